This is an optimization exercise on Yosys and OpenROAD, whose aim is small area, a short achievable clock period and few clock cycles, not a production implementation.
Where RTL was checked, it was by simulation tests only, not by an equivalence proof against the original.
The runs stand in the order in which they began. Some may have run side by side, so a run need not build on the results above it, and the first need not be the original design.
The series may have gaps, and a smaller design here may also do less where the tests do not look.
Only the layout flow was run in runs 14 to 17, 19, 21, 23 to 25, 27 to 29, 31, 33 to 44, 46, 51, 54 to 56 and 58; the RTL was not checked for function there.
Power figures rest on the tool's default switching activity, not on a simulated workload.

==> design/flow/design.v <==
`default_nettype none
package framing_pkg;
  localparam logic [7:0] start_byte  = 8'h7D;
  localparam logic [7:0] stop_byte   = 8'h7E;
  localparam logic [7:0] escape_byte = 8'h7F;
  localparam int num_lanes  = 4;
  localparam int lane_idx_w = $clog2(num_lanes);
  localparam int lane_fifo_depth = 16;
  localparam int fifo_ptr_w      = $clog2(lane_fifo_depth);
  localparam logic [1:0] st_start = 2'd0;
  localparam logic [1:0] st_body  = 2'd1;
  localparam logic [1:0] st_stop  = 2'd2;
endpackage
`default_nettype wire
`timescale 1ns/1ps
`default_nettype none
import framing_pkg::*;
module escaper (
  input  logic       aclk,
  input  logic       aresetn,
  input  logic       target_tvalid,
  output logic       target_tready,
  input  logic [7:0] target_tdata,
  input  logic       target_tlast,
  output logic       initiator_tvalid,
  input  logic       initiator_tready,
  output logic [7:0] initiator_tdata,
  output logic       initiator_tlast
);
  logic reserved;
  logic esc_sent;
  logic insert_valid;
  logic insert_xfer;
  logic data_xfer;
  assign reserved = (target_tdata == start_byte) || (target_tdata == stop_byte)
                 || (target_tdata == escape_byte);
  assign insert_valid = target_tvalid && reserved && !esc_sent;
  assign insert_xfer  = insert_valid && initiator_tready;
  assign data_xfer    = target_tvalid && target_tready;
  always_ff @(posedge aclk or negedge aresetn) begin
    if (!aresetn) begin
      esc_sent <= 1'b0;
    end else if (insert_xfer) begin
      esc_sent <= 1'b1;
    end else if (data_xfer) begin
      esc_sent <= 1'b0;
    end
  end
  assign initiator_tvalid = target_tvalid;
  assign initiator_tdata  = insert_valid ? escape_byte : target_tdata;
  assign initiator_tlast  = insert_valid ? 1'b0 : target_tlast;
  assign target_tready = insert_valid ? 1'b0 : initiator_tready;
endmodule
`default_nettype wire
`timescale 1ns/1ps
`default_nettype none
import framing_pkg::*;
module frame_encoder (
  input  logic       aclk,
  input  logic       aresetn,
  input  logic       pkt_tvalid,
  output logic       pkt_tready,
  input  logic [7:0] pkt_tdata,
  input  logic       pkt_tlast,
  output logic       frame_tvalid,
  input  logic       frame_tready,
  output logic [7:0] frame_tdata,
  output logic       frame_tlast
);
  logic                  esc_tvalid;
  logic                  esc_tready;
  logic [7:0]            esc_tdata;
  logic                  esc_tlast;
  logic [1:0]            state;
  logic                  hold_valid;
  logic [7:0]            hold_data;
  logic                  hold_last;
  logic                  wr_valid;
  logic                  wr_en;
  logic [7:0]            wr_data;
  logic                  wr_last;
  logic                  body_last;
  logic                  full;
  logic                  rd_en;
  logic [8:0]            mem [lane_fifo_depth];
  logic [fifo_ptr_w-1:0] wr_ptr;
  logic [fifo_ptr_w-1:0] rd_ptr;
  logic [fifo_ptr_w:0]   count;
  escaper u_escaper (
    .aclk             (aclk),
    .aresetn          (aresetn),
    .target_tvalid    (pkt_tvalid),
    .target_tready    (pkt_tready),
    .target_tdata     (pkt_tdata),
    .target_tlast     (pkt_tlast),
    .initiator_tvalid (esc_tvalid),
    .initiator_tready (esc_tready),
    .initiator_tdata  (esc_tdata),
    .initiator_tlast  (esc_tlast)
  );
  always_comb begin
    wr_valid = 1'b0;
    wr_data  = stop_byte;
    wr_last  = 1'b0;
    case (state)
      st_start: begin
        wr_valid = esc_tvalid;
        wr_data  = start_byte;
      end
      st_body: begin
        wr_valid = hold_valid || esc_tvalid;
        wr_data  = hold_valid ? hold_data : esc_tdata;
      end
      st_stop: begin
        wr_valid = 1'b1;
        wr_last  = 1'b1;
      end
      default: wr_valid = 1'b0;
    endcase
  end
  assign wr_en     = wr_valid && !full;
  assign body_last = hold_valid ? hold_last : esc_tlast;
  assign esc_tready = !full && (state == st_start || (state == st_body && !hold_valid));
  always_ff @(posedge aclk or negedge aresetn) begin
    if (!aresetn) begin
      state      <= st_start;
      hold_valid <= 1'b0;
    end else if (wr_en) begin
      case (state)
        st_start: begin
          state      <= st_body;
          hold_valid <= 1'b1;
        end
        st_body: begin
          hold_valid <= 1'b0;
          if (body_last) begin
            state <= st_stop;
          end
        end
        default: state <= st_start;
      endcase
    end
  end
  always_ff @(posedge aclk) begin
    if (state == st_start && wr_en) begin
      hold_data <= esc_tdata;
      hold_last <= esc_tlast;
    end
  end
  always_ff @(posedge aclk) begin
    if (wr_en) begin
      mem[wr_ptr] <= {wr_last, wr_data};
    end
  end
  always_ff @(posedge aclk or negedge aresetn) begin
    if (!aresetn) begin
      wr_ptr <= '0;
      rd_ptr <= '0;
      count  <= '0;
    end else begin
      if (wr_en) begin
        wr_ptr <= wr_ptr + 1'b1;
      end
      if (rd_en) begin
        rd_ptr <= rd_ptr + 1'b1;
      end
      count <= count + {fifo_ptr_w'(0), wr_en} - {fifo_ptr_w'(0), rd_en};
    end
  end
  assign full         = (count == (fifo_ptr_w + 1)'(lane_fifo_depth));
  assign frame_tvalid = (count != '0);
  assign frame_tdata  = mem[rd_ptr][7:0];
  assign frame_tlast  = mem[rd_ptr][8];
  assign rd_en        = frame_tvalid && frame_tready;
endmodule
`default_nettype wire
`timescale 1ns/1ps
`default_nettype none
import framing_pkg::*;
module packet_dispatcher (
  input  logic                   aclk,
  input  logic                   aresetn,
  input  logic                   up_tvalid,
  output logic                   up_tready,
  input  logic [7:0]             up_tdata,
  input  logic                   up_tlast,
  output logic [num_lanes-1:0]   lanes_tvalid,
  input  logic [num_lanes-1:0]   lanes_tready,
  output logic [8*num_lanes-1:0] lanes_tdata,
  output logic [num_lanes-1:0]   lanes_tlast
);
  logic [lane_idx_w-1:0] ptr;
  logic [num_lanes-1:0]  sel;
  logic                  last_xfer;
  for (genvar i = 0; i < num_lanes; i++) begin : g_lane
    assign sel[i] = (ptr == lane_idx_w'(i));
    assign lanes_tvalid[i]       = up_tvalid && sel[i];
    assign lanes_tdata[8*i +: 8] = up_tdata;
    assign lanes_tlast[i]        = up_tlast;
  end
  assign up_tready = lanes_tready[ptr];
  assign last_xfer = up_tvalid && up_tready && up_tlast;
  always_ff @(posedge aclk or negedge aresetn) begin
    if (!aresetn) begin
      ptr <= '0;
    end else if (last_xfer) begin
      if (ptr == lane_idx_w'(num_lanes - 1)) begin
        ptr <= '0;
      end else begin
        ptr <= ptr + 1'b1;
      end
    end
  end
endmodule
`default_nettype wire
`timescale 1ns/1ps
`default_nettype none
import framing_pkg::*;
module frame_merger (
  input  logic                   aclk,
  input  logic                   aresetn,
  input  logic [num_lanes-1:0]   lanes_tvalid,
  output logic [num_lanes-1:0]   lanes_tready,
  input  logic [8*num_lanes-1:0] lanes_tdata,
  input  logic [num_lanes-1:0]   lanes_tlast,
  output logic                   out_tvalid,
  output logic [7:0]             out_tdata,
  output logic                   out_tlast,
  input  logic                   out_tready
);
  logic [lane_idx_w-1:0] ptr;
  logic                  out_xfer;
  for (genvar i = 0; i < num_lanes; i++) begin : g_lane
    assign lanes_tready[i] = out_tready && (ptr == lane_idx_w'(i));
  end
  assign out_tvalid = lanes_tvalid[ptr];
  assign out_tdata  = lanes_tdata[8*ptr +: 8];
  assign out_tlast  = lanes_tlast[ptr];
  assign out_xfer   = out_tvalid && out_tready;
  always_ff @(posedge aclk or negedge aresetn) begin
    if (!aresetn) begin
      ptr <= '0;
    end else if (out_xfer) begin
      if (out_tlast) begin
        if (ptr == lane_idx_w'(num_lanes - 1)) begin
          ptr <= '0;
        end else begin
          ptr <= ptr + 1'b1;
        end
      end
    end
  end
endmodule
`default_nettype wire
`timescale 1ns/1ps
`default_nettype none
import framing_pkg::*;
module link_framer_top (
  input  logic       aclk,
  input  logic       aresetn,
  input  logic       in_tvalid,
  output logic       in_tready,
  input  logic [7:0] in_tdata,
  input  logic       in_tlast,
  output logic       out_tvalid,
  input  logic       out_tready,
  output logic [7:0] out_tdata,
  output logic       out_tlast
);
  logic [num_lanes-1:0]   lane_tvalid;
  logic [num_lanes-1:0]   lane_tready;
  logic [8*num_lanes-1:0] lane_tdata;
  logic [num_lanes-1:0]   lane_tlast;
  logic [num_lanes-1:0]   frame_tvalid;
  logic [num_lanes-1:0]   frame_tready;
  logic [8*num_lanes-1:0] frame_tdata;
  logic [num_lanes-1:0]   frame_tlast;
  packet_dispatcher u_dispatcher (
    .aclk         (aclk),
    .aresetn      (aresetn),
    .up_tvalid    (in_tvalid),
    .up_tready    (in_tready),
    .up_tdata     (in_tdata),
    .up_tlast     (in_tlast),
    .lanes_tvalid (lane_tvalid),
    .lanes_tready (lane_tready),
    .lanes_tdata  (lane_tdata),
    .lanes_tlast  (lane_tlast)
  );
  for (genvar i = 0; i < num_lanes; i++) begin : g_enc
    frame_encoder u_encoder (
      .aclk         (aclk),
      .aresetn      (aresetn),
      .pkt_tvalid   (lane_tvalid[i]),
      .pkt_tready   (lane_tready[i]),
      .pkt_tdata    (lane_tdata[8*i +: 8]),
      .pkt_tlast    (lane_tlast[i]),
      .frame_tvalid (frame_tvalid[i]),
      .frame_tready (frame_tready[i]),
      .frame_tdata  (frame_tdata[8*i +: 8]),
      .frame_tlast  (frame_tlast[i])
    );
  end
  frame_merger u_merger (
    .aclk         (aclk),
    .aresetn      (aresetn),
    .lanes_tvalid (frame_tvalid),
    .lanes_tready (frame_tready),
    .lanes_tdata  (frame_tdata),
    .lanes_tlast  (frame_tlast),
    .out_tvalid   (out_tvalid),
    .out_tdata    (out_tdata),
    .out_tlast    (out_tlast),
    .out_tready   (out_tready)
  );
endmodule
`default_nettype wire
==> design/flow/run.sh <==
#!/bin/bash
# synth_recipe.tcl (not shown) runs the flow's synth.tcl, then flattens the netlist and writes it again
# the make line also repeats each setting of config.mk as NAME=value (left out here)
make -C /OpenROAD-flow-scripts/flow DESIGN_CONFIG=/design/flow/config.mk WORK_HOME=/design/flow/orfs CLKGATE_MAP_FILE= SYNTH_SCRIPT=/design/flow/synth_recipe.tcl finish
==> design/flow/config.mk <==
export PLATFORM = sky130hd
export DESIGN_NAME = link_framer_top
export DESIGN_NICKNAME = link_framer_top
export VERILOG_FILES = /design/flow/design.v
export SDC_FILE = /design/flow/constraint.sdc
export NUM_CORES = 4
export LEC_CHECK = 0
export CAP_MARGIN = 20
export CORE_MARGIN = 2
export CORE_UTILIZATION = 40
export SLEW_MARGIN = 20
==> design/flow/constraint.sdc <==
create_clock -name core_clock -period 4.5 [get_ports {aclk}]
set_input_delay 0.9000 -clock core_clock [delete_from_list [all_inputs] [get_ports {aclk}]]
set_output_delay 0.9000 -clock core_clock [all_outputs]
set_load 0.01 [all_outputs]
==> flow_summary.ini, run 1 <==
[sta]
fin_setup_tns_ns = 0
finalMaxSlewViolations = 0
fin_crit_ns = 4.361
fin_ws_ns = 0.1392
hold_viol = 0
finalSetupViolCount = 0
fmax_mhz = 229.3
fin_skew_ns = 0.02854
finalCritPeriodShare_pct = 96.91
tightest_slew_ns = 0.9605
slew_headroom_pct = 35.84
rsz0062_at_grt = no

[detailed_routing]
ant_nets = 0
drt_pass1_iterations = 5
via_per_inst = 5.405
wirelength_um = 60800
wl_per_cell_um = 23.39
vias = 14047
drc_errors = 0
drt_iter0_drc = 1208

[pwr]
p_sw_share_pct = 31.64
p_clk_share_pct = 27.2
p_int_w = 0.01544
totalPowerFinal_w = 0.02258
pwr-share-seq_pct = 40.8
power.switching_w = 0.007144
power.density_mw_per_mm2 = 690.3
leakage_nw = 10.86
power_frac_comb_pct = 32.0
peakVddDrop_mv = 0.3814

[floorplanning]
dieArea_sq_mm = 0.07299
core-area_sq_mm = 0.07003
chipWidth_um = 270.2
die_y_um = 270.2
start_util_pct = 40.47
io_pins = 24
rows = 97

[hold_path]
hp-class = input port to asynchronous set/reset pin

[global_routing]
grtUsageTotal_pct = 16.78
antenna_found_initial = 3
first_global_vias = 14446
grt_overflow = 0
grt_pass1_wl_um = 91850
grt_max_degree = 47

[clocking]
cts.clk_slew.worst_paths_ns = 0.06
cts_hold_buf = 0
clockBufferDepth = 3
cts_buffers = 73
cts_root_buffer = clkbuf_16
tritoncts = built
cts_max_level = 3
clk_latency_ns = 0.61
numClockSinks = 684

[cells_and_area]
areaGrowthSynthToFinish_pct = 15.42
final_nets = 1669
final_area_sq_mm = 0.03271
nFillCells = 5889
fin_util_pct = 46.71
layout-drive-gt1-share_pct = 24.49

[critical_path]
arrival_ns = 3.46
ff2ff_path_depth = 12
rr_endpoint = g_enc[0].u_encoder.count[4]
rr_startpoint = g_enc[0].u_encoder.count[2]
crit_type = register to output port
startpoint_type = register
cp-end-kind = output port
required_ns = 3.60
r2r_slack_ns = 1.34
path_max_fanout = 20

[logic_synthesis]
synth_edf_count = 612
yosys-mux-area-fraction_pct = 15.71
yosysSeqAreaShare_pct = 71.21
synth_area_leaders = edfxtp_1 (65%), mux4_2 (13%), dfrtp_1 (6.4%)
synth_comb_area_leader = multiplexers
synth_xor_area_share_pct = 1.236
synth_top_flop_cell = edfxtp_1
synth-simple-area-share_pct = 4.738
synthesis.nets = 1572
synthAdderAreaFrac_pct = 2.578
synth_top_cell_area_share_pct = 64.85
synth-compound-area-share_pct = 2.331
synth-seq-cells = 684
async_reset_ff_share_pct = 10.53
synth_area_leader_cell = edfxtp_1
postSynthAreaPerCell_sq_um = 18.85
synth.distinct_cells = 58
syn-cell-area_sq_mm = 0.02834
syn_inst = 1503
ys_warn_count = 4

[flow_run]
drv_cap = 0

[place]
hpwl_um = 39860
gp_congestion = 0.7823
placed_cell_area_sq_mm = 0.03016
numPortBuffers = 23
pre_cts_ws_ns = 0.2607

[outcome]
status = no timing/DRC/antenna violations
-- critical path: stages, from the launching register on --
cell	delay, ns
dfrtp_2	0.44
buf_16	0.23
mux4_2	0.53
mux4_2	0.52
a22o_1	0.33
a221o_1	0.31
clkdlybuf4s50_1	0.49
-- Yosys cell counts, drive strengths merged, types with 9 or more instances --
library cell,n
edfxtp,612
buf,31
nor4,14
xnor2,28
nor2b,18
a21o,9
nor2,56
clkbuf,70
a21oi,32
and2,11
and3,18
xor2,12
ha,52
a22oi,9
inv,45
nand2,62
dfrtp,72
nor3,20
nand3,10
mux4,173
nand4,10
mux2i,42
-- layout make-up --
type                    instances  area (sq um)  area share [%]
flip-flops and latches        684         20190           61.73
multi-input cells             672          7605           23.25
clock buffers                  90          1954           5.975
well taps                     940          1176           3.596
repair buffers                123          1104           3.374
clock inverters                43         503.0           1.538
inverters                      46         172.7          0.5279
diodes                          1         2.502        0.007651
-- power by group through the flow --
stage | sequential [W] | combinational, W | clock (W)
2_1_floorplan | 0.00876 | 0.00518 | 0
3_3_place_gp | 0.00933 | 0.00702 | 0
3_5_place_dp | 0.00938 | 0.00718 | 0
4_1_cts | 0.00924 | 0.00725 | 0.00626
5_1_grt | 0.00934 | 0.00786 | 0.00651
6_report | 0.00921 | 0.00723 | 0.00614
-- per-layer routing --
metal / vias up / GRT usage [%] / wire length, um
li1: 6178 / - / -
met1: 7447 / 23.59 / 26860
met2: 332 / 27.08 / 29610
met3: 86 / 2.996 / 3051
met4: 4 / 4.565 / 1246
met5: - / 0 / 33
-- timing repair --
| item | in CTS | in global routing |
|---|---|---|
| gates resized for setup | 3 | 4 |
| setup buffers | 1 | 2 |
| hold endpoints to repair | 0 | 0 |
| endpoints found under the setup margin | 8 | 5 |
| cloned | 0 | 1 |
-- logic make-up (layout without fill, tap and decap cells) --
group | after synthesis | in the layout
other | 0 | 1
buffers and inverters | 147 | 302
muxes | 223 | 223
and+or+nand+nor | 257 | 257
DFF | 684 | 684
AOI/OAI and AO/OA | 96 | 96
adders and majority gates | 56 | 56
xor gates and xnor gates | 40 | 40
-- worst max-delay path by stage --
stage               slack [ns]                          from  cells after the start                          end
floorplan                 1.16                     in_tvalid                     14  g_enc[1].u_encoder.count[4]
detailed placement        0.26                   in_tdata[5]                      7                    in_tready
CTS                       0.02  g_enc[1].u_encoder.rd_ptr[1]                      6                 out_tdata[1]
finish                    0.14  g_enc[0].u_encoder.rd_ptr[0]                      6                 out_tdata[0]
global placement          0.34                   in_tdata[5]                      7                    in_tready
global route              0.02  g_enc[0].u_encoder.rd_ptr[0]                      6                 out_tdata[0]
-- through the flow --
stage               cells  hold WS, ns
finish               2599       0.3470
global route         2599       0.3708
CTS                  2595       0.3523
detailed placement   2461       0.4835
global placement     2461       0.4894
floorplan            1503       0.4534
-- placed cells by master (no fill, tap or decap), drive strengths merged, types with 20 or more instances in the layout --
cell	synthesis	layout
nor3	20	20
buf	31	100
xnor2	28	28
clkinv	1	32
nor2	56	56
clkdlybuf4s50	0	22
inv	45	46
a21oi	32	32
mux4	173	173
edfxtp	612	612
nand2	62	62
ha	52	52
mux2i	42	42
clkbuf	70	91
dfrtp	72	72
-- sequential cells by signal (all words and copies together) (netlist names) --
| name | count |
|---|---|
| g_enc.u_encoder.state | 8 |
| g_enc.u_encoder.u_escaper.esc_sent | 4 |
| g_enc.u_encoder.wr_ptr | 16 |
| u_dispatcher.ptr | 2 |
| g_enc.u_encoder.mem | 576 |
| g_enc.u_encoder.hold_valid | 4 |
| g_enc.u_encoder.hold_last | 4 |
| u_merger.ptr | 2 |
| g_enc.u_encoder.hold_data | 32 |
| g_enc.u_encoder.count | 20 |
| g_enc.u_encoder.rd_ptr | 16 |
Testbench counts, summed over its fixed seeds: cycles 66,967.
==> run 2: changes to the inputs <==
==> design/flow/design.v (replaced) <==
`default_nettype none
package framing_pkg;
  localparam logic [7:0] start_byte  = 8'h7D;
  localparam logic [7:0] stop_byte   = 8'h7E;
  localparam logic [7:0] escape_byte = 8'h7F;
  localparam int num_lanes  = 4;
  localparam int lane_idx_w = $clog2(num_lanes);
  localparam int lane_fifo_depth = 16;
  localparam int fifo_ptr_w      = $clog2(lane_fifo_depth);
  localparam logic [1:0] st_start = 2'd0;
  localparam logic [1:0] st_body  = 2'd1;
  localparam logic [1:0] st_stop  = 2'd2;
endpackage
`default_nettype wire
`timescale 1ns/1ps
`default_nettype none
import framing_pkg::*;
module link_framer_top #(
  parameter int DEPTH = 2
) (
  input  logic       aclk,
  input  logic       aresetn,
  input  logic       in_tvalid,
  output logic       in_tready,
  input  logic [7:0] in_tdata,
  input  logic       in_tlast,
  output logic       out_tvalid,
  input  logic       out_tready,
  output logic [7:0] out_tdata,
  output logic       out_tlast
);
  localparam int AW = (DEPTH > 1) ? $clog2(DEPTH) : 1;
  logic [8:0]    mem [DEPTH];
  logic [AW-1:0] wr_ptr;
  logic [AW-1:0] rd_ptr;
  logic [AW:0]   count;
  logic          wr_en;
  logic          rd_en;
  logic          empty;
  logic [8:0]    head;
  logic          head_rsv;
  logic [1:0]    state;
  logic          esc_sent;
  logic          load;
  assign empty     = (count == '0);
  assign in_tready = (count != (AW + 1)'(DEPTH));
  assign wr_en     = in_tvalid && in_tready;
  always_ff @(posedge aclk) begin
    if (wr_en) begin
      mem[wr_ptr] <= {in_tlast, in_tdata};
    end
  end
  assign head     = mem[rd_ptr];
  assign head_rsv = (head[7:0] == start_byte) || (head[7:0] == stop_byte)
                 || (head[7:0] == escape_byte);
  assign load  = !out_tvalid || out_tready;
  assign rd_en = load && (state == st_body) && !empty && !(head_rsv && !esc_sent);
  always_ff @(posedge aclk or negedge aresetn) begin
    if (!aresetn) begin
      wr_ptr <= '0;
      rd_ptr <= '0;
      count  <= '0;
    end else begin
      if (wr_en) begin
        wr_ptr <= (wr_ptr == AW'(DEPTH - 1)) ? '0 : wr_ptr + 1'b1;
      end
      if (rd_en) begin
        rd_ptr <= (rd_ptr == AW'(DEPTH - 1)) ? '0 : rd_ptr + 1'b1;
      end
      count <= count + {AW'(0), wr_en} - {AW'(0), rd_en};
    end
  end
  always_ff @(posedge aclk or negedge aresetn) begin
    if (!aresetn) begin
      state      <= st_start;
      esc_sent   <= 1'b0;
      out_tvalid <= 1'b0;
      out_tdata  <= '0;
      out_tlast  <= 1'b0;
    end else if (load) begin
      out_tvalid <= 1'b0;
      out_tlast  <= 1'b0;
      case (state)
        st_start: begin
          if (!empty) begin
            out_tvalid <= 1'b1;
            out_tdata  <= start_byte;
            state      <= st_body;
          end
        end
        st_body: begin
          if (!empty) begin
            out_tvalid <= 1'b1;
            if (head_rsv && !esc_sent) begin
              out_tdata <= escape_byte;
              esc_sent  <= 1'b1;
            end else begin
              out_tdata <= head[7:0];
              esc_sent  <= 1'b0;
              if (head[8]) begin
                state <= st_stop;
              end
            end
          end
        end
        default: begin
          out_tvalid <= 1'b1;
          out_tdata  <= stop_byte;
          out_tlast  <= 1'b1;
          state      <= st_start;
        end
      endcase
    end
  end
endmodule
`default_nettype wire
==> run 2 against run 1 <==
Net effect: utilization is 7.0 points higher; via count shrank 94%; synthesized cell count down 93%; global-route usage fell by 2.9 points; register-to-register slack better by 0.83 ns; critical path type is now input port to register; critical endpoint is now count[1]; largest cell class unchanged.
==> flow_summary.ini, run 2 <==
[place]
hpwl_um = 1817
numPortBuffers = 23
gp_congestion = 0.7366
dp.cells = 172
placed_cell_area_sq_mm = 0.001715

[logic_synthesis]
synthesis.nets = 119
syn-cell-area_sq_mm = 0.001433
synth_top_cell_area_share_pct = 37.73
synth_area_leader_cell = edfxtp_1
yosysSeqAreaShare_pct = 67.42
synth-seq-cells = 35
postSynthAreaPerCell_sq_um = 13.78
synth.distinct_cells = 29
async_reset_ff_share_pct = 48.57
syn_inst = 104
synth_commonest_cells = edfxtp_1 (18), dfrtp_1 (17), nor2_1 (11), nand2_1 (9), mux2i_1 (7)
ys_warn_count = 1
synth_area_leaders = edfxtp_1 (38%), dfrtp_1 (30%), mux2i_1 (4.9%)
synth_top_flop_cell = edfxtp_1
yosysMostFrequentCell = edfxtp_1
synth_edf_count = 18

[clocking]
tritoncts = built
numClockSinks = 35
cts_hold_buf = 0
cts_buffers = 5
post_cts_buffers = 0
cts.clk_slew.worst_paths_ns = 0.11
ctsResizeCount = 0
clockBufferDepth = 2
cts_root_buffer = clkbuf_4
clk_latency_ns = 0.34
cts_max_level = 2

[critical_path]
required_ns = 4.77
rr_endpoint = count[1]
ff2ff_path_depth = 9
cp-end-kind = register
crit_type = input port to register
r2r_slack_ns = 2.17
endpoint = count[1]
rr_startpoint = rd_ptr
arrival_ns = 2.72
startpoint_type = input port
cp-startpoint = out_tready
path_max_fanout = 6

[sta]
fin_crit_ns = 2.451
rsz0062_at_grt = no
finalSetupViolCount = 0
fmax_mhz = 408.0
fin_setup_tns_ns = 0
slew_headroom_pct = 49.89
holdWs_ns = 0.4984
tightest_slew_ns = 0.7488
finalCritPeriodShare_pct = 54.47
finalMaxSlewViolations = 0
hold_viol = 0
fin_skew_ns = 0.006641

[pwr]
p_comb_w = 0.000380
power.switching_w = 0.0003793
p_int_w = 0.0008145
power_frac_comb_pct = 31.8
peakVddDrop_mv = 0.2410
leakage_nw = 0.6959
power.density_mw_per_mm2 = 655.7
p_sw_share_pct = 31.77
pg_seq_w = 0.000533
p_clk_share_pct = 23.5
pwr-share-seq_pct = 44.7
pg_clk_w = 0.000280
top_power_group = sequential cells

[cells_and_area]
final_cell_mix = clkdlybuf4s50_1 (23), edfxtp_1 (18), dfrtp_1 (17)
largest_reg_flops = 18
antenna_cells = 0
areaGrowthSynthToFinish_pct = 27.07
final_cells = 180
final_common_cell = clkdlybuf4s50_1
layout-drive-gt1-share_pct = 8.955
final_area_sq_mm = 0.001821
top_regs = mem x18, out_tdata x8
final_nets = 148
regMostFlops = mem
nFillCells = 287
fin_util_pct = 53.71

[floorplanning]
io_pins = 24
rows = 21
dieArea_sq_mm = 0.004076
chipWidth_um = 63.85
core-area_sq_mm = 0.003390
start_util_pct = 42.27
die_y_um = 63.85

[hold_path]
min_to = out_tdata[7]
hp-start = out_tdata[7]
holdPathStages = 2
hp-class = register to register

[global_routing]
grt_pass1_wl_um = 4236
grt_overflow = 0
grtUsageTotal_pct = 13.91
first_global_vias = 924
antenna_found_initial = 0
grt_max_degree = 18

[outcome]
status = no timing/DRC/antenna violations

[flow_run]
drv_cap = 0

[detailed_routing]
wirelength_um = 2415
ant_nets = 0
via_per_inst = 4.917
drc_errors = 0
drt_pass1_iterations = 4
wl_per_cell_um = 13.42
drt_iter0_drc = 58
vias = 885
==> run 2: cell types whose count changed after synthesis, moves of 35 or more <==
| cell | change |
|---|---|
| nand2_1 | -53 |
| mux2i_1 | -35 |
| edfxtp_1 | -594 |
| ha_1 | -50 |
| dfrtp_1 | -55 |
| clkbuf_1 | -70 |
| inv_1 | -44 |
| nor2_1 | -45 |
| mux4_2 | -161 |
==> run 2: cell type report <==
cell class | instances | area [sq um] | share of cell area (%)
repair buffers | 23 | 230.2 | 12.65
well taps | 46 | 57.56 | 3.162
multi-input cells | 67 | 457.9 | 25.15
clock inverters | 3 | 67.56 | 3.711
flip-flops and latches | 35 | 965.9 | 53.06
clock buffers | 5 | 37.54 | 2.062
inverters | 1 | 3.754 | 0.2062
==> run 2: stage by stage <==
stage          setup slack, ns  total power, W
3_5_place_dp             1.687       0.0009280
3_3_place_gp             1.773       0.0009171
5_1_grt                  1.956        0.001280
6_report                 2.049        0.001194
2_1_floorplan            2.276       0.0007702
4_1_cts                  2.046        0.001210
==> run 2: layer usage <==
metal | up-vias | part of all wire (%) | global-route usage [%]
met4 | 0 | 1.4 | 4.891
met3 | 5 | 6.1 | 6.866
li1 | 446 | - | -
met2 | 24 | 46 | 20.70
met5 | - | 0 | 0
met1 | 410 | 46 | 17.52
==> run 2: kinds of logic after synthesis <==
| logic type | after synthesis | synth area share [%] |
|---|---|---|
| and+or+nand+nor | 35 | 12.40 |
| adders and majority gates | 2 | 1.746 |
| DFF | 35 | 67.42 |
| xor gates and xnor gates | 4 | 2.446 |
| muxes | 9 | 6.463 |
| buffers and inverters | 2 | 0.6108 |
| AOI/OAI and AO/OA | 17 | 8.909 |
==> run 2: worst max-delay path, stage by stage <==
cell,delay (ns)
clkdlybuf4s50_1,0.48
nand2b_1,0.15
o21ai_1,0.18
nor3_2,0.27
ha_1,0.27
inv_1,0.06
ha_1,0.14
xnor2_1,0.13
xnor2_1,0.13
Testbench counts for the RTL of run 2, summed over its fixed seeds: cycles 76,918.
==> run 3: changes to the inputs <==
==> design/flow/design.v (replaced) <==
`default_nettype none
package framing_pkg;
  localparam logic [7:0] start_byte  = 8'h7D;
  localparam logic [7:0] stop_byte   = 8'h7E;
  localparam logic [7:0] escape_byte = 8'h7F;
endpackage
`default_nettype wire
`timescale 1ns/1ps
`default_nettype none
import framing_pkg::*;
module link_framer_top (
  input  logic       aclk,
  input  logic       aresetn,
  input  logic       in_tvalid,
  output logic       in_tready,
  input  logic [7:0] in_tdata,
  input  logic       in_tlast,
  output logic       out_tvalid,
  input  logic       out_tready,
  output logic [7:0] out_tdata,
  output logic       out_tlast
);
  logic s1;
  logic s0;
  logic rsv;
  logic esc_now;
  logic out_xfer;
  assign rsv     = (in_tdata[7:2] == 6'b011111) && (in_tdata[1:0] != 2'b00);
  assign esc_now = !s1 && rsv;
  assign out_tvalid     = in_tvalid || (s1 && !s0);
  assign out_tlast      = s1 && !s0;
  assign out_tdata[7]   = s0 && in_tdata[7];
  assign out_tdata[6:2] = s0 ? in_tdata[6:2] : 5'b11111;
  assign out_tdata[1]   = s0 ? (in_tdata[1] || esc_now) : s1;
  assign out_tdata[0]   = s0 ? (in_tdata[0] || esc_now) : !s1;
  assign in_tready = out_tready && s0 && !esc_now;
  assign out_xfer  = out_tvalid && out_tready;
  always_ff @(posedge aclk or negedge aresetn) begin
    if (!aresetn) begin
      s1 <= 1'b0;
      s0 <= 1'b0;
    end else if (out_xfer) begin
      case ({s1, s0})
        2'b00: begin
          s0 <= 1'b1;
        end
        2'b01: begin
          s1 <= rsv || in_tlast;
          s0 <= rsv || !in_tlast;
        end
        2'b11: begin
          s1 <= in_tlast;
          s0 <= !in_tlast;
        end
        default: begin
          s1 <= 1'b0;
        end
      endcase
    end
  end
endmodule
`default_nettype wire
==> run 3 against run 2 <==
Net effect: the run now fails in power grid generation; synthesized area is 84% lower; synthesized cell count fell by 72%.
==> flow_summary.ini, run 3 <==
[logic_synthesis]
synth_edf_count = 0
syn_inst = 29
ys_warn_count = 1
yosys-mux-area-fraction_pct = 0
synth_area_leader_cell = dfrtp_1
synth_commonest_cells = nand2b_1 (5), a31oi_1 (4)
syn-cell-area_sq_um = 226.5
synth_comb_area_leader = simple AND/OR/NAND/NOR gates
async_reset_ff_share_pct = 100.0
synth-seq-cells = 2
synth_top_flop_cell = dfrtp_1
synthAdderAreaFrac_pct = 0
synth_top_cell_area_share_pct = 22.10
synth.distinct_cells = 18
yosysSeqAreaShare_pct = 22.10
synth-compound-area-share_pct = 24.86
synth_area_leaders = dfrtp_1 (22%), nand2b_1 (14%), a31oi_1 (11%)
synthesis.nets = 42
postSynthAreaPerCell_sq_um = 7.809
synth_xor_area_share_pct = 0
yosysMostFrequentCell = nand2b_1
synth-simple-area-share_pct = 46.41

[outcome]
status = aborted with a tool error
haltStage = power grid generation
first-error = [ERROR PDN-0185] Insufficient width (23.46 um) to add straps on layer met4 in grid "grid" with total strap width 15.2 um and offset 13.6 um.

[floorplanning]
chipWidth_um = 27.80
rows = 8
start_util_pct = 44.36
die_y_um = 27.80
run 3: kinds of logic after synthesis:
family,after synthesis
AO/OA/AOI/OAI,8
flip-flops,2
buffers and inverters,3
AND/OR/NAND/NOR,16
Testbench counts for the RTL of run 3, summed over its fixed seeds: cycles 80,218.
==> run 4: changes to the inputs <==
--- a/design/flow/config.mk
+++ b/design/flow/config.mk
@@ -9,3 +9,4 @@
 export CORE_MARGIN = 2
 export CORE_UTILIZATION = 40
+export SETUP_SLACK_MARGIN = 2.0
 export SLEW_MARGIN = 20
==> run 4 against run 3 <==
Net effect: the run again fails in power grid generation; synthesized cell count unchanged; synthesized area unchanged.
==> flow_summary.ini, run 4 <==
[logic_synthesis]
async_reset_ff_share_pct = 100.0
synthesis.nets = 42
synth.distinct_cells = 18
synth_top_flop_cell = dfrtp_1
synth_area_leaders = dfrtp_1 (22%), nand2b_1 (14%), a31oi_1 (11%)
ys_warn_count = 1
postSynthAreaPerCell_sq_um = 7.809
synth_commonest_cells = nand2b_1 (5), a31oi_1 (4)
synth_area_leader_cell = dfrtp_1
yosysSeqAreaShare_pct = 22.10
synth_top_cell_area_share_pct = 22.10
syn-cell-area_sq_um = 226.5
synth-seq-cells = 2
yosysMostFrequentCell = nand2b_1
syn_inst = 29
synth_edf_count = 0

[floorplanning]
start_util_pct = 44.36
rows = 8
chipWidth_um = 27.80
die_y_um = 27.80

[outcome]
status = aborted with a tool error
haltStage = power grid generation
first-error = [ERROR PDN-0185] Insufficient width (23.46 um) to add straps on layer met4 in grid "grid" with total strap width 15.2 um and offset 13.6 um.
==> run 4: kinds of logic after synthesis <==
family                 after synthesis  share of synthesized area, %
buffers and inverters                3                         6.632
AND/OR/NAND/NOR                     16                         46.42
flip-flops                           2                         22.10
AO/OA/AOI/OAI                        8                         24.86
==> run 5: changes to the inputs <==
--- a/design/flow/config.mk
+++ b/design/flow/config.mk
@@ -7,6 +7,5 @@
 export LEC_CHECK = 0
 export CAP_MARGIN = 20
-export CORE_MARGIN = 2
-export CORE_UTILIZATION = 40
-export SETUP_SLACK_MARGIN = 2.0
+export CORE_AREA = 3 3 39 39
+export DIE_AREA = 0 0 42 42
 export SLEW_MARGIN = 20
==> run 5 against run 4 <==
Net effect: now clean on timing, DRC and antenna; synthesized cell count unchanged; synthesized area unchanged.
==> flow_summary.ini, run 5 <==
[clocking]
clockBufferDepth = 2
cts_max_level = 1
tritoncts = built
clk_latency_ns = 0.22
ctsResizeCount = 0
cts_hold_buf = 0
cts_root_buffer = clkbuf_4
cts.clk_slew.worst_paths_ns = 0.03
post_cts_buffers = 0
cts_buffers = 3
numClockSinks = 2

[sta]
finalSetupViolCount = 0
hold_viol = 0
holdWs_ns = 0.6697
finalCritPeriodShare_pct = 73.98
fin_ws_ns = 1.171
fin_setup_tns_ns = 0
slew_headroom_pct = 73.59
fin_crit_ns = 3.329
fmax_mhz = 300.4
rsz0062_at_grt = no
tightest_slew_ns = 0.3962
fin_skew_ns = 0.002222
finalMaxSlewViolations = 0

[floorplanning]
rows = 12
core-area_sq_mm = 0.001156
chipWidth_um = 42
start_util_pct = 19.59
dieArea_sq_mm = 0.001764
die_y_um = 42
io_pins = 24

[global_routing]
grt_pass1_wl_um = 1117
grt_max_degree = 16
first_global_vias = 265
grt_overflow = 0
grtUsageTotal_pct = 7.862
antenna_found_initial = 0

[pwr]
peakVddDrop_mv = 0.2721
totalPowerFinal_w = 0.0001712
leakage_nw = 0.2031
power.density_mw_per_mm2 = 349.9

[place]
numPortBuffers = 23
pre_cts_ws_ns = 1.164
hpwl_um = 555.4
gp_congestion = 0.7285

[detailed_routing]
via_per_inst = 4.456
drt_iter0_drc = 1
drt_pass1_iterations = 2
drc_errors = 0
vias = 303
wl_per_cell_um = 9.735
wirelength_um = 662
ant_nets = 0

[critical_path]
ff2ff_path_depth = 3
rr_startpoint = s1
path_max_fanout = 3
rr_endpoint = s1
required_ns = 3.60
crit_type = input port to output port
arrival_ns = 2.43
cp-end-kind = output port
startpoint_type = input port
r2r_slack_ns = 3.46

[logic_synthesis]
synth_edf_count = 0
syn_inst = 29
synth.distinct_cells = 18
synth_area_leaders = dfrtp_1 (22%), nand2b_1 (14%), a31oi_1 (11%)
yosysSeqAreaShare_pct = 22.10
synth-seq-cells = 2
async_reset_ff_share_pct = 100.0
synthesis.nets = 42
synth_top_cell_area_share_pct = 22.10
postSynthAreaPerCell_sq_um = 7.809
syn-cell-area_sq_um = 226.5
synth_commonest_cells = nand2b_1 (5), a31oi_1 (4)
synth_area_leader_cell = dfrtp_1
yosysMostFrequentCell = nand2b_1
synth_top_flop_cell = dfrtp_1
ys_warn_count = 1

[cells_and_area]
nFillCells = 117
final_nets = 69
final_cell_mix = clkdlybuf4s50_1 (23), nand2b_1 (5), a31oi_1 (4)
layout-drive-gt1-share_pct = 16.67
final_common_cell = clkdlybuf4s50_1
seq_area_sq_um = 50.05
multi_input_area_sq_um = 161.4
antenna_cells = 0
areaGrowthSynthToFinish_pct = 116.0
top_regs = s0 x1, s1 x1

[flow_run]
drv_cap = 0

[hold_path]
min_to = s0
holdPathStages = 3
hp-start = s1
hp-class = register to register

[outcome]
status = no timing/DRC/antenna violations
run 5: worst max path at each step:
stage | from | end | slack (ns) | cells after the start
after global routing | in_tdata[5] | out_tdata[0] | 1.09 | 5
final | in_tdata[5] | out_tdata[0] | 1.17 | 5
after floorplan | in_tdata[7] | out_tdata[0] | 2.08 | 3
after CTS | in_tdata[5] | out_tdata[0] | 1.16 | 5
after detailed placement | in_tdata[5] | out_tdata[0] | 1.16 | 5
after global placement | in_tdata[5] | out_tdata[0] | 1.16 | 5
run 5: area by class of cell:
cell class / instances / area share (%)
repair buffers: 23 / 47.06
multi-input cells: 24 / 32.99
flip-flops and latches: 2 / 10.23
clock buffers: 3 / 4.604
well taps: 14 / 3.581
inverters: 2 / 1.535
run 5: worst max-delay path, cell delays in order:
cell and delay [ns]:
clkdlybuf4s50_1 0.46, and4b_2 0.27, nand3_1 0.08, a31oi_1 0.17
clkdlybuf4s50_1 0.55
run 5: cells by family after synthesis:
logic type	share of synthesized area, %
simple gates	46.42
flops	22.10
buf+inv	6.632
compound gates	24.86
run 5: through the flow:
step                area [sq um]  util, %  instances
floorplan                  226.5        -         29
global placement           466.7    40.37         65
detailed placement         466.7    40.37         65
CTS                        489.2    42.32         68
global route               489.2    42.32         68
finish                     489.2    42.32         68
run 5: power breakdown:
| group | internal [W] | switching, W |
|---|---|---|
| logic | 0.0000607 | 0.0000352 |
| registers | 0.0000239 | 0.0000131 |
| clock network | 0.0000293 | 0.00000890 |
run 5: per-layer routing:
| metal | wire length [um] | up-vias | global-route usage (%) |
|---|---|---|---|
| met1 | 347 | 126 | 10.03 |
| met3 | 66 | 0 | 5.150 |
| li1 | - | 160 | - |
| met2 | 248 | 17 | 11.73 |
| met5 | 0 | - | 0 |
| met4 | 0 | 0 | 0 |
==> run 6: changes to the inputs <==
--- a/design/flow/config.mk
+++ b/design/flow/config.mk
@@ -9,3 +9,4 @@
 export CORE_AREA = 3 3 39 39
 export DIE_AREA = 0 0 42 42
+export SETUP_SLACK_MARGIN = 2.6
 export SLEW_MARGIN = 20
==> run 6 against run 5 <==
Net effect: sequential cell count is the same; clock skew decreased by 0.0021 ns; sequential share of layout area is 1.7 points lower; clock-buffer cell count stayed put; worst hold slack better by 0.011 ns; first-iteration DRC count rose by 100%; die area stayed put; design area up 29%; cell count is 7.4% higher; setup slack improved by 0.72 ns.
==> flow_summary.ini, run 6 <==
[clocking]
cts_max_level = 1
clockBufferDepth = 2
cts.clk_slew.worst_paths_ns = 0.03
clk_latency_ns = 0.21
tritoncts = built
cts_root_buffer = clkbuf_4
numClockSinks = 2
cts_buffers = 3

[pwr]
power.density_mw_per_mm2 = 346.9
p_comb_w = 0.000149
pg_clk_w = 0.0000372
leakage_nw = 0.3022
p_clk_share_pct = 17.0
peakVddDrop_mv = 0.1377
p_sw_share_pct = 36.89
power_frac_comb_pct = 68.3
p_int_w = 0.0001381
pg_seq_w = 0.0000321
power.switching_w = 0.00008072
top_power_group = combinational cells
pwr-share-seq_pct = 14.7

[global_routing]
met3_usage_pct = 1.288
grt_overflow = 0
grtUsageTotal_pct = 9.692
grt_pass1_wl_um = 1352
first_global_vias = 331
gr-max-usage-layer = met2
grt_max_degree = 15
met2_usage_pct = 15.43
antenna_found_initial = 0
globalRouteMet1Util_pct = 11.48

[critical_path]
crit_type = input port to output port
crit_chain = buf_6 -> and4b_2 -> o211ai_2 -> and3_4 -> buf_6
arrival_ns = 1.71
ff2ff_path_depth = 4
r2r_slack_ns = 3.31
required_ns = 3.60
rr_endpoint = s1
path_max_fanout = 3
cp-end-kind = output port
critPathSlowestCell = and4b_2
cpMostUsedCell = buf_6
startpoint_type = input port
worst_path_largest_cell_delay_ns = 0.32
rr_startpoint = s1

[sta]
hold_viol = 0
holdWs_ns = 0.6808
finalMaxSlewViolations = 0
rsz0062_at_grt = yes
finalCritPeriodShare_pct = 58.04
finalSetupViolCount = 0
tightest_slew_ns = 0.2508
fmax_mhz = 382.9
slew_headroom_pct = 83.28
fin_skew_ns = 0.0001287
fin_setup_tns_ns = 0
fin_crit_ns = 2.612

[cells_and_area]
final_cell_mix = buf_6 (16), nand2b_4 (5), buf_4 (5)
final_common_cell = buf_6
antenna_cells = 0
areaGrowthSynthToFinish_pct = 178.5
multi_input_area_sq_um = 245.2
top_regs = s0 x1, s1 x1
seq_area_sq_um = 53.80
nFillCells = 100
final_nets = 74
layout-drive-gt1-share_pct = 74.58

[logic_synthesis]
yosysSeqAreaShare_pct = 22.10
synthAdderAreaFrac_pct = 0
synth-seq-cells = 2
synthesis.nets = 42
synth_area_leader_cell = dfrtp_1
postSynthAreaPerCell_sq_um = 7.809
synth-simple-area-share_pct = 46.41
synth_comb_area_leader = simple AND/OR/NAND/NOR gates
synth_top_cell_area_share_pct = 22.10
synth_commonest_cells = nand2b_1 (5), a31oi_1 (4)
yosys-mux-area-fraction_pct = 0
syn_inst = 29
synth-compound-area-share_pct = 24.86
synth.distinct_cells = 18
syn-cell-area_sq_um = 226.5
ys_warn_count = 1
synth_edf_count = 0
async_reset_ff_share_pct = 100.0
synth_top_flop_cell = dfrtp_1
yosysMostFrequentCell = nand2b_1
synth_xor_area_share_pct = 0
synth_area_leaders = dfrtp_1 (22%), nand2b_1 (14%), a31oi_1 (11%)

[detailed_routing]
wirelength_um = 825
vias = 334
wl_per_cell_um = 11.30
ant_nets = 0
drt_pass1_iterations = 4
drt_iter0_drc = 2
drc_errors = 0
via_per_inst = 4.575

[floorplanning]
die_y_um = 42
dieArea_sq_mm = 0.001764
start_util_pct = 19.59
io_pins = 24
chipWidth_um = 42
rows = 12
core-area_sq_mm = 0.001156

[hold_path]
hp-start = s1
hp-class = register to register
min_to = s1
holdPathStages = 3

[place]
numPortBuffers = 23
gp_congestion = 0.6949
hpwl_um = 629.8

[flow_run]
drv_cap = 0

[outcome]
status = no timing/DRC/antenna violations
## run 6: cell counts after synthesis
No cell type changed its count.
## run 6: critical path: cells and delay by family
| kind | cells | cell delay (ns) |
|---|---|---|
| compound gates | 1 | 0.10 |
| buf+inv | 2 | 0.20 |
| simple gates | 2 | 0.51 |
## run 6: cells by family (layout without fill, tap and decap cells)
logic type | count (synthesis) | in the layout
and+or+nand+nor | 16 | 16
AOI/OAI and AO/OA | 8 | 8
buffers and inverters | 3 | 33
DFF | 2 | 2
## run 6: worst max path at each step
stage	startpoint	endpoint	slack, ns	depth (start not counted)
final	in_tdata[7]	in_tready	1.89	5
after global routing	in_tdata[7]	in_tready	1.86	5
after CTS	in_tdata[7]	out_tdata[0]	1.87	5
after detailed placement	in_tdata[4]	out_tdata[0]	1.13	5
after global placement	in_tdata[4]	out_tdata[0]	1.14	5
after floorplan	in_tdata[7]	in_tready	2.13	3
## run 6: timing repair
| action | 4_1_cts | 5_1_grt |
|---|---|---|
| gates resized for setup | 98 | 0 |
| setup endpoints to repair | 11 | 11 |
| pin swaps | 9 | 5 |
| hold buffers | 0 | 0 |
| setup buffers | 3 | 2 |
## run 6: cell type report
class | count | share of cell area [%]
Sequential cell | 2 | 8.532
Inverter | 2 | 1.190
Multi-Input combinational cell | 24 | 38.89
Tap cell | 14 | 2.778
Clock buffer | 3 | 3.571
Timing Repair Buffer | 28 | 45.04
## run 6: stage by stage
step | area (sq um) | util [%] | setup slack, ns | cells | power (W)
floorplan | 296.5 | - | 2.127 | 29 | 0.0001041
global placement | 536.8 | 46.43 | 1.138 | 65 | 0.0001628
detailed placement | 536.8 | 46.43 | 1.126 | 65 | 0.0001637
CTS | 615.6 | 53.25 | 1.875 | 71 | 0.0002177
global route | 630.6 | 54.55 | 1.864 | 73 | 0.0002357
finish | 630.6 | 54.55 | 1.888 | 73 | 0.0002188
## run 6: per-layer routing
metal	share of wire, %	wire length, um	vias to the layer above
met2	50	414	15
met1	43	355	149
met4	0	0	0
li1	-	-	170
met3	6.5	54	0
met5	0	0	-
==> run 7: changes to the inputs <==
--- a/design/flow/config.mk
+++ b/design/flow/config.mk
@@ -9,4 +9,4 @@
 export CORE_AREA = 3 3 39 39
 export DIE_AREA = 0 0 42 42
-export SETUP_SLACK_MARGIN = 2.6
+export SETUP_SLACK_MARGIN = 2.0
 export SLEW_MARGIN = 20
==> run 7 against run 6 <==
Net effect: design area fell by 31%; highest routed layer unchanged; maximum frequency up 0.37%; combinational power down about 50%; sequential cell count unchanged; critical endpoint unchanged; wire length shrank 16%; cell count fell by 6.8%; worst hold slack worse by 0.029 ns; power shrank 31%; sequential share of layout area grew 3.2 points.
==> flow_summary.ini, run 7 <==
[global_routing]
grt_pass1_wl_um = 1117
first_global_vias = 260
grt_overflow = 0
grt_max_degree = 16
grtUsageTotal_pct = 7.862
antenna_found_initial = 0

[sta]
rsz0062_at_grt = yes
fin_crit_ns = 2.602
slew_headroom_pct = 84.71
tightest_slew_ns = 0.2293
fin_setup_tns_ns = 0
fin_ws_ns = 1.898
fin_skew_ns = 0.001923
fmax_mhz = 384.3
holdWs_ns = 0.6513
finalCritPeriodShare_pct = 57.83
finalMaxSlewViolations = 0
hold_viol = 0
finalSetupViolCount = 0

[logic_synthesis]
synth_top_flop_cell = dfrtp_1
synth_area_leader_cell = dfrtp_1
synth_commonest_cells = nand2b_1 (5), a31oi_1 (4)
synth-seq-cells = 2
synthesis.nets = 42
syn_inst = 29
synth_top_cell_area_share_pct = 22.10
async_reset_ff_share_pct = 100.0
postSynthAreaPerCell_sq_um = 7.809
synth_area_leaders = dfrtp_1 (22%), nand2b_1 (14%), a31oi_1 (11%)
syn-cell-area_sq_um = 226.5
yosysSeqAreaShare_pct = 22.10
yosysMostFrequentCell = nand2b_1
synth.distinct_cells = 18
synth_edf_count = 0
ys_warn_count = 1

[detailed_routing]
via_per_inst = 4.441
drt_pass1_iterations = 2
dr.max_layer_used = met3
vias = 302
wirelength_um = 691
drt_iter0_drc = 1
ant_nets = 0
drc_errors = 0
met1Wirelength_um = 343
wl_per_cell_um = 10.16
wl_met2_um = 283
met3_length_um = 64

[cells_and_area]
final_nets = 69
areaGrowthSynthToFinish_pct = 92.27
final_area_sq_um = 435.4
nFillCells = 120
antenna_cells = 0
final_cell_mix = dlygate4sd2_1 (9), buf_2 (9), nand2b_1 (5)
fin_util_pct = 37.66
top_regs = s0 x1, s1 x1
seq_area_sq_um = 51.30
layout-drive-gt1-share_pct = 37.04
final_cells = 68
multi_input_area_sq_um = 161.4

[place]
dp.cells = 65
pre_cts_ws_ns = 1.164
placed_cell_area_sq_um = 466.7
numPortBuffers = 23
gp_congestion = 0.7285
hpwl_um = 555.4

[floorplanning]
start_util_pct = 19.59
dieArea_sq_mm = 0.001764
core-area_sq_mm = 0.001156
rows = 12
chipWidth_um = 42
io_pins = 24
die_y_um = 42

[critical_path]
startpoint_type = input port
cp-startpoint = in_tdata[7]
rr_endpoint = s0
path_max_fanout = 3
arrival_ns = 1.70
cp-end-kind = output port
r2r_slack_ns = 3.45
required_ns = 3.60
endpoint = in_tready
ff2ff_path_depth = 3
crit_type = input port to output port
rr_startpoint = s1

[flow_run]
drv_cap = 0

[pwr]
totalPowerFinal_w = 0.0001515
pwr-share-seq_pct = 25.1
p_clk_share_pct = 25.3
power.switching_w = 0.00005693
power.density_mw_per_mm2 = 348.0
peakVddDrop_mv = 0.1803
p_int_w = 0.00009459
power_frac_comb_pct = 49.7
leakage_nw = 0.2128
p_sw_share_pct = 37.57

[clocking]
cts_root_buffer = clkbuf_4
numClockSinks = 2
cts_max_level = 1
post_cts_buffers = 0
tritoncts = built
clk_latency_ns = 0.22
cts.clk_slew.worst_paths_ns = 0.03
clockBufferDepth = 2
cts_buffers = 3

[outcome]
status = no timing/DRC/antenna violations

[hold_path]
hp-start = s0
hp-class = register to register
run 7: cell count changes in the layout (fill, tap and decap cells not counted), sizes merged:
| cell | previous run | this run |
|---|---|---|
| dlygate4sd2 | 3 | 9 |
| clkdlybuf4s15 | 0 | 1 |
| clkdlybuf4s50 | 2 | 3 |
| buf | 23 | 10 |
run 7: how the worst min path moves through the flow:
stage / to / slack, ns / depth (start not counted)
floorplan: s0 / 0.60 / 0
global placement: s1 / 0.67 / 3
detailed placement: s0 / 0.67 / 3
CTS: s0 / 0.68 / 3
global route: s0 / 0.69 / 1
finish: s0 / 0.65 / 1
run 7: area by class of cell:
| type | count | area share, % |
|---|---|---|
| Inverter | 2 | 1.724 |
| Tap cell | 14 | 4.023 |
| Sequential cell | 2 | 11.78 |
| Timing Repair Buffer | 23 | 40.23 |
| Clock buffer | 3 | 5.172 |
| Multi-Input combinational cell | 24 | 37.07 |
run 7: critical path, cell delays in order:
cell and delay, ns:
buf_6 0.09, and4b_2 0.30, o211ai_2 0.11, and3_1 0.18
buf_2 0.13
run 7: cell families (layout without fill, tap and decap cells):
family	after synthesis	count (layout)	synth area share (%)
AOI/OAI and AO/OA	8	8	24.86
buffers and inverters	3	28	6.632
DFF	2	2	22.10
and+or+nand+nor	16	16	46.42
run 7: repair_timing:
item                       CTS  global route
setup endpoints to repair   10             4
hold buffers                 0             0
gates cloned                 0             0
pin swaps                    6             1
gates resized for setup     46             1
run 7: per-layer routing:
metal | up-vias | track usage [%]
li1 | 158 | -
met1 | 127 | 10.28
met2 | 17 | 11.73
met3 | 0 | 4.721
met4 | 0 | 0
met5 | - | 0
run 7: power by group through the flow:
stage	clock network [W]	registers [W]	logic (W)
2_1_floorplan	0	0.0000295	0.0000487
5_1_grt	0.0000437	0.0000405	0.0000834
6_report	0.0000383	0.0000380	0.0000752
3_5_place_dp	0	0.0000373	0.0000971
4_1_cts	0.0000396	0.0000372	0.0000766
3_3_place_gp	0	0.0000377	0.0000970
==> run 8: changes to the inputs <==
--- a/design/flow/config.mk
+++ b/design/flow/config.mk
@@ -8,4 +8,5 @@
 export CAP_MARGIN = 20
 export CORE_AREA = 3 3 39 39
+export CTS_BUF_LIST = sky130_fd_sc_hd__clkbuf_1
 export DIE_AREA = 0 0 42 42
 export SETUP_SLACK_MARGIN = 2.0
==> run 8 against run 7 <==
Net effect: maximum frequency about the same; non-clock buffer count is the same; combinational power hardly changed; synthesized cell count unchanged; clock-buffer cell count did not move; critical endpoint unchanged; largest power group unchanged.
==> flow_summary.ini, run 8 <==
[cells_and_area]
final_cell_mix = dlygate4sd2_1 (9), buf_2 (9), nand2b_1 (5)
antenna_cells = 0
areaGrowthSynthToFinish_pct = 87.29
nFillCells = 119
layout-drive-gt1-share_pct = 31.48
final_nets = 69
top_regs = s0 x1, s1 x1
final_area_sq_um = 424.2

[place]
gp_congestion = 0.7285
hpwl_um = 555.4
placed_cell_area_sq_um = 466.7
numPortBuffers = 23

[floorplanning]
rows = 12
start_util_pct = 19.59
core-area_sq_mm = 0.001156
chipWidth_um = 42
dieArea_sq_mm = 0.001764
io_pins = 24
die_y_um = 42

[detailed_routing]
ant_nets = 0
wl_per_cell_um = 10.57
vias = 297
drt_iter0_drc = 1
drt_pass1_iterations = 2
via_per_inst = 4.368
drc_errors = 0
wirelength_um = 719

[sta]
fin_setup_tns_ns = 0
hold_viol = 0
rsz0062_at_grt = yes
fin_crit_ns = 2.602
holdWs_ns = 0.6645
finalSetupViolCount = 0
fmax_mhz = 384.3
tightest_slew_ns = 0.2321
fin_skew_ns = 0.004893
slew_headroom_pct = 84.52
finalMaxSlewViolations = 0
finalCritPeriodShare_pct = 57.83

[logic_synthesis]
synthesis.nets = 42
synth_commonest_cells = nand2b_1 (5), a31oi_1 (4)
synth_top_cell_area_share_pct = 22.10
async_reset_ff_share_pct = 100.0
synth-seq-cells = 2
syn_inst = 29
ys_warn_count = 1
synth_area_leader_cell = dfrtp_1
postSynthAreaPerCell_sq_um = 7.809
yosysMostFrequentCell = nand2b_1
synth.distinct_cells = 18
syn-cell-area_sq_um = 226.5
synth_area_leaders = dfrtp_1 (22%), nand2b_1 (14%), a31oi_1 (11%)
synth_top_flop_cell = dfrtp_1
synth_edf_count = 0
yosysSeqAreaShare_pct = 22.10

[global_routing]
globalRouteMet1Util_pct = 10.28
antenna_found_initial = 0
grt_pass1_wl_um = 1145
gr-max-usage-layer = met2
met2_usage_pct = 12.04
first_global_vias = 265
grt_overflow = 0
grtUsageTotal_pct = 8.216
met3_usage_pct = 4.721
grt_max_degree = 16

[clocking]
clk_latency_ns = 0.20
clockBufferDepth = 2
cts_root_buffer = clkbuf_1
cts_buffers = 3
numClockSinks = 2
post_cts_buffers = 0
tritoncts = built
cts_max_level = 1
cts.clk_slew.worst_paths_ns = 0.05

[pwr]
power.switching_w = 0.00005799
leakage_nw = 0.2025
power_frac_comb_pct = 56.2
pwr-share-seq_pct = 28.4
power.density_mw_per_mm2 = 316.1
p_clk_share_pct = 15.4
totalPowerFinal_w = 0.0001341
peakVddDrop_mv = 0.1217
p_int_w = 0.00007611
p_sw_share_pct = 43.24

[critical_path]
crit_type = input port to output port
path_max_fanout = 3
required_ns = 3.60
startpoint_type = input port
critPathBufInv = 2
crit_chain = buf_6 -> and4b_2 -> o211ai_2 -> and3_1 -> buf_2
cp-end-kind = output port
r2r_slack_ns = 3.44
critPathSlowestCell = and4b_2
worst_path_largest_cell_delay_ns = 0.30
arrival_ns = 1.70
crit_family = simple AND/OR/NAND/NOR gates

[flow_run]
drv_cap = 0

[hold_path]
hp-class = register to register

[outcome]
status = no timing/DRC/antenna violations
-- run 8: power groups by stage --
| stage | sequential, W | clock [W] | combinational (W) |
|---|---|---|---|
| after floorplan | 0.0000295 | 0 | 0.0000487 |
| after global routing | 0.0000407 | 0.0000263 | 0.0000837 |
| final | 0.0000381 | 0.0000206 | 0.0000754 |
| after CTS | 0.0000371 | 0.0000219 | 0.0000766 |
| after global placement | 0.0000377 | 0 | 0.0000970 |
| after detailed placement | 0.0000373 | 0 | 0.0000971 |
-- run 8: repair_timing --
action | in CTS | in global routing
resized for setup | 46 | 1
gates cloned | 0 | 0
pin swaps | 6 | 1
setup endpoints to repair | 10 | 4
hold buffers | 0 | 0
-- run 8: metal layers --
layer | wire length [um] | up-vias
li1 | - | 156
met1 | 354 | 124
met2 | 299 | 17
met3 | 64 | 0
met4 | 0 | 0
met5 | 0 | -
-- run 8: layout make-up --
class / instances / area, sq um / share of cell area [%]
flip-flops and latches: 2 / 51.30 / 12.09
repair buffers: 23 / 175.2 / 41.30
clock buffers: 3 / 11.26 / 2.655
inverters: 2 / 7.507 / 1.770
well taps: 14 / 17.52 / 4.130
multi-input cells: 24 / 161.4 / 38.05
-- run 8: metrics by stage --
step	util, %	instances	worst slack, ns
6_report	36.69	68	1.898
2_1_floorplan	-	29	2.084
4_1_cts	36.58	68	1.893
5_1_grt	36.69	68	1.844
3_3_place_gp	40.37	65	1.161
3_5_place_dp	40.37	65	1.164
-- run 8: kinds of logic after synthesis --
group | after synthesis | share of synthesized area, %
and+or+nand+nor | 16 | 46.42
AOI/OAI and AO/OA | 8 | 24.86
buffers and inverters | 3 | 6.632
DFF | 2 | 22.10
-- run 8: worst paths after layout --
path                        startpoint         to  depth (start not counted)
setup / recovery           in_tdata[7]  in_tready                          5
hold / removal                      s0         s0                          1
setup reg to reg                    s1         s0                          3
hold reg to reg                     s0         s0                          1
max in group asynchronous      aresetn         s0                          1
min in group asynchronous      aresetn         s0                          1
==> run 9: changes to the inputs <==
--- a/design/flow/config.mk
+++ b/design/flow/config.mk
@@ -6,7 +6,7 @@
 export NUM_CORES = 4
 export LEC_CHECK = 0
+export ABC_AREA = 1
 export CAP_MARGIN = 20
 export CORE_AREA = 3 3 39 39
-export CTS_BUF_LIST = sky130_fd_sc_hd__clkbuf_1
 export DIE_AREA = 0 0 42 42
 export SETUP_SLACK_MARGIN = 2.0
==> run 9 against run 8 <==
Net effect: die area unchanged; clock power increased by 91%; clock skew decreased by 0.0049 ns; first-iteration DRC count increased by 100%; non-clock buffer count increased by 3; worst hold slack got worse by 0.11 ns; utilization increased by 10 points; via count increased by 22%; global-route usage increased by 1.1 points; sequential share of layout area decreased by 2.9 points; wire length increased by 2.4%; cell count increased by 34%; critical path type unchanged; critical endpoint is now out_tdata[2]; largest cell class unchanged.
==> flow_summary.ini, run 9 <==
[clocking]
cts_max_level = 1
clockBufferDepth = 2
cts_buffers = 3
numClockSinks = 2
tritoncts = built
clk_latency_ns = 0.22
cts.clk_slew.worst_paths_ns = 0.03
cts_root_buffer = clkbuf_4

[hold_path]
holdPathStages = 2
hp-class = register to register
min_to = s1
hp-start = s1

[logic_synthesis]
synth_top_flop_cell = dfrtp_1
synth_top_cell_area_share_pct = 30.14
synth_area_leader_cell = nand2_1
postSynthAreaPerCell_sq_um = 5.448
synthAdderAreaFrac_pct = 0
syn-cell-area_sq_um = 261.5
synth-seq-cells = 2
synth_edf_count = 0
async_reset_ff_share_pct = 100.0
synth_comb_area_leader = simple AND/OR/NAND/NOR gates
synth_commonest_cells = nand2_1 (21), inv_1 (9), nor2_1 (3), or2_2 (3)
synth_area_leaders = nand2_1 (30%), dfrtp_1 (19%), inv_1 (13%)
yosysSeqAreaShare_pct = 19.14
synth-compound-area-share_pct = 0
synth_xor_area_share_pct = 0
syn_inst = 48
synth.distinct_cells = 12
yosys-mux-area-fraction_pct = 0
synth-simple-area-share_pct = 65.07
yosysMostFrequentCell = nand2_1
ys_warn_count = 1
synthesis.nets = 61

[sta]
rsz0062_at_grt = yes
hold_viol = 0
slew_headroom_pct = 83.40
fin_skew_ns = 0.00003245
fin_setup_tns_ns = 0
fin_crit_ns = 2.453
tightest_slew_ns = 0.2490
fmax_mhz = 407.7
finalCritPeriodShare_pct = 54.50
finalMaxSlewViolations = 0
finalSetupViolCount = 0

[floorplanning]
core-area_sq_mm = 0.001156
dieArea_sq_mm = 0.001764
rows = 12
die_y_um = 42
start_util_pct = 22.62
chipWidth_um = 42
io_pins = 24

[critical_path]
r2r_slack_ns = 3.39
required_ns = 3.60
crit_type = input port to output port
crit_chain = buf_6 -> or2_2 -> dlygate4sd2_1
rr_startpoint = s1
critPathBufInv = 2
worst_path_largest_cell_delay_ns = 0.29
cp-end-kind = output port
ff2ff_path_depth = 8
crit_family = buffers and inverters
startpoint_type = input port
critPathSlowestCell = dlygate4sd2_1
rr_endpoint = s1
path_max_fanout = 2
arrival_ns = 1.55

[pwr]
p_sw_share_pct = 38.45
power.switching_w = 0.00005905
totalPowerFinal_w = 0.0001536
power_frac_comb_pct = 54.6
leakage_nw = 0.3255
peakVddDrop_mv = 0.1397
pwr-share-seq_pct = 19.8
p_clk_share_pct = 25.7
p_int_w = 0.00009452
power.density_mw_per_mm2 = 282.8

[detailed_routing]
wl_met2_um = 380
drc_errors = 0
dr.max_layer_used = met3
vias = 362
met1Wirelength_um = 296
wirelength_um = 736
drt_iter0_drc = 2
via_per_inst = 3.978
met3_length_um = 59
drt_pass1_iterations = 3
wl_per_cell_um = 8.088
ant_nets = 0

[global_routing]
grt_pass1_wl_um = 1221
first_global_vias = 319
met3_usage_pct = 3.433
globalRouteMet1Util_pct = 10.26
antenna_found_initial = 0
grtUsageTotal_pct = 9.356
grt_overflow = 0
gr-max-usage-layer = met2
met2_usage_pct = 14.20
grt_max_degree = 9

[place]
hpwl_um = 619.1
numPortBuffers = 23
gp_congestion = 0.6714

[outcome]
status = no timing/DRC/antenna violations

[cells_and_area]
final_common_cell = nand2_1
top_regs = s0 x1, s1 x1
layout-drive-gt1-share_pct = 41.56
final_cell_mix = nand2_1 (19), inv_1 (8), dlygate4sd2_1 (8)
antenna_cells = 0
areaGrowthSynthToFinish_pct = 107.7
final_nets = 92

[flow_run]
drv_cap = 0
## run 9: metrics by stage
stage | instances | utilization [%] | setup slack (ns) | hold slack [ns] | area, sq um
CTS | 90 | 45.24 | 2.002 | 0.5607 | 523.0
detailed placement | 85 | 44.05 | 1.195 | 0.5540 | 509.2
finish | 91 | 46.97 | 2.047 | 0.5521 | 543.0
global route | 91 | 46.97 | 1.988 | 0.6147 | 543.0
floorplan | 48 | - | 2.250 | 0.5232 | 261.5
global placement | 85 | 44.05 | 1.201 | 0.5490 | 509.2
## run 9: timing repair
action,CTS,global route
hold buffers,0,0
setup endpoints to repair,10,2
cloned,0,0
gates resized for setup,60,2
setup buffers,2,1
endpoints found under the hold margin,0,0
pin swaps,9,6
## run 9: worst register-to-register path, delay by kind of cell, from the launching register on
kind | cells | cell delay (ns)
buffers and inverters | 2 | 0.24
flip-flops | 1 | 0.40
AND/OR/NAND/NOR | 6 | 0.40
## run 9: cell type report
| class | instances | area [sq um] |
|---|---|---|
| repair buffers | 26 | 226.5 |
| fillers | 132 | 613.1 |
| clock buffers | 3 | 22.52 |
| inverters | 11 | 41.29 |
| multi-input cells | 35 | 185.2 |
| flip-flops and latches | 2 | 50.05 |
| well taps | 14 | 17.52 |
## run 9: worst max path at each step
stage | from | to | slack [ns] | depth (start not counted)
global placement | in_tdata[3] | out_tdata[0] | 1.20 | 8
global route | in_tdata[4] | out_tdata[1] | 1.99 | 8
finish | in_tdata[2] | out_tdata[2] | 2.05 | 3
floorplan | in_tdata[4] | out_tdata[0] | 2.25 | 6
detailed placement | in_tdata[3] | out_tdata[0] | 1.20 | 8
CTS | in_tdata[2] | out_tdata[1] | 2.00 | 8
## run 9: power groups by stage
stage	clock network, W	registers (W)	logic, W
2_1_floorplan	0	0.0000287	0.0000446
3_3_place_gp	0	0.0000304	0.0000963
3_5_place_dp	0	0.0000303	0.0000968
4_1_cts	0.0000423	0.0000304	0.0000850
5_1_grt	0.0000432	0.0000315	0.0000937
6_report	0.0000394	0.0000303	0.0000838
==> run 10: changes to the inputs <==
--- a/design/flow/config.mk
+++ b/design/flow/config.mk
@@ -6,8 +6,7 @@
 export NUM_CORES = 4
 export LEC_CHECK = 0
-export ABC_AREA = 1
 export CAP_MARGIN = 20
 export CORE_AREA = 3 3 39 39
 export DIE_AREA = 0 0 42 42
-export SETUP_SLACK_MARGIN = 2.0
+export SETUP_SLACK_MARGIN = 1.5
 export SLEW_MARGIN = 20
==> run 10 against run 9 <==
Net effect: largest power group unchanged; largest cell class unchanged; power increased by 5.3%; via count shrank 17%; clock skew increased by 0.0022 ns; clock power decreased by 3%; global-route usage down 1.7 points; sequential cell count stayed put; synthesized area down 13%; non-clock buffer count fell by 3; critical path type unchanged; sequential power increased by 22%; first-iteration DRC count down 50%; critical path depth up 2; still clean.
==> flow_summary.ini, run 10 <==
[critical_path]
arrival_ns = 2.04
rr_startpoint = s1
worst_path_largest_cell_delay_ns = 0.47
critPathBufInv = 2
cp-end-kind = output port
crit_chain = clkdlybuf4s50_1 -> and4b_2 -> o211ai_2 -> and3_1 -> buf_2
ff2ff_path_depth = 3
path_max_fanout = 3
r2r_slack_ns = 3.45
startpoint_type = input port
required_ns = 3.60
crit_family = buffers and inverters
rr_endpoint = s1
crit_type = input port to output port
critPathSlowestCell = clkdlybuf4s50_1

[floorplanning]
io_pins = 24
start_util_pct = 19.59
die_y_um = 42
dieArea_sq_mm = 0.001764
core-area_sq_mm = 0.001156
rows = 12
chipWidth_um = 42

[global_routing]
grt_pass1_wl_um = 1090
grt_max_degree = 16
grtUsageTotal_pct = 7.686
antenna_found_initial = 0
first_global_vias = 262
grt_overflow = 0

[hold_path]
holdPathStages = 3
hp-start = s1
min_to = s0
hp-class = register to register

[logic_synthesis]
synth_xor_area_share_pct = 0
synth_edf_count = 0
yosysMostFrequentCell = nand2b_1
synth_top_flop_cell = dfrtp_1
yosysSeqAreaShare_pct = 22.10
synth_top_cell_area_share_pct = 22.10
ys_warn_count = 1
yosys-mux-area-fraction_pct = 0
synth_area_leader_cell = dfrtp_1
synth_commonest_cells = nand2b_1 (5), a31oi_1 (4)
synth_comb_area_leader = simple AND/OR/NAND/NOR gates
synth_area_leaders = dfrtp_1 (22%), nand2b_1 (14%), a31oi_1 (11%)
syn-cell-area_sq_um = 226.5
postSynthAreaPerCell_sq_um = 7.809
synthAdderAreaFrac_pct = 0
synth.distinct_cells = 18
async_reset_ff_share_pct = 100.0
syn_inst = 29
synth-seq-cells = 2
synth-compound-area-share_pct = 24.86
synthesis.nets = 42
synth-simple-area-share_pct = 46.41

[clocking]
tritoncts = built
cts_buffers = 3
clockBufferDepth = 2
clk_latency_ns = 0.22
cts_max_level = 1
cts_root_buffer = clkbuf_4
cts_hold_buf = 0
cts.clk_slew.worst_paths_ns = 0.03
numClockSinks = 2
post_cts_buffers = 0

[sta]
fin_crit_ns = 2.941
tightest_slew_ns = 0.4031
finalSetupViolCount = 0
fmax_mhz = 340.0
hold_viol = 0
finalCritPeriodShare_pct = 65.36
rsz0062_at_grt = no
fin_skew_ns = 0.002222
slew_headroom_pct = 73.13
fin_setup_tns_ns = 0
finalMaxSlewViolations = 0

[detailed_routing]
wirelength_um = 672
drt_pass1_iterations = 2
vias = 299
ant_nets = 0
drt_iter0_drc = 1
drc_errors = 0
wl_per_cell_um = 9.882
via_per_inst = 4.397

[pwr]
power.density_mw_per_mm2 = 336.6
p_comb_w = 0.0000863
pg_seq_w = 0.0000371
power.switching_w = 0.00005710
peakVddDrop_mv = 0.2726
leakage_nw = 0.2324
p_clk_share_pct = 23.6
top_power_group = combinational cells
p_int_w = 0.0001046
power_frac_comb_pct = 53.4
pg_clk_w = 0.0000382
p_sw_share_pct = 35.31
pwr-share-seq_pct = 23.0

[cells_and_area]
top_regs = s0 x1, s1 x1
final_nets = 69
final_cell_mix = clkdlybuf4s50_1 (16), nand2b_1 (5), a31oi_1 (4)
layout-drive-gt1-share_pct = 22.22
nFillCells = 116
antenna_cells = 0
areaGrowthSynthToFinish_pct = 112.2
fin_util_pct = 41.56
final_cells = 68
final_common_cell = clkdlybuf4s50_1

[place]
numPortBuffers = 23
dp.cells = 65
gp_congestion = 0.7285
hpwl_um = 555.4

[flow_run]
drv_cap = 0

[outcome]
status = no timing/DRC/antenna violations
==> run 10: worst max-delay path by stage <==
stage / slack (ns) / cells after the start / startpoint / to
2_1_floorplan: 2.08 / 3 / in_tdata[7] / out_tdata[0]
3_3_place_gp: 1.16 / 5 / in_tdata[5] / out_tdata[0]
3_5_place_dp: 1.16 / 5 / in_tdata[5] / out_tdata[0]
4_1_cts: 1.44 / 5 / in_tdata[6] / out_tdata[0]
5_1_grt: 1.50 / 5 / in_tdata[6] / in_tready
6_report: 1.56 / 5 / in_tdata[6] / in_tready
==> run 10: area by class of cell <==
type / instances / area [sq um] / share of cell area [%]
Timing Repair Buffer: 23 / 221.5 / 46.09
Multi-Input combinational cell: 24 / 161.4 / 33.59
Sequential cell: 2 / 50.05 / 10.42
Clock buffer: 3 / 22.52 / 4.687
Tap cell: 14 / 17.52 / 3.646
Inverter: 2 / 7.507 / 1.562
==> run 10: what timing repair did <==
| action | 4_1_cts | 5_1_grt |
|---|---|---|
| endpoints found under the hold margin | 0 | 0 |
| pin swaps | 2 | 2 |
| resized for setup | 10 | 5 |
| setup endpoints to repair | 4 | 2 |
==> run 10: kinds of logic (layout without fill, tap and decap cells) <==
| logic type | count (synthesis) | after routing |
|---|---|---|
| flops | 2 | 2 |
| buf+inv | 3 | 28 |
| compound gates | 8 | 8 |
| simple gates | 16 | 16 |
==> run 10: through the flow <==
stage | cell area (sq um) | worst slack, ns | total power, W | hold WS [ns]
2_1_floorplan | 226.5 | 2.084 | 0.00007823 | 0.6044
3_5_place_dp | 466.7 | 1.164 | 0.0001344 | 0.6698
5_1_grt | 480.5 | 1.502 | 0.0001768 | 0.7492
4_1_cts | 476.7 | 1.436 | 0.0001658 | 0.6777
3_3_place_gp | 466.7 | 1.161 | 0.0001347 | 0.6672
6_report | 480.5 | 1.559 | 0.0001617 | 0.6695
==> run 10: layer usage <==
metal | wire length [um] | up-vias | track usage [%]
met3 | 66 | 0 | 4.721
met1 | 352 | 124 | 9.769
met2 | 254 | 17 | 11.73
li1 | - | 158 | -
met5 | 0 | - | 0
met4 | 0 | 0 | 0
==> run 11: changes to the inputs <==
--- a/design/flow/config.mk
+++ b/design/flow/config.mk
@@ -6,7 +6,8 @@
 export NUM_CORES = 4
 export LEC_CHECK = 0
+export ABC_CLOCK_PERIOD_IN_PS = 500
 export CAP_MARGIN = 20
 export CORE_AREA = 3 3 39 39
 export DIE_AREA = 0 0 42 42
-export SETUP_SLACK_MARGIN = 1.5
+export SETUP_SLACK_MARGIN = 2.0
 export SLEW_MARGIN = 20
==> run 11 against run 10 <==
Net effect: still clean; sequential share of layout area is 1.4 points higher; worst hold slack worse by 0.018 ns; global-route usage is 0.18 points higher; sequential cell count stayed put; clock power hardly changed; cell count stayed put; setup slack better by 0.34 ns; die area stayed put; first-iteration DRC count stayed put; wire length is 2.8% higher; largest cell class unchanged; largest power group unchanged.
==> flow_summary.ini, run 11 <==
[sta]
holdWs_ns = 0.6513
rsz0062_at_grt = yes
fin_ws_ns = 1.898
tightest_slew_ns = 0.2293
finalCritPeriodShare_pct = 57.83
finalSetupViolCount = 0
fin_setup_tns_ns = 0
slew_headroom_pct = 84.71
fin_crit_ns = 2.602
fmax_mhz = 384.3
fin_skew_ns = 0.001923
hold_viol = 0
finalMaxSlewViolations = 0

[detailed_routing]
met1Wirelength_um = 343
ant_nets = 0
wl_met2_um = 283
drt_pass1_iterations = 2
vias = 302
dr.max_layer_used = met3
wl_per_cell_um = 10.16
met3_length_um = 64
drc_errors = 0
drt_iter0_drc = 1
wirelength_um = 691
via_per_inst = 4.441

[floorplanning]
io_pins = 24
dieArea_sq_mm = 0.001764
start_util_pct = 19.59
die_y_um = 42
rows = 12
core-area_sq_mm = 0.001156
chipWidth_um = 42

[hold_path]
hp-class = register to register
holdPathStages = 1
min_to = s0
hp-start = s0

[logic_synthesis]
synth_area_leader_cell = dfrtp_1
synthesis.nets = 42
synth_top_cell_area_share_pct = 22.10
synth-seq-cells = 2
synth_area_leaders = dfrtp_1 (22%), nand2b_1 (14%), a31oi_1 (11%)
synth.distinct_cells = 18
yosysMostFrequentCell = nand2b_1
ys_warn_count = 1
syn_inst = 29
synth_commonest_cells = nand2b_1 (5), a31oi_1 (4)
postSynthAreaPerCell_sq_um = 7.809
syn-cell-area_sq_um = 226.5
async_reset_ff_share_pct = 100.0
synth_top_flop_cell = dfrtp_1
yosysSeqAreaShare_pct = 22.10
synth_edf_count = 0

[cells_and_area]
final_cell_mix = dlygate4sd2_1 (9), buf_2 (9), nand2b_1 (5)
nFillCells = 120
final_nets = 69
top_regs = s0 x1, s1 x1
antenna_cells = 0
areaGrowthSynthToFinish_pct = 92.27
layout-drive-gt1-share_pct = 37.04
fin_util_pct = 37.66

[critical_path]
crit_type = input port to output port
cp-end-kind = output port
ff2ff_path_depth = 3
arrival_ns = 1.70
endpoint = in_tready
r2r_slack_ns = 3.45
path_max_fanout = 3
crit_chain = buf_6 -> and4b_2 -> o211ai_2 -> and3_1 -> buf_2
critPathSlowestCell = and4b_2
required_ns = 3.60
rr_startpoint = s1
worst_path_largest_cell_delay_ns = 0.30
rr_endpoint = s0
cp-startpoint = in_tdata[7]
startpoint_type = input port

[place]
pre_cts_ws_ns = 1.164
numPortBuffers = 23
hpwl_um = 555.4
gp_congestion = 0.7285

[pwr]
p_clk_share_pct = 25.3
p_int_w = 0.00009459
peakVddDrop_mv = 0.1803
leakage_nw = 0.2128
power_frac_comb_pct = 49.7
p_sw_share_pct = 37.57
pwr-share-seq_pct = 25.1
power.switching_w = 0.00005693
power.density_mw_per_mm2 = 348.0
totalPowerFinal_w = 0.0001515

[clocking]
cts_hold_buf = 0
post_cts_buffers = 0
cts_buffers = 3
tritoncts = built
cts_max_level = 1
cts_root_buffer = clkbuf_4
clk_latency_ns = 0.22
numClockSinks = 2
cts.clk_slew.worst_paths_ns = 0.03
clockBufferDepth = 2

[global_routing]
grt_max_degree = 16
first_global_vias = 260
grt_overflow = 0
grtUsageTotal_pct = 7.862
grt_pass1_wl_um = 1117
antenna_found_initial = 0

[outcome]
status = no timing/DRC/antenna violations

[flow_run]
drv_cap = 0
[run 11: changes by cell type in the layout (fill, tap and decap cells not counted), sizes merged]
cell and delta:
clkdlybuf4s50 -13, buf +8, dlygate4sd2 +8, dlymetal6s2s -3, clkbuf -1, clkdlybuf4s15 +1
[run 11: power by group through the flow]
stage | clock [W] | sequential [W] | combinational [W]
final | 0.0000383 | 0.0000380 | 0.0000752
after global routing | 0.0000437 | 0.0000405 | 0.0000834
after CTS | 0.0000396 | 0.0000372 | 0.0000766
after detailed placement | 0 | 0.0000373 | 0.0000971
after global placement | 0 | 0.0000377 | 0.0000970
after floorplan | 0 | 0.0000295 | 0.0000487
[run 11: repair_timing]
| action | in CTS | in global routing |
|---|---|---|
| pin swaps | 6 | 1 |
| setup endpoints to repair | 10 | 4 |
| resized for setup | 46 | 1 |
[run 11: cell families after synthesis]
logic type	synth area share (%)
buffers and inverters	6.632
and+or+nand+nor	46.42
AOI/OAI and AO/OA	24.86
DFF	22.10
[run 11: metrics by stage]
step | instances | instance area (sq um)
2_1_floorplan | 29 | 226.5
3_3_place_gp | 65 | 466.7
3_5_place_dp | 65 | 466.7
4_1_cts | 68 | 434.2
5_1_grt | 68 | 435.4
6_report | 68 | 435.4
[run 11: layer usage]
layer  vias up  global-route usage [%]
met4         0                       0
met3         0                   4.721
li1        158                       -
met5         -                       0
met2        17                   11.73
met1       127                   10.28
[run 11: area by class of cell]
| type | count | area, sq um | share of cell area (%) |
|---|---|---|---|
| clock buffer | 3 | 22.52 | 5.172 |
| inverter | 2 | 7.507 | 1.724 |
| multi-input combinational | 24 | 161.4 | 37.07 |
| sequential | 2 | 51.30 | 11.78 |
| tap | 14 | 17.52 | 4.023 |
| timing repair buffer | 23 | 175.2 | 40.23 |
[run 11: critical path, delay by kind of cell]
kind | cells | cell delay [ns]
and+or+nand+nor | 2 | 0.48
AOI/OAI and AO/OA | 1 | 0.11
buffers and inverters | 2 | 0.22
==> run 12: changes to the inputs <==
==> design/flow/flow/run.sh (new file) <==
#!/bin/bash
# The standard layout (standard.sh: standard synthesis, floorplan,
# power grid, placement, CTS, routing), with the port buffers that global
# placement inserts made the smallest buffer; repair_timing still sizes up
# the ones on critical paths. make's full output goes to standard.log.
set -euo pipefail
bash standard.sh BUFFER_PORTS_ARGS="-buffer_cell sky130_fd_sc_hd__buf_1" finish > standard.log 2>&1
==> design/flow/standard.sh (new file) <==
#!/bin/bash
# synth_recipe.tcl (not shown) runs the flow's synth.tcl, then flattens the netlist and writes it again
# the make line also repeats each setting of config.mk as NAME=value (left out here)
make -C /OpenROAD-flow-scripts/flow DESIGN_CONFIG=/design/flow/config.mk WORK_HOME=/design/flow/orfs CLKGATE_MAP_FILE= SYNTH_SCRIPT=/design/flow/synth_recipe.tcl "${@:-finish}"
--- a/design/flow/config.mk
+++ b/design/flow/config.mk
@@ -6,7 +6,7 @@
 export NUM_CORES = 4
 export LEC_CHECK = 0
-export ABC_CLOCK_PERIOD_IN_PS = 500
 export CAP_MARGIN = 20
 export CORE_AREA = 3 3 39 39
+export CTS_BUF_LIST = sky130_fd_sc_hd__clkbuf_1
 export DIE_AREA = 0 0 42 42
 export SETUP_SLACK_MARGIN = 2.0
removed: design/flow/run.sh
==> run 12 against run 11 <==
Net effect: register-to-register slack got worse by 0.22 ns; worst hold slack got worse by 0.17 ns; first-iteration DRC count increased to 5.0 times the previous value; still clean; cell count increased by 2.9%; via count increased by 8.9%; global-route usage increased by 0.70 points; die area unchanged; synthesized area unchanged; synthesized cell count unchanged; largest cell class is now multi-input gates; clock-buffer cell count unchanged.
==> flow_summary.ini, run 12 <==
[outcome]
status = no timing/DRC/antenna violations

[floorplanning]
core-area_sq_mm = 0.001156
start_util_pct = 19.59
chipWidth_um = 42
die_y_um = 42
rows = 12
dieArea_sq_mm = 0.001764
io_pins = 24

[critical_path]
required_ns = 3.60
crit_chain = buf_1 -> and4b_2 -> o211ai_2 -> and3_1 -> buf_2
critPathSlowestCell = and4b_2
path_max_fanout = 3
worst_path_largest_cell_delay_ns = 0.30
arrival_ns = 1.68
cp-end-kind = output port
startpoint_type = input port
crit_type = input port to output port

[clocking]
cts_hold_buf = 0
tritoncts = built
numClockSinks = 2
cts.clk_slew.worst_paths_ns = 0.04
clk_latency_ns = 0.19
cts_root_buffer = clkbuf_1
ctsResizeCount = 3
post_cts_buffers = 1
cts_buffers = 3
cts_max_level = 1
clockBufferDepth = 2

[pwr]
leakage_nw = 0.1465
peakVddDrop_mv = 0.2041
totalPowerFinal_w = 0.0001214
power.density_mw_per_mm2 = 344.2

[logic_synthesis]
synth_commonest_cells = nand2b_1 (5), a31oi_1 (4)
postSynthAreaPerCell_sq_um = 7.809
syn-cell-area_sq_um = 226.5
synthesis.nets = 42
syn_inst = 29
synth-seq-cells = 2
synth_top_cell_area_share_pct = 22.10
synth_area_leader_cell = dfrtp_1
ys_warn_count = 1
async_reset_ff_share_pct = 100.0
synth_top_flop_cell = dfrtp_1
synth_area_leaders = dfrtp_1 (22%), nand2b_1 (14%), a31oi_1 (11%)
yosysMostFrequentCell = nand2b_1
synth_edf_count = 0
yosysSeqAreaShare_pct = 22.10
synth.distinct_cells = 18

[flow_run]
drv_cap = 0

[hold_path]
hp-class = input port to asynchronous set/reset pin

[place]
dp.cells = 65
pre_cts_ws_ns = 1.892
gp_congestion = 0.6605
placed_cell_area_sq_um = 322.8
numPortBuffers = 23
hpwl_um = 555.5

[sta]
holdWs_ns = 0.4859
fmax_mhz = 388.2
fin_ws_ns = 1.924
finalCritPeriodShare_pct = 57.25
slew_headroom_pct = 72.41
tightest_slew_ns = 0.4139
hold_viol = 0
fin_skew_ns = 0.001635
fin_crit_ns = 2.576
fin_setup_tns_ns = 0
rsz0062_at_grt = yes
finalMaxSlewViolations = 0
finalSetupViolCount = 0

[detailed_routing]
drt_iter0_drc = 5
via_per_inst = 4.700
drt_pass1_iterations = 4
vias = 329
ant_nets = 0
drc_errors = 0
wirelength_um = 698
wl_per_cell_um = 9.971

[cells_and_area]
fin_util_pct = 30.52
top_regs = s0 x1, s1 x1
antenna_cells = 0
final_common_cell = buf_1
final_area_sq_um = 352.8
areaGrowthSynthToFinish_pct = 55.80
final_nets = 71
final_cells = 70
layout-drive-gt1-share_pct = 19.64
final_cell_mix = buf_1 (20), nand2b_1 (5), a31oi_1 (4)

[global_routing]
grt_max_degree = 16
first_global_vias = 304
grt_pass1_wl_um = 1186
grtUsageTotal_pct = 8.561
antenna_found_initial = 0
grt_overflow = 0
## run 12: cell types whose count changed in the layout (fill, tap and decap cells not counted)
| cell | change |
|---|---|
| buf_2 | -6 |
| dlygate4sd2_1 | -9 |
| clkdlybuf4s15_1 | -1 |
| dfrtp_2 | -1 |
| clkdlybuf4s50_1 | -3 |
| clkbuf_1 | +3 |
| buf_6 | -1 |
| clkbuf_4 | -3 |
| buf_4 | +2 |
| dfrtp_1 | +1 |
| buf_1 | +20 |
## run 12: critical path: cells and delay by family
kind                   cells  cell delay [ns]
AND/OR/NAND/NOR            2             0.47
AO/OA/AOI/OAI              1             0.10
buffers and inverters      2             0.21
## run 12: routing by layer
metal | track usage, % | up-vias | share of wire, %
met5 | 0 | - | 0
met4 | 1.923 | 0 | 0
met3 | 5.150 | 0 | 12
met2 | 13.58 | 19 | 46
met1 | 9.744 | 149 | 41
li1 | - | 161 | -
## run 12: kinds of logic after synthesis
group	synth area share, %
AOI/OAI and AO/OA	24.86
DFF	22.10
and+or+nand+nor	46.42
buffers and inverters	6.632
## run 12: cell type report
cell class,instances,area (sq um)
sequential,2,50.05
fill,132,803.3
tap,14,17.52
inverter,2,7.507
multi-input combinational,24,161.4
clock buffer,3,11.26
timing repair buffer,25,105.1
## run 12: final timing paths
check | startpoint | end | slack [ns] | depth (start not counted)
setup / recovery | in_tdata[7] | in_tready | 1.92 | 5
hold / removal | aresetn | s1 | 0.49 | 1
setup reg to reg | s1 | s1 | 3.23 | 5
hold reg to reg | s1 | s1 | 0.67 | 3
max in group asynchronous | aresetn | s0 | 3.88 | 1
min in group core_clock | s1 | s1 | 0.67 | 3
## run 12: where the power goes
group | total (W) | leakage [nW] | switching (W) | internal, W
Clock | 0.0000197 | 0.00354 | 0.00000883 | 0.0000109
Sequential | 0.0000374 | 0.0235 | 0.0000136 | 0.0000238
Combinational | 0.0000643 | 0.120 | 0.0000352 | 0.0000291
==> run 13: changes to the inputs <==
==> design/flow/flow/run.sh (replaced) <==
#!/bin/bash
# The standard layout (standard.sh) with extra ORFS settings:
# BUFFER_PORTS_ARGS="-buffer_cell sky130_fd_sc_hd__buf_1" RECOVER_POWER=100
# make's full output goes to standard.log; each ORFS step keeps its own log under orfs/logs.
set -euo pipefail
bash standard.sh BUFFER_PORTS_ARGS="-buffer_cell sky130_fd_sc_hd__buf_1" RECOVER_POWER=100 finish > standard.log 2>&1
--- a/design/flow/config.mk
+++ b/design/flow/config.mk
@@ -10,4 +10,4 @@
 export CTS_BUF_LIST = sky130_fd_sc_hd__clkbuf_1
 export DIE_AREA = 0 0 42 42
-export SETUP_SLACK_MARGIN = 2.0
+export SETUP_SLACK_MARGIN = 2.3
 export SLEW_MARGIN = 20
==> run 13 against run 12 <==
Net effect: synthesized area did not move; sequential cell count did not move; still clean on timing, DRC and antenna; clock skew fell by 0.00054 ns; clock-buffer cell count did not move; design area rose by 12%.
==> flow_summary.ini, run 13 <==
[outcome]
status = no timing/DRC/antenna violations

[cells_and_area]
fin_util_pct = 34.31
top_regs = s0 x1, s1 x1
areaGrowthSynthToFinish_pct = 75.14
final_cell_mix = buf_1 (16), clkbuf_1 (6), nand2b_1 (5)
final_cells = 70
final_area_sq_um = 396.6
antenna_cells = 0
final_nets = 71
layout-drive-gt1-share_pct = 23.21
final_common_cell = buf_1

[critical_path]
path_max_fanout = 3
startpoint_type = input port
critPathBufInv = 2
critPathSlowestCell = and4b_1
crit_family = simple AND/OR/NAND/NOR gates
crit_type = input port to output port
cp-end-kind = output port
required_ns = 3.60
crit_chain = buf_1 -> and4b_1 -> o211ai_1 -> and3_2 -> buf_6
worst_path_largest_cell_delay_ns = 0.29
arrival_ns = 1.73

[clocking]
clk_latency_ns = 0.22
numClockSinks = 2
clockBufferDepth = 2
tritoncts = built
cts_max_level = 1
cts_root_buffer = clkbuf_1
cts_hold_buf = 0
cts.clk_slew.worst_paths_ns = 0.04
cts_buffers = 3

[global_routing]
antenna_found_initial = 0
gr-max-usage-layer = met2
grt_max_degree = 16
met3_usage_pct = 3.433
first_global_vias = 297
grtUsageTotal_pct = 9.083
grt_overflow = 0
met2_usage_pct = 12.65
grt_pass1_wl_um = 1179
globalRouteMet1Util_pct = 9.974

[sta]
finalSetupViolCount = 0
finalCritPeriodShare_pct = 58.54
rsz0062_at_grt = yes
fin_setup_tns_ns = 0
fin_crit_ns = 2.634
finalMaxSlewViolations = 0
slew_headroom_pct = 67.96
fin_skew_ns = 0.001097
hold_viol = 0
fmax_mhz = 379.6
tightest_slew_ns = 0.4805

[place]
numPortBuffers = 23
placed_cell_area_sq_um = 351.6
gp_congestion = 0.6391
dp.cells = 65
hpwl_um = 566.7

[floorplanning]
start_util_pct = 19.59
dieArea_sq_mm = 0.001764
die_y_um = 42
rows = 12
core-area_sq_mm = 0.001156
chipWidth_um = 42
io_pins = 24

[detailed_routing]
drt_pass1_iterations = 4
wl_per_cell_um = 10.53
via_per_inst = 4.614
wirelength_um = 737
drc_errors = 0
vias = 323
ant_nets = 0
drt_iter0_drc = 4

[logic_synthesis]
synth-simple-area-share_pct = 46.41
synth_top_flop_cell = dfrtp_1
synth.distinct_cells = 18
postSynthAreaPerCell_sq_um = 7.809
synth_top_cell_area_share_pct = 22.10
synth_edf_count = 0
synth_area_leaders = dfrtp_1 (22%), nand2b_1 (14%), a31oi_1 (11%)
synthesis.nets = 42
ys_warn_count = 1
yosysMostFrequentCell = nand2b_1
syn_inst = 29
synth-compound-area-share_pct = 24.86
yosys-mux-area-fraction_pct = 0
synth_area_leader_cell = dfrtp_1
synth_comb_area_leader = simple AND/OR/NAND/NOR gates
yosysSeqAreaShare_pct = 22.10
synthAdderAreaFrac_pct = 0
synth_commonest_cells = nand2b_1 (5), a31oi_1 (4)
synth_xor_area_share_pct = 0
syn-cell-area_sq_um = 226.5
synth-seq-cells = 2
async_reset_ff_share_pct = 100.0

[flow_run]
drv_cap = 0

[pwr]
p_sw_share_pct = 46.22
pwr-share-seq_pct = 28.4
p_int_w = 0.00007483
peakVddDrop_mv = 0.1286
power_frac_comb_pct = 56.3
power.density_mw_per_mm2 = 350.8
leakage_nw = 0.1583
totalPowerFinal_w = 0.0001391
p_clk_share_pct = 15.2
power.switching_w = 0.00006431

[hold_path]
hp-class = input port to asynchronous set/reset pin
[run 13: changes by cell type in the layout (fill, tap and decap cells not counted), sizes merged]
cell / before / now
clkbuf: 3 / 6
buf: 25 / 22
[run 13: path summary, 6_finish.rpt]
path,cells after the start,startpoint,slack [ns],to
worst min-delay path,1,aresetn,0.46,s0
worst max-delay path,5,in_tdata[7],1.87,in_tready
min in group core_clock,3,s1,0.67,s1
worst max register to register,4,s1,3.30,s0
max in group asynchronous,1,aresetn,3.90,s1
worst min register to register,3,s1,0.67,s1
[run 13: timing repair]
| item | CTS | global route |
|---|---|---|
| resized for setup | 12 | 3 |
| endpoints found under the setup margin | 4 | 7 |
| pin swaps | 1 | 0 |
| cloned | 0 | 0 |
| setup buffers | 1 | 1 |
[run 13: logic make-up (layout without fill, tap and decap cells)]
logic type             after synthesis  count (layout)
AOI/OAI and AO/OA                    8               8
buffers and inverters                3              30
and+or+nand+nor                     16              16
DFF                                  2               2
[run 13: power groups by stage]
stage	logic [W]	registers [W]	clock network (W)
after floorplan	0.0000581	0.0000295	0
after global placement	0.0000689	0.0000396	0
after detailed placement	0.0000695	0.0000397	0
after CTS	0.0000788	0.0000405	0.0000217
after global routing	0.0000884	0.0000418	0.0000231
final	0.0000784	0.0000395	0.0000212
[run 13: per-stage QoR]
stage / setup WS (ns) / hold WS (ns)
after detailed placement: 1.881 / 0.6732
after global placement: 1.891 / 0.6634
after CTS: 1.895 / 0.4631
final: 1.866 / 0.4635
after global routing: 1.795 / 0.4643
after floorplan: 2.127 / 0.6044
[run 13: cell type report]
cell class | instances | area (sq um)
clock buffers | 3 | 11.26
fillers | 132 | 759.5
inverters | 2 | 7.507
multi-input cells | 24 | 175.2
flip-flops and latches | 2 | 50.05
well taps | 14 | 17.52
repair buffers | 25 | 135.1
[run 13: metal layers]
| layer | routed length, um | part of all wire, % |
|---|---|---|
| met3 | 101 | 14 |
| met1 | 309 | 42 |
| met5 | 0 | 0 |
| met2 | 303 | 41 |
| met4 | 22 | 3.0 |
==> run 14: changes to the inputs <==
==> design/flow/design.v (replaced) <==
`default_nettype none
package framing_pkg;
  localparam logic [7:0] start_byte  = 8'h7D;
  localparam logic [7:0] stop_byte   = 8'h7E;
  localparam logic [7:0] escape_byte = 8'h7F;
endpackage
`default_nettype wire
`timescale 1ns/1ps
`default_nettype none
import framing_pkg::*;
module lf_nand4 (input logic a, b, c, d, output logic y);
  assign y = !(a && b && c && d);
endmodule
module lf_nand4b (input logic an, b, c, d, output logic y);
  assign y = !(!an && b && c && d);
endmodule
module lf_nand3b (input logic an, b, c, output logic y);
  assign y = !(!an && b && c);
endmodule
module lf_nor2 (input logic a, b, output logic y);
  assign y = !(a || b);
endmodule
module lf_nor3 (input logic a, b, c, output logic y);
  assign y = !(a || b || c);
endmodule
module lf_nand2 (input logic a, b, output logic y);
  assign y = !(a && b);
endmodule
module lf_a21oi (input logic a1, a2, b1, output logic y);
  assign y = !((a1 && a2) || b1);
endmodule
module lf_o21ai (input logic a1, a2, b1, output logic y);
  assign y = !((a1 || a2) && b1);
endmodule
module link_framer_top (
  input  logic       aclk,
  input  logic       aresetn,
  input  logic       in_tvalid,
  output logic       in_tready,
  input  logic [7:0] in_tdata,
  input  logic       in_tlast,
  output logic       out_tvalid,
  input  logic       out_tready,
  output logic [7:0] out_tdata,
  output logic       out_tlast
);
  logic body;
  logic b;
  logic fresh;
  logic at_stop;
  logic at_start;
  assign fresh    = body && b;
  assign at_stop  = !body && b;
  assign at_start = !body && !b;
  logic hi_n;      
  logic esc1_n;    
  logic esc0_n;    
  logic pre_n;     
  logic low_zero;  
  logic keep1_n;   
  logic keep0_n;   
  logic go_n;      
  logic esc_now;   
  lf_nand4  u_hi    (.a(in_tdata[6]), .b(in_tdata[5]), .c(in_tdata[4]), .d(in_tdata[3]), .y(hi_n));
  lf_nand4b u_esc1  (.an(in_tdata[7]), .b(in_tdata[2]), .c(in_tdata[0]), .d(fresh), .y(esc1_n));
  lf_nand4b u_esc0  (.an(in_tdata[7]), .b(in_tdata[2]), .c(in_tdata[1]), .d(fresh), .y(esc0_n));
  lf_nand3b u_pre   (.an(in_tdata[7]), .b(in_tdata[2]), .c(fresh), .y(pre_n));
  lf_nor2   u_low   (.a(in_tdata[1]), .b(in_tdata[0]), .y(low_zero));
  lf_a21oi  u_keep1 (.a1(body), .a2(in_tdata[1]), .b1(at_stop), .y(keep1_n));
  lf_a21oi  u_keep0 (.a1(body), .a2(in_tdata[0]), .b1(at_start), .y(keep0_n));
  lf_nand2  u_go    (.a(out_tready), .b(body), .y(go_n));
  lf_o21ai  u_out1  (.a1(hi_n), .a2(esc1_n), .b1(keep1_n), .y(out_tdata[1]));
  lf_o21ai  u_out0  (.a1(hi_n), .a2(esc0_n), .b1(keep0_n), .y(out_tdata[0]));
  lf_nor3   u_esc   (.a(hi_n), .b(pre_n), .c(low_zero), .y(esc_now));
  lf_nor2   u_rdy   (.a(go_n), .b(esc_now), .y(in_tready));
  assign out_tdata[7]   = body && in_tdata[7];
  assign out_tdata[6:2] = in_tdata[6:2] | {5{!body}};
  assign out_tvalid     = in_tvalid || at_stop;
  assign out_tlast      = at_stop;
  always_ff @(posedge aclk or negedge aresetn) begin
    if (!aresetn) begin
      body <= 1'b0;
      b    <= 1'b0;
    end else if (out_tvalid && out_tready) begin
      case ({body, b})
        2'b00: begin
          body <= 1'b1;
          b    <= 1'b1;
        end
        2'b01: begin
          b <= 1'b0;
        end
        2'b11: begin
          body <= esc_now || !in_tlast;
          b    <= !esc_now;
        end
        default: begin
          body <= !in_tlast;
          b    <= 1'b1;
        end
      endcase
    end
  end
endmodule
`default_nettype wire
--- a/design/flow/config.mk
+++ b/design/flow/config.mk
@@ -10,4 +10,6 @@
 export CTS_BUF_LIST = sky130_fd_sc_hd__clkbuf_1
 export DIE_AREA = 0 0 42 42
-export SETUP_SLACK_MARGIN = 2.3
+export SETUP_SLACK_MARGIN = 2.0
 export SLEW_MARGIN = 20
+export SYNTH_HIERARCHICAL = 1
+export SYNTH_MINIMUM_KEEP_SIZE = 0
==> run 14 against run 13 <==
Net effect: register-to-register slack worse by 0.51 ns; synthesized cell count up 28%; design area up 6.9%; global-route usage down 0.43 points; power up 66%; maximum frequency up 3.3%; utilization up 2.4 points; critical path type unchanged; die area unchanged; worst hold slack better by 0.011 ns; combinational power up 120%; sequential power up 2%.
==> flow_summary.ini, run 14 <==
[critical_path]
crit_family = simple AND/OR/NAND/NOR gates
critPathSlowestCell = nor3_1
cp-end-kind = output port
startpoint_type = input port
cpMostUsedCell = clkbuf_1
crit_type = input port to output port
crit_chain = clkbuf_1 -> nand3b_1 -> nor3_1 -> nor2_1 -> clkbuf_1
path_max_fanout = 4
arrival_ns = 1.65
critPathBufInv = 2
worst_path_largest_cell_delay_ns = 0.28
required_ns = 3.60

[sta]
fin_skew_ns = 0.006957
fmax_mhz = 392.2
finalMaxSlewViolations = 0
fin_setup_tns_ns = 0
slew_headroom_pct = 81.96
hold_viol = 0
fin_crit_ns = 2.550
finalCritPeriodShare_pct = 56.66
tightest_slew_ns = 0.2685
finalSetupViolCount = 0
rsz0062_at_grt = yes

[pwr]
pg_seq_w = 0.0000404
peakVddDrop_mv = 0.1790
pwr-share-seq_pct = 17.5
p_sw_share_pct = 51.71
totalPowerFinal_w = 0.0002309
power_frac_comb_pct = 73.8
leakage_nw = 0.1558
top_power_group = combinational cells
p_int_w = 0.0001115
power.density_mw_per_mm2 = 544.4
power.switching_w = 0.0001194
pg_clk_w = 0.0000201
p_clk_share_pct = 8.7
p_comb_w = 0.000170

[cells_and_area]
nFillCells = 131
final_cells = 81
seq_area_share_pct = 12.09
final_nets = 85
antenna_cells = 0
multi_input_gates = 32
final_common_cell = buf_1
top_regs = b x1, body x1
areaGrowthSynthToFinish_pct = 49.34
layout-drive-gt1-share_pct = 13.43
num-clock-buffers = 3
multi_input_area_share_pct = 51.03
multi_input_area_sq_um = 216.5
nFlopsAndLatches = 2
inverters = 3
clock_area_share_pct = 2.655
buffer_area_share_pct = 27.43
seq_area_sq_um = 51.30
n_all_buffers = 27
final_cell_mix = buf_1 (16), clkbuf_1 (10), nand2b_1 (5)
largest_class = multi-input gates

[detailed_routing]
dr.max_layer_used = met3
drt_pass1_iterations = 4
vias = 364
met3_length_um = 60
wl_per_cell_um = 10.11
wirelength_um = 819
drc_errors = 0
via_per_inst = 4.494
met1Wirelength_um = 354
drt_iter0_drc = 7
ant_nets = 0
wl_met2_um = 404

[floorplanning]
die_y_um = 42
dieArea_sq_mm = 0.001764
io_pins = 24
start_util_pct = 24.57
rows = 12
core-area_sq_mm = 0.001156
chipWidth_um = 42
tap_cells = 14

[logic_synthesis]
synth_commonest_cells = nand2b_1 (5), a21oi_1 (4), nor2_1 (4)
synth_top_cell_area_share_pct = 17.62
synth.distinct_cells = 17
ys_warn_count = 7
synth_area_leaders = dfrtp_1 (18%), ha_1 (13%), nand2b_1 (11%)
synth_top_flop_cell = dfrtp_1
synth_area_leader_cell = dfrtp_1
async_reset_ff_share_pct = 100.0
synth_edf_count = 0
synthesis.nets = 53
syn_inst = 37
yosysSeqAreaShare_pct = 17.62
postSynthAreaPerCell_sq_um = 7.676
synth-seq-cells = 2
yosysMostFrequentCell = nand2b_1
syn-cell-area_sq_um = 284.0

[clocking]
clk_latency_ns = 0.20
cts_buffers = 3
clockBufferDepth = 2
post_cts_buffers = 1
cts_hold_buf = 0
numClockSinks = 2
ctsResizeCount = 2
cts.clk_slew.worst_paths_ns = 0.05
cts_root_buffer = clkbuf_1
cts_max_level = 1
tritoncts = built

[hold_path]
hp-class = input port to asynchronous set/reset pin

[global_routing]
first_global_vias = 315
grt_max_degree = 13
grt_overflow = 0
grtUsageTotal_pct = 8.657
grt_pass1_wl_um = 1221
antenna_found_initial = 0

[place]
hpwl_um = 595.5
dp.cells = 74
numPortBuffers = 23
gp_congestion = 0.7858

[outcome]
status = no timing/DRC/antenna violations

[flow_run]
drv_cap = 0
## run 14: changes by cell type after synthesis, sizes merged, moves of 2 or more
cell,previous run,this run
nand4b,0,2
nor2,2,4
nand3,2,0
and3,2,0
nand2,0,2
ha,0,3
a21oi,1,7
a31oi,4,0
## run 14: cells by family (layout without fill, tap and decap cells)
family | count (synthesis) | count (layout) | share of synthesized area [%]
buffers and inverters | 3 | 33 | 3.964
AO/OA/AOI/OAI | 10 | 10 | 22.03
multiplexers | 1 | 1 | 5.285
flip-flops | 2 | 2 | 17.62
AND/OR/NAND/NOR | 18 | 18 | 37.89
adder cells (fa/ha/maj) | 3 | 3 | 13.22
## run 14: per-module statistics from Yosys (local to each module, per instance)
module	copies in the design	cells inside	flops+latches	cell area, sq um
lf_nor3	1	1	0	10.01
lf_nand2	1	1	0	3.754
lf_nand4b	2	1	0	8.758
lf_nand3b	1	1	0	7.507
lf_a21oi	2	1	0	8.758
lf_nand4	1	1	0	6.256
link_framer_top	1	25	2	203.9
lf_nor2	2	1	0	3.754
lf_o21ai	2	1	0	5.005
## run 14: final timing paths
check                                 start         to  slack (ns)  depth (start not counted)
max in group asynchronous           aresetn       body        3.89                          1
worst max register to register            b       body        2.79                          8
worst min register to register            b          b        0.66                          2
worst min-delay path                aresetn       body        0.47                          1
worst max-delay path            in_tdata[7]  in_tready        1.95                          5
min in group core_clock                   b          b        0.66                          2
## run 14: stage by stage
stage / hold slack [ns] / utilization (%) / area, sq um / setup WS [ns]
floorplan: 0.5440 / - / 284.0 / 2.196
global placement: 0.6230 / 33.55 / 387.9 / 1.944
detailed placement: 0.6099 / 33.55 / 387.9 / 1.922
CTS: 0.4559 / 35.39 / 409.1 / 1.975
global route: 0.4529 / 36.69 / 424.2 / 1.872
finish: 0.4744 / 36.69 / 424.2 / 1.950
## run 14: metal layers
metal	vias to the layer above	track usage (%)
met2	15	13.27
met5	-	0
met3	0	2.146
met4	0	5.769
li1	190	-
met1	159	10.54
==> run 15: changes to the inputs <==
==> design/flow/design.v (replaced) <==
`default_nettype none
package framing_pkg;
  localparam logic [7:0] start_byte  = 8'h7D;
  localparam logic [7:0] stop_byte   = 8'h7E;
  localparam logic [7:0] escape_byte = 8'h7F;
endpackage
`default_nettype wire
`timescale 1ns/1ps
`default_nettype none
import framing_pkg::*;
module lf_nand4 (input logic a, b, c, d, output logic y);
  assign y = !(a && b && c && d);
endmodule
module lf_nand4b (input logic an, b, c, d, output logic y);
  assign y = !(!an && b && c && d);
endmodule
module lf_nand3b (input logic an, b, c, output logic y);
  assign y = !(!an && b && c);
endmodule
module lf_nor2 (input logic a, b, output logic y);
  assign y = !(a || b);
endmodule
module lf_and2 (input logic a, b, output logic y);
  assign y = a && b;
endmodule
module lf_or2 (input logic a, b, output logic y);
  assign y = a || b;
endmodule
module lf_or2b (input logic a, bn, output logic y);
  assign y = a || !bn;
endmodule
module lf_a21oi (input logic a1, a2, b1, output logic y);
  assign y = !((a1 && a2) || b1);
endmodule
module lf_o21ai (input logic a1, a2, b1, output logic y);
  assign y = !((a1 || a2) && b1);
endmodule
module lf_o311a (input logic a1, a2, a3, b1, c1, output logic y);
  assign y = (a1 || a2 || a3) && b1 && c1;
endmodule
module lf_decode (
  input  logic body,
  input  logic b,
  output logic fresh,
  output logic at_stop,
  output logic at_start
);
  assign fresh    = body && b;
  assign at_stop  = !body && b;
  assign at_start = !body && !b;
endmodule
module lf_next (
  input  logic body,
  input  logic b,
  input  logic tvalid,
  input  logic tready,
  input  logic tlast,
  input  logic hi_n,
  input  logic pre_n,
  input  logic low_zero,
  output logic body_d,
  output logic b_d
);
  logic rv;
  logic esc;
  assign rv  = tready && tvalid;
  assign esc = !(hi_n || pre_n || low_zero);
  assign body_d = body ? (!rv || !tlast || esc) : (!b && rv);
  assign b_d    = body ? (b ? !(rv && esc) : rv) : (b ? !tready : rv);
endmodule
module link_framer_top (
  input  logic       aclk,
  input  logic       aresetn,
  input  logic       in_tvalid,
  output logic       in_tready,
  input  logic [7:0] in_tdata,
  input  logic       in_tlast,
  output logic       out_tvalid,
  input  logic       out_tready,
  output logic [7:0] out_tdata,
  output logic       out_tlast
);
  logic body;
  logic b;
  logic body_d;
  logic b_d;
  logic fresh;
  logic at_stop;
  logic at_start;
  lf_decode u_decode (.body(body), .b(b), .fresh(fresh), .at_stop(at_stop), .at_start(at_start));
  logic hi_n;      
  logic esc1_n;    
  logic esc0_n;    
  logic pre_n;     
  logic low_zero;  
  logic keep1_n;   
  logic keep0_n;   
  lf_nand4  u_hi    (.a(in_tdata[6]), .b(in_tdata[5]), .c(in_tdata[4]), .d(in_tdata[3]), .y(hi_n));
  lf_nand4b u_esc1  (.an(in_tdata[7]), .b(in_tdata[2]), .c(in_tdata[0]), .d(fresh), .y(esc1_n));
  lf_nand4b u_esc0  (.an(in_tdata[7]), .b(in_tdata[2]), .c(in_tdata[1]), .d(fresh), .y(esc0_n));
  lf_nand3b u_pre   (.an(in_tdata[7]), .b(in_tdata[2]), .c(fresh), .y(pre_n));
  lf_nor2   u_low   (.a(in_tdata[1]), .b(in_tdata[0]), .y(low_zero));
  lf_a21oi  u_keep1 (.a1(body), .a2(in_tdata[1]), .b1(at_stop), .y(keep1_n));
  lf_a21oi  u_keep0 (.a1(body), .a2(in_tdata[0]), .b1(at_start), .y(keep0_n));
  lf_o21ai  u_out1  (.a1(hi_n), .a2(esc1_n), .b1(keep1_n), .y(out_tdata[1]));
  lf_o21ai  u_out0  (.a1(hi_n), .a2(esc0_n), .b1(keep0_n), .y(out_tdata[0]));
  lf_o311a  u_rdy   (.a1(hi_n), .a2(pre_n), .a3(low_zero), .b1(out_tready), .c1(body), .y(in_tready));
  lf_and2   u_out7  (.a(body), .b(in_tdata[7]), .y(out_tdata[7]));
  for (genvar k = 2; k < 7; k++) begin : g_hi
    lf_or2b u_outk  (.a(in_tdata[k]), .bn(body), .y(out_tdata[k]));
  end
  lf_or2    u_valid (.a(in_tvalid), .b(at_stop), .y(out_tvalid));
  assign out_tlast = at_stop;
  lf_next u_next (
    .body     (body),
    .b        (b),
    .tvalid   (in_tvalid),
    .tready   (out_tready),
    .tlast    (in_tlast),
    .hi_n     (hi_n),
    .pre_n    (pre_n),
    .low_zero (low_zero),
    .body_d   (body_d),
    .b_d      (b_d)
  );
  always_ff @(posedge aclk or negedge aresetn) begin
    if (!aresetn) begin
      body <= 1'b0;
      b    <= 1'b0;
    end else begin
      body <= body_d;
      b    <= b_d;
    end
  end
endmodule
`default_nettype wire
--- a/design/flow/config.mk
+++ b/design/flow/config.mk
@@ -7,7 +7,7 @@
 export LEC_CHECK = 0
 export CAP_MARGIN = 20
-export CORE_AREA = 3 3 39 39
+export CORE_AREA = 3 3 61 61
 export CTS_BUF_LIST = sky130_fd_sc_hd__clkbuf_1
-export DIE_AREA = 0 0 42 42
+export DIE_AREA = 0 0 64 64
 export SETUP_SLACK_MARGIN = 2.0
 export SLEW_MARGIN = 20
==> run 15 against run 14 <==
Net effect: still clean on timing, DRC and antenna; setup slack improved by 0.00071 ns; via count decreased by 0.82%; sequential share of layout area increased by 0.10 points; sequential power increased by 32%; worst hold slack got worse by 0.023 ns; maximum frequency about the same; clock-buffer cell count unchanged; die area increased by 130%; cell count increased by 26%; sequential cell count unchanged; critical endpoint unchanged; largest cell class unchanged.
==> flow_summary.ini, run 15 <==
[place]
dp.cells = 97
gp_congestion = 0.6592
placed_cell_area_sq_um = 371.6
hpwl_um = 693.5
numPortBuffers = 23

[logic_synthesis]
synth-seq-cells = 2
synth_top_cell_area_share_pct = 21.74
yosysSeqAreaShare_pct = 21.74
synth.distinct_cells = 20
async_reset_ff_share_pct = 100.0
synth_area_leader_cell = dfrtp_1
syn-cell-area_sq_um = 230.2
synth_top_flop_cell = dfrtp_1
synth_edf_count = 0
ys_warn_count = 7
yosysMostFrequentCell = nand2b_1
synthesis.nets = 43
syn_inst = 30
postSynthAreaPerCell_sq_um = 7.674
synth_area_leaders = dfrtp_1 (22%), nand2b_1 (14%), a21oi_2 (7.6%)

[cells_and_area]
layout-drive-gt1-share_pct = 12.07
final_cells = 102
areaGrowthSynthToFinish_pct = 78.26
final_nets = 73
antenna_cells = 0
final_area_sq_um = 410.4
top_regs = b x1, body x1
final_common_cell = buf_1
final_cell_mix = buf_1 (16), clkbuf_1 (9), nand2b_1 (5)

[critical_path]
arrival_ns = 1.65
required_ns = 3.60
cp-end-kind = output port
worst_path_largest_cell_delay_ns = 0.63
critPathBufInv = 1
rr_startpoint = body
critPathSlowestCell = dfrtp_1
cp-startpoint = body
path_max_fanout = 15
crit_chain = and2_0 -> nand3b_1 -> o311a_1 -> clkbuf_1
crit_family = flip-flops
startpoint_type = register
crit_type = register to output port

[floorplanning]
chipWidth_um = 64
io_pins = 24
core-area_sq_mm = 0.003128
start_util_pct = 7.360
dieArea_sq_mm = 0.004096
rows = 20
die_y_um = 64

[sta]
rsz0062_at_grt = yes
fin_setup_tns_ns = 0
holdWs_ns = 0.4516
finalSetupViolCount = 0
tightest_slew_ns = 0.4865
fin_skew_ns = 0.02081
fin_crit_ns = 2.549
hold_viol = 0
slew_headroom_pct = 67.56
fmax_mhz = 392.3
finalCritPeriodShare_pct = 56.65
finalMaxSlewViolations = 0

[clocking]
clk_latency_ns = 0.22
clockBufferDepth = 2
cts_buffers = 3
numClockSinks = 2
cts.clk_slew.worst_paths_ns = 0.07
cts_max_level = 1
cts_hold_buf = 0
tritoncts = built
cts_root_buffer = clkbuf_1

[detailed_routing]
drt_iter0_drc = 13
wl_per_cell_um = 8.549
drt_pass1_iterations = 4
ant_nets = 0
vias = 361
wirelength_um = 872
drc_errors = 0
via_per_inst = 3.539

[pwr]
leakage_nw = 0.1199
power.density_mw_per_mm2 = 470.6
peakVddDrop_mv = 0.1103

[flow_run]
drv_cap = 0

[outcome]
status = no timing/DRC/antenna violations

[global_routing]
grt_max_degree = 16
grt_pass1_wl_um = 1400
antenna_found_initial = 0
grt_overflow = 0
first_global_vias = 301
grtUsageTotal_pct = 4.353

[hold_path]
hp-class = input port to asynchronous set/reset pin
## run 15: cell count changes after synthesis, moves of 2 or more
cell | before | now
a21oi_1 | 4 | 1
ha_1 | 3 | 0
inv_1 | 3 | 0
nor2_1 | 4 | 2
## run 15: layout make-up
cell class              count  area (sq um)
flip-flops and latches      2         50.05
clock buffers               3         11.26
repair buffers             25         106.4
well taps                  44         55.05
fillers                   372          2718
multi-input cells          28         187.7
## run 15: report_power, final
| group | total (W) | switching (W) | internal [W] | leakage [nW] |
|---|---|---|---|---|
| Clock | 0.0000215 | 0.0000107 | 0.0000109 | 0.00354 |
| Sequential | 0.0000533 | 0.0000266 | 0.0000267 | 0.0237 |
| Combinational | 0.000118 | 0.0000657 | 0.0000525 | 0.0926 |
## run 15: per-stage QoR
stage,total power (W),util [%],setup slack (ns)
finish,0.0001931,13.12,1.951
global route,0.0002175,13.12,1.788
CTS,0.0001934,13.04,1.959
detailed placement,0.0001655,11.88,1.887
global placement,0.0001641,11.88,1.911
floorplan,0.0001179,-,2.161
## run 15: worst paths after layout
path	end	slack (ns)	depth (start not counted)
min in group core_clock	b	0.58	1
max in group asynchronous	body	3.90	1
setup reg to reg	b	2.68	6
hold reg to reg	b	0.58	1
hold / removal	b	0.45	1
setup / recovery	in_tready	1.95	4
## run 15: cell families after synthesis
kind of cell	after synthesis	synth area share (%)
flops	2	21.74
compound gates	10	30.98
simple gates	18	47.29
## run 15: what timing repair did
| item | CTS | global route |
|---|---|---|
| gates resized for setup | 4 | 9 |
| endpoints found under the hold margin | 0 | 0 |
| setup buffers | 2 | 0 |
| setup endpoints to repair | 1 | 3 |
| gates cloned | 0 | 0 |
| pin swaps | 2 | 2 |
## run 15: layer usage
layer | part of all wire, % | routed length [um] | up-vias | global-route usage (%)
met5 | 0 | 0 | - | 0
met4 | 0 | 0 | 0 | 0.8086
met3 | 16 | 142 | 0 | 2.460
met2 | 37 | 326 | 22 | 5.161
met1 | 46 | 403 | 168 | 6.547
li1 | - | - | 171 | -
==> run 16: changes to the inputs <==
==> design/flow/flow/run.sh (replaced) <==
#!/bin/bash
# The standard layout (standard.sh) with extra ORFS settings:
# BUFFER_PORTS_ARGS="-buffer_cell sky130_fd_sc_hd__buf_1"
# make's full output goes to standard.log; each ORFS step keeps its own log under orfs/logs.
set -euo pipefail
bash standard.sh BUFFER_PORTS_ARGS="-buffer_cell sky130_fd_sc_hd__buf_1" finish > standard.log 2>&1
--- a/design/flow/config.mk
+++ b/design/flow/config.mk
@@ -10,5 +10,5 @@
 export CTS_BUF_LIST = sky130_fd_sc_hd__clkbuf_1
 export DIE_AREA = 0 0 64 64
-export SETUP_SLACK_MARGIN = 2.0
+export SETUP_SLACK_MARGIN = 2.3
 export SLEW_MARGIN = 20
 export SYNTH_HIERARCHICAL = 1
==> run 16 against run 15 <==
Net effect: combinational power increased by 42%; clock skew decreased by 0.021 ns; power increased by 22%; sequential cell count unchanged; critical endpoint unchanged; setup slack improved by 0.015 ns; wire length increased by 9.2%; still clean; clock-buffer cell count unchanged; synthesized area unchanged.
==> flow_summary.ini, run 16 <==
[outcome]
status = no timing/DRC/antenna violations

[global_routing]
antenna_found_initial = 0
grt_pass1_wl_um = 1449
grt_max_degree = 16
grtUsageTotal_pct = 4.534
grt_overflow = 0
first_global_vias = 295

[logic_synthesis]
synth-seq-cells = 2
synth_top_cell_area_share_pct = 21.74
synth_top_flop_cell = dfrtp_1
synth_area_leader_cell = dfrtp_1
synth.distinct_cells = 20
synthesis.nets = 43
postSynthAreaPerCell_sq_um = 7.674
syn_inst = 30
synth_area_leaders = dfrtp_1 (22%), nand2b_1 (14%), a21oi_2 (7.6%)
async_reset_ff_share_pct = 100.0
yosysMostFrequentCell = nand2b_1
syn-cell-area_sq_um = 230.2
synth_edf_count = 0
yosysSeqAreaShare_pct = 21.74
ys_warn_count = 7

[pwr]
power.density_mw_per_mm2 = 493.1
totalPowerFinal_w = 0.0002351
leakage_nw = 0.1774
peakVddDrop_mv = 0.1617

[sta]
fmax_mhz = 394.6
slew_headroom_pct = 73.49
hold_viol = 0
tightest_slew_ns = 0.3946
rsz0062_at_grt = yes
fin_crit_ns = 2.534
fin_skew_ns = 0.00008686
finalMaxSlewViolations = 0
fin_setup_tns_ns = 0
finalCritPeriodShare_pct = 56.31
fin_ws_ns = 1.966
finalSetupViolCount = 0

[clocking]
cts_root_buffer = clkbuf_1
cts_hold_buf = 0
cts_buffers = 3
cts.clk_slew.worst_paths_ns = 0.06
clk_latency_ns = 0.21
cts_max_level = 1
clockBufferDepth = 2
tritoncts = built
numClockSinks = 2

[cells_and_area]
final_cell_mix = buf_1 (13), buf_4 (7), nand2b_1 (5), buf_2 (5)
top_regs = b x1, body x1
final_nets = 78
final_common_cell = buf_1
areaGrowthSynthToFinish_pct = 107.1
layout-drive-gt1-share_pct = 36.51
antenna_cells = 0
nFillCells = 359

[floorplanning]
die_y_um = 64
start_util_pct = 7.360
io_pins = 24
dieArea_sq_mm = 0.004096
rows = 20
chipWidth_um = 64
core-area_sq_mm = 0.003128

[critical_path]
rr_startpoint = b
arrival_ns = 1.63
cp-end-kind = output port
critPathSlowestCell = o311a_1
crit_chain = buf_6 -> nand3b_1 -> o311a_1 -> buf_2
ff2ff_path_depth = 7
crit_family = compound AO/OA/AOI/OAI gates
required_ns = 3.60
path_max_fanout = 4
crit_type = input port to output port
r2r_slack_ns = 2.78
rr_endpoint = b
worst_path_largest_cell_delay_ns = 0.33
critPathBufInv = 2
startpoint_type = input port

[detailed_routing]
via_per_inst = 3.495
wirelength_um = 952
drt_pass1_iterations = 5
wl_per_cell_um = 8.897
vias = 374
drt_iter0_drc = 25
drc_errors = 0
ant_nets = 0

[place]
gp_congestion = 0.6286
hpwl_um = 708
numPortBuffers = 23
pre_cts_ws_ns = 1.909

[hold_path]
hp-class = input port to asynchronous set/reset pin

[flow_run]
drv_cap = 0
## run 16: area by class of cell
type / instances / area (sq um) / share of cell area [%]
Timing Repair Buffer: 30 / 163.9 / 34.38
Tap cell: 44 / 55.05 / 11.55
Multi-Input combinational cell: 28 / 195.2 / 40.94
Sequential cell: 2 / 51.30 / 10.76
Clock buffer: 3 / 11.26 / 2.362
## run 16: cells by family after synthesis
kind of cell | count (synthesis) | synth area share (%)
DFF | 2 | 21.74
AOI/OAI and AO/OA | 10 | 30.98
and+or+nand+nor | 18 | 47.29
## run 16: metrics by stage
| step | hold WS (ns) | utilization (%) | cell area (sq um) | cells |
|---|---|---|---|---|
| final | 0.4545 | 15.24 | 476.7 | 107 |
| after floorplan | 0.4984 | - | 230.2 | 30 |
| after global placement | 0.5585 | 11.88 | 371.6 | 97 |
| after CTS | 0.4298 | 13.64 | 426.7 | 102 |
| after global routing | 0.4135 | 15.24 | 476.7 | 107 |
| after detailed placement | 0.5623 | 11.88 | 371.6 | 97 |
## run 16: metal layers
metal  vias up  GRT usage (%)  routed length [um]
li1        182              -                   -
met1       168          6.329                 471
met2        24          5.290                 368
met3         0          2.460                 113
met4         0          2.426                   0
met5         -              0                   0
## run 16: worst max path at each step
stage / start / slack, ns / end / depth (start not counted)
final: in_tdata[7] / 1.97 / in_tready / 4
after global routing: in_tdata[7] / 1.93 / in_tready / 4
after CTS: in_tdata[7] / 1.97 / in_tready / 4
after detailed placement: in_tdata[4] / 1.91 / in_tready / 4
after global placement: in_tdata[4] / 1.92 / in_tready / 4
after floorplan: in_tdata[4] / 2.17 / in_tready / 2
## run 16: repair_timing
| item | in CTS | in global routing |
|---|---|---|
| setup endpoints to repair | 6 | 6 |
| resized for setup | 13 | 5 |
| setup buffers | 2 | 5 |
| pin swaps | 2 | 1 |
## run 16: where the power goes
part / leakage (nW) / internal, W / switching [W]
Sequential: 0.0225 / 0.0000279 / 0.0000174
Clock: 0.00354 / 0.0000109 / 0.0000119
Combinational: 0.151 / 0.0000853 / 0.0000817
==> run 17: changes to the inputs <==
--- a/design/flow/config.mk
+++ b/design/flow/config.mk
@@ -10,5 +10,5 @@
 export CTS_BUF_LIST = sky130_fd_sc_hd__clkbuf_1
 export DIE_AREA = 0 0 64 64
-export SETUP_SLACK_MARGIN = 2.3
+export SETUP_SLACK_MARGIN = 2.0
 export SLEW_MARGIN = 20
 export SYNTH_HIERARCHICAL = 1
==> run 17 against run 16 <==
Net effect: combinational power is 28% lower; worst hold slack worse by 0.0029 ns; largest power group unchanged; synthesized cell count stayed put; clock-buffer cell count stayed put; sequential cell count stayed put; highest routed layer unchanged.
==> flow_summary.ini, run 17 <==
[cells_and_area]
nFillCells = 366
final_nets = 73
top_regs = b x1, body x1
fin_util_pct = 13.48
antenna_cells = 0
final_cell_mix = buf_1 (16), nand2b_1 (5), clkbuf_1 (3), clkbuf_2 (3), buf_2 (3)
final_common_cell = buf_1
areaGrowthSynthToFinish_pct = 83.15
layout-drive-gt1-share_pct = 24.14

[detailed_routing]
via_per_inst = 3.549
drc_errors = 0
drt_pass1_iterations = 4
wirelength_um = 863
drt_iter0_drc = 14
wl_per_cell_um = 8.461
ant_nets = 0
vias = 362

[logic_synthesis]
synthesis.nets = 43
synth_top_flop_cell = dfrtp_1
synth_top_cell_area_share_pct = 21.74
ys_warn_count = 7
yosysSeqAreaShare_pct = 21.74
syn_inst = 30
synth_area_leaders = dfrtp_1 (22%), nand2b_1 (14%), a21oi_2 (7.6%)
synth_area_leader_cell = dfrtp_1
synth_edf_count = 0
synth.distinct_cells = 20
synth-seq-cells = 2
syn-cell-area_sq_um = 230.2
postSynthAreaPerCell_sq_um = 7.674
yosysMostFrequentCell = nand2b_1
async_reset_ff_share_pct = 100.0

[floorplanning]
dieArea_sq_mm = 0.004096
rows = 20
core-area_sq_mm = 0.003128
chipWidth_um = 64
io_pins = 24
start_util_pct = 7.360
die_y_um = 64

[sta]
fmax_mhz = 394.3
tightest_slew_ns = 0.2882
rsz0062_at_grt = yes
hold_viol = 0
fin_skew_ns = 0.02092
slew_headroom_pct = 80.64
finalCritPeriodShare_pct = 56.36
fin_setup_tns_ns = 0
fin_ws_ns = 1.964
holdWs_ns = 0.4516
finalMaxSlewViolations = 0
fin_crit_ns = 2.536
finalSetupViolCount = 0

[pwr]
power.density_mw_per_mm2 = 466.7
totalPowerFinal_w = 0.0001968
leakage_nw = 0.1388
peakVddDrop_mv = 0.1087

[global_routing]
antenna_found_initial = 0
grt_max_degree = 16
grtUsageTotal_pct = 4.353
grt_pass1_wl_um = 1400
grt_overflow = 0
first_global_vias = 301

[clocking]
numClockSinks = 2
post_cts_buffers = 2
cts_max_level = 1
cts.clk_slew.worst_paths_ns = 0.07
tritoncts = built
ctsResizeCount = 4
cts_root_buffer = clkbuf_1
cts_buffers = 3
clockBufferDepth = 2
clk_latency_ns = 0.22
cts_hold_buf = 0

[critical_path]
r2r_slack_ns = 2.89
crit_type = input port to output port
path_max_fanout = 2
required_ns = 3.60
arrival_ns = 1.64
startpoint_type = input port
cp-startpoint = in_tdata[3]
rr_startpoint = body
cp-end-kind = output port

[place]
pre_cts_ws_ns = 1.887
gp_congestion = 0.6592
hpwl_um = 693.5
numPortBuffers = 23

[hold_path]
hp-class = input port to asynchronous set/reset pin

[outcome]
status = no timing/DRC/antenna violations

[flow_run]
drv_cap = 0
-- run 17: cell counts after synthesis --
No cell type changed its count.
-- run 17: per-module statistics from Yosys, one instance, submodules excluded, excerpt --
module	cells inside	times used
lf_decode	3	1
lf_o311a	1	1
lf_nand4b	1	2
lf_a21oi	1	2
lf_nand3b	1	1
lf_nand4	1	1
lf_or2	1	1
lf_or2b	1	5
lf_and2	1	1
lf_o21ai	1	2
lf_nor2	1	1
-- run 17: worst paths after layout --
check | cells past startpoint | to
worst max-delay path | 4 | in_tready
worst min-delay path | 1 | b
worst max register to register | 6 | b
worst min register to register | 1 | b
max in group asynchronous | 1 | body
min in group core_clock | 1 | b
-- run 17: per-stage QoR --
stage	std cells	area, sq um
after CTS	102	407.9
final	102	421.7
after detailed placement	97	371.6
after global routing	102	421.7
after floorplan	30	230.2
after global placement	97	371.6
-- run 17: final cells by class --
| type | count | area [sq um] | area share, % |
|---|---|---|---|
| multi-input cells | 28 | 187.7 | 44.51 |
| repair buffers | 25 | 116.4 | 27.60 |
| well taps | 44 | 55.05 | 13.06 |
| flip-flops and latches | 2 | 51.30 | 12.17 |
| clock buffers | 3 | 11.26 | 2.671 |
-- run 17: logic make-up (layout without fill, tap and decap cells) --
group	after synthesis	in the layout	share of synthesized area (%)
buf+inv	0	28	0
simple gates	18	18	47.29
flops	2	2	21.74
compound gates	10	10	30.98
-- run 17: power by group --
group / internal, W / switching, W / leakage, nW
Combinational: 0.0000559 / 0.0000652 / 0.113
Sequential: 0.0000277 / 0.0000264 / 0.0225
Clock: 0.0000109 / 0.0000107 / 0.00354
-- run 17: routing by layer --
metal  GRT usage (%)  wire, um
met1           6.547       399
met2           5.161       320
met3           2.460       143
met4          0.8086         0
met5               0         0
-- run 17: critical path, stage by stage --
cell	delay, ns
buf_1	0.08
nand4_1	0.14
o311a_1	0.37
buf_2	0.14
==> run 18: changes to the inputs <==
==> design/flow/design.v (replaced) <==
`default_nettype none
package framing_pkg;
  localparam logic [7:0] start_byte  = 8'h7D;
  localparam logic [7:0] stop_byte   = 8'h7E;
  localparam logic [7:0] escape_byte = 8'h7F;
endpackage
`default_nettype wire
`timescale 1ns/1ps
`default_nettype none
import framing_pkg::*;
module link_framer_top (
  input  logic       aclk,
  input  logic       aresetn,
  input  logic       in_tvalid,
  output logic       in_tready,
  input  logic [7:0] in_tdata,
  input  logic       in_tlast,
  output logic       out_tvalid,
  input  logic       out_tready,
  output logic [7:0] out_tdata,
  output logic       out_tlast
);
  logic s1;
  logic s0;
  logic rsv;
  logic esc_now;
  logic out_xfer;
  assign rsv     = (in_tdata[7:2] == 6'b011111) && (in_tdata[1:0] != 2'b00);
  assign esc_now = !s1 && rsv;
  assign out_tvalid     = in_tvalid || (s1 && !s0);
  assign out_tlast      = s1 && !s0;
  assign out_tdata[7]   = s0 && in_tdata[7];
  assign out_tdata[6:2] = s0 ? in_tdata[6:2] : 5'b11111;
  assign out_tdata[1]   = s0 ? (in_tdata[1] || esc_now) : s1;
  assign out_tdata[0]   = s0 ? (in_tdata[0] || esc_now) : !s1;
  assign in_tready = out_tready && s0 && !esc_now;
  assign out_xfer  = out_tvalid && out_tready;
  always_ff @(posedge aclk or negedge aresetn) begin
    if (!aresetn) begin
      s1 <= 1'b0;
      s0 <= 1'b0;
    end else if (out_xfer) begin
      case ({s1, s0})
        2'b00: begin
          s0 <= 1'b1;
        end
        2'b01: begin
          s1 <= rsv || in_tlast;
          s0 <= rsv || !in_tlast;
        end
        2'b11: begin
          s1 <= in_tlast;
          s0 <= !in_tlast;
        end
        default: begin
          s1 <= 1'b0;
        end
      endcase
    end
  end
endmodule
`default_nettype wire
==> design/flow/flow/run.sh (replaced) <==
#!/bin/bash
# The standard layout (standard.sh) with extra ORFS settings:
# BUFFER_PORTS_ARGS="-buffer_cell sky130_fd_sc_hd__buf_1" RECOVER_POWER=100
# make's full output goes to standard.log; each ORFS step keeps its own log under orfs/logs.
set -euo pipefail
bash standard.sh BUFFER_PORTS_ARGS="-buffer_cell sky130_fd_sc_hd__buf_1" RECOVER_POWER=100 finish > standard.log 2>&1
--- a/design/flow/config.mk
+++ b/design/flow/config.mk
@@ -12,4 +12,2 @@
 export SETUP_SLACK_MARGIN = 2.0
 export SLEW_MARGIN = 20
-export SYNTH_HIERARCHICAL = 1
-export SYNTH_MINIMUM_KEEP_SIZE = 0
==> run 18 against run 17 <==
Net effect: still clean on timing, DRC and antenna; setup slack got worse by 0.18 ns; non-clock buffer count decreased by 2; synthesized cell count decreased by 3.3%.
==> flow_summary.ini, run 18 <==
[critical_path]
rr_endpoint = s1
r2r_slack_ns = 3.36
ff2ff_path_depth = 3
rr_startpoint = s1
cp-startpoint = in_tdata[7]
cp-end-kind = output port
arrival_ns = 1.81
path_max_fanout = 3
startpoint_type = input port
crit_type = input port to output port
required_ns = 3.60
endpoint = in_tready

[clocking]
clockBufferDepth = 2
cts_root_buffer = clkbuf_1
tritoncts = built
cts.clk_slew.worst_paths_ns = 0.05
cts_max_level = 1
post_cts_buffers = 0
cts_buffers = 3
numClockSinks = 2
clk_latency_ns = 0.20

[floorplanning]
start_util_pct = 7.240
die_y_um = 64
io_pins = 24
core-area_sq_mm = 0.003128
rows = 20
dieArea_sq_mm = 0.004096
chipWidth_um = 64

[cells_and_area]
final_cell_mix = buf_1 (21), nand2b_1 (5), clkbuf_1 (5)
layout-drive-gt1-share_pct = 9.259
fin_util_pct = 11.84
areaGrowthSynthToFinish_pct = 63.54
final_common_cell = buf_1
top_regs = s0 x1, s1 x1
antenna_cells = 0
final_cells = 98
final_nets = 69

[logic_synthesis]
synth_top_cell_area_share_pct = 22.10
synth.distinct_cells = 18
syn_inst = 29
synth_area_leader_cell = dfrtp_1
async_reset_ff_share_pct = 100.0
postSynthAreaPerCell_sq_um = 7.809
synth_area_leaders = dfrtp_1 (22%), nand2b_1 (14%), a31oi_1 (11%)
synth_commonest_cells = nand2b_1 (5), a31oi_1 (4)
yosysMostFrequentCell = nand2b_1
yosysSeqAreaShare_pct = 22.10
synth_edf_count = 0
synthesis.nets = 42
synth_top_flop_cell = dfrtp_1
ys_warn_count = 1
synth-seq-cells = 2
syn-cell-area_sq_um = 226.5

[hold_path]
hp-class = input port to asynchronous set/reset pin

[detailed_routing]
vias = 311
ant_nets = 0
drt_iter0_drc = 20
wl_per_cell_um = 8.429
drc_errors = 0
wirelength_um = 826
drt_pass1_iterations = 4
via_per_inst = 3.173

[pwr]
p_clk_share_pct = 17.1
power_frac_comb_pct = 52.0
pwr-share-seq_pct = 30.9
power.density_mw_per_mm2 = 329.9
peakVddDrop_mv = 0.1235
p_int_w = 0.00006138
power.switching_w = 0.00006081
totalPowerFinal_w = 0.0001222
leakage_nw = 0.1261
p_sw_share_pct = 49.76

[sta]
finalSetupViolCount = 0
fin_crit_ns = 2.714
tightest_slew_ns = 0.4182
fmax_mhz = 368.5
slew_headroom_pct = 72.12
finalMaxSlewViolations = 0
rsz0062_at_grt = yes
finalCritPeriodShare_pct = 60.30
hold_viol = 0
fin_skew_ns = 0.003342
fin_ws_ns = 1.786
fin_setup_tns_ns = 0

[place]
pre_cts_ws_ns = 1.862
numPortBuffers = 23
hpwl_um = 658.1
dp.cells = 95
gp_congestion = 0.7153

[global_routing]
grt_overflow = 0
met2_usage_pct = 4.258
grt_max_degree = 16
grt_pass1_wl_um = 1228
first_global_vias = 266
gr-max-usage-layer = met1
met3_usage_pct = 2.460
antenna_found_initial = 0
grtUsageTotal_pct = 3.985
globalRouteMet1Util_pct = 5.591

[outcome]
status = no timing/DRC/antenna violations

[flow_run]
drv_cap = 0
run 18: cell types whose count changed in the layout (fill, tap and decap cells not counted), moves of 3 or more:
cell | previous run | this run
a31oi_1 | 1 | 4
buf_1 | 16 | 21
buf_2 | 3 | 0
clkbuf_2 | 3 | 0
run 18: cells by family (layout without fill, tap and decap cells):
family / Yosys count / in the layout / synth area share, %
buf+inv: 3 / 28 / 6.632
simple gates: 16 / 16 / 46.42
compound gates: 8 / 8 / 24.86
flops: 2 / 2 / 22.10
run 18: cell type report:
class | count | area [sq um]
fill | 370 | 2758
sequential | 2 | 50.05
multi-input combinational | 24 | 160.2
inverter | 2 | 7.507
timing repair buffer | 23 | 86.33
clock buffer | 3 | 11.26
tap | 44 | 55.05
run 18: worst min path at each step:
stage	cells past startpoint	from	end
after global routing	1	aresetn	s1
after global placement	1	aresetn	s0
final	1	aresetn	s1
after detailed placement	1	aresetn	s0
after floorplan	0	aresetn	s0
after CTS	1	aresetn	s0
run 18: timing repair:
action                                  CTS  global route
endpoints found under the setup margin    3             3
endpoints found under the hold margin     0             0
pin swaps                                 6             3
hold buffers                              0             0
gates resized for setup                   2             2
cloned                                    0             0
run 18: per-layer routing:
metal | part of all wire [%] | wire, um
met1 | 50 | 414
met2 | 32 | 264
met3 | 18 | 147
met4 | 0 | 0
met5 | 0 | 0
run 18: stage by stage:
step / hold slack, ns / area (sq um)
5_1_grt: 0.4208 / 370.4
3_3_place_gp: 0.6880 / 360.3
6_report: 0.4676 / 370.4
2_1_floorplan: 0.6044 / 226.5
4_1_cts: 0.4432 / 374.1
3_5_place_dp: 0.6871 / 360.3
run 18: critical path, cell delays in order:
cell,delay (ns)
buf_1,0.08
and4b_1,0.31
o211ai_1,0.18
and3_1,0.22
buf_1,0.12
run 18: power by group through the flow:
stage                     clock (W)  combinational (W)  sequential [W]
after floorplan                   0          0.0000487       0.0000295
after global placement            0          0.0000635       0.0000388
after detailed placement          0          0.0000638       0.0000390
after CTS                 0.0000231          0.0000655       0.0000386
after global routing      0.0000259          0.0000712       0.0000407
final                     0.0000209          0.0000635       0.0000378
Testbench counts for the RTL of run 18, summed over its fixed seeds: cycles 80,218.
==> run 19: changes to the inputs <==
==> design/flow/design.v (replaced) <==
`default_nettype none
package framing_pkg;
  localparam logic [7:0] start_byte  = 8'h7D;
  localparam logic [7:0] stop_byte   = 8'h7E;
  localparam logic [7:0] escape_byte = 8'h7F;
endpackage
`default_nettype wire
`timescale 1ns/1ps
`default_nettype none
import framing_pkg::*;
module lf_nand4 (input logic a, b, c, d, output logic y);
  assign y = !(a && b && c && d);
endmodule
module lf_nand4b (input logic an, b, c, d, output logic y);
  assign y = !(!an && b && c && d);
endmodule
module lf_nand3b (input logic an, b, c, output logic y);
  assign y = !(!an && b && c);
endmodule
module lf_nor2 (input logic a, b, output logic y);
  assign y = !(a || b);
endmodule
module lf_and2 (input logic a, b, output logic y);
  assign y = a && b;
endmodule
module lf_or2 (input logic a, b, output logic y);
  assign y = a || b;
endmodule
module lf_or2b (input logic a, bn, output logic y);
  assign y = a || !bn;
endmodule
module lf_a21oi (input logic a1, a2, b1, output logic y);
  assign y = !((a1 && a2) || b1);
endmodule
module lf_o21ai (input logic a1, a2, b1, output logic y);
  assign y = !((a1 || a2) && b1);
endmodule
module lf_a31oi (input logic a1, a2, a3, b1, output logic y);
  assign y = !((a1 && a2 && a3) || b1);
endmodule
module lf_and4 (input logic a, b, c, d, output logic y);
  assign y = a && b && c && d;
endmodule
module lf_and3b (input logic an, b, c, output logic y);
  assign y = !an && b && c;
endmodule
module lf_nand2 (input logic a, b, output logic y);
  assign y = !(a && b);
endmodule
module lf_decode (
  input  logic body,
  input  logic b,
  output logic fresh,
  output logic at_stop,
  output logic at_start
);
  assign fresh    = body && b;
  assign at_stop  = !body && b;
  assign at_start = !body && !b;
endmodule
module lf_next (
  input  logic body,
  input  logic b,
  input  logic tvalid,
  input  logic tready,
  input  logic tlast,
  input  logic hi_n,
  input  logic pre_n,
  input  logic low_zero,
  output logic body_d,
  output logic b_d
);
  logic rv;
  logic esc;
  assign rv  = tready && tvalid;
  assign esc = !(hi_n || pre_n || low_zero);
  assign body_d = body ? (!rv || !tlast || esc) : (!b && rv);
  assign b_d    = body ? (b ? !(rv && esc) : rv) : (b ? !tready : rv);
endmodule
module link_framer_top (
  input  logic       aclk,
  input  logic       aresetn,
  input  logic       in_tvalid,
  output logic       in_tready,
  input  logic [7:0] in_tdata,
  input  logic       in_tlast,
  output logic       out_tvalid,
  input  logic       out_tready,
  output logic [7:0] out_tdata,
  output logic       out_tlast
);
  logic body;
  logic b;
  logic body_d;
  logic b_d;
  logic fresh;
  logic at_stop;
  logic at_start;
  lf_decode u_decode (.body(body), .b(b), .fresh(fresh), .at_stop(at_stop), .at_start(at_start));
  logic hi_n;      
  logic esc1_n;    
  logic esc0_n;    
  logic pre_n;     
  logic low_zero;  
  logic keep1_n;   
  logic keep0_n;   
  lf_nand4  u_hi    (.a(in_tdata[6]), .b(in_tdata[5]), .c(in_tdata[4]), .d(in_tdata[3]), .y(hi_n));
  lf_nand4b u_esc1  (.an(in_tdata[7]), .b(in_tdata[2]), .c(in_tdata[0]), .d(fresh), .y(esc1_n));
  lf_nand4b u_esc0  (.an(in_tdata[7]), .b(in_tdata[2]), .c(in_tdata[1]), .d(fresh), .y(esc0_n));
  lf_nand3b u_pre   (.an(in_tdata[7]), .b(in_tdata[2]), .c(fresh), .y(pre_n));
  lf_nor2   u_low   (.a(in_tdata[1]), .b(in_tdata[0]), .y(low_zero));
  lf_a21oi  u_keep1 (.a1(body), .a2(in_tdata[1]), .b1(at_stop), .y(keep1_n));
  lf_a21oi  u_keep0 (.a1(body), .a2(in_tdata[0]), .b1(at_start), .y(keep0_n));
  lf_o21ai  u_out1  (.a1(hi_n), .a2(esc1_n), .b1(keep1_n), .y(out_tdata[1]));
  lf_o21ai  u_out0  (.a1(hi_n), .a2(esc0_n), .b1(keep0_n), .y(out_tdata[0]));
  logic hi;        
  logic pre;       
  logic low_any;   
  logic go_n;      
  lf_and4   u_hip   (.a(in_tdata[6]), .b(in_tdata[5]), .c(in_tdata[4]), .d(in_tdata[3]), .y(hi));
  lf_and3b  u_prep  (.an(in_tdata[7]), .b(in_tdata[2]), .c(fresh), .y(pre));
  lf_or2    u_lowa  (.a(in_tdata[1]), .b(in_tdata[0]), .y(low_any));
  lf_nand2  u_go    (.a(out_tready), .b(body), .y(go_n));
  lf_a31oi  u_rdy   (.a1(hi), .a2(pre), .a3(low_any), .b1(go_n), .y(in_tready));
  lf_and2   u_out7  (.a(body), .b(in_tdata[7]), .y(out_tdata[7]));
  for (genvar k = 2; k < 7; k++) begin : g_hi
    lf_or2b u_outk  (.a(in_tdata[k]), .bn(body), .y(out_tdata[k]));
  end
  lf_or2    u_valid (.a(in_tvalid), .b(at_stop), .y(out_tvalid));
  assign out_tlast = at_stop;
  lf_next u_next (
    .body     (body),
    .b        (b),
    .tvalid   (in_tvalid),
    .tready   (out_tready),
    .tlast    (in_tlast),
    .hi_n     (hi_n),
    .pre_n    (pre_n),
    .low_zero (low_zero),
    .body_d   (body_d),
    .b_d      (b_d)
  );
  always_ff @(posedge aclk or negedge aresetn) begin
    if (!aresetn) begin
      body <= 1'b0;
      b    <= 1'b0;
    end else begin
      body <= body_d;
      b    <= b_d;
    end
  end
endmodule
`default_nettype wire
==> design/flow/flow/run.sh (replaced) <==
#!/bin/bash
# The standard layout (standard.sh) with extra ORFS settings:
# BUFFER_PORTS_ARGS="-buffer_cell sky130_fd_sc_hd__buf_1"
# make's full output goes to standard.log; each ORFS step keeps its own log under orfs/logs.
set -euo pipefail
bash standard.sh BUFFER_PORTS_ARGS="-buffer_cell sky130_fd_sc_hd__buf_1" finish > standard.log 2>&1
--- a/design/flow/config.mk
+++ b/design/flow/config.mk
@@ -12,2 +12,4 @@
 export SETUP_SLACK_MARGIN = 2.0
 export SLEW_MARGIN = 20
+export SYNTH_HIERARCHICAL = 1
+export SYNTH_MINIMUM_KEEP_SIZE = 0
==> run 19 against run 18 <==
Net effect: synthesized cell count grew 17%; critical path depth shrank 1; register-to-register slack got worse by 0.27 ns; sequential cell count did not move; via count up 13%; maximum frequency is 12% higher; worst hold slack got worse by 0.0093 ns; first-iteration DRC count rose by 55%; design area is 18% higher; setup slack better by 0.30 ns.
==> flow_summary.ini, run 19 <==
[cells_and_area]
fin_util_pct = 13.92
areaGrowthSynthToFinish_pct = 71.43
final_nets = 78
antenna_cells = 0
final_cell_mix = buf_1 (19), nand2b_1 (5), clkbuf_1 (3), clkbuf_2 (3), buf_4 (3)
top_regs = b x1, body x1
final_common_cell = buf_1
layout-drive-gt1-share_pct = 15.87

[global_routing]
grt_overflow = 0
met2_usage_pct = 5.935
antenna_found_initial = 0
grt_pass1_wl_um = 1538
grtUsageTotal_pct = 4.680
gr-max-usage-layer = met1
grt_max_degree = 16
met3_usage_pct = 0.8787
first_global_vias = 317
globalRouteMet1Util_pct = 7.173

[floorplanning]
start_util_pct = 8.120
die_y_um = 64
rows = 20
io_pins = 24
dieArea_sq_mm = 0.004096
core-area_sq_mm = 0.003128
chipWidth_um = 64

[sta]
fin_ws_ns = 2.084
fin_skew_ns = 0.01109
slew_headroom_pct = 77.45
rsz0062_at_grt = no
fin_setup_tns_ns = 0
finalMaxSlewViolations = 0
holdWs_ns = 0.4583
hold_viol = 0
finalCritPeriodShare_pct = 53.69
fin_crit_ns = 2.416
fmax_mhz = 413.9
finalSetupViolCount = 0
tightest_slew_ns = 0.3375

[detailed_routing]
wl_per_cell_um = 8.523
wirelength_um = 912
met1Wirelength_um = 511
vias = 351
wl_met2_um = 333
ant_nets = 0
dr.max_layer_used = met3
drt_pass1_iterations = 4
via_per_inst = 3.280
drt_iter0_drc = 31
met3_length_um = 67
drc_errors = 0

[logic_synthesis]
synth_area_leader_cell = dfrtp_1
ys_warn_count = 7
async_reset_ff_share_pct = 100.0
synth-seq-cells = 2
synth_top_flop_cell = dfrtp_1
yosysSeqAreaShare_pct = 19.70
synth_top_cell_area_share_pct = 19.70
postSynthAreaPerCell_sq_um = 7.470
synth.distinct_cells = 21
synthesis.nets = 47
synth_area_leaders = dfrtp_1 (20%), nand2b_1 (12%), a21oi_2 (6.9%)
synth_edf_count = 0
yosysMostFrequentCell = nand2b_1
syn_inst = 34
syn-cell-area_sq_um = 254.0

[clocking]
cts_buffers = 3
cts.clk_slew.worst_paths_ns = 0.06
tritoncts = built
ctsResizeCount = 1
post_cts_buffers = 0
numClockSinks = 2
cts_max_level = 1
clk_latency_ns = 0.21
cts_root_buffer = clkbuf_1
clockBufferDepth = 2
cts_hold_buf = 0

[pwr]
power.density_mw_per_mm2 = 487.1
peakVddDrop_mv = 0.1471
leakage_nw = 0.1454

[critical_path]
crit_chain = buf_1 -> nand4_1 -> o21ai_1 -> buf_1
critPathSlowestCell = nand4_1
path_max_fanout = 3
arrival_ns = 1.52
r2r_slack_ns = 3.09
crit_type = input port to output port
worst_path_largest_cell_delay_ns = 0.18
cpMostUsedCell = buf_1
ff2ff_path_depth = 5
cp-end-kind = output port
rr_startpoint = body
rr_endpoint = b
startpoint_type = input port
required_ns = 3.60

[flow_run]
drv_cap = 0

[place]
hpwl_um = 742.7
numPortBuffers = 23
gp_congestion = 0.6508
pre_cts_ws_ns = 1.998

[hold_path]
hp-class = input port to asynchronous set/reset pin

[outcome]
status = no timing/DRC/antenna violations
-- run 19: changes by cell type after synthesis, sizes merged, moves of 2 or more --
| cell | previous run | this run |
|---|---|---|
| a21oi | 1 | 3 |
| inv | 2 | 0 |
| nand2 | 0 | 2 |
| and3 | 2 | 0 |
| nand4b | 0 | 2 |
| a31oi | 4 | 2 |
| o21ai | 1 | 3 |
-- run 19: layout make-up --
cell class | count | area (sq um)
Tap cell | 44 | 55.05
Fill cell | 366 | 2693
Timing Repair Buffer | 26 | 113.9
Multi-Input combinational cell | 32 | 203.9
Sequential cell | 2 | 51.30
Clock buffer | 3 | 11.26
-- run 19: stage by stage --
| step | power [W] | cell area [sq um] | cells |
|---|---|---|---|
| global placement | 0.0001673 | 395.4 | 101 |
| finish | 0.0002121 | 435.4 | 107 |
| CTS | 0.0001930 | 407.9 | 104 |
| detailed placement | 0.0001678 | 395.4 | 101 |
| global route | 0.0002357 | 435.4 | 107 |
| floorplan | 0.0001192 | 254.0 | 34 |
-- run 19: worst max-delay path by stage --
stage,startpoint,to,slack (ns)
detailed placement,in_tdata[0],in_tready,2.00
global placement,in_tdata[0],in_tready,2.00
floorplan,in_tdata[0],in_tready,2.24
global route,in_tdata[1],in_tready,2.00
finish,in_tdata[5],out_tdata[1],2.08
CTS,body,out_tdata[0],2.02
-- run 19: report_power, final --
part	internal [W]	total, W	leakage (nW)	switching [W]
Clock	0.0000109	0.0000214	0.00354	0.0000105
Combinational	0.0000655	0.000145	0.119	0.0000791
Sequential	0.0000279	0.0000460	0.0225	0.0000182
Total	0.000104	0.000212	0.145	0.000108
-- run 19: logic make-up (layout without fill, tap and decap cells) --
kind of cell | Yosys count | count (layout) | synth area share, %
flops | 2 | 2 | 19.71
compound gates | 10 | 10 | 26.60
buf+inv | 0 | 29 | 0
simple gates | 22 | 22 | 53.70
-- run 19: worst max-delay path, delay by kind of cell --
kind,cells,cell delay [ns]
buffers and inverters,2,0.27
and+or+nand+nor,1,0.18
AOI/OAI and AO/OA,1,0.16
==> run 20: changes to the inputs <==
==> design/flow/design.v (replaced) <==
`default_nettype none
package framing_pkg;
  localparam logic [7:0] start_byte  = 8'h7D;
  localparam logic [7:0] stop_byte   = 8'h7E;
  localparam logic [7:0] escape_byte = 8'h7F;
endpackage
`default_nettype wire
`timescale 1ns/1ps
`default_nettype none
import framing_pkg::*;
module link_framer_top (
  input  logic       aclk,
  input  logic       aresetn,
  input  logic       in_tvalid,
  output logic       in_tready,
  input  logic [7:0] in_tdata,
  input  logic       in_tlast,
  output logic       out_tvalid,
  input  logic       out_tready,
  output logic [7:0] out_tdata,
  output logic       out_tlast
);
  logic s1;
  logic s0;
  logic rsv;
  logic esc_now;
  logic out_xfer;
  assign rsv     = (in_tdata[7:2] == 6'b011111) && (in_tdata[1:0] != 2'b00);
  assign esc_now = !s1 && rsv;
  assign out_tvalid     = in_tvalid || (s1 && !s0);
  assign out_tlast      = s1 && !s0;
  assign out_tdata[7]   = s0 && in_tdata[7];
  assign out_tdata[6:2] = s0 ? in_tdata[6:2] : 5'b11111;
  assign out_tdata[1]   = s0 ? (in_tdata[1] || esc_now) : s1;
  assign out_tdata[0]   = s0 ? (in_tdata[0] || esc_now) : !s1;
  assign in_tready = out_tready && s0 && !esc_now;
  assign out_xfer  = out_tvalid && out_tready;
  always_ff @(posedge aclk or negedge aresetn) begin
    if (!aresetn) begin
      s1 <= 1'b0;
      s0 <= 1'b0;
    end else if (out_xfer) begin
      case ({s1, s0})
        2'b00: begin
          s0 <= 1'b1;
        end
        2'b01: begin
          s1 <= rsv || in_tlast;
          s0 <= rsv || !in_tlast;
        end
        2'b11: begin
          s1 <= in_tlast;
          s0 <= !in_tlast;
        end
        default: begin
          s1 <= 1'b0;
        end
      endcase
    end
  end
endmodule
`default_nettype wire
--- a/design/flow/config.mk
+++ b/design/flow/config.mk
@@ -9,7 +9,7 @@
 export CORE_AREA = 3 3 61 61
 export CTS_BUF_LIST = sky130_fd_sc_hd__clkbuf_1
+export CTS_CLUSTER_DIAMETER = 100
+export CTS_CLUSTER_SIZE = 4
 export DIE_AREA = 0 0 64 64
 export SETUP_SLACK_MARGIN = 2.0
 export SLEW_MARGIN = 20
-export SYNTH_HIERARCHICAL = 1
-export SYNTH_MINIMUM_KEEP_SIZE = 0
==> run 20 against run 19 <==
Net effect: die area unchanged; largest power group unchanged; sequential share of layout area up 1.1 points; power down 41%; highest routed layer unchanged; sequential power down 18%; still clean.
==> flow_summary.ini, run 20 <==
[logic_synthesis]
synth_xor_area_share_pct = 0
synth_edf_count = 0
ys_warn_count = 1
synth-simple-area-share_pct = 46.41
synth_comb_area_leader = simple AND/OR/NAND/NOR gates
synthesis.nets = 42
syn_inst = 29
synth_top_flop_cell = dfrtp_1
postSynthAreaPerCell_sq_um = 7.809
synth_commonest_cells = nand2b_1 (5), a31oi_1 (4)
synthAdderAreaFrac_pct = 0
syn-cell-area_sq_um = 226.5
yosys-mux-area-fraction_pct = 0
synth.distinct_cells = 18
synth-compound-area-share_pct = 24.86
yosysSeqAreaShare_pct = 22.10
synth_top_cell_area_share_pct = 22.10
synth_area_leaders = dfrtp_1 (22%), nand2b_1 (14%), a31oi_1 (11%)
async_reset_ff_share_pct = 100.0
synth_area_leader_cell = dfrtp_1
yosysMostFrequentCell = nand2b_1
synth-seq-cells = 2

[sta]
fmax_mhz = 381.9
fin_skew_ns = 0.003152
slew_headroom_pct = 71.97
fin_crit_ns = 2.619
finalCritPeriodShare_pct = 58.19
fin_setup_tns_ns = 0
finalMaxSlewViolations = 0
rsz0062_at_grt = yes
fin_ws_ns = 1.881
tightest_slew_ns = 0.4204
finalSetupViolCount = 0
holdWs_ns = 0.4685
hold_viol = 0

[cells_and_area]
final_area_sq_um = 387.9
final_nets = 69
fin_util_pct = 12.40
final_cells = 98
final_common_cell = buf_1
antenna_cells = 0
areaGrowthSynthToFinish_pct = 71.27
top_regs = s0 x1, s1 x1
layout-drive-gt1-share_pct = 16.67
final_cell_mix = buf_1 (21), nand2b_1 (5), a31oi_1 (4)

[global_routing]
grt_pass1_wl_um = 1228
antenna_found_initial = 0
grtUsageTotal_pct = 3.985
grt_overflow = 0
grt_max_degree = 16
first_global_vias = 266

[hold_path]
hp-class = input port to asynchronous set/reset pin

[clocking]
numClockSinks = 2
tritoncts = built
clockBufferDepth = 2
cts_max_level = 1
cts_hold_buf = 0
cts.clk_slew.worst_paths_ns = 0.05
clk_latency_ns = 0.20
cts_buffers = 3
cts_root_buffer = clkbuf_1
post_cts_buffers = 0

[pwr]
power.density_mw_per_mm2 = 321.4
peakVddDrop_mv = 0.1235
totalPowerFinal_w = 0.0001247
leakage_nw = 0.1316

[place]
gp_congestion = 0.7153
dp.cells = 95
numPortBuffers = 23
hpwl_um = 658.1
pre_cts_ws_ns = 1.862
placed_cell_area_sq_um = 360.3

[detailed_routing]
drt_iter0_drc = 15
drc_errors = 0
drt_pass1_iterations = 4
wl_per_cell_um = 8.265
ant_nets = 0
vias = 312
via_per_inst = 3.184
wirelength_um = 810

[critical_path]
arrival_ns = 1.72
required_ns = 3.60
crit_type = input port to output port
startpoint_type = input port
cp-end-kind = output port
path_max_fanout = 3

[floorplanning]
core-area_sq_mm = 0.003128
dieArea_sq_mm = 0.004096
chipWidth_um = 64
io_pins = 24
rows = 20
start_util_pct = 7.240
die_y_um = 64

[flow_run]
drv_cap = 0

[outcome]
status = no timing/DRC/antenna violations
run 20: logic make-up after synthesis:
| group | after synthesis |
|---|---|
| buffers and inverters | 3 |
| AO/OA/AOI/OAI | 8 |
| flip-flops | 2 |
| AND/OR/NAND/NOR | 16 |
run 20: what timing repair did:
item | 4_1_cts | 5_1_grt
resized for setup | 2 | 2
cloned | 0 | 0
setup endpoints to repair | 3 | 3
pin swaps | 6 | 3
run 20: final cells by class:
type,instances,area (sq um)
sequential,2,50.05
fill,370,2740
clock buffer,3,11.26
timing repair buffer,23,88.84
tap,44,55.05
multi-input combinational,24,175.2
inverter,2,7.507
run 20: report_power, final:
part / total, W / leakage (nW) / internal, W / switching, W
sequential: 0.0000379 / 0.0235 / 0.0000238 / 0.0000141
clock: 0.0000208 / 0.00354 / 0.0000109 / 0.00000995
combinational: 0.0000660 / 0.105 / 0.0000285 / 0.0000374
run 20: critical path, cell delays in order:
cell	delay [ns]
buf_1	0.08
and4b_2	0.33
a31oi_1	0.10
a21oi_1	0.16
buf_2	0.15
run 20: final timing paths:
check / start / cells after the start / slack [ns] / to
max in group asynchronous: aresetn / 1 / 3.90 / s0
hold reg to reg: s1 / 2 / 0.67 / s1
min in group core_clock: s1 / 2 / 0.67 / s1
setup reg to reg: s1 / 3 / 3.44 / s0
setup / recovery: in_tdata[7] / 5 / 1.88 / out_tdata[1]
hold / removal: aresetn / 1 / 0.47 / s1
run 20: per-layer routing:
layer,GRT usage (%),share of wire [%],vias up
li1,-,-,157
met1,5.591,51,129
met2,4.258,32,26
met3,2.460,16,0
met4,2.426,0,0
met5,0,0,-
Testbench counts for the RTL of run 20, summed over its fixed seeds: cycles 80,218.
==> run 21: changes to the inputs <==
==> design/flow/design.v: back to that of run 19 <==
--- a/design/flow/config.mk
+++ b/design/flow/config.mk
@@ -12,4 +12,6 @@
 export CTS_CLUSTER_SIZE = 4
 export DIE_AREA = 0 0 64 64
-export SETUP_SLACK_MARGIN = 2.0
+export SETUP_SLACK_MARGIN = 1.8
 export SLEW_MARGIN = 20
+export SYNTH_HIERARCHICAL = 1
+export SYNTH_MINIMUM_KEEP_SIZE = 0
==> run 21 against run 20 <==
Net effect: still clean; first-iteration DRC count decreased by 27%; sequential share of layout area decreased by 0.60 points; sequential cell count did not move; maximum frequency grew 5.1%; design area rose by 4.8%; critical endpoint is now in_tready; largest cell class unchanged; largest power group unchanged.
==> flow_summary.ini, run 21 <==
[outcome]
status = no timing/DRC/antenna violations

[cells_and_area]
antenna_cells = 0
final_cell_mix = buf_1 (23), nand2b_1 (5), clkbuf_1 (3)
final_common_cell = buf_1
final_nets = 75
fin_util_pct = 13.00
top_regs = b x1, body x1
areaGrowthSynthToFinish_pct = 60.10
nFillCells = 370
final_cells = 104
final_area_sq_um = 406.6
layout-drive-gt1-share_pct = 3.333

[sta]
finalCritPeriodShare_pct = 55.37
finalSetupViolCount = 0
tightest_slew_ns = 0.4887
fin_setup_tns_ns = 0
rsz0062_at_grt = no
fmax_mhz = 401.4
finalMaxSlewViolations = 0
hold_viol = 0
fin_crit_ns = 2.492
slew_headroom_pct = 67.42
fin_skew_ns = 0.005825

[floorplanning]
start_util_pct = 8.120
rows = 20
dieArea_sq_mm = 0.004096
io_pins = 24
core-area_sq_mm = 0.003128
die_y_um = 64
chipWidth_um = 64

[clocking]
ctsResizeCount = 0
cts_max_level = 1
numClockSinks = 2
cts_buffers = 3
clk_latency_ns = 0.21
cts_hold_buf = 0
cts_root_buffer = clkbuf_1
post_cts_buffers = 0
clockBufferDepth = 2
cts.clk_slew.worst_paths_ns = 0.06
tritoncts = built

[critical_path]
crit_type = input port to output port
r2r_slack_ns = 2.85
rr_startpoint = body
cp-startpoint = in_tdata[0]
path_max_fanout = 4
ff2ff_path_depth = 5
arrival_ns = 1.59
required_ns = 3.60
endpoint = in_tready
cp-end-kind = output port
rr_endpoint = b
startpoint_type = input port

[detailed_routing]
drt_pass1_iterations = 4
drt_iter0_drc = 11
vias = 367
wl_per_cell_um = 8.423
ant_nets = 0
wirelength_um = 876
via_per_inst = 3.529
drc_errors = 0

[global_routing]
grt_max_degree = 16
grt_overflow = 0
antenna_found_initial = 0
first_global_vias = 317
grt_pass1_wl_um = 1538
grtUsageTotal_pct = 4.680

[logic_synthesis]
synth_area_leaders = dfrtp_1 (20%), nand2b_1 (12%), a21oi_2 (6.9%)
async_reset_ff_share_pct = 100.0
synth_edf_count = 0
yosysMostFrequentCell = nand2b_1
synth_top_flop_cell = dfrtp_1
syn_inst = 34
ys_warn_count = 7
synth-seq-cells = 2
synth.distinct_cells = 21
postSynthAreaPerCell_sq_um = 7.470
synthesis.nets = 47
synth_top_cell_area_share_pct = 19.70
synth_area_leader_cell = dfrtp_1
yosysSeqAreaShare_pct = 19.70
syn-cell-area_sq_um = 254.0

[hold_path]
hp-class = input port to asynchronous set/reset pin

[place]
numPortBuffers = 23
hpwl_um = 742.7
dp.cells = 101
gp_congestion = 0.6508
placed_cell_area_sq_um = 395.4

[pwr]
leakage_nw = 0.1188
peakVddDrop_mv = 0.1076
power.density_mw_per_mm2 = 466.5
totalPowerFinal_w = 0.0001897

[flow_run]
drv_cap = 0
## run 21: Yosys stat by module, one instance, submodules excluded, excerpt
module	cells inside	cell area [sq um]	flops+latches
lf_and4	1	8.758	0
lf_next	8	47.55	0
lf_nand4	1	6.256	0
lf_nand2	1	3.754	0
lf_nor2	1	3.754	0
lf_nand4b	1	8.758	0
lf_and3b	1	8.758	0
lf_or2	1	6.256	0
link_framer_top	2	50.05	2
lf_or2b	1	6.256	0
lf_nand3b	1	7.507	0
## run 21: where the power goes
part	leakage [nW]	total [W]	switching, W	internal, W
Clock	0.00354	0.0000218	0.0000109	0.0000109
Combinational	0.0916	0.000114	0.0000664	0.0000478
Sequential	0.0237	0.0000536	0.0000270	0.0000267
Total	0.119	0.000190	0.000104	0.0000854
## run 21: metal layers
| metal | GRT usage [%] | vias to the layer above | wire [um] |
|---|---|---|---|
| met5 | 0 | - | 0 |
| met1 | 7.173 | 165 | 463 |
| met2 | 5.935 | 21 | 332 |
| li1 | - | 181 | - |
| met3 | 0.8787 | 0 | 81 |
| met4 | 2.426 | 0 | 0 |
## run 21: through the flow
stage / hold WS [ns] / setup slack, ns
2_1_floorplan: 0.4984 / 2.236
4_1_cts: 0.4217 / 1.998
3_5_place_dp: 0.5631 / 1.998
3_3_place_gp: 0.5727 / 2.001
6_report: 0.4586 / 2.008
5_1_grt: 0.4027 / 1.848
## run 21: critical path, cell delays in order
cell and delay (ns):
buf_1 0.12, or2_1 0.24, a31oi_1 0.15, buf_1 0.18
## run 21: cell type report
type / count / area [sq um] / share of cell area, %
multi-input cells: 32 / 203.9 / 50.15
well taps: 44 / 55.05 / 13.54
repair buffers: 23 / 86.33 / 21.23
clock buffers: 3 / 11.26 / 2.769
flip-flops and latches: 2 / 50.05 / 12.31
## run 21: cell families after synthesis
family / synth area share, %
flip-flops: 19.71
AO/OA/AOI/OAI: 26.60
AND/OR/NAND/NOR: 53.70
==> run 22: changes to the inputs <==
==> design/flow/design.v (replaced) <==
`default_nettype none
package framing_pkg;
  localparam logic [7:0] start_byte  = 8'h7D;
  localparam logic [7:0] stop_byte   = 8'h7E;
  localparam logic [7:0] escape_byte = 8'h7F;
endpackage
`default_nettype wire
`timescale 1ns/1ps
`default_nettype none
import framing_pkg::*;
module link_framer_top (
  input  logic       aclk,
  input  logic       aresetn,
  input  logic       in_tvalid,
  output logic       in_tready,
  input  logic [7:0] in_tdata,
  input  logic       in_tlast,
  output logic       out_tvalid,
  input  logic       out_tready,
  output logic [7:0] out_tdata,
  output logic       out_tlast
);
  logic s1;
  logic s0;
  logic rsv;
  logic esc_now;
  logic out_xfer;
  assign rsv     = (in_tdata[7:2] == 6'b011111) && (in_tdata[1:0] != 2'b00);
  assign esc_now = !s1 && rsv;
  assign out_tvalid     = in_tvalid || (s1 && !s0);
  assign out_tlast      = s1 && !s0;
  assign out_tdata[7]   = s0 && in_tdata[7];
  assign out_tdata[6:2] = s0 ? in_tdata[6:2] : 5'b11111;
  assign out_tdata[1]   = s0 ? (in_tdata[1] || esc_now) : s1;
  assign out_tdata[0]   = s0 ? (in_tdata[0] || esc_now) : !s1;
  assign in_tready = out_tready && s0 && !esc_now;
  assign out_xfer  = out_tvalid && out_tready;
  always_ff @(posedge aclk or negedge aresetn) begin
    if (!aresetn) begin
      s1 <= 1'b0;
      s0 <= 1'b0;
    end else if (out_xfer) begin
      case ({s1, s0})
        2'b00: begin
          s0 <= 1'b1;
        end
        2'b01: begin
          s1 <= rsv || in_tlast;
          s0 <= rsv || !in_tlast;
        end
        2'b11: begin
          s1 <= in_tlast;
          s0 <= !in_tlast;
        end
        default: begin
          s1 <= 1'b0;
        end
      endcase
    end
  end
endmodule
`default_nettype wire
--- a/design/flow/config.mk
+++ b/design/flow/config.mk
@@ -12,6 +12,4 @@
 export CTS_CLUSTER_SIZE = 4
 export DIE_AREA = 0 0 64 64
-export SETUP_SLACK_MARGIN = 1.8
+export SETUP_SLACK_MARGIN = 2.2
 export SLEW_MARGIN = 20
-export SYNTH_HIERARCHICAL = 1
-export SYNTH_MINIMUM_KEEP_SIZE = 0
==> run 22 against run 21 <==
Net effect: combinational power fell by 32%; clock power fell by 4%; clock skew fell by 0.0040 ns; non-clock buffer count rose by 1; maximum frequency fell by 5.1%; register-to-register slack improved by 0.44 ns; via count fell by 13%; sequential cell count did not move; sequential power fell by 21%; critical path depth rose by 1; cell count fell by 4.8%.
==> flow_summary.ini, run 22 <==
[clocking]
cts_buffers = 3
cts_max_level = 1
cts.clk_slew.worst_paths_ns = 0.05
numClockSinks = 2
cts_root_buffer = clkbuf_1
clk_latency_ns = 0.20
cts_hold_buf = 0
tritoncts = built
clockBufferDepth = 2

[place]
hpwl_um = 626.3
numPortBuffers = 23
placed_cell_area_sq_um = 389.1
pre_cts_ws_ns = 1.876
gp_congestion = 0.6231
dp.cells = 95

[detailed_routing]
via_per_inst = 3.212
vias = 318
drt_pass1_iterations = 4
ant_nets = 0
wl_per_cell_um = 8.172
drc_errors = 0
drt_iter0_drc = 13
wirelength_um = 809

[pwr]
totalPowerFinal_w = 0.0001402
p_int_w = 0.00007260
power_frac_comb_pct = 55.0
pwr-share-seq_pct = 30.0
leakage_nw = 0.1494
power.switching_w = 0.00006764
power.density_mw_per_mm2 = 320.2
peakVddDrop_mv = 0.1644
p_clk_share_pct = 15.0
p_sw_share_pct = 48.23

[global_routing]
grt_overflow = 0
antenna_found_initial = 0
grt_pass1_wl_um = 1152
grt_max_degree = 16
grtUsageTotal_pct = 3.805
first_global_vias = 273

[cells_and_area]
final_common_cell = buf_1
nFillCells = 361
fin_util_pct = 14.00
layout-drive-gt1-share_pct = 32.73
top_regs = s0 x1, s1 x1
final_cells = 99
areaGrowthSynthToFinish_pct = 93.37
final_cell_mix = buf_1 (18), nand2b_1 (5), a31oi_1 (3), clkbuf_1 (3)
final_nets = 70
final_area_sq_um = 437.9
antenna_cells = 0

[critical_path]
cp-end-kind = output port
startpoint_type = input port
rr_endpoint = s0
critPathBufInv = 2
r2r_slack_ns = 3.29
path_max_fanout = 3
ff2ff_path_depth = 4
required_ns = 3.60
critPathSlowestCell = and4b_2
crit_type = input port to output port
crit_family = simple AND/OR/NAND/NOR gates
worst_path_largest_cell_delay_ns = 0.34
arrival_ns = 1.73
crit_chain = buf_1 -> and4b_2 -> nand3_2 -> a31oi_4 -> buf_2
rr_startpoint = s1

[logic_synthesis]
ys_warn_count = 1
synth.distinct_cells = 18
synth_commonest_cells = nand2b_1 (5), a31oi_1 (4)
syn_inst = 29
async_reset_ff_share_pct = 100.0
synth_top_flop_cell = dfrtp_1
synth_top_cell_area_share_pct = 22.10
yosysMostFrequentCell = nand2b_1
postSynthAreaPerCell_sq_um = 7.809
synth_edf_count = 0
synth_area_leader_cell = dfrtp_1
synthesis.nets = 42
synth-seq-cells = 2
syn-cell-area_sq_um = 226.5
synth_area_leaders = dfrtp_1 (22%), nand2b_1 (14%), a31oi_1 (11%)
yosysSeqAreaShare_pct = 22.10

[sta]
finalSetupViolCount = 0
fmax_mhz = 380.8
fin_skew_ns = 0.001850
holdWs_ns = 0.4717
fin_crit_ns = 2.626
finalCritPeriodShare_pct = 58.35
fin_ws_ns = 1.874
slew_headroom_pct = 80.21
tightest_slew_ns = 0.2968
rsz0062_at_grt = yes
hold_viol = 0
fin_setup_tns_ns = 0
finalMaxSlewViolations = 0

[floorplanning]
start_util_pct = 7.240
chipWidth_um = 64
rows = 20
die_y_um = 64
core-area_sq_mm = 0.003128
io_pins = 24
dieArea_sq_mm = 0.004096

[hold_path]
hp-class = input port to asynchronous set/reset pin

[flow_run]
drv_cap = 0

[outcome]
status = no timing/DRC/antenna violations
## run 22: logic make-up after synthesis
| kind of cell | after synthesis | synth area share (%) |
|---|---|---|
| AO/OA/AOI/OAI | 8 | 24.86 |
| buffers and inverters | 3 | 6.632 |
| flip-flops | 2 | 22.10 |
| AND/OR/NAND/NOR | 16 | 46.42 |
## run 22: cell type report
class	count	area, sq um	area share [%]
Clock buffer	3	11.26	2.571
Inverter	2	7.507	1.714
Multi-Input combinational cell	24	203.9	46.57
Sequential cell	2	51.30	11.71
Tap cell	44	55.05	12.57
Timing Repair Buffer	24	108.9	24.86
## run 22: power by group through the flow
| stage | logic (W) | clock network (W) | registers (W) |
|---|---|---|---|
| floorplan | 0.0000581 | 0 | 0.0000295 |
| global placement | 0.0000705 | 0 | 0.0000414 |
| detailed placement | 0.0000701 | 0 | 0.0000416 |
| CTS | 0.0000769 | 0.0000230 | 0.0000426 |
| global route | 0.0000839 | 0.0000233 | 0.0000447 |
| finish | 0.0000771 | 0.0000210 | 0.0000421 |
## run 22: routing by layer
metal  global-route usage [%]  up-vias  wire length [um]
met5                        0        -                 0
met2                    5.032       24               276
li1                         -      159                 -
met3                    1.406        0                98
met1                    5.074      135               434
met4                    2.426        0                 0
## run 22: worst register-to-register path, delay by kind of cell (launching register included)
kind / cells / cell delay, ns
flops: 1 / 0.41
buf+inv: 1 / 0.14
compound gates: 2 / 0.26
simple gates: 1 / 0.31
## run 22: worst max-delay path by stage
stage / startpoint / to / slack [ns] / cells after the start
after global routing: in_tdata[7] / out_tdata[0] / 1.83 / 5
after global placement: in_tdata[7] / in_tready / 1.87 / 5
after detailed placement: in_tdata[7] / in_tready / 1.88 / 5
after floorplan: in_tdata[7] / in_tready / 2.13 / 3
final: in_tdata[7] / out_tdata[0] / 1.87 / 5
after CTS: in_tdata[7] / out_tdata[0] / 1.88 / 5
## run 22: timing repair
item                       CTS  global route
setup buffers                0             1
setup endpoints to repair    5             4
pin swaps                    1             1
gates resized for setup      9             2
Testbench counts for the RTL of run 22, summed over its fixed seeds: cycles 80,218.
==> run 23: changes to the inputs <==
==> design/flow/design.v: back to that of run 19 <==
--- a/design/flow/config.mk
+++ b/design/flow/config.mk
@@ -14,2 +14,4 @@
 export SETUP_SLACK_MARGIN = 2.2
 export SLEW_MARGIN = 20
+export SYNTH_HIERARCHICAL = 1
+export SYNTH_MINIMUM_KEEP_SIZE = 0
==> run 23 against run 22 <==
Net effect: still clean on timing, DRC and antenna; sequential share of layout area shrank 0.95 points; die area unchanged; clock-buffer cell count unchanged; global-route usage up 0.84 points; register-to-register slack worse by 0.19 ns; clock power increased by 8%; first-iteration DRC count down 23%; sequential power up 8.6%; maximum frequency up 9.6%; sequential cell count unchanged; setup slack improved by 0.23 ns; power grew 55%; largest cell class unchanged.
==> flow_summary.ini, run 23 <==
[clocking]
cts.clk_slew.worst_paths_ns = 0.07
clockBufferDepth = 2
tritoncts = built
cts_max_level = 1
clk_latency_ns = 0.22
numClockSinks = 2
cts_root_buffer = clkbuf_1
cts_buffers = 3

[floorplanning]
start_util_pct = 8.120
dieArea_sq_mm = 0.004096
chipWidth_um = 64
rows = 20
die_y_um = 64
io_pins = 24
core-area_sq_mm = 0.003128

[critical_path]
required_ns = 3.60
rr_endpoint = b
cpMostUsedCell = buf_2
crit_chain = buf_2 -> or2_1 -> a31oi_1 -> buf_2
ff2ff_path_depth = 5
critPathSlowestCell = or2_1
cp-end-kind = output port
rr_startpoint = body
r2r_slack_ns = 3.10
path_max_fanout = 4
worst_path_largest_cell_delay_ns = 0.20
crit_family = buffers and inverters
startpoint_type = input port
crit_type = input port to output port
arrival_ns = 1.50
critPathBufInv = 2

[flow_run]
drv_cap = 0

[sta]
slew_headroom_pct = 79.84
hold_viol = 0
fin_setup_tns_ns = 0
fmax_mhz = 417.4
holdWs_ns = 0.4476
fin_skew_ns = 0.01371
finalCritPeriodShare_pct = 53.24
rsz0062_at_grt = yes
tightest_slew_ns = 0.3017
finalSetupViolCount = 0
finalMaxSlewViolations = 0
fin_crit_ns = 2.396

[global_routing]
antenna_found_initial = 0
grt_overflow = 0
first_global_vias = 320
grtUsageTotal_pct = 4.645
grt_pass1_wl_um = 1524
grt_max_degree = 16

[logic_synthesis]
yosysMostFrequentCell = nand2b_1
syn-cell-area_sq_um = 254.0
ys_warn_count = 7
synth_area_leader_cell = dfrtp_1
synth_edf_count = 0
synthesis.nets = 47
synth-seq-cells = 2
synth_top_flop_cell = dfrtp_1
syn_inst = 34
postSynthAreaPerCell_sq_um = 7.470
synth_area_leaders = dfrtp_1 (20%), nand2b_1 (12%), a21oi_2 (6.9%)
synth_top_cell_area_share_pct = 19.70
async_reset_ff_share_pct = 100.0
yosysSeqAreaShare_pct = 19.70
synth.distinct_cells = 21

[cells_and_area]
areaGrowthSynthToFinish_pct = 87.68
fin_util_pct = 15.24
final_common_cell = buf_1
final_area_sq_um = 476.7
nFillCells = 363
top_regs = b x1, body x1
final_cell_mix = buf_1 (11), nand2b_1 (5), buf_2 (5), buf_6 (5)
antenna_cells = 0
multi_input_area_sq_um = 203.9
layout-drive-gt1-share_pct = 28.57
seq_area_sq_um = 51.30
final_nets = 78

[pwr]
totalPowerFinal_w = 0.0002175
peakVddDrop_mv = 0.1487
power.density_mw_per_mm2 = 456.2
leakage_nw = 0.1780

[place]
gp_congestion = 0.6508
placed_cell_area_sq_um = 395.4
numPortBuffers = 23
hpwl_um = 742.7

[detailed_routing]
via_per_inst = 3.393
drt_pass1_iterations = 4
wl_per_cell_um = 8.860
ant_nets = 0
wirelength_um = 948
vias = 363
drt_iter0_drc = 10
drc_errors = 0

[outcome]
status = no timing/DRC/antenna violations

[hold_path]
hp-class = input port to asynchronous set/reset pin
## run 23: layout make-up
cell class	instances	share of cell area (%)
clock buffer	3	2.362
multi-input combinational	32	42.78
sequential	2	10.76
tap	44	11.55
timing repair buffer	26	32.55
## run 23: logic make-up after synthesis
group | after synthesis | share of synthesized area, %
and+or+nand+nor | 22 | 53.70
AOI/OAI and AO/OA | 10 | 26.60
DFF | 2 | 19.71
## run 23: report_power, final
group | internal, W | leakage (nW) | switching [W]
Combinational | 0.0000707 | 0.152 | 0.0000784
Sequential | 0.0000279 | 0.0225 | 0.0000178
Clock | 0.0000109 | 0.00354 | 0.0000117
## run 23: how the worst max path moves through the flow
| stage | depth (start not counted) | end | slack (ns) | from |
|---|---|---|---|---|
| after global placement | 4 | in_tready | 2.00 | in_tdata[0] |
| after global routing | 4 | in_tready | 2.04 | in_tdata[0] |
| after floorplan | 2 | in_tready | 2.24 | in_tdata[0] |
| final | 4 | in_tready | 2.10 | in_tdata[0] |
| after CTS | 4 | out_tdata[0] | 2.10 | in_tdata[4] |
| after detailed placement | 4 | in_tready | 2.00 | in_tdata[0] |
## run 23: what timing repair did
item                       in CTS  in global routing
pin swaps                       3                  3
hold buffers                    0                  0
setup endpoints to repair       4                  4
gates resized for setup         9                 11
setup buffers                   0                  3
## run 23: Yosys stat by module, one instance, submodules excluded, a selection
module | cell area [sq um] | cells inside
lf_a21oi | 8.758 | 1
lf_or2 | 6.256 | 1
lf_or2b | 6.256 | 1
lf_and2 | 6.256 | 1
lf_nand2 | 3.754 | 1
lf_nor2 | 3.754 | 1
lf_nand4 | 6.256 | 1
link_framer_top | 50.05 | 2
lf_o21ai | 5.005 | 1
## run 23: stage by stage
step	setup WS, ns	cells
floorplan	2.236	34
global route	2.040	107
global placement	2.001	101
detailed placement	1.998	101
CTS	2.096	104
finish	2.104	107
## run 23: per-layer routing
layer | GRT usage, % | part of all wire, %
met2 | 6.065 | 41
met1 | 6.969 | 50
met5 | 0 | 0
met4 | 2.426 | 0
met3 | 0.8787 | 9.3
==> run 24: changes to the inputs <==
--- a/design/flow/config.mk
+++ b/design/flow/config.mk
@@ -6,11 +6,9 @@
 export NUM_CORES = 4
 export LEC_CHECK = 0
+export ABC_AREA = 1
 export CAP_MARGIN = 20
 export CORE_AREA = 3 3 61 61
 export CTS_BUF_LIST = sky130_fd_sc_hd__clkbuf_1
-export CTS_CLUSTER_DIAMETER = 100
-export CTS_CLUSTER_SIZE = 4
 export DIE_AREA = 0 0 64 64
-export SETUP_SLACK_MARGIN = 2.2
 export SLEW_MARGIN = 20
 export SYNTH_HIERARCHICAL = 1
==> run 24 against run 23 <==
Net effect: maximum frequency is 3.3% lower; clock power fell by 6%; combinational power decreased by 13%; worst hold slack gained 0.017 ns; register-to-register slack lost 0.03 ns; global-route usage grew 0.77 points; cell count rose by 40%; sequential share of layout area decreased by 1.3 points; critical endpoint is now out_tdata[0]; largest power group unchanged; highest routed layer unchanged.
==> flow_summary.ini, run 24 <==
[global_routing]
grt_overflow = 0
antenna_found_initial = 0
grt_pass1_wl_um = 1780
grt_max_degree = 16
first_global_vias = 457
grtUsageTotal_pct = 5.413

[place]
gp_congestion = 0.7862
pre_cts_ws_ns = 1.994
numPortBuffers = 23
placed_cell_area_sq_um = 518.0
hpwl_um = 893.8

[cells_and_area]
final_common_cell = nand2_1
final_cell_mix = nand2_1 (31), inv_1 (29), buf_1 (23)
antenna_cells = 0
top_regs = b x1, body x1
final_area_sq_um = 529.3
layout-drive-gt1-share_pct = 6.604
areaGrowthSynthToFinish_pct = 40.53
fin_util_pct = 16.92
final_nets = 121

[logic_synthesis]
synth_area_leaders = nand2_1 (31%), inv_1 (29%), dfrtp_1 (13%)
ys_warn_count = 7
yosysMostFrequentCell = nand2_1
yosysSeqAreaShare_pct = 13.29
synth_edf_count = 0
syn_inst = 80
synthesis.nets = 93
synth_top_cell_area_share_pct = 30.90
synth_top_flop_cell = dfrtp_1
synth_commonest_cells = nand2_1 (31), inv_1 (29), nor2_1 (5), nand3_1 (4), nor2_2 (4)
syn-cell-area_sq_um = 376.6
synth-seq-cells = 2
postSynthAreaPerCell_sq_um = 4.708
synth_area_leader_cell = nand2_1
async_reset_ff_share_pct = 100.0
synth.distinct_cells = 9

[sta]
fin_crit_ns = 2.478
fmax_mhz = 403.6
fin_setup_tns_ns = 0
fin_skew_ns = 0.001096
finalSetupViolCount = 0
rsz0062_at_grt = no
tightest_slew_ns = 0.5123
slew_headroom_pct = 65.84
finalMaxSlewViolations = 0
fin_ws_ns = 2.022
hold_viol = 0
finalCritPeriodShare_pct = 55.06

[floorplanning]
start_util_pct = 12.04
io_pins = 24
chipWidth_um = 64
core-area_sq_mm = 0.003128
die_y_um = 64
dieArea_sq_mm = 0.004096
rows = 20

[critical_path]
required_ns = 3.60
critPathBufInv = 3
ff2ff_path_depth = 7
crit_chain = buf_1 -> nand2_1 -> inv_1 -> nand2_1 -> o21ai_1 -> buf_1
path_max_fanout = 4
crit_family = buffers and inverters
rr_startpoint = body
worst_path_largest_cell_delay_ns = 0.19
startpoint_type = input port
critPathSlowestCell = buf_1
r2r_slack_ns = 3.07
cp.depth = 6
rr_endpoint = b
crit_type = input port to output port
arrival_ns = 1.58
cp-startpoint = in_tdata[1]
endpoint = out_tdata[0]
cp-end-kind = output port

[pwr]
peakVddDrop_mv = 0.06565
power.density_mw_per_mm2 = 390.1
leakage_nw = 0.3270

[detailed_routing]
ant_nets = 0
drc_errors = 0
drt_pass1_iterations = 2
wl_per_cell_um = 6.700
drt_iter0_drc = 9
vias = 467
wirelength_um = 1005
via_per_inst = 3.113

[flow_run]
drv_cap = 0

[clocking]
cts_root_buffer = clkbuf_1
cts_buffers = 3
cts_hold_buf = 0
tritoncts = built
clk_latency_ns = 0.20
cts.clk_slew.worst_paths_ns = 0.05
numClockSinks = 2
cts_max_level = 1
post_cts_buffers = 0
clockBufferDepth = 2
ctsResizeCount = 0

[outcome]
status = no timing/DRC/antenna violations

[hold_path]
hp-class = input port to asynchronous set/reset pin
[run 24: worst reg2reg max path, delay by kind of cell (launching register included)]
| family | cells | cell delay (ns) |
|---|---|---|
| DFF | 1 | 0.66 |
| buffers and inverters | 1 | 0.13 |
| and+or+nand+nor | 6 | 0.53 |
[run 24: layer usage]
| metal | global-route usage, % | up-vias | wire [um] |
|---|---|---|---|
| li1 | - | 273 | - |
| met1 | 6.653 | 180 | 481 |
| met2 | 8.000 | 14 | 435 |
| met3 | 2.460 | 0 | 88 |
| met4 | 2.426 | 0 | 0 |
| met5 | 0 | - | 0 |
[run 24: how the worst min path moves through the flow]
stage                        from  depth (start not counted)  slack [ns]   end
after floorplan           aresetn                          0        0.60     b
after global placement          b                          4        0.67     b
after detailed placement        b                          4        0.67     b
after CTS                 aresetn                          1        0.43     b
after global routing      aresetn                          1        0.43  body
final                     aresetn                          1        0.46     b
[run 24: area by class of cell]
| cell class | instances | area [sq um] |
|---|---|---|
| Fill cell | 384 | 2599 |
| Timing Repair Buffer | 23 | 86.33 |
| Tap cell | 44 | 55.05 |
| Inverter | 29 | 108.9 |
| Clock buffer | 3 | 11.26 |
| Sequential cell | 2 | 50.05 |
| Multi-Input combinational cell | 49 | 217.7 |
[run 24: metrics by stage]
stage | power [W] | hold slack (ns) | instances
CTS | 0.0002139 | 0.4292 | 150
finish | 0.0002064 | 0.4644 | 150
global placement | 0.0001885 | 0.6693 | 147
floorplan | 0.0001405 | 0.6018 | 80
detailed placement | 0.0001895 | 0.6696 | 147
global route | 0.0002376 | 0.4295 | 150
[run 24: cell families after synthesis]
family | synth area share (%)
flops | 13.29
simple gates | 50.50
compound gates | 7.310
buf+inv | 28.90
[run 24: where the power goes]
group / leakage (nW) / internal [W] / switching [W]
clock network: 0.00354 / 0.0000109 / 0.0000104
registers: 0.0230 / 0.0000269 / 0.0000282
logic: 0.300 / 0.0000487 / 0.0000813
==> run 25: changes to the inputs <==
--- a/design/flow/config.mk
+++ b/design/flow/config.mk
@@ -11,4 +11,5 @@
 export CTS_BUF_LIST = sky130_fd_sc_hd__clkbuf_1
 export DIE_AREA = 0 0 64 64
+export SETUP_SLACK_MARGIN = 1.8
 export SLEW_MARGIN = 20
 export SYNTH_HIERARCHICAL = 1
==> run 25 against run 24 <==
Net effect: maximum frequency unchanged; clock-buffer cell count unchanged; critical path depth unchanged; wire length increased by 0.50%; utilization about the same; global-route usage unchanged; combinational power about the same; synthesized cell count unchanged; highest routed layer unchanged.
==> flow_summary.ini, run 25 <==
[outcome]
status = no timing/DRC/antenna violations

[critical_path]
cp-end-kind = output port
arrival_ns = 1.58
startpoint_type = input port
rr_endpoint = b
required_ns = 3.60
path_max_fanout = 4
r2r_slack_ns = 3.23
rr_startpoint = body
crit_type = input port to output port
ff2ff_path_depth = 7

[detailed_routing]
wirelength_um = 1010
drt_pass1_iterations = 2
vias = 467
drc_errors = 0
via_per_inst = 3.113
drt_iter0_drc = 9
ant_nets = 0
wl_per_cell_um = 6.733

[cells_and_area]
final_cells = 150
final_nets = 121
areaGrowthSynthToFinish_pct = 40.86
nFillCells = 386
final_area_sq_um = 530.5
final_common_cell = nand2_1
final_cell_mix = nand2_1 (31), inv_1 (29), buf_1 (23)
antenna_cells = 0
top_regs = b x1, body x1
layout-drive-gt1-share_pct = 7.547
fin_util_pct = 16.96

[sta]
rsz0062_at_grt = no
fin_crit_ns = 2.478
fin_setup_tns_ns = 0
finalSetupViolCount = 0
fmax_mhz = 403.6
slew_headroom_pct = 80.98
fin_ws_ns = 2.022
finalMaxSlewViolations = 0
hold_viol = 0
holdWs_ns = 0.4591
finalCritPeriodShare_pct = 55.06
tightest_slew_ns = 0.2853
fin_skew_ns = 0.001825

[floorplanning]
dieArea_sq_mm = 0.004096
die_y_um = 64
rows = 20
core-area_sq_mm = 0.003128
chipWidth_um = 64
start_util_pct = 12.04
io_pins = 24

[logic_synthesis]
postSynthAreaPerCell_sq_um = 4.708
synth_commonest_cells = nand2_1 (31), inv_1 (29), nor2_1 (5), nand3_1 (4), nor2_2 (4)
synth_top_flop_cell = dfrtp_1
synth.distinct_cells = 9
yosysMostFrequentCell = nand2_1
synthesis.nets = 93
synth_top_cell_area_share_pct = 30.90
syn-cell-area_sq_um = 376.6
synth_area_leader_cell = nand2_1
syn_inst = 80
yosysSeqAreaShare_pct = 13.29
synth_area_leaders = nand2_1 (31%), inv_1 (29%), dfrtp_1 (13%)
synth_edf_count = 0
async_reset_ff_share_pct = 100.0
synth-seq-cells = 2
ys_warn_count = 7

[place]
numPortBuffers = 23
gp_congestion = 0.7862
pre_cts_ws_ns = 1.994
hpwl_um = 893.8
placed_cell_area_sq_um = 518.0
dp.cells = 147

[clocking]
clockBufferDepth = 2
cts_max_level = 1
clk_latency_ns = 0.21
cts_hold_buf = 0
cts.clk_slew.worst_paths_ns = 0.05
numClockSinks = 2
tritoncts = built
post_cts_buffers = 0
cts_root_buffer = clkbuf_1
ctsResizeCount = 0
cts_buffers = 3

[flow_run]
drv_cap = 0

[hold_path]
hp-class = input port to asynchronous set/reset pin

[global_routing]
grt_max_degree = 16
antenna_found_initial = 0
grt_pass1_wl_um = 1780
grt_overflow = 0
first_global_vias = 457
grtUsageTotal_pct = 5.413

[pwr]
power.density_mw_per_mm2 = 392.0
leakage_nw = 0.3262
peakVddDrop_mv = 0.06867
totalPowerFinal_w = 0.0002079
[run 25: Yosys stat by module (local to each module, per instance), a selection]
module | flops+latches | cells
lf_o21ai | 0 | 1
lf_nand4b | 0 | 5
lf_nand2 | 0 | 1
lf_and4 | 0 | 3
lf_nand3b | 0 | 2
lf_decode | 0 | 5
lf_and3b | 0 | 2
link_framer_top | 2 | 2
lf_a31oi | 0 | 4
lf_or2b | 0 | 2
[run 25: cell families (layout without fill, tap and decap cells)]
kind of cell	Yosys count	count (layout)	synth area share, %
and+or+nand+nor	45	45	50.50
buffers and inverters	29	55	28.90
AOI/OAI and AO/OA	4	4	7.310
DFF	2	2	13.29
[run 25: power breakdown]
group	internal, W	switching [W]	total (W)
combinational	0.0000486	0.0000814	0.000130
clock	0.0000109	0.0000108	0.0000217
sequential	0.0000280	0.0000282	0.0000563
[run 25: layout make-up]
type | count | area, sq um | area share, %
well taps | 44 | 55.05 | 10.38
multi-input cells | 49 | 217.7 | 41.04
repair buffers | 23 | 86.33 | 16.27
clock buffers | 3 | 11.26 | 2.123
flip-flops and latches | 2 | 51.30 | 9.670
inverters | 29 | 108.9 | 20.52
[run 25: worst max path at each step]
stage	endpoint	startpoint	slack [ns]	depth (start not counted)
6_report	out_tdata[0]	in_tdata[1]	2.02	6
3_3_place_gp	out_tdata[0]	in_tdata[2]	1.99	6
4_1_cts	out_tdata[0]	body	1.96	7
2_1_floorplan	out_tdata[0]	in_tdata[4]	2.36	4
3_5_place_dp	out_tdata[0]	in_tdata[2]	1.99	6
5_1_grt	out_tdata[0]	in_tdata[2]	1.82	6
[run 25: per-layer routing]
metal / track usage, % / wire, um
met2: 8.000 / 433
met5: 0 / 0
met4: 2.426 / 0
met3: 2.460 / 90
met1: 6.653 / 486
[run 25: worst max-delay path, stage by stage]
cell and delay (ns):
buf_1 0.19, nand2_1 0.08, inv_1 0.05, nand2_1 0.04, o21ai_1 0.13, buf_1 0.18
==> run 26: changes to the inputs <==
==> design/flow/design.v (replaced) <==
`default_nettype none
package framing_pkg;
  localparam logic [7:0] start_byte  = 8'h7D;
  localparam logic [7:0] stop_byte   = 8'h7E;
  localparam logic [7:0] escape_byte = 8'h7F;
endpackage
`default_nettype wire
`timescale 1ns/1ps
`default_nettype none
import framing_pkg::*;
module link_framer_top (
  input  logic       aclk,
  input  logic       aresetn,
  input  logic       in_tvalid,
  output logic       in_tready,
  input  logic [7:0] in_tdata,
  input  logic       in_tlast,
  output logic       out_tvalid,
  input  logic       out_tready,
  output logic [7:0] out_tdata,
  output logic       out_tlast
);
  logic s1;
  logic s0;
  logic rsv;
  logic esc_now;
  logic out_xfer;
  assign rsv     = (in_tdata[7:2] == 6'b011111) && (in_tdata[1:0] != 2'b00);
  assign esc_now = !s1 && rsv;
  assign out_tvalid     = in_tvalid || (s1 && !s0);
  assign out_tlast      = s1 && !s0;
  assign out_tdata[7]   = s0 && in_tdata[7];
  assign out_tdata[6:2] = s0 ? in_tdata[6:2] : 5'b11111;
  assign out_tdata[1]   = s0 ? (in_tdata[1] || esc_now) : s1;
  assign out_tdata[0]   = s0 ? (in_tdata[0] || esc_now) : !s1;
  assign in_tready = out_tready && s0 && !esc_now;
  assign out_xfer  = out_tvalid && out_tready;
  always_ff @(posedge aclk or negedge aresetn) begin
    if (!aresetn) begin
      s1 <= 1'b0;
      s0 <= 1'b0;
    end else if (out_xfer) begin
      case ({s1, s0})
        2'b00: begin
          s0 <= 1'b1;
        end
        2'b01: begin
          s1 <= rsv || in_tlast;
          s0 <= rsv || !in_tlast;
        end
        2'b11: begin
          s1 <= in_tlast;
          s0 <= !in_tlast;
        end
        default: begin
          s1 <= 1'b0;
        end
      endcase
    end
  end
endmodule
`default_nettype wire
--- a/design/flow/config.mk
+++ b/design/flow/config.mk
@@ -13,4 +13,2 @@
 export SETUP_SLACK_MARGIN = 1.8
 export SLEW_MARGIN = 20
-export SYNTH_HIERARCHICAL = 1
-export SYNTH_MINIMUM_KEEP_SIZE = 0
==> run 26 against run 25 <==
Net effect: still clean; wire length decreased by 20%; non-clock buffer count unchanged; combinational power decreased by 49%; largest power group unchanged; highest routed layer unchanged.
==> flow_summary.ini, run 26 <==
[clocking]
clk_latency_ns = 0.20
clockBufferDepth = 2
tritoncts = built
cts_buffers = 3
cts.clk_slew.worst_paths_ns = 0.05
numClockSinks = 2
cts_root_buffer = clkbuf_1
cts_hold_buf = 0
cts_max_level = 1

[pwr]
power.density_mw_per_mm2 = 283.0
leakage_nw = 0.2203
peakVddDrop_mv = 0.06396

[critical_path]
path_max_fanout = 5
required_ns = 3.60
crit_type = input port to output port
crit_chain = buf_1 -> nand2_1 -> nor2_1 -> nand3_2 -> nand2_1 -> nand2_1 -> nand2_1 -> buf_1
startpoint_type = input port
critPathSlowestCell = buf_1
critPathBufInv = 2
cp-end-kind = output port
crit_family = simple AND/OR/NAND/NOR gates
worst_path_largest_cell_delay_ns = 0.15
cpMostUsedCell = nand2_1
arrival_ns = 1.65

[detailed_routing]
drt_iter0_drc = 12
wirelength_um = 810
vias = 344
drc_errors = 0
wl_per_cell_um = 6.864
ant_nets = 0
drt_pass1_iterations = 4
via_per_inst = 2.915

[sta]
finalSetupViolCount = 0
fmax_mhz = 391.9
fin_crit_ns = 2.552
fin_setup_tns_ns = 0
slew_headroom_pct = 82.78
fin_skew_ns = 0.002633
fin_ws_ns = 1.948
hold_viol = 0
finalMaxSlewViolations = 0
rsz0062_at_grt = no
tightest_slew_ns = 0.2584
finalCritPeriodShare_pct = 56.70

[cells_and_area]
final_common_cell = buf_1
final_nets = 89
areaGrowthSynthToFinish_pct = 58.85
final_area_sq_um = 415.4
top_regs = s0 x1, s1 x1
final_cell_mix = buf_1 (22), nand2_1 (21), inv_1 (9)
layout-drive-gt1-share_pct = 12.16
antenna_cells = 0
nFillCells = 370
final_cells = 118
fin_util_pct = 13.28

[place]
dp.cells = 115
pre_cts_ws_ns = 1.926
numPortBuffers = 23
placed_cell_area_sq_um = 402.9
gp_congestion = 0.7292
hpwl_um = 711.5

[global_routing]
grt_overflow = 0
first_global_vias = 317
antenna_found_initial = 0
grtUsageTotal_pct = 4.056
grt_pass1_wl_um = 1228
grt_max_degree = 9

[logic_synthesis]
synthAdderAreaFrac_pct = 0
postSynthAreaPerCell_sq_um = 5.448
yosys-mux-area-fraction_pct = 0
synth_comb_area_leader = simple AND/OR/NAND/NOR gates
synthesis.nets = 61
synth_area_leader_cell = nand2_1
synth_edf_count = 0
yosysMostFrequentCell = nand2_1
yosysSeqAreaShare_pct = 19.14
synth-seq-cells = 2
syn_inst = 48
async_reset_ff_share_pct = 100.0
synth_area_leaders = nand2_1 (30%), dfrtp_1 (19%), inv_1 (13%)
synth-compound-area-share_pct = 0
synth_commonest_cells = nand2_1 (21), inv_1 (9), nor2_1 (3), or2_2 (3)
synth_xor_area_share_pct = 0
syn-cell-area_sq_um = 261.5
synth_top_flop_cell = dfrtp_1
ys_warn_count = 1
synth-simple-area-share_pct = 65.07
synth_top_cell_area_share_pct = 30.14
synth.distinct_cells = 12

[floorplanning]
die_y_um = 64
rows = 20
start_util_pct = 8.360
core-area_sq_mm = 0.003128
dieArea_sq_mm = 0.004096
io_pins = 24
chipWidth_um = 64

[flow_run]
drv_cap = 0

[outcome]
status = no timing/DRC/antenna violations

[hold_path]
hp-class = input port to asynchronous set/reset pin
==> run 26: worst reg2reg max path: stages (launching register included) <==
cell      delay (ns)
dfrtp_1         0.46
inv_2           0.17
nand2_4         0.09
nand3_1         0.10
clkinv_1        0.07
nand2_1         0.06
nand2_1         0.05
==> run 26: power breakdown <==
group / total [W] / leakage [nW] / switching, W / internal, W
Combinational: 0.0000665 / 0.192 / 0.0000410 / 0.0000255
Clock: 0.0000204 / 0.00354 / 0.00000954 / 0.0000109
Sequential: 0.0000306 / 0.0249 / 0.00000810 / 0.0000225
==> run 26: cell type report <==
type	instances	area, sq um	share of cell area, %
Multi-Input combinational cell	35	170.2	40.96
Timing Repair Buffer	23	87.58	21.08
Tap cell	44	55.05	13.25
Sequential cell	2	50.05	12.05
Inverter	11	41.29	9.940
Clock buffer	3	11.26	2.711
==> run 26: metrics by stage <==
stage / total power (W) / hold slack [ns]
final: 0.0001176 / 0.4810
after global placement: 0.00009784 / 0.5558
after global routing: 0.0001325 / 0.4554
after floorplan: 0.00007327 / 0.5232
after detailed placement: 0.00009844 / 0.5533
after CTS: 0.0001215 / 0.4509
==> run 26: path summary, 6_finish.rpt <==
path | end | from | slack [ns] | cells after the start
max in group asynchronous | s0 | aresetn | 3.89 | 1
setup / recovery | out_tdata[0] | in_tdata[4] | 1.95 | 8
setup reg to reg | s0 | s0 | 3.39 | 6
hold reg to reg | s1 | s1 | 0.56 | 2
min in group core_clock | s1 | s1 | 0.56 | 2
hold / removal | s1 | aresetn | 0.48 | 1
==> run 26: routing by layer <==
metal / up-vias / wire (um) / GRT usage (%)
met5: - / 0 / 0
met4: 0 / 0 / 1.617
met3: 0 / 76 / 2.285
met2: 13 / 392 / 7.097
met1: 142 / 341 / 3.895
li1: 189 / - / -
==> run 26: timing repair <==
item                                    CTS  global route
setup buffers                             0             0
resized for setup                         0             1
endpoints found under the setup margin    0             1
hold endpoints to repair                  0             0
==> run 26: cells by family after synthesis <==
family,count (synthesis)
buf+inv,11
simple gates,35
flops,2
Testbench counts for the RTL of run 26, summed over its fixed seeds: cycles 80,218.
==> run 27: changes to the inputs <==
==> design/flow/design.v: back to that of run 19 <==
--- a/design/flow/config.mk
+++ b/design/flow/config.mk
@@ -11,4 +11,6 @@
 export CTS_BUF_LIST = sky130_fd_sc_hd__clkbuf_1
 export DIE_AREA = 0 0 64 64
-export SETUP_SLACK_MARGIN = 1.8
+export SETUP_SLACK_MARGIN = 2.0
 export SLEW_MARGIN = 20
+export SYNTH_HIERARCHICAL = 1
+export SYNTH_MINIMUM_KEEP_SIZE = 0
==> run 27 against run 26 <==
Net effect: still clean; sequential cell count stayed put; critical path type unchanged; register-to-register slack worse by 0.16 ns; synthesized area up 44%; largest cell class unchanged; synthesized cell count grew 67%; critical path depth down 3; critical endpoint unchanged; highest routed layer unchanged; global-route usage is 1.4 points higher; first-iteration DRC count down 33%.
==> flow_summary.ini, run 27 <==
[outcome]
status = no timing/DRC/antenna violations

[global_routing]
met3_usage_pct = 2.460
first_global_vias = 457
met2_usage_pct = 8.000
grtUsageTotal_pct = 5.413
antenna_found_initial = 0
grt_overflow = 0
globalRouteMet1Util_pct = 6.653
gr-max-usage-layer = met2
grt_max_degree = 16
grt_pass1_wl_um = 1780

[sta]
finalSetupViolCount = 0
fin_crit_ns = 2.399
holdWs_ns = 0.4591
tightest_slew_ns = 0.2855
rsz0062_at_grt = no
finalCritPeriodShare_pct = 53.31
slew_headroom_pct = 80.97
fin_setup_tns_ns = 0
hold_viol = 0
fmax_mhz = 416.8
fin_skew_ns = 0.001826
fin_ws_ns = 2.101
finalMaxSlewViolations = 0

[critical_path]
crit_type = input port to output port
critPathSlowestCell = buf_1
rr_startpoint = body
startpoint_type = input port
crit_chain = buf_1 -> nor2_2 -> nand2_1 -> o21ai_2 -> buf_2
path_max_fanout = 5
cp-end-kind = output port
arrival_ns = 1.50
worst_path_largest_cell_delay_ns = 0.14
cp-startpoint = in_tdata[7]
required_ns = 3.60

[pwr]
p_sw_share_pct = 57.01
leakage_nw = 0.3444
peakVddDrop_mv = 0.06870
power_frac_comb_pct = 63.8
power.density_mw_per_mm2 = 393.3
p_clk_share_pct = 10.1
pwr-share-seq_pct = 26.2
p_int_w = 0.00009246
power.switching_w = 0.0001226

[cells_and_area]
top_regs = b x1, body x1
layout-drive-gt1-share_pct = 15.09
areaGrowthSynthToFinish_pct = 45.18
final_common_cell = nand2_1
final_cell_mix = nand2_1 (30), inv_1 (29), buf_1 (18)
fin_util_pct = 17.48
final_nets = 121
final_cells = 150
antenna_cells = 0

[clocking]
numClockSinks = 2
cts_root_buffer = clkbuf_1
tritoncts = built
clockBufferDepth = 2
ctsResizeCount = 3
cts_max_level = 1
post_cts_buffers = 0
cts_hold_buf = 0
cts.clk_slew.worst_paths_ns = 0.05
cts_buffers = 3
clk_latency_ns = 0.21

[logic_synthesis]
synthesis.nets = 93
yosysMostFrequentCell = nand2_1
ys_warn_count = 7
synth_commonest_cells = nand2_1 (31), inv_1 (29), nor2_1 (5), nand3_1 (4), nor2_2 (4)
syn-cell-area_sq_um = 376.6
postSynthAreaPerCell_sq_um = 4.708
synth_top_flop_cell = dfrtp_1
yosysSeqAreaShare_pct = 13.29
synth_top_cell_area_share_pct = 30.90
synth.distinct_cells = 9
synth_edf_count = 0
syn_inst = 80
synth_area_leader_cell = nand2_1
synth-seq-cells = 2
synth_area_leaders = nand2_1 (31%), inv_1 (29%), dfrtp_1 (13%)
async_reset_ff_share_pct = 100.0

[flow_run]
drv_cap = 0

[place]
numPortBuffers = 23
pre_cts_ws_ns = 1.994
hpwl_um = 893.8
dp.cells = 147
gp_congestion = 0.7862

[detailed_routing]
vias = 467
wl_met2_um = 436
via_per_inst = 3.113
dr.max_layer_used = met3
wirelength_um = 1010
drt_iter0_drc = 8
drc_errors = 0
ant_nets = 0
met1Wirelength_um = 490
met3_length_um = 83
drt_pass1_iterations = 2
wl_per_cell_um = 6.733

[floorplanning]
die_y_um = 64
io_pins = 24
start_util_pct = 12.04
chipWidth_um = 64
core-area_sq_mm = 0.003128
dieArea_sq_mm = 0.004096
rows = 20

[hold_path]
hp-class = input port to asynchronous set/reset pin
==> run 27: cells by family (layout without fill, tap and decap cells) <==
group,count (synthesis),after routing,share of synthesized area (%)
and+or+nand+nor,45,45,50.50
DFF,2,2,13.29
AOI/OAI and AO/OA,4,4,7.310
buffers and inverters,29,55,28.90
==> run 27: final timing paths <==
check / end / slack (ns) / cells after the start
max in group asynchronous: body / 3.90 / 1
worst min-delay path: b / 0.46 / 1
worst min register to register: b / 0.68 / 4
worst max register to register: b / 3.23 / 7
worst max-delay path: out_tdata[0] / 2.10 / 5
min in group core_clock: b / 0.68 / 4
==> run 27: area by class of cell <==
cell class | count | area, sq um
Clock buffer | 3 | 11.26
Fill cell | 386 | 2581
Inverter | 29 | 108.9
Multi-Input combinational cell | 49 | 227.7
Sequential cell | 2 | 51.30
Tap cell | 44 | 55.05
Timing Repair Buffer | 23 | 92.59
==> run 27: power groups by stage <==
stage / Sequential [W] / Combinational, W / Clock, W
2_1_floorplan: 0.0000483 / 0.0000922 / 0
4_1_cts: 0.0000573 / 0.000135 / 0.0000241
3_5_place_dp: 0.0000564 / 0.000133 / 0
3_3_place_gp: 0.0000564 / 0.000132 / 0
6_report: 0.0000563 / 0.000137 / 0.0000217
5_1_grt: 0.0000601 / 0.000160 / 0.0000260
==> run 27: worst max-delay path: cells and delay by family <==
kind / cells / cell delay, ns
compound gates: 1 / 0.13
simple gates: 2 / 0.18
buf+inv: 2 / 0.28
==> run 27: modules after synthesis (local to each module, per instance), a selection <==
module	area, sq um	times used
lf_and4	11.26	1
lf_nand2	3.754	1
lf_or2b	7.507	5
lf_nand4	18.77	1
lf_nor2	3.754	1
lf_a31oi	16.27	1
lf_nand4b	21.27	2
lf_a21oi	8.758	2
lf_next	90.09	1
lf_and2	7.507	1
==> run 27: stage by stage <==
step                      total power, W  area [sq um]
after detailed placement       0.0001895         518.0
after global placement         0.0001885         518.0
after floorplan                0.0001405         376.6
after global routing           0.0002460         546.8
after CTS                      0.0002163         533.0
final                          0.0002151         546.8
==> run 28: changes to the inputs <==
==> design/flow/flow/run.sh (replaced) <==
#!/bin/bash
# The standard layout (standard.sh) with extra ORFS settings:
# BUFFER_PORTS_ARGS="-buffer_cell sky130_fd_sc_hd__buf_1" RECOVER_POWER=100
# make's full output goes to standard.log; each ORFS step keeps its own log under orfs/logs.
set -euo pipefail
bash standard.sh BUFFER_PORTS_ARGS="-buffer_cell sky130_fd_sc_hd__buf_1" RECOVER_POWER=100 finish > standard.log 2>&1
--- a/design/flow/config.mk
+++ b/design/flow/config.mk
@@ -6,10 +6,9 @@
 export NUM_CORES = 4
 export LEC_CHECK = 0
-export ABC_AREA = 1
 export CAP_MARGIN = 20
 export CORE_AREA = 3 3 61 61
 export CTS_BUF_LIST = sky130_fd_sc_hd__clkbuf_1
 export DIE_AREA = 0 0 64 64
-export SETUP_SLACK_MARGIN = 2.0
+export SETUP_SLACK_MARGIN = 2.2
 export SLEW_MARGIN = 20
 export SYNTH_HIERARCHICAL = 1
==> run 28 against run 27 <==
Net effect: still clean; sequential cell count unchanged; synthesized area shrank 33%; non-clock buffer count grew 3; sequential share of layout area increased by 2.2 points; highest routed layer unchanged.
==> flow_summary.ini, run 28 <==
[detailed_routing]
wirelength_um = 952
drt_iter0_drc = 11
via_per_inst = 3.383
drt_pass1_iterations = 4
vias = 362
wl_per_cell_um = 8.897
ant_nets = 0
drc_errors = 0

[place]
placed_cell_area_sq_um = 395.4
gp_congestion = 0.6508
hpwl_um = 742.7
numPortBuffers = 23

[sta]
finalCritPeriodShare_pct = 54.40
fin_setup_tns_ns = 0
tightest_slew_ns = 0.3017
fin_crit_ns = 2.448
fin_skew_ns = 0.01371
finalMaxSlewViolations = 0
hold_viol = 0
finalSetupViolCount = 0
fmax_mhz = 408.5
slew_headroom_pct = 79.84
rsz0062_at_grt = yes

[pwr]
peakVddDrop_mv = 0.1458
leakage_nw = 0.1516
power.density_mw_per_mm2 = 479.2

[clocking]
numClockSinks = 2
clk_latency_ns = 0.22
cts.clk_slew.worst_paths_ns = 0.07
cts_root_buffer = clkbuf_1
tritoncts = built
cts_buffers = 3
cts_max_level = 1
clockBufferDepth = 2

[logic_synthesis]
ys_warn_count = 7
postSynthAreaPerCell_sq_um = 7.470
synth_top_flop_cell = dfrtp_1
yosysSeqAreaShare_pct = 19.70
synth_area_leader_cell = dfrtp_1
synth.distinct_cells = 21
syn_inst = 34
async_reset_ff_share_pct = 100.0
yosysMostFrequentCell = nand2b_1
synthesis.nets = 47
synth_area_leaders = dfrtp_1 (20%), nand2b_1 (12%), a21oi_2 (6.9%)
syn-cell-area_sq_um = 254.0
synth_top_cell_area_share_pct = 19.70
synth_edf_count = 0
synth-seq-cells = 2

[floorplanning]
core-area_sq_mm = 0.003128
chipWidth_um = 64
io_pins = 24
rows = 20
dieArea_sq_mm = 0.004096
start_util_pct = 8.120
die_y_um = 64

[global_routing]
grt_overflow = 0
first_global_vias = 320
grt_max_degree = 16
antenna_found_initial = 0
grtUsageTotal_pct = 4.645
grt_pass1_wl_um = 1524

[cells_and_area]
layout-drive-gt1-share_pct = 19.05
final_nets = 78
final_area_sq_um = 444.2
antenna_cells = 0
final_cell_mix = buf_1 (11), clkbuf_1 (9), nand2b_1 (5)
areaGrowthSynthToFinish_pct = 74.88
top_regs = b x1, body x1
final_common_cell = buf_1

[critical_path]
crit_family = buffers and inverters
path_max_fanout = 3
crit_type = input port to output port
startpoint_type = input port
critPathSlowestCell = o21ai_0
critPathBufInv = 2
arrival_ns = 1.55
cp-startpoint = in_tdata[5]
worst_path_largest_cell_delay_ns = 0.20
rr_startpoint = body
cp-end-kind = output port
r2r_slack_ns = 3.10
crit_chain = clkbuf_1 -> nand4_1 -> o21ai_0 -> buf_2
required_ns = 3.60

[outcome]
status = no timing/DRC/antenna violations

[hold_path]
hp-class = input port to asynchronous set/reset pin

[flow_run]
drv_cap = 0
[run 28: cell type report]
class                           count  area, sq um
Clock buffer                        3        11.26
Fill cell                         367         2684
Multi-Input combinational cell     32        203.9
Sequential cell                     2        51.30
Tap cell                           44        55.05
Timing Repair Buffer               26        122.6
[run 28: routing by layer]
metal	routed length [um]	global-route usage (%)	up-vias
met1	475	6.969	157
met2	388	6.065	19
met3	88	0.8787	0
met4	0	2.426	0
li1	-	-	186
met5	0	0	-
[run 28: through the flow]
stage | instances | total power (W) | hold slack (ns) | util [%] | worst slack (ns)
2_1_floorplan | 34 | 0.0001192 | 0.4984 | - | 2.236
3_3_place_gp | 101 | 0.0001673 | 0.5727 | 12.64 | 2.001
5_1_grt | 107 | 0.0002381 | 0.4032 | 14.20 | 1.976
4_1_cts | 104 | 0.0001976 | 0.4217 | 13.48 | 2.096
3_5_place_dp | 101 | 0.0001678 | 0.5631 | 12.64 | 1.998
6_report | 107 | 0.0002129 | 0.4476 | 14.20 | 2.052
[run 28: path summary, 6_finish.rpt]
path | cells after the start | endpoint
setup / recovery | 4 | out_tdata[0]
hold / removal | 1 | body
setup reg to reg | 5 | b
hold reg to reg | 1 | body
max in group asynchronous | 1 | b
min in group core_clock | 1 | body
[run 28: power by group]
part / total [W] / internal (W) / switching, W / leakage [nW]
combinational: 0.000145 / 0.0000664 / 0.0000783 / 0.126
clock: 0.0000226 / 0.0000109 / 0.0000117 / 0.00354
sequential: 0.0000456 / 0.0000279 / 0.0000177 / 0.0225
[run 28: cells by family after synthesis]
family           Yosys count  share of synthesized area (%)
AO/OA/AOI/OAI             10                          26.60
AND/OR/NAND/NOR           22                          53.70
flip-flops                 2                          19.71
[run 28: what timing repair did]
| action | 4_1_cts | 5_1_grt |
|---|---|---|
| gates resized for setup | 9 | 11 |
| endpoints found under the setup margin | 4 | 4 |
| pin swaps | 3 | 3 |
| setup buffers | 0 | 3 |
| hold buffers | 0 | 0 |
==> run 29: changes to the inputs <==
--- a/design/flow/config.mk
+++ b/design/flow/config.mk
@@ -10,5 +10,5 @@
 export CTS_BUF_LIST = sky130_fd_sc_hd__clkbuf_1
 export DIE_AREA = 0 0 64 64
-export SETUP_SLACK_MARGIN = 2.2
+export SETUP_SLACK_MARGIN = 2.0
 export SLEW_MARGIN = 20
 export SYNTH_HIERARCHICAL = 1
==> run 29 against run 28 <==
Net effect: synthesized cell count unchanged; synthesized area unchanged; clock skew decreased by 0.0026 ns; clock-buffer cell count unchanged; sequential share of layout area increased by 0.27 points; combinational power about the same; largest power group unchanged.
==> flow_summary.ini, run 29 <==
[place]
gp_congestion = 0.6508
hpwl_um = 742.7
dp.cells = 101
numPortBuffers = 23
placed_cell_area_sq_um = 395.4

[clocking]
cts.clk_slew.worst_paths_ns = 0.06
tritoncts = built
cts_root_buffer = clkbuf_1
cts_buffers = 3
clockBufferDepth = 2
cts_max_level = 1
clk_latency_ns = 0.21
numClockSinks = 2

[global_routing]
grtUsageTotal_pct = 4.680
met3_usage_pct = 0.8787
globalRouteMet1Util_pct = 7.173
first_global_vias = 317
grt_max_degree = 16
gr-max-usage-layer = met1
grt_pass1_wl_um = 1538
grt_overflow = 0
met2_usage_pct = 5.935
antenna_found_initial = 0

[logic_synthesis]
yosys-mux-area-fraction_pct = 0
synthesis.nets = 47
syn-cell-area_sq_um = 254.0
synth.distinct_cells = 21
synth_top_cell_area_share_pct = 19.70
postSynthAreaPerCell_sq_um = 7.470
synth_area_leader_cell = dfrtp_1
synth_top_flop_cell = dfrtp_1
ys_warn_count = 7
synth_edf_count = 0
syn_inst = 34
synth_comb_area_leader = simple AND/OR/NAND/NOR gates
async_reset_ff_share_pct = 100.0
synth-simple-area-share_pct = 53.69
yosysSeqAreaShare_pct = 19.70
synth-seq-cells = 2
synth_area_leaders = dfrtp_1 (20%), nand2b_1 (12%), a21oi_2 (6.9%)
synthAdderAreaFrac_pct = 0
yosysMostFrequentCell = nand2b_1
synth-compound-area-share_pct = 26.60
synth_xor_area_share_pct = 0

[pwr]
totalPowerFinal_w = 0.0002102
peakVddDrop_mv = 0.1447
p_clk_share_pct = 10.2
pg_seq_w = 0.0000461
power.switching_w = 0.0001075
power_frac_comb_pct = 67.9
p_sw_share_pct = 51.15
leakage_nw = 0.1413
p_int_w = 0.0001027
power.density_mw_per_mm2 = 484.2
top_power_group = combinational cells
pwr-share-seq_pct = 21.9
pg_clk_w = 0.0000214
p_comb_w = 0.000143

[floorplanning]
core-area_sq_mm = 0.003128
start_util_pct = 8.120
chipWidth_um = 64
io_pins = 24
die_y_um = 64
dieArea_sq_mm = 0.004096
rows = 20

[critical_path]
critPathBufInv = 2
required_ns = 3.60
crit_family = buffers and inverters
critPathSlowestCell = or2_1
arrival_ns = 1.55
crit_chain = clkbuf_2 -> or2_1 -> a31oi_1 -> clkbuf_1
worst_path_largest_cell_delay_ns = 0.23
path_max_fanout = 4
startpoint_type = input port
cp-end-kind = output port
crit_type = input port to output port

[detailed_routing]
wl_per_cell_um = 8.533
via_per_inst = 3.280
drt_iter0_drc = 31
drc_errors = 0
ant_nets = 0
drt_pass1_iterations = 4
vias = 351
wirelength_um = 913

[sta]
finalMaxSlewViolations = 0
rsz0062_at_grt = no
fin_setup_tns_ns = 0
fin_skew_ns = 0.01109
slew_headroom_pct = 77.54
finalCritPeriodShare_pct = 54.41
hold_viol = 0
fmax_mhz = 408.4
finalSetupViolCount = 0
fin_crit_ns = 2.449
tightest_slew_ns = 0.3362

[cells_and_area]
top_regs = b x1, body x1
layout-drive-gt1-share_pct = 14.29
final_area_sq_um = 434.2
final_cell_mix = buf_1 (19), nand2b_1 (5), clkbuf_1 (4)
antenna_cells = 0
final_cells = 107
final_nets = 78
areaGrowthSynthToFinish_pct = 70.94
final_common_cell = buf_1

[hold_path]
hp-class = input port to asynchronous set/reset pin

[flow_run]
drv_cap = 0

[outcome]
status = no timing/DRC/antenna violations
==> run 29: cell types whose count changed in the layout (fill, tap and decap cells not counted), sizes merged <==
| cell | change |
|---|---|
| buf | +3 |
| clkbuf | -3 |
==> run 29: final cells by class <==
cell class | instances | area, sq um
timing repair buffer | 26 | 112.6
tap | 44 | 55.05
fill | 367 | 2694
multi-input combinational | 32 | 203.9
clock buffer | 3 | 11.26
sequential | 2 | 51.30
==> run 29: worst paths after layout <==
kind | startpoint | end | slack [ns] | depth (start not counted)
max | in_tdata[0] | in_tready | 2.05 | 4
min | aresetn | body | 0.46 | 1
max reg2reg | body | b | 3.09 | 5
min reg2reg | b | body | 0.58 | 1
max in group asynchronous | aresetn | b | 3.91 | 1
min in group core_clock | b | body | 0.58 | 1
==> run 29: per-stage QoR <==
step	worst slack, ns	hold WS [ns]	util (%)
after floorplan	2.236	0.4984	-
after CTS	2.024	0.4217	13.04
after global placement	2.001	0.5727	12.64
after global routing	1.945	0.4032	13.88
after detailed placement	1.998	0.5631	12.64
final	2.051	0.4583	13.88
==> run 29: what timing repair did <==
item | 4_1_cts | 5_1_grt
endpoints found under the setup margin | 1 | 3
pin swaps | 0 | 2
setup buffers | 0 | 3
hold buffers | 0 | 0
resized for setup | 1 | 4
==> run 29: per-module statistics from Yosys (local to each module, per instance), a selection <==
module / times used / cell area, sq um / cells / flip-flops and latches
lf_or2: 2 / 6.256 / 1 / 0
lf_a21oi: 2 / 8.758 / 1 / 0
lf_and3b: 1 / 8.758 / 1 / 0
lf_and4: 1 / 8.758 / 1 / 0
lf_and2: 1 / 6.256 / 1 / 0
lf_nand2: 1 / 3.754 / 1 / 0
lf_nor2: 1 / 3.754 / 1 / 0
lf_o21ai: 2 / 5.005 / 1 / 0
lf_decode: 1 / 16.27 / 3 / 0
lf_nand4b: 2 / 8.758 / 1 / 0
==> run 29: per-layer routing <==
layer	wire length, um	up-vias
li1	-	186
met5	0	-
met3	67	0
met4	0	0
met1	511	150
met2	334	15
==> run 30: changes to the inputs <==
==> design/flow/design.v (replaced) <==
`default_nettype none
package framing_pkg;
  localparam logic [7:0] start_byte  = 8'h7D;
  localparam logic [7:0] stop_byte   = 8'h7E;
  localparam logic [7:0] escape_byte = 8'h7F;
endpackage
`default_nettype wire
`timescale 1ns/1ps
`default_nettype none
import framing_pkg::*;
module link_framer_top (
  input  logic       aclk,
  input  logic       aresetn,
  input  logic       in_tvalid,
  output logic       in_tready,
  input  logic [7:0] in_tdata,
  input  logic       in_tlast,
  output logic       out_tvalid,
  input  logic       out_tready,
  output logic [7:0] out_tdata,
  output logic       out_tlast
);
  logic s1;
  logic s0;
  logic rsv;
  logic esc_now;
  logic out_xfer;
  assign rsv     = (in_tdata[7:2] == 6'b011111) && (in_tdata[1:0] != 2'b00);
  assign esc_now = !s1 && rsv;
  assign out_tvalid     = in_tvalid || (s1 && !s0);
  assign out_tlast      = s1 && !s0;
  assign out_tdata[7]   = s0 && in_tdata[7];
  assign out_tdata[6:2] = s0 ? in_tdata[6:2] : 5'b11111;
  assign out_tdata[1]   = s0 ? (in_tdata[1] || esc_now) : s1;
  assign out_tdata[0]   = s0 ? (in_tdata[0] || esc_now) : !s1;
  assign in_tready = out_tready && s0 && !esc_now;
  assign out_xfer  = out_tvalid && out_tready;
  always_ff @(posedge aclk or negedge aresetn) begin
    if (!aresetn) begin
      s1 <= 1'b0;
      s0 <= 1'b0;
    end else if (out_xfer) begin
      case ({s1, s0})
        2'b00: begin
          s0 <= 1'b1;
        end
        2'b01: begin
          s1 <= rsv || in_tlast;
          s0 <= rsv || !in_tlast;
        end
        2'b11: begin
          s1 <= in_tlast;
          s0 <= !in_tlast;
        end
        default: begin
          s1 <= 1'b0;
        end
      endcase
    end
  end
endmodule
`default_nettype wire
--- a/design/flow/config.mk
+++ b/design/flow/config.mk
@@ -10,6 +10,4 @@
 export CTS_BUF_LIST = sky130_fd_sc_hd__clkbuf_1
 export DIE_AREA = 0 0 64 64
-export SETUP_SLACK_MARGIN = 2.0
+export SETUP_SLACK_MARGIN = 2.2
 export SLEW_MARGIN = 20
-export SYNTH_HIERARCHICAL = 1
-export SYNTH_MINIMUM_KEEP_SIZE = 0
==> run 30 against run 29 <==
Net effect: synthesized area decreased by 11%; utilization is 0.56 points lower; worst hold slack better by 0.013 ns; largest power group unchanged.
==> flow_summary.ini, run 30 <==
[sta]
fmax_mhz = 368.3
slew_headroom_pct = 65.68
hold_viol = 0
rsz0062_at_grt = yes
finalMaxSlewViolations = 0
fin_setup_tns_ns = 0
tightest_slew_ns = 0.5147
fin_skew_ns = 0.001842
finalSetupViolCount = 0
finalCritPeriodShare_pct = 60.34
fin_crit_ns = 2.715

[critical_path]
crit_chain = buf_1 -> and4b_1 -> o211ai_1 -> and3_4 -> clkbuf_2
cp-end-kind = output port
arrival_ns = 1.82
startpoint_type = input port
crit_type = input port to output port
crit_family = simple AND/OR/NAND/NOR gates
cp-startpoint = in_tdata[7]
rr_startpoint = s1
critPathBufInv = 2
ff2ff_path_depth = 4
worst_path_largest_cell_delay_ns = 0.31
required_ns = 3.60
rr_endpoint = s0
path_max_fanout = 3
r2r_slack_ns = 3.22
critPathSlowestCell = and4b_1

[clocking]
clockBufferDepth = 2
cts.clk_slew.worst_paths_ns = 0.05
cts_root_buffer = clkbuf_1
cts_buffers = 3
clk_latency_ns = 0.20
numClockSinks = 2
cts_max_level = 1
tritoncts = built
cts_hold_buf = 0

[cells_and_area]
n_all_buffers = 24
areaGrowthSynthToFinish_pct = 83.98
nFillCells = 367
final_cell_mix = buf_1 (18), nand2b_1 (5), clkbuf_1 (5)
multi_input_area_sq_um = 186.4
seq_area_sq_um = 50.05
multi_input_gates = 24
num-clock-buffers = 3
seq_area_share_pct = 12.01
final_nets = 70
final_common_cell = buf_1
buffer_area_share_pct = 25.53
largest_class = multi-input gates
top_regs = s0 x1, s1 x1
final_cells = 99
multi_input_area_share_pct = 44.74
layout-drive-gt1-share_pct = 21.82
clock_area_share_pct = 2.703
inverters = 2
nFlopsAndLatches = 2
antenna_cells = 0

[pwr]
power.density_mw_per_mm2 = 324.4
leakage_nw = 0.1449
peakVddDrop_mv = 0.1588

[logic_synthesis]
yosysMostFrequentCell = nand2b_1
synth-seq-cells = 2
synth_area_leaders = dfrtp_1 (22%), nand2b_1 (14%), a31oi_1 (11%)
synth_top_cell_area_share_pct = 22.10
synth_top_flop_cell = dfrtp_1
ys_warn_count = 1
synth_commonest_cells = nand2b_1 (5), a31oi_1 (4)
synth_area_leader_cell = dfrtp_1
synth_edf_count = 0
syn-cell-area_sq_um = 226.5
synthesis.nets = 42
yosysSeqAreaShare_pct = 22.10
syn_inst = 29
postSynthAreaPerCell_sq_um = 7.809
async_reset_ff_share_pct = 100.0
synth.distinct_cells = 18

[global_routing]
grt_pass1_wl_um = 1152
grt_overflow = 0
first_global_vias = 273
grt_max_degree = 16
grtUsageTotal_pct = 3.805
antenna_found_initial = 0

[detailed_routing]
drt_iter0_drc = 15
drt_pass1_iterations = 4
drc_errors = 0
via_per_inst = 3.152
vias = 312
wirelength_um = 804
ant_nets = 0
wl_per_cell_um = 8.121

[place]
hpwl_um = 626.3
dp.cells = 95
gp_congestion = 0.6231
numPortBuffers = 23

[floorplanning]
io_pins = 24
die_y_um = 64
dieArea_sq_mm = 0.004096
rows = 20
core-area_sq_mm = 0.003128
start_util_pct = 7.240
chipWidth_um = 64
tap_cells = 44

[flow_run]
drv_cap = 0

[hold_path]
hp-class = input port to asynchronous set/reset pin

[outcome]
status = no timing/DRC/antenna violations
run 30: cell types whose count changed in the layout (fill, tap and decap cells not counted), sizes merged, moves of 2 or more:
cell,previous run,this run
o21ai,3,1
nand4b,2,0
nand2,2,0
a21oi,3,1
inv,0,2
and3,0,2
a31oi,2,4
run 30: cell families (layout without fill, tap and decap cells):
| logic type | Yosys count | after routing | synth area share [%] |
|---|---|---|---|
| AOI/OAI and AO/OA | 8 | 8 | 24.86 |
| buffers and inverters | 3 | 29 | 6.632 |
| DFF | 2 | 2 | 22.10 |
| and+or+nand+nor | 16 | 16 | 46.42 |
run 30: what timing repair did:
| action | in CTS | in global routing |
|---|---|---|
| gates resized for setup | 9 | 2 |
| endpoints found under the setup margin | 5 | 4 |
| setup buffers | 0 | 1 |
| pin swaps | 1 | 1 |
run 30: per-layer routing:
layer	routed length [um]	up-vias	track usage (%)	part of all wire, %
met1	426	129	5.074	53
met4	0	0	2.426	0
met5	0	-	0	0
met2	272	24	5.032	34
met3	105	0	1.406	13
li1	-	159	-	-
run 30: how the worst max path moves through the flow:
stage | end | slack, ns | depth (start not counted)
after floorplan | in_tready | 2.13 | 3
after global placement | in_tready | 1.87 | 5
after detailed placement | in_tready | 1.88 | 5
after CTS | out_tdata[0] | 1.88 | 5
after global routing | in_tready | 1.72 | 5
final | in_tready | 1.78 | 5
run 30: through the flow:
stage | total power [W] | util (%) | setup WS, ns | hold slack [ns] | instance area (sq um)
after floorplan | 0.00008762 | - | 2.127 | 0.6044 | 255.2
after global placement | 0.0001119 | 12.44 | 1.871 | 0.6794 | 389.1
after detailed placement | 0.0001117 | 12.44 | 1.876 | 0.6892 | 389.1
after CTS | 0.0001425 | 13.64 | 1.880 | 0.4447 | 426.7
after global routing | 0.0001471 | 13.32 | 1.722 | 0.4537 | 416.7
final | 0.0001352 | 13.32 | 1.785 | 0.4718 | 416.7
run 30: power breakdown:
group          internal, W  switching (W)  leakage [nW]
registers        0.0000237      0.0000170        0.0235
logic            0.0000352      0.0000383         0.118
clock network    0.0000109      0.0000101       0.00354
total            0.0000698      0.0000654         0.145
Testbench counts for the RTL of run 30, summed over its fixed seeds: cycles 80,218.
==> run 31: changes to the inputs <==
==> design/flow/design.v: back to that of run 19 <==
--- a/design/flow/config.mk
+++ b/design/flow/config.mk
@@ -10,4 +10,6 @@
 export CTS_BUF_LIST = sky130_fd_sc_hd__clkbuf_1
 export DIE_AREA = 0 0 64 64
-export SETUP_SLACK_MARGIN = 2.2
+export SETUP_SLACK_MARGIN = 2.4
 export SLEW_MARGIN = 20
+export SYNTH_HIERARCHICAL = 1
+export SYNTH_MINIMUM_KEEP_SIZE = 0
==> run 31 against run 30 <==
Net effect: sequential cell count unchanged; maximum frequency is 1.5% higher; die area unchanged; cell count is 9.1% higher; highest routed layer unchanged.
==> flow_summary.ini, run 31 <==
[critical_path]
critPathBufInv = 2
cp-end-kind = output port
startpoint_type = register
crit_family = buffers and inverters
path_max_fanout = 10
arrival_ns = 1.77
worst_path_largest_cell_delay_ns = 0.58
crit_chain = clkbuf_1 -> nor2b_1 -> or2_1 -> buf_2
required_ns = 3.60
crit_type = register to output port
critPathSlowestCell = clkbuf_1

[logic_synthesis]
yosysSeqAreaShare_pct = 19.70
synth-seq-cells = 2
synthAdderAreaFrac_pct = 0
synth.distinct_cells = 21
async_reset_ff_share_pct = 100.0
yosys-mux-area-fraction_pct = 0
synth-compound-area-share_pct = 26.60
postSynthAreaPerCell_sq_um = 7.470
synth-simple-area-share_pct = 53.69
synth_comb_area_leader = simple AND/OR/NAND/NOR gates
synth_top_cell_area_share_pct = 19.70
synthesis.nets = 47
synth_edf_count = 0
syn_inst = 34
synth_area_leader_cell = dfrtp_1
ys_warn_count = 7
synth_area_leaders = dfrtp_1 (20%), nand2b_1 (12%), a21oi_2 (6.9%)
yosysMostFrequentCell = nand2b_1
synth_xor_area_share_pct = 0
synth_top_flop_cell = dfrtp_1
syn-cell-area_sq_um = 254.0

[cells_and_area]
final_cell_mix = clkbuf_1 (13), buf_6 (5), nand2b_4 (4)
final_nets = 79
seq_area_sq_um = 51.30
multi_input_area_sq_um = 246.5
antenna_cells = 0
areaGrowthSynthToFinish_pct = 117.7
top_regs = b x1, body x1
fin_util_pct = 17.68
nFillCells = 377
layout-drive-gt1-share_pct = 39.06
final_common_cell = clkbuf_1

[detailed_routing]
drt_iter0_drc = 26
vias = 377
met3_length_um = 79
drt_pass1_iterations = 2
met1Wirelength_um = 502
wl_met2_um = 456
wirelength_um = 1039
drc_errors = 0
wl_per_cell_um = 9.620
dr.max_layer_used = met3
via_per_inst = 3.491
ant_nets = 0

[floorplanning]
io_pins = 24
chipWidth_um = 64
rows = 20
die_y_um = 64
core-area_sq_mm = 0.003128
dieArea_sq_mm = 0.004096
start_util_pct = 8.120

[place]
hpwl_um = 733.3
numPortBuffers = 23
gp_congestion = 0.6795

[global_routing]
grtUsageTotal_pct = 4.865
met2_usage_pct = 6.194
antenna_found_initial = 0
met3_usage_pct = 1.933
gr-max-usage-layer = met1
globalRouteMet1Util_pct = 7.181
grt_pass1_wl_um = 1587
grt_overflow = 0
grt_max_degree = 16
first_global_vias = 326

[pwr]
p_int_w = 0.0001149
power_frac_comb_pct = 72.0
peakVddDrop_mv = 0.1479
power.density_mw_per_mm2 = 421.0
leakage_nw = 0.2152
p_sw_share_pct = 50.64
pwr-share-seq_pct = 18.4
p_clk_share_pct = 9.6
power.switching_w = 0.0001179

[clocking]
numClockSinks = 2
cts_max_level = 1
cts_buffers = 3
cts_root_buffer = clkbuf_1
tritoncts = built
cts_hold_buf = 0
clockBufferDepth = 2
clk_latency_ns = 0.22
cts.clk_slew.worst_paths_ns = 0.07

[flow_run]
drv_cap = 0

[sta]
rsz0062_at_grt = yes
finalSetupViolCount = 0
finalCritPeriodShare_pct = 59.42
fmax_mhz = 374.0
tightest_slew_ns = 0.7450
fin_crit_ns = 2.674
finalMaxSlewViolations = 0
slew_headroom_pct = 50.33
fin_setup_tns_ns = 0
fin_skew_ns = 0.02256
hold_viol = 0
holdWs_ns = 0.4419

[outcome]
status = no timing/DRC/antenna violations

[hold_path]
hp-class = input port to asynchronous set/reset pin
run 31: cell families after synthesis:
group              after synthesis
and+or+nand+nor                 22
DFF                              2
AOI/OAI and AO/OA               10
run 31: power groups by stage:
stage | logic (W) | registers (W) | clock network (W)
final | 0.000168 | 0.0000429 | 0.0000223
after global routing | 0.000187 | 0.0000443 | 0.0000243
after CTS | 0.000143 | 0.0000575 | 0.0000233
after detailed placement | 0.000120 | 0.0000527 | 0
after global placement | 0.000120 | 0.0000531 | 0
after floorplan | 0.0000806 | 0.0000450 | 0
run 31: what timing repair did:
action / 4_1_cts / 5_1_grt
hold endpoints to repair: 0 / 0
cloned: 0 / 0
setup endpoints to repair: 11 / 11
resized for setup: 32 / 21
setup buffers: 1 / 3
pin swaps: 4 / 3
run 31: Yosys stat by module (local to each module, per instance), a selection:
module	area, sq um	copies in the design	flip-flops and latches
lf_nand3b	7.507	1	0
lf_or2b	6.256	5	0
lf_nor2	3.754	1	0
lf_and4	8.758	1	0
lf_o21ai	5.005	2	0
lf_nand4b	8.758	2	0
lf_a31oi	6.256	1	0
link_framer_top	50.05	1	2
run 31: final timing paths:
check	from	end	slack (ns)	cells past startpoint
worst max register to register	b	b	3.07	5
worst max-delay path	body	out_tvalid	1.83	4
worst min-delay path	aresetn	b	0.44	1
max in group asynchronous	aresetn	body	3.89	1
min in group core_clock	body	body	0.51	1
worst min register to register	body	body	0.51	1
run 31: metrics by stage:
step / setup slack, ns / instance area [sq um] / std cells / total power [W]
3_5_place_dp: 2.011 / 409.1 / 101 / 0.0001723
3_3_place_gp: 2.020 / 409.1 / 101 / 0.0001729
5_1_grt: 1.664 / 553.0 / 108 / 0.0002555
4_1_cts: 2.070 / 511.7 / 105 / 0.0002238
2_1_floorplan: 2.304 / 267.8 / 34 / 0.0001256
6_report: 1.826 / 553.0 / 108 / 0.0002328
run 31: final cells by class:
cell class / count / area share, %
Sequential cell: 2 / 9.276
Timing Repair Buffer: 27 / 34.16
Multi-Input combinational cell: 32 / 44.57
Tap cell: 44 / 9.955
Clock buffer: 3 / 2.036
==> run 32: changes to the inputs <==
==> design/flow/design.v (replaced) <==
`default_nettype none
package framing_pkg;
  localparam logic [7:0] start_byte  = 8'h7D;
  localparam logic [7:0] stop_byte   = 8'h7E;
  localparam logic [7:0] escape_byte = 8'h7F;
endpackage
`default_nettype wire
`timescale 1ns/1ps
`default_nettype none
import framing_pkg::*;
module link_framer_top (
  input  logic       aclk,
  input  logic       aresetn,
  input  logic       in_tvalid,
  output logic       in_tready,
  input  logic [7:0] in_tdata,
  input  logic       in_tlast,
  output logic       out_tvalid,
  input  logic       out_tready,
  output logic [7:0] out_tdata,
  output logic       out_tlast
);
  logic s1;
  logic s0;
  logic rsv;
  logic esc_now;
  logic out_xfer;
  assign rsv     = (in_tdata[7:2] == 6'b011111) && (in_tdata[1:0] != 2'b00);
  assign esc_now = !s1 && rsv;
  assign out_tvalid     = in_tvalid || (s1 && !s0);
  assign out_tlast      = s1 && !s0;
  assign out_tdata[7]   = s0 && in_tdata[7];
  assign out_tdata[6:2] = s0 ? in_tdata[6:2] : 5'b11111;
  assign out_tdata[1]   = s0 ? (in_tdata[1] || esc_now) : s1;
  assign out_tdata[0]   = s0 ? (in_tdata[0] || esc_now) : !s1;
  assign in_tready = out_tready && s0 && !esc_now;
  assign out_xfer  = out_tvalid && out_tready;
  always_ff @(posedge aclk or negedge aresetn) begin
    if (!aresetn) begin
      s1 <= 1'b0;
      s0 <= 1'b0;
    end else if (out_xfer) begin
      case ({s1, s0})
        2'b00: begin
          s0 <= 1'b1;
        end
        2'b01: begin
          s1 <= rsv || in_tlast;
          s0 <= rsv || !in_tlast;
        end
        2'b11: begin
          s1 <= in_tlast;
          s0 <= !in_tlast;
        end
        default: begin
          s1 <= 1'b0;
        end
      endcase
    end
  end
endmodule
`default_nettype wire
==> design/flow/flow/run.sh (replaced) <==
#!/bin/bash
# The standard layout (standard.sh) with extra ORFS settings:
# BUFFER_PORTS_ARGS="-buffer_cell sky130_fd_sc_hd__buf_1"
# make's full output goes to standard.log; each ORFS step keeps its own log under orfs/logs.
set -euo pipefail
bash standard.sh BUFFER_PORTS_ARGS="-buffer_cell sky130_fd_sc_hd__buf_1" finish > standard.log 2>&1
--- a/design/flow/config.mk
+++ b/design/flow/config.mk
@@ -10,6 +10,3 @@
 export CTS_BUF_LIST = sky130_fd_sc_hd__clkbuf_1
 export DIE_AREA = 0 0 64 64
-export SETUP_SLACK_MARGIN = 2.4
 export SLEW_MARGIN = 20
-export SYNTH_HIERARCHICAL = 1
-export SYNTH_MINIMUM_KEEP_SIZE = 0
==> run 32 against run 31 <==
Net effect: wire length fell by 25%; die area did not move; worst hold slack improved by 0.028 ns; maximum frequency rose by 1.0%; setup slack improved by 0.028 ns; synthesized area fell by 11%; non-clock buffer count fell by 4; still clean; cell count fell by 9.3%; sequential cell count did not move.
==> flow_summary.ini, run 32 <==
[outcome]
status = no timing/DRC/antenna violations

[global_routing]
antenna_found_initial = 0
gr-max-usage-layer = met1
grtUsageTotal_pct = 3.985
globalRouteMet1Util_pct = 5.591
grt_pass1_wl_um = 1228
grt_overflow = 0
first_global_vias = 265
grt_max_degree = 16
met3_usage_pct = 2.460
met2_usage_pct = 4.258

[cells_and_area]
final_cells = 98
antenna_cells = 0
final_nets = 69
final_cell_mix = buf_1 (23), nand2b_1 (5), a31oi_1 (4)
layout-drive-gt1-share_pct = 11.11
top_regs = s0 x1, s1 x1
nFillCells = 370
areaGrowthSynthToFinish_pct = 64.09
final_area_sq_um = 371.6
final_common_cell = buf_1

[critical_path]
ff2ff_path_depth = 3
path_max_fanout = 3
cpMostUsedCell = buf_1
rr_startpoint = s1
crit_type = input port to output port
critPathSlowestCell = and4b_2
required_ns = 3.60
startpoint_type = input port
rr_endpoint = s0
worst_path_largest_cell_delay_ns = 0.30
r2r_slack_ns = 3.44
cp-end-kind = output port
crit_chain = buf_1 -> and4b_2 -> o211ai_2 -> and3_1 -> buf_1
arrival_ns = 1.75

[sta]
fmax_mhz = 377.9
finalCritPeriodShare_pct = 58.81
fin_setup_tns_ns = 0
fin_skew_ns = 0.003349
fin_crit_ns = 2.646
tightest_slew_ns = 0.4212
rsz0062_at_grt = no
finalMaxSlewViolations = 0
holdWs_ns = 0.4698
finalSetupViolCount = 0
slew_headroom_pct = 71.92
fin_ws_ns = 1.854
hold_viol = 0

[clocking]
cts_root_buffer = clkbuf_1
ctsResizeCount = 0
cts.clk_slew.worst_paths_ns = 0.05
cts_max_level = 1
cts_buffers = 3
clk_latency_ns = 0.20
cts_hold_buf = 0
post_cts_buffers = 0
clockBufferDepth = 2
numClockSinks = 2
tritoncts = built

[detailed_routing]
dr.max_layer_used = met3
ant_nets = 0
wl_per_cell_um = 7.990
wl_met2_um = 224
wirelength_um = 783
drc_errors = 0
vias = 305
met1Wirelength_um = 416
drt_pass1_iterations = 4
via_per_inst = 3.112
drt_iter0_drc = 18
met3_length_um = 142

[logic_synthesis]
synth_xor_area_share_pct = 0
yosysMostFrequentCell = nand2b_1
synthesis.nets = 42
synth_edf_count = 0
synth_comb_area_leader = simple AND/OR/NAND/NOR gates
synth-simple-area-share_pct = 46.41
synthAdderAreaFrac_pct = 0
synth_commonest_cells = nand2b_1 (5), a31oi_1 (4)
synth_area_leader_cell = dfrtp_1
postSynthAreaPerCell_sq_um = 7.809
yosys-mux-area-fraction_pct = 0
syn-cell-area_sq_um = 226.5
synth_area_leaders = dfrtp_1 (22%), nand2b_1 (14%), a31oi_1 (11%)
async_reset_ff_share_pct = 100.0
synth_top_flop_cell = dfrtp_1
synth-seq-cells = 2
ys_warn_count = 1
synth_top_cell_area_share_pct = 22.10
synth.distinct_cells = 18
syn_inst = 29
synth-compound-area-share_pct = 24.86
yosysSeqAreaShare_pct = 22.10

[flow_run]
drv_cap = 0

[place]
hpwl_um = 658.1
numPortBuffers = 23
dp.cells = 95
gp_congestion = 0.7153
placed_cell_area_sq_um = 360.3
pre_cts_ws_ns = 1.862

[pwr]
power.density_mw_per_mm2 = 326.9
peakVddDrop_mv = 0.1232
leakage_nw = 0.1298

[floorplanning]
die_y_um = 64
chipWidth_um = 64
io_pins = 24
dieArea_sq_mm = 0.004096
core-area_sq_mm = 0.003128
start_util_pct = 7.240
rows = 20

[hold_path]
hp-class = input port to asynchronous set/reset pin
[run 32: changes by cell type in the layout (fill, tap and decap cells not counted), moves of 3 or more]
| cell | previous run | this run |
|---|---|---|
| buf_1 | 2 | 23 |
| buf_8 | 3 | 0 |
| buf_6 | 5 | 0 |
| nand2b_4 | 4 | 0 |
| a31oi_1 | 1 | 4 |
| buf_4 | 3 | 0 |
| nand2b_1 | 1 | 5 |
| clkbuf_1 | 13 | 3 |
[run 32: cell type report]
cell class | count | area, sq um | area share [%]
Clock buffer | 3 | 11.26 | 3.030
Timing Repair Buffer | 23 | 86.33 | 23.23
Multi-Input combinational cell | 24 | 161.4 | 43.43
Tap cell | 44 | 55.05 | 14.81
Sequential cell | 2 | 50.05 | 13.47
Inverter | 2 | 7.507 | 2.020
[run 32: per-stage QoR]
stage	total power [W]	utilization, %
2_1_floorplan	0.00007823	-
3_3_place_gp	0.0001024	11.52
3_5_place_dp	0.0001028	11.52
4_1_cts	0.0001258	11.88
5_1_grt	0.0001373	11.88
6_report	0.0001215	11.88
[run 32: how the worst max path moves through the flow]
stage	from	endpoint	slack (ns)	depth (start not counted)
2_1_floorplan	in_tdata[7]	out_tdata[0]	2.08	3
3_3_place_gp	in_tdata[7]	in_tready	1.87	5
3_5_place_dp	in_tdata[7]	in_tready	1.86	5
4_1_cts	in_tdata[7]	in_tready	1.85	5
5_1_grt	in_tdata[7]	in_tready	1.81	5
6_report	in_tdata[7]	in_tready	1.85	5
[run 32: critical path: cells and delay by family]
family / cells / cell delay (ns)
AND/OR/NAND/NOR: 2 / 0.51
AO/OA/AOI/OAI: 1 / 0.13
buffers and inverters: 2 / 0.20
[run 32: cells by family after synthesis]
group | count (synthesis)
and+or+nand+nor | 16
AOI/OAI and AO/OA | 8
buffers and inverters | 3
DFF | 2
[run 32: power breakdown]
part	switching, W	internal [W]	total [W]
registers	0.0000141	0.0000238	0.0000379
logic	0.0000361	0.0000268	0.0000629
clock network	0.00000985	0.0000109	0.0000207
total	0.0000600	0.0000615	0.000121
Testbench counts for the RTL of run 32, summed over its fixed seeds: cycles 80,218.
==> run 33: changes to the inputs <==
==> design/flow/design.v: back to that of run 19 <==
--- a/design/flow/config.mk
+++ b/design/flow/config.mk
@@ -11,2 +11,4 @@
 export DIE_AREA = 0 0 64 64
 export SLEW_MARGIN = 20
+export SYNTH_HIERARCHICAL = 1
+export SYNTH_MINIMUM_KEEP_SIZE = 0
==> run 33 against run 32 <==
Net effect: still clean; first-iteration DRC count shrank 39%; synthesized area rose by 12%; non-clock buffer count did not move; power grew 56%; critical path type unchanged.
==> flow_summary.ini, run 33 <==
[outcome]
status = no timing/DRC/antenna violations

[place]
dp.cells = 101
pre_cts_ws_ns = 1.998
numPortBuffers = 23
gp_congestion = 0.6508
hpwl_um = 742.7

[sta]
fin_ws_ns = 2.008
tightest_slew_ns = 0.4887
finalSetupViolCount = 0
fin_crit_ns = 2.492
holdWs_ns = 0.4586
fin_setup_tns_ns = 0
hold_viol = 0
rsz0062_at_grt = no
slew_headroom_pct = 67.42
finalCritPeriodShare_pct = 55.37
finalMaxSlewViolations = 0
fin_skew_ns = 0.005825
fmax_mhz = 401.4

[logic_synthesis]
yosys-mux-area-fraction_pct = 0
synth_top_cell_area_share_pct = 19.70
async_reset_ff_share_pct = 100.0
synth-compound-area-share_pct = 26.60
syn_inst = 34
synth_xor_area_share_pct = 0
synth_comb_area_leader = simple AND/OR/NAND/NOR gates
ys_warn_count = 7
synthesis.nets = 47
postSynthAreaPerCell_sq_um = 7.470
synth-seq-cells = 2
synth_area_leader_cell = dfrtp_1
yosysMostFrequentCell = nand2b_1
yosysSeqAreaShare_pct = 19.70
synth_top_flop_cell = dfrtp_1
syn-cell-area_sq_um = 254.0
synth.distinct_cells = 21
synth-simple-area-share_pct = 53.69
synth_area_leaders = dfrtp_1 (20%), nand2b_1 (12%), a21oi_2 (6.9%)
synth_edf_count = 0
synthAdderAreaFrac_pct = 0

[cells_and_area]
final_cells = 104
nFillCells = 370
final_common_cell = buf_1
top_regs = b x1, body x1
layout-drive-gt1-share_pct = 3.333
fin_util_pct = 13.00
final_nets = 75
antenna_cells = 0
final_cell_mix = buf_1 (23), nand2b_1 (5), clkbuf_1 (3)
areaGrowthSynthToFinish_pct = 60.10

[floorplanning]
rows = 20
io_pins = 24
dieArea_sq_mm = 0.004096
start_util_pct = 8.120
die_y_um = 64
chipWidth_um = 64
core-area_sq_mm = 0.003128

[global_routing]
grt_overflow = 0
antenna_found_initial = 0
grt_max_degree = 16
grt_pass1_wl_um = 1538
first_global_vias = 317
grtUsageTotal_pct = 4.680

[critical_path]
cpMostUsedCell = buf_1
arrival_ns = 1.59
startpoint_type = input port
rr_startpoint = body
r2r_slack_ns = 2.85
required_ns = 3.60
crit_chain = buf_1 -> or2_1 -> a31oi_1 -> buf_1
path_max_fanout = 4
cp-end-kind = output port
crit_family = buffers and inverters
critPathSlowestCell = or2_1
critPathBufInv = 2
worst_path_largest_cell_delay_ns = 0.24
ff2ff_path_depth = 5
crit_type = input port to output port
rr_endpoint = b

[pwr]
power_frac_comb_pct = 60.2
peakVddDrop_mv = 0.1076
pg_clk_w = 0.0000218
p_sw_share_pct = 54.98
p_int_w = 0.00008541
pwr-share-seq_pct = 28.3
power.switching_w = 0.0001043
pg_seq_w = 0.0000536
p_clk_share_pct = 11.5
p_comb_w = 0.000114
power.density_mw_per_mm2 = 466.5
top_power_group = combinational cells
leakage_nw = 0.1188

[clocking]
cts.clk_slew.worst_paths_ns = 0.06
numClockSinks = 2
tritoncts = built
ctsResizeCount = 0
cts_hold_buf = 0
cts_max_level = 1
clockBufferDepth = 2
cts_buffers = 3
cts_root_buffer = clkbuf_1
post_cts_buffers = 0
clk_latency_ns = 0.21

[hold_path]
hp-class = input port to asynchronous set/reset pin

[detailed_routing]
wl_per_cell_um = 8.423
drt_pass1_iterations = 4
vias = 367
ant_nets = 0
via_per_inst = 3.529
drt_iter0_drc = 11
wirelength_um = 876
drc_errors = 0

[flow_run]
drv_cap = 0
-- run 33: logic make-up (layout without fill, tap and decap cells) --
| family | after synthesis | after routing |
|---|---|---|
| flip-flops | 2 | 2 |
| buffers and inverters | 0 | 26 |
| AND/OR/NAND/NOR | 22 | 22 |
| AO/OA/AOI/OAI | 10 | 10 |
-- run 33: worst max-delay path by stage --
stage | end | slack (ns) | startpoint | depth (start not counted)
floorplan | in_tready | 2.24 | in_tdata[0] | 2
global placement | in_tready | 2.00 | in_tdata[0] | 4
detailed placement | in_tready | 2.00 | in_tdata[0] | 4
CTS | in_tready | 2.00 | in_tdata[0] | 4
global route | out_tdata[0] | 1.85 | body | 4
finish | in_tready | 2.01 | in_tdata[0] | 4
-- run 33: routing by layer --
metal | up-vias | routed length (um) | GRT usage, %
li1 | 181 | - | -
met1 | 165 | 463 | 7.173
met2 | 21 | 332 | 5.935
met3 | 0 | 81 | 0.8787
met4 | 0 | 0 | 2.426
met5 | - | 0 | 0
-- run 33: worst register-to-register path: stages (launching register included) --
cell and delay [ns]:
dfrtp_1 0.64, and2_1 0.27, nand3b_1 0.09, nor3_1 0.29, a21bo_1 0.16, a31oi_1 0.07
-- run 33: Yosys stat by module, one instance, submodules excluded, excerpt --
module           flops+latches  area, sq um
link_framer_top              2        50.05
lf_nand4b                    0        8.758
lf_a21oi                     0        8.758
lf_nor2                      0        3.754
lf_a31oi                     0        6.256
lf_nand3b                    0        7.507
lf_nand4                     0        6.256
lf_and4                      0        8.758
lf_decode                    0        16.27
lf_nand2                     0        3.754
-- run 33: cell type report --
class	count	area (sq um)	share of cell area [%]
Tap cell	44	55.05	13.54
Timing Repair Buffer	23	86.33	21.23
Sequential cell	2	50.05	12.31
Clock buffer	3	11.26	2.769
Multi-Input combinational cell	32	203.9	50.15
-- run 33: through the flow --
stage               power [W]  instance area, sq um
finish              0.0001897                 406.6
global route        0.0002140                 406.6
CTS                 0.0001925                 406.6
detailed placement  0.0001678                 395.4
global placement    0.0001673                 395.4
floorplan           0.0001192                 254.0
==> run 34: changes to the inputs <==
--- a/design/flow/design.v
+++ b/design/flow/design.v
@@ -65,16 +65,11 @@
   input  logic tready,
   input  logic tlast,
-  input  logic hi_n,
-  input  logic pre_n,
-  input  logic low_zero,
+  input  logic ready,
   output logic body_d,
   output logic b_d
 );
-  logic rv;
-  logic esc;
-  assign rv  = tready && tvalid;
-  assign esc = !(hi_n || pre_n || low_zero);
-  assign body_d = body ? (!rv || !tlast || esc) : (!b && rv);
-  assign b_d    = body ? (b ? !(rv && esc) : rv) : (b ? !tready : rv);
+  assign body_d = body ? !(tvalid && tlast && ready) : (!b && tvalid && tready);
+  assign b_d    = body ? (b ? (!tvalid || !tready || ready) : (tvalid && tready))
+                       : (b ? !tready : (tvalid && tready));
 endmodule
 module link_framer_top (
@@ -101,6 +96,4 @@
   logic esc1_n;    
   logic esc0_n;    
-  logic pre_n;     
-  logic low_zero;  
   logic keep1_n;   
   logic keep0_n;   
@@ -108,6 +101,4 @@
   lf_nand4b u_esc1  (.an(in_tdata[7]), .b(in_tdata[2]), .c(in_tdata[0]), .d(fresh), .y(esc1_n));
   lf_nand4b u_esc0  (.an(in_tdata[7]), .b(in_tdata[2]), .c(in_tdata[1]), .d(fresh), .y(esc0_n));
-  lf_nand3b u_pre   (.an(in_tdata[7]), .b(in_tdata[2]), .c(fresh), .y(pre_n));
-  lf_nor2   u_low   (.a(in_tdata[1]), .b(in_tdata[0]), .y(low_zero));
   lf_a21oi  u_keep1 (.a1(body), .a2(in_tdata[1]), .b1(at_stop), .y(keep1_n));
   lf_a21oi  u_keep0 (.a1(body), .a2(in_tdata[0]), .b1(at_start), .y(keep0_n));
@@ -135,7 +126,5 @@
     .tready   (out_tready),
     .tlast    (in_tlast),
-    .hi_n     (hi_n),
-    .pre_n    (pre_n),
-    .low_zero (low_zero),
+    .ready    (in_tready),
     .body_d   (body_d),
     .b_d      (b_d)
==> run 34 against run 33 <==
Net effect: still clean; register-to-register slack is essentially flat; cell count shrank 2.9%; first-iteration DRC count grew 9.1%; sequential cell count is the same; critical path type unchanged; critical endpoint unchanged; largest cell class unchanged.
==> flow_summary.ini, run 34 <==
[outcome]
status = no timing/DRC/antenna violations

[critical_path]
worst_path_largest_cell_delay_ns = 0.32
arrival_ns = 1.76
cpMostUsedCell = buf_1
crit_chain = buf_1 -> or2_1 -> a31oi_1 -> buf_1
path_max_fanout = 3
cp-end-kind = output port
critPathBufInv = 2
required_ns = 3.60
startpoint_type = input port
crit_family = compound AO/OA/AOI/OAI gates
critPathSlowestCell = a31oi_1
crit_type = input port to output port

[logic_synthesis]
synth_top_flop_cell = dfrtp_1
synth_top_cell_area_share_pct = 21.39
synth_edf_count = 0
yosysSeqAreaShare_pct = 21.39
ys_warn_count = 7
yosys-mux-area-fraction_pct = 0
synth_comb_area_leader = simple AND/OR/NAND/NOR gates
synth_area_leader_cell = dfrtp_1
syn_inst = 31
synth-simple-area-share_pct = 47.59
synthAdderAreaFrac_pct = 0
async_reset_ff_share_pct = 100.0
synth_xor_area_share_pct = 0
synth-seq-cells = 2
synthesis.nets = 44
yosysMostFrequentCell = nand2b_1
synth_commonest_cells = nand2b_1 (5), a31oi_1 (3), o21ai_1 (3)
synth.distinct_cells = 17
syn-cell-area_sq_um = 234.0
postSynthAreaPerCell_sq_um = 7.548
synth-compound-area-share_pct = 27.81
synth_area_leaders = dfrtp_1 (21%), nand2b_1 (13%), a31oi_1 (8.0%)

[floorplanning]
die_y_um = 64
rows = 20
core-area_sq_mm = 0.003128
dieArea_sq_mm = 0.004096
chipWidth_um = 64
io_pins = 24
start_util_pct = 7.480

[place]
placed_cell_area_sq_um = 375.4
numPortBuffers = 23
gp_congestion = 0.6289
hpwl_um = 658.8
dp.cells = 98
pre_cts_ws_ns = 1.855

[sta]
fmax_mhz = 376.2
rsz0062_at_grt = no
tightest_slew_ns = 0.4834
fin_skew_ns = 0.003247
finalSetupViolCount = 0
fin_crit_ns = 2.658
holdWs_ns = 0.4569
hold_viol = 0
fin_ws_ns = 1.842
finalCritPeriodShare_pct = 59.08
slew_headroom_pct = 67.77
fin_setup_tns_ns = 0
finalMaxSlewViolations = 0

[clocking]
cts_max_level = 1
post_cts_buffers = 0
clk_latency_ns = 0.21
cts_buffers = 3
cts_hold_buf = 0
cts_root_buffer = clkbuf_1
numClockSinks = 2
clockBufferDepth = 2
tritoncts = built
ctsResizeCount = 0
cts.clk_slew.worst_paths_ns = 0.05

[pwr]
p_sw_share_pct = 54.70
peakVddDrop_mv = 0.1104
p_clk_share_pct = 11.9
power.density_mw_per_mm2 = 473.7
pwr-share-seq_pct = 29.3
power_frac_comb_pct = 58.8
p_int_w = 0.00008295
totalPowerFinal_w = 0.0001831
leakage_nw = 0.1212
power.switching_w = 0.0001002

[cells_and_area]
final_area_sq_um = 386.6
areaGrowthSynthToFinish_pct = 65.24
final_cells = 101
final_common_cell = buf_1
layout-drive-gt1-share_pct = 3.509
top_regs = b x1, body x1
fin_util_pct = 12.36
final_nets = 72
nFillCells = 369
antenna_cells = 0
final_cell_mix = buf_1 (23), nand2b_1 (5), a31oi_1 (3), o21ai_1 (3), clkbuf_1 (3)

[detailed_routing]
drt_iter0_drc = 12
drt_pass1_iterations = 4
ant_nets = 0
drc_errors = 0
via_per_inst = 3.257
vias = 329
wl_per_cell_um = 7.861
wirelength_um = 794

[global_routing]
grt_pass1_wl_um = 1145
grtUsageTotal_pct = 3.437
first_global_vias = 253
antenna_found_initial = 0
grt_max_degree = 16
grt_overflow = 0

[flow_run]
drv_cap = 0

[hold_path]
hp-class = input port to asynchronous set/reset pin
run 34: metal layers:
layer	wire length, um	global-route usage (%)	part of all wire (%)	vias to the layer above
met3	111	0.7030	14	0
li1	-	-	-	170
met1	473	6.224	60	133
met4	0	0.8086	0	0
met2	209	3.613	26	26
met5	0	0	0	-
run 34: final timing paths:
kind	from	endpoint	slack, ns	depth (start not counted)
worst min register to register	b	b	0.57	1
min in group core_clock	b	b	0.57	1
worst max register to register	body	b	2.85	5
worst min-delay path	aresetn	body	0.46	1
max in group asynchronous	aresetn	b	3.91	1
worst max-delay path	in_tdata[0]	in_tready	1.84	4
run 34: cell type report:
cell class / count / area, sq um / share of cell area (%)
well taps: 44 / 55.05 / 14.24
clock buffers: 3 / 11.26 / 2.913
inverters: 2 / 7.507 / 1.942
flip-flops and latches: 2 / 50.05 / 12.94
repair buffers: 23 / 86.33 / 22.33
multi-input cells: 27 / 176.4 / 45.63
run 34: power groups by stage:
| stage | registers (W) | clock network [W] | logic, W |
|---|---|---|---|
| final | 0.0000537 | 0.0000218 | 0.000108 |
| after global routing | 0.0000584 | 0.0000229 | 0.000120 |
| after CTS | 0.0000548 | 0.0000228 | 0.000109 |
| after detailed placement | 0.0000540 | 0 | 0.000109 |
| after global placement | 0.0000530 | 0 | 0.000108 |
| after floorplan | 0.0000460 | 0 | 0.0000712 |
run 34: Yosys stat by module (local to each module, per instance):
| module | flip-flops and latches | cells |
|---|---|---|
| lf_or2b | 0 | 1 |
| lf_decode | 0 | 3 |
| lf_nand4b | 0 | 1 |
| lf_and4 | 0 | 1 |
| lf_nand2 | 0 | 1 |
| lf_next | 0 | 7 |
| lf_and3b | 0 | 1 |
| lf_a21oi | 0 | 1 |
| lf_nand4 | 0 | 1 |
| lf_and2 | 0 | 1 |
| lf_or2 | 0 | 1 |
| lf_o21ai | 0 | 1 |
| lf_a31oi | 0 | 1 |
| link_framer_top | 2 | 2 |
==> run 35: changes to the inputs <==
--- a/design/flow/config.mk
+++ b/design/flow/config.mk
@@ -10,4 +10,5 @@
 export CTS_BUF_LIST = sky130_fd_sc_hd__clkbuf_1
 export DIE_AREA = 0 0 64 64
+export SETUP_SLACK_MARGIN = 2.05
 export SLEW_MARGIN = 20
 export SYNTH_HIERARCHICAL = 1
==> run 35 against run 34 <==
Net effect: sequential share of layout area shrank 2.5 points; register-to-register slack improved by 0.13 ns; clock power about the same; still clean.
==> flow_summary.ini, run 35 <==
[logic_synthesis]
synthesis.nets = 44
yosysMostFrequentCell = nand2b_1
syn-cell-area_sq_um = 234.0
synth_top_cell_area_share_pct = 21.39
postSynthAreaPerCell_sq_um = 7.548
synth-seq-cells = 2
synth-compound-area-share_pct = 27.81
yosysSeqAreaShare_pct = 21.39
yosys-mux-area-fraction_pct = 0
synth_edf_count = 0
synth_commonest_cells = nand2b_1 (5), a31oi_1 (3), o21ai_1 (3)
synth_area_leaders = dfrtp_1 (21%), nand2b_1 (13%), a31oi_1 (8.0%)
synthAdderAreaFrac_pct = 0
synth_comb_area_leader = simple AND/OR/NAND/NOR gates
ys_warn_count = 7
synth.distinct_cells = 17
synth_area_leader_cell = dfrtp_1
syn_inst = 31
async_reset_ff_share_pct = 100.0
synth_xor_area_share_pct = 0
synth-simple-area-share_pct = 47.59
synth_top_flop_cell = dfrtp_1

[global_routing]
grt_pass1_wl_um = 1290
grtUsageTotal_pct = 3.839
grt_max_degree = 16
first_global_vias = 296
grt_overflow = 0
antenna_found_initial = 0

[floorplanning]
io_pins = 24
start_util_pct = 7.480
chipWidth_um = 64
core-area_sq_mm = 0.003128
dieArea_sq_mm = 0.004096
die_y_um = 64
rows = 20

[place]
pre_cts_ws_ns = 1.855
numPortBuffers = 23
gp_congestion = 0.6289
hpwl_um = 658.8

[sta]
fin_skew_ns = 0.003732
finalSetupViolCount = 0
rsz0062_at_grt = yes
fin_crit_ns = 2.465
fin_setup_tns_ns = 0
fin_ws_ns = 2.035
tightest_slew_ns = 0.3176
fmax_mhz = 405.7
hold_viol = 0
finalMaxSlewViolations = 0
finalCritPeriodShare_pct = 54.77
holdWs_ns = 0.4559
slew_headroom_pct = 78.79

[critical_path]
cp-end-kind = output port
required_ns = 3.60
critPathSlowestCell = or2_4
crit_type = input port to output port
crit_chain = buf_8 -> or2_4 -> a31oi_4 -> buf_6
path_max_fanout = 3
startpoint_type = input port
worst_path_largest_cell_delay_ns = 0.24
critPathBufInv = 2
arrival_ns = 1.56
crit_family = simple AND/OR/NAND/NOR gates

[cells_and_area]
multi_input_area_sq_um = 195.2
final_cell_mix = buf_1 (18), buf_4 (6), nand2b_1 (5)
areaGrowthSynthToFinish_pct = 110.7
fin_util_pct = 15.76
final_nets = 78
top_regs = b x1, body x1
antenna_cells = 0
final_common_cell = buf_1
nFillCells = 360
layout-drive-gt1-share_pct = 26.98
seq_area_sq_um = 51.30

[clocking]
clockBufferDepth = 2
cts_max_level = 1
cts_buffers = 3
cts_root_buffer = clkbuf_1
numClockSinks = 2
clk_latency_ns = 0.22
tritoncts = built
cts.clk_slew.worst_paths_ns = 0.05

[pwr]
peakVddDrop_mv = 0.1232
totalPowerFinal_w = 0.0002235
power.density_mw_per_mm2 = 453.3
leakage_nw = 0.1767

[hold_path]
hp-class = input port to asynchronous set/reset pin

[detailed_routing]
drt_pass1_iterations = 4
vias = 363
wirelength_um = 911
via_per_inst = 3.393
drt_iter0_drc = 17
drc_errors = 0
wl_per_cell_um = 8.514
ant_nets = 0

[outcome]
status = no timing/DRC/antenna violations

[flow_run]
drv_cap = 0
run 35: cell count changes in the layout (fill, tap and decap cells not counted), sizes merged:
cell / before / now
buf: 23 / 29
run 35: report_power, final:
part	leakage (nW)	total [W]	internal [W]	switching (W)
clock	0.00354	0.0000219	0.0000109	0.0000111
combinational	0.152	0.000156	0.0000750	0.0000808
sequential	0.0213	0.0000457	0.0000281	0.0000176
run 35: path summary, 6_finish.rpt:
kind / from / end / slack [ns] / depth (start not counted)
worst max-delay path: in_tdata[0] / in_tready / 2.04 / 4
worst min-delay path: aresetn / body / 0.46 / 1
worst max register to register: body / b / 2.98 / 6
worst min register to register: b / b / 0.57 / 1
max in group asynchronous: aresetn / body / 3.91 / 1
min in group core_clock: b / b / 0.57 / 1
run 35: cells by family (layout without fill, tap and decap cells):
family	Yosys count	after routing
AO/OA/AOI/OAI	10	10
AND/OR/NAND/NOR	17	17
buffers and inverters	2	34
flip-flops	2	2
run 35: worst reg2reg max path: cells and delay by family (launching register included):
kind	cells	cell delay, ns
buffers and inverters	1	0.15
and+or+nand+nor	2	0.42
DFF	1	0.45
AOI/OAI and AO/OA	3	0.41
run 35: cell type report:
| class | count | share of cell area [%] |
|---|---|---|
| inverters | 2 | 1.523 |
| repair buffers | 29 | 35.03 |
| clock buffers | 3 | 2.284 |
| multi-input cells | 27 | 39.59 |
| flip-flops and latches | 2 | 10.41 |
| well taps | 44 | 11.17 |
run 35: what timing repair did:
action	4_1_cts	5_1_grt
pin swaps	3	2
hold buffers	0	0
setup buffers	2	4
setup endpoints to repair	1	1
gates resized for setup	14	2
run 35: routing by layer:
metal | global-route usage, % | vias up | part of all wire, %
li1 | - | 181 | -
met1 | 6.224 | 155 | 54
met2 | 5.032 | 27 | 34
met3 | 0.7030 | 0 | 12
met4 | 0.8086 | 0 | 0
met5 | 0 | - | 0
run 35: stage by stage:
step / cells / cell area, sq um
floorplan: 31 / 234.0
global placement: 98 / 375.4
detailed placement: 98 / 375.4
CTS: 103 / 452.9
global route: 107 / 493.0
finish: 107 / 493.0
==> run 36: changes to the inputs <==
==> design/flow/design.v: back to that of run 14 <==
--- a/design/flow/config.mk
+++ b/design/flow/config.mk
@@ -10,6 +10,3 @@
 export CTS_BUF_LIST = sky130_fd_sc_hd__clkbuf_1
 export DIE_AREA = 0 0 64 64
-export SETUP_SLACK_MARGIN = 2.05
 export SLEW_MARGIN = 20
-export SYNTH_HIERARCHICAL = 1
-export SYNTH_MINIMUM_KEEP_SIZE = 0
==> run 36 against run 35 <==
Net effect: power down 9.7%; critical path type unchanged; design area shrank 10%; synthesized cell count up 13%; still clean; first-iteration DRC count grew 24%.
==> flow_summary.ini, run 36 <==
[critical_path]
ff2ff_path_depth = 4
endpoint = in_tready
crit_type = input port to output port
rr_startpoint = body
cpMostUsedCell = buf_1
path_max_fanout = 3
arrival_ns = 1.90
critPathBufInv = 2
crit_family = simple AND/OR/NAND/NOR gates
crit_chain = buf_1 -> nand4b_4 -> or3_4 -> and3_1 -> buf_1
critPathSlowestCell = or3_4
cp-end-kind = output port
startpoint_type = input port
cp-startpoint = in_tdata[2]
cp.depth = 5
rr_endpoint = b
required_ns = 3.60
r2r_slack_ns = 2.77
worst_path_largest_cell_delay_ns = 0.42

[logic_synthesis]
syn_inst = 35
synth_area_leader_cell = dfrtp_1
syn-cell-area_sq_um = 304.0
synth_area_leaders = dfrtp_1 (16%), ha_1 (12%), nand2b_1 (10%)
synth_top_cell_area_share_pct = 16.46
synth-seq-cells = 2
synth_top_flop_cell = dfrtp_1
postSynthAreaPerCell_sq_um = 8.687
synth.distinct_cells = 21
ys_warn_count = 1
synth_commonest_cells = nand2b_1 (5), nor2_1 (5), ha_1 (3)
yosysSeqAreaShare_pct = 16.46
async_reset_ff_share_pct = 100.0
synth_edf_count = 0
synthesis.nets = 51

[global_routing]
grt_overflow = 0
antenna_found_initial = 0
grt_pass1_wl_um = 1414
grtUsageTotal_pct = 4.718
first_global_vias = 287
grt_max_degree = 12

[floorplanning]
core-area_sq_mm = 0.003128
dieArea_sq_mm = 0.004096
start_util_pct = 9.720
chipWidth_um = 64
die_y_um = 64
io_pins = 24
rows = 20

[cells_and_area]
fin_util_pct = 14.12
antenna_cells = 0
top_regs = b x1, body x1
areaGrowthSynthToFinish_pct = 45.27
final_cells = 103
final_cell_mix = buf_1 (23), nand2b_1 (5), nor2_1 (5)
final_common_cell = buf_1
layout-drive-gt1-share_pct = 10.17
final_nets = 77

[pwr]
pwr-share-seq_pct = 22.9
pg_seq_w = 0.0000461
p_int_w = 0.00009692
leakage_nw = 0.1615
power.density_mw_per_mm2 = 456.9
p_clk_share_pct = 10.9
top_power_group = combinational cells
p_comb_w = 0.000134
p_sw_share_pct = 51.97
pg_clk_w = 0.0000220
power_frac_comb_pct = 66.3
power.switching_w = 0.0001049
peakVddDrop_mv = 0.1760

[sta]
fmax_mhz = 357.0
hold_viol = 0
finalSetupViolCount = 0
finalCritPeriodShare_pct = 62.25
finalMaxSlewViolations = 0
fin_skew_ns = 0.01417
fin_crit_ns = 2.801
rsz0062_at_grt = no
slew_headroom_pct = 76.88
tightest_slew_ns = 0.3467
fin_setup_tns_ns = 0

[clocking]
tritoncts = built
cts_max_level = 1
post_cts_buffers = 0
cts_root_buffer = clkbuf_1
numClockSinks = 2
clk_latency_ns = 0.22
cts_buffers = 3
clockBufferDepth = 2
cts_hold_buf = 0
ctsResizeCount = 0
cts.clk_slew.worst_paths_ns = 0.06

[detailed_routing]
wl_per_cell_um = 8.505
ant_nets = 0
drc_errors = 0
drt_iter0_drc = 21
via_per_inst = 3.165
drt_pass1_iterations = 3
wirelength_um = 876
vias = 326

[place]
dp.cells = 100
hpwl_um = 753.8
numPortBuffers = 23
gp_congestion = 0.6237

[hold_path]
hp-class = input port to asynchronous set/reset pin

[flow_run]
drv_cap = 0

[outcome]
status = no timing/DRC/antenna violations
run 36: changes by cell type in the layout (fill, tap and decap cells not counted), sizes merged, moves of 3 or more:
| cell | delta |
|---|---|
| nor2 | +4 |
| a31oi | -3 |
| ha | +3 |
| o21ai | -3 |
| buf | -6 |
| a21oi | -3 |
run 36: worst min path at each step:
stage                     depth (start not counted)   end  slack, ns
after detailed placement                          1     b       0.59
after global placement                            1     b       0.59
after floorplan                                   1     b       0.54
after global routing                              1  body       0.41
after CTS                                         1  body       0.44
final                                             1  body       0.45
run 36: final cells by class:
type | count | area (sq um)
Timing Repair Buffer | 23 | 86.33
Tap cell | 44 | 55.05
Inverter | 2 | 7.507
Fill cell | 366 | 2686
Multi-Input combinational cell | 29 | 231.5
Sequential cell | 2 | 50.05
Clock buffer | 3 | 11.26
run 36: cells by family (layout without fill, tap and decap cells):
| logic type | after synthesis | after routing | synth area share, % |
|---|---|---|---|
| AO/OA/AOI/OAI | 5 | 5 | 17.69 |
| adder cells (fa/ha/maj) | 3 | 3 | 12.35 |
| buffers and inverters | 4 | 28 | 7.407 |
| flip-flops | 2 | 2 | 16.46 |
| multiplexers | 1 | 1 | 3.703 |
| AND/OR/NAND/NOR | 20 | 20 | 42.39 |
run 36: metal layers:
metal	wire length, um	part of all wire (%)	global-route usage [%]	vias to the layer above
li1	-	-	-	171
met1	510	58	7.392	133
met2	242	28	4.258	22
met3	123	14	3.515	0
met4	0	0	1.617	0
met5	0	0	0	-
run 36: worst reg2reg max path: stages, from the launching register on:
cell and delay [ns]:
dfrtp_1 0.55, ha_1 0.29, nand3_1 0.11, or3_4 0.40
a32o_1 0.25
run 36: stage by stage:
stage	power, W	area, sq um	hold WS [ns]	setup slack (ns)
floorplan	0.0001460	304.0	0.5405	1.940
global placement	0.0001803	430.4	0.5921	1.706
detailed placement	0.0001806	430.4	0.5940	1.701
CTS	0.0002045	441.7	0.4394	1.675
global route	0.0002254	441.7	0.4063	1.529
finish	0.0002018	441.7	0.4472	1.699
==> run 37: changes to the inputs <==
==> design/flow/design.v: back to that of run 34 <==
==> run 37 against run 36 <==
Net effect: critical endpoint is now out_tdata[1]; non-clock buffer count stayed put; critical path depth stayed put; sequential cell count stayed put; worst hold slack better by 0.014 ns; sequential power is 6.5% higher; largest power group unchanged; maximum frequency is 7.6% higher; wire length is 4.5% lower; design area is 16% lower; setup slack better by 0.20 ns; global-route usage is 0.40 points lower; sequential share of layout area is 2.2 points higher; via count is 7.4% lower; still clean on timing, DRC and antenna.
==> flow_summary.ini, run 37 <==
[floorplanning]
core-area_sq_mm = 0.003128
io_pins = 24
die_y_um = 64
dieArea_sq_mm = 0.004096
chipWidth_um = 64
rows = 20
start_util_pct = 9.000

[global_routing]
grt_max_degree = 15
grtUsageTotal_pct = 4.318
grt_pass1_wl_um = 1214
antenna_found_initial = 0
grt_overflow = 0
first_global_vias = 270

[logic_synthesis]
synth_top_flop_cell = dfrtp_1
synth_top_cell_area_share_pct = 21.33
synth-seq-cells = 2
synth_commonest_cells = buf_4 (8), nand2b_1 (7), nor2_1 (3)
async_reset_ff_share_pct = 100.0
synth.distinct_cells = 18
yosysSeqAreaShare_pct = 17.78
postSynthAreaPerCell_sq_um = 7.820
syn_inst = 36
synthesis.nets = 49
synth_edf_count = 0
synth_area_leaders = buf_4 (21%), dfrtp_1 (18%), nand2b_1 (16%)
ys_warn_count = 1
yosysMostFrequentCell = buf_4
syn-cell-area_sq_um = 281.5
synth_area_leader_cell = buf_4

[pwr]
pwr-share-seq_pct = 29.6
p_sw_share_pct = 50.88
power.switching_w = 0.00008426
p_int_w = 0.00008134
peakVddDrop_mv = 0.1946
power.density_mw_per_mm2 = 448.7
p_clk_share_pct = 13.0
leakage_nw = 0.1228
power_frac_comb_pct = 57.3
totalPowerFinal_w = 0.0001656

[detailed_routing]
drt_iter0_drc = 6
wl_per_cell_um = 8.629
vias = 302
via_per_inst = 3.113
wirelength_um = 837
ant_nets = 0
drc_errors = 0
drt_pass1_iterations = 3

[place]
numPortBuffers = 23
pre_cts_ws_ns = 1.896
dp.cells = 94
gp_congestion = 0.6566
hpwl_um = 693

[critical_path]
ff2ff_path_depth = 3
cp-end-kind = output port
required_ns = 3.60
crit_family = simple AND/OR/NAND/NOR gates
worst_path_largest_cell_delay_ns = 0.20
critPathBufInv = 2
cp-startpoint = in_tdata[7]
endpoint = out_tdata[1]
rr_startpoint = body
r2r_slack_ns = 3.14
crit_type = input port to output port
rr_endpoint = b
path_max_fanout = 2
startpoint_type = input port
cpMostUsedCell = buf_1
critPathSlowestCell = nand4b_1
crit_chain = buf_1 -> nand4b_1 -> nor2_1 -> a221o_1 -> buf_1
arrival_ns = 1.70
cp.depth = 5

[sta]
rsz0062_at_grt = no
finalCritPeriodShare_pct = 57.87
holdWs_ns = 0.4615
hold_viol = 0
tightest_slew_ns = 0.4199
fin_crit_ns = 2.604
fin_skew_ns = 0.001435
fmax_mhz = 384.0
finalSetupViolCount = 0
slew_headroom_pct = 72.01
fin_ws_ns = 1.896
fin_setup_tns_ns = 0
finalMaxSlewViolations = 0

[clocking]
tritoncts = built
clockBufferDepth = 2
cts_hold_buf = 0
numClockSinks = 2
ctsResizeCount = 0
clk_latency_ns = 0.21
cts_max_level = 1
post_cts_buffers = 0
cts_buffers = 3
cts_root_buffer = clkbuf_1
cts.clk_slew.worst_paths_ns = 0.05

[cells_and_area]
layout-drive-gt1-share_pct = 3.774
final_common_cell = buf_1
final_cell_mix = buf_1 (23), nand2b_1 (7), nor2_1 (3), clkbuf_1 (3)
final_cells = 97
areaGrowthSynthToFinish_pct = 31.11
top_regs = b x1, body x1
antenna_cells = 0
final_nets = 68
nFillCells = 377

[outcome]
status = no timing/DRC/antenna violations

[flow_run]
drv_cap = 0

[hold_path]
hp-class = input port to asynchronous set/reset pin
==> run 37: changes by cell type in the layout (fill, tap and decap cells not counted), moves of 2 or more <==
cell / before / now
or2b_1: 0 / 2
nor2_1: 5 / 3
nand4_1: 0 / 2
nand2b_1: 5 / 7
ha_1: 3 / 0
==> run 37: logic make-up (layout without fill, tap and decap cells) <==
family,Yosys count,after routing,synth area share (%)
AND/OR/NAND/NOR,19,19,43.11
buffers and inverters,10,27,24.44
flip-flops,2,2,17.78
AO/OA/AOI/OAI,5,5,14.67
==> run 37: layer usage <==
layer / GRT usage [%] / share of wire, % / vias to the layer above
li1: - / - / 154
met1: 4.757 / 45 / 125
met2: 5.806 / 40 / 21
met3: 1.757 / 13 / 2
met4: 4.852 / 1.7 / 0
met5: 0 / 0 / -
==> run 37: final cells by class <==
class / instances / area (sq um) / share of cell area [%]
Multi-Input combinational cell: 24 / 162.7 / 44.07
Sequential cell: 2 / 50.05 / 13.56
Timing Repair Buffer: 23 / 86.33 / 23.39
Inverter: 1 / 3.754 / 1.017
Clock buffer: 3 / 11.26 / 3.051
Tap cell: 44 / 55.05 / 14.92
==> run 37: worst register-to-register path, stage by stage (launching register included) <==
cell and delay, ns:
dfrtp_1 0.59, nand4b_1 0.20, nor3_2 0.28, a41oi_1 0.15
==> run 37: power groups by stage <==
stage | clock network, W | registers [W] | logic [W]
floorplan | 0 | 0.0000342 | 0.000106
global placement | 0 | 0.0000498 | 0.0000969
detailed placement | 0 | 0.0000506 | 0.0000973
CTS | 0.0000241 | 0.0000505 | 0.0000974
global route | 0.0000279 | 0.0000549 | 0.000105
finish | 0.0000216 | 0.0000491 | 0.0000950
==> run 37: per-stage QoR <==
step | util [%] | instance area (sq um)
after CTS | 11.80 | 369.1
after global routing | 11.80 | 369.1
after floorplan | - | 281.5
after global placement | 11.44 | 357.8
final | 11.80 | 369.1
after detailed placement | 11.44 | 357.8
==> run 38: changes to the inputs <==
==> design/flow/design.v (replaced) <==
`default_nettype none
package framing_pkg;
  localparam logic [7:0] start_byte  = 8'h7D;
  localparam logic [7:0] stop_byte   = 8'h7E;
  localparam logic [7:0] escape_byte = 8'h7F;
endpackage
`default_nettype wire
`timescale 1ns/1ps
`default_nettype none
import framing_pkg::*;
module link_framer_top (
  input  logic       aclk,
  input  logic       aresetn,
  input  logic       in_tvalid,
  output logic       in_tready,
  input  logic [7:0] in_tdata,
  input  logic       in_tlast,
  output logic       out_tvalid,
  input  logic       out_tready,
  output logic [7:0] out_tdata,
  output logic       out_tlast
);
  logic body;
  logic b;
  logic fresh;
  logic at_stop;
  logic at_start;
  logic esc_now;
  assign fresh    = body && b;
  assign at_stop  = !body && b;
  assign at_start = !body && !b;
  assign esc_now = fresh && (in_tdata[7:2] == 6'b011111) && (in_tdata[1:0] != 2'b00);
  assign out_tvalid     = in_tvalid || at_stop;
  assign out_tlast      = at_stop;
  assign out_tdata[7]   = body && in_tdata[7];
  assign out_tdata[6:2] = in_tdata[6:2] | {5{!body}};
  assign out_tdata[1]   = body ? (in_tdata[1] || esc_now) : at_stop;
  assign out_tdata[0]   = body ? (in_tdata[0] || esc_now) : at_start;
  assign in_tready = out_tready && body && !esc_now;
  always_ff @(posedge aclk or negedge aresetn) begin
    if (!aresetn) begin
      body <= 1'b0;
      b    <= 1'b0;
    end else if (body) begin
      body <= !(in_tvalid && in_tlast && in_tready);
      b    <= b ? (!in_tvalid || !out_tready || in_tready) : (in_tvalid && out_tready);
    end else if (b) begin
      b <= !out_tready;
    end else begin
      body <= in_tvalid && out_tready;
      b    <= in_tvalid && out_tready;
    end
  end
endmodule
`default_nettype wire
==> run 38 against run 37 <==
Net effect: still clean; setup slack lost 0.15 ns; global-route usage down 0.33 points; synthesized area fell by 29%.
==> flow_summary.ini, run 38 <==
[outcome]
status = no timing/DRC/antenna violations

[clocking]
ctsResizeCount = 0
post_cts_buffers = 0
cts_root_buffer = clkbuf_1
clk_latency_ns = 0.20
clockBufferDepth = 2
cts.clk_slew.worst_paths_ns = 0.05
numClockSinks = 2
cts_hold_buf = 0
cts_max_level = 1
tritoncts = built
cts_buffers = 3

[critical_path]
cp-end-kind = output port
crit_chain = buf_1 -> nand4_1 -> or3_4 -> a31oi_1 -> buf_1
arrival_ns = 1.85
startpoint_type = input port
crit_type = input port to output port
worst_path_largest_cell_delay_ns = 0.42
ff2ff_path_depth = 4
path_max_fanout = 5
required_ns = 3.60
critPathSlowestCell = or3_4
cpMostUsedCell = buf_1

[detailed_routing]
wl_per_cell_um = 7.385
ant_nets = 0
drt_pass1_iterations = 4
drc_errors = 0
via_per_inst = 3.010
wirelength_um = 709
vias = 289
drt_iter0_drc = 18

[global_routing]
grt_max_degree = 13
grt_pass1_wl_um = 1138
grtUsageTotal_pct = 3.985
antenna_found_initial = 0
grt_overflow = 0
first_global_vias = 269

[logic_synthesis]
synth_commonest_cells = nand2b_1 (7), inv_1 (3), and2_1 (2), dfrtp_1 (2)
yosysMostFrequentCell = nand2b_1
postSynthAreaPerCell_sq_um = 7.415
synth_area_leader_cell = dfrtp_1
synth-seq-cells = 2
ys_warn_count = 1
synth_top_cell_area_share_pct = 25.00
synth_area_leaders = dfrtp_1 (25%), nand2b_1 (22%), and2_1 (6.3%)
syn-cell-area_sq_um = 200.2
yosysSeqAreaShare_pct = 25.00
syn_inst = 27
synth_top_flop_cell = dfrtp_1
synthesis.nets = 40
synth_edf_count = 0
async_reset_ff_share_pct = 100.0
synth.distinct_cells = 17

[place]
pre_cts_ws_ns = 1.755
dp.cells = 93
gp_congestion = 0.6509
hpwl_um = 588.8
numPortBuffers = 23

[sta]
rsz0062_at_grt = no
fin_skew_ns = 0.003180
finalMaxSlewViolations = 0
fmax_mhz = 363.5
hold_viol = 0
fin_ws_ns = 1.749
finalCritPeriodShare_pct = 61.13
holdWs_ns = 0.4754
slew_headroom_pct = 78.28
fin_crit_ns = 2.751
tightest_slew_ns = 0.3257
fin_setup_tns_ns = 0
finalSetupViolCount = 0

[cells_and_area]
areaGrowthSynthToFinish_pct = 74.38
layout-drive-gt1-share_pct = 1.923
antenna_cells = 0
final_cells = 96
final_common_cell = buf_1
final_cell_mix = buf_1 (23), nand2b_1 (7), inv_1 (3), clkbuf_1 (3)
top_regs = b x1, body x1
final_nets = 67

[pwr]
peakVddDrop_mv = 0.03980
power.density_mw_per_mm2 = 349.3
leakage_nw = 0.1212

[floorplanning]
core-area_sq_mm = 0.003128
rows = 20
chipWidth_um = 64
start_util_pct = 6.400
die_y_um = 64
dieArea_sq_mm = 0.004096
io_pins = 24

[hold_path]
hp-class = input port to asynchronous set/reset pin

[flow_run]
drv_cap = 0
==> run 38: cell types whose count changed after synthesis, moves of 2 or more <==
cell | before | now
buf_4 | 8 | 0
inv_1 | 1 | 3
nor2_1 | 3 | 1
or2b_1 | 2 | 0
==> run 38: area by class of cell <==
type	count	area, sq um
fillers	380	2779
multi-input cells	21	135.1
clock buffers	3	11.26
well taps	44	55.05
inverters	3	11.26
repair buffers	23	86.33
flip-flops and latches	2	50.05
==> run 38: logic make-up after synthesis <==
| kind of cell | count (synthesis) | synth area share (%) |
|---|---|---|
| flip-flops | 2 | 25.00 |
| AND/OR/NAND/NOR | 16 | 50.00 |
| AO/OA/AOI/OAI | 5 | 17.50 |
| buffers and inverters | 4 | 7.498 |
==> run 38: worst paths after layout <==
kind	end	slack, ns	from
worst max-delay path	out_tdata[0]	1.75	in_tdata[3]
worst min-delay path	b	0.48	aresetn
worst max register to register	b	3.25	body
worst min register to register	b	0.56	b
max in group asynchronous	body	3.90	aresetn
min in group core_clock	b	0.56	b
==> run 38: routing by layer <==
| layer | share of wire [%] | vias to the layer above | global-route usage (%) |
|---|---|---|---|
| met5 | 0 | - | 0 |
| met3 | 28 | 0 | 4.921 |
| met1 | 41 | 118 | 3.692 |
| li1 | - | 145 | - |
| met4 | 0 | 0 | 3.235 |
| met2 | 32 | 26 | 4.387 |
==> run 38: where the power goes <==
group	switching, W	internal, W
combinational	0.0000380	0.0000271
sequential	0.0000126	0.0000238
clock	0.00000957	0.0000109
==> run 38: metrics by stage <==
| step | util [%] | total power [W] | area (sq um) |
|---|---|---|---|
| after floorplan | - | 0.00007622 | 200.2 |
| after global placement | 10.80 | 0.0001016 | 337.8 |
| after global routing | 11.16 | 0.0001366 | 349.1 |
| after detailed placement | 10.80 | 0.0001022 | 337.8 |
| after CTS | 11.16 | 0.0001256 | 349.1 |
| final | 11.16 | 0.0001219 | 349.1 |
==> run 38: worst max-delay path, delay by kind of cell <==
kind	cells	cell delay (ns)
and+or+nand+nor	2	0.51
buffers and inverters	2	0.27
AOI/OAI and AO/OA	1	0.17
==> run 39: changes to the inputs <==
==> design/flow/design.v: back to that of run 15 <==
==> run 39 against run 38 <==
Net effect: setup slack better by 0.17 ns; critical path type unchanged; critical path depth is the same; combinational power rose by 47%; global-route usage is 0.55 points higher; sequential cell count did not move.
==> flow_summary.ini, run 39 <==
[outcome]
status = no timing/DRC/antenna violations

[detailed_routing]
vias = 298
drt_pass1_iterations = 4
via_per_inst = 3.041
drc_errors = 0
ant_nets = 0
drt_iter0_drc = 29
wl_per_cell_um = 8.418
wirelength_um = 825

[cells_and_area]
final_common_cell = buf_1
antenna_cells = 0
layout-drive-gt1-share_pct = 7.407
areaGrowthSynthToFinish_pct = 30.17
top_regs = b x1, body x1
final_area_sq_um = 377.9
final_nets = 69
final_cell_mix = buf_1 (23), nand2b_1 (8), nor2_1 (3), clkbuf_1 (3)

[critical_path]
cp-end-kind = output port
path_max_fanout = 2
startpoint_type = input port
required_ns = 3.60
crit_type = input port to output port
arrival_ns = 1.69

[logic_synthesis]
yosysSeqAreaShare_pct = 17.24
synth_area_leader_cell = buf_4
yosys-mux-area-fraction_pct = 0
synth_top_cell_area_share_pct = 20.69
synth-seq-cells = 2
synth_area_leaders = buf_4 (21%), dfrtp_1 (17%), nand2b_1 (17%)
synth-simple-area-share_pct = 46.12
synth_commonest_cells = buf_4 (8), nand2b_1 (8), nor2_1 (3)
async_reset_ff_share_pct = 100.0
postSynthAreaPerCell_sq_um = 7.845
syn_inst = 37
synth_xor_area_share_pct = 0
synth_top_flop_cell = dfrtp_1
synth-compound-area-share_pct = 12.93
synthesis.nets = 50
syn-cell-area_sq_um = 290.3
synth_comb_area_leader = simple AND/OR/NAND/NOR gates
ys_warn_count = 1
synth.distinct_cells = 18
synthAdderAreaFrac_pct = 0
synth_edf_count = 0

[sta]
finalSetupViolCount = 0
fin_setup_tns_ns = 0
finalMaxSlewViolations = 0
fin_skew_ns = 0.001879
slew_headroom_pct = 72.83
finalCritPeriodShare_pct = 57.45
fmax_mhz = 386.8
rsz0062_at_grt = no
hold_viol = 0
fin_crit_ns = 2.585
tightest_slew_ns = 0.4076

[floorplanning]
dieArea_sq_mm = 0.004096
chipWidth_um = 64
rows = 20
start_util_pct = 9.280
die_y_um = 64
io_pins = 24
core-area_sq_mm = 0.003128

[global_routing]
grt_pass1_wl_um = 1386
antenna_found_initial = 0
grt_overflow = 0
grt_max_degree = 15
grtUsageTotal_pct = 4.535
first_global_vias = 310

[clocking]
cts_buffers = 3
cts_max_level = 1
numClockSinks = 2
clockBufferDepth = 2
cts_root_buffer = clkbuf_1
cts.clk_slew.worst_paths_ns = 0.05
tritoncts = built
ctsResizeCount = 0
clk_latency_ns = 0.19
post_cts_buffers = 0
cts_hold_buf = 0

[hold_path]
hp-class = input port to asynchronous set/reset pin

[place]
placed_cell_area_sq_um = 366.6
hpwl_um = 721
gp_congestion = 0.6840
numPortBuffers = 23

[pwr]
leakage_nw = 0.1286
power.density_mw_per_mm2 = 433.6
peakVddDrop_mv = 0.06958

[flow_run]
drv_cap = 0
[run 39: changes by cell type after synthesis, sizes merged, moves of 2 or more]
| cell | change |
|---|---|
| buf | +9 |
| or2b | +2 |
| nor2 | +2 |
| inv | -2 |
[run 39: final cells by class]
class | instances | area [sq um]
tap | 44 | 55.05
inverter | 1 | 3.754
timing repair buffer | 23 | 86.33
clock buffer | 3 | 11.26
multi-input combinational | 25 | 171.4
sequential | 2 | 50.05
fill | 367 | 2750
[run 39: metrics by stage]
stage	power (W)	hold slack (ns)	utilization [%]	worst slack, ns	cells
6_report	0.0001638	0.4787	12.08	1.915	98
5_1_grt	0.0001866	0.4634	12.08	1.819	98
4_1_cts	0.0001708	0.4492	12.08	1.910	98
3_5_place_dp	0.0001483	0.5782	11.72	1.912	95
3_3_place_gp	0.0001475	0.5701	11.72	1.907	95
2_1_floorplan	0.0001426	0.5256	-	2.084	37
[run 39: worst paths after layout]
kind / cells past startpoint / end / startpoint / slack (ns)
hold / removal: 1 / body / aresetn / 0.48
setup reg to reg: 3 / b / body / 3.21
setup / recovery: 5 / out_tdata[0] / in_tdata[7] / 1.91
max in group asynchronous: 1 / b / aresetn / 3.90
hold reg to reg: 1 / b / b / 0.57
min in group core_clock: 1 / b / b / 0.57
[run 39: logic make-up (layout without fill, tap and decap cells)]
group | after synthesis | count (layout)
flops | 2 | 2
compound gates | 5 | 5
simple gates | 20 | 20
buf+inv | 10 | 27
[run 39: worst max-delay path: stages]
cell and delay [ns]:
buf_1 0.08, nand4b_2 0.21, nor2_1 0.18, a22o_1 0.17, buf_1 0.15
[run 39: where the power goes]
| group | switching, W | leakage [nW] | internal (W) |
|---|---|---|---|
| registers | 0.0000214 | 0.0229 | 0.0000268 |
| clock network | 0.00000910 | 0.00354 | 0.0000109 |
| logic | 0.0000525 | 0.102 | 0.0000431 |
[run 39: layer usage]
layer	vias up	share of wire [%]	routed length, um	track usage (%)
li1	154	-	-	-
met1	127	40	333	5.174
met2	15	46	382	6.452
met3	2	12	96	1.757
met4	0	1.5	12	4.043
met5	-	0	0	0
==> run 40: changes to the inputs <==
==> design/flow/design.v (replaced) <==
`default_nettype none
package framing_pkg;
  localparam logic [7:0] start_byte  = 8'h7D;
  localparam logic [7:0] stop_byte   = 8'h7E;
  localparam logic [7:0] escape_byte = 8'h7F;
endpackage
`default_nettype wire
`timescale 1ns/1ps
`default_nettype none
import framing_pkg::*;
module link_framer_top (
  input  logic       aclk,
  input  logic       aresetn,
  input  logic       in_tvalid,
  output logic       in_tready,
  input  logic [7:0] in_tdata,
  input  logic       in_tlast,
  output logic       out_tvalid,
  input  logic       out_tready,
  output logic [7:0] out_tdata,
  output logic       out_tlast
);
  logic body;
  logic b;
  logic fresh;
  logic at_stop;
  logic at_start;
  logic esc_now;
  assign fresh    = body && b;
  assign at_stop  = !body && b;
  assign at_start = !body && !b;
  assign esc_now = fresh && (in_tdata[7:2] == 6'b011111) && (in_tdata[1:0] != 2'b00);
  assign out_tvalid     = in_tvalid || at_stop;
  assign out_tlast      = at_stop;
  assign out_tdata[7]   = body && in_tdata[7];
  assign out_tdata[6:2] = in_tdata[6:2] | {5{!body}};
  assign out_tdata[1]   = body ? (in_tdata[1] || esc_now) : at_stop;
  assign out_tdata[0]   = body ? (in_tdata[0] || esc_now) : at_start;
  assign in_tready = out_tready && body && !esc_now;
  always_ff @(posedge aclk or negedge aresetn) begin
    if (!aresetn) begin
      body <= 1'b0;
      b    <= 1'b0;
    end else if (body) begin
      body <= !(in_tvalid && in_tlast && in_tready);
      b    <= b ? (!in_tvalid || !out_tready || in_tready) : (in_tvalid && out_tready);
    end else if (b) begin
      b <= !out_tready;
    end else begin
      body <= in_tvalid && out_tready;
      b    <= in_tvalid && out_tready;
    end
  end
endmodule
`default_nettype wire
--- a/design/flow/config.mk
+++ b/design/flow/config.mk
@@ -10,3 +10,4 @@
 export CTS_BUF_LIST = sky130_fd_sc_hd__clkbuf_1
 export DIE_AREA = 0 0 64 64
+export SETUP_SLACK_MARGIN = 1.9
 export SLEW_MARGIN = 20
==> run 40 against run 39 <==
Net effect: design area increased by 7.9%; setup slack got worse by 0.12 ns; global-route usage decreased by 0.22 points; combinational power decreased by 17%; die area unchanged; sequential share of layout area decreased by 0.98 points; synthesized area decreased by 31%; clock power increased by 2%; wire length increased by 0.36%; worst hold slack got worse by 0.0033 ns; first-iteration DRC count decreased by 48%; still clean on timing, DRC and antenna; utilization increased by 0.96 points; critical endpoint is now out_tdata[1].
==> flow_summary.ini, run 40 <==
[critical_path]
r2r_slack_ns = 3.12
endpoint = out_tdata[1]
crit_chain = buf_1 -> nand4_1 -> or3_4 -> buf_4 -> nand3_2 -> buf_6
rr_endpoint = body
cp-startpoint = in_tdata[3]
critPathBufInv = 3
startpoint_type = input port
worst_path_largest_cell_delay_ns = 0.41
critPathSlowestCell = or3_4
path_max_fanout = 4
cp-end-kind = output port
crit_family = simple AND/OR/NAND/NOR gates
cp.depth = 6
ff2ff_path_depth = 5
required_ns = 3.60
rr_startpoint = b
crit_type = input port to output port
arrival_ns = 1.81

[sta]
fin_ws_ns = 1.794
fmax_mhz = 369.6
finalCritPeriodShare_pct = 60.13
finalSetupViolCount = 0
finalMaxSlewViolations = 0
hold_viol = 0
rsz0062_at_grt = yes
slew_headroom_pct = 76.75
fin_crit_ns = 2.706
fin_setup_tns_ns = 0
tightest_slew_ns = 0.3488
fin_skew_ns = 0.003180

[global_routing]
grt_overflow = 0
first_global_vias = 304
grt_pass1_wl_um = 1255
grtUsageTotal_pct = 4.314
grt_max_degree = 13
antenna_found_initial = 0

[logic_synthesis]
synth_commonest_cells = nand2b_1 (7), inv_1 (3), and2_1 (2), dfrtp_1 (2)
synth.distinct_cells = 17
synth-seq-cells = 2
synth_area_leader_cell = dfrtp_1
postSynthAreaPerCell_sq_um = 7.415
synth_top_cell_area_share_pct = 25.00
async_reset_ff_share_pct = 100.0
ys_warn_count = 1
yosysSeqAreaShare_pct = 25.00
synthesis.nets = 40
syn-cell-area_sq_um = 200.2
synth_edf_count = 0
yosysMostFrequentCell = nand2b_1
syn_inst = 27
synth_top_flop_cell = dfrtp_1
synth_area_leaders = dfrtp_1 (25%), nand2b_1 (22%), and2_1 (6.3%)

[place]
pre_cts_ws_ns = 1.755
gp_congestion = 0.6509
hpwl_um = 588.8
numPortBuffers = 23

[pwr]
power.density_mw_per_mm2 = 336.3
peakVddDrop_mv = 0.04007
leakage_nw = 0.1604
totalPowerFinal_w = 0.0001372

[floorplanning]
io_pins = 24
rows = 20
start_util_pct = 6.400
chipWidth_um = 64
dieArea_sq_mm = 0.004096
die_y_um = 64
core-area_sq_mm = 0.003128

[hold_path]
hp-class = input port to asynchronous set/reset pin

[clocking]
cts_max_level = 1
tritoncts = built
cts_buffers = 3
clk_latency_ns = 0.20
clockBufferDepth = 2
cts.clk_slew.worst_paths_ns = 0.05
numClockSinks = 2
cts_hold_buf = 0
cts_root_buffer = clkbuf_1

[detailed_routing]
wl_per_cell_um = 8.280
ant_nets = 0
drt_iter0_drc = 15
wirelength_um = 828
drc_errors = 0
vias = 310
drt_pass1_iterations = 4
via_per_inst = 3.100

[cells_and_area]
layout-drive-gt1-share_pct = 21.43
antenna_cells = 0
final_common_cell = buf_1
top_regs = b x1, body x1
final_nets = 71
final_cell_mix = buf_1 (18), nand2b_1 (7), buf_4 (4)
areaGrowthSynthToFinish_pct = 103.7

[outcome]
status = no timing/DRC/antenna violations

[flow_run]
drv_cap = 0
## run 40: cells by family (layout without fill, tap and decap cells)
group,Yosys count,after routing,synth area share [%]
buf+inv,4,33,7.498
simple gates,16,16,50.00
flops,2,2,25.00
compound gates,5,5,17.50
## run 40: power breakdown
part	internal (W)	switching (W)
Combinational	0.0000387	0.0000409
Sequential	0.0000238	0.0000133
Clock	0.0000109	0.00000957
Total	0.0000734	0.0000638
## run 40: cell type report
cell class,count,area [sq um]
inverters,3,11.26
fillers,371,2720
multi-input cells,21,145.1
well taps,44,55.05
flip-flops and latches,2,50.05
clock buffers,3,11.26
repair buffers,27,135.1
## run 40: per-layer routing
layer | GRT usage, % | routed length [um]
met5 | 0 | 0
met3 | 4.921 | 193
met4 | 3.235 | 0
met2 | 5.677 | 341
met1 | 3.586 | 294
## run 40: worst min path at each step
stage | slack [ns] | startpoint | to
6_report | 0.48 | aresetn | b
3_3_place_gp | 0.56 | b | b
2_1_floorplan | 0.51 | b | b
5_1_grt | 0.41 | aresetn | b
4_1_cts | 0.44 | aresetn | b
3_5_place_dp | 0.56 | b | b
## run 40: worst reg2reg max path, cell delays in order (launching register included)
cell      delay, ns
dfrtp_1        0.38
nand3b_1       0.09
or3_4          0.35
buf_4          0.15
buf_4          0.12
a41oi_1        0.19
## run 40: repair_timing
| item | in CTS | in global routing |
|---|---|---|
| cloned | 0 | 0 |
| resized for setup | 7 | 2 |
| setup buffers | 3 | 1 |
| setup endpoints to repair | 3 | 3 |
| pin swaps | 2 | 2 |
## run 40: through the flow
step                std cells  area, sq um  util [%]  hold slack, ns
finish                    100        407.9     13.04          0.4754
global route              100        407.9     13.04          0.4144
CTS                        99        397.9     12.72          0.4414
detailed placement         93        337.8     10.80          0.5647
global placement           93        337.8     10.80          0.5616
floorplan                  27        200.2         -          0.5101
==> run 41: changes to the inputs <==
--- a/design/flow/config.mk
+++ b/design/flow/config.mk
@@ -10,4 +10,4 @@
 export CTS_BUF_LIST = sky130_fd_sc_hd__clkbuf_1
 export DIE_AREA = 0 0 64 64
-export SETUP_SLACK_MARGIN = 1.9
+export SETUP_SLACK_MARGIN = 2.05
 export SLEW_MARGIN = 20
==> run 41 against run 40 <==
Net effect: combinational power rose by 15%; clock-buffer cell count is the same; power up 12%; die area unchanged; via count is 0.32% lower; sequential power grew 9.7%; register-to-register slack hardly changed.
==> flow_summary.ini, run 41 <==
[logic_synthesis]
synthesis.nets = 40
synth-seq-cells = 2
async_reset_ff_share_pct = 100.0
synth.distinct_cells = 17
syn_inst = 27
synth_edf_count = 0
synth_top_flop_cell = dfrtp_1
synth_top_cell_area_share_pct = 25.00
postSynthAreaPerCell_sq_um = 7.415
synth_area_leaders = dfrtp_1 (25%), nand2b_1 (22%), and2_1 (6.3%)
synth_area_leader_cell = dfrtp_1
yosysMostFrequentCell = nand2b_1
yosysSeqAreaShare_pct = 25.00
ys_warn_count = 1
synth_commonest_cells = nand2b_1 (7), inv_1 (3), and2_1 (2), dfrtp_1 (2)
syn-cell-area_sq_um = 200.2

[cells_and_area]
nFillCells = 356
layout-drive-gt1-share_pct = 29.31
antenna_cells = 0
final_nets = 73
top_regs = b x1, body x1
areaGrowthSynthToFinish_pct = 126.2
final_cells = 102
final_area_sq_um = 452.9
final_common_cell = buf_1
multi_input_area_sq_um = 167.7
seq_area_sq_um = 50.05
fin_util_pct = 14.48
final_cell_mix = buf_1 (17), nand2b_1 (6), buf_4 (6)

[sta]
slew_headroom_pct = 69.53
finalSetupViolCount = 0
tightest_slew_ns = 0.4571
finalMaxSlewViolations = 0
rsz0062_at_grt = yes
fin_crit_ns = 2.746
holdWs_ns = 0.4755
fmax_mhz = 364.2
fin_skew_ns = 0.00002491
hold_viol = 0
fin_setup_tns_ns = 0
finalCritPeriodShare_pct = 61.02
fin_ws_ns = 1.754

[place]
gp_congestion = 0.6503
pre_cts_ws_ns = 1.755
hpwl_um = 619.6
dp.cells = 93
placed_cell_area_sq_um = 357.8
numPortBuffers = 23

[floorplanning]
rows = 20
io_pins = 24
dieArea_sq_mm = 0.004096
start_util_pct = 6.400
die_y_um = 64
core-area_sq_mm = 0.003128
chipWidth_um = 64

[clocking]
cts.clk_slew.worst_paths_ns = 0.05
tritoncts = built
numClockSinks = 2
cts_max_level = 1
cts_buffers = 3
clockBufferDepth = 2
cts_root_buffer = clkbuf_1
clk_latency_ns = 0.20

[critical_path]
path_max_fanout = 2
arrival_ns = 1.85
startpoint_type = input port
required_ns = 3.60
crit_type = input port to output port
cp-end-kind = output port

[outcome]
status = no timing/DRC/antenna violations

[detailed_routing]
vias = 309
drt_pass1_iterations = 4
via_per_inst = 3.029
ant_nets = 0
drc_errors = 0
drt_iter0_drc = 11
wirelength_um = 890
wl_per_cell_um = 8.725

[global_routing]
antenna_found_initial = 0
grt_pass1_wl_um = 1221
grtUsageTotal_pct = 4.206
first_global_vias = 302
grt_max_degree = 13
grt_overflow = 0

[flow_run]
drv_cap = 0

[pwr]
totalPowerFinal_w = 0.0001534
power.density_mw_per_mm2 = 338.7
leakage_nw = 0.1839
peakVddDrop_mv = 0.04632

[hold_path]
hp-class = input port to asynchronous set/reset pin
==> run 41: cell counts after synthesis <==
No cell type changed its count.
==> run 41: per-layer routing <==
layer / share of wire, % / global-route usage (%) / vias up
met4: 0 / 3.235 / 0
met2: 43 / 5.806 / 22
met3: 20 / 3.866 / 0
met5: 0 / 0 / -
li1: - / - / 158
met1: 37 / 3.801 / 129
==> run 41: kinds of logic after synthesis <==
group | count (synthesis) | synth area share, %
AOI/OAI and AO/OA | 5 | 17.50
buffers and inverters | 4 | 7.498
DFF | 2 | 25.00
and+or+nand+nor | 16 | 50.00
==> run 41: what timing repair did <==
action	4_1_cts	5_1_grt
endpoints found under the setup margin	3	4
hold buffers	0	0
pin swaps	2	1
setup buffers	6	0
gates resized for setup	6	6
==> run 41: worst paths after layout <==
| kind | from | endpoint | slack [ns] | cells past startpoint |
|---|---|---|---|---|
| worst max-delay path | in_tdata[6] | out_tdata[6] | 1.75 | 8 |
| worst max register to register | body | b | 3.11 | 4 |
| worst min-delay path | aresetn | b | 0.48 | 1 |
| min in group core_clock | b | b | 0.58 | 1 |
| worst min register to register | b | b | 0.58 | 1 |
| max in group asynchronous | aresetn | body | 3.89 | 1 |
==> run 41: layout make-up <==
type                    instances  share of cell area [%]
repair buffers                 29                   34.81
inverters                       3                   2.486
well taps                      44                   12.15
multi-input cells              21                   37.02
clock buffers                   3                   2.486
flip-flops and latches          2                   11.05
==> run 41: worst max-delay path, stage by stage <==
cell      delay, ns
buf_1          0.08
buf_4          0.13
buf_4          0.12
buf_4          0.12
buf_4          0.12
buf_4          0.12
nand2b_4       0.13
buf_6          0.13
==> run 41: where the power goes <==
part | leakage (nW) | internal [W] | switching [W]
clock | 0.00354 | 0.0000109 | 0.0000101
combinational | 0.158 | 0.0000481 | 0.0000435
sequential | 0.0229 | 0.0000237 | 0.0000171
total | 0.184 | 0.0000827 | 0.0000707
==> run 42: changes to the inputs <==
==> design/flow/design.v (replaced) <==
`default_nettype none
package framing_pkg;
  localparam logic [7:0] start_byte  = 8'h7D;
  localparam logic [7:0] stop_byte   = 8'h7E;
  localparam logic [7:0] escape_byte = 8'h7F;
endpackage
`default_nettype wire
`timescale 1ns/1ps
`default_nettype none
import framing_pkg::*;
module lf_nand2 (input logic a, b, output logic y);
  assign y = !(a && b);
endmodule
module lf_nor2 (input logic a, b, output logic y);
  assign y = !(a || b);
endmodule
module lf_and2 (input logic a, b, output logic y);
  assign y = a && b;
endmodule
module lf_or2 (input logic a, b, output logic y);
  assign y = a || b;
endmodule
module lf_or2b (input logic a, bn, output logic y);
  assign y = a || !bn;
endmodule
module lf_nor2b (input logic a, bn, output logic y);
  assign y = !(a || !bn);
endmodule
module lf_nand4 (input logic a, b, c, d, output logic y);
  assign y = !(a && b && c && d);
endmodule
module lf_nand4b (input logic an, b, c, d, output logic y);
  assign y = !(!an && b && c && d);
endmodule
module lf_a21oi (input logic a1, a2, b1, output logic y);
  assign y = !((a1 && a2) || b1);
endmodule
module lf_o21ai (input logic a1, a2, b1, output logic y);
  assign y = !((a1 || a2) && b1);
endmodule
module lf_next (
  input  logic body,
  input  logic b,
  input  logic at_start,
  input  logic tvalid,
  input  logic tready,
  input  logic tlast,
  input  logic esc,
  output logic body_d,
  output logic b_d
);
  logic rv;
  assign rv = tready && tvalid;
  assign body_d = (at_start && rv) || (body && !(rv && tlast && !esc));
  assign b_d    = body ? (b ? !(rv && esc) : rv) : (b ? !tready : rv);
endmodule
module link_framer_top (
  input  logic       aclk,
  input  logic       aresetn,
  input  logic       in_tvalid,
  output logic       in_tready,
  input  logic [7:0] in_tdata,
  input  logic       in_tlast,
  output logic       out_tvalid,
  input  logic       out_tready,
  output logic [7:0] out_tdata,
  output logic       out_tlast
);
  logic body;
  logic b;
  logic body_d;
  logic b_d;
  logic fresh;
  logic at_stop;
  logic at_start;
  lf_and2   u_fresh (.a(body), .b(b), .y(fresh));
  lf_nor2b  u_stop  (.a(body), .bn(b), .y(at_stop));
  lf_nor2   u_start (.a(body), .b(b), .y(at_start));
  logic hi_n;      
  logic esc1_n;    
  logic esc0_n;    
  logic keep1_n;   
  logic keep0_n;   
  logic esc;       
  logic go_n;      
  lf_nand4  u_hi    (.a(in_tdata[6]), .b(in_tdata[5]), .c(in_tdata[4]), .d(in_tdata[3]), .y(hi_n));
  lf_nand4b u_esc1  (.an(in_tdata[7]), .b(in_tdata[2]), .c(in_tdata[0]), .d(fresh), .y(esc1_n));
  lf_nand4b u_esc0  (.an(in_tdata[7]), .b(in_tdata[2]), .c(in_tdata[1]), .d(fresh), .y(esc0_n));
  lf_a21oi  u_keep1 (.a1(body), .a2(in_tdata[1]), .b1(at_stop), .y(keep1_n));
  lf_a21oi  u_keep0 (.a1(body), .a2(in_tdata[0]), .b1(at_start), .y(keep0_n));
  lf_o21ai  u_out1  (.a1(hi_n), .a2(esc1_n), .b1(keep1_n), .y(out_tdata[1]));
  lf_o21ai  u_out0  (.a1(hi_n), .a2(esc0_n), .b1(keep0_n), .y(out_tdata[0]));
  lf_a21oi  u_esc   (.a1(esc1_n), .a2(esc0_n), .b1(hi_n), .y(esc));
  lf_nand2  u_go    (.a(out_tready), .b(body), .y(go_n));
  lf_nor2   u_rdy   (.a(go_n), .b(esc), .y(in_tready));
  lf_and2   u_out7  (.a(body), .b(in_tdata[7]), .y(out_tdata[7]));
  for (genvar k = 2; k < 7; k++) begin : g_hi
    lf_or2b u_outk  (.a(in_tdata[k]), .bn(body), .y(out_tdata[k]));
  end
  lf_or2    u_valid (.a(in_tvalid), .b(at_stop), .y(out_tvalid));
  assign out_tlast = at_stop;
  lf_next u_next (
    .body     (body),
    .b        (b),
    .at_start (at_start),
    .tvalid   (in_tvalid),
    .tready   (out_tready),
    .tlast    (in_tlast),
    .esc      (esc),
    .body_d   (body_d),
    .b_d      (b_d)
  );
  always_ff @(posedge aclk or negedge aresetn) begin
    if (!aresetn) begin
      body <= 1'b0;
      b    <= 1'b0;
    end else begin
      body <= body_d;
      b    <= b_d;
    end
  end
endmodule
`default_nettype wire
==> design/flow/flow/run.sh (replaced) <==
#!/bin/bash
# The standard layout (standard.sh) with extra ORFS settings:
# BUFFER_PORTS_ARGS="-buffer_cell sky130_fd_sc_hd__buf_1" ABC_LOAD_IN_FF=3
# make's full output goes to standard.log; each ORFS step keeps its own log under orfs/logs.
set -euo pipefail
bash standard.sh BUFFER_PORTS_ARGS="-buffer_cell sky130_fd_sc_hd__buf_1" ABC_LOAD_IN_FF=3 finish > standard.log 2>&1
--- a/design/flow/config.mk
+++ b/design/flow/config.mk
@@ -10,4 +10,5 @@
 export CTS_BUF_LIST = sky130_fd_sc_hd__clkbuf_1
 export DIE_AREA = 0 0 64 64
-export SETUP_SLACK_MARGIN = 2.05
 export SLEW_MARGIN = 20
+export SYNTH_HIERARCHICAL = 1
+export SYNTH_MINIMUM_KEEP_SIZE = 0
==> run 42 against run 41 <==
Net effect: cell count fell by 4.9%; sequential share of layout area increased by 2.9 points; worst hold slack got worse by 0.0041 ns; clock skew about the same; wire length shrank 11%; setup slack improved by 0.14 ns; combinational power increased by 15%; critical path type unchanged; critical endpoint is now in_tready; highest routed layer unchanged.
==> flow_summary.ini, run 42 <==
[critical_path]
crit_chain = buf_1 -> nand4b_1 -> a21oi_1 -> nor2_1 -> buf_1
arrival_ns = 1.70
worst_path_largest_cell_delay_ns = 0.30
critPathSlowestCell = a21oi_1
critPathBufInv = 2
required_ns = 3.60
path_max_fanout = 3
cp-end-kind = output port
cpMostUsedCell = buf_1
crit_type = input port to output port
crit_family = compound AO/OA/AOI/OAI gates
startpoint_type = input port

[pwr]
power_frac_comb_pct = 60.1
power.switching_w = 0.00009200
p_int_w = 0.00008210
p_sw_share_pct = 52.84
peakVddDrop_mv = 0.1597
leakage_nw = 0.1021
power.density_mw_per_mm2 = 484.8
p_clk_share_pct = 12.0
pwr-share-seq_pct = 27.9

[logic_synthesis]
synth_edf_count = 0
synthAdderAreaFrac_pct = 0
postSynthAreaPerCell_sq_um = 7.646
synth.distinct_cells = 14
synth-seq-cells = 2
async_reset_ff_share_pct = 100.0
synthesis.nets = 40
synth_top_cell_area_share_pct = 24.24
synth_area_leaders = dfrtp_1 (24%), nand2b_1 (15%), nand4b_1 (13%)
synth_commonest_cells = nand2b_1 (5), a21oi_1 (4), nand4b_1 (3)
syn_inst = 27
syn-cell-area_sq_um = 206.4
yosysSeqAreaShare_pct = 24.24
synth-simple-area-share_pct = 48.48
yosysMostFrequentCell = nand2b_1
synth_area_leader_cell = dfrtp_1
synth_xor_area_share_pct = 0
synth_comb_area_leader = simple AND/OR/NAND/NOR gates
synth_top_flop_cell = dfrtp_1
ys_warn_count = 7
synth-compound-area-share_pct = 27.27
yosys-mux-area-fraction_pct = 0

[outcome]
status = no timing/DRC/antenna violations

[clocking]
cts_root_buffer = clkbuf_1
cts_buffers = 3
cts_hold_buf = 0
post_cts_buffers = 0
cts_max_level = 1
cts.clk_slew.worst_paths_ns = 0.05
clockBufferDepth = 2
tritoncts = built
numClockSinks = 2
clk_latency_ns = 0.20
ctsResizeCount = 0

[cells_and_area]
layout-drive-gt1-share_pct = 0
final_cells = 97
final_common_cell = buf_1
final_area_sq_um = 359.1
final_cell_mix = buf_1 (23), nand2b_1 (5), a21oi_1 (4)
fin_util_pct = 11.48
areaGrowthSynthToFinish_pct = 73.94
antenna_cells = 0
nFillCells = 367
top_regs = b x1, body x1
final_nets = 68

[sta]
rsz0062_at_grt = no
slew_headroom_pct = 72.58
fin_setup_tns_ns = 0
tightest_slew_ns = 0.4113
fin_skew_ns = 0.000009423
finalCritPeriodShare_pct = 57.87
finalMaxSlewViolations = 0
finalSetupViolCount = 0
fin_crit_ns = 2.604
fin_ws_ns = 1.896
fmax_mhz = 384.0
hold_viol = 0

[place]
gp_congestion = 0.6530
placed_cell_area_sq_um = 347.8
pre_cts_ws_ns = 1.905
numPortBuffers = 23
hpwl_um = 677.7
dp.cells = 94

[detailed_routing]
wl_per_cell_um = 8.175
vias = 304
drt_iter0_drc = 24
ant_nets = 0
drt_pass1_iterations = 4
wirelength_um = 793
via_per_inst = 3.134
drc_errors = 0

[global_routing]
grt_max_degree = 15
grtUsageTotal_pct = 3.914
first_global_vias = 263
grt_overflow = 0
grt_pass1_wl_um = 1221
antenna_found_initial = 0

[floorplanning]
die_y_um = 64
start_util_pct = 6.600
core-area_sq_mm = 0.003128
chipWidth_um = 64
rows = 20
io_pins = 24
dieArea_sq_mm = 0.004096

[flow_run]
drv_cap = 0

[hold_path]
hp-class = input port to asynchronous set/reset pin
run 42: cell types whose count changed in the layout (fill, tap and decap cells not counted), sizes merged, moves of 2 or more:
cell / delta
buf: -4
a21oi: +3
inv: -3
nand4b: +3
clkbuf: -2
nand2b: -2
run 42: final timing paths:
check,from,to,slack [ns],cells after the start
max,in_tdata[7],in_tready,1.90,5
min,aresetn,b,0.47,1
max reg2reg,body,b,2.93,5
min reg2reg,b,b,0.55,1
max in group asynchronous,aresetn,body,3.91,1
min in group core_clock,b,b,0.55,1
run 42: power groups by stage:
stage | clock network (W) | registers [W] | logic, W
6_report | 0.0000208 | 0.0000486 | 0.000105
5_1_grt | 0.0000271 | 0.0000514 | 0.000116
4_1_cts | 0.0000238 | 0.0000482 | 0.000106
3_5_place_dp | 0 | 0.0000485 | 0.000106
3_3_place_gp | 0 | 0.0000481 | 0.000106
2_1_floorplan | 0 | 0.0000418 | 0.0000673
run 42: Yosys stat by module, one instance, submodules excluded, a selection:
| module | flops+latches | cell area, sq um | cells |
|---|---|---|---|
| lf_nand4b | 0 | 8.758 | 1 |
| lf_nor2 | 0 | 3.754 | 1 |
| lf_nor2b | 0 | 6.256 | 1 |
| lf_o21ai | 0 | 5.005 | 1 |
| lf_or2b | 0 | 6.256 | 1 |
| link_framer_top | 2 | 50.05 | 2 |
run 42: final cells by class:
cell class / instances / area (sq um) / area share, %
clock buffers: 3 / 11.26 / 3.136
multi-input cells: 25 / 156.4 / 43.55
flip-flops and latches: 2 / 50.05 / 13.94
well taps: 44 / 55.05 / 15.33
repair buffers: 23 / 86.33 / 24.04
run 42: per-layer routing:
metal / wire [um] / up-vias / global-route usage [%]
met3: 153 / 0 / 2.636
met5: 0 / - / 0
met4: 0 / 0 / 2.426
met1: 414 / 119 / 5.702
met2: 225 / 30 / 3.742
li1: - / 155 / -
run 42: per-stage QoR:
stage	power [W]	hold WS [ns]
finish	0.0001741	0.4714
global route	0.0001943	0.4245
CTS	0.0001778	0.4352
detailed placement	0.0001542	0.5479
global placement	0.0001539	0.5450
floorplan	0.0001091	0.4858
==> run 43: changes to the inputs <==
==> design/flow/flow/run.sh (replaced) <==
#!/bin/bash
# The standard layout (standard.sh) with extra ORFS settings:
# BUFFER_PORTS_ARGS="-buffer_cell sky130_fd_sc_hd__buf_1"
# make's full output goes to standard.log; each ORFS step keeps its own log under orfs/logs.
set -euo pipefail
bash standard.sh BUFFER_PORTS_ARGS="-buffer_cell sky130_fd_sc_hd__buf_1" finish > standard.log 2>&1
==> run 43 against run 42 <==
Net effect: power up 9.7%; register-to-register slack worse by 0.04 ns; via count up 0.99%; worst hold slack worse by 0.0055 ns; critical path type is now register to output port; setup slack better by 0.030 ns; wire length down 0.38%; non-clock buffer count unchanged; synthesized cell count unchanged; die area unchanged; clock-buffer cell count unchanged; still clean on timing, DRC and antenna; critical path depth unchanged; largest power group unchanged.
==> flow_summary.ini, run 43 <==
[outcome]
status = no timing/DRC/antenna violations

[floorplanning]
chipWidth_um = 64
tap_cells = 44
core-area_sq_mm = 0.003128
io_pins = 24
rows = 20
die_y_um = 64
start_util_pct = 7.200
dieArea_sq_mm = 0.004096

[cells_and_area]
num-clock-buffers = 3
top_regs = b x1, body x1
layout-drive-gt1-share_pct = 7.547
n_all_buffers = 23
final_cells = 97
multi_input_area_share_pct = 46.36
buffer_area_share_pct = 22.85
nFillCells = 368
antenna_cells = 0
inverters = 0
multi_input_area_sq_um = 175.2
areaGrowthSynthToFinish_pct = 67.78
final_common_cell = buf_1
clock_area_share_pct = 2.980
largest_class = multi-input gates
final_cell_mix = buf_1 (23), nand2b_1 (5), a21oi_2 (3), nand4b_1 (3), clkbuf_1 (3)
multi_input_gates = 25
seq_area_sq_um = 50.05
nFlopsAndLatches = 2
final_nets = 68
seq_area_share_pct = 13.25

[sta]
slew_headroom_pct = 67.07
fin_setup_tns_ns = 0
rsz0062_at_grt = no
tightest_slew_ns = 0.4940
fin_crit_ns = 2.574
finalCritPeriodShare_pct = 57.19
finalMaxSlewViolations = 0
hold_viol = 0
finalSetupViolCount = 0
fmax_mhz = 388.6
fin_skew_ns = 0.003279

[critical_path]
cp-end-kind = output port
crit_type = register to output port
critPathBufInv = 1
crit_family = flip-flops
path_max_fanout = 14
crit_chain = and2_1 -> nand4b_1 -> a21oi_2 -> nor2_1 -> buf_1
arrival_ns = 1.67
startpoint_type = register
critPathSlowestCell = dfrtp_1
required_ns = 3.60
worst_path_largest_cell_delay_ns = 0.64

[clocking]
cts.clk_slew.worst_paths_ns = 0.05
tritoncts = built
post_cts_buffers = 0
clk_latency_ns = 0.21
clockBufferDepth = 2
ctsResizeCount = 0
cts_buffers = 3
cts_root_buffer = clkbuf_1
numClockSinks = 2
cts_max_level = 1
cts_hold_buf = 0

[detailed_routing]
drt_pass1_iterations = 3
wl_met2_um = 209
vias = 307
met1Wirelength_um = 466
drc_errors = 0
ant_nets = 0
met3_length_um = 114
wirelength_um = 790
wl_per_cell_um = 8.144
drt_iter0_drc = 23
via_per_inst = 3.165
dr.max_layer_used = met3

[logic_synthesis]
postSynthAreaPerCell_sq_um = 8.341
syn_inst = 27
synth_edf_count = 0
synth.distinct_cells = 15
synth-seq-cells = 2
async_reset_ff_share_pct = 100.0
synth_area_leaders = dfrtp_1 (22%), nand2b_1 (14%), a21oi_2 (12%)
yosysMostFrequentCell = nand2b_1
synth_area_leader_cell = dfrtp_1
synth_top_cell_area_share_pct = 22.22
syn-cell-area_sq_um = 225.2
synthesis.nets = 40
synth_top_flop_cell = dfrtp_1
yosysSeqAreaShare_pct = 22.22
synth_commonest_cells = nand2b_1 (5), a21oi_2 (3), nand4b_1 (3)
ys_warn_count = 7

[global_routing]
grt_max_degree = 15
antenna_found_initial = 0
grtUsageTotal_pct = 4.313
grt_overflow = 0
grt_pass1_wl_um = 1317
first_global_vias = 251

[place]
numPortBuffers = 23
dp.cells = 94
gp_congestion = 0.7025

[pwr]
power.density_mw_per_mm2 = 505.6
peakVddDrop_mv = 0.1637
leakage_nw = 0.1085

[flow_run]
drv_cap = 0

[hold_path]
hp-class = input port to asynchronous set/reset pin
[run 43: layer usage]
| layer | GRT usage, % | vias up |
|---|---|---|
| met4 | 1.617 | 0 |
| met2 | 2.968 | 26 |
| li1 | - | 157 |
| met1 | 7.692 | 124 |
| met5 | 0 | - |
| met3 | 2.812 | 0 |
[run 43: Yosys stat by module, one instance, submodules excluded]
module / cell area (sq um) / cells / flip-flops and latches
link_framer_top: 50.05 / 2 / 2
lf_or2: 6.256 / 1 / 0
lf_and2: 6.256 / 1 / 0
lf_or2b: 6.256 / 1 / 0
lf_a21oi: 8.758 / 1 / 0
lf_nor2b: 13.76 / 1 / 0
lf_nand4b: 8.758 / 1 / 0
lf_nand4: 6.256 / 1 / 0
lf_o21ai: 5.005 / 1 / 0
lf_next: 40.04 / 5 / 0
lf_nand2: 3.754 / 1 / 0
lf_nor2: 3.754 / 1 / 0
[run 43: final timing paths]
check,start,endpoint,slack [ns],cells after the start
setup / recovery,body,in_tready,1.93,5
hold / removal,aresetn,body,0.47,1
setup reg to reg,body,b,2.89,5
hold reg to reg,b,b,0.57,1
max in group asynchronous,aresetn,b,3.90,1
min in group core_clock,b,b,0.57,1
[run 43: logic make-up after synthesis]
logic type      count (synthesis)  share of synthesized area, %
compound gates                  9                         30.00
flops                           2                         22.22
simple gates                   16                         47.78
[run 43: per-stage QoR]
step	setup slack, ns	util, %	total power, W	hold slack (ns)	cell area (sq um)
2_1_floorplan	2.249	-	0.0001231	0.4935	225.2
3_3_place_gp	1.982	11.72	0.0001696	0.5459	366.6
3_5_place_dp	1.985	11.72	0.0001686	0.5464	366.6
4_1_cts	1.919	12.08	0.0001938	0.4440	377.9
5_1_grt	1.759	12.08	0.0002128	0.4313	377.9
6_report	1.926	12.08	0.0001910	0.4659	377.9
[run 43: power by group]
group | total [W] | switching (W) | internal [W]
Clock | 0.0000217 | 0.0000108 | 0.0000109
Combinational | 0.000117 | 0.0000649 | 0.0000520
Sequential | 0.0000524 | 0.0000257 | 0.0000267
Total | 0.000191 | 0.000101 | 0.0000896
==> run 44: changes to the inputs <==
==> design/flow/flow/run.sh (replaced) <==
#!/bin/bash
# The standard layout (standard.sh) with extra ORFS settings:
# BUFFER_PORTS_ARGS="-buffer_cell sky130_fd_sc_hd__buf_1" ABC_LOAD_IN_FF=1
# make's full output goes to standard.log; each ORFS step keeps its own log under orfs/logs.
set -euo pipefail
bash standard.sh BUFFER_PORTS_ARGS="-buffer_cell sky130_fd_sc_hd__buf_1" ABC_LOAD_IN_FF=1 finish > standard.log 2>&1
==> run 44 against run 43 <==
Net effect: still clean on timing, DRC and antenna; worst hold slack improved by 0.0023 ns; sequential share of layout area is 0.69 points higher; register-to-register slack worse by 0.08 ns; synthesized cell count is the same; cell count stayed put; setup slack got worse by 0.073 ns; clock-buffer cell count did not move; highest routed layer unchanged.
==> flow_summary.ini, run 44 <==
[sta]
finalSetupViolCount = 0
slew_headroom_pct = 71.54
finalMaxSlewViolations = 0
fmax_mhz = 377.9
finalCritPeriodShare_pct = 58.81
hold_viol = 0
tightest_slew_ns = 0.4269
rsz0062_at_grt = no
fin_skew_ns = 0.002965
fin_setup_tns_ns = 0
fin_crit_ns = 2.646

[logic_synthesis]
synth_commonest_cells = nand2b_1 (5), a21oi_1 (4), nand4b_1 (3)
synth_edf_count = 0
synth_area_leader_cell = dfrtp_1
synth_area_leaders = dfrtp_1 (24%), nand2b_1 (15%), nand4b_1 (13%)
synth_top_flop_cell = dfrtp_1
yosysSeqAreaShare_pct = 24.24
async_reset_ff_share_pct = 100.0
synthesis.nets = 40
syn_inst = 27
postSynthAreaPerCell_sq_um = 7.646
synth-seq-cells = 2
synth.distinct_cells = 14
syn-cell-area_sq_um = 206.4
ys_warn_count = 7
yosysMostFrequentCell = nand2b_1
synth_top_cell_area_share_pct = 24.24

[place]
gp_congestion = 0.6474
dp.cells = 94
numPortBuffers = 23

[cells_and_area]
final_nets = 68
nFillCells = 366
final_common_cell = buf_1
final_cell_mix = buf_1 (23), nand2b_1 (5), a21oi_1 (4)
areaGrowthSynthToFinish_pct = 73.94
final_cells = 97
antenna_cells = 0
top_regs = b x1, body x1
fin_util_pct = 11.48
layout-drive-gt1-share_pct = 1.887
seq_area_sq_um = 50.05
multi_input_area_sq_um = 156.4

[critical_path]
required_ns = 3.60
endpoint = in_tready
rr_startpoint = body
cp-startpoint = in_tdata[7]
cp-end-kind = output port
path_max_fanout = 3
arrival_ns = 1.75
ff2ff_path_depth = 5
startpoint_type = input port
crit_type = input port to output port
r2r_slack_ns = 2.81
rr_endpoint = b

[floorplanning]
start_util_pct = 6.600
io_pins = 24
rows = 20
die_y_um = 64
core-area_sq_mm = 0.003128
chipWidth_um = 64
dieArea_sq_mm = 0.004096

[clocking]
post_cts_buffers = 0
cts_root_buffer = clkbuf_1
cts_buffers = 3
clk_latency_ns = 0.21
clockBufferDepth = 2
ctsResizeCount = 0
cts.clk_slew.worst_paths_ns = 0.05
numClockSinks = 2
cts_hold_buf = 0
cts_max_level = 1
tritoncts = built

[global_routing]
grt_max_degree = 15
antenna_found_initial = 0
first_global_vias = 263
grt_overflow = 0
grtUsageTotal_pct = 4.132
grt_pass1_wl_um = 1207

[flow_run]
drv_cap = 0

[detailed_routing]
wl_per_cell_um = 8.361
ant_nets = 0
vias = 311
drc_errors = 0
drt_iter0_drc = 19
via_per_inst = 3.206
wirelength_um = 811
drt_pass1_iterations = 4

[pwr]
power.switching_w = 0.00009569
p_comb_w = 0.000106
p_int_w = 0.00008211
pwr-share-seq_pct = 28.0
p_clk_share_pct = 12.1
p_sw_share_pct = 53.82
power.density_mw_per_mm2 = 495.1
totalPowerFinal_w = 0.0001778
leakage_nw = 0.09727
peakVddDrop_mv = 0.1673
top_power_group = combinational cells
power_frac_comb_pct = 59.9
pg_clk_w = 0.0000215
pg_seq_w = 0.0000498

[outcome]
status = no timing/DRC/antenna violations

[hold_path]
hp-class = input port to asynchronous set/reset pin
[run 44: cell types whose count changed in the layout (fill, tap and decap cells not counted)]
cell / previous run / this run
a21oi_1: 1 / 4
a21oi_2: 3 / 0
and2_0: 0 / 2
and2_1: 2 / 0
a21bo_1: 1 / 0
a21bo_2: 0 / 1
nor2b_1: 0 / 1
nor2b_4: 1 / 0
or2_0: 0 / 1
or2_1: 1 / 0
[run 44: area by class of cell]
type / instances / area share, %
flip-flops and latches: 2 / 13.94
clock buffers: 3 / 3.136
multi-input cells: 25 / 43.55
well taps: 44 / 15.33
repair buffers: 23 / 24.04
[run 44: logic make-up (layout without fill, tap and decap cells)]
family	Yosys count	in the layout	synth area share, %
buf+inv	0	26	0
flops	2	2	24.24
simple gates	16	16	48.49
compound gates	9	9	27.28
[run 44: modules after synthesis, one instance, submodules excluded, excerpt]
| module | flops+latches | times used |
|---|---|---|
| link_framer_top | 2 | 1 |
| lf_nand4b | 0 | 2 |
| lf_nor2b | 0 | 1 |
| lf_nand4 | 0 | 1 |
| lf_and2 | 0 | 2 |
| lf_a21oi | 0 | 3 |
| lf_o21ai | 0 | 2 |
| lf_nand2 | 0 | 1 |
| lf_nor2 | 0 | 2 |
[run 44: per-stage QoR]
| stage | instance area [sq um] | hold slack [ns] | worst slack [ns] |
|---|---|---|---|
| after floorplan | 206.4 | 0.4870 | 2.231 |
| after global placement | 347.8 | 0.5508 | 1.909 |
| after detailed placement | 347.8 | 0.5561 | 1.912 |
| after CTS | 359.1 | 0.4415 | 1.903 |
| after global routing | 359.1 | 0.4108 | 1.764 |
| final | 359.1 | 0.4681 | 1.854 |
[run 44: routing by layer]
layer	part of all wire, %	up-vias	track usage (%)	routed length, um
li1	-	154	-	-
met1	53	129	5.802	427
met2	29	28	3.742	237
met3	18	0	2.460	147
met4	0	0	4.043	0
met5	0	-	0	0
[run 44: worst max-delay path, cell delays in order]
cell and delay (ns):
buf_1 0.09, nand4b_1 0.19, a21oi_1 0.34, nor2_1 0.09
buf_1 0.14
==> run 45: changes to the inputs <==
--- a/design/flow/design.v
+++ b/design/flow/design.v
@@ -46,10 +46,14 @@
   input  logic tready,
   input  logic tlast,
-  input  logic esc,
+  input  logic hi_n,
+  input  logic esc1_n,
+  input  logic esc0_n,
   output logic body_d,
   output logic b_d
 );
   logic rv;
-  assign rv = tready && tvalid;
+  logic esc;
+  assign rv  = tready && tvalid;
+  assign esc = !((esc1_n && esc0_n) || hi_n);
   assign body_d = (at_start && rv) || (body && !(rv && tlast && !esc));
   assign b_d    = body ? (b ? !(rv && esc) : rv) : (b ? !tready : rv);
@@ -107,5 +111,7 @@
     .tready   (out_tready),
     .tlast    (in_tlast),
-    .esc      (esc),
+    .hi_n     (hi_n),
+    .esc1_n   (esc1_n),
+    .esc0_n   (esc0_n),
     .body_d   (body_d),
     .b_d      (b_d)
==> design/flow/flow/run.sh (replaced) <==
#!/bin/bash
# The standard layout (standard.sh) with extra ORFS settings:
# BUFFER_PORTS_ARGS="-buffer_cell sky130_fd_sc_hd__buf_1" ABC_LOAD_IN_FF=3
# make's full output goes to standard.log; each ORFS step keeps its own log under orfs/logs.
set -euo pipefail
bash standard.sh BUFFER_PORTS_ARGS="-buffer_cell sky130_fd_sc_hd__buf_1" ABC_LOAD_IN_FF=3 finish > standard.log 2>&1
==> run 45 against run 44 <==
Net effect: die area did not move; sequential cell count unchanged; cell count grew 2.1%; combinational power down 5%; clock-buffer cell count unchanged; worst hold slack got worse by 0.0024 ns; sequential share of layout area fell by 0.14 points; highest routed layer unchanged.
==> flow_summary.ini, run 45 <==
[critical_path]
startpoint_type = input port
cp-startpoint = in_tdata[7]
endpoint = in_tready
rr_endpoint = b
r2r_slack_ns = 2.99
cp-end-kind = output port
arrival_ns = 1.57
crit_chain = buf_1 -> nand4b_1 -> a21oi_1 -> nor2_1 -> buf_1
rr_startpoint = body
critPathSlowestCell = nand4b_1
crit_type = input port to output port
cpMostUsedCell = buf_1
path_max_fanout = 3
ff2ff_path_depth = 5
required_ns = 3.60
worst_path_largest_cell_delay_ns = 0.22

[logic_synthesis]
synth_top_flop_cell = dfrtp_1
synthesis.nets = 42
synth-seq-cells = 2
yosysMostFrequentCell = nand2b_1
syn-cell-area_sq_um = 210.2
synth_area_leader_cell = dfrtp_1
syn_inst = 29
synth_area_leaders = dfrtp_1 (24%), nand2b_1 (15%), a21oi_1 (9.5%)
yosysSeqAreaShare_pct = 23.81
async_reset_ff_share_pct = 100.0
synth_edf_count = 0
postSynthAreaPerCell_sq_um = 7.248
ys_warn_count = 7
synth.distinct_cells = 15
synth_top_cell_area_share_pct = 23.81
synth_commonest_cells = nand2b_1 (5), a21oi_1 (4), o21ai_1 (3)

[global_routing]
met2_usage_pct = 4.645
grt_overflow = 0
antenna_found_initial = 0
grt_pass1_wl_um = 1304
gr-max-usage-layer = met1
first_global_vias = 269
grtUsageTotal_pct = 4.499
grt_max_degree = 15
globalRouteMet1Util_pct = 5.385
met3_usage_pct = 4.745

[sta]
slew_headroom_pct = 74.02
fin_crit_ns = 2.467
rsz0062_at_grt = no
hold_viol = 0
fin_setup_tns_ns = 0
fmax_mhz = 405.3
fin_ws_ns = 2.033
finalCritPeriodShare_pct = 54.83
fin_skew_ns = 0.006630
holdWs_ns = 0.4658
tightest_slew_ns = 0.3898
finalMaxSlewViolations = 0
finalSetupViolCount = 0

[place]
numPortBuffers = 23
pre_cts_ws_ns = 2.039
gp_congestion = 0.6692

[detailed_routing]
drt_pass1_iterations = 3
ant_nets = 0
met1Wirelength_um = 388
wl_met2_um = 241
wl_per_cell_um = 8.212
dr.max_layer_used = met3
wirelength_um = 813
drt_iter0_drc = 26
via_per_inst = 3.111
drc_errors = 0
met3_length_um = 183
vias = 308

[cells_and_area]
nFillCells = 364
final_cell_mix = buf_1 (23), nand2b_1 (5), a21oi_1 (4)
top_regs = b x1, body x1
final_nets = 70
multi_input_area_sq_um = 156.4
final_common_cell = buf_1
layout-drive-gt1-share_pct = 0
areaGrowthSynthToFinish_pct = 72.62
antenna_cells = 0
seq_area_sq_um = 50.05

[floorplanning]
start_util_pct = 6.720
io_pins = 24
rows = 20
chipWidth_um = 64
dieArea_sq_mm = 0.004096
core-area_sq_mm = 0.003128
die_y_um = 64

[clocking]
cts_buffers = 3
clockBufferDepth = 2
clk_latency_ns = 0.21
ctsResizeCount = 0
numClockSinks = 2
cts_max_level = 1
cts.clk_slew.worst_paths_ns = 0.06
cts_root_buffer = clkbuf_1
tritoncts = built
post_cts_buffers = 0
cts_hold_buf = 0

[flow_run]
drv_cap = 0

[pwr]
leakage_nw = 0.1017
peakVddDrop_mv = 0.08671
power.density_mw_per_mm2 = 468.8
totalPowerFinal_w = 0.0001701

[outcome]
status = no timing/DRC/antenna violations

[hold_path]
hp-class = input port to asynchronous set/reset pin
run 45: changes by cell type after synthesis, sizes merged:
cell,change
a21bo,-1
nand4b,-1
o21ai,+1
nand4,+1
inv,+1
a21o,+1
run 45: per-module statistics from Yosys (local to each module, per instance), excerpt:
module	flip-flops and latches	times used	cell area, sq um
link_framer_top	2	1	50.05
lf_nand2	0	1	3.754
lf_nand4	0	1	6.256
lf_or2b	0	5	6.256
lf_and2	0	2	6.256
lf_or2	0	1	6.256
lf_next	0	1	43.79
lf_o21ai	0	2	5.005
lf_nand4b	0	2	8.758
lf_nor2b	0	1	6.256
run 45: logic make-up (layout without fill, tap and decap cells):
| kind of cell | count (synthesis) | after routing | share of synthesized area [%] |
|---|---|---|---|
| AOI/OAI and AO/OA | 10 | 10 | 27.98 |
| and+or+nand+nor | 16 | 16 | 46.43 |
| buffers and inverters | 1 | 27 | 1.784 |
| DFF | 2 | 2 | 23.81 |
run 45: report_power, final:
group | leakage, nW | switching (W) | total [W] | internal, W
logic | 0.0744 | 0.0000594 | 0.000101 | 0.0000419
clock network | 0.00354 | 0.0000108 | 0.0000217 | 0.0000109
registers | 0.0237 | 0.0000204 | 0.0000472 | 0.0000268
total | 0.102 | 0.0000905 | 0.000170 | 0.0000796
run 45: area by class of cell:
| class | instances | area share (%) |
|---|---|---|
| repair buffers | 23 | 23.79 |
| well taps | 44 | 15.17 |
| inverters | 1 | 1.034 |
| clock buffers | 3 | 3.103 |
| multi-input cells | 26 | 43.10 |
| flip-flops and latches | 2 | 13.79 |
run 45: worst max-delay path, delay by kind of cell:
kind / cells / cell delay [ns]
AOI/OAI and AO/OA: 1 / 0.18
buffers and inverters: 2 / 0.21
and+or+nand+nor: 2 / 0.29
run 45: stage by stage:
step	util, %	std cells	instance area (sq um)
finish	11.60	99	362.8
CTS	11.60	99	362.8
global placement	11.24	96	351.6
floorplan	-	29	210.2
global route	11.60	99	362.8
detailed placement	11.24	96	351.6
Testbench counts for the RTL of run 45, summed over its fixed seeds: cycles 80,218.
==> run 46: changes to the inputs <==
--- a/design/flow/design.v
+++ b/design/flow/design.v
@@ -33,4 +33,16 @@
   assign y = !(!an && b && c && d);
 endmodule
+module lf_nand3 (input logic a, b, c, output logic y);
+  assign y = !(a && b && c);
+endmodule
+module lf_nor3 (input logic a, b, c, output logic y);
+  assign y = !(a || b || c);
+endmodule
+module lf_o31ai (input logic a1, a2, a3, b1, output logic y);
+  assign y = !((a1 || a2 || a3) && b1);
+endmodule
+module lf_o211ai (input logic a1, a2, b1, c1, output logic y);
+  assign y = !((a1 || a2) && b1 && c1);
+endmodule
 module lf_a21oi (input logic a1, a2, b1, output logic y);
   assign y = !((a1 && a2) || b1);
@@ -47,6 +59,6 @@
   input  logic tlast,
   input  logic hi_n,
-  input  logic esc1_n,
-  input  logic esc0_n,
+  input  logic lo_n,
+  input  logic d7,
   output logic body_d,
   output logic b_d
@@ -55,5 +67,5 @@
   logic esc;
   assign rv  = tready && tvalid;
-  assign esc = !((esc1_n && esc0_n) || hi_n);
+  assign esc = !(hi_n || lo_n || d7);
   assign body_d = (at_start && rv) || (body && !(rv && tlast && !esc));
   assign b_d    = body ? (b ? !(rv && esc) : rv) : (b ? !tready : rv);
@@ -84,4 +96,5 @@
   logic esc1_n;    
   logic esc0_n;    
+  logic lo_n;      
   logic keep1_n;   
   logic keep0_n;   
@@ -89,11 +102,12 @@
   logic go_n;      
   lf_nand4  u_hi    (.a(in_tdata[6]), .b(in_tdata[5]), .c(in_tdata[4]), .d(in_tdata[3]), .y(hi_n));
-  lf_nand4b u_esc1  (.an(in_tdata[7]), .b(in_tdata[2]), .c(in_tdata[0]), .d(fresh), .y(esc1_n));
-  lf_nand4b u_esc0  (.an(in_tdata[7]), .b(in_tdata[2]), .c(in_tdata[1]), .d(fresh), .y(esc0_n));
+  lf_nand3  u_esc1  (.a(in_tdata[2]), .b(in_tdata[0]), .c(fresh), .y(esc1_n));
+  lf_nand3  u_esc0  (.a(in_tdata[2]), .b(in_tdata[1]), .c(fresh), .y(esc0_n));
+  lf_o211ai u_lo    (.a1(in_tdata[1]), .a2(in_tdata[0]), .b1(in_tdata[2]), .c1(fresh), .y(lo_n));
   lf_a21oi  u_keep1 (.a1(body), .a2(in_tdata[1]), .b1(at_stop), .y(keep1_n));
   lf_a21oi  u_keep0 (.a1(body), .a2(in_tdata[0]), .b1(at_start), .y(keep0_n));
-  lf_o21ai  u_out1  (.a1(hi_n), .a2(esc1_n), .b1(keep1_n), .y(out_tdata[1]));
-  lf_o21ai  u_out0  (.a1(hi_n), .a2(esc0_n), .b1(keep0_n), .y(out_tdata[0]));
-  lf_a21oi  u_esc   (.a1(esc1_n), .a2(esc0_n), .b1(hi_n), .y(esc));
+  lf_o31ai  u_out1  (.a1(hi_n), .a2(in_tdata[7]), .a3(esc1_n), .b1(keep1_n), .y(out_tdata[1]));
+  lf_o31ai  u_out0  (.a1(hi_n), .a2(in_tdata[7]), .a3(esc0_n), .b1(keep0_n), .y(out_tdata[0]));
+  lf_nor3   u_esc   (.a(hi_n), .b(lo_n), .c(in_tdata[7]), .y(esc));
   lf_nand2  u_go    (.a(out_tready), .b(body), .y(go_n));
   lf_nor2   u_rdy   (.a(go_n), .b(esc), .y(in_tready));
@@ -112,6 +126,6 @@
     .tlast    (in_tlast),
     .hi_n     (hi_n),
-    .esc1_n   (esc1_n),
-    .esc0_n   (esc0_n),
+    .lo_n     (lo_n),
+    .d7       (in_tdata[7]),
     .body_d   (body_d),
     .b_d      (b_d)
==> run 46 against run 45 <==
Net effect: clock skew fell by 0.0038 ns; sequential power fell by 3%; maximum frequency fell by 2.2%; die area did not move; still clean; non-clock buffer count did not move; utilization rose by 0.12 points; largest cell class unchanged; sequential share of layout area fell by 0.14 points.
==> flow_summary.ini, run 46 <==
[sta]
tightest_slew_ns = 0.3669
finalMaxSlewViolations = 0
hold_viol = 0
finalCritPeriodShare_pct = 56.06
finalSetupViolCount = 0
fin_crit_ns = 2.523
fin_setup_tns_ns = 0
holdWs_ns = 0.4847
fin_skew_ns = 0.002869
rsz0062_at_grt = no
slew_headroom_pct = 75.54
fmax_mhz = 396.4

[clocking]
cts_hold_buf = 0
clk_latency_ns = 0.20
numClockSinks = 2
cts_buffers = 3
cts_max_level = 1
cts_root_buffer = clkbuf_1
cts.clk_slew.worst_paths_ns = 0.05
tritoncts = built
clockBufferDepth = 2
post_cts_buffers = 0
ctsResizeCount = 0

[logic_synthesis]
yosysMostFrequentCell = nand2b_1
synth_area_leaders = dfrtp_1 (23%), nand2b_1 (15%), a21oi_1 (7.0%)
syn-cell-area_sq_um = 214.0
synth_top_cell_area_share_pct = 23.39
synth_commonest_cells = nand2b_1 (5), a21oi_1 (3)
postSynthAreaPerCell_sq_um = 7.132
synth_top_flop_cell = dfrtp_1
synth_edf_count = 0
ys_warn_count = 7
synthesis.nets = 43
synth.distinct_cells = 18
synth_area_leader_cell = dfrtp_1
syn_inst = 30
async_reset_ff_share_pct = 100.0
synth-seq-cells = 2
yosysSeqAreaShare_pct = 23.39

[pwr]
power_frac_comb_pct = 61.5
power.switching_w = 0.00009112
peakVddDrop_mv = 0.06794
power.density_mw_per_mm2 = 470.2
p_clk_share_pct = 11.9
leakage_nw = 0.1015
p_comb_w = 0.000106
pg_seq_w = 0.0000458
pg_clk_w = 0.0000206
p_sw_share_pct = 52.86
pwr-share-seq_pct = 26.5
top_power_group = combinational cells
totalPowerFinal_w = 0.0001724
p_int_w = 0.00008126

[detailed_routing]
dr.max_layer_used = met3
wl_per_cell_um = 8.320
drt_iter0_drc = 19
via_per_inst = 3.180
drt_pass1_iterations = 4
ant_nets = 0
met1Wirelength_um = 383
met3_length_um = 174
drc_errors = 0
wirelength_um = 832
vias = 318
wl_met2_um = 274

[floorplanning]
start_util_pct = 6.840
core-area_sq_mm = 0.003128
rows = 20
die_y_um = 64
chipWidth_um = 64
io_pins = 24
dieArea_sq_mm = 0.004096

[critical_path]
cp-end-kind = output port
crit_type = input port to output port
arrival_ns = 1.62
path_max_fanout = 4
startpoint_type = input port
required_ns = 3.60

[cells_and_area]
areaGrowthSynthToFinish_pct = 71.35
seq_area_sq_um = 50.05
layout-drive-gt1-share_pct = 0
final_nets = 71
final_cell_mix = buf_1 (23), nand2b_1 (5), a21oi_1 (3), clkbuf_1 (3)
antenna_cells = 0
top_regs = b x1, body x1
final_common_cell = buf_1
nFillCells = 368
fin_util_pct = 11.72
multi_input_area_sq_um = 160.2

[global_routing]
grt_pass1_wl_um = 1248
first_global_vias = 276
grtUsageTotal_pct = 4.243
met3_usage_pct = 2.988
met2_usage_pct = 4.645
globalRouteMet1Util_pct = 5.385
gr-max-usage-layer = met1
grt_max_degree = 15
antenna_found_initial = 0
grt_overflow = 0

[place]
numPortBuffers = 23
gp_congestion = 0.6347
hpwl_um = 695

[hold_path]
hp-class = input port to asynchronous set/reset pin

[outcome]
status = no timing/DRC/antenna violations

[flow_run]
drv_cap = 0
==> run 46: changes by cell type in the layout (fill, tap and decap cells not counted) <==
| cell | change |
|---|---|
| a21o_1 | -1 |
| nor3_1 | +1 |
| or3_1 | +1 |
| a21oi_1 | -1 |
| nand3_1 | +2 |
| o21ai_1 | -2 |
| nand4b_1 | -2 |
| o31ai_1 | +2 |
| o211ai_1 | +1 |
==> run 46: cell type report <==
type	count	area share (%)
inverter	1	1.024
sequential	2	13.65
timing repair buffer	23	23.55
multi-input combinational	27	43.69
clock buffer	3	3.072
tap	44	15.02
==> run 46: worst paths after layout <==
path,start,end,slack [ns],cells after the start
setup / recovery,in_tdata[4],out_tdata[1],1.98,4
hold / removal,aresetn,b,0.48,1
setup reg to reg,body,b,2.83,5
hold reg to reg,b,b,0.53,1
max in group asynchronous,aresetn,body,3.87,1
min in group core_clock,b,b,0.53,1
==> run 46: metrics by stage <==
step,cells,cell area [sq um],worst slack (ns)
after global placement,97,355.3,1.997
after CTS,100,366.6,1.986
after floorplan,30,214.0,2.170
after detailed placement,97,355.3,1.991
after global routing,100,366.6,1.823
final,100,366.6,1.977
==> run 46: critical path: stages <==
cell and delay [ns]:
buf_1 0.10, nand4_1 0.18, o31ai_1 0.26, buf_1 0.18
==> run 46: Yosys stat by module (local to each module, per instance) <==
module           copies in the design  flops+latches  area (sq um)
lf_nand3                            2              0         5.005
lf_o31ai                            2              0         7.507
lf_o211ai                           1              0         7.507
lf_nand4                            1              0         6.256
lf_nor3                             1              0         5.005
lf_nor2b                            1              0         6.256
lf_nand2                            1              0         3.754
lf_a21oi                            2              0         5.005
lf_nor2                             2              0         3.754
lf_and2                             2              0         6.256
link_framer_top                     1              2         50.05
lf_or2                              1              0         6.256
lf_next                             1              0         42.54
lf_or2b                             5              0         6.256
==> run 46: cell families after synthesis <==
kind of cell | after synthesis | share of synthesized area (%)
simple gates | 18 | 47.37
compound gates | 9 | 27.48
flops | 2 | 23.39
buf+inv | 1 | 1.753
==> run 47: changes to the inputs <==
==> design/flow/design.v: back to that of run 45 <==
==> design/flow/flow/run.sh (replaced) <==
#!/bin/bash
# The standard layout (standard.sh) with extra ORFS settings:
# BUFFER_PORTS_ARGS="-buffer_cell sky130_fd_sc_hd__buf_1" ABC_LOAD_IN_FF=3 SETUP_MOVE_SEQUENCE=sizeup,swap
# make's full output goes to standard.log; each ORFS step keeps its own log under orfs/logs.
set -euo pipefail
bash standard.sh BUFFER_PORTS_ARGS="-buffer_cell sky130_fd_sc_hd__buf_1" ABC_LOAD_IN_FF=3 SETUP_MOVE_SEQUENCE=sizeup,swap finish > standard.log 2>&1
--- a/design/flow/config.mk
+++ b/design/flow/config.mk
@@ -10,4 +10,5 @@
 export CTS_BUF_LIST = sky130_fd_sc_hd__clkbuf_1
 export DIE_AREA = 0 0 64 64
+export SETUP_SLACK_MARGIN = 2.1
 export SLEW_MARGIN = 20
 export SYNTH_HIERARCHICAL = 1
==> run 47 against run 46 <==
Net effect: largest cell class unchanged; synthesized cell count fell by 3.3%; global-route usage up 0.26 points; sequential cell count did not move; utilization grew 0.32 points; first-iteration DRC count shrank 5.3%; clock power rose by 2%; critical path depth up 1; clock-buffer cell count unchanged.
==> flow_summary.ini, run 47 <==
[global_routing]
grt_pass1_wl_um = 1304
grt_max_degree = 15
antenna_found_initial = 0
grt_overflow = 0
grtUsageTotal_pct = 4.499
first_global_vias = 269

[clocking]
cts.clk_slew.worst_paths_ns = 0.05
post_cts_buffers = 0
tritoncts = built
cts_buffers = 3
numClockSinks = 2
clockBufferDepth = 2
cts_hold_buf = 0
cts_max_level = 1
clk_latency_ns = 0.21
cts_root_buffer = clkbuf_1

[place]
numPortBuffers = 23
pre_cts_ws_ns = 2.039
dp.cells = 96
gp_congestion = 0.6692
placed_cell_area_sq_um = 351.6

[cells_and_area]
antenna_cells = 0
top_regs = b x1, body x1
final_common_cell = buf_1
final_cell_mix = buf_1 (18), nand2b_1 (5), a21oi_1 (4)
final_area_sq_um = 376.6
areaGrowthSynthToFinish_pct = 79.17
layout-drive-gt1-share_pct = 10.91
seq_area_sq_um = 51.30
nFillCells = 364
multi_input_area_sq_um = 156.4
final_cells = 99
final_nets = 70

[sta]
tightest_slew_ns = 0.2269
finalMaxSlewViolations = 0
hold_viol = 0
finalSetupViolCount = 0
finalCritPeriodShare_pct = 55.07
fmax_mhz = 403.5
holdWs_ns = 0.4772
slew_headroom_pct = 84.87
fin_ws_ns = 2.022
rsz0062_at_grt = yes
fin_setup_tns_ns = 0
fin_crit_ns = 2.478
fin_skew_ns = 0.001056

[flow_run]
drv_cap = 0

[logic_synthesis]
synth_top_cell_area_share_pct = 23.81
synth_top_flop_cell = dfrtp_1
async_reset_ff_share_pct = 100.0
synth_edf_count = 0
synth-seq-cells = 2
ys_warn_count = 7
syn-cell-area_sq_um = 210.2
syn_inst = 29
synth.distinct_cells = 15
postSynthAreaPerCell_sq_um = 7.248
synth_area_leaders = dfrtp_1 (24%), nand2b_1 (15%), a21oi_1 (9.5%)
synth_commonest_cells = nand2b_1 (5), a21oi_1 (4), o21ai_1 (3)
yosysSeqAreaShare_pct = 23.81
synth_area_leader_cell = dfrtp_1
yosysMostFrequentCell = nand2b_1
synthesis.nets = 42

[detailed_routing]
wl_per_cell_um = 8.455
drt_pass1_iterations = 4
via_per_inst = 3.222
drc_errors = 0
wirelength_um = 837
ant_nets = 0
drt_iter0_drc = 18
vias = 319

[hold_path]
hp-class = input port to asynchronous set/reset pin

[floorplanning]
start_util_pct = 6.720
io_pins = 24
core-area_sq_mm = 0.003128
dieArea_sq_mm = 0.004096
rows = 20
die_y_um = 64
chipWidth_um = 64

[pwr]
power.density_mw_per_mm2 = 466.0
peakVddDrop_mv = 0.06734
leakage_nw = 0.1168

[critical_path]
worst_path_largest_cell_delay_ns = 0.21
critPathSlowestCell = nand4b_1
critPathBufInv = 2
crit_chain = buf_6 -> nand4b_1 -> a21oi_1 -> nor2_1 -> buf_2
required_ns = 3.60
crit_family = simple AND/OR/NAND/NOR gates
cp-end-kind = output port
path_max_fanout = 3
arrival_ns = 1.58
startpoint_type = input port
crit_type = input port to output port

[outcome]
status = no timing/DRC/antenna violations
## run 47: cells by family after synthesis
logic type             after synthesis  synth area share (%)
AND/OR/NAND/NOR                     16                 46.43
AO/OA/AOI/OAI                       10                 27.98
flip-flops                           2                 23.81
buffers and inverters                1                 1.784
## run 47: final timing paths
check | from | slack, ns | depth (start not counted) | end
hold / removal | aresetn | 0.48 | 1 | body
hold reg to reg | b | 0.54 | 1 | b
min in group core_clock | b | 0.54 | 1 | b
max in group asynchronous | aresetn | 3.87 | 1 | body
setup / recovery | in_tdata[7] | 2.02 | 5 | in_tready
setup reg to reg | body | 3.08 | 5 | body
## run 47: timing repair
item / 4_1_cts / 5_1_grt
gates resized for setup: 2 / 6
pin swaps: 1 / 4
endpoints found under the hold margin: 0 / 0
setup endpoints to repair: 3 / 3
## run 47: power by group
| group | switching, W | internal (W) |
|---|---|---|
| clock network | 0.0000102 | 0.0000109 |
| logic | 0.0000590 | 0.0000466 |
| registers | 0.0000209 | 0.0000279 |
## run 47: layout make-up
type | instances | area share, %
Sequential cell | 2 | 13.62
Inverter | 1 | 0.9967
Tap cell | 44 | 14.62
Clock buffer | 3 | 2.990
Timing Repair Buffer | 23 | 26.25
Multi-Input combinational cell | 26 | 41.53
## run 47: layer usage
layer / GRT usage, % / vias up / part of all wire (%)
li1: - / 162 / -
met1: 5.385 / 133 / 47
met2: 4.645 / 24 / 32
met3: 4.745 / 0 / 21
met4: 2.426 / 0 / 0
met5: 0 / - / 0
## run 47: metrics by stage
| step | utilization, % | total power, W |
|---|---|---|
| global route | 12.04 | 0.0001982 |
| CTS | 11.68 | 0.0001767 |
| global placement | 11.24 | 0.0001485 |
| floorplan | - | 0.0001071 |
| detailed placement | 11.24 | 0.0001492 |
| finish | 12.04 | 0.0001755 |
## run 47: per-module statistics from Yosys (local to each module, per instance), excerpt
module	cell area [sq um]	times used
lf_nand2	3.754	1
lf_or2	6.256	1
lf_nand4	6.256	1
lf_nor2	3.754	2
lf_nor2b	6.256	1
lf_nand4b	8.758	2
lf_or2b	6.256	5
Testbench counts for the RTL of run 47, summed over its fixed seeds: cycles 80,218.
==> run 48: changes to the inputs <==
==> design/flow/flow/run.sh (replaced) <==
#!/bin/bash
# The standard layout (standard.sh) with extra ORFS settings:
# BUFFER_PORTS_ARGS="-buffer_cell sky130_fd_sc_hd__buf_1" ABC_LOAD_IN_FF=3 CTS_ARGS='-buf_list sky130_fd_sc_hd__clkbuf_1 -root_buf sky130_fd_sc_hd__clkbuf_1'
# make's full output goes to standard.log; each ORFS step keeps its own log under orfs/logs.
set -euo pipefail
bash standard.sh BUFFER_PORTS_ARGS="-buffer_cell sky130_fd_sc_hd__buf_1" ABC_LOAD_IN_FF=3 CTS_ARGS='-buf_list sky130_fd_sc_hd__clkbuf_1 -root_buf sky130_fd_sc_hd__clkbuf_1' finish > standard.log 2>&1
--- a/design/flow/config.mk
+++ b/design/flow/config.mk
@@ -10,5 +10,4 @@
 export CTS_BUF_LIST = sky130_fd_sc_hd__clkbuf_1
 export DIE_AREA = 0 0 64 64
-export SETUP_SLACK_MARGIN = 2.1
 export SLEW_MARGIN = 20
 export SYNTH_HIERARCHICAL = 1
==> run 48 against run 47 <==
Net effect: critical path type unchanged; cell count did not move; largest cell class unchanged; sequential share of layout area up 0.17 points; first-iteration DRC count grew 44%; largest power group unchanged; critical endpoint unchanged; global-route usage unchanged; synthesized cell count unchanged.
==> flow_summary.ini, run 48 <==
[sta]
fin_skew_ns = 0.006630
finalSetupViolCount = 0
holdWs_ns = 0.4658
fin_setup_tns_ns = 0
hold_viol = 0
finalMaxSlewViolations = 0
fin_crit_ns = 2.467
rsz0062_at_grt = no
tightest_slew_ns = 0.3898
slew_headroom_pct = 74.02
finalCritPeriodShare_pct = 54.83
fmax_mhz = 405.3

[cells_and_area]
final_cells = 99
final_cell_mix = buf_1 (23), nand2b_1 (5), a21oi_1 (4)
seq_area_sq_um = 50.05
fin_util_pct = 11.60
areaGrowthSynthToFinish_pct = 72.62
nFillCells = 364
multi_input_area_sq_um = 156.4
final_nets = 70
layout-drive-gt1-share_pct = 0
final_common_cell = buf_1
antenna_cells = 0
top_regs = b x1, body x1

[global_routing]
grtUsageTotal_pct = 4.499
grt_max_degree = 15
grt_pass1_wl_um = 1304
grt_overflow = 0
first_global_vias = 269
antenna_found_initial = 0

[critical_path]
startpoint_type = input port
crit_type = input port to output port
path_max_fanout = 3
arrival_ns = 1.57
required_ns = 3.60
cp-end-kind = output port

[logic_synthesis]
syn_inst = 29
synthesis.nets = 42
syn-cell-area_sq_um = 210.2
synth_top_cell_area_share_pct = 23.81
async_reset_ff_share_pct = 100.0
ys_warn_count = 7
synth_area_leader_cell = dfrtp_1
synth_area_leaders = dfrtp_1 (24%), nand2b_1 (15%), a21oi_1 (9.5%)
synth-seq-cells = 2
synth_edf_count = 0
synth_top_flop_cell = dfrtp_1
synth_commonest_cells = nand2b_1 (5), a21oi_1 (4), o21ai_1 (3)
yosysMostFrequentCell = nand2b_1
postSynthAreaPerCell_sq_um = 7.248
synth.distinct_cells = 15
yosysSeqAreaShare_pct = 23.81

[pwr]
peakVddDrop_mv = 0.08671
totalPowerFinal_w = 0.0001701
power.density_mw_per_mm2 = 468.8
leakage_nw = 0.1017

[detailed_routing]
drt_iter0_drc = 26
ant_nets = 0
via_per_inst = 3.111
wirelength_um = 813
vias = 308
drt_pass1_iterations = 3
wl_per_cell_um = 8.212
drc_errors = 0

[clocking]
cts_hold_buf = 0
cts_max_level = 1
clockBufferDepth = 2
tritoncts = built
cts_buffers = 3
cts.clk_slew.worst_paths_ns = 0.06
clk_latency_ns = 0.21
cts_root_buffer = clkbuf_1
post_cts_buffers = 0
ctsResizeCount = 0
numClockSinks = 2

[place]
dp.cells = 96
numPortBuffers = 23
gp_congestion = 0.6692

[floorplanning]
dieArea_sq_mm = 0.004096
io_pins = 24
rows = 20
chipWidth_um = 64
core-area_sq_mm = 0.003128
die_y_um = 64
start_util_pct = 6.720

[outcome]
status = no timing/DRC/antenna violations

[flow_run]
drv_cap = 0

[hold_path]
hp-class = input port to asynchronous set/reset pin
## run 48: cell counts after synthesis
Identical to the previous run, type by type.
## run 48: per-module statistics from Yosys, one instance, submodules excluded
module	flops+latches	cells inside	area [sq um]
lf_nand4	0	1	6.256
lf_a21oi	0	1	5.005
lf_or2	0	1	6.256
lf_nand4b	0	1	8.758
lf_nor2b	0	1	6.256
lf_o21ai	0	1	5.005
lf_nor2	0	1	3.754
lf_nand2	0	1	3.754
lf_and2	0	1	6.256
lf_or2b	0	1	6.256
lf_next	0	7	43.79
link_framer_top	2	2	50.05
## run 48: layout make-up
cell class	count	share of cell area (%)
multi-input cells	26	43.10
repair buffers	23	23.79
flip-flops and latches	2	13.79
inverters	1	1.034
clock buffers	3	3.103
well taps	44	15.17
## run 48: where the power goes
group           total, W  switching, W  internal (W)
clock network  0.0000217     0.0000108     0.0000109
registers      0.0000472     0.0000204     0.0000268
logic           0.000101     0.0000594     0.0000419
total           0.000170     0.0000905     0.0000796
## run 48: worst paths after layout
path                                   from         to  slack [ns]  depth (start not counted)
worst max-delay path            in_tdata[7]  in_tready        2.03                          5
worst min-delay path                aresetn       body        0.47                          1
worst max register to register         body          b        2.99                          5
worst min register to register            b          b        0.54                          1
max in group asynchronous           aresetn          b        3.89                          1
min in group core_clock                   b          b        0.54                          1
## run 48: critical path, stage by stage
cell and delay (ns):
buf_1 0.09, nand4b_1 0.22, a21oi_1 0.18, nor2_1 0.07, buf_1 0.12
## run 48: kinds of logic after synthesis
logic type,count (synthesis),share of synthesized area (%)
AO/OA/AOI/OAI,10,27.98
buffers and inverters,1,1.784
flip-flops,2,23.81
AND/OR/NAND/NOR,16,46.43
## run 48: metal layers
metal	vias up	GRT usage [%]	share of wire [%]
li1	160	-	-
met1	124	5.385	48
met3	0	4.745	23
met4	0	2.426	0
met5	-	0	0
met2	24	4.645	30
## run 48: per-stage QoR
step / area [sq um] / setup slack, ns
floorplan: 210.2 / 2.276
finish: 362.8 / 2.033
global route: 362.8 / 1.885
detailed placement: 351.6 / 2.039
CTS: 362.8 / 2.034
global placement: 351.6 / 2.053
==> run 49: changes to the inputs <==
==> design/flow/flow/run.sh (replaced) <==
#!/bin/bash
# The standard layout (standard.sh) with extra ORFS settings:
# BUFFER_PORTS_ARGS="-buffer_cell sky130_fd_sc_hd__buf_1" ABC_LOAD_IN_FF=3 CTS_ARGS='-buf_list sky130_fd_sc_hd__clkbuf_1 -root_buf sky130_fd_sc_hd__clkbuf_1 -wire_unit 200'
# make's full output goes to standard.log; each ORFS step keeps its own log under orfs/logs.
set -euo pipefail
bash standard.sh BUFFER_PORTS_ARGS="-buffer_cell sky130_fd_sc_hd__buf_1" ABC_LOAD_IN_FF=3 CTS_ARGS='-buf_list sky130_fd_sc_hd__clkbuf_1 -root_buf sky130_fd_sc_hd__clkbuf_1 -wire_unit 200' finish > standard.log 2>&1
==> run 49 against run 48 <==
Net effect: worst hold slack unchanged; critical path depth unchanged; combinational power is essentially flat; still clean on timing, DRC and antenna; via count did not move; clock-buffer cell count unchanged; clock skew unchanged; cell count did not move; utilization unchanged; synthesized area unchanged; largest cell class unchanged.
==> flow_summary.ini, run 49 <==
[pwr]
pg_seq_w = 0.0000472
power_frac_comb_pct = 59.5
totalPowerFinal_w = 0.0001701
pg_clk_w = 0.0000217
p_sw_share_pct = 53.22
power.switching_w = 0.00009053
p_int_w = 0.00007957
p_clk_share_pct = 12.7
pwr-share-seq_pct = 27.8
power.density_mw_per_mm2 = 468.8
p_comb_w = 0.000101
top_power_group = combinational cells
peakVddDrop_mv = 0.08671
leakage_nw = 0.1017

[cells_and_area]
areaGrowthSynthToFinish_pct = 72.62
layout-drive-gt1-share_pct = 0
fin_util_pct = 11.60
top_regs = b x1, body x1
final_common_cell = buf_1
final_nets = 70
final_cell_mix = buf_1 (23), nand2b_1 (5), a21oi_1 (4)
final_area_sq_um = 362.8
final_cells = 99
antenna_cells = 0

[floorplanning]
chipWidth_um = 64
io_pins = 24
die_y_um = 64
start_util_pct = 6.720
dieArea_sq_mm = 0.004096
rows = 20
core-area_sq_mm = 0.003128

[logic_synthesis]
ys_warn_count = 7
synth_edf_count = 0
syn_inst = 29
yosysSeqAreaShare_pct = 23.81
synth_top_cell_area_share_pct = 23.81
yosysMostFrequentCell = nand2b_1
async_reset_ff_share_pct = 100.0
synth_top_flop_cell = dfrtp_1
synth_area_leaders = dfrtp_1 (24%), nand2b_1 (15%), a21oi_1 (9.5%)
postSynthAreaPerCell_sq_um = 7.248
synth-seq-cells = 2
synth_commonest_cells = nand2b_1 (5), a21oi_1 (4), o21ai_1 (3)
synth.distinct_cells = 15
synth_area_leader_cell = dfrtp_1
syn-cell-area_sq_um = 210.2
synthesis.nets = 42

[sta]
finalCritPeriodShare_pct = 54.83
holdWs_ns = 0.4658
rsz0062_at_grt = no
fin_setup_tns_ns = 0
tightest_slew_ns = 0.3898
fin_skew_ns = 0.006630
fin_ws_ns = 2.033
finalSetupViolCount = 0
finalMaxSlewViolations = 0
fin_crit_ns = 2.467
slew_headroom_pct = 74.02
fmax_mhz = 405.3
hold_viol = 0

[clocking]
tritoncts = built
cts_max_level = 1
clockBufferDepth = 2
cts_buffers = 3
ctsResizeCount = 0
cts.clk_slew.worst_paths_ns = 0.06
clk_latency_ns = 0.21
cts_hold_buf = 0
cts_root_buffer = clkbuf_1
post_cts_buffers = 0
numClockSinks = 2

[hold_path]
hp-class = input port to asynchronous set/reset pin

[detailed_routing]
vias = 308
via_per_inst = 3.111
wirelength_um = 813
wl_per_cell_um = 8.212
ant_nets = 0
drc_errors = 0
drt_iter0_drc = 26
drt_pass1_iterations = 3

[place]
pre_cts_ws_ns = 2.039
numPortBuffers = 23
placed_cell_area_sq_um = 351.6
dp.cells = 96
gp_congestion = 0.6692

[global_routing]
grt_pass1_wl_um = 1304
grtUsageTotal_pct = 4.499
grt_max_degree = 15
first_global_vias = 269
antenna_found_initial = 0
grt_overflow = 0

[critical_path]
startpoint_type = input port
crit_type = input port to output port
cp-end-kind = output port
required_ns = 3.60
path_max_fanout = 3
arrival_ns = 1.57

[flow_run]
drv_cap = 0

[outcome]
status = no timing/DRC/antenna violations
==> run 49: cell counts in the layout (fill, tap and decap cells not counted) <==
Identical to the previous run, type by type.
==> run 49: area by class of cell <==
cell class / count / area [sq um]
flip-flops and latches: 2 / 50.05
fillers: 364 / 2765
repair buffers: 23 / 86.33
inverters: 1 / 3.754
well taps: 44 / 55.05
multi-input cells: 26 / 156.4
clock buffers: 3 / 11.26
==> run 49: worst max-delay path, cell delays in order <==
cell and delay (ns):
buf_1 0.09, nand4b_1 0.22, a21oi_1 0.18, nor2_1 0.07, buf_1 0.12
==> run 49: per-layer routing <==
| metal | part of all wire, % | global-route usage [%] | vias to the layer above |
|---|---|---|---|
| met1 | 48 | 5.385 | 124 |
| li1 | - | - | 160 |
| met2 | 30 | 4.645 | 24 |
| met5 | 0 | 0 | - |
| met3 | 23 | 4.745 | 0 |
| met4 | 0 | 2.426 | 0 |
==> run 49: per-module statistics from Yosys (local to each module, per instance), excerpt <==
module | cell area (sq um) | times used
lf_nand4b | 8.758 | 2
lf_nor2 | 3.754 | 2
lf_and2 | 6.256 | 2
lf_a21oi | 5.005 | 3
link_framer_top | 50.05 | 1
lf_o21ai | 5.005 | 2
lf_nand4 | 6.256 | 1
lf_nand2 | 3.754 | 1
==> run 49: worst paths after layout <==
path / slack [ns] / start / cells past startpoint / to
setup / recovery: 2.03 / in_tdata[7] / 5 / in_tready
hold / removal: 0.47 / aresetn / 1 / body
setup reg to reg: 2.99 / body / 5 / b
hold reg to reg: 0.54 / b / 1 / b
max in group asynchronous: 3.89 / aresetn / 1 / b
min in group core_clock: 0.54 / b / 1 / b
==> run 49: kinds of logic (layout without fill, tap and decap cells) <==
| family | after synthesis | count (layout) | synth area share [%] |
|---|---|---|---|
| simple gates | 16 | 16 | 46.43 |
| compound gates | 10 | 10 | 27.98 |
| flops | 2 | 2 | 23.81 |
| buf+inv | 1 | 27 | 1.784 |
==> run 50: changes to the inputs <==
==> design/flow/flow/run.sh (replaced) <==
#!/bin/bash
# The standard layout (standard.sh) with extra ORFS settings:
# BUFFER_PORTS_ARGS="-buffer_cell sky130_fd_sc_hd__buf_1" ABC_LOAD_IN_FF=3 CTS_ARGS='-buf_list sky130_fd_sc_hd__clkbuf_1 -root_buf sky130_fd_sc_hd__clkbuf_1 -sink_clustering_enable -sink_clustering_size 2 -sink_clustering_max_diameter 500 -sink_clustering_levels 1'
# make's full output goes to standard.log; each ORFS step keeps its own log under orfs/logs.
set -euo pipefail
bash standard.sh BUFFER_PORTS_ARGS="-buffer_cell sky130_fd_sc_hd__buf_1" ABC_LOAD_IN_FF=3 CTS_ARGS='-buf_list sky130_fd_sc_hd__clkbuf_1 -root_buf sky130_fd_sc_hd__clkbuf_1 -sink_clustering_enable -sink_clustering_size 2 -sink_clustering_max_diameter 500 -sink_clustering_levels 1' finish > standard.log 2>&1
==> run 50 against run 49 <==
Net effect: largest cell class unchanged; non-clock buffer count is the same; clock-buffer cell count stayed put; global-route usage unchanged; sequential power about the same.
==> flow_summary.ini, run 50 <==
[pwr]
power.density_mw_per_mm2 = 468.8
leakage_nw = 0.1017
peakVddDrop_mv = 0.08671

[sta]
finalMaxSlewViolations = 0
tightest_slew_ns = 0.3898
fin_crit_ns = 2.467
fmax_mhz = 405.3
holdWs_ns = 0.4658
finalCritPeriodShare_pct = 54.83
fin_setup_tns_ns = 0
hold_viol = 0
finalSetupViolCount = 0
slew_headroom_pct = 74.02
rsz0062_at_grt = no
fin_skew_ns = 0.006630

[clocking]
clockBufferDepth = 2
cts_hold_buf = 0
cts_buffers = 3
numClockSinks = 2
tritoncts = built
cts_max_level = 1
cts_root_buffer = clkbuf_1
cts.clk_slew.worst_paths_ns = 0.06
post_cts_buffers = 0
ctsResizeCount = 0
clk_latency_ns = 0.21

[critical_path]
critPathSlowestCell = nand4b_1
cp-end-kind = output port
cpMostUsedCell = buf_1
critPathBufInv = 2
arrival_ns = 1.57
startpoint_type = input port
worst_path_largest_cell_delay_ns = 0.22
crit_family = simple AND/OR/NAND/NOR gates
crit_chain = buf_1 -> nand4b_1 -> a21oi_1 -> nor2_1 -> buf_1
required_ns = 3.60
rr_startpoint = body
path_max_fanout = 3
crit_type = input port to output port
cp-startpoint = in_tdata[7]

[place]
gp_congestion = 0.6692
placed_cell_area_sq_um = 351.6
numPortBuffers = 23

[logic_synthesis]
synthAdderAreaFrac_pct = 0
syn-cell-area_sq_um = 210.2
synth_area_leader_cell = dfrtp_1
synth_area_leaders = dfrtp_1 (24%), nand2b_1 (15%), a21oi_1 (9.5%)
synth-simple-area-share_pct = 46.43
synth-compound-area-share_pct = 27.98
yosysMostFrequentCell = nand2b_1
async_reset_ff_share_pct = 100.0
ys_warn_count = 7
synth_xor_area_share_pct = 0
synth-seq-cells = 2
syn_inst = 29
synthesis.nets = 42
postSynthAreaPerCell_sq_um = 7.248
synth.distinct_cells = 15
yosys-mux-area-fraction_pct = 0
synth_commonest_cells = nand2b_1 (5), a21oi_1 (4), o21ai_1 (3)
synth_edf_count = 0
synth_comb_area_leader = simple AND/OR/NAND/NOR gates
yosysSeqAreaShare_pct = 23.81
synth_top_flop_cell = dfrtp_1
synth_top_cell_area_share_pct = 23.81

[detailed_routing]
wirelength_um = 813
drt_pass1_iterations = 3
vias = 308
drc_errors = 0
via_per_inst = 3.111
ant_nets = 0
wl_per_cell_um = 8.212
drt_iter0_drc = 26

[global_routing]
antenna_found_initial = 0
first_global_vias = 269
grtUsageTotal_pct = 4.499
grt_pass1_wl_um = 1304
grt_max_degree = 15
grt_overflow = 0

[cells_and_area]
final_area_sq_um = 362.8
layout-drive-gt1-share_pct = 0
areaGrowthSynthToFinish_pct = 72.62
final_nets = 70
final_common_cell = buf_1
antenna_cells = 0
final_cell_mix = buf_1 (23), nand2b_1 (5), a21oi_1 (4)
fin_util_pct = 11.60
top_regs = b x1, body x1

[floorplanning]
io_pins = 24
die_y_um = 64
rows = 20
dieArea_sq_mm = 0.004096
start_util_pct = 6.720
chipWidth_um = 64
core-area_sq_mm = 0.003128

[outcome]
status = no timing/DRC/antenna violations

[hold_path]
hp-class = input port to asynchronous set/reset pin

[flow_run]
drv_cap = 0
==> run 50: cell counts in the layout (fill, tap and decap cells not counted) <==
No cell type changed its count.
==> run 50: routing by layer <==
| layer | track usage, % | wire length, um | part of all wire [%] | up-vias |
|---|---|---|---|---|
| li1 | - | - | - | 160 |
| met1 | 5.385 | 388 | 48 | 124 |
| met2 | 4.645 | 241 | 30 | 24 |
| met3 | 4.745 | 183 | 23 | 0 |
| met4 | 2.426 | 0 | 0 | 0 |
| met5 | 0 | 0 | 0 | - |
==> run 50: report_power, final <==
part	internal (W)	switching, W
Combinational	0.0000419	0.0000594
Clock	0.0000109	0.0000108
Sequential	0.0000268	0.0000204
==> run 50: kinds of logic (layout without fill, tap and decap cells) <==
group	Yosys count	in the layout
AO/OA/AOI/OAI	10	10
buffers and inverters	1	27
flip-flops	2	2
AND/OR/NAND/NOR	16	16
==> run 50: final timing paths <==
| check | endpoint | slack (ns) | cells after the start |
|---|---|---|---|
| min in group core_clock | b | 0.54 | 1 |
| max | in_tready | 2.03 | 5 |
| max reg2reg | b | 2.99 | 5 |
| min reg2reg | b | 0.54 | 1 |
| min | body | 0.47 | 1 |
| max in group asynchronous | b | 3.89 | 1 |
==> run 50: final cells by class <==
cell class / instances / area, sq um
Clock buffer: 3 / 11.26
Inverter: 1 / 3.754
Tap cell: 44 / 55.05
Multi-Input combinational cell: 26 / 156.4
Timing Repair Buffer: 23 / 86.33
Fill cell: 364 / 2765
Sequential cell: 2 / 50.05
==> run 50: metrics by stage <==
step,worst slack [ns],total power (W),cells
global route,1.885,0.0001921,99
CTS,2.034,0.0001740,99
finish,2.033,0.0001701,99
global placement,2.053,0.0001485,96
floorplan,2.276,0.0001071,29
detailed placement,2.039,0.0001492,96
==> run 51: changes to the inputs <==
--- a/design/flow/design.v
+++ b/design/flow/design.v
@@ -46,16 +46,10 @@
   input  logic tready,
   input  logic tlast,
-  input  logic hi_n,
-  input  logic esc1_n,
-  input  logic esc0_n,
+  input  logic ready,
   output logic body_d,
   output logic b_d
 );
-  logic rv;
-  logic esc;
-  assign rv  = tready && tvalid;
-  assign esc = !((esc1_n && esc0_n) || hi_n);
-  assign body_d = (at_start && rv) || (body && !(rv && tlast && !esc));
-  assign b_d    = body ? (b ? !(rv && esc) : rv) : (b ? !tready : rv);
+  assign body_d = (at_start && tvalid && tready) || (body && !(tvalid && tlast && ready));
+  assign b_d    = b ? (!tready || (body && (!tvalid || ready))) : (tvalid && tready);
 endmodule
 module link_framer_top (
@@ -111,7 +105,5 @@
     .tready   (out_tready),
     .tlast    (in_tlast),
-    .hi_n     (hi_n),
-    .esc1_n   (esc1_n),
-    .esc0_n   (esc0_n),
+    .ready    (in_tready),
     .body_d   (body_d),
     .b_d      (b_d)
==> design/flow/flow/run.sh (replaced) <==
#!/bin/bash
# The standard layout (standard.sh) with extra ORFS settings:
# BUFFER_PORTS_ARGS="-buffer_cell sky130_fd_sc_hd__buf_1" ABC_LOAD_IN_FF=3
# make's full output goes to standard.log; each ORFS step keeps its own log under orfs/logs.
set -euo pipefail
bash standard.sh BUFFER_PORTS_ARGS="-buffer_cell sky130_fd_sc_hd__buf_1" ABC_LOAD_IN_FF=3 finish > standard.log 2>&1
==> run 51 against run 50 <==
Net effect: cell count decreased by 1.0%; highest routed layer unchanged; register-to-register slack worse by 0.09 ns; setup slack got worse by 0.077 ns; critical path depth is the same; sequential power rose by 4%; maximum frequency is 3.0% lower; synthesized area decreased by 4.2%; power grew 2.7%.
==> flow_summary.ini, run 51 <==
[sta]
finalSetupViolCount = 0
finalMaxSlewViolations = 0
finalCritPeriodShare_pct = 56.55
fin_setup_tns_ns = 0
fin_skew_ns = 0.002287
fmax_mhz = 393.0
fin_crit_ns = 2.545
slew_headroom_pct = 73.82
hold_viol = 0
tightest_slew_ns = 0.3927
rsz0062_at_grt = no

[cells_and_area]
nFillCells = 382
antenna_cells = 0
layout-drive-gt1-share_pct = 0
final_nets = 69
final_cell_mix = buf_1 (23), nand2b_1 (5), a21oi_1 (4)
top_regs = b x1, body x1
final_common_cell = buf_1
areaGrowthSynthToFinish_pct = 75.78

[critical_path]
path_max_fanout = 3
rr_endpoint = body
rr_startpoint = body
ff2ff_path_depth = 6
arrival_ns = 1.64
critPathBufInv = 2
critPathSlowestCell = nor2_1
worst_path_largest_cell_delay_ns = 0.21
endpoint = in_tready
required_ns = 3.60
cpMostUsedCell = buf_1
crit_chain = buf_1 -> nand4b_1 -> a21oi_1 -> nor2_1 -> buf_1
cp.depth = 5
r2r_slack_ns = 2.90
cp-startpoint = in_tdata[7]
cp-end-kind = output port
startpoint_type = input port
crit_family = simple AND/OR/NAND/NOR gates
crit_type = input port to output port

[logic_synthesis]
async_reset_ff_share_pct = 100.0
synth_xor_area_share_pct = 0
yosysSeqAreaShare_pct = 24.84
synthAdderAreaFrac_pct = 0
synth_commonest_cells = nand2b_1 (5), a21oi_1 (4), o21ai_1 (3)
synth_comb_area_leader = simple AND/OR/NAND/NOR gates
synth-seq-cells = 2
yosys-mux-area-fraction_pct = 0
synth-simple-area-share_pct = 47.83
synth_area_leader_cell = dfrtp_1
yosysMostFrequentCell = nand2b_1
syn-cell-area_sq_um = 201.4
postSynthAreaPerCell_sq_um = 7.194
synthesis.nets = 41
syn_inst = 28
ys_warn_count = 7
synth_edf_count = 0
synth.distinct_cells = 15
synth-compound-area-share_pct = 25.47
synth_area_leaders = dfrtp_1 (25%), nand2b_1 (16%), a21oi_1 (9.9%)
synth_top_flop_cell = dfrtp_1
synth_top_cell_area_share_pct = 24.84

[global_routing]
grt_max_degree = 15
grt_overflow = 0
antenna_found_initial = 0
first_global_vias = 282
grtUsageTotal_pct = 3.728
grt_pass1_wl_um = 1179

[detailed_routing]
vias = 316
drt_pass1_iterations = 4
wl_met2_um = 239
ant_nets = 0
met1Wirelength_um = 389
dr.max_layer_used = met3
drt_iter0_drc = 27
wl_per_cell_um = 7.939
via_per_inst = 3.224
wirelength_um = 778
met3_length_um = 149
drc_errors = 0

[clocking]
cts_hold_buf = 0
cts_root_buffer = clkbuf_1
clk_latency_ns = 0.20
clockBufferDepth = 2
cts_max_level = 1
numClockSinks = 2
post_cts_buffers = 0
cts.clk_slew.worst_paths_ns = 0.05
tritoncts = built
cts_buffers = 3
ctsResizeCount = 0

[pwr]
totalPowerFinal_w = 0.0001748
peakVddDrop_mv = 0.1357
power.density_mw_per_mm2 = 493.5
leakage_nw = 0.1021

[outcome]
status = no timing/DRC/antenna violations

[floorplanning]
start_util_pct = 6.440
dieArea_sq_mm = 0.004096
rows = 20
die_y_um = 64
core-area_sq_mm = 0.003128
chipWidth_um = 64
io_pins = 24

[place]
gp_congestion = 0.6621
numPortBuffers = 23

[flow_run]
drv_cap = 0

[hold_path]
hp-class = input port to asynchronous set/reset pin
==> run 51: cell count changes in the layout (fill, tap and decap cells not counted) <==
cell / change
nand3_1: +1
a21o_1: -1
nand4_1: -1
==> run 51: kinds of logic (layout without fill, tap and decap cells) <==
group,Yosys count,count (layout)
simple gates,16,16
compound gates,9,9
buf+inv,1,27
flops,2,2
==> run 51: cell type report <==
type | count | area, sq um | share of cell area, %
Timing Repair Buffer | 23 | 86.33 | 24.38
Clock buffer | 3 | 11.26 | 3.180
Sequential cell | 2 | 50.05 | 14.13
Tap cell | 44 | 55.05 | 15.55
Inverter | 1 | 3.754 | 1.060
Multi-Input combinational cell | 25 | 147.6 | 41.70
==> run 51: per-layer routing <==
layer | vias up | global-route usage (%)
met4 | 0 | 2.426
met2 | 24 | 3.613
li1 | 156 | -
met5 | - | 0
met1 | 136 | 5.690
met3 | 0 | 1.933
==> run 51: worst min-delay path by stage <==
stage,endpoint,slack (ns),depth (start not counted)
6_report,body,0.48,1
5_1_grt,body,0.44,1
4_1_cts,body,0.44,1
3_5_place_dp,b,0.54,1
3_3_place_gp,b,0.53,1
2_1_floorplan,b,0.49,1
==> run 51: per-stage QoR <==
| step | hold slack [ns] | std cells | area, sq um | worst slack, ns | util, % |
|---|---|---|---|---|---|
| after floorplan | 0.4858 | 28 | 201.4 | 2.286 | - |
| after global routing | 0.4377 | 98 | 354.1 | 1.848 | 11.32 |
| final | 0.4767 | 98 | 354.1 | 1.955 | 11.32 |
| after global placement | 0.5314 | 95 | 342.8 | 1.984 | 10.96 |
| after detailed placement | 0.5438 | 95 | 342.8 | 1.968 | 10.96 |
| after CTS | 0.4368 | 98 | 354.1 | 1.961 | 11.32 |
==> run 51: report_power, final <==
group	switching [W]	internal, W	total (W)
clock	0.00000949	0.0000109	0.0000204
combinational	0.0000630	0.0000423	0.000105
sequential	0.0000219	0.0000271	0.0000490
==> run 52: changes to the inputs <==
--- a/design/flow/design.v
+++ b/design/flow/design.v
@@ -46,10 +46,16 @@
   input  logic tready,
   input  logic tlast,
-  input  logic ready,
+  input  logic hi_n,
+  input  logic esc1_n,
+  input  logic esc0_n,
   output logic body_d,
   output logic b_d
 );
-  assign body_d = (at_start && tvalid && tready) || (body && !(tvalid && tlast && ready));
-  assign b_d    = b ? (!tready || (body && (!tvalid || ready))) : (tvalid && tready);
+  logic rv;
+  logic esc;
+  assign rv  = tready && tvalid;
+  assign esc = !((esc1_n && esc0_n) || hi_n);
+  assign body_d = (at_start && rv) || (body && !(rv && tlast && !esc));
+  assign b_d    = body ? (b ? !(rv && esc) : rv) : (b ? !tready : rv);
 endmodule
 module link_framer_top (
@@ -105,5 +111,7 @@
     .tready   (out_tready),
     .tlast    (in_tlast),
-    .ready    (in_tready),
+    .hi_n     (hi_n),
+    .esc1_n   (esc1_n),
+    .esc0_n   (esc0_n),
     .body_d   (body_d),
     .b_d      (b_d)
==> design/flow/flow/run.sh (replaced) <==
#!/bin/bash
# The standard layout (standard.sh) with extra ORFS settings:
# BUFFER_PORTS_ARGS="-buffer_cell sky130_fd_sc_hd__buf_1" ABC_LOAD_IN_FF=3 SETUP_MOVE_SEQUENCE=sizeup,swap
# make's full output goes to standard.log; each ORFS step keeps its own log under orfs/logs.
set -euo pipefail
bash standard.sh BUFFER_PORTS_ARGS="-buffer_cell sky130_fd_sc_hd__buf_1" ABC_LOAD_IN_FF=3 SETUP_MOVE_SEQUENCE=sizeup,swap finish > standard.log 2>&1
--- a/design/flow/config.mk
+++ b/design/flow/config.mk
@@ -10,4 +10,5 @@
 export CTS_BUF_LIST = sky130_fd_sc_hd__clkbuf_1
 export DIE_AREA = 0 0 64 64
+export SETUP_SLACK_MARGIN = 2.3
 export SLEW_MARGIN = 20
 export SYNTH_HIERARCHICAL = 1
==> run 52 against run 51 <==
Net effect: critical path depth unchanged; worst hold slack improved by 0.0090 ns; power is 0.67% higher; critical path type unchanged; synthesized cell count grew 3.6%; first-iteration DRC count decreased by 11%; register-to-register slack gained 0.20 ns; critical endpoint unchanged; design area up 10%; combinational power barely moved; clock-buffer cell count did not move; global-route usage rose by 0.26 points.
==> flow_summary.ini, run 52 <==
[global_routing]
grt_overflow = 0
antenna_found_initial = 0
met2_usage_pct = 3.742
grt_max_degree = 15
grt_pass1_wl_um = 1200
first_global_vias = 279
grtUsageTotal_pct = 3.984
globalRouteMet1Util_pct = 5.374
met3_usage_pct = 3.515
gr-max-usage-layer = met1

[pwr]
leakage_nw = 0.1281
power.density_mw_per_mm2 = 450.7
peakVddDrop_mv = 0.05581

[logic_synthesis]
synth-compound-area-share_pct = 27.98
yosys-mux-area-fraction_pct = 0
synth_area_leaders = dfrtp_1 (24%), nand2b_1 (15%), a21oi_1 (9.5%)
async_reset_ff_share_pct = 100.0
synth_top_flop_cell = dfrtp_1
synth_commonest_cells = nand2b_1 (5), a21oi_1 (4), o21ai_1 (3)
synth_area_leader_cell = dfrtp_1
synth.distinct_cells = 15
synth-seq-cells = 2
synth_xor_area_share_pct = 0
postSynthAreaPerCell_sq_um = 7.248
yosysSeqAreaShare_pct = 23.81
yosysMostFrequentCell = nand2b_1
syn_inst = 29
ys_warn_count = 7
synth-simple-area-share_pct = 46.43
synthesis.nets = 42
synthAdderAreaFrac_pct = 0
synth_top_cell_area_share_pct = 23.81
synth_comb_area_leader = simple AND/OR/NAND/NOR gates
syn-cell-area_sq_um = 210.2
synth_edf_count = 0

[critical_path]
rr_endpoint = body
crit_type = input port to output port
cp-startpoint = in_tdata[7]
path_max_fanout = 3
rr_startpoint = body
endpoint = in_tready
required_ns = 3.60
ff2ff_path_depth = 5
r2r_slack_ns = 3.10
cp-end-kind = output port
startpoint_type = input port
arrival_ns = 1.55

[clocking]
ctsResizeCount = 9
clockBufferDepth = 2
cts_root_buffer = clkbuf_1
cts.clk_slew.worst_paths_ns = 0.05
numClockSinks = 2
clk_latency_ns = 0.20
cts_max_level = 1
cts_buffers = 3
post_cts_buffers = 0
tritoncts = built
cts_hold_buf = 0

[floorplanning]
die_y_um = 64
dieArea_sq_mm = 0.004096
start_util_pct = 6.720
chipWidth_um = 64
io_pins = 24
rows = 20
core-area_sq_mm = 0.003128

[cells_and_area]
final_cells = 99
nFillCells = 375
final_cell_mix = buf_1 (15), nand2b_1 (5), buf_2 (5)
areaGrowthSynthToFinish_pct = 85.71
fin_util_pct = 12.48
multi_input_area_sq_um = 156.4
final_nets = 70
antenna_cells = 0
seq_area_sq_um = 51.30
final_common_cell = buf_1
layout-drive-gt1-share_pct = 16.36
top_regs = b x1, body x1

[place]
hpwl_um = 695.3
numPortBuffers = 23
gp_congestion = 0.6487
pre_cts_ws_ns = 2.059
dp.cells = 96

[sta]
finalMaxSlewViolations = 0
finalCritPeriodShare_pct = 54.47
holdWs_ns = 0.4858
fin_crit_ns = 2.451
hold_viol = 0
fin_skew_ns = 0.001274
fmax_mhz = 408.0
finalSetupViolCount = 0
tightest_slew_ns = 0.2203
fin_ws_ns = 2.049
fin_setup_tns_ns = 0
slew_headroom_pct = 85.31
rsz0062_at_grt = yes

[detailed_routing]
dr.max_layer_used = met3
ant_nets = 0
vias = 311
wl_per_cell_um = 8.162
via_per_inst = 3.141
wirelength_um = 808
drc_errors = 0
drt_pass1_iterations = 3
wl_met2_um = 256
met1Wirelength_um = 377
drt_iter0_drc = 24
met3_length_um = 174

[flow_run]
drv_cap = 0

[outcome]
status = no timing/DRC/antenna violations

[hold_path]
hp-class = input port to asynchronous set/reset pin
run 52: cell types whose count changed in the layout (fill, tap and decap cells not counted), sizes merged:
cell,delta
a21o,+1
buf,-1
nand3,-1
nand4,+1
clkbuf,+1
run 52: worst max-delay path, cell delays in order:
cell and delay, ns:
buf_6 0.09, nand4b_1 0.20, a21oi_1 0.17, nor2_1 0.05, buf_2 0.13
run 52: where the power goes:
part | total [W] | internal, W | switching (W)
registers | 0.0000479 | 0.0000279 | 0.0000200
logic | 0.000108 | 0.0000488 | 0.0000590
clock network | 0.0000202 | 0.0000109 | 0.00000931
total | 0.000176 | 0.0000876 | 0.0000883
run 52: logic make-up after synthesis:
logic type             Yosys count
and+or+nand+nor                 16
AOI/OAI and AO/OA               10
DFF                              2
buffers and inverters            1
run 52: cell type report:
cell class / instances / share of cell area (%)
flip-flops and latches: 2 / 13.14
repair buffers: 23 / 28.85
inverters: 1 / 0.9615
clock buffers: 3 / 2.885
well taps: 44 / 14.10
multi-input cells: 26 / 40.06
run 52: Yosys stat by module, one instance, submodules excluded, a selection:
| module | times used | flip-flops and latches |
|---|---|---|
| lf_and2 | 2 | 0 |
| lf_o21ai | 2 | 0 |
| lf_next | 1 | 0 |
| lf_nand2 | 1 | 0 |
| lf_or2 | 1 | 0 |
| lf_nand4b | 2 | 0 |
| lf_a21oi | 3 | 0 |
| lf_nor2b | 1 | 0 |
| lf_nand4 | 1 | 0 |
| lf_or2b | 5 | 0 |
run 52: per-stage QoR:
stage,total power (W),cell area (sq um)
final,0.0001759,390.4
after global routing,0.0001977,390.4
after CTS,0.0001793,380.4
after detailed placement,0.0001505,351.6
after global placement,0.0001494,351.6
after floorplan,0.0001071,210.2
run 52: how the worst min path moves through the flow:
| stage | to | slack (ns) | depth (start not counted) |
|---|---|---|---|
| after global routing | body | 0.46 | 1 |
| after detailed placement | b | 0.53 | 1 |
| final | body | 0.49 | 1 |
| after floorplan | b | 0.49 | 1 |
| after CTS | body | 0.45 | 1 |
| after global placement | b | 0.52 | 1 |
Testbench counts for the RTL of run 52, summed over its fixed seeds: cycles 80,218.
==> run 53: changes to the inputs <==
==> design/flow/flow/run.sh (replaced) <==
#!/bin/bash
# The standard layout (standard.sh) with extra ORFS settings:
# BUFFER_PORTS_ARGS="-buffer_cell sky130_fd_sc_hd__buf_1" ABC_LOAD_IN_FF=3 SETUP_MOVE_SEQUENCE=sizeup,swap,clone
# make's full output goes to standard.log; each ORFS step keeps its own log under orfs/logs.
set -euo pipefail
bash standard.sh BUFFER_PORTS_ARGS="-buffer_cell sky130_fd_sc_hd__buf_1" ABC_LOAD_IN_FF=3 SETUP_MOVE_SEQUENCE=sizeup,swap,clone finish > standard.log 2>&1
==> run 53 against run 52 <==
Net effect: design area stayed put; first-iteration DRC count stayed put; combinational power hardly changed; sequential power hardly changed; sequential cell count stayed put; power stayed put; critical path depth stayed put; clock power hardly changed; maximum frequency stayed put; synthesized cell count stayed put; utilization stayed put; largest cell class unchanged; highest routed layer unchanged.
==> flow_summary.ini, run 53 <==
[outcome]
status = no timing/DRC/antenna violations

[global_routing]
grt_max_degree = 15
grt_overflow = 0
grt_pass1_wl_um = 1200
antenna_found_initial = 0
met3_usage_pct = 3.515
grtUsageTotal_pct = 3.984
globalRouteMet1Util_pct = 5.374
met2_usage_pct = 3.742
first_global_vias = 279
gr-max-usage-layer = met1

[logic_synthesis]
async_reset_ff_share_pct = 100.0
syn_inst = 29
synth-seq-cells = 2
synth_area_leader_cell = dfrtp_1
synth_area_leaders = dfrtp_1 (24%), nand2b_1 (15%), a21oi_1 (9.5%)
synth_top_flop_cell = dfrtp_1
yosysMostFrequentCell = nand2b_1
yosys-mux-area-fraction_pct = 0
synth_commonest_cells = nand2b_1 (5), a21oi_1 (4), o21ai_1 (3)
yosysSeqAreaShare_pct = 23.81
synth-compound-area-share_pct = 27.98
synth_xor_area_share_pct = 0
synth_comb_area_leader = simple AND/OR/NAND/NOR gates
synth.distinct_cells = 15
ys_warn_count = 7
synth-simple-area-share_pct = 46.43
synth_top_cell_area_share_pct = 23.81
synthAdderAreaFrac_pct = 0
synth_edf_count = 0
synthesis.nets = 42
postSynthAreaPerCell_sq_um = 7.248
syn-cell-area_sq_um = 210.2

[detailed_routing]
vias = 311
drt_iter0_drc = 24
drt_pass1_iterations = 3
ant_nets = 0
wirelength_um = 808
via_per_inst = 3.141
drc_errors = 0
wl_per_cell_um = 8.162

[clocking]
cts_max_level = 1
cts_buffers = 3
clockBufferDepth = 2
cts_root_buffer = clkbuf_1
clk_latency_ns = 0.20
cts.clk_slew.worst_paths_ns = 0.05
post_cts_buffers = 0
tritoncts = built
numClockSinks = 2
cts_hold_buf = 0

[critical_path]
rr_endpoint = body
ff2ff_path_depth = 5
r2r_slack_ns = 3.10
crit_type = input port to output port
cp-startpoint = in_tdata[7]
startpoint_type = input port
rr_startpoint = body
required_ns = 3.60
cp-end-kind = output port
arrival_ns = 1.55
endpoint = in_tready
path_max_fanout = 3

[sta]
finalSetupViolCount = 0
tightest_slew_ns = 0.2203
fin_ws_ns = 2.049
fmax_mhz = 408.0
fin_setup_tns_ns = 0
hold_viol = 0
finalMaxSlewViolations = 0
finalCritPeriodShare_pct = 54.47
fin_skew_ns = 0.001274
rsz0062_at_grt = yes
fin_crit_ns = 2.451
holdWs_ns = 0.4858
slew_headroom_pct = 85.31

[cells_and_area]
areaGrowthSynthToFinish_pct = 85.71
final_nets = 70
layout-drive-gt1-share_pct = 16.36
top_regs = b x1, body x1
final_cell_mix = buf_1 (15), nand2b_1 (5), buf_2 (5)
antenna_cells = 0
final_common_cell = buf_1
final_cells = 99

[flow_run]
drv_cap = 0

[floorplanning]
core-area_sq_mm = 0.003128
dieArea_sq_mm = 0.004096
start_util_pct = 6.720
chipWidth_um = 64
die_y_um = 64
rows = 20
io_pins = 24

[place]
pre_cts_ws_ns = 2.059
hpwl_um = 695.3
numPortBuffers = 23
gp_congestion = 0.6487
dp.cells = 96

[pwr]
power.density_mw_per_mm2 = 450.7
totalPowerFinal_w = 0.0001759
leakage_nw = 0.1281
peakVddDrop_mv = 0.05581

[hold_path]
hp-class = input port to asynchronous set/reset pin
-- run 53: cell counts after synthesis --
Identical to the previous run, type by type.
-- run 53: area by class of cell --
type | instances | area [sq um]
clock buffer | 3 | 11.26
fill | 375 | 2738
inverter | 1 | 3.754
multi-input combinational | 26 | 156.4
sequential | 2 | 51.30
tap | 44 | 55.05
timing repair buffer | 23 | 112.6
-- run 53: repair_timing --
item | in CTS | in global routing
pin swaps | 5 | 6
resized for setup | 9 | 4
setup endpoints to repair | 5 | 6
-- run 53: critical path: stages --
cell and delay, ns:
buf_6 0.09, nand4b_1 0.20, a21oi_1 0.17, nor2_1 0.05, buf_2 0.13
-- run 53: routing by layer --
layer  wire length [um]  vias up
met1                377      125
met5                  0        -
li1                   -      162
met4                  0        0
met2                256       24
met3                174        0
-- run 53: through the flow --
step / cell area [sq um] / utilization, %
after floorplan: 210.2 / -
after global routing: 390.4 / 12.48
final: 390.4 / 12.48
after CTS: 380.4 / 12.16
after global placement: 351.6 / 11.24
after detailed placement: 351.6 / 11.24
-- run 53: modules after synthesis, one instance, submodules excluded, a selection --
| module | cells inside | times used | flip-flops and latches | cell area (sq um) |
|---|---|---|---|---|
| lf_a21oi | 1 | 3 | 0 | 5.005 |
| lf_and2 | 1 | 2 | 0 | 6.256 |
| lf_nand2 | 1 | 1 | 0 | 3.754 |
| lf_nand4 | 1 | 1 | 0 | 6.256 |
| lf_nand4b | 1 | 2 | 0 | 8.758 |
| lf_next | 7 | 1 | 0 | 43.79 |
| lf_nor2 | 1 | 2 | 0 | 3.754 |
| lf_nor2b | 1 | 1 | 0 | 6.256 |
| lf_or2b | 1 | 5 | 0 | 6.256 |
| link_framer_top | 2 | 1 | 2 | 50.05 |
-- run 53: where the power goes --
part           internal, W  leakage, nW  switching (W)
Clock            0.0000109      0.00354     0.00000931
Combinational    0.0000488        0.102      0.0000590
Sequential       0.0000279       0.0225      0.0000200
==> run 54: changes to the inputs <==
--- a/design/flow/design.v
+++ b/design/flow/design.v
@@ -46,16 +46,10 @@
   input  logic tready,
   input  logic tlast,
-  input  logic hi_n,
-  input  logic esc1_n,
-  input  logic esc0_n,
+  input  logic ready,
   output logic body_d,
   output logic b_d
 );
-  logic rv;
-  logic esc;
-  assign rv  = tready && tvalid;
-  assign esc = !((esc1_n && esc0_n) || hi_n);
-  assign body_d = (at_start && rv) || (body && !(rv && tlast && !esc));
-  assign b_d    = body ? (b ? !(rv && esc) : rv) : (b ? !tready : rv);
+  assign body_d = (at_start && tvalid && tready) || (body && !(tvalid && tlast && ready));
+  assign b_d    = b ? (!tready || (body && (!tvalid || ready))) : (tvalid && tready);
 endmodule
 module link_framer_top (
@@ -98,4 +92,6 @@
   lf_nand2  u_go    (.a(out_tready), .b(body), .y(go_n));
   lf_nor2   u_rdy   (.a(go_n), .b(esc), .y(in_tready));
+  logic ready_seq;
+  lf_nor2   u_rdys  (.a(go_n), .b(esc), .y(ready_seq));
   lf_and2   u_out7  (.a(body), .b(in_tdata[7]), .y(out_tdata[7]));
   for (genvar k = 2; k < 7; k++) begin : g_hi
@@ -111,7 +107,5 @@
     .tready   (out_tready),
     .tlast    (in_tlast),
-    .hi_n     (hi_n),
-    .esc1_n   (esc1_n),
-    .esc0_n   (esc0_n),
+    .ready    (ready_seq),
     .body_d   (body_d),
     .b_d      (b_d)
==> design/flow/flow/run.sh (replaced) <==
#!/bin/bash
# The standard layout (standard.sh) with extra ORFS settings:
# BUFFER_PORTS_ARGS="-buffer_cell sky130_fd_sc_hd__buf_1" ABC_LOAD_IN_FF=3
# make's full output goes to standard.log; each ORFS step keeps its own log under orfs/logs.
set -euo pipefail
bash standard.sh BUFFER_PORTS_ARGS="-buffer_cell sky130_fd_sc_hd__buf_1" ABC_LOAD_IN_FF=3 finish > standard.log 2>&1
--- a/design/flow/config.mk
+++ b/design/flow/config.mk
@@ -10,5 +10,4 @@
 export CTS_BUF_LIST = sky130_fd_sc_hd__clkbuf_1
 export DIE_AREA = 0 0 64 64
-export SETUP_SLACK_MARGIN = 2.3
 export SLEW_MARGIN = 20
 export SYNTH_HIERARCHICAL = 1
==> run 54 against run 53 <==
Net effect: synthesized area fell by 2.4%; sequential share of layout area rose by 0.84 points; sequential power rose by 2%.
==> flow_summary.ini, run 54 <==
[flow_run]
drv_cap = 0

[detailed_routing]
ant_nets = 0
drt_iter0_drc = 26
met3_length_um = 136
wirelength_um = 867
drt_pass1_iterations = 4
drc_errors = 0
dr.max_layer_used = met4
wl_per_cell_um = 8.758
via_per_inst = 3.182
met1Wirelength_um = 437
vias = 315
wl_met2_um = 285

[pwr]
p_sw_share_pct = 53.91
power.density_mw_per_mm2 = 489.8
pwr-share-seq_pct = 27.8
power.switching_w = 0.00009449
p_int_w = 0.00008078
leakage_nw = 0.1054
peakVddDrop_mv = 0.07796
power_frac_comb_pct = 60.4
totalPowerFinal_w = 0.0001753
p_clk_share_pct = 11.8

[clocking]
clockBufferDepth = 2
post_cts_buffers = 0
cts_max_level = 1
tritoncts = built
cts.clk_slew.worst_paths_ns = 0.05
clk_latency_ns = 0.20
ctsResizeCount = 0
cts_root_buffer = clkbuf_1
numClockSinks = 2
cts_buffers = 3
cts_hold_buf = 0

[critical_path]
r2r_slack_ns = 2.94
required_ns = 3.60
cp-end-kind = output port
rr_endpoint = b
path_max_fanout = 3
ff2ff_path_depth = 6
rr_startpoint = body
startpoint_type = input port
arrival_ns = 1.61
crit_type = input port to output port

[sta]
fin_skew_ns = 0.001413
finalSetupViolCount = 0
finalCritPeriodShare_pct = 55.88
holdWs_ns = 0.4757
tightest_slew_ns = 0.3910
fmax_mhz = 397.7
hold_viol = 0
fin_crit_ns = 2.514
fin_ws_ns = 1.986
fin_setup_tns_ns = 0
rsz0062_at_grt = no
finalMaxSlewViolations = 0
slew_headroom_pct = 73.94

[logic_synthesis]
synth_area_leader_cell = dfrtp_1
synth_top_cell_area_share_pct = 24.39
postSynthAreaPerCell_sq_um = 7.076
syn-cell-area_sq_um = 205.2
synth-seq-cells = 2
synth_commonest_cells = nand2b_1 (5), a21oi_1 (4), nor2_1 (3), o21ai_1 (3)
yosysSeqAreaShare_pct = 24.39
syn_inst = 29
async_reset_ff_share_pct = 100.0
synthesis.nets = 42
synth_top_flop_cell = dfrtp_1
synth_area_leaders = dfrtp_1 (24%), nand2b_1 (15%), a21oi_1 (9.8%)
synth.distinct_cells = 15
ys_warn_count = 7
yosysMostFrequentCell = nand2b_1
synth_edf_count = 0

[global_routing]
met2_usage_pct = 4.516
grt_max_degree = 15
grt_pass1_wl_um = 1331
met3_usage_pct = 1.933
globalRouteMet1Util_pct = 6.006
grt_overflow = 0
grtUsageTotal_pct = 4.313
gr-max-usage-layer = met1
first_global_vias = 280
antenna_found_initial = 0

[floorplanning]
die_y_um = 64
chipWidth_um = 64
rows = 20
io_pins = 24
dieArea_sq_mm = 0.004096
start_util_pct = 6.560
core-area_sq_mm = 0.003128

[cells_and_area]
top_regs = b x1, body x1
nFillCells = 363
fin_util_pct = 11.44
final_cell_mix = buf_1 (23), nand2b_1 (5), a21oi_1 (4)
antenna_cells = 0
layout-drive-gt1-share_pct = 0
final_area_sq_um = 357.8
final_common_cell = buf_1
areaGrowthSynthToFinish_pct = 74.39
final_cells = 99
final_nets = 70

[place]
hpwl_um = 727
dp.cells = 96
gp_congestion = 0.7164
pre_cts_ws_ns = 1.987
numPortBuffers = 23
placed_cell_area_sq_um = 346.6

[hold_path]
hp-class = input port to asynchronous set/reset pin

[outcome]
status = no timing/DRC/antenna violations
## run 54: how the worst max path moves through the flow
| stage | start | endpoint | slack (ns) | depth (start not counted) |
|---|---|---|---|---|
| after floorplan | in_tdata[7] | in_tready | 2.26 | 3 |
| after global placement | in_tdata[7] | in_tready | 1.99 | 5 |
| after detailed placement | in_tdata[7] | in_tready | 1.99 | 5 |
| after CTS | in_tdata[7] | in_tready | 1.98 | 5 |
| after global routing | in_tdata[7] | in_tready | 1.86 | 5 |
| final | in_tdata[7] | in_tready | 1.99 | 5 |
## run 54: power by group through the flow
stage	clock network, W	logic [W]	registers, W
final	0.0000207	0.000106	0.0000487
after global routing	0.0000228	0.000120	0.0000527
after CTS	0.0000238	0.000107	0.0000494
after detailed placement	0	0.000107	0.0000496
after global placement	0	0.000106	0.0000476
after floorplan	0	0.0000673	0.0000430
## run 54: layout make-up
type	instances	area [sq um]	share of cell area (%)
inverter	1	3.754	1.049
timing repair buffer	23	86.33	24.13
tap	44	55.05	15.38
clock buffer	3	11.26	3.147
sequential	2	50.05	13.99
multi-input combinational	26	151.4	42.31
## run 54: logic make-up (layout without fill, tap and decap cells)
logic type | after synthesis | count (layout) | synth area share [%]
AND/OR/NAND/NOR | 17 | 17 | 48.78
AO/OA/AOI/OAI | 9 | 9 | 25.00
flip-flops | 2 | 2 | 24.39
buffers and inverters | 1 | 27 | 1.828
## run 54: Yosys stat by module (local to each module, per instance), excerpt
| module | copies in the design | cell area [sq um] |
|---|---|---|
| lf_next | 1 | 35.03 |
| lf_nand2 | 1 | 3.754 |
| lf_nor2b | 1 | 6.256 |
| lf_or2 | 1 | 6.256 |
| lf_nand4b | 2 | 8.758 |
| lf_a21oi | 3 | 5.005 |
| lf_nor2 | 3 | 3.754 |
| lf_or2b | 5 | 6.256 |
| link_framer_top | 1 | 50.05 |
| lf_o21ai | 2 | 5.005 |
| lf_and2 | 2 | 6.256 |
## run 54: worst max-delay path: stages
cell	delay (ns)
buf_1	0.10
nand4b_1	0.20
a21oi_1	0.22
nor2_1	0.07
buf_1	0.13
==> run 55: changes to the inputs <==
--- a/design/flow/design.v
+++ b/design/flow/design.v
@@ -32,4 +32,10 @@
 module lf_nand4b (input logic an, b, c, d, output logic y);
   assign y = !(!an && b && c && d);
+endmodule
+module lf_nor3 (input logic a, b, c, output logic y);
+  assign y = !(a || b || c);
+endmodule
+module lf_o211ai (input logic a1, a2, b1, c1, output logic y);
+  assign y = !((a1 || a2) && b1 && c1);
 endmodule
 module lf_a21oi (input logic a1, a2, b1, output logic y);
@@ -80,4 +86,5 @@
   logic keep1_n;   
   logic keep0_n;   
+  logic lo_n;      
   logic esc;       
   logic go_n;      
@@ -89,5 +96,6 @@
   lf_o21ai  u_out1  (.a1(hi_n), .a2(esc1_n), .b1(keep1_n), .y(out_tdata[1]));
   lf_o21ai  u_out0  (.a1(hi_n), .a2(esc0_n), .b1(keep0_n), .y(out_tdata[0]));
-  lf_a21oi  u_esc   (.a1(esc1_n), .a2(esc0_n), .b1(hi_n), .y(esc));
+  lf_o211ai u_lo    (.a1(in_tdata[1]), .a2(in_tdata[0]), .b1(in_tdata[2]), .c1(fresh), .y(lo_n));
+  lf_nor3   u_esc   (.a(hi_n), .b(lo_n), .c(in_tdata[7]), .y(esc));
   lf_nand2  u_go    (.a(out_tready), .b(body), .y(go_n));
   lf_nor2   u_rdy   (.a(go_n), .b(esc), .y(in_tready));
==> run 55 against run 54 <==
Net effect: non-clock buffer count did not move; setup slack got worse by 0.082 ns; critical endpoint unchanged; power rose by 1.3%; die area did not move; clock skew rose by 0.0046 ns; synthesized area rose by 3.7%; critical path type unchanged; cell count rose by 1.0%; via count fell by 0.95%; sequential share of layout area fell by 0.29 points.
==> flow_summary.ini, run 55 <==
[logic_synthesis]
async_reset_ff_share_pct = 100.0
yosysMostFrequentCell = nand2b_1
ys_warn_count = 7
synth_top_cell_area_share_pct = 23.53
synthAdderAreaFrac_pct = 0
synth.distinct_cells = 17
synth_commonest_cells = nand2b_1 (5), a21oi_1 (3), nor2_1 (3), o21ai_1 (3)
synth-seq-cells = 2
synth_area_leader_cell = dfrtp_1
synth_area_leaders = dfrtp_1 (24%), nand2b_1 (15%), nand4b_1 (8.2%)
synth_comb_area_leader = simple AND/OR/NAND/NOR gates
synth_edf_count = 0
syn-cell-area_sq_um = 212.7
synthesis.nets = 43
synth_top_flop_cell = dfrtp_1
synth-simple-area-share_pct = 49.41
yosys-mux-area-fraction_pct = 0
yosysSeqAreaShare_pct = 23.53
synth-compound-area-share_pct = 25.29
syn_inst = 30
synth_xor_area_share_pct = 0
postSynthAreaPerCell_sq_um = 7.090

[critical_path]
critPathSlowestCell = nor3_1
rr_startpoint = body
r2r_slack_ns = 2.83
required_ns = 3.60
crit_type = input port to output port
ff2ff_path_depth = 6
cp-end-kind = output port
cpMostUsedCell = buf_1
arrival_ns = 1.70
startpoint_type = input port
path_max_fanout = 3
crit_chain = buf_1 -> nand4_1 -> nor3_1 -> nor2_1 -> buf_1
rr_endpoint = b
cp-startpoint = in_tdata[4]
worst_path_largest_cell_delay_ns = 0.32

[cells_and_area]
layout-drive-gt1-share_pct = 0
antenna_cells = 0
top_regs = b x1, body x1
nFillCells = 375
final_common_cell = buf_1
areaGrowthSynthToFinish_pct = 71.76
final_area_sq_um = 365.4
final_cell_mix = buf_1 (23), nand2b_1 (5)
final_nets = 71

[sta]
fin_setup_tns_ns = 0
slew_headroom_pct = 72.57
hold_viol = 0
fin_skew_ns = 0.005983
holdWs_ns = 0.4832
tightest_slew_ns = 0.4115
finalMaxSlewViolations = 0
rsz0062_at_grt = no
finalSetupViolCount = 0
fin_crit_ns = 2.597
finalCritPeriodShare_pct = 57.71
fmax_mhz = 385.1

[clocking]
ctsResizeCount = 0
clk_latency_ns = 0.19
cts_root_buffer = clkbuf_1
cts_hold_buf = 0
clockBufferDepth = 2
cts.clk_slew.worst_paths_ns = 0.05
cts_max_level = 1
tritoncts = built
post_cts_buffers = 0
cts_buffers = 3
numClockSinks = 2

[detailed_routing]
wl_per_cell_um = 8.000
wl_met2_um = 220
via_per_inst = 3.120
drt_iter0_drc = 36
drt_pass1_iterations = 4
met1Wirelength_um = 482
ant_nets = 0
drc_errors = 0
dr.max_layer_used = met3
vias = 312
met3_length_um = 97
wirelength_um = 800

[global_routing]
grtUsageTotal_pct = 3.873
met2_usage_pct = 4.645
globalRouteMet1Util_pct = 6.000
grt_pass1_wl_um = 1193
antenna_found_initial = 0
gr-max-usage-layer = met1
grt_overflow = 0
first_global_vias = 262
met3_usage_pct = 2.285
grt_max_degree = 15

[outcome]
status = no timing/DRC/antenna violations

[floorplanning]
die_y_um = 64
io_pins = 24
rows = 20
chipWidth_um = 64
dieArea_sq_mm = 0.004096
core-area_sq_mm = 0.003128
start_util_pct = 6.800

[place]
placed_cell_area_sq_um = 354.1
hpwl_um = 699.8
numPortBuffers = 23
gp_congestion = 0.6207

[pwr]
totalPowerFinal_w = 0.0001775
leakage_nw = 0.1055
peakVddDrop_mv = 0.2017
power.density_mw_per_mm2 = 485.8

[flow_run]
drv_cap = 0

[hold_path]
hp-class = input port to asynchronous set/reset pin
==> run 55: changes by cell type in the layout (fill, tap and decap cells not counted), sizes merged <==
cell and change:
nor3 +1, o211ai +1, a21oi -1
==> run 55: per-module statistics from Yosys (local to each module, per instance), a selection <==
module | area, sq um | times used
lf_nand4 | 6.256 | 1
lf_and2 | 6.256 | 2
lf_nor2 | 3.754 | 3
lf_o211ai | 7.507 | 1
lf_nand2 | 3.754 | 1
lf_next | 35.03 | 1
link_framer_top | 50.05 | 1
lf_or2b | 6.256 | 5
lf_nor2b | 6.256 | 1
==> run 55: cells by family (layout without fill, tap and decap cells) <==
logic type             count (synthesis)  in the layout
AOI/OAI and AO/OA                      9              9
buffers and inverters                  1             27
and+or+nand+nor                       18             18
DFF                                    2              2
==> run 55: area by class of cell <==
class	instances	area (sq um)	area share, %
inverters	1	3.754	1.027
well taps	44	55.05	15.07
multi-input cells	27	158.9	43.49
flip-flops and latches	2	50.05	13.70
repair buffers	23	86.33	23.63
clock buffers	3	11.26	3.082
==> run 55: power breakdown <==
part,leakage (nW),total [W],switching [W],internal (W)
sequential,0.0232,0.0000503,0.0000232,0.0000271
clock,0.00354,0.0000197,0.00000878,0.0000109
combinational,0.0788,0.000108,0.0000639,0.0000436
total,0.106,0.000177,0.0000959,0.0000816
==> run 55: worst max path at each step <==
stage	end	cells after the start
6_report	in_tready	5
5_1_grt	in_tready	5
4_1_cts	in_tready	5
3_5_place_dp	in_tready	5
3_3_place_gp	in_tready	5
2_1_floorplan	in_tready	3
==> run 55: critical path: cells and delay by family <==
family	cells	cell delay (ns)
AND/OR/NAND/NOR	3	0.57
buffers and inverters	2	0.23
==> run 55: through the flow <==
step / worst slack [ns] / instances / utilization, %
final: 1.903 / 100 / 11.68
after global routing: 1.702 / 100 / 11.68
after floorplan: 2.248 / 30 / -
after detailed placement: 1.868 / 97 / 11.32
after CTS: 1.862 / 100 / 11.68
after global placement: 1.860 / 97 / 11.32
==> run 56: changes to the inputs <==
==> design/flow/design.v (replaced) <==
`default_nettype none
package framing_pkg;
  localparam logic [7:0] start_byte  = 8'h7D;
  localparam logic [7:0] stop_byte   = 8'h7E;
  localparam logic [7:0] escape_byte = 8'h7F;
endpackage
`default_nettype wire
`timescale 1ns/1ps
`default_nettype none
import framing_pkg::*;
module link_framer_top (
  input  logic       aclk,
  input  logic       aresetn,
  input  logic       in_tvalid,
  output logic       in_tready,
  input  logic [7:0] in_tdata,
  input  logic       in_tlast,
  output logic       out_tvalid,
  input  logic       out_tready,
  output logic [7:0] out_tdata,
  output logic       out_tlast
);
  logic body;
  logic b;
  logic fresh;
  logic at_stop;
  logic at_start;
  logic esc_now;
  assign fresh    = body && b;
  assign at_stop  = !body && b;
  assign at_start = !body && !b;
  assign esc_now = fresh && (in_tdata[7:2] == 6'b011111) && (in_tdata[1:0] != 2'b00);
  assign out_tvalid     = in_tvalid || at_stop;
  assign out_tlast      = at_stop;
  assign out_tdata[7]   = body && in_tdata[7];
  assign out_tdata[6:2] = in_tdata[6:2] | {5{!body}};
  assign out_tdata[1]   = body ? (in_tdata[1] || esc_now) : at_stop;
  assign out_tdata[0]   = body ? (in_tdata[0] || esc_now) : at_start;
  assign in_tready = out_tready && body && !esc_now;
  always_ff @(posedge aclk or negedge aresetn) begin
    if (!aresetn) begin
      body <= 1'b0;
      b    <= 1'b0;
    end else if (body) begin
      body <= !(in_tvalid && in_tlast && in_tready);
      b    <= b ? (!in_tvalid || !out_tready || in_tready) : (in_tvalid && out_tready);
    end else if (b) begin
      b <= !out_tready;
    end else begin
      body <= in_tvalid && out_tready;
      b    <= in_tvalid && out_tready;
    end
  end
endmodule
`default_nettype wire
==> design/flow/run.sh (new file) <==
#!/bin/bash
# synth_recipe.tcl (not shown) runs the flow's synth.tcl, then flattens the netlist and writes it again
# the make line also repeats each setting of config.mk as NAME=value (left out here)
make -C /OpenROAD-flow-scripts/flow DESIGN_CONFIG=/design/flow/config.mk WORK_HOME=/design/flow/orfs CLKGATE_MAP_FILE= SYNTH_SCRIPT=/design/flow/synth_recipe.tcl finish
--- a/design/flow/config.mk
+++ b/design/flow/config.mk
@@ -11,4 +11,2 @@
 export DIE_AREA = 0 0 64 64
 export SLEW_MARGIN = 20
-export SYNTH_HIERARCHICAL = 1
-export SYNTH_MINIMUM_KEEP_SIZE = 0
removed: design/flow/flow/run.sh
removed: design/flow/standard.sh
==> run 56 against run 55 <==
Net effect: still clean; via count shrank 1.6%; combinational power shrank 4%; first-iteration DRC count grew 2.8%; synthesized area shrank 5.9%; global-route usage up 0.77 points; critical endpoint is now out_tdata[0].
==> flow_summary.ini, run 56 <==
[critical_path]
ff2ff_path_depth = 4
arrival_ns = 2.67
rr_startpoint = body
required_ns = 3.60
r2r_slack_ns = 3.26
crit_type = input port to output port
crit_family = buffers and inverters
rr_endpoint = b
cp-end-kind = output port
critPathBufInv = 2
path_max_fanout = 5
cpMostUsedCell = clkdlybuf4s50_1
critPathSlowestCell = clkdlybuf4s50_1
worst_path_largest_cell_delay_ns = 0.56
startpoint_type = input port
crit_chain = clkdlybuf4s50_1 -> nand4_1 -> or3_4 -> a31oi_1 -> clkdlybuf4s50_1

[hold_path]
min_to = b
hp-class = register to register
hp-start = b
holdPathStages = 1

[detailed_routing]
wirelength_um = 832
ant_nets = 0
wl_per_cell_um = 8.667
drt_pass1_iterations = 4
vias = 307
drt_iter0_drc = 37
drc_errors = 0
via_per_inst = 3.198

[global_routing]
grt_pass1_wl_um = 1352
antenna_found_initial = 0
grtUsageTotal_pct = 4.642
grt_overflow = 0
grt_max_degree = 13
first_global_vias = 276

[floorplanning]
dieArea_sq_mm = 0.004096
rows = 20
die_y_um = 64
core-area_sq_mm = 0.003128
chipWidth_um = 64
io_pins = 24
start_util_pct = 6.400

[pwr]
pwr-share-seq_pct = 22.5
p_clk_share_pct = 12.9
power.switching_w = 0.00006122
power_frac_comb_pct = 64.6
peakVddDrop_mv = 0.07611
p_sw_share_pct = 38.05
leakage_nw = 0.1844
power.density_mw_per_mm2 = 326.4
p_int_w = 0.00009967

[cells_and_area]
nFillCells = 364
fin_util_pct = 15.76
top_regs = b x1, body x1
final_cells = 96
antenna_cells = 0
final_nets = 67
layout-drive-gt1-share_pct = 1.923
final_cell_mix = clkdlybuf4s50_1 (23), nand2b_1 (7), inv_1 (3), clkbuf_1 (3)
final_common_cell = clkdlybuf4s50_1
areaGrowthSynthToFinish_pct = 146.3

[sta]
rsz0062_at_grt = no
tightest_slew_ns = 0.3149
holdWs_ns = 0.5662
fin_skew_ns = 0.004626
slew_headroom_pct = 79.00
finalCritPeriodShare_pct = 79.23
fin_crit_ns = 3.565
fin_setup_tns_ns = 0
hold_viol = 0
finalSetupViolCount = 0
fmax_mhz = 280.5
finalMaxSlewViolations = 0

[logic_synthesis]
postSynthAreaPerCell_sq_um = 7.415
synth_commonest_cells = nand2b_1 (7), inv_1 (3), and2_1 (2), dfrtp_1 (2)
synth.distinct_cells = 17
syn-cell-area_sq_um = 200.2
synth_area_leader_cell = dfrtp_1
syn_inst = 27
async_reset_ff_share_pct = 100.0
synth_area_leaders = dfrtp_1 (25%), nand2b_1 (22%), and2_1 (6.3%)
yosysSeqAreaShare_pct = 25.00
synth_edf_count = 0
synth-seq-cells = 2
ys_warn_count = 1
synth_top_flop_cell = dfrtp_1
synth_top_cell_area_share_pct = 25.00
synthesis.nets = 40
yosysMostFrequentCell = nand2b_1

[place]
dp.cells = 93
numPortBuffers = 23
gp_congestion = 0.7011
hpwl_um = 705.7

[clocking]
clockBufferDepth = 2
ctsResizeCount = 0
post_cts_buffers = 0
tritoncts = built
cts_buffers = 3
cts_hold_buf = 0
clk_latency_ns = 0.21
cts_max_level = 1
cts_root_buffer = clkbuf_1
cts.clk_slew.worst_paths_ns = 0.04
numClockSinks = 2

[flow_run]
drv_cap = 0

[outcome]
status = no timing/DRC/antenna violations
==> run 56: logic make-up (layout without fill, tap and decap cells) <==
family	after synthesis	in the layout	synth area share, %
compound gates	5	5	17.50
buf+inv	4	29	7.498
simple gates	16	16	50.00
flops	2	2	25.00
==> run 56: per-layer routing <==
metal,GRT usage [%],wire length (um)
met2,5.935,288
met4,2.426,8
met5,0,0
met1,4.531,361
met3,5.097,173
==> run 56: per-stage QoR <==
step	setup WS (ns)	total power [W]	area, sq um
floorplan	1.951	0.00007622	200.2
global placement	0.9715	0.0001411	481.7
detailed placement	0.9254	0.0001413	481.7
CTS	0.9165	0.0001636	493.0
global route	0.8527	0.0001756	493.0
finish	0.9349	0.0001609	493.0
==> run 56: how the worst max path moves through the flow <==
stage,cells past startpoint,start,endpoint,slack [ns]
floorplan,3,in_tdata[6],out_tdata[0],1.95
global placement,5,in_tdata[6],out_tdata[0],0.97
detailed placement,5,in_tdata[6],out_tdata[0],0.93
CTS,5,in_tdata[6],out_tdata[0],0.92
global route,5,in_tdata[6],out_tdata[0],0.85
finish,5,in_tdata[6],out_tdata[0],0.93
==> run 56: layout make-up <==
cell class              instances  area, sq um  share of cell area [%]
clock buffers                   3        11.26                   2.284
inverters                       3        11.26                   2.284
multi-input cells              21        135.1                   27.41
flip-flops and latches          2        50.05                   10.15
well taps                      44        55.05                   11.17
repair buffers                 23        230.2                   46.70
==> run 56: power by group through the flow <==
stage / clock [W] / sequential (W) / combinational, W
2_1_floorplan: 0 / 0.0000277 / 0.0000485
3_3_place_gp: 0 / 0.0000368 / 0.000104
3_5_place_dp: 0 / 0.0000364 / 0.000105
4_1_cts: 0.0000224 / 0.0000362 / 0.000105
5_1_grt: 0.0000251 / 0.0000376 / 0.000113
6_report: 0.0000207 / 0.0000363 / 0.000104
==> run 57: changes to the inputs <==
==> design/flow/design.v: back to that of run 45 <==
--- a/design/flow/config.mk
+++ b/design/flow/config.mk
@@ -11,2 +11,4 @@
 export DIE_AREA = 0 0 64 64
 export SLEW_MARGIN = 20
+export SYNTH_HIERARCHICAL = 1
+export SYNTH_MINIMUM_KEEP_SIZE = 0
==> run 57 against run 56 <==
Net effect: non-clock buffer count unchanged; maximum frequency up 10%; combinational power up 61%; clock skew down 0.0018 ns; wire length up 15%; register-to-register slack worse by 0.37 ns; synthesized cell count up 7.4%.
==> flow_summary.ini, run 57 <==
[cells_and_area]
top_regs = b x1, body x1
final_cell_mix = clkdlybuf4s50_1 (23), nand2b_1 (5), a21oi_2 (3), o21ai_1 (3), clkbuf_1 (3)
layout-drive-gt1-share_pct = 7.273
final_area_sq_um = 525.5
final_nets = 70
final_common_cell = clkdlybuf4s50_1
final_cells = 99
antenna_cells = 0
areaGrowthSynthToFinish_pct = 129.5

[place]
gp_congestion = 0.7262
dp.cells = 96
placed_cell_area_sq_um = 514.2
hpwl_um = 800.8
numPortBuffers = 23
pre_cts_ws_ns = 1.293

[detailed_routing]
wirelength_um = 956
ant_nets = 0
dr.max_layer_used = met3
wl_per_cell_um = 9.657
vias = 336
met1Wirelength_um = 444
drc_errors = 0
via_per_inst = 3.394
drt_iter0_drc = 8
met3_length_um = 117
wl_met2_um = 394
drt_pass1_iterations = 4

[floorplanning]
rows = 20
core-area_sq_mm = 0.003128
start_util_pct = 7.320
io_pins = 24
chipWidth_um = 64
dieArea_sq_mm = 0.004096
die_y_um = 64

[clocking]
cts_max_level = 1
ctsResizeCount = 0
clk_latency_ns = 0.21
clockBufferDepth = 2
cts_buffers = 3
cts_root_buffer = clkbuf_1
post_cts_buffers = 0
cts_hold_buf = 0
tritoncts = built
cts.clk_slew.worst_paths_ns = 0.06
numClockSinks = 2

[sta]
fin_skew_ns = 0.002830
finalCritPeriodShare_pct = 71.75
finalMaxSlewViolations = 0
slew_headroom_pct = 68.09
rsz0062_at_grt = no
tightest_slew_ns = 0.4786
fin_crit_ns = 3.229
fin_ws_ns = 1.271
finalSetupViolCount = 0
hold_viol = 0
fin_setup_tns_ns = 0
fmax_mhz = 309.7

[logic_synthesis]
synth-simple-area-share_pct = 45.90
synth_top_flop_cell = dfrtp_1
syn_inst = 29
synthAdderAreaFrac_pct = 0
synth-seq-cells = 2
synth_area_leader_cell = dfrtp_1
synth_comb_area_leader = simple AND/OR/NAND/NOR gates
synth-compound-area-share_pct = 30.60
postSynthAreaPerCell_sq_um = 7.896
synth.distinct_cells = 16
synthesis.nets = 42
synth_area_leaders = dfrtp_1 (22%), nand2b_1 (14%), a21oi_2 (11%)
syn-cell-area_sq_um = 229.0
yosysMostFrequentCell = nand2b_1
yosysSeqAreaShare_pct = 21.86
yosys-mux-area-fraction_pct = 0
synth_edf_count = 0
async_reset_ff_share_pct = 100.0
ys_warn_count = 7
synth_top_cell_area_share_pct = 21.86
synth_commonest_cells = nand2b_1 (5), a21oi_2 (3), o21ai_1 (3)
synth_xor_area_share_pct = 0

[pwr]
power.density_mw_per_mm2 = 456.0
power.switching_w = 0.0001008
p_int_w = 0.0001388
peakVddDrop_mv = 0.1444
pwr-share-seq_pct = 21.3
p_sw_share_pct = 42.07
p_clk_share_pct = 9.0
leakage_nw = 0.1718
power_frac_comb_pct = 69.7

[hold_path]
hp-class = register to register
hp-start = b

[critical_path]
r2r_slack_ns = 2.89
worst_path_largest_cell_delay_ns = 0.55
path_max_fanout = 3
crit_type = input port to output port
critPathBufInv = 2
rr_endpoint = b
endpoint = out_tdata[1]
crit_family = buffers and inverters
arrival_ns = 2.33
startpoint_type = input port
cpMostUsedCell = clkdlybuf4s50_1
critPathSlowestCell = clkdlybuf4s50_1
cp-startpoint = in_tdata[2]
rr_startpoint = body
ff2ff_path_depth = 5
cp-end-kind = output port
crit_chain = clkdlybuf4s50_1 -> nand4b_1 -> o21ai_1 -> clkdlybuf4s50_1
cp.depth = 4
required_ns = 3.60

[flow_run]
drv_cap = 0

[global_routing]
antenna_found_initial = 0
grt_pass1_wl_um = 1552
grtUsageTotal_pct = 5.007
grt_overflow = 0
grt_max_degree = 15
first_global_vias = 346

[outcome]
status = no timing/DRC/antenna violations
-- run 57: per-layer routing --
metal	track usage, %	vias up
met1	6.428	150
met4	3.235	0
met3	1.582	0
met2	7.097	26
li1	-	160
met5	0	-
-- run 57: area by class of cell --
cell class,count,area (sq um)
clock buffers,3,11.26
fillers,350,2603
inverters,1,3.754
multi-input cells,26,175.2
flip-flops and latches,2,50.05
well taps,44,55.05
repair buffers,23,230.2
-- run 57: worst min-delay path by stage --
stage	endpoint	slack, ns	cells past startpoint
6_report	b	0.55	1
5_1_grt	b	0.61	1
4_1_cts	b	0.56	1
3_5_place_dp	b	0.55	1
3_3_place_gp	b	0.52	1
2_1_floorplan	b	0.49	1
-- run 57: power groups by stage --
stage	combinational, W	clock, W	sequential, W
global placement	0.000166	0	0.0000499
finish	0.000167	0.0000216	0.0000511
detailed placement	0.000168	0	0.0000521
CTS	0.000169	0.0000241	0.0000518
global route	0.000179	0.0000243	0.0000557
floorplan	0.0000748	0	0.0000462
-- run 57: cells by family (layout without fill, tap and decap cells) --
family	Yosys count	count (layout)
simple gates	16	16
compound gates	10	10
flops	2	2
buf+inv	1	27
-- run 57: modules after synthesis (local to each module, per instance), a selection --
module,cell area (sq um),times used,cells
lf_a21oi,8.758,3,1
lf_and2,6.256,2,1
lf_nand2,3.754,1,1
lf_nand4,6.256,1,1
lf_nand4b,8.758,2,1
lf_next,43.79,1,7
lf_nor2b,13.76,1,1
lf_o21ai,5.005,2,1
lf_or2,6.256,1,1
lf_or2b,6.256,5,1
link_framer_top,50.05,1,2
-- run 57: per-stage QoR --
stage / hold slack [ns] / total power [W] / utilization [%]
floorplan: 0.4935 / 0.0001210 / -
global placement: 0.5225 / 0.0002161 / 16.44
detailed placement: 0.5474 / 0.0002203 / 16.44
CTS: 0.5578 / 0.0002444 / 16.80
global route: 0.6144 / 0.0002593 / 16.80
finish: 0.5544 / 0.0002396 / 16.80
Testbench counts for the RTL of run 57, summed over its fixed seeds: cycles 80,218.
==> run 58: changes to the inputs <==
==> design/flow/design.v (replaced) <==
`default_nettype none
package framing_pkg;
  localparam logic [7:0] start_byte  = 8'h7D;
  localparam logic [7:0] stop_byte   = 8'h7E;
  localparam logic [7:0] escape_byte = 8'h7F;
endpackage
`default_nettype wire
`timescale 1ns/1ps
`default_nettype none
import framing_pkg::*;
module link_framer_top (
  input  logic       aclk,
  input  logic       aresetn,
  input  logic       in_tvalid,
  output logic       in_tready,
  input  logic [7:0] in_tdata,
  input  logic       in_tlast,
  output logic       out_tvalid,
  input  logic       out_tready,
  output logic [7:0] out_tdata,
  output logic       out_tlast
);
  logic body;
  logic b;
  logic fresh;
  logic at_stop;
  logic at_start;
  logic esc_now;
  assign fresh    = body && b;
  assign at_stop  = !body && b;
  assign at_start = !body && !b;
  assign esc_now = fresh && (in_tdata[7:2] == 6'b011111) && (in_tdata[1:0] != 2'b00);
  assign out_tvalid     = in_tvalid || at_stop;
  assign out_tlast      = at_stop;
  assign out_tdata[7]   = body && in_tdata[7];
  assign out_tdata[6:2] = in_tdata[6:2] | {5{!body}};
  assign out_tdata[1]   = body ? (in_tdata[1] || esc_now) : at_stop;
  assign out_tdata[0]   = body ? (in_tdata[0] || esc_now) : at_start;
  assign in_tready = out_tready && body && !esc_now;
  always_ff @(posedge aclk or negedge aresetn) begin
    if (!aresetn) begin
      body <= 1'b0;
      b    <= 1'b0;
    end else if (body) begin
      body <= !(in_tvalid && in_tlast && in_tready);
      b    <= b ? (!in_tvalid || !out_tready || in_tready) : (in_tvalid && out_tready);
    end else if (b) begin
      b <= !out_tready;
    end else begin
      body <= in_tvalid && out_tready;
      b    <= in_tvalid && out_tready;
    end
  end
endmodule
`default_nettype wire
--- a/design/flow/config.mk
+++ b/design/flow/config.mk
@@ -10,5 +10,4 @@
 export CTS_BUF_LIST = sky130_fd_sc_hd__clkbuf_1
 export DIE_AREA = 0 0 64 64
+export SETUP_SLACK_MARGIN = 2.0
 export SLEW_MARGIN = 20
-export SYNTH_HIERARCHICAL = 1
-export SYNTH_MINIMUM_KEEP_SIZE = 0
==> run 58 against run 57 <==
Net effect: largest cell class unchanged; setup slack improved by 0.52 ns; design area decreased by 6.4%; global-route usage down 0.58 points; sequential share of layout area grew 0.91 points; non-clock buffer count increased by 2; worst hold slack better by 0.027 ns; synthesized area is 13% lower; utilization shrank 1.1 points; via count is 10% lower; synthesized cell count down 6.9%.
==> flow_summary.ini, run 58 <==
[critical_path]
required_ns = 3.60
crit_type = input port to output port
arrival_ns = 1.81
cp-end-kind = output port
path_max_fanout = 4
startpoint_type = input port

[clocking]
tritoncts = built
clockBufferDepth = 2
cts_root_buffer = clkbuf_1
post_cts_buffers = 2
cts_hold_buf = 0
cts_buffers = 3
clk_latency_ns = 0.20
ctsResizeCount = 50
cts_max_level = 1
cts.clk_slew.worst_paths_ns = 0.05
numClockSinks = 2

[logic_synthesis]
synth_area_leaders = dfrtp_1 (25%), nand2b_1 (22%), and2_1 (6.3%)
ys_warn_count = 1
postSynthAreaPerCell_sq_um = 7.415
synth_area_leader_cell = dfrtp_1
synthesis.nets = 40
synth_edf_count = 0
synth_top_flop_cell = dfrtp_1
yosysSeqAreaShare_pct = 25.00
synth.distinct_cells = 17
syn-cell-area_sq_um = 200.2
synth_commonest_cells = nand2b_1 (7), inv_1 (3), and2_1 (2), dfrtp_1 (2)
yosysMostFrequentCell = nand2b_1
synth_top_cell_area_share_pct = 25.00
syn_inst = 27
synth-seq-cells = 2
async_reset_ff_share_pct = 100.0

[pwr]
peakVddDrop_mv = 0.05988
leakage_nw = 0.2072
p_int_w = 0.00009486
pwr-share-seq_pct = 17.7
p_comb_w = 0.000114
pg_clk_w = 0.0000213
top_power_group = combinational cells
p_sw_share_pct = 42.14
power.switching_w = 0.00006910
p_clk_share_pct = 13.0
pg_seq_w = 0.0000290
power.density_mw_per_mm2 = 333.4
power_frac_comb_pct = 69.3

[sta]
fin_skew_ns = 0.0007310
hold_viol = 0
fmax_mhz = 369.5
fin_setup_tns_ns = 0
finalCritPeriodShare_pct = 60.14
fin_crit_ns = 2.706
finalMaxSlewViolations = 0
fin_ws_ns = 1.794
finalSetupViolCount = 0
tightest_slew_ns = 0.1598
slew_headroom_pct = 89.20
rsz0062_at_grt = yes

[cells_and_area]
antenna_cells = 0
final_nets = 69
final_cell_mix = nand2b_1 (7), dlygate4sd2_1 (7), buf_2 (5), buf_6 (5), clkdlybuf4s50_1 (4)
top_regs = b x1, body x1
nFillCells = 361
areaGrowthSynthToFinish_pct = 145.6
layout-drive-gt1-share_pct = 35.19

[floorplanning]
die_y_um = 64
start_util_pct = 6.400
rows = 20
chipWidth_um = 64
core-area_sq_mm = 0.003128
dieArea_sq_mm = 0.004096
io_pins = 24

[detailed_routing]
wl_per_cell_um = 8.633
drt_pass1_iterations = 3
wl_met2_um = 281
drt_iter0_drc = 16
drc_errors = 0
ant_nets = 0
wirelength_um = 846
dr.max_layer_used = met3
met1Wirelength_um = 381
vias = 301
via_per_inst = 3.071
met3_length_um = 183

[flow_run]
drv_cap = 0

[global_routing]
grtUsageTotal_pct = 4.424
grt_max_degree = 12
first_global_vias = 262
antenna_found_initial = 0
grt_overflow = 0
grt_pass1_wl_um = 1324

[place]
hpwl_um = 667
pre_cts_ws_ns = 0.9462
numPortBuffers = 23
gp_congestion = 0.6804

[outcome]
status = no timing/DRC/antenna violations

[hold_path]
hp-class = register to register
==> run 58: cell count changes in the layout (fill, tap and decap cells not counted), moves of 2 or more <==
cell / change
a21oi_2: -3
buf_2: +5
buf_4: +2
buf_6: +5
clkbuf_2: +2
clkdlybuf4s50_1: -19
dlygate4sd2_1: +7
nand2b_1: +2
nand4b_1: -2
o21ai_1: -3
==> run 58: per-stage QoR <==
step | hold WS [ns] | utilization (%) | cells | cell area, sq um | total power (W)
CTS | 0.5824 | 15.96 | 98 | 499.2 | 0.0001631
finish | 0.5811 | 15.72 | 98 | 491.7 | 0.0001640
global placement | 0.5595 | 16.04 | 93 | 501.7 | 0.0001494
global route | 0.6119 | 15.72 | 98 | 491.7 | 0.0001789
detailed placement | 0.5701 | 16.04 | 93 | 501.7 | 0.0001506
floorplan | 0.5101 | - | 27 | 220.2 | 0.00008446
==> run 58: cells by family (layout without fill, tap and decap cells) <==
logic type	count (synthesis)	count (layout)	synth area share [%]
flops	2	2	25.00
buf+inv	4	31	7.498
compound gates	5	5	17.50
simple gates	16	16	50.00
==> run 58: critical path, stage by stage <==
cell and delay [ns]:
buf_2 0.09, nand4_1 0.09, or3_4 0.43, and3_4 0.18
buf_6 0.11
==> run 58: layout make-up <==
type                            count  area (sq um)  share of cell area [%]
Timing Repair Buffer               25         207.7                   42.24
Multi-Input combinational cell     21         155.1                   31.55
Tap cell                           44         55.05                   11.20
Sequential cell                     2         51.30                   10.43
Clock buffer                        3         11.26                   2.290
Inverter                            3         11.26                   2.290
==> run 58: worst paths after layout <==
kind	from	endpoint	slack, ns	cells past startpoint
worst min-delay path	b	b	0.58	1
min in group asynchronous	aresetn	b	0.85	1
worst max register to register	b	b	3.14	4
worst max-delay path	in_tdata[4]	in_tready	1.79	5
max in group asynchronous	aresetn	body	3.52	1
worst min register to register	b	b	0.58	1
==> run 58: metal layers <==
metal | up-vias | global-route usage [%]
met2 | 24 | 4.516
met4 | 0 | 2.426
met3 | 0 | 4.745
li1 | 148 | -
met5 | - | 0
met1 | 129 | 5.274
==> run 59: changes to the inputs <==
==> design/flow/design.v: back to that of run 45 <==
--- a/design/flow/config.mk
+++ b/design/flow/config.mk
@@ -12,2 +12,4 @@
 export SETUP_SLACK_MARGIN = 2.0
 export SLEW_MARGIN = 20
+export SYNTH_HIERARCHICAL = 1
+export SYNTH_MINIMUM_KEEP_SIZE = 0
==> run 59 against run 58 <==
Net effect: critical endpoint is now out_tdata[1]; non-clock buffer count is 2 higher; via count increased by 17%; setup slack improved by 0.19 ns; largest power group unchanged; clock-buffer cell count unchanged; global-route usage up 0.91 points; critical path depth unchanged.
==> flow_summary.ini, run 59 <==
[cells_and_area]
top_regs = b x1, body x1
final_common_cell = buf_2
final_cell_mix = buf_2 (11), dlygate4sd2_1 (7), nand2b_1 (5)
antenna_cells = 0
areaGrowthSynthToFinish_pct = 119.1
layout-drive-gt1-share_pct = 38.98
nFillCells = 355
final_nets = 74

[sta]
fin_skew_ns = 0.002838
tightest_slew_ns = 0.2680
finalCritPeriodShare_pct = 55.84
rsz0062_at_grt = yes
finalMaxSlewViolations = 0
slew_headroom_pct = 82.13
fin_setup_tns_ns = 0
fmax_mhz = 398.0
finalSetupViolCount = 0
fin_crit_ns = 2.513
fin_ws_ns = 1.987
hold_viol = 0

[detailed_routing]
wl_per_cell_um = 9.951
met3_length_um = 111
ant_nets = 0
via_per_inst = 3.427
drc_errors = 0
met1Wirelength_um = 463
drt_pass1_iterations = 4
dr.max_layer_used = met3
drt_iter0_drc = 31
vias = 353
wirelength_um = 1025
wl_met2_um = 450

[global_routing]
grt_pass1_wl_um = 1662
gr-max-usage-layer = met2
met2_usage_pct = 8.000
grtUsageTotal_pct = 5.336
grt_overflow = 0
first_global_vias = 372
antenna_found_initial = 0
met3_usage_pct = 1.582
grt_max_degree = 15
globalRouteMet1Util_pct = 6.639

[floorplanning]
chipWidth_um = 64
dieArea_sq_mm = 0.004096
die_y_um = 64
io_pins = 24
rows = 20
start_util_pct = 7.320
core-area_sq_mm = 0.003128

[pwr]
power.density_mw_per_mm2 = 435.4
p_sw_share_pct = 47.70
p_clk_share_pct = 9.9
power.switching_w = 0.0001042
p_int_w = 0.0001143
power_frac_comb_pct = 66.2
pwr-share-seq_pct = 23.9
leakage_nw = 0.1951
peakVddDrop_mv = 0.1453

[clocking]
tritoncts = built
clk_latency_ns = 0.21
cts.clk_slew.worst_paths_ns = 0.06
cts_max_level = 1
clockBufferDepth = 2
numClockSinks = 2
cts_root_buffer = clkbuf_1
cts_buffers = 3

[logic_synthesis]
synth-seq-cells = 2
synth_area_leaders = dfrtp_1 (22%), nand2b_1 (14%), a21oi_2 (11%)
synthesis.nets = 42
synth_edf_count = 0
synth_top_flop_cell = dfrtp_1
yosysSeqAreaShare_pct = 21.86
async_reset_ff_share_pct = 100.0
syn_inst = 29
synth_commonest_cells = nand2b_1 (5), a21oi_2 (3), o21ai_1 (3)
synth_top_cell_area_share_pct = 21.86
ys_warn_count = 7
synth.distinct_cells = 16
yosysMostFrequentCell = nand2b_1
synth_area_leader_cell = dfrtp_1
postSynthAreaPerCell_sq_um = 7.896
syn-cell-area_sq_um = 229.0

[hold_path]
hp-start = b
min_to = b
holdPathStages = 1
hp-class = register to register

[critical_path]
r2r_slack_ns = 2.91
cp-startpoint = in_tdata[7]
crit_type = input port to output port
required_ns = 3.60
cp-end-kind = output port
path_max_fanout = 3
rr_startpoint = body
endpoint = out_tdata[1]
arrival_ns = 1.61
rr_endpoint = b
ff2ff_path_depth = 6
startpoint_type = input port

[flow_run]
drv_cap = 0

[place]
numPortBuffers = 23
pre_cts_ws_ns = 1.293
gp_congestion = 0.7262
hpwl_um = 800.8

[outcome]
status = no timing/DRC/antenna violations
-- run 59: cell count changes after synthesis, moves of 2 or more --
cell	before	now
o21ai_1	0	3
inv_1	3	1
nand4b_1	0	2
a21oi_2	0	3
nand2b_1	7	5
-- run 59: critical path, stage by stage --
cell and delay, ns:
buf_6 0.09, nand4b_1 0.21, buf_4 0.18, o21ai_2 0.10
buf_2 0.14
-- run 59: logic make-up after synthesis --
| family | share of synthesized area (%) |
|---|---|
| compound gates | 30.60 |
| flops | 21.86 |
| simple gates | 45.90 |
| buf+inv | 1.638 |
-- run 59: power by group through the flow --
stage	combinational (W)	sequential (W)	clock (W)
floorplan	0.0000748	0.0000462	0
global placement	0.000166	0.0000499	0
detailed placement	0.000168	0.0000521	0
CTS	0.000143	0.0000529	0.0000241
global route	0.000157	0.0000567	0.0000243
finish	0.000145	0.0000522	0.0000216
-- run 59: area by class of cell --
| cell class | count | area (sq um) | area share, % |
|---|---|---|---|
| clock buffer | 3 | 11.26 | 2.244 |
| multi-input combinational | 26 | 182.7 | 36.41 |
| sequential | 2 | 51.30 | 10.22 |
| timing repair buffer | 27 | 197.7 | 39.40 |
| inverter | 1 | 3.754 | 0.7481 |
| tap | 44 | 55.05 | 10.97 |
-- run 59: what timing repair did --
action | in CTS | in global routing
hold buffers | 0 | 0
resized for setup | 58 | 3
setup endpoints to repair | 10 | 3
pin swaps | 6 | 1
setup buffers | 4 | 0
gates cloned | 0 | 0
-- run 59: metrics by stage --
| step | total power (W) | instance area, sq um | util (%) | hold WS (ns) | instances |
|---|---|---|---|---|---|
| after floorplan | 0.0001210 | 229.0 | - | 0.4935 | 29 |
| after global placement | 0.0002161 | 514.2 | 16.44 | 0.5225 | 96 |
| after detailed placement | 0.0002203 | 514.2 | 16.44 | 0.5474 | 96 |
| after CTS | 0.0002198 | 503.0 | 16.08 | 0.5577 | 103 |
| after global routing | 0.0002382 | 501.7 | 16.04 | 0.6143 | 103 |
| final | 0.0002184 | 501.7 | 16.04 | 0.5531 | 103 |
Testbench counts for the RTL of run 59, summed over its fixed seeds: cycles 80,218.
==> run 60: changes to the inputs <==
==> design/flow/flow/run.sh (new file) <==
#!/bin/bash
# The standard layout (standard.sh) with extra ORFS settings:
# BUFFER_PORTS_ARGS="-buffer_cell sky130_fd_sc_hd__buf_1" ABC_LOAD_IN_FF=3 CTS_ARGS='-buf_list sky130_fd_sc_hd__clkbuf_1 -root_buf sky130_fd_sc_hd__clkbuf_1 -sink_clustering_enable -sink_clustering_size 2 -sink_clustering_max_diameter 1000 -sink_clustering_buffer sky130_fd_sc_hd__clkbuf_1 -balance_levels'
# make's full output goes to standard.log; each ORFS step keeps its own log under orfs/logs.
set -euo pipefail
bash standard.sh BUFFER_PORTS_ARGS="-buffer_cell sky130_fd_sc_hd__buf_1" ABC_LOAD_IN_FF=3 CTS_ARGS='-buf_list sky130_fd_sc_hd__clkbuf_1 -root_buf sky130_fd_sc_hd__clkbuf_1 -sink_clustering_enable -sink_clustering_size 2 -sink_clustering_max_diameter 1000 -sink_clustering_buffer sky130_fd_sc_hd__clkbuf_1 -balance_levels' finish > standard.log 2>&1
==> design/flow/standard.sh (new file) <==
#!/bin/bash
# synth_recipe.tcl (not shown) runs the flow's synth.tcl, then flattens the netlist and writes it again
# the make line also repeats each setting of config.mk as NAME=value (left out here)
make -C /OpenROAD-flow-scripts/flow DESIGN_CONFIG=/design/flow/config.mk WORK_HOME=/design/flow/orfs CLKGATE_MAP_FILE= SYNTH_SCRIPT=/design/flow/synth_recipe.tcl "${@:-finish}"
--- a/design/flow/config.mk
+++ b/design/flow/config.mk
@@ -10,5 +10,4 @@
 export CTS_BUF_LIST = sky130_fd_sc_hd__clkbuf_1
 export DIE_AREA = 0 0 64 64
-export SETUP_SLACK_MARGIN = 2.0
 export SLEW_MARGIN = 20
 export SYNTH_HIERARCHICAL = 1
removed: design/flow/run.sh
==> run 60 against run 59 <==
Net effect: sequential cell count is the same; sequential share of layout area up 3.6 points; wire length is 21% lower; synthesized cell count unchanged; sequential power down 9.6%; combinational power shrank about 30%; die area unchanged; synthesized area is 8.2% lower; clock skew grew 0.0038 ns; first-iteration DRC count down 16%; critical path depth stayed put; critical endpoint is now in_tready; largest cell class is now multi-input gates.
==> flow_summary.ini, run 60 <==
[clocking]
clk_latency_ns = 0.21
clockBufferDepth = 2
tritoncts = built
cts_hold_buf = 0
post_cts_buffers = 0
cts_root_buffer = clkbuf_1
cts.clk_slew.worst_paths_ns = 0.06
numClockSinks = 2
cts_max_level = 1
cts_buffers = 3
ctsResizeCount = 0

[detailed_routing]
wirelength_um = 813
via_per_inst = 3.111
vias = 308
ant_nets = 0
drt_iter0_drc = 26
drc_errors = 0
wl_per_cell_um = 8.212
drt_pass1_iterations = 3

[logic_synthesis]
async_reset_ff_share_pct = 100.0
synth_top_flop_cell = dfrtp_1
yosysMostFrequentCell = nand2b_1
synth.distinct_cells = 15
synth_area_leaders = dfrtp_1 (24%), nand2b_1 (15%), a21oi_1 (9.5%)
synth_area_leader_cell = dfrtp_1
synth_edf_count = 0
syn_inst = 29
synth-seq-cells = 2
ys_warn_count = 7
postSynthAreaPerCell_sq_um = 7.248
synth_commonest_cells = nand2b_1 (5), a21oi_1 (4), o21ai_1 (3)
yosysSeqAreaShare_pct = 23.81
synthesis.nets = 42
syn-cell-area_sq_um = 210.2
synth_top_cell_area_share_pct = 23.81

[place]
gp_congestion = 0.6692
numPortBuffers = 23
placed_cell_area_sq_um = 351.6

[sta]
finalCritPeriodShare_pct = 54.83
hold_viol = 0
finalSetupViolCount = 0
tightest_slew_ns = 0.3898
fin_skew_ns = 0.006630
fin_setup_tns_ns = 0
slew_headroom_pct = 74.02
rsz0062_at_grt = no
finalMaxSlewViolations = 0
fmax_mhz = 405.3
fin_crit_ns = 2.467

[critical_path]
cp-startpoint = in_tdata[7]
path_max_fanout = 3
required_ns = 3.60
startpoint_type = input port
rr_endpoint = b
ff2ff_path_depth = 5
arrival_ns = 1.57
endpoint = in_tready
cp-end-kind = output port
r2r_slack_ns = 2.99
rr_startpoint = body
crit_type = input port to output port

[cells_and_area]
final_nets = 70
final_cell_mix = buf_1 (23), nand2b_1 (5), a21oi_1 (4)
final_area_sq_um = 362.8
top_regs = b x1, body x1
fin_util_pct = 11.60
antenna_cells = 0
layout-drive-gt1-share_pct = 0
areaGrowthSynthToFinish_pct = 72.62
final_common_cell = buf_1

[floorplanning]
start_util_pct = 6.720
die_y_um = 64
rows = 20
chipWidth_um = 64
core-area_sq_mm = 0.003128
io_pins = 24
dieArea_sq_mm = 0.004096

[global_routing]
grt_pass1_wl_um = 1304
grt_max_degree = 15
first_global_vias = 269
antenna_found_initial = 0
grt_overflow = 0
grtUsageTotal_pct = 4.499

[pwr]
peakVddDrop_mv = 0.08671
leakage_nw = 0.1017
power.density_mw_per_mm2 = 468.8
totalPowerFinal_w = 0.0001701

[hold_path]
hp-class = input port to asynchronous set/reset pin

[flow_run]
drv_cap = 0

[outcome]
status = no timing/DRC/antenna violations
-- run 60: cell type report --
type | instances | area (sq um)
clock buffers | 3 | 11.26
fillers | 364 | 2765
inverters | 1 | 3.754
multi-input cells | 26 | 156.4
flip-flops and latches | 2 | 50.05
well taps | 44 | 55.05
repair buffers | 23 | 86.33
-- run 60: cells by family (layout without fill, tap and decap cells) --
family | count (synthesis) | after routing | share of synthesized area [%]
and+or+nand+nor | 16 | 16 | 46.43
AOI/OAI and AO/OA | 10 | 10 | 27.98
DFF | 2 | 2 | 23.81
buffers and inverters | 1 | 27 | 1.784
-- run 60: routing by layer --
metal	global-route usage, %	routed length [um]	vias up	share of wire, %
met4	2.426	0	0	0
li1	-	-	160	-
met5	0	0	-	0
met1	5.385	388	124	48
met2	4.645	241	24	30
met3	4.745	183	0	23
-- run 60: how the worst min path moves through the flow --
| stage | start | endpoint | cells after the start |
|---|---|---|---|
| CTS | aresetn | body | 1 |
| floorplan | b | b | 1 |
| global placement | b | b | 1 |
| global route | aresetn | body | 1 |
| detailed placement | b | b | 1 |
| finish | aresetn | body | 1 |
-- run 60: per-stage QoR --
stage / hold slack (ns) / setup WS, ns / instances
after floorplan: 0.4858 / 2.276 / 29
after global placement: 0.5257 / 2.053 / 96
after detailed placement: 0.5360 / 2.039 / 96
after CTS: 0.4324 / 2.034 / 99
after global routing: 0.4131 / 1.885 / 99
final: 0.4658 / 2.033 / 99
-- run 60: power breakdown --
part | internal, W | switching (W)
registers | 0.0000268 | 0.0000204
clock network | 0.0000109 | 0.0000108
logic | 0.0000419 | 0.0000594
-- run 60: critical path, stage by stage --
cell and delay [ns]:
buf_1 0.09, nand4b_1 0.22, a21oi_1 0.18, nor2_1 0.07, buf_1 0.12

## afterwards: timing with drivers on the ports
Ports are ideal in the flow. The routed layouts listed here were re-timed in OpenROAD.
Step 1: set_driving_cell puts a clkbuf_16 on aclk and a buf_2 on each other input, an assumption about the parent block.
Step 2 moves the port delays by t, midway between the first and last clock arrival at a register: inputs arrive t later, outputs are due t later. That takes back most of the time a late clock gives input paths.
a / b / c = no drivers / after step 1 / after step 2; a / b = the first two.
| run | shift t [ns] | slack for setup (ns) | hold WS [ns] | worst register clock-pin slew, ns |
|---|---|---|---|---|
| run 1 | 0.659 | 0.139 / 0.077 / 0.232 | 0.347 / 0.327 / 0.520 | 0.06 / 0.06 |
| run 2 | 0.354 | 2.049 / 2.045 / 1.690 | 0.498 / 0.498 / 0.498 | 0.11 / 0.11 |
| run 5 | 0.231 | 1.171 / 1.144 / 1.144 | 0.670 / 0.670 / 0.670 | 0.03 / 0.03 |
| run 6 | 0.231 | 1.888 / 1.852 / 1.852 | 0.681 / 0.681 / 0.681 | 0.03 / 0.03 |
| run 7 | 0.231 | 1.898 / 1.861 / 1.861 | 0.651 / 0.651 / 0.651 | 0.03 / 0.03 |
| run 8 | 0.208 | 1.898 / 1.862 / 1.862 | 0.664 / 0.664 / 0.664 | 0.05 / 0.05 |
| run 9 | 0.235 | 2.047 / 2.016 / 2.016 | 0.552 / 0.552 / 0.552 | 0.03 / 0.03 |
| run 10 | 0.231 | 1.559 / 1.527 / 1.527 | 0.670 / 0.670 / 0.670 | 0.03 / 0.03 |
| run 11 | 0.231 | 1.898 / 1.861 / 1.861 | 0.651 / 0.651 / 0.651 | 0.03 / 0.03 |
| run 12 | 0.203 | 1.924 / 1.904 / 1.904 | 0.486 / 0.494 / 0.667 | 0.04 / 0.04 |
| run 13 | 0.234 | 1.866 / 1.844 / 1.844 | 0.464 / 0.472 / 0.673 | 0.04 / 0.04 |
| run 14 | 0.207 | 1.950 / 1.925 / 1.925 | 0.474 / 0.483 / 0.661 | 0.05 / 0.05 |
| run 15 | 0.221 | 1.951 / 1.936 / 1.953 | 0.452 / 0.466 / 0.584 | 0.07 / 0.07 |
| run 16 | 0.229 | 1.966 / 1.935 / 1.935 | 0.455 / 0.469 / 0.565 | 0.06 / 0.06 |
| run 17 | 0.221 | 1.964 / 1.940 / 1.940 | 0.452 / 0.466 / 0.583 | 0.07 / 0.07 |
| run 18 | 0.218 | 1.786 / 1.763 / 1.763 | 0.468 / 0.479 / 0.679 | 0.05 / 0.05 |
| run 19 | 0.215 | 2.084 / 2.060 / 2.060 | 0.458 / 0.470 / 0.579 | 0.06 / 0.06 |
| run 20 | 0.217 | 1.881 / 1.858 / 1.858 | 0.468 / 0.480 / 0.674 | 0.05 / 0.05 |
| run 21 | 0.218 | 2.008 / 1.987 / 1.987 | 0.459 / 0.470 / 0.582 | 0.06 / 0.06 |
| run 22 | 0.216 | 1.874 / 1.850 / 1.850 | 0.472 / 0.479 / 0.695 | 0.05 / 0.05 |
| run 23 | 0.223 | 2.104 / 2.080 / 2.080 | 0.448 / 0.459 / 0.578 | 0.07 / 0.07 |
| run 24 | 0.217 | 2.022 / 1.998 / 1.998 | 0.464 / 0.475 / 0.678 | 0.05 / 0.05 |
| run 25 | 0.224 | 2.022 / 1.998 / 1.998 | 0.459 / 0.469 / 0.678 | 0.05 / 0.05 |
| run 26 | 0.211 | 1.948 / 1.923 / 1.923 | 0.481 / 0.489 / 0.562 | 0.05 / 0.05 |
| run 27 | 0.224 | 2.101 / 2.078 / 2.078 | 0.459 / 0.469 / 0.678 | 0.05 / 0.05 |
| run 28 | 0.223 | 2.052 / 2.013 / 2.013 | 0.448 / 0.459 / 0.577 | 0.07 / 0.07 |
| run 29 | 0.215 | 2.051 / 2.029 / 2.029 | 0.458 / 0.470 / 0.579 | 0.06 / 0.06 |
| run 30 | 0.216 | 1.785 / 1.761 / 1.761 | 0.472 / 0.479 / 0.695 | 0.05 / 0.05 |
| run 31 | 0.227 | 1.826 / 1.811 / 2.014 | 0.442 / 0.452 / 0.512 | 0.07 / 0.07 |
| run 32 | 0.216 | 1.854 / 1.830 / 1.830 | 0.470 / 0.482 / 0.674 | 0.05 / 0.05 |
| run 33 | 0.218 | 2.008 / 1.987 / 1.987 | 0.459 / 0.470 / 0.582 | 0.06 / 0.06 |
| run 34 | 0.228 | 1.842 / 1.821 / 1.821 | 0.457 / 0.473 / 0.566 | 0.05 / 0.05 |
| run 35 | 0.229 | 2.035 / 1.997 / 1.997 | 0.456 / 0.472 / 0.571 | 0.05 / 0.05 |
| run 36 | 0.231 | 1.699 / 1.674 / 1.674 | 0.447 / 0.462 / 0.599 | 0.06 / 0.06 |
| run 37 | 0.224 | 1.896 / 1.876 / 1.876 | 0.461 / 0.471 / 0.581 | 0.05 / 0.05 |
| run 38 | 0.214 | 1.749 / 1.724 / 1.724 | 0.475 / 0.504 / 0.564 | 0.05 / 0.05 |
| run 39 | 0.210 | 1.915 / 1.893 / 1.893 | 0.479 / 0.485 / 0.566 | 0.05 / 0.05 |
| run 40 | 0.214 | 1.794 / 1.769 / 1.769 | 0.475 / 0.504 / 0.564 | 0.05 / 0.05 |
| run 41 | 0.221 | 1.754 / 1.732 / 1.732 | 0.475 / 0.492 / 0.575 | 0.05 / 0.05 |
| run 42 | 0.214 | 1.896 / 1.875 / 1.875 | 0.471 / 0.480 / 0.553 | 0.05 / 0.05 |
| run 43 | 0.227 | 1.926 / 1.910 / 1.942 | 0.466 / 0.475 / 0.566 | 0.05 / 0.05 |
| run 44 | 0.221 | 1.854 / 1.833 / 1.833 | 0.468 / 0.479 / 0.567 | 0.05 / 0.05 |
| run 45 | 0.226 | 2.033 / 2.008 / 2.008 | 0.466 / 0.472 / 0.544 | 0.06 / 0.06 |
| run 46 | 0.214 | 1.977 / 1.953 / 1.953 | 0.485 / 0.497 / 0.527 | 0.05 / 0.05 |
| run 47 | 0.223 | 2.022 / 1.988 / 1.988 | 0.477 / 0.484 / 0.542 | 0.05 / 0.05 |
| run 48 | 0.226 | 2.033 / 2.008 / 2.008 | 0.466 / 0.472 / 0.544 | 0.06 / 0.06 |
| run 49 | 0.226 | 2.033 / 2.008 / 2.008 | 0.466 / 0.472 / 0.544 | 0.06 / 0.06 |
| run 50 | 0.226 | 2.033 / 2.008 / 2.008 | 0.466 / 0.472 / 0.544 | 0.06 / 0.06 |
| run 51 | 0.211 | 1.955 / 1.932 / 1.932 | 0.477 / 0.490 / 0.551 | 0.05 / 0.05 |
| run 52 | 0.213 | 2.049 / 2.014 / 2.014 | 0.486 / 0.493 / 0.527 | 0.05 / 0.05 |
| run 53 | 0.213 | 2.049 / 2.014 / 2.014 | 0.486 / 0.493 / 0.527 | 0.05 / 0.05 |
| run 54 | 0.217 | 1.986 / 1.965 / 1.965 | 0.476 / 0.492 / 0.538 | 0.05 / 0.05 |
| run 55 | 0.203 | 1.903 / 1.877 / 1.877 | 0.483 / 0.494 / 0.555 | 0.05 / 0.05 |
| run 56 | 0.224 | 0.935 / 0.901 / 0.901 | 0.566 / 0.566 / 0.566 | 0.05 / 0.05 |
| run 57 | 0.222 | 1.271 / 1.239 / 1.239 | 0.554 / 0.554 / 0.554 | 0.06 / 0.06 |
| run 58 | 0.220 | 1.794 / 1.762 / 1.762 | 0.581 / 0.581 / 0.581 | 0.05 / 0.05 |
| run 59 | 0.222 | 1.987 / 1.951 / 1.951 | 0.553 / 0.553 / 0.553 | 0.06 / 0.06 |
| run 60 | 0.226 | 2.033 / 2.008 / 2.008 | 0.466 / 0.472 / 0.544 | 0.06 / 0.06 |
After both steps every run listed still meets setup and hold. For run 2, which loses most, drivers alone change the setup slack by -0.004 ns; drivers and shift together by -0.359 ns.
